Background: an optimization exercise with open tools, aiming at small area and few clock cycles per item. Do not read the settings as production practice. Only simulation tests tie the RTL to the original design; equivalence was not proved. Order is by start time. A run may have started before the one above it ended, and the first run may already hold edits. Some runs may be left out. An edit can pass the tests and still lose a function that they never use.

==> flow/design.v <==
package sosg_pkg;
    localparam int unsigned PHASE_BITS_DEF      = 32;
    localparam int unsigned TABLE_ADDR_BITS_DEF = 10;
    localparam int unsigned SAMPLE_BITS_DEF     = 16;
    localparam int unsigned CELL_BITS = 8;
    localparam int unsigned AMP_BITS       = 15;
    localparam int unsigned STEP_BITS      = 32;
    localparam int unsigned APB_DATA_BITS  = 32;
    localparam int unsigned APB_ADDR_BITS  = 3;
    localparam logic [AMP_BITS-1:0]  AMP_RESET  = 15'd2048;
    localparam logic [STEP_BITS-1:0] STEP_RESET = 32'd0;
    localparam logic REG_AMPLITUDE  = 1'b0;
    localparam logic REG_PHASE_STEP = 1'b1;
    localparam int unsigned IN_DATA_BITS = 8;
    typedef struct packed {
        logic [AMP_BITS-1:0]  amplitude;
        logic [STEP_BITS-1:0] phase_step;
    } cfg_t;
    typedef struct packed {
        logic restart;
        logic block_end;
        logic carry;
    } cell_ctl_t;
endpackage
module sosg_regs (
    input  logic                                 clk,
    input  logic                                 rst_n,
    input  logic                                 psel,
    input  logic                                 penable,
    input  logic                                 pwrite,
    input  logic [sosg_pkg::APB_ADDR_BITS-1:0]   paddr,
    input  logic [sosg_pkg::APB_DATA_BITS-1:0]   pwdata,
    output logic [sosg_pkg::APB_DATA_BITS-1:0]   prdata,
    output logic                                 pready,
    output sosg_pkg::cfg_t                       cfg
);
    logic [sosg_pkg::AMP_BITS-1:0]  amplitude_reg;
    logic [sosg_pkg::STEP_BITS-1:0] phase_step_reg;
    logic                           wr_en;
    logic                           reg_idx;
    assign pready  = 1'b1;
    assign wr_en   = psel && penable && pwrite;
    assign reg_idx = paddr[2];
    always_ff @(posedge clk or negedge rst_n)
    begin
        if (!rst_n)
        begin
            amplitude_reg  <= sosg_pkg::AMP_RESET;
            phase_step_reg <= sosg_pkg::STEP_RESET;
        end
        else if (wr_en)
        begin
            case (reg_idx)
                sosg_pkg::REG_AMPLITUDE:  amplitude_reg  <= pwdata[sosg_pkg::AMP_BITS-1:0];
                sosg_pkg::REG_PHASE_STEP: phase_step_reg <= pwdata[sosg_pkg::STEP_BITS-1:0];
                default:                  ;
            endcase
        end
    end
    always_comb
    begin
        case (reg_idx)
            sosg_pkg::REG_AMPLITUDE:  prdata = sosg_pkg::APB_DATA_BITS'(amplitude_reg);
            sosg_pkg::REG_PHASE_STEP: prdata = sosg_pkg::APB_DATA_BITS'(phase_step_reg);
            default:                  prdata = '0;
        endcase
    end
    assign cfg.amplitude  = amplitude_reg;
    assign cfg.phase_step = phase_step_reg;
endmodule
module sosg_phase_cell #(
    parameter int unsigned PHASE_W = 32,
    parameter int unsigned IDX     = 0
) (
    input  logic                            clk,
    input  logic                            rst_n,
    input  logic                            in_valid,
    output logic                            in_ready,
    input  sosg_pkg::cell_ctl_t             in_ctl,
    input  logic [PHASE_W-1:0]              in_phase,
    input  logic [sosg_pkg::CELL_BITS-1:0]  step_slice,
    output logic                            out_valid,
    input  logic                            out_ready,
    output sosg_pkg::cell_ctl_t             out_ctl,
    output logic [PHASE_W-1:0]              out_phase
);
    localparam int unsigned W = sosg_pkg::CELL_BITS;
    logic [W-1:0]        slice_reg;
    logic [W-1:0]        slice_next;
    logic [W-1:0]        cur;
    logic [W:0]          sum;
    logic                valid_reg;
    sosg_pkg::cell_ctl_t ctl_reg;
    sosg_pkg::cell_ctl_t ctl_next;
    logic [PHASE_W-1:0]  phase_reg;
    logic [PHASE_W-1:0]  phase_next;
    logic                load;
    assign in_ready = !valid_reg || out_ready;
    assign load     = in_valid && in_ready;
    always_comb
    begin
        cur        = in_ctl.restart ? '0 : slice_reg;
        sum        = {1'b0, cur} + {1'b0, step_slice} + (W+1)'(in_ctl.carry);
        slice_next = sum[W-1:0];
        ctl_next       = in_ctl;
        ctl_next.carry = sum[W];
        phase_next = in_phase;
        phase_next[IDX*W +: W] = cur;
    end
    always_ff @(posedge clk or negedge rst_n)
    begin
        if (!rst_n)
        begin
            slice_reg <= '0;
            valid_reg <= 1'b0;
        end
        else
        begin
            if (load)
            begin
                slice_reg <= slice_next;
                valid_reg <= 1'b1;
            end
            else if (out_ready)
            begin
                valid_reg <= 1'b0;
            end
        end
    end
    always_ff @(posedge clk)
    begin
        if (load)
        begin
            ctl_reg   <= ctl_next;
            phase_reg <= phase_next;
        end
    end
    assign out_valid = valid_reg;
    assign out_ctl   = ctl_reg;
    assign out_phase = phase_reg;
endmodule
module sosg_qrom (
    input  logic [10:0] addr,
    output logic [15:0] data
);
    always_comb
    begin
        case (addr)
            11'd0: data = 16'd0;
            11'd1: data = 16'd50;
            11'd2: data = 16'd101;
            11'd3: data = 16'd151;
            11'd4: data = 16'd201;
            11'd5: data = 16'd251;
            11'd6: data = 16'd302;
            11'd7: data = 16'd352;
            11'd8: data = 16'd402;
            11'd9: data = 16'd452;
            11'd10: data = 16'd503;
            11'd11: data = 16'd553;
            11'd12: data = 16'd603;
            11'd13: data = 16'd653;
            11'd14: data = 16'd704;
            11'd15: data = 16'd754;
            11'd16: data = 16'd804;
            11'd17: data = 16'd854;
            11'd18: data = 16'd905;
            11'd19: data = 16'd955;
            11'd20: data = 16'd1005;
            11'd21: data = 16'd1055;
            11'd22: data = 16'd1106;
            11'd23: data = 16'd1156;
            11'd24: data = 16'd1206;
            11'd25: data = 16'd1256;
            11'd26: data = 16'd1307;
            11'd27: data = 16'd1357;
            11'd28: data = 16'd1407;
            11'd29: data = 16'd1457;
            11'd30: data = 16'd1507;
            11'd31: data = 16'd1558;
            11'd32: data = 16'd1608;
            11'd33: data = 16'd1658;
            11'd34: data = 16'd1708;
            11'd35: data = 16'd1758;
            11'd36: data = 16'd1809;
            11'd37: data = 16'd1859;
            11'd38: data = 16'd1909;
            11'd39: data = 16'd1959;
            11'd40: data = 16'd2009;
            11'd41: data = 16'd2060;
            11'd42: data = 16'd2110;
            11'd43: data = 16'd2160;
            11'd44: data = 16'd2210;
            11'd45: data = 16'd2260;
            11'd46: data = 16'd2310;
            11'd47: data = 16'd2360;
            11'd48: data = 16'd2411;
            11'd49: data = 16'd2461;
            11'd50: data = 16'd2511;
            11'd51: data = 16'd2561;
            11'd52: data = 16'd2611;
            11'd53: data = 16'd2661;
            11'd54: data = 16'd2711;
            11'd55: data = 16'd2761;
            11'd56: data = 16'd2811;
            11'd57: data = 16'd2861;
            11'd58: data = 16'd2912;
            11'd59: data = 16'd2962;
            11'd60: data = 16'd3012;
            11'd61: data = 16'd3062;
            11'd62: data = 16'd3112;
            11'd63: data = 16'd3162;
            11'd64: data = 16'd3212;
            11'd65: data = 16'd3262;
            11'd66: data = 16'd3312;
            11'd67: data = 16'd3362;
            11'd68: data = 16'd3412;
            11'd69: data = 16'd3462;
            11'd70: data = 16'd3512;
            11'd71: data = 16'd3562;
            11'd72: data = 16'd3612;
            11'd73: data = 16'd3662;
            11'd74: data = 16'd3712;
            11'd75: data = 16'd3762;
            11'd76: data = 16'd3812;
            11'd77: data = 16'd3861;
            11'd78: data = 16'd3911;
            11'd79: data = 16'd3961;
            11'd80: data = 16'd4011;
            11'd81: data = 16'd4061;
            11'd82: data = 16'd4111;
            11'd83: data = 16'd4161;
            11'd84: data = 16'd4211;
            11'd85: data = 16'd4260;
            11'd86: data = 16'd4310;
            11'd87: data = 16'd4360;
            11'd88: data = 16'd4410;
            11'd89: data = 16'd4460;
            11'd90: data = 16'd4510;
            11'd91: data = 16'd4559;
            11'd92: data = 16'd4609;
            11'd93: data = 16'd4659;
            11'd94: data = 16'd4709;
            11'd95: data = 16'd4758;
            11'd96: data = 16'd4808;
            11'd97: data = 16'd4858;
            11'd98: data = 16'd4907;
            11'd99: data = 16'd4957;
            11'd100: data = 16'd5007;
            11'd101: data = 16'd5057;
            11'd102: data = 16'd5106;
            11'd103: data = 16'd5156;
            11'd104: data = 16'd5205;
            11'd105: data = 16'd5255;
            11'd106: data = 16'd5305;
            11'd107: data = 16'd5354;
            11'd108: data = 16'd5404;
            11'd109: data = 16'd5453;
            11'd110: data = 16'd5503;
            11'd111: data = 16'd5553;
            11'd112: data = 16'd5602;
            11'd113: data = 16'd5652;
            11'd114: data = 16'd5701;
            11'd115: data = 16'd5751;
            11'd116: data = 16'd5800;
            11'd117: data = 16'd5850;
            11'd118: data = 16'd5899;
            11'd119: data = 16'd5948;
            11'd120: data = 16'd5998;
            11'd121: data = 16'd6047;
            11'd122: data = 16'd6097;
            11'd123: data = 16'd6146;
            11'd124: data = 16'd6195;
            11'd125: data = 16'd6245;
            11'd126: data = 16'd6294;
            11'd127: data = 16'd6343;
            11'd128: data = 16'd6393;
            11'd129: data = 16'd6442;
            11'd130: data = 16'd6491;
            11'd131: data = 16'd6541;
            11'd132: data = 16'd6590;
            11'd133: data = 16'd6639;
            11'd134: data = 16'd6688;
            11'd135: data = 16'd6737;
            11'd136: data = 16'd6787;
            11'd137: data = 16'd6836;
            11'd138: data = 16'd6885;
            11'd139: data = 16'd6934;
            11'd140: data = 16'd6983;
            11'd141: data = 16'd7032;
            11'd142: data = 16'd7081;
            11'd143: data = 16'd7130;
            11'd144: data = 16'd7180;
            11'd145: data = 16'd7229;
            11'd146: data = 16'd7278;
            11'd147: data = 16'd7327;
            11'd148: data = 16'd7376;
            11'd149: data = 16'd7425;
            11'd150: data = 16'd7473;
            11'd151: data = 16'd7522;
            11'd152: data = 16'd7571;
            11'd153: data = 16'd7620;
            11'd154: data = 16'd7669;
            11'd155: data = 16'd7718;
            11'd156: data = 16'd7767;
            11'd157: data = 16'd7816;
            11'd158: data = 16'd7864;
            11'd159: data = 16'd7913;
            11'd160: data = 16'd7962;
            11'd161: data = 16'd8011;
            11'd162: data = 16'd8059;
            11'd163: data = 16'd8108;
            11'd164: data = 16'd8157;
            11'd165: data = 16'd8206;
            11'd166: data = 16'd8254;
            11'd167: data = 16'd8303;
            11'd168: data = 16'd8351;
            11'd169: data = 16'd8400;
            11'd170: data = 16'd8449;
            11'd171: data = 16'd8497;
            11'd172: data = 16'd8546;
            11'd173: data = 16'd8594;
            11'd174: data = 16'd8643;
            11'd175: data = 16'd8691;
            11'd176: data = 16'd8740;
            11'd177: data = 16'd8788;
            11'd178: data = 16'd8836;
            11'd179: data = 16'd8885;
            11'd180: data = 16'd8933;
            11'd181: data = 16'd8982;
            11'd182: data = 16'd9030;
            11'd183: data = 16'd9078;
            11'd184: data = 16'd9127;
            11'd185: data = 16'd9175;
            11'd186: data = 16'd9223;
            11'd187: data = 16'd9271;
            11'd188: data = 16'd9319;
            11'd189: data = 16'd9368;
            11'd190: data = 16'd9416;
            11'd191: data = 16'd9464;
            11'd192: data = 16'd9512;
            11'd193: data = 16'd9560;
            11'd194: data = 16'd9608;
            11'd195: data = 16'd9656;
            11'd196: data = 16'd9704;
            11'd197: data = 16'd9752;
            11'd198: data = 16'd9800;
            11'd199: data = 16'd9848;
            11'd200: data = 16'd9896;
            11'd201: data = 16'd9944;
            11'd202: data = 16'd9992;
            11'd203: data = 16'd10040;
            11'd204: data = 16'd10088;
            11'd205: data = 16'd10135;
            11'd206: data = 16'd10183;
            11'd207: data = 16'd10231;
            11'd208: data = 16'd10279;
            11'd209: data = 16'd10326;
            11'd210: data = 16'd10374;
            11'd211: data = 16'd10422;
            11'd212: data = 16'd10469;
            11'd213: data = 16'd10517;
            11'd214: data = 16'd10565;
            11'd215: data = 16'd10612;
            11'd216: data = 16'd10660;
            11'd217: data = 16'd10707;
            11'd218: data = 16'd10755;
            11'd219: data = 16'd10802;
            11'd220: data = 16'd10850;
            11'd221: data = 16'd10897;
            11'd222: data = 16'd10945;
            11'd223: data = 16'd10992;
            11'd224: data = 16'd11039;
            11'd225: data = 16'd11087;
            11'd226: data = 16'd11134;
            11'd227: data = 16'd11181;
            11'd228: data = 16'd11228;
            11'd229: data = 16'd11276;
            11'd230: data = 16'd11323;
            11'd231: data = 16'd11370;
            11'd232: data = 16'd11417;
            11'd233: data = 16'd11464;
            11'd234: data = 16'd11511;
            11'd235: data = 16'd11558;
            11'd236: data = 16'd11605;
            11'd237: data = 16'd11652;
            11'd238: data = 16'd11699;
            11'd239: data = 16'd11746;
            11'd240: data = 16'd11793;
            11'd241: data = 16'd11840;
            11'd242: data = 16'd11887;
            11'd243: data = 16'd11934;
            11'd244: data = 16'd11980;
            11'd245: data = 16'd12027;
            11'd246: data = 16'd12074;
            11'd247: data = 16'd12121;
            11'd248: data = 16'd12167;
            11'd249: data = 16'd12214;
            11'd250: data = 16'd12261;
            11'd251: data = 16'd12307;
            11'd252: data = 16'd12354;
            11'd253: data = 16'd12400;
            11'd254: data = 16'd12447;
            11'd255: data = 16'd12493;
            11'd256: data = 16'd12540;
            11'd257: data = 16'd12586;
            11'd258: data = 16'd12633;
            11'd259: data = 16'd12679;
            11'd260: data = 16'd12725;
            11'd261: data = 16'd12772;
            11'd262: data = 16'd12818;
            11'd263: data = 16'd12864;
            11'd264: data = 16'd12910;
            11'd265: data = 16'd12957;
            11'd266: data = 16'd13003;
            11'd267: data = 16'd13049;
            11'd268: data = 16'd13095;
            11'd269: data = 16'd13141;
            11'd270: data = 16'd13187;
            11'd271: data = 16'd13233;
            11'd272: data = 16'd13279;
            11'd273: data = 16'd13325;
            11'd274: data = 16'd13371;
            11'd275: data = 16'd13417;
            11'd276: data = 16'd13463;
            11'd277: data = 16'd13508;
            11'd278: data = 16'd13554;
            11'd279: data = 16'd13600;
            11'd280: data = 16'd13646;
            11'd281: data = 16'd13691;
            11'd282: data = 16'd13737;
            11'd283: data = 16'd13783;
            11'd284: data = 16'd13828;
            11'd285: data = 16'd13874;
            11'd286: data = 16'd13919;
            11'd287: data = 16'd13965;
            11'd288: data = 16'd14010;
            11'd289: data = 16'd14056;
            11'd290: data = 16'd14101;
            11'd291: data = 16'd14146;
            11'd292: data = 16'd14192;
            11'd293: data = 16'd14237;
            11'd294: data = 16'd14282;
            11'd295: data = 16'd14327;
            11'd296: data = 16'd14373;
            11'd297: data = 16'd14418;
            11'd298: data = 16'd14463;
            11'd299: data = 16'd14508;
            11'd300: data = 16'd14553;
            11'd301: data = 16'd14598;
            11'd302: data = 16'd14643;
            11'd303: data = 16'd14688;
            11'd304: data = 16'd14733;
            11'd305: data = 16'd14778;
            11'd306: data = 16'd14823;
            11'd307: data = 16'd14867;
            11'd308: data = 16'd14912;
            11'd309: data = 16'd14957;
            11'd310: data = 16'd15002;
            11'd311: data = 16'd15046;
            11'd312: data = 16'd15091;
            11'd313: data = 16'd15136;
            11'd314: data = 16'd15180;
            11'd315: data = 16'd15225;
            11'd316: data = 16'd15269;
            11'd317: data = 16'd15314;
            11'd318: data = 16'd15358;
            11'd319: data = 16'd15402;
            11'd320: data = 16'd15447;
            11'd321: data = 16'd15491;
            11'd322: data = 16'd15535;
            11'd323: data = 16'd15580;
            11'd324: data = 16'd15624;
            11'd325: data = 16'd15668;
            11'd326: data = 16'd15712;
            11'd327: data = 16'd15756;
            11'd328: data = 16'd15800;
            11'd329: data = 16'd15844;
            11'd330: data = 16'd15888;
            11'd331: data = 16'd15932;
            11'd332: data = 16'd15976;
            11'd333: data = 16'd16020;
            11'd334: data = 16'd16064;
            11'd335: data = 16'd16108;
            11'd336: data = 16'd16151;
            11'd337: data = 16'd16195;
            11'd338: data = 16'd16239;
            11'd339: data = 16'd16282;
            11'd340: data = 16'd16326;
            11'd341: data = 16'd16369;
            11'd342: data = 16'd16413;
            11'd343: data = 16'd16456;
            11'd344: data = 16'd16500;
            11'd345: data = 16'd16543;
            11'd346: data = 16'd16587;
            11'd347: data = 16'd16630;
            11'd348: data = 16'd16673;
            11'd349: data = 16'd16717;
            11'd350: data = 16'd16760;
            11'd351: data = 16'd16803;
            11'd352: data = 16'd16846;
            11'd353: data = 16'd16889;
            11'd354: data = 16'd16932;
            11'd355: data = 16'd16975;
            11'd356: data = 16'd17018;
            11'd357: data = 16'd17061;
            11'd358: data = 16'd17104;
            11'd359: data = 16'd17147;
            11'd360: data = 16'd17190;
            11'd361: data = 16'd17233;
            11'd362: data = 16'd17275;
            11'd363: data = 16'd17318;
            11'd364: data = 16'd17361;
            11'd365: data = 16'd17403;
            11'd366: data = 16'd17446;
            11'd367: data = 16'd17488;
            11'd368: data = 16'd17531;
            11'd369: data = 16'd17573;
            11'd370: data = 16'd17616;
            11'd371: data = 16'd17658;
            11'd372: data = 16'd17700;
            11'd373: data = 16'd17743;
            11'd374: data = 16'd17785;
            11'd375: data = 16'd17827;
            11'd376: data = 16'd17869;
            11'd377: data = 16'd17911;
            11'd378: data = 16'd17953;
            11'd379: data = 16'd17995;
            11'd380: data = 16'd18037;
            11'd381: data = 16'd18079;
            11'd382: data = 16'd18121;
            11'd383: data = 16'd18163;
            11'd384: data = 16'd18205;
            11'd385: data = 16'd18247;
            11'd386: data = 16'd18288;
            11'd387: data = 16'd18330;
            11'd388: data = 16'd18372;
            11'd389: data = 16'd18413;
            11'd390: data = 16'd18455;
            11'd391: data = 16'd18496;
            11'd392: data = 16'd18538;
            11'd393: data = 16'd18579;
            11'd394: data = 16'd18621;
            11'd395: data = 16'd18662;
            11'd396: data = 16'd18703;
            11'd397: data = 16'd18745;
            11'd398: data = 16'd18786;
            11'd399: data = 16'd18827;
            11'd400: data = 16'd18868;
            11'd401: data = 16'd18909;
            11'd402: data = 16'd18950;
            11'd403: data = 16'd18991;
            11'd404: data = 16'd19032;
            11'd405: data = 16'd19073;
            11'd406: data = 16'd19114;
            11'd407: data = 16'd19155;
            11'd408: data = 16'd19195;
            11'd409: data = 16'd19236;
            11'd410: data = 16'd19277;
            11'd411: data = 16'd19317;
            11'd412: data = 16'd19358;
            11'd413: data = 16'd19399;
            11'd414: data = 16'd19439;
            11'd415: data = 16'd19479;
            11'd416: data = 16'd19520;
            11'd417: data = 16'd19560;
            11'd418: data = 16'd19601;
            11'd419: data = 16'd19641;
            11'd420: data = 16'd19681;
            11'd421: data = 16'd19721;
            11'd422: data = 16'd19761;
            11'd423: data = 16'd19801;
            11'd424: data = 16'd19841;
            11'd425: data = 16'd19881;
            11'd426: data = 16'd19921;
            11'd427: data = 16'd19961;
            11'd428: data = 16'd20001;
            11'd429: data = 16'd20041;
            11'd430: data = 16'd20081;
            11'd431: data = 16'd20120;
            11'd432: data = 16'd20160;
            11'd433: data = 16'd20200;
            11'd434: data = 16'd20239;
            11'd435: data = 16'd20279;
            11'd436: data = 16'd20318;
            11'd437: data = 16'd20357;
            11'd438: data = 16'd20397;
            11'd439: data = 16'd20436;
            11'd440: data = 16'd20475;
            11'd441: data = 16'd20515;
            11'd442: data = 16'd20554;
            11'd443: data = 16'd20593;
            11'd444: data = 16'd20632;
            11'd445: data = 16'd20671;
            11'd446: data = 16'd20710;
            11'd447: data = 16'd20749;
            11'd448: data = 16'd20788;
            11'd449: data = 16'd20827;
            11'd450: data = 16'd20865;
            11'd451: data = 16'd20904;
            11'd452: data = 16'd20943;
            11'd453: data = 16'd20981;
            11'd454: data = 16'd21020;
            11'd455: data = 16'd21059;
            11'd456: data = 16'd21097;
            11'd457: data = 16'd21136;
            11'd458: data = 16'd21174;
            11'd459: data = 16'd21212;
            11'd460: data = 16'd21251;
            11'd461: data = 16'd21289;
            11'd462: data = 16'd21327;
            11'd463: data = 16'd21365;
            11'd464: data = 16'd21403;
            11'd465: data = 16'd21441;
            11'd466: data = 16'd21479;
            11'd467: data = 16'd21517;
            11'd468: data = 16'd21555;
            11'd469: data = 16'd21593;
            11'd470: data = 16'd21631;
            11'd471: data = 16'd21668;
            11'd472: data = 16'd21706;
            11'd473: data = 16'd21744;
            11'd474: data = 16'd21781;
            11'd475: data = 16'd21819;
            11'd476: data = 16'd21856;
            11'd477: data = 16'd21894;
            11'd478: data = 16'd21931;
            11'd479: data = 16'd21968;
            11'd480: data = 16'd22006;
            11'd481: data = 16'd22043;
            11'd482: data = 16'd22080;
            11'd483: data = 16'd22117;
            11'd484: data = 16'd22154;
            11'd485: data = 16'd22191;
            11'd486: data = 16'd22228;
            11'd487: data = 16'd22265;
            11'd488: data = 16'd22302;
            11'd489: data = 16'd22339;
            11'd490: data = 16'd22375;
            11'd491: data = 16'd22412;
            11'd492: data = 16'd22449;
            11'd493: data = 16'd22485;
            11'd494: data = 16'd22522;
            11'd495: data = 16'd22558;
            11'd496: data = 16'd22595;
            11'd497: data = 16'd22631;
            11'd498: data = 16'd22668;
            11'd499: data = 16'd22704;
            11'd500: data = 16'd22740;
            11'd501: data = 16'd22776;
            11'd502: data = 16'd22812;
            11'd503: data = 16'd22848;
            11'd504: data = 16'd22884;
            11'd505: data = 16'd22920;
            11'd506: data = 16'd22956;
            11'd507: data = 16'd22992;
            11'd508: data = 16'd23028;
            11'd509: data = 16'd23064;
            11'd510: data = 16'd23099;
            11'd511: data = 16'd23135;
            11'd512: data = 16'd23170;
            11'd513: data = 16'd23206;
            11'd514: data = 16'd23241;
            11'd515: data = 16'd23277;
            11'd516: data = 16'd23312;
            11'd517: data = 16'd23348;
            11'd518: data = 16'd23383;
            11'd519: data = 16'd23418;
            11'd520: data = 16'd23453;
            11'd521: data = 16'd23488;
            11'd522: data = 16'd23523;
            11'd523: data = 16'd23558;
            11'd524: data = 16'd23593;
            11'd525: data = 16'd23628;
            11'd526: data = 16'd23663;
            11'd527: data = 16'd23697;
            11'd528: data = 16'd23732;
            11'd529: data = 16'd23767;
            11'd530: data = 16'd23801;
            11'd531: data = 16'd23836;
            11'd532: data = 16'd23870;
            11'd533: data = 16'd23905;
            11'd534: data = 16'd23939;
            11'd535: data = 16'd23973;
            11'd536: data = 16'd24008;
            11'd537: data = 16'd24042;
            11'd538: data = 16'd24076;
            11'd539: data = 16'd24110;
            11'd540: data = 16'd24144;
            11'd541: data = 16'd24178;
            11'd542: data = 16'd24212;
            11'd543: data = 16'd24246;
            11'd544: data = 16'd24279;
            11'd545: data = 16'd24313;
            11'd546: data = 16'd24347;
            11'd547: data = 16'd24380;
            11'd548: data = 16'd24414;
            11'd549: data = 16'd24448;
            11'd550: data = 16'd24481;
            11'd551: data = 16'd24514;
            11'd552: data = 16'd24548;
            11'd553: data = 16'd24581;
            11'd554: data = 16'd24614;
            11'd555: data = 16'd24647;
            11'd556: data = 16'd24680;
            11'd557: data = 16'd24713;
            11'd558: data = 16'd24746;
            11'd559: data = 16'd24779;
            11'd560: data = 16'd24812;
            11'd561: data = 16'd24845;
            11'd562: data = 16'd24878;
            11'd563: data = 16'd24910;
            11'd564: data = 16'd24943;
            11'd565: data = 16'd24976;
            11'd566: data = 16'd25008;
            11'd567: data = 16'd25041;
            11'd568: data = 16'd25073;
            11'd569: data = 16'd25105;
            11'd570: data = 16'd25138;
            11'd571: data = 16'd25170;
            11'd572: data = 16'd25202;
            11'd573: data = 16'd25234;
            11'd574: data = 16'd25266;
            11'd575: data = 16'd25298;
            11'd576: data = 16'd25330;
            11'd577: data = 16'd25362;
            11'd578: data = 16'd25394;
            11'd579: data = 16'd25425;
            11'd580: data = 16'd25457;
            11'd581: data = 16'd25489;
            11'd582: data = 16'd25520;
            11'd583: data = 16'd25552;
            11'd584: data = 16'd25583;
            11'd585: data = 16'd25615;
            11'd586: data = 16'd25646;
            11'd587: data = 16'd25677;
            11'd588: data = 16'd25708;
            11'd589: data = 16'd25739;
            11'd590: data = 16'd25771;
            11'd591: data = 16'd25802;
            11'd592: data = 16'd25833;
            11'd593: data = 16'd25863;
            11'd594: data = 16'd25894;
            11'd595: data = 16'd25925;
            11'd596: data = 16'd25956;
            11'd597: data = 16'd25986;
            11'd598: data = 16'd26017;
            11'd599: data = 16'd26048;
            11'd600: data = 16'd26078;
            11'd601: data = 16'd26108;
            11'd602: data = 16'd26139;
            11'd603: data = 16'd26169;
            11'd604: data = 16'd26199;
            11'd605: data = 16'd26229;
            11'd606: data = 16'd26259;
            11'd607: data = 16'd26290;
            11'd608: data = 16'd26320;
            11'd609: data = 16'd26349;
            11'd610: data = 16'd26379;
            11'd611: data = 16'd26409;
            11'd612: data = 16'd26439;
            11'd613: data = 16'd26468;
            11'd614: data = 16'd26498;
            11'd615: data = 16'd26528;
            11'd616: data = 16'd26557;
            11'd617: data = 16'd26586;
            11'd618: data = 16'd26616;
            11'd619: data = 16'd26645;
            11'd620: data = 16'd26674;
            11'd621: data = 16'd26704;
            11'd622: data = 16'd26733;
            11'd623: data = 16'd26762;
            11'd624: data = 16'd26791;
            11'd625: data = 16'd26820;
            11'd626: data = 16'd26848;
            11'd627: data = 16'd26877;
            11'd628: data = 16'd26906;
            11'd629: data = 16'd26935;
            11'd630: data = 16'd26963;
            11'd631: data = 16'd26992;
            11'd632: data = 16'd27020;
            11'd633: data = 16'd27049;
            11'd634: data = 16'd27077;
            11'd635: data = 16'd27105;
            11'd636: data = 16'd27133;
            11'd637: data = 16'd27162;
            11'd638: data = 16'd27190;
            11'd639: data = 16'd27218;
            11'd640: data = 16'd27246;
            11'd641: data = 16'd27273;
            11'd642: data = 16'd27301;
            11'd643: data = 16'd27329;
            11'd644: data = 16'd27357;
            11'd645: data = 16'd27384;
            11'd646: data = 16'd27412;
            11'd647: data = 16'd27440;
            11'd648: data = 16'd27467;
            11'd649: data = 16'd27494;
            11'd650: data = 16'd27522;
            11'd651: data = 16'd27549;
            11'd652: data = 16'd27576;
            11'd653: data = 16'd27603;
            11'd654: data = 16'd27630;
            11'd655: data = 16'd27657;
            11'd656: data = 16'd27684;
            11'd657: data = 16'd27711;
            11'd658: data = 16'd27738;
            11'd659: data = 16'd27765;
            11'd660: data = 16'd27791;
            11'd661: data = 16'd27818;
            11'd662: data = 16'd27844;
            11'd663: data = 16'd27871;
            11'd664: data = 16'd27897;
            11'd665: data = 16'd27924;
            11'd666: data = 16'd27950;
            11'd667: data = 16'd27976;
            11'd668: data = 16'd28002;
            11'd669: data = 16'd28028;
            11'd670: data = 16'd28054;
            11'd671: data = 16'd28080;
            11'd672: data = 16'd28106;
            11'd673: data = 16'd28132;
            11'd674: data = 16'd28158;
            11'd675: data = 16'd28183;
            11'd676: data = 16'd28209;
            11'd677: data = 16'd28234;
            11'd678: data = 16'd28260;
            11'd679: data = 16'd28285;
            11'd680: data = 16'd28311;
            11'd681: data = 16'd28336;
            11'd682: data = 16'd28361;
            11'd683: data = 16'd28386;
            11'd684: data = 16'd28411;
            11'd685: data = 16'd28436;
            11'd686: data = 16'd28461;
            11'd687: data = 16'd28486;
            11'd688: data = 16'd28511;
            11'd689: data = 16'd28536;
            11'd690: data = 16'd28560;
            11'd691: data = 16'd28585;
            11'd692: data = 16'd28610;
            11'd693: data = 16'd28634;
            11'd694: data = 16'd28658;
            11'd695: data = 16'd28683;
            11'd696: data = 16'd28707;
            11'd697: data = 16'd28731;
            11'd698: data = 16'd28755;
            11'd699: data = 16'd28779;
            11'd700: data = 16'd28803;
            11'd701: data = 16'd28827;
            11'd702: data = 16'd28851;
            11'd703: data = 16'd28875;
            11'd704: data = 16'd28899;
            11'd705: data = 16'd28922;
            11'd706: data = 16'd28946;
            11'd707: data = 16'd28970;
            11'd708: data = 16'd28993;
            11'd709: data = 16'd29016;
            11'd710: data = 16'd29040;
            11'd711: data = 16'd29063;
            11'd712: data = 16'd29086;
            11'd713: data = 16'd29109;
            11'd714: data = 16'd29132;
            11'd715: data = 16'd29155;
            11'd716: data = 16'd29178;
            11'd717: data = 16'd29201;
            11'd718: data = 16'd29224;
            11'd719: data = 16'd29247;
            11'd720: data = 16'd29269;
            11'd721: data = 16'd29292;
            11'd722: data = 16'd29314;
            11'd723: data = 16'd29337;
            11'd724: data = 16'd29359;
            11'd725: data = 16'd29381;
            11'd726: data = 16'd29404;
            11'd727: data = 16'd29426;
            11'd728: data = 16'd29448;
            11'd729: data = 16'd29470;
            11'd730: data = 16'd29492;
            11'd731: data = 16'd29514;
            11'd732: data = 16'd29535;
            11'd733: data = 16'd29557;
            11'd734: data = 16'd29579;
            11'd735: data = 16'd29600;
            11'd736: data = 16'd29622;
            11'd737: data = 16'd29643;
            11'd738: data = 16'd29665;
            11'd739: data = 16'd29686;
            11'd740: data = 16'd29707;
            11'd741: data = 16'd29729;
            11'd742: data = 16'd29750;
            11'd743: data = 16'd29771;
            11'd744: data = 16'd29792;
            11'd745: data = 16'd29813;
            11'd746: data = 16'd29833;
            11'd747: data = 16'd29854;
            11'd748: data = 16'd29875;
            11'd749: data = 16'd29895;
            11'd750: data = 16'd29916;
            11'd751: data = 16'd29936;
            11'd752: data = 16'd29957;
            11'd753: data = 16'd29977;
            11'd754: data = 16'd29997;
            11'd755: data = 16'd30018;
            11'd756: data = 16'd30038;
            11'd757: data = 16'd30058;
            11'd758: data = 16'd30078;
            11'd759: data = 16'd30098;
            11'd760: data = 16'd30118;
            11'd761: data = 16'd30137;
            11'd762: data = 16'd30157;
            11'd763: data = 16'd30177;
            11'd764: data = 16'd30196;
            11'd765: data = 16'd30216;
            11'd766: data = 16'd30235;
            11'd767: data = 16'd30254;
            11'd768: data = 16'd30274;
            11'd769: data = 16'd30293;
            11'd770: data = 16'd30312;
            11'd771: data = 16'd30331;
            11'd772: data = 16'd30350;
            11'd773: data = 16'd30369;
            11'd774: data = 16'd30388;
            11'd775: data = 16'd30407;
            11'd776: data = 16'd30425;
            11'd777: data = 16'd30444;
            11'd778: data = 16'd30462;
            11'd779: data = 16'd30481;
            11'd780: data = 16'd30499;
            11'd781: data = 16'd30518;
            11'd782: data = 16'd30536;
            11'd783: data = 16'd30554;
            11'd784: data = 16'd30572;
            11'd785: data = 16'd30590;
            11'd786: data = 16'd30608;
            11'd787: data = 16'd30626;
            11'd788: data = 16'd30644;
            11'd789: data = 16'd30662;
            11'd790: data = 16'd30680;
            11'd791: data = 16'd30697;
            11'd792: data = 16'd30715;
            11'd793: data = 16'd30732;
            11'd794: data = 16'd30750;
            11'd795: data = 16'd30767;
            11'd796: data = 16'd30784;
            11'd797: data = 16'd30801;
            11'd798: data = 16'd30819;
            11'd799: data = 16'd30836;
            11'd800: data = 16'd30853;
            11'd801: data = 16'd30869;
            11'd802: data = 16'd30886;
            11'd803: data = 16'd30903;
            11'd804: data = 16'd30920;
            11'd805: data = 16'd30936;
            11'd806: data = 16'd30953;
            11'd807: data = 16'd30969;
            11'd808: data = 16'd30986;
            11'd809: data = 16'd31002;
            11'd810: data = 16'd31018;
            11'd811: data = 16'd31034;
            11'd812: data = 16'd31050;
            11'd813: data = 16'd31067;
            11'd814: data = 16'd31082;
            11'd815: data = 16'd31098;
            11'd816: data = 16'd31114;
            11'd817: data = 16'd31130;
            11'd818: data = 16'd31146;
            11'd819: data = 16'd31161;
            11'd820: data = 16'd31177;
            11'd821: data = 16'd31192;
            11'd822: data = 16'd31207;
            11'd823: data = 16'd31223;
            11'd824: data = 16'd31238;
            11'd825: data = 16'd31253;
            11'd826: data = 16'd31268;
            11'd827: data = 16'd31283;
            11'd828: data = 16'd31298;
            11'd829: data = 16'd31313;
            11'd830: data = 16'd31328;
            11'd831: data = 16'd31342;
            11'd832: data = 16'd31357;
            11'd833: data = 16'd31372;
            11'd834: data = 16'd31386;
            11'd835: data = 16'd31400;
            11'd836: data = 16'd31415;
            11'd837: data = 16'd31429;
            11'd838: data = 16'd31443;
            11'd839: data = 16'd31457;
            11'd840: data = 16'd31471;
            11'd841: data = 16'd31485;
            11'd842: data = 16'd31499;
            11'd843: data = 16'd31513;
            11'd844: data = 16'd31527;
            11'd845: data = 16'd31540;
            11'd846: data = 16'd31554;
            11'd847: data = 16'd31568;
            11'd848: data = 16'd31581;
            11'd849: data = 16'd31594;
            11'd850: data = 16'd31608;
            11'd851: data = 16'd31621;
            11'd852: data = 16'd31634;
            11'd853: data = 16'd31647;
            11'd854: data = 16'd31660;
            11'd855: data = 16'd31673;
            11'd856: data = 16'd31686;
            11'd857: data = 16'd31699;
            11'd858: data = 16'd31711;
            11'd859: data = 16'd31724;
            11'd860: data = 16'd31737;
            11'd861: data = 16'd31749;
            11'd862: data = 16'd31761;
            11'd863: data = 16'd31774;
            11'd864: data = 16'd31786;
            11'd865: data = 16'd31798;
            11'd866: data = 16'd31810;
            11'd867: data = 16'd31822;
            11'd868: data = 16'd31834;
            11'd869: data = 16'd31846;
            11'd870: data = 16'd31858;
            11'd871: data = 16'd31870;
            11'd872: data = 16'd31881;
            11'd873: data = 16'd31893;
            11'd874: data = 16'd31904;
            11'd875: data = 16'd31916;
            11'd876: data = 16'd31927;
            11'd877: data = 16'd31938;
            11'd878: data = 16'd31950;
            11'd879: data = 16'd31961;
            11'd880: data = 16'd31972;
            11'd881: data = 16'd31983;
            11'd882: data = 16'd31994;
            11'd883: data = 16'd32005;
            11'd884: data = 16'd32015;
            11'd885: data = 16'd32026;
            11'd886: data = 16'd32037;
            11'd887: data = 16'd32047;
            11'd888: data = 16'd32058;
            11'd889: data = 16'd32068;
            11'd890: data = 16'd32078;
            11'd891: data = 16'd32088;
            11'd892: data = 16'd32099;
            11'd893: data = 16'd32109;
            11'd894: data = 16'd32119;
            11'd895: data = 16'd32129;
            11'd896: data = 16'd32138;
            11'd897: data = 16'd32148;
            11'd898: data = 16'd32158;
            11'd899: data = 16'd32167;
            11'd900: data = 16'd32177;
            11'd901: data = 16'd32186;
            11'd902: data = 16'd32196;
            11'd903: data = 16'd32205;
            11'd904: data = 16'd32214;
            11'd905: data = 16'd32224;
            11'd906: data = 16'd32233;
            11'd907: data = 16'd32242;
            11'd908: data = 16'd32251;
            11'd909: data = 16'd32259;
            11'd910: data = 16'd32268;
            11'd911: data = 16'd32277;
            11'd912: data = 16'd32286;
            11'd913: data = 16'd32294;
            11'd914: data = 16'd32303;
            11'd915: data = 16'd32311;
            11'd916: data = 16'd32319;
            11'd917: data = 16'd32328;
            11'd918: data = 16'd32336;
            11'd919: data = 16'd32344;
            11'd920: data = 16'd32352;
            11'd921: data = 16'd32360;
            11'd922: data = 16'd32368;
            11'd923: data = 16'd32376;
            11'd924: data = 16'd32383;
            11'd925: data = 16'd32391;
            11'd926: data = 16'd32398;
            11'd927: data = 16'd32406;
            11'd928: data = 16'd32413;
            11'd929: data = 16'd32421;
            11'd930: data = 16'd32428;
            11'd931: data = 16'd32435;
            11'd932: data = 16'd32442;
            11'd933: data = 16'd32449;
            11'd934: data = 16'd32456;
            11'd935: data = 16'd32463;
            11'd936: data = 16'd32470;
            11'd937: data = 16'd32477;
            11'd938: data = 16'd32483;
            11'd939: data = 16'd32490;
            11'd940: data = 16'd32496;
            11'd941: data = 16'd32503;
            11'd942: data = 16'd32509;
            11'd943: data = 16'd32515;
            11'd944: data = 16'd32522;
            11'd945: data = 16'd32528;
            11'd946: data = 16'd32534;
            11'd947: data = 16'd32540;
            11'd948: data = 16'd32546;
            11'd949: data = 16'd32551;
            11'd950: data = 16'd32557;
            11'd951: data = 16'd32563;
            11'd952: data = 16'd32568;
            11'd953: data = 16'd32574;
            11'd954: data = 16'd32579;
            11'd955: data = 16'd32585;
            11'd956: data = 16'd32590;
            11'd957: data = 16'd32595;
            11'd958: data = 16'd32600;
            11'd959: data = 16'd32605;
            11'd960: data = 16'd32610;
            11'd961: data = 16'd32615;
            11'd962: data = 16'd32620;
            11'd963: data = 16'd32625;
            11'd964: data = 16'd32629;
            11'd965: data = 16'd32634;
            11'd966: data = 16'd32638;
            11'd967: data = 16'd32643;
            11'd968: data = 16'd32647;
            11'd969: data = 16'd32651;
            11'd970: data = 16'd32656;
            11'd971: data = 16'd32660;
            11'd972: data = 16'd32664;
            11'd973: data = 16'd32668;
            11'd974: data = 16'd32672;
            11'd975: data = 16'd32675;
            11'd976: data = 16'd32679;
            11'd977: data = 16'd32683;
            11'd978: data = 16'd32686;
            11'd979: data = 16'd32690;
            11'd980: data = 16'd32693;
            11'd981: data = 16'd32697;
            11'd982: data = 16'd32700;
            11'd983: data = 16'd32703;
            11'd984: data = 16'd32706;
            11'd985: data = 16'd32709;
            11'd986: data = 16'd32712;
            11'd987: data = 16'd32715;
            11'd988: data = 16'd32718;
            11'd989: data = 16'd32721;
            11'd990: data = 16'd32723;
            11'd991: data = 16'd32726;
            11'd992: data = 16'd32729;
            11'd993: data = 16'd32731;
            11'd994: data = 16'd32733;
            11'd995: data = 16'd32736;
            11'd996: data = 16'd32738;
            11'd997: data = 16'd32740;
            11'd998: data = 16'd32742;
            11'd999: data = 16'd32744;
            11'd1000: data = 16'd32746;
            11'd1001: data = 16'd32748;
            11'd1002: data = 16'd32749;
            11'd1003: data = 16'd32751;
            11'd1004: data = 16'd32753;
            11'd1005: data = 16'd32754;
            11'd1006: data = 16'd32756;
            11'd1007: data = 16'd32757;
            11'd1008: data = 16'd32758;
            11'd1009: data = 16'd32759;
            11'd1010: data = 16'd32760;
            11'd1011: data = 16'd32761;
            11'd1012: data = 16'd32762;
            11'd1013: data = 16'd32763;
            11'd1014: data = 16'd32764;
            11'd1015: data = 16'd32765;
            11'd1016: data = 16'd32766;
            11'd1017: data = 16'd32766;
            11'd1018: data = 16'd32767;
            11'd1019: data = 16'd32767;
            11'd1020: data = 16'd32767;
            11'd1021: data = 16'd32768;
            11'd1022: data = 16'd32768;
            11'd1023: data = 16'd32768;
            11'd1024: data = 16'd32768;
            default: data = 16'd0;
        endcase
    end
endmodule
module sosg_shaper #(
    parameter int unsigned PHASE_W         = 32,
    parameter int unsigned PHASE_BITS      = sosg_pkg::PHASE_BITS_DEF,
    parameter int unsigned TABLE_ADDR_BITS = sosg_pkg::TABLE_ADDR_BITS_DEF,
    parameter int unsigned SAMPLE_BITS     = sosg_pkg::SAMPLE_BITS_DEF,
    parameter int unsigned OUT_DATA_BITS   = 16
) (
    input  logic                            clk,
    input  logic                            rst_n,
    input  logic [sosg_pkg::AMP_BITS-1:0]   amplitude,
    input  logic                            in_valid,
    output logic                            in_ready,
    input  sosg_pkg::cell_ctl_t             in_ctl,
    input  logic [PHASE_W-1:0]              in_phase,
    output logic                            m_tvalid,
    input  logic                            m_tready,
    output logic [OUT_DATA_BITS-1:0]        m_tdata,
    output logic                            m_tlast
);
    localparam int unsigned TA      = TABLE_ADDR_BITS;
    localparam int unsigned SB      = SAMPLE_BITS;
    localparam int unsigned AB      = sosg_pkg::AMP_BITS;
    localparam int unsigned PROD_W  = AB + SB;
    localparam int unsigned MAG_W   = AB + 1;
    localparam int unsigned CMP_W   = (MAG_W > SB) ? MAG_W : SB;
    localparam logic [TA:0]      QTR_N   = (TA+1)'(1) << TA;
    localparam logic [CMP_W-1:0] MAG_MAX = CMP_W'({1'b0, {(SB-1){1'b1}}});
    logic [1:0]        quad;
    logic [TA-1:0]     k;
    logic [TA:0]       rom_addr;
    logic [SB-1:0]     rom_data;
    logic              v1_reg, v2_reg, v3_reg;
    logic              r1, r2, r3;
    logic [SB-1:0]     ent_reg;
    logic              neg1_reg, neg2_reg;
    logic              last1_reg, last2_reg, last3_reg;
    logic [PROD_W-1:0] prod_reg;
    logic [PROD_W-1:0] prod_next;
    logic [SB-1:0]     sample_reg;
    logic [SB-1:0]     sample_next;
    logic [CMP_W-1:0]  mag_w;
    logic [CMP_W-1:0]  mag_sat;
    logic [SB-1:0]     mag_sb;
    assign r3 = !v3_reg || m_tready;
    assign r2 = !v2_reg || r3;
    assign r1 = !v1_reg || r2;
    assign in_ready = r1;
    assign quad     = in_phase[PHASE_BITS-1 -: 2];
    assign k        = in_phase[PHASE_BITS-3 -: TA];
    assign rom_addr = quad[0] ? (QTR_N - {1'b0, k}) : {1'b0, k};
    sosg_qrom u_qrom (
        .addr (rom_addr),
        .data (rom_data)
    );
    assign prod_next = PROD_W'(amplitude) * PROD_W'(ent_reg);
    always_comb
    begin
        mag_w       = CMP_W'(prod_reg[PROD_W-1:SB-1]);
        mag_sat     = (mag_w > MAG_MAX) ? MAG_MAX : mag_w;
        mag_sb      = mag_sat[SB-1:0];
        sample_next = neg2_reg ? (SB'(0) - mag_sb) : mag_sb;
    end
    always_ff @(posedge clk or negedge rst_n)
    begin
        if (!rst_n)
        begin
            v1_reg <= 1'b0;
            v2_reg <= 1'b0;
            v3_reg <= 1'b0;
        end
        else
        begin
            if (r1)
                v1_reg <= in_valid;
            if (r2)
                v2_reg <= v1_reg;
            if (r3)
                v3_reg <= v2_reg;
        end
    end
    always_ff @(posedge clk)
    begin
        if (r1 && in_valid)
        begin
            ent_reg   <= rom_data;
            neg1_reg  <= quad[1];
            last1_reg <= in_ctl.block_end;
        end
        if (r2 && v1_reg)
        begin
            prod_reg  <= prod_next;
            neg2_reg  <= neg1_reg;
            last2_reg <= last1_reg;
        end
        if (r3 && v2_reg)
        begin
            sample_reg <= sample_next;
            last3_reg  <= last2_reg;
        end
    end
    assign m_tvalid = v3_reg;
    assign m_tdata  = OUT_DATA_BITS'(sample_reg);
    assign m_tlast  = last3_reg;
endmodule
module sine_oscillator_sample_generator #(
    parameter int unsigned PHASE_BITS      = sosg_pkg::PHASE_BITS_DEF,
    parameter int unsigned TABLE_ADDR_BITS = sosg_pkg::TABLE_ADDR_BITS_DEF,
    parameter int unsigned SAMPLE_BITS     = sosg_pkg::SAMPLE_BITS_DEF
) (
    input  logic                                clk,
    input  logic                                rst_n,
    input  logic                                s_tvalid,
    output logic                                s_tready,
    input  logic [sosg_pkg::IN_DATA_BITS-1:0]   s_tdata,   
    input  logic                                s_tlast,
    output logic                                m_tvalid,
    input  logic                                m_tready,
    output logic [((SAMPLE_BITS+7)/8)*8-1:0]    m_tdata,   
    output logic                                m_tlast,
    input  logic                                psel,
    input  logic                                penable,
    input  logic                                pwrite,
    input  logic [sosg_pkg::APB_ADDR_BITS-1:0]  paddr,
    input  logic [sosg_pkg::APB_DATA_BITS-1:0]  pwdata,
    output logic [sosg_pkg::APB_DATA_BITS-1:0]  prdata,
    output logic                                pready
);
    localparam int unsigned CB            = sosg_pkg::CELL_BITS;
    localparam int unsigned NUM_CELLS     = (PHASE_BITS + CB - 1) / CB;
    localparam int unsigned PHASE_W       = NUM_CELLS * CB;
    localparam int unsigned OUT_DATA_BITS = ((SAMPLE_BITS + 7) / 8) * 8;
    localparam int unsigned SB_W          = sosg_pkg::STEP_BITS;
    sosg_pkg::cfg_t cfg;
    logic                 cell_valid [0:NUM_CELLS];
    logic                 cell_ready [0:NUM_CELLS];
    logic [2:0]           cell_ctl   [0:NUM_CELLS];   
    logic [PHASE_W-1:0]   cell_phase [0:NUM_CELLS];
    logic [PHASE_W-1:0]   step_w;
    sosg_regs u_regs (
        .clk     (clk),
        .rst_n   (rst_n),
        .psel    (psel),
        .penable (penable),
        .pwrite  (pwrite),
        .paddr   (paddr),
        .pwdata  (pwdata),
        .prdata  (prdata),
        .pready  (pready),
        .cfg     (cfg)
    );
    genvar b;
    generate
        for (b = 0; b < PHASE_W; b++)
        begin : g_step
            if (b < SB_W && b < PHASE_BITS)
            begin : g_bit
                assign step_w[b] = cfg.phase_step[b];
            end
            else
            begin : g_pad
                assign step_w[b] = 1'b0;
            end
        end
    endgenerate
    assign cell_valid[0]         = s_tvalid;
    assign s_tready              = cell_ready[0];
    assign cell_ctl[0]           = {s_tdata[0], s_tlast, 1'b0};   
    assign cell_phase[0]         = '0;
    genvar i;
    generate
        for (i = 0; i < NUM_CELLS; i++)
        begin : g_cell
            sosg_phase_cell #(
                .PHASE_W (PHASE_W),
                .IDX     (i)
            ) u_cell (
                .clk        (clk),
                .rst_n      (rst_n),
                .in_valid   (cell_valid[i]),
                .in_ready   (cell_ready[i]),
                .in_ctl     (cell_ctl[i]),
                .in_phase   (cell_phase[i]),
                .step_slice (step_w[i*CB +: CB]),
                .out_valid  (cell_valid[i+1]),
                .out_ready  (cell_ready[i+1]),
                .out_ctl    (cell_ctl[i+1]),
                .out_phase  (cell_phase[i+1])
            );
        end
    endgenerate
    sosg_shaper #(
        .PHASE_W         (PHASE_W),
        .PHASE_BITS      (PHASE_BITS),
        .TABLE_ADDR_BITS (TABLE_ADDR_BITS),
        .SAMPLE_BITS     (SAMPLE_BITS),
        .OUT_DATA_BITS   (OUT_DATA_BITS)
    ) u_shaper (
        .clk       (clk),
        .rst_n     (rst_n),
        .amplitude (cfg.amplitude),
        .in_valid  (cell_valid[NUM_CELLS]),
        .in_ready  (cell_ready[NUM_CELLS]),
        .in_ctl    (cell_ctl[NUM_CELLS]),
        .in_phase  (cell_phase[NUM_CELLS]),
        .m_tvalid  (m_tvalid),
        .m_tready  (m_tready),
        .m_tdata   (m_tdata),
        .m_tlast   (m_tlast)
    );
endmodule
==> flow/run.sh <==
#!/bin/bash
# synth_recipe.tcl (not shown) runs the flow's synth.tcl, then flattens the netlist and writes it again
# the make line also repeats each setting of config.mk as NAME=value (left out here)
make -C /OpenROAD-flow-scripts/flow DESIGN_CONFIG=/design/flow/config.mk WORK_HOME=/design/flow/orfs CLKGATE_MAP_FILE= SYNTH_SCRIPT=/design/flow/synth_recipe.tcl finish
==> flow/config.mk <==
export PLATFORM = sky130hd
export DESIGN_NAME = sine_oscillator_sample_generator
export DESIGN_NICKNAME = sine_oscillator_sample_generator
export VERILOG_FILES = /design/flow/design.v
export SDC_FILE = /design/flow/constraint.sdc
export NUM_CORES = 4
export LEC_CHECK = 0
export CAP_MARGIN = 20
export CORE_MARGIN = 2
export CORE_UTILIZATION = 40
export SLEW_MARGIN = 20
export SYNTH_MEMORY_MAX_BITS = 65536
==> flow/constraint.sdc <==
create_clock -name core_clock -period 7.5 [get_ports {clk}]
set_input_delay 1.5000 -clock core_clock [delete_from_list [all_inputs] [get_ports {clk}]]
set_output_delay 1.5000 -clock core_clock [all_outputs]
set_load 0.01 [all_outputs]
==> impl_metrics.yaml, run 1 <==
clock_tree:
  cts_buffer_depth: 2
  postCtsHoldBufs: 0
  cts_sinks: 165
  cts.repair.resized: 0
  root_buffer: "clkbuf_16"
  numCtsBuffers: 17
  clk_latency_ns: 0.47
  clkTransAtPathRegs_ns: 0.07
  cts_tree: "done"
  cts_setup_buffers: 0
  cts_max_level: 4
yosys:
  ys_ff_latch: 165
  avgSynthCellArea_um2: 7.85
  syn-cell-area_um2: 26100
  synthArstFlopShare: 0.521
  synth_ff_type: "dfrtp_1"
  synth-edff-count: 79
  ys_warn_count: 15
  synthCells: 3321
  synth_seq_area_share: 0.174
  synth.distinct_cells: 109
critical_path:
  end_kind: "register"
  crit_slowest_cell: "dfrtp_1"
  required_ns: 7.70
  critical_path.max_stage_delay_ns: 0.62
  worstSetupStartpointType: "register"
  cp_top_family: "adder cells"
  arrival_ns: 6.95
  crit_chain: "and2_1, fa_1, inv_1, fa_1, inv_1, fa_1, inv_1, fa_1, inv_1, fa_1, inv_1, fa_1, inv_1, ha_1, or3_1, a221oi_1, o211ai_1, nand3_1, a211oi_1, nor2_1, nor3_1, a2111oi_0, xnor2_1"
  path_class: "register to register"
  cp_max_fo: 18
  crit_buf_inv: 6
detailed_routing:
  wl_per_cell_um: 32.3
  drc: 0
  drtAntennaViolNets: 0
  maxUsedRoutingLayer: "met5"
  vias_per_cell: 6.83
  drt-met1-wl_um: 52700
  wl_met3_um: 16100
  vias: 28500
  dr.pass1.iters: 13
  wl_um: 135000
  drtIter0Drc: 4415
  wl_met2_um: 54400
global_routing:
  antenna_found_initial: 14
  grt_pass1_wl_um: 192000
  grt_use_total: 0.393
  grt_pass1_vias: 27000
  grt-ovfl-total: 0
  grt_max_degree: 144
sta:
  setup_viol: 0
  tightest_slew_ns: 1.34
  hold_violations: 0
  slew_violations: 0
  finalCritPeriodShare: 0.900
  fin_skew_ns: 0.0136
  fmax_mhz: 148
  slew_headroom: 0.106
  tns_ns: 0
  finalCriticalPeriod_ns: 6.75
  rsz0062_at_grt: "no"
layout:
  n_fill_cell: 6673
  nets: 3672
  finalNonFillerCells: 4171
  syn_to_final_growth_pct: 9.87
  drive_above_1_share: 0.0956
die:
  ios: 103
  chipWidth_um: 259
  dieArea_um2: 67200
  start_util: 0.404
  core-area_um2: 64500
  rows: 93
  die_y_um: 259
min_path:
  hold_path_class: "register to register"
status:
  outcome: "timing/DRC/antenna clean"
place:
  place_congestion: 1.10
  port_buffers: 92
  placed_cells: 4129
  hpwlAfterDp_um: 96600
flow_run:
  max_cap_violations: 0
## synth_stat cells (11+ instances only)
| cell type | instances | share of area |
|---|---|---|
| a2111oi_0 | 15 | 0.0050 |
| a211oi_1 | 53 | 0.015 |
| a21boi_0 | 11 | 0.0032 |
| a21o_1 | 28 | 0.0081 |
| a21oi_1 | 281 | 0.054 |
| a221oi_1 | 31 | 0.010 |
| a22oi_1 | 12 | 0.0035 |
| a311oi_1 | 26 | 0.0087 |
| a31oi_1 | 56 | 0.013 |
| and2_1 | 171 | 0.041 |
| and3_1 | 12 | 0.0029 |
| buf_1 | 20 | 0.0029 |
| buf_2 | 106 | 0.020 |
| buf_4 | 19 | 0.0055 |
| clkbuf_1 | 129 | 0.019 |
| dfrtp_1 | 85 | 0.082 |
| edfxtp_1 | 79 | 0.091 |
| fa_1 | 186 | 0.14 |
| ha_1 | 141 | 0.068 |
| inv_1 | 250 | 0.036 |
| mux2_2 | 72 | 0.031 |
| mux2i_1 | 22 | 0.0084 |
| nand2_1 | 358 | 0.052 |
| nand2b_1 | 26 | 0.0062 |
| nand3_1 | 62 | 0.012 |
| nand4_1 | 16 | 0.0038 |
| nor2_1 | 202 | 0.029 |
| nor2b_1 | 56 | 0.013 |
| nor3_1 | 81 | 0.016 |
| nor4_1 | 24 | 0.0058 |
| o2111ai_1 | 14 | 0.0047 |
| o211ai_1 | 49 | 0.014 |
| o21ai_0 | 249 | 0.048 |
| o21ai_1 | 22 | 0.0042 |
| o221ai_1 | 32 | 0.011 |
| o22ai_1 | 32 | 0.0077 |
| o311ai_0 | 18 | 0.0060 |
| o31ai_1 | 19 | 0.0055 |
| or3_1 | 14 | 0.0034 |
| xnor2_1 | 27 | 0.0091 |
| xor2_1 | 21 | 0.0071 |
## layout make-up
type	instances	area, µm²	area share
Antenna cell	9	22.5	0.000786
Multi-Input combinational cell	2617	19400	0.677
Clock inverter	15	181	0.00633
Sequential cell	165	4530	0.158
Inverter	258	973	0.0340
Clock buffer	17	425	0.0149
Timing Repair Buffer	235	2050	0.0717
Tap cell	855	1070	0.0373
## cells in the final DEF, fill, tap and decap left out, drive strengths merged, types with 86 or more instances in the layout
cell and count:
a21oi 283, and2 171, buf 144, clkdlybuf4s50 91
fa 186, ha 141, inv 262, nand2 359
nor2 203, nor3 86, o21ai 276
## final timing paths
check | slack (ns) | to | cells past startpoint | start
setup / recovery | 0.75 | u_shaper.prod_reg[27]$_DFFE_PP_ | 23 | u_regs.amplitude_reg[2]$_DFFE_PN0P_
setup reg to reg | 0.75 | u_shaper.prod_reg[27]$_DFFE_PP_ | 23 | u_regs.amplitude_reg[2]$_DFFE_PN0P_
min in group asynchronous | 0.93 | u_regs.phase_step_reg[9]$_DFFE_PN0P_ | 1 | rst_n
max in group asynchronous | 5.41 | g_cell[2].u_cell.slice_reg[1]$_DFFE_PN0P_ | 2 | rst_n
hold reg to reg | 0.42 | u_shaper.last2_reg$_DFFE_PP_ | 0 | u_shaper.last1_reg$_DFFE_PP_
hold / removal | 0.42 | u_shaper.last2_reg$_DFFE_PP_ | 0 | u_shaper.last1_reg$_DFFE_PP_
## worst reg2reg max path, stage by stage (launching register included)
cell and delay [ns]:
dfrtp_1 0.62, and2_1 0.30, fa_1 0.48, inv_1 0.06
fa_1 0.53, inv_1 0.06, fa_1 0.49, inv_1 0.05
fa_1 0.52, inv_1 0.05, fa_1 0.47, inv_1 0.05
fa_1 0.47, inv_1 0.04, ha_1 0.16, or3_1 0.35
a221oi_1 0.21, o211ai_1 0.21, nand3_1 0.17, a211oi_1 0.12
nor2_1 0.29, nor3_1 0.10, a2111oi_0 0.58, xnor2_1 0.11
## cell families after synthesis
group / share of synthesized area
AO/OA/AOI/OAI: 0.265
XOR/XNOR: 0.0195
adder cells (fa/ha/maj): 0.210
buffers and inverters: 0.0874
flip-flops: 0.174
multiplexers: 0.0429
other: 0.000144
AND/OR/NAND/NOR: 0.201
## routing by layer
layer | GRT usage | vias up
met5 | 0 | -
met4 | 0.274 | 10
met3 | 0.127 | 682
met2 | 0.555 | 2158
met1 | 0.505 | 13800
li1 | - | 11800
## through the flow
step	hold WS [ns]	cell area, µm²	setup slack, ns	util
after CTS	0.427	28600	0.659	0.444
after floorplan	0.400	26100	1.44	-
after global placement	0.405	28000	0.734	0.434
after detailed placement	0.407	28000	0.688	0.434
after global routing	0.428	28600	0.280	0.444
final	0.425	28600	0.748	0.444
Testbench counts, summed over its fixed seeds: cycles 19,424, items 19,200.
Power of run 1 is left out: the tool's default activity adds up to more than one toggle a clock period on the data nets, which glitch-free logic cannot reach.
==> inputs of run 2 (changes only) <==
--- a/flow/design.v
+++ b/flow/design.v
@@ -68,77 +68,6 @@
     assign cfg.amplitude  = amplitude_reg;
     assign cfg.phase_step = phase_step_reg;
 endmodule
-module sosg_phase_cell #(
-    parameter int unsigned PHASE_W = 32,
-    parameter int unsigned IDX     = 0
-) (
-    input  logic                            clk,
-    input  logic                            rst_n,
-    input  logic                            in_valid,
-    output logic                            in_ready,
-    input  sosg_pkg::cell_ctl_t             in_ctl,
-    input  logic [PHASE_W-1:0]              in_phase,
-    input  logic [sosg_pkg::CELL_BITS-1:0]  step_slice,
-    output logic                            out_valid,
-    input  logic                            out_ready,
-    output sosg_pkg::cell_ctl_t             out_ctl,
-    output logic [PHASE_W-1:0]              out_phase
-);
-    localparam int unsigned W = sosg_pkg::CELL_BITS;
-    logic [W-1:0]        slice_reg;
-    logic [W-1:0]        slice_next;
-    logic [W-1:0]        cur;
-    logic [W:0]          sum;
-    logic                valid_reg;
-    sosg_pkg::cell_ctl_t ctl_reg;
-    sosg_pkg::cell_ctl_t ctl_next;
-    logic [PHASE_W-1:0]  phase_reg;
-    logic [PHASE_W-1:0]  phase_next;
-    logic                load;
-    assign in_ready = !valid_reg || out_ready;
-    assign load     = in_valid && in_ready;
-    always_comb
-    begin
-        cur        = in_ctl.restart ? '0 : slice_reg;
-        sum        = {1'b0, cur} + {1'b0, step_slice} + (W+1)'(in_ctl.carry);
-        slice_next = sum[W-1:0];
-        ctl_next       = in_ctl;
-        ctl_next.carry = sum[W];
-        phase_next = in_phase;
-        phase_next[IDX*W +: W] = cur;
-    end
-    always_ff @(posedge clk or negedge rst_n)
-    begin
-        if (!rst_n)
-        begin
-            slice_reg <= '0;
-            valid_reg <= 1'b0;
-        end
-        else
-        begin
-            if (load)
-            begin
-                slice_reg <= slice_next;
-                valid_reg <= 1'b1;
-            end
-            else if (out_ready)
-            begin
-                valid_reg <= 1'b0;
-            end
-        end
-    end
-    always_ff @(posedge clk)
-    begin
-        if (load)
-        begin
-            ctl_reg   <= ctl_next;
-            phase_reg <= phase_next;
-        end
-    end
-    assign out_valid = valid_reg;
-    assign out_ctl   = ctl_reg;
-    assign out_phase = phase_reg;
-endmodule
 module sosg_qrom (
     input  logic [10:0] addr,
     output logic [15:0] data
@@ -1175,109 +1104,23 @@
         endcase
     end
 endmodule
-module sosg_shaper #(
-    parameter int unsigned PHASE_W         = 32,
-    parameter int unsigned PHASE_BITS      = sosg_pkg::PHASE_BITS_DEF,
-    parameter int unsigned TABLE_ADDR_BITS = sosg_pkg::TABLE_ADDR_BITS_DEF,
-    parameter int unsigned SAMPLE_BITS     = sosg_pkg::SAMPLE_BITS_DEF,
-    parameter int unsigned OUT_DATA_BITS   = 16
-) (
-    input  logic                            clk,
-    input  logic                            rst_n,
-    input  logic [sosg_pkg::AMP_BITS-1:0]   amplitude,
-    input  logic                            in_valid,
-    output logic                            in_ready,
-    input  sosg_pkg::cell_ctl_t             in_ctl,
-    input  logic [PHASE_W-1:0]              in_phase,
-    output logic                            m_tvalid,
-    input  logic                            m_tready,
-    output logic [OUT_DATA_BITS-1:0]        m_tdata,
-    output logic                            m_tlast
+module sosg_shaper (
+    input  logic [14:0] amplitude,
+    input  logic [11:0] phase,       
+    output logic [14:0] mag
 );
-    localparam int unsigned TA      = TABLE_ADDR_BITS;
-    localparam int unsigned SB      = SAMPLE_BITS;
-    localparam int unsigned AB      = sosg_pkg::AMP_BITS;
-    localparam int unsigned PROD_W  = AB + SB;
-    localparam int unsigned MAG_W   = AB + 1;
-    localparam int unsigned CMP_W   = (MAG_W > SB) ? MAG_W : SB;
-    localparam logic [TA:0]      QTR_N   = (TA+1)'(1) << TA;
-    localparam logic [CMP_W-1:0] MAG_MAX = CMP_W'({1'b0, {(SB-1){1'b1}}});
-    logic [1:0]        quad;
-    logic [TA-1:0]     k;
-    logic [TA:0]       rom_addr;
-    logic [SB-1:0]     rom_data;
-    logic              v1_reg, v2_reg, v3_reg;
-    logic              r1, r2, r3;
-    logic [SB-1:0]     ent_reg;
-    logic              neg1_reg, neg2_reg;
-    logic              last1_reg, last2_reg, last3_reg;
-    logic [PROD_W-1:0] prod_reg;
-    logic [PROD_W-1:0] prod_next;
-    logic [SB-1:0]     sample_reg;
-    logic [SB-1:0]     sample_next;
-    logic [CMP_W-1:0]  mag_w;
-    logic [CMP_W-1:0]  mag_sat;
-    logic [SB-1:0]     mag_sb;
-    assign r3 = !v3_reg || m_tready;
-    assign r2 = !v2_reg || r3;
-    assign r1 = !v1_reg || r2;
-    assign in_ready = r1;
-    assign quad     = in_phase[PHASE_BITS-1 -: 2];
-    assign k        = in_phase[PHASE_BITS-3 -: TA];
-    assign rom_addr = quad[0] ? (QTR_N - {1'b0, k}) : {1'b0, k};
+    logic [9:0]  k;
+    logic [10:0] addr;
+    logic [15:0] ent;
+    logic [30:0] prod;
+    assign k    = phase[9:0];
+    assign addr = phase[10] ? (11'd1024 - {1'b0, k}) : {1'b0, k};
     sosg_qrom u_qrom (
-        .addr (rom_addr),
-        .data (rom_data)
+        .addr (addr),
+        .data (ent)
     );
-    assign prod_next = PROD_W'(amplitude) * PROD_W'(ent_reg);
-    always_comb
-    begin
-        mag_w       = CMP_W'(prod_reg[PROD_W-1:SB-1]);
-        mag_sat     = (mag_w > MAG_MAX) ? MAG_MAX : mag_w;
-        mag_sb      = mag_sat[SB-1:0];
-        sample_next = neg2_reg ? (SB'(0) - mag_sb) : mag_sb;
-    end
-    always_ff @(posedge clk or negedge rst_n)
-    begin
-        if (!rst_n)
-        begin
-            v1_reg <= 1'b0;
-            v2_reg <= 1'b0;
-            v3_reg <= 1'b0;
-        end
-        else
-        begin
-            if (r1)
-                v1_reg <= in_valid;
-            if (r2)
-                v2_reg <= v1_reg;
-            if (r3)
-                v3_reg <= v2_reg;
-        end
-    end
-    always_ff @(posedge clk)
-    begin
-        if (r1 && in_valid)
-        begin
-            ent_reg   <= rom_data;
-            neg1_reg  <= quad[1];
-            last1_reg <= in_ctl.block_end;
-        end
-        if (r2 && v1_reg)
-        begin
-            prod_reg  <= prod_next;
-            neg2_reg  <= neg1_reg;
-            last2_reg <= last1_reg;
-        end
-        if (r3 && v2_reg)
-        begin
-            sample_reg <= sample_next;
-            last3_reg  <= last2_reg;
-        end
-    end
-    assign m_tvalid = v3_reg;
-    assign m_tdata  = OUT_DATA_BITS'(sample_reg);
-    assign m_tlast  = last3_reg;
+    assign prod = 31'(amplitude) * 31'(ent);
+    assign mag  = prod[29:15];
 endmodule
 module sine_oscillator_sample_generator #(
     parameter int unsigned PHASE_BITS      = sosg_pkg::PHASE_BITS_DEF,
@@ -1302,17 +1145,15 @@
     output logic [sosg_pkg::APB_DATA_BITS-1:0]  prdata,
     output logic                                pready
 );
-    localparam int unsigned CB            = sosg_pkg::CELL_BITS;
-    localparam int unsigned NUM_CELLS     = (PHASE_BITS + CB - 1) / CB;
-    localparam int unsigned PHASE_W       = NUM_CELLS * CB;
-    localparam int unsigned OUT_DATA_BITS = ((SAMPLE_BITS + 7) / 8) * 8;
-    localparam int unsigned SB_W          = sosg_pkg::STEP_BITS;
     sosg_pkg::cfg_t cfg;
-    logic                 cell_valid [0:NUM_CELLS];
-    logic                 cell_ready [0:NUM_CELLS];
-    logic [2:0]           cell_ctl   [0:NUM_CELLS];   
-    logic [PHASE_W-1:0]   cell_phase [0:NUM_CELLS];
-    logic [PHASE_W-1:0]   step_w;
+    logic        acc;
+    logic        restart;
+    logic [31:0] phase_reg;
+    logic [14:0] mag;
+    logic [14:0] mag_reg;
+    logic        neg_reg;
+    logic        last_reg;
+    logic        valid_reg;
     sosg_regs u_regs (
         .clk     (clk),
         .rst_n   (rst_n),
@@ -1325,63 +1166,38 @@
         .pready  (pready),
         .cfg     (cfg)
     );
-    genvar b;
-    generate
-        for (b = 0; b < PHASE_W; b++)
-        begin : g_step
-            if (b < SB_W && b < PHASE_BITS)
-            begin : g_bit
-                assign step_w[b] = cfg.phase_step[b];
-            end
-            else
-            begin : g_pad
-                assign step_w[b] = 1'b0;
-            end
-        end
-    endgenerate
-    assign cell_valid[0]         = s_tvalid;
-    assign s_tready              = cell_ready[0];
-    assign cell_ctl[0]           = {s_tdata[0], s_tlast, 1'b0};   
-    assign cell_phase[0]         = '0;
-    genvar i;
-    generate
-        for (i = 0; i < NUM_CELLS; i++)
-        begin : g_cell
-            sosg_phase_cell #(
-                .PHASE_W (PHASE_W),
-                .IDX     (i)
-            ) u_cell (
-                .clk        (clk),
-                .rst_n      (rst_n),
-                .in_valid   (cell_valid[i]),
-                .in_ready   (cell_ready[i]),
-                .in_ctl     (cell_ctl[i]),
-                .in_phase   (cell_phase[i]),
-                .step_slice (step_w[i*CB +: CB]),
-                .out_valid  (cell_valid[i+1]),
-                .out_ready  (cell_ready[i+1]),
-                .out_ctl    (cell_ctl[i+1]),
-                .out_phase  (cell_phase[i+1])
-            );
-        end
-    endgenerate
-    sosg_shaper #(
-        .PHASE_W         (PHASE_W),
-        .PHASE_BITS      (PHASE_BITS),
-        .TABLE_ADDR_BITS (TABLE_ADDR_BITS),
-        .SAMPLE_BITS     (SAMPLE_BITS),
-        .OUT_DATA_BITS   (OUT_DATA_BITS)
-    ) u_shaper (
-        .clk       (clk),
-        .rst_n     (rst_n),
+    assign s_tready = !valid_reg || m_tready;
+    assign acc      = s_tvalid && s_tready;
+    assign restart  = s_tdata[0];
+    always_ff @(posedge clk or negedge rst_n)
+    begin
+        if (!rst_n)
+            phase_reg <= '0;
+        else if (acc)
+            phase_reg <= (restart ? 32'd0 : phase_reg) + cfg.phase_step;
+    end
+    sosg_shaper u_shaper (
         .amplitude (cfg.amplitude),
-        .in_valid  (cell_valid[NUM_CELLS]),
-        .in_ready  (cell_ready[NUM_CELLS]),
-        .in_ctl    (cell_ctl[NUM_CELLS]),
-        .in_phase  (cell_phase[NUM_CELLS]),
-        .m_tvalid  (m_tvalid),
-        .m_tready  (m_tready),
-        .m_tdata   (m_tdata),
-        .m_tlast   (m_tlast)
+        .phase     (phase_reg[31:20]),
+        .mag       (mag)
     );
+    always_ff @(posedge clk or negedge rst_n)
+    begin
+        if (!rst_n)
+            valid_reg <= 1'b0;
+        else if (s_tready)
+            valid_reg <= s_tvalid;
+    end
+    always_ff @(posedge clk)
+    begin
+        if (acc)
+        begin
+            mag_reg  <= restart ? 15'd0 : mag;
+            neg_reg  <= phase_reg[31];
+            last_reg <= s_tlast;
+        end
+    end
+    assign m_tvalid = valid_reg;
+    assign m_tdata  = neg_reg ? (16'd0 - {1'b0, mag_reg}) : {1'b0, mag_reg};
+    assign m_tlast  = last_reg;
 endmodule
--- a/flow/config.mk
+++ b/flow/config.mk
@@ -5,6 +5,7 @@
 export SDC_FILE = /design/flow/constraint.sdc
 export NUM_CORES = 4
 export LEC_CHECK = 0
+export ABC_AREA = 1
 export CAP_MARGIN = 20
 export CORE_MARGIN = 2
 export CORE_UTILIZATION = 40
==> run 2 against run 1 <==
- the layout now fails its checks (negative setup slack)
- register-to-register slack got worse by 1.6 ns
- clock skew fell by 0.0068 ns
- non-clock buffer count rose by 842
- synthesized cell count rose by 9.8%
- clock-buffer cell count fell by 8
==> impl_metrics.yaml, run 2 <==
status:
  outcome: "failed layout checks"
  violations: "negative setup slack"
sta:
  slew_violations: 0
  whs_ns: 0.495
  hold_violations: 0
  tightest_slew_ns: 0.936
  slew_headroom: 0.374
  setup_ws_ns: -0.890
  fmax_mhz: 119
  finalCriticalPeriod_ns: 8.39
  rsz0062_at_grt: "yes"
  finalCritPeriodShare: 1.12
  setup_viol: 15
  fin_skew_ns: 0.00686
yosys:
  ys_warn_count: 3
  ys_ff_latch: 97
  synth_mux_area_frac: 0.00853
  yosysMostFrequentCell: "nand2_1"
  synth_top_area_frac: 0.197
  netlist_top_cells_area: "nand2_1 (20%), fa_1 (16%), dfrtp_1 (8.8%)"
  synth.distinct_cells: 70
  synth_comb_area_leader: "simple AND/OR/NAND/NOR gates"
  synth_commonest_cells: "nand2_1 (1178), inv_1 (489), nor2_1 (327), nand3_1 (240), o21ai_0 (236)"
  synthAdderAreaFrac: 0.237
  yosysTopAreaCell: "nand2_1"
  synth_compound_area_frac: 0.175
  yosys.area_share.simple: 0.327
  syn-cell-area_um2: 22400
  synthCells: 3646
  synthArstFlopShare: 0.825
  synth-edff-count: 17
  synth_seq_area_share: 0.112
  synth_ff_type: "dfrtp_1"
  avgSynthCellArea_um2: 6.15
  synth_xor_area_frac: 0.0167
global_routing:
  antenna_found_initial: 5
  grt-ovfl-total: 0
  grt_pass1_wl_um: 196000
  grt_max_degree: 81
  grt_pass1_vias: 29700
  grt_use_total: 0.468
clock_tree:
  cts_tree: "done"
  clkTransAtPathRegs_ns: 0.07
  numCtsBuffers: 9
  cts_buffer_depth: 2
  clk_latency_ns: 0.37
  cts_sinks: 97
  cts_max_level: 3
  root_buffer: "clkbuf_16"
die:
  chipWidth_um: 241
  rows: 86
  dieArea_um2: 58000
  ios: 103
  start_util: 0.406
  die_y_um: 241
  core-area_um2: 55300
critical_path:
  end_kind: "register"
  arrival_ns: 8.52
  path_class: "register to register"
  critical_path.max_stage_delay_ns: 0.54
  cp_max_fo: 6
  worstSetupStartpoint: "phase_reg[21]$_DFFE_PN0P_"
  worstSetupStartpointType: "register"
  required_ns: 7.63
  crit_buf_inv: 12
  crit_slowest_cell: "fa_2"
  cp_common_cell: "fa_1"
  cp_top_family: "adder cells"
  reg2reg_from: "phase_reg[21]$_DFFE_PN0P_"
detailed_routing:
  vias_per_cell: 5.83
  drtIter0Drc: 4123
  wl_um: 138000
  wl_per_cell_um: 25.9
  vias: 31000
  drc: 0
  dr.pass1.iters: 6
  drtAntennaViolNets: 0
place:
  hpwlAfterDp_um: 111000
  postPlaceCellArea_um2: 31200
  port_buffers: 92
  place_congestion: 1.14
flow_run:
  max_cap_violations: 0
layout:
  syn_to_final_growth_pct: 54.8
  n_fill_cell: 5246
  nets: 4931
  layout_commonest_cell: "nand2_1"
  drive_above_1_share: 0.336
  layout_common_cells: "nand2_1 (1037), buf_4 (866), inv_1 (432), nor2_1 (259), nand3_1 (205)"
  finalInstanceArea_um2: 34700
min_path:
  hold_start: "phase_reg[15]$_DFFE_PN0P_"
  hold_path_class: "register to register"
-- run 2: cell type report --
cell class              instances  area, µm²  share of cell area
multi-input cells            2865      19700               0.566
clock buffers                   9        225             0.00648
repair buffers               1077       9310               0.268
flip-flops and latches         97       2520              0.0724
diodes                          4       10.0            0.000288
well taps                     748        936              0.0269
clock inverters                 7       67.6             0.00195
inverters                     512       2010              0.0580
-- run 2: path summary, 6_finish.rpt --
kind	to	slack [ns]	depth (start not counted)
max	mag_reg[7]$_SDFFCE_PP0P_	-0.89	42
min	phase_reg[15]$_DFFE_PN0P_	0.50	2
max in group asynchronous	phase_reg[20]$_DFFE_PN0P_	5.79	1
min reg2reg	phase_reg[15]$_DFFE_PN0P_	0.50	2
min in group asynchronous	phase_reg[9]$_DFFE_PN0P_	1.18	1
max reg2reg	mag_reg[7]$_SDFFCE_PP0P_	-0.89	42
-- run 2: cells by family after synthesis --
group / count (synthesis)
AO/OA/AOI/OAI: 662
XOR/XNOR: 42
adder cells (fa/ha/maj): 318
buffers and inverters: 684
flip-flops: 97
multiplexers: 17
other: 1
AND/OR/NAND/NOR: 1825
-- run 2: layer usage --
metal,wire length (µm),vias to the layer above,GRT usage
met5,33,-,0
met4,10000,4,0.275
met3,20300,536,0.173
met2,54200,2305,0.651
met1,53300,14500,0.617
li1,-,13700,-
-- run 2: repair_timing --
item / in CTS / in global routing
resized for setup: 380 / 240
setup buffers: 63 / 24
endpoints found under the hold margin: 0 / 0
hold buffers: 0 / 0
setup endpoints to repair: 15 / 15
pin swaps: 117 / 102
cloned: 4 / 3
-- run 2: metrics by stage --
stage | TNS, ns | util | setup WS [ns] | instances
after floorplan | -0.0711 | - | -0.0537 | 3646
after global placement | -16.37 | 0.564 | -1.28 | 5213
after detailed placement | -16.68 | 0.564 | -1.30 | 5213
after CTS | -8.03 | 0.607 | -0.649 | 5293
after global routing | -13.67 | 0.628 | -1.06 | 5315
final | -10.94 | 0.628 | -0.890 | 5319
-- run 2: worst reg2reg max path: cells and delay by family (launching register included) --
kind                       cells  cell delay, ns
DFF                            1            0.37
and+or+nand+nor               10            1.01
adders and majority gates      9            3.60
AOI/OAI and AO/OA             11            1.88
buffers and inverters         12            1.30
Testbench counts for the RTL of run 2, summed over its fixed seeds: cycles 19,232, items 19,200.
Power of run 2 is left out for the same reason.
==> inputs of run 3 (changes only) <==
--- a/flow/design.v
+++ b/flow/design.v
@@ -1105,22 +1105,17 @@
     end
 endmodule
 module sosg_shaper (
-    input  logic [14:0] amplitude,
     input  logic [11:0] phase,       
-    output logic [14:0] mag
+    output logic [15:0] ent
 );
     logic [9:0]  k;
     logic [10:0] addr;
-    logic [15:0] ent;
-    logic [30:0] prod;
     assign k    = phase[9:0];
     assign addr = phase[10] ? (11'd1024 - {1'b0, k}) : {1'b0, k};
     sosg_qrom u_qrom (
         .addr (addr),
         .data (ent)
     );
-    assign prod = 31'(amplitude) * 31'(ent);
-    assign mag  = prod[29:15];
 endmodule
 module sine_oscillator_sample_generator #(
     parameter int unsigned PHASE_BITS      = sosg_pkg::PHASE_BITS_DEF,
@@ -1146,14 +1141,20 @@
     output logic                                pready
 );
     sosg_pkg::cfg_t cfg;
+    logic        adv;
     logic        acc;
     logic        restart;
     logic [31:0] phase_reg;
+    logic [15:0] ent;
+    logic [15:0] ent_reg;
+    logic        neg1_reg;
+    logic        last1_reg;
+    logic        v1_reg;
     logic [14:0] mag;
     logic [14:0] mag_reg;
-    logic        neg_reg;
-    logic        last_reg;
-    logic        valid_reg;
+    logic        neg2_reg;
+    logic        last2_reg;
+    logic        v2_reg;
     sosg_regs u_regs (
         .clk     (clk),
         .rst_n   (rst_n),
@@ -1166,8 +1167,9 @@
         .pready  (pready),
         .cfg     (cfg)
     );
-    assign s_tready = !valid_reg || m_tready;
-    assign acc      = s_tvalid && s_tready;
+    assign adv      = !v2_reg || m_tready;
+    assign s_tready = adv;
+    assign acc      = s_tvalid && adv;
     assign restart  = s_tdata[0];
     always_ff @(posedge clk or negedge rst_n)
     begin
@@ -1176,28 +1178,42 @@
         else if (acc)
             phase_reg <= (restart ? 32'd0 : phase_reg) + cfg.phase_step;
     end
-    sosg_shaper u_shaper (
-        .amplitude (cfg.amplitude),
-        .phase     (phase_reg[31:20]),
-        .mag       (mag)
+    sosg_shaper u_lookup (
+        .phase (phase_reg[31:20]),
+        .ent   (ent)
     );
     always_ff @(posedge clk or negedge rst_n)
     begin
         if (!rst_n)
-            valid_reg <= 1'b0;
-        else if (s_tready)
-            valid_reg <= s_tvalid;
+        begin
+            v1_reg <= 1'b0;
+            v2_reg <= 1'b0;
+        end
+        else if (adv)
+        begin
+            v1_reg <= s_tvalid;
+            v2_reg <= v1_reg;
+        end
     end
     always_ff @(posedge clk)
     begin
-        if (acc)
+        if (adv)
         begin
-            mag_reg  <= restart ? 15'd0 : mag;
-            neg_reg  <= phase_reg[31];
-            last_reg <= s_tlast;
+            ent_reg   <= restart ? 16'd0 : ent;
+            neg1_reg  <= phase_reg[31];
+            last1_reg <= s_tlast;
+            mag_reg   <= mag;
+            neg2_reg  <= neg1_reg;
+            last2_reg <= last1_reg;
         end
     end
-    assign m_tvalid = valid_reg;
-    assign m_tdata  = neg_reg ? (16'd0 - {1'b0, mag_reg}) : {1'b0, mag_reg};
-    assign m_tlast  = last_reg;
+    always_comb
+    begin
+        logic [29:0] prod;
+        prod = 30'(cfg.amplitude) * 30'(ent_reg[14:0]);
+        mag  = ent_reg[15] ? cfg.amplitude : prod[29:15];
+    end
+    assign m_tvalid = v2_reg;
+    assign m_tdata  = neg2_reg ? (16'd0 - {1'b0, mag_reg}) : {1'b0, mag_reg};
+    assign m_tlast  = last2_reg;
 endmodule
==> run 3 against run 2 <==
- critical path depth shrank 20
- non-clock buffer count shrank 933
- sequential cell count grew 19
- core utilization shrank 19 points
- critical path type unchanged
- largest cell class unchanged
- hold slack lost 0.072 ns
- worst setup slack gained 2.2 ns
- synthesized cell count grew 8.6%
- first-iteration DRC count shrank 10%
- sequential share of layout area grew 4.8 points
- now clean on timing, DRC and antenna
- wire length shrank 18%
- synthesized area grew 5.2%
==> impl_metrics.yaml, run 3 <==
status:
  outcome: "timing/DRC/antenna clean"
yosys:
  synth.distinct_cells: 51
  ys_ff_latch: 116
  synthCells: 3958
  yosysMostFrequentCell: "nand2_1"
  synth_seq_area_share: 0.130
  synth-edff-count: 35
  ys_warn_count: 3
  synth_ff_type: "dfrtp_1"
  netlist_top_cells_area: "nand2_1 (25%), fa_1 (14%), inv_1 (8.5%)"
  synth_commonest_cells: "nand2_1 (1584), inv_1 (535), nand3_1 (284), a21oi_1 (208), nor2_1 (204)"
  synth_top_area_frac: 0.252
  syn-cell-area_um2: 23600
  yosysTopAreaCell: "nand2_1"
  avgSynthCellArea_um2: 5.96
  synthArstFlopShare: 0.698
critical_path:
  path_class: "register to register"
  reg2reg_from: "u_regs.amplitude_reg[12]$_DFFE_PN0P_"
  worstSetupStartpointType: "register"
  crit_slowest_cell: "dfrtp_1"
  critical_path.max_stage_delay_ns: 1.00
  rr_worst_depth: 22
  rrSetupSlack_ns: 1.30
  cp.depth: 22
  end_kind: "register"
  crit_chain: "nand2_1, inv_1, fa_1, inv_1, fa_1, inv_1, fa_1, fa_1, fa_1, inv_1, fa_1, inv_1, ha_1, a21oi_1, o21ai_0, a21oi_1, nand2_1, nand2_1, nand2_1, or2_2, nand3_1, o21ai_0"
  crit_buf_inv: 5
  required_ns: 7.68
  arrival_ns: 6.38
  worstReg2RegEnd: "mag_reg[4]$_DFFE_PN_"
  cp_max_fo: 18
  cp_top_family: "adder cells"
  cp_common_cell: "fa_1"
sta:
  setup_viol: 0
  finalCritPeriodShare: 0.827
  slew_headroom: 0.230
  tns_ns: 0
  fmax_mhz: 161
  rsz0062_at_grt: "no"
  setup_ws_ns: 1.30
  fin_skew_ns: 0.0137
  tightest_slew_ns: 1.15
  slew_violations: 0
  finalCriticalPeriod_ns: 6.20
  hold_violations: 0
clock_tree:
  cts_setup_buffers: 0
  postCtsHoldBufs: 0
  clk_latency_ns: 0.44
  clkTransAtPathRegs_ns: 0.06
  cts.repair.resized: 0
  cts_tree: "done"
  numCtsBuffers: 17
  root_buffer: "clkbuf_16"
  cts_buffer_depth: 2
  cts_sinks: 116
  cts_max_level: 4
die:
  start_util: 0.402
  ios: 103
  rows: 89
  core-area_um2: 58700
  chipWidth_um: 247
  die_y_um: 247
  dieArea_um2: 61000
detailed_routing:
  drtAntennaViolNets: 0
  vias_per_cell: 5.77
  dr.pass1.iters: 6
  wl_um: 113000
  drtIter0Drc: 3699
  wl_per_cell_um: 24.0
  drc: 0
  vias: 27200
place:
  dp_slack_ns: 1.32
  place_congestion: 1.09
  port_buffers: 92
  hpwlAfterDp_um: 84500
min_path:
  hold_path_class: "register to register"
  worst_hold_path.endpoint: "last2_reg$_DFFE_PN_"
  min_path_cells: 0
  hold_start: "last1_reg$_DFFE_PN_"
global_routing:
  busiest_layer: "met2"
  grt_pass1_vias: 25900
  grt_use_total: 0.369
  grt_pass1_wl_um: 167000
  antenna_found_initial: 4
  use_met3: 0.0771
  met1_usage: 0.469
  use_met2: 0.562
  grt_max_degree: 97
  grt-ovfl-total: 0
layout:
  syn_to_final_growth_pct: 8.73
  seq_area_um2: 3080
  drive_above_1_share: 0.0444
  layout_commonest_cell: "nand2_1"
  n_fill_cell: 6518
  multi_input_area_um2: 17600
  nets: 4290
  final_core_util: 0.437
  layout_common_cells: "nand2_1 (1584), inv_1 (534), nand3_1 (284), a21oi_1 (208), nor2_1 (202)"
flow_run:
  max_cap_violations: 0
-- run 3: through the flow --
step                std cells  hold WS, ns  cell area, µm²
CTS                      4716        0.425           25700
floorplan                3958        0.400           23600
global route             4716        0.449           25700
detailed placement       4684        0.415           25100
global placement         4684        0.405           25100
finish                   4719        0.423           25700
-- run 3: worst register-to-register path: stages (launching register included) --
cell,delay (ns)
dfrtp_1,1.00
nand2_1,0.11
inv_1,0.12
fa_1,0.39
inv_1,0.11
fa_1,0.42
inv_1,0.09
fa_1,0.46
fa_1,0.48
fa_1,0.54
inv_1,0.05
fa_1,0.52
inv_1,0.04
ha_1,0.31
a21oi_1,0.29
o21ai_0,0.13
a21oi_1,0.13
nand2_1,0.12
nand2_1,0.09
nand2_1,0.10
or2_2,0.28
nand3_1,0.06
o21ai_0,0.08
-- run 3: cells by family (layout without fill, tap and decap cells) --
kind of cell	count (synthesis)	count (layout)	share of synthesized area
buffers and inverters	745	730	0.127
AND/OR/NAND/NOR	2223	2223	0.387
AO/OA/AOI/OAI	507	507	0.116
flip-flops	116	116	0.130
multiplexers	17	17	0.00811
XOR/XNOR	40	40	0.0148
other	1	4	0.000159
adder cells (fa/ha/maj)	309	309	0.217
-- run 3: layer usage --
| metal | wire (µm) | part of all wire | vias up |
|---|---|---|---|
| met1 | 44100 | 0.39 | 12600 |
| met3 | 12100 | 0.11 | 498 |
| met4 | 8770 | 0.077 | 2 |
| li1 | - | - | 12400 |
| met5 | 7 | 0.000062 | - |
| met2 | 48300 | 0.43 | 1746 |
-- run 3: how the worst max path moves through the flow --
| stage | start | to | slack (ns) |
|---|---|---|---|
| floorplan | u_regs.amplitude_reg[10]$_DFFE_PN0P_ | mag_reg[9]$_DFFE_PN_ | 1.83 |
| global placement | u_regs.amplitude_reg[12]$_DFFE_PN0P_ | mag_reg[4]$_DFFE_PN_ | 1.31 |
| detailed placement | u_regs.amplitude_reg[12]$_DFFE_PN0P_ | mag_reg[4]$_DFFE_PN_ | 1.32 |
| CTS | u_regs.amplitude_reg[12]$_DFFE_PN0P_ | mag_reg[4]$_DFFE_PN_ | 1.31 |
| global route | u_regs.amplitude_reg[12]$_DFFE_PN0P_ | mag_reg[4]$_DFFE_PN_ | 0.92 |
| finish | u_regs.amplitude_reg[12]$_DFFE_PN0P_ | mag_reg[4]$_DFFE_PN_ | 1.30 |
-- run 3: cell type report --
| class | count | share of cell area |
|---|---|---|
| multi-input cells | 3097 | 0.684 |
| flip-flops and latches | 116 | 0.120 |
| inverters | 554 | 0.0812 |
| repair buffers | 144 | 0.0541 |
| well taps | 773 | 0.0377 |
| clock buffers | 23 | 0.0191 |
| clock inverters | 9 | 0.00351 |
| diodes | 3 | 0.000292 |
Testbench counts for the RTL of run 3, summed over its fixed seeds: cycles 19,264, items 19,200.
Power of run 3 is left out for the same reason.
==> inputs of run 4 (changes only) <==
==> flow/design.v (replaced) <==
package sosg_pkg;
    localparam int unsigned PHASE_BITS_DEF      = 32;
    localparam int unsigned TABLE_ADDR_BITS_DEF = 10;
    localparam int unsigned SAMPLE_BITS_DEF     = 16;
    localparam int unsigned CELL_BITS = 8;
    localparam int unsigned AMP_BITS       = 15;
    localparam int unsigned STEP_BITS      = 32;
    localparam int unsigned APB_DATA_BITS  = 32;
    localparam int unsigned APB_ADDR_BITS  = 3;
    localparam logic [AMP_BITS-1:0]  AMP_RESET  = 15'd2048;
    localparam logic [STEP_BITS-1:0] STEP_RESET = 32'd0;
    localparam logic REG_AMPLITUDE  = 1'b0;
    localparam logic REG_PHASE_STEP = 1'b1;
    localparam int unsigned IN_DATA_BITS = 8;
    typedef struct packed {
        logic [AMP_BITS-1:0]  amplitude;
        logic [STEP_BITS-1:0] phase_step;
    } cfg_t;
    typedef struct packed {
        logic restart;
        logic block_end;
        logic carry;
    } cell_ctl_t;
endpackage
module sosg_regs (
    input  logic                                 clk,
    input  logic                                 rst_n,
    input  logic                                 psel,
    input  logic                                 penable,
    input  logic                                 pwrite,
    input  logic [sosg_pkg::APB_ADDR_BITS-1:0]   paddr,
    input  logic [sosg_pkg::APB_DATA_BITS-1:0]   pwdata,
    output logic [sosg_pkg::APB_DATA_BITS-1:0]   prdata,
    output logic                                 pready,
    output sosg_pkg::cfg_t                       cfg
);
    logic [sosg_pkg::AMP_BITS-1:0]  amplitude_reg;
    logic [sosg_pkg::STEP_BITS-1:0] phase_step_reg;
    logic                           wr_en;
    logic                           reg_idx;
    assign pready  = 1'b1;
    assign wr_en   = psel && penable && pwrite;
    assign reg_idx = paddr[2];
    always_ff @(posedge clk or negedge rst_n)
    begin
        if (!rst_n)
        begin
            amplitude_reg  <= sosg_pkg::AMP_RESET;
            phase_step_reg <= sosg_pkg::STEP_RESET;
        end
        else if (wr_en)
        begin
            case (reg_idx)
                sosg_pkg::REG_AMPLITUDE:  amplitude_reg  <= pwdata[sosg_pkg::AMP_BITS-1:0];
                sosg_pkg::REG_PHASE_STEP: phase_step_reg <= pwdata[sosg_pkg::STEP_BITS-1:0];
                default:                  ;
            endcase
        end
    end
    always_comb
    begin
        case (reg_idx)
            sosg_pkg::REG_AMPLITUDE:  prdata = sosg_pkg::APB_DATA_BITS'(amplitude_reg);
            sosg_pkg::REG_PHASE_STEP: prdata = sosg_pkg::APB_DATA_BITS'(phase_step_reg);
            default:                  prdata = '0;
        endcase
    end
    assign cfg.amplitude  = amplitude_reg;
    assign cfg.phase_step = phase_step_reg;
endmodule
module sosg_qrom (
    input  logic [10:0] addr,
    output logic [15:0] data
);
    logic [6:0] x;
    logic [2:0] c;
    logic [17:0] u;
    logic [8:0] sl;
    logic e;
    logic [18:0] p;
    assign x = addr[9:3];
    assign c = addr[2:0];
    always_comb
    begin
        case (x)
            7'd0: u = 18'd4;
            7'd1: u = 18'd3220;
            7'd2: u = 18'd6436;
            7'd3: u = 18'd9654;
            7'd4: u = 18'd12868;
            7'd5: u = 18'd16079;
            7'd6: u = 18'd19295;
            7'd7: u = 18'd22494;
            7'd8: u = 18'd25703;
            7'd9: u = 18'd28900;
            7'd10: u = 18'd32092;
            7'd11: u = 18'd35284;
            7'd12: u = 18'd38466;
            7'd13: u = 18'd41646;
            7'd14: u = 18'd44823;
            7'd15: u = 18'd47986;
            7'd16: u = 18'd51149;
            7'd17: u = 18'd54303;
            7'd18: u = 18'd57445;
            7'd19: u = 18'd60573;
            7'd20: u = 18'd63698;
            7'd21: u = 18'd66812;
            7'd22: u = 18'd69921;
            7'd23: u = 18'd73019;
            7'd24: u = 18'd76103;
            7'd25: u = 18'd79172;
            7'd26: u = 18'd82234;
            7'd27: u = 18'd85280;
            7'd28: u = 18'd88318;
            7'd29: u = 18'd91343;
            7'd30: u = 18'd94350;
            7'd31: u = 18'd97340;
            7'd32: u = 18'd100322;
            7'd33: u = 18'd103287;
            7'd34: u = 18'd106236;
            7'd35: u = 18'd109169;
            7'd36: u = 18'd112086;
            7'd37: u = 18'd114991;
            7'd38: u = 18'd117868;
            7'd39: u = 18'd120735;
            7'd40: u = 18'd123581;
            7'd41: u = 18'd126407;
            7'd42: u = 18'd129212;
            7'd43: u = 18'd132002;
            7'd44: u = 18'd134775;
            7'd45: u = 18'd137524;
            7'd46: u = 18'd140250;
            7'd47: u = 18'd142959;
            7'd48: u = 18'd145644;
            7'd49: u = 18'd148306;
            7'd50: u = 18'd150951;
            7'd51: u = 18'd153564;
            7'd52: u = 18'd156166;
            7'd53: u = 18'd158734;
            7'd54: u = 18'd161287;
            7'd55: u = 18'd163807;
            7'd56: u = 18'd166309;
            7'd57: u = 18'd168782;
            7'd58: u = 18'd171230;
            7'd59: u = 18'd173655;
            7'd60: u = 18'd176055;
            7'd61: u = 18'd178420;
            7'd62: u = 18'd180766;
            7'd63: u = 18'd183077;
            7'd64: u = 18'd185367;
            7'd65: u = 18'd187630;
            7'd66: u = 18'd189863;
            7'd67: u = 18'd192071;
            7'd68: u = 18'd194236;
            7'd69: u = 18'd196391;
            7'd70: u = 18'd198503;
            7'd71: u = 18'd200590;
            7'd72: u = 18'd202647;
            7'd73: u = 18'd204668;
            7'd74: u = 18'd206664;
            7'd75: u = 18'd208630;
            7'd76: u = 18'd210560;
            7'd77: u = 18'd212458;
            7'd78: u = 18'd214330;
            7'd79: u = 18'd216166;
            7'd80: u = 18'd217968;
            7'd81: u = 18'd219742;
            7'd82: u = 18'd221479;
            7'd83: u = 18'd223183;
            7'd84: u = 18'd224852;
            7'd85: u = 18'd226495;
            7'd86: u = 18'd228092;
            7'd87: u = 18'd229663;
            7'd88: u = 18'd231192;
            7'd89: u = 18'd232695;
            7'd90: u = 18'd234159;
            7'd91: u = 18'd235588;
            7'd92: u = 18'd236978;
            7'd93: u = 18'd238340;
            7'd94: u = 18'd239661;
            7'd95: u = 18'd240944;
            7'd96: u = 18'd242199;
            7'd97: u = 18'd243407;
            7'd98: u = 18'd244582;
            7'd99: u = 18'd245724;
            7'd100: u = 18'd246826;
            7'd101: u = 18'd247895;
            7'd102: u = 18'd248916;
            7'd103: u = 18'd249910;
            7'd104: u = 18'd250862;
            7'd105: u = 18'd251772;
            7'd106: u = 18'd252654;
            7'd107: u = 18'd253492;
            7'd108: u = 18'd254295;
            7'd109: u = 18'd255055;
            7'd110: u = 18'd255780;
            7'd111: u = 18'd256468;
            7'd112: u = 18'd257108;
            7'd113: u = 18'd257719;
            7'd114: u = 18'd258290;
            7'd115: u = 18'd258823;
            7'd116: u = 18'd259311;
            7'd117: u = 18'd259767;
            7'd118: u = 18'd260180;
            7'd119: u = 18'd260550;
            7'd120: u = 18'd260887;
            7'd121: u = 18'd261183;
            7'd122: u = 18'd261439;
            7'd123: u = 18'd261653;
            7'd124: u = 18'd261837;
            7'd125: u = 18'd261972;
            7'd126: u = 18'd262071;
            7'd127: u = 18'd262130;
            default: u = 18'd0;
        endcase
    end
    always_comb
    begin
        case (x)
            7'd0: sl = 9'd402;
            7'd1: sl = 9'd402;
            7'd2: sl = 9'd402;
            7'd3: sl = 9'd401;
            7'd4: sl = 9'd401;
            7'd5: sl = 9'd401;
            7'd6: sl = 9'd399;
            7'd7: sl = 9'd401;
            7'd8: sl = 9'd399;
            7'd9: sl = 9'd399;
            7'd10: sl = 9'd399;
            7'd11: sl = 9'd398;
            7'd12: sl = 9'd398;
            7'd13: sl = 9'd397;
            7'd14: sl = 9'd395;
            7'd15: sl = 9'd395;
            7'd16: sl = 9'd393;
            7'd17: sl = 9'd391;
            7'd18: sl = 9'd391;
            7'd19: sl = 9'd391;
            7'd20: sl = 9'd390;
            7'd21: sl = 9'd389;
            7'd22: sl = 9'd387;
            7'd23: sl = 9'd385;
            7'd24: sl = 9'd383;
            7'd25: sl = 9'd383;
            7'd26: sl = 9'd381;
            7'd27: sl = 9'd380;
            7'd28: sl = 9'd378;
            7'd29: sl = 9'd375;
            7'd30: sl = 9'd374;
            7'd31: sl = 9'd373;
            7'd32: sl = 9'd371;
            7'd33: sl = 9'd369;
            7'd34: sl = 9'd367;
            7'd35: sl = 9'd365;
            7'd36: sl = 9'd362;
            7'd37: sl = 9'd359;
            7'd38: sl = 9'd358;
            7'd39: sl = 9'd355;
            7'd40: sl = 9'd353;
            7'd41: sl = 9'd351;
            7'd42: sl = 9'd349;
            7'd43: sl = 9'd347;
            7'd44: sl = 9'd343;
            7'd45: sl = 9'd341;
            7'd46: sl = 9'd339;
            7'd47: sl = 9'd335;
            7'd48: sl = 9'd333;
            7'd49: sl = 9'd331;
            7'd50: sl = 9'd327;
            7'd51: sl = 9'd325;
            7'd52: sl = 9'd321;
            7'd53: sl = 9'd319;
            7'd54: sl = 9'd315;
            7'd55: sl = 9'd313;
            7'd56: sl = 9'd309;
            7'd57: sl = 9'd306;
            7'd58: sl = 9'd303;
            7'd59: sl = 9'd299;
            7'd60: sl = 9'd295;
            7'd61: sl = 9'd293;
            7'd62: sl = 9'd289;
            7'd63: sl = 9'd287;
            7'd64: sl = 9'd283;
            7'd65: sl = 9'd279;
            7'd66: sl = 9'd275;
            7'd67: sl = 9'd271;
            7'd68: sl = 9'd269;
            7'd69: sl = 9'd263;
            7'd70: sl = 9'd261;
            7'd71: sl = 9'd257;
            7'd72: sl = 9'd253;
            7'd73: sl = 9'd250;
            7'd74: sl = 9'd246;
            7'd75: sl = 9'd241;
            7'd76: sl = 9'd238;
            7'd77: sl = 9'd235;
            7'd78: sl = 9'd230;
            7'd79: sl = 9'd226;
            7'd80: sl = 9'd222;
            7'd81: sl = 9'd217;
            7'd82: sl = 9'd213;
            7'd83: sl = 9'd209;
            7'd84: sl = 9'd205;
            7'd85: sl = 9'd199;
            7'd86: sl = 9'd196;
            7'd87: sl = 9'd191;
            7'd88: sl = 9'd188;
            7'd89: sl = 9'd183;
            7'd90: sl = 9'd179;
            7'd91: sl = 9'd174;
            7'd92: sl = 9'd171;
            7'd93: sl = 9'd165;
            7'd94: sl = 9'd161;
            7'd95: sl = 9'd156;
            7'd96: sl = 9'd151;
            7'd97: sl = 9'd147;
            7'd98: sl = 9'd143;
            7'd99: sl = 9'd138;
            7'd100: sl = 9'd133;
            7'd101: sl = 9'd127;
            7'd102: sl = 9'd124;
            7'd103: sl = 9'd119;
            7'd104: sl = 9'd114;
            7'd105: sl = 9'd111;
            7'd106: sl = 9'd105;
            7'd107: sl = 9'd100;
            7'd108: sl = 9'd95;
            7'd109: sl = 9'd91;
            7'd110: sl = 9'd86;
            7'd111: sl = 9'd81;
            7'd112: sl = 9'd77;
            7'd113: sl = 9'd71;
            7'd114: sl = 9'd67;
            7'd115: sl = 9'd61;
            7'd116: sl = 9'd57;
            7'd117: sl = 9'd51;
            7'd118: sl = 9'd47;
            7'd119: sl = 9'd42;
            7'd120: sl = 9'd37;
            7'd121: sl = 9'd31;
            7'd122: sl = 9'd27;
            7'd123: sl = 9'd23;
            7'd124: sl = 9'd17;
            7'd125: sl = 9'd13;
            7'd126: sl = 9'd7;
            7'd127: sl = 9'd3;
            default: sl = 9'd0;
        endcase
    end
    always_comb
    begin
        case (addr[9:0])
            10'd31: e = 1'b1;
            10'd117: e = 1'b1;
            10'd170: e = 1'b1;
            10'd250: e = 1'b1;
            10'd292: e = 1'b1;
            10'd317: e = 1'b1;
            10'd338: e = 1'b1;
            10'd410: e = 1'b1;
            10'd413: e = 1'b1;
            10'd460: e = 1'b1;
            10'd477: e = 1'b1;
            10'd517: e = 1'b1;
            10'd533: e = 1'b1;
            10'd546: e = 1'b1;
            10'd549: e = 1'b1;
            10'd585: e = 1'b1;
            10'd607: e = 1'b1;
            10'd659: e = 1'b1;
            10'd674: e = 1'b1;
            10'd692: e = 1'b1;
            10'd707: e = 1'b1;
            10'd731: e = 1'b1;
            10'd763: e = 1'b1;
            10'd765: e = 1'b1;
            10'd781: e = 1'b1;
            10'd804: e = 1'b1;
            10'd813: e = 1'b1;
            10'd818: e = 1'b1;
            10'd820: e = 1'b1;
            10'd836: e = 1'b1;
            10'd860: e = 1'b1;
            10'd883: e = 1'b1;
            10'd898: e = 1'b1;
            10'd905: e = 1'b1;
            10'd906: e = 1'b1;
            10'd907: e = 1'b1;
            10'd908: e = 1'b1;
            10'd923: e = 1'b1;
            10'd941: e = 1'b1;
            10'd955: e = 1'b1;
            10'd956: e = 1'b1;
            10'd963: e = 1'b1;
            10'd970: e = 1'b1;
            10'd971: e = 1'b1;
            10'd972: e = 1'b1;
            10'd973: e = 1'b1;
            10'd974: e = 1'b1;
            10'd981: e = 1'b1;
            default: e = 1'b0;
        endcase
    end
    assign p = 19'(u) + 19'(c) * 19'(sl);
    assign data = addr[10] ? 16'd32768 : 16'(p[18:3]) + 16'(e);
endmodule
module sosg_shaper (
    input  logic [11:0] phase,       
    output logic [15:0] ent
);
    logic [9:0]  k;
    logic [10:0] addr;
    assign k    = phase[9:0];
    assign addr = phase[10] ? (11'd1024 - {1'b0, k}) : {1'b0, k};
    sosg_qrom u_qrom (
        .addr (addr),
        .data (ent)
    );
endmodule
module sine_oscillator_sample_generator #(
    parameter int unsigned PHASE_BITS      = sosg_pkg::PHASE_BITS_DEF,
    parameter int unsigned TABLE_ADDR_BITS = sosg_pkg::TABLE_ADDR_BITS_DEF,
    parameter int unsigned SAMPLE_BITS     = sosg_pkg::SAMPLE_BITS_DEF
) (
    input  logic                                clk,
    input  logic                                rst_n,
    input  logic                                s_tvalid,
    output logic                                s_tready,
    input  logic [sosg_pkg::IN_DATA_BITS-1:0]   s_tdata,   
    input  logic                                s_tlast,
    output logic                                m_tvalid,
    input  logic                                m_tready,
    output logic [((SAMPLE_BITS+7)/8)*8-1:0]    m_tdata,   
    output logic                                m_tlast,
    input  logic                                psel,
    input  logic                                penable,
    input  logic                                pwrite,
    input  logic [sosg_pkg::APB_ADDR_BITS-1:0]  paddr,
    input  logic [sosg_pkg::APB_DATA_BITS-1:0]  pwdata,
    output logic [sosg_pkg::APB_DATA_BITS-1:0]  prdata,
    output logic                                pready
);
    sosg_pkg::cfg_t cfg;
    logic        adv;
    logic        acc;
    logic        restart;
    logic [31:0] phase_reg;
    logic [15:0] ent;
    logic [15:0] ent_reg;
    logic        neg1_reg;
    logic        last1_reg;
    logic        v1_reg;
    logic [14:0] mag;
    logic [14:0] mag_reg;
    logic        neg2_reg;
    logic        last2_reg;
    logic        v2_reg;
    sosg_regs u_regs (
        .clk     (clk),
        .rst_n   (rst_n),
        .psel    (psel),
        .penable (penable),
        .pwrite  (pwrite),
        .paddr   (paddr),
        .pwdata  (pwdata),
        .prdata  (prdata),
        .pready  (pready),
        .cfg     (cfg)
    );
    assign adv      = !v2_reg || m_tready;
    assign s_tready = adv;
    assign acc      = s_tvalid && adv;
    assign restart  = s_tdata[0];
    always_ff @(posedge clk or negedge rst_n)
    begin
        if (!rst_n)
            phase_reg <= '0;
        else if (acc)
            phase_reg <= (restart ? 32'd0 : phase_reg) + cfg.phase_step;
    end
    sosg_shaper u_lookup (
        .phase (phase_reg[31:20]),
        .ent   (ent)
    );
    always_ff @(posedge clk or negedge rst_n)
    begin
        if (!rst_n)
        begin
            v1_reg <= 1'b0;
            v2_reg <= 1'b0;
        end
        else if (adv)
        begin
            v1_reg <= s_tvalid;
            v2_reg <= v1_reg;
        end
    end
    always_ff @(posedge clk)
    begin
        if (adv)
        begin
            ent_reg   <= restart ? 16'd0 : ent;
            neg1_reg  <= phase_reg[31];
            last1_reg <= s_tlast;
            mag_reg   <= mag;
            neg2_reg  <= neg1_reg;
            last2_reg <= last1_reg;
        end
    end
    always_comb
    begin
        logic [29:0] prod;
        prod = 30'(cfg.amplitude) * 30'(ent_reg[14:0]);
        mag  = ent_reg[15] ? cfg.amplitude : prod[29:15];
    end
    assign m_tvalid = v2_reg;
    assign m_tdata  = neg2_reg ? (16'd0 - {1'b0, mag_reg}) : {1'b0, mag_reg};
    assign m_tlast  = last2_reg;
endmodule
==> run 4 against run 3 <==
- hold slack improved by 0.010 ns
- core utilization increased by 3.6 points
- synthesized area decreased by 19%
- clock-buffer cell count decreased by 4
- clock skew decreased by 0.0019 ns
- sequential share of layout area increased by 1.7 points
- global-route usage decreased by 7.5 points
- final area decreased by 12%
- final cell count decreased by 24%
- sequential cell count unchanged
- non-clock buffer count increased by 145
- critical endpoint is now ent_reg[14]$_SDFFCE_PP0N_
- highest routed layer unchanged
==> impl_metrics.yaml, run 4 <==
yosys:
  avgSynthCellArea_um2: 6.93
  synth_commonest_cells: "nand2_1 (727), inv_1 (502), nor2_1 (219), fa_1 (175), o21ai_0 (170)"
  synthArstFlopShare: 0.698
  synth_top_area_frac: 0.182
  yosysTopAreaCell: "fa_1"
  synth_ff_type: "dfrtp_1"
  synth_seq_area_share: 0.160
  synth_xor_area_frac: 0.0246
  synth.distinct_cells: 61
  ys_ff_latch: 116
  synthAdderAreaFrac: 0.291
  netlist_top_cells_area: "fa_1 (18%), nand2_1 (14%), ha_1 (11%)"
  synthCells: 2776
  synth_comb_area_leader: "adder cells"
  synth_mux_area_frac: 0.00996
  yosys.area_share.simple: 0.260
  synth_compound_area_frac: 0.129
  yosysMostFrequentCell: "nand2_1"
  syn-cell-area_um2: 19200
  ys_warn_count: 3
  synth-edff-count: 35
sta:
  fin_skew_ns: 0.0118
  finalCriticalPeriod_ns: 7.02
  setup_viol: 0
  slew_headroom: 0.374
  tightest_slew_ns: 0.927
  whs_ns: 0.433
  finalCritPeriodShare: 0.936
  fmax_mhz: 142
  slew_violations: 0
  tns_ns: 0
  hold_violations: 0
  rsz0062_at_grt: "no"
min_path:
  min_path_cells: 0
  hold_path_class: "register to register"
  hold_start: "last1_reg$_DFFE_PN_"
  worst_hold_path.endpoint: "last2_reg$_DFFE_PN_"
place:
  hpwlAfterDp_um: 58800
  place_congestion: 1.01
  port_buffers: 92
die:
  dieArea_um2: 49800
  rows: 80
  core-area_um2: 47600
  chipWidth_um: 223
  die_y_um: 223
  start_util: 0.404
  ios: 103
layout:
  layout_common_cells: "nand2_1 (726), inv_1 (501), nor2_1 (217), buf_4 (196), fa_1 (175)"
  diodes: 0
  syn_to_final_growth_pct: 17.4
  drive_above_1_share: 0.109
  n_fill_cell: 4864
  final_core_util: 0.474
  nets: 3365
  layout_commonest_cell: "nand2_1"
detailed_routing:
  vias_per_cell: 5.38
  wl_um: 72200
  wl_per_cell_um: 20.1
  drtIter0Drc: 1691
  vias: 19400
  drtAntennaViolNets: 0
  dr.pass1.iters: 7
  drc: 0
critical_path:
  crit_slowest_cell: "fa_1"
  critical_path.max_stage_delay_ns: 0.50
  required_ns: 7.69
  cp_max_fo: 7
  rrSetupSlack_ns: 0.48
  cp_top_family: "simple AND/OR/NAND/NOR gates"
  worstReg2RegEnd: "ent_reg[14]$_SDFFCE_PP0N_"
  arrival_ns: 7.20
  crit_buf_inv: 8
  worstSetupStartpointType: "register"
  path_class: "register to register"
  end_kind: "register"
  rr_worst_depth: 39
  reg2reg_from: "phase_reg[21]$_DFFE_PN0P_"
  cp_common_cell: "nand2_1"
global_routing:
  grt_use_total: 0.295
  antenna_found_initial: 1
  grt_pass1_wl_um: 112000
  grt_max_degree: 76
  grt_pass1_vias: 19400
  grt-ovfl-total: 0
clock_tree:
  numCtsBuffers: 17
  cts_buffer_depth: 2
  cts_setup_buffers: 0
  postCtsHoldBufs: 0
  clk_latency_ns: 0.44
  cts.repair.resized: 0
  cts_max_level: 4
  clkTransAtPathRegs_ns: 0.06
  cts_tree: "done"
  root_buffer: "clkbuf_16"
  cts_sinks: 116
status:
  outcome: "timing/DRC/antenna clean"
flow_run:
  max_cap_violations: 0
-- run 4: worst register-to-register path, delay by kind of cell, from the launching register on --
| kind | cells | cell delay [ns] |
|---|---|---|
| simple gates | 18 | 1.99 |
| fa+ha+maj | 5 | 1.75 |
| compound gates | 7 | 1.37 |
| buf+inv | 8 | 1.06 |
| flops | 1 | 0.41 |
| xor+xnor | 1 | 0.18 |
-- run 4: area by class of cell --
class                           count  area (µm²)  area share
Multi-Input combinational cell   2031       13800       0.610
Sequential cell                   116        3080       0.137
Timing Repair Buffer              289        2410       0.107
Inverter                          517        1940      0.0860
Tap cell                          615         769      0.0341
Clock buffer                       19         454      0.0201
Clock inverter                     13         144     0.00638
-- run 4: kinds of logic (layout without fill, tap and decap cells) --
kind of cell    after synthesis  in the layout
xor+xnor                     54             54
buf+inv                     629            838
mux                          17             17
flops                       116            116
fa+ha+maj                   342            342
compound gates              425            425
other cells                   1              1
simple gates               1192           1192
-- run 4: worst max-delay path by stage --
stage	start	to	slack (ns)	cells past startpoint
after floorplan	phase_reg[30]$_DFFE_PN0P_	ent_reg[11]$_SDFFCE_PP0N_	1.13	38
after global placement	phase_reg[20]$_DFFE_PN0P_	ent_reg[13]$_SDFFCE_PP0N_	0.24	39
after detailed placement	phase_reg[21]$_DFFE_PN0P_	ent_reg[14]$_SDFFCE_PP0N_	0.24	39
after CTS	phase_reg[30]$_DFFE_PN0P_	ent_reg[14]$_SDFFCE_PP0N_	0.18	37
after global routing	phase_reg[21]$_DFFE_PN0P_	ent_reg[13]$_SDFFCE_PP0N_	0.003	41
final	phase_reg[21]$_DFFE_PN0P_	ent_reg[14]$_SDFFCE_PP0N_	0.48	39
-- run 4: per-stage QoR --
stage	worst slack [ns]	cells	instance area, µm²
after floorplan	1.13	2776	19200
after global placement	0.237	3568	21900
after detailed placement	0.236	3568	21900
after CTS	0.182	3600	22500
after global routing	0.00288	3600	22600
final	0.482	3600	22600
-- run 4: metal layers --
| metal | GRT usage | up-vias | routed length, µm |
|---|---|---|---|
| met5 | 0 | - | 11 |
| li1 | - | 9165 | - |
| met2 | 0.491 | 737 | 33800 |
| met1 | 0.365 | 9271 | 29300 |
| met4 | 0.183 | 2 | 4910 |
| met3 | 0.0362 | 194 | 4100 |
Testbench counts for the RTL of run 4, summed over its fixed seeds: cycles 19,264, items 19,200.
Power of run 4 is left out for the same reason.
==> inputs of run 5 (changes only) <==
--- a/flow/design.v
+++ b/flow/design.v
@@ -22,51 +22,31 @@
         logic carry;
     } cell_ctl_t;
 endpackage
-module sosg_regs (
-    input  logic                                 clk,
-    input  logic                                 rst_n,
-    input  logic                                 psel,
-    input  logic                                 penable,
-    input  logic                                 pwrite,
-    input  logic [sosg_pkg::APB_ADDR_BITS-1:0]   paddr,
-    input  logic [sosg_pkg::APB_DATA_BITS-1:0]   pwdata,
-    output logic [sosg_pkg::APB_DATA_BITS-1:0]   prdata,
-    output logic                                 pready,
-    output sosg_pkg::cfg_t                       cfg
+module sosg_rca #(
+    parameter int unsigned W = 8
+) (
+    input  logic [W-1:0] a,
+    input  logic [W-1:0] b,
+    input  logic         ci,
+    output logic [W-1:0] s,
+    output logic         co
 );
-    logic [sosg_pkg::AMP_BITS-1:0]  amplitude_reg;
-    logic [sosg_pkg::STEP_BITS-1:0] phase_step_reg;
-    logic                           wr_en;
-    logic                           reg_idx;
-    assign pready  = 1'b1;
-    assign wr_en   = psel && penable && pwrite;
-    assign reg_idx = paddr[2];
-    always_ff @(posedge clk or negedge rst_n)
-    begin
-        if (!rst_n)
-        begin
-            amplitude_reg  <= sosg_pkg::AMP_RESET;
-            phase_step_reg <= sosg_pkg::STEP_RESET;
-        end
-        else if (wr_en)
-        begin
-            case (reg_idx)
-                sosg_pkg::REG_AMPLITUDE:  amplitude_reg  <= pwdata[sosg_pkg::AMP_BITS-1:0];
-                sosg_pkg::REG_PHASE_STEP: phase_step_reg <= pwdata[sosg_pkg::STEP_BITS-1:0];
-                default:                  ;
-            endcase
+    logic [W:0] c;
+    assign c[0] = ci;
+    genvar i;
+    generate
+        for (i = 0; i < W; i++)
+        begin : g_bit
+            sosg_fa u_fa (
+                .a  (a[i]),
+                .b  (b[i]),
+                .c  (c[i]),
+                .s  (s[i]),
+                .co (c[i+1])
+            );
         end
-    end
-    always_comb
-    begin
-        case (reg_idx)
-            sosg_pkg::REG_AMPLITUDE:  prdata = sosg_pkg::APB_DATA_BITS'(amplitude_reg);
-            sosg_pkg::REG_PHASE_STEP: prdata = sosg_pkg::APB_DATA_BITS'(phase_step_reg);
-            default:                  prdata = '0;
-        endcase
-    end
-    assign cfg.amplitude  = amplitude_reg;
-    assign cfg.phase_step = phase_step_reg;
+    endgenerate
+    assign co = c[W];
 endmodule
 module sosg_qrom (
     input  logic [10:0] addr,
@@ -405,18 +385,650 @@
     assign p = 19'(u) + 19'(c) * 19'(sl);
     assign data = addr[10] ? 16'd32768 : 16'(p[18:3]) + 16'(e);
 endmodule
-module sosg_shaper (
-    input  logic [11:0] phase,       
-    output logic [15:0] ent
+module sosg_mul (
+    input  logic [14:0] a,
+    input  logic [14:0] b,
+    output logic [14:0] p
 );
-    logic [9:0]  k;
-    logic [10:0] addr;
-    assign k    = phase[9:0];
-    assign addr = phase[10] ? (11'd1024 - {1'b0, k}) : {1'b0, k};
-    sosg_qrom u_qrom (
-        .addr (addr),
-        .data (ent)
-    );
+    logic [224:0] pp;
+    logic [29:0] nra, nrb, y;
+    logic n1;
+    logic n2;
+    logic n3;
+    logic n4;
+    logic n5;
+    logic n6;
+    logic n7;
+    logic n8;
+    logic n9;
+    logic n10;
+    logic n11;
+    logic n12;
+    logic n13;
+    logic n14;
+    logic n15;
+    logic n16;
+    logic n17;
+    logic n18;
+    logic n19;
+    logic n20;
+    logic n21;
+    logic n22;
+    logic n23;
+    logic n24;
+    logic n25;
+    logic n26;
+    logic n27;
+    logic n28;
+    logic n29;
+    logic n30;
+    logic n31;
+    logic n32;
+    logic n33;
+    logic n34;
+    logic n35;
+    logic n36;
+    logic n37;
+    logic n38;
+    logic n39;
+    logic n40;
+    logic n41;
+    logic n42;
+    logic n43;
+    logic n44;
+    logic n45;
+    logic n46;
+    logic n47;
+    logic n48;
+    logic n49;
+    logic n50;
+    logic n51;
+    logic n52;
+    logic n53;
+    logic n54;
+    logic n55;
+    logic n56;
+    logic n57;
+    logic n58;
+    logic n59;
+    logic n60;
+    logic n61;
+    logic n62;
+    logic n63;
+    logic n64;
+    logic n65;
+    logic n66;
+    logic n67;
+    logic n68;
+    logic n69;
+    logic n70;
+    logic n71;
+    logic n72;
+    logic n73;
+    logic n74;
+    logic n75;
+    logic n76;
+    logic n77;
+    logic n78;
+    logic n79;
+    logic n80;
+    logic n81;
+    logic n82;
+    logic n83;
+    logic n84;
+    logic n85;
+    logic n86;
+    logic n87;
+    logic n88;
+    logic n89;
+    logic n90;
+    logic n91;
+    logic n92;
+    logic n93;
+    logic n94;
+    logic n95;
+    logic n96;
+    logic n97;
+    logic n98;
+    logic n99;
+    logic n100;
+    logic n101;
+    logic n102;
+    logic n103;
+    logic n104;
+    logic n105;
+    logic n106;
+    logic n107;
+    logic n108;
+    logic n109;
+    logic n110;
+    logic n111;
+    logic n112;
+    logic n113;
+    logic n114;
+    logic n115;
+    logic n116;
+    logic n117;
+    logic n118;
+    logic n119;
+    logic n120;
+    logic n121;
+    logic n122;
+    logic n123;
+    logic n124;
+    logic n125;
+    logic n126;
+    logic n127;
+    logic n128;
+    logic n129;
+    logic n130;
+    logic n131;
+    logic n132;
+    logic n133;
+    logic n134;
+    logic n135;
+    logic n136;
+    logic n137;
+    logic n138;
+    logic n139;
+    logic n140;
+    logic n141;
+    logic n142;
+    logic n143;
+    logic n144;
+    logic n145;
+    logic n146;
+    logic n147;
+    logic n148;
+    logic n149;
+    logic n150;
+    logic n151;
+    logic n152;
+    logic n153;
+    logic n154;
+    logic n155;
+    logic n156;
+    logic n157;
+    logic n158;
+    logic n159;
+    logic n160;
+    logic n161;
+    logic n162;
+    logic n163;
+    logic n164;
+    logic n165;
+    logic n166;
+    logic n167;
+    logic n168;
+    logic n169;
+    logic n170;
+    logic n171;
+    logic n172;
+    logic n173;
+    logic n174;
+    logic n175;
+    logic n176;
+    logic n177;
+    logic n178;
+    logic n179;
+    logic n180;
+    logic n181;
+    logic n182;
+    logic n183;
+    logic n184;
+    logic n185;
+    logic n186;
+    logic n187;
+    logic n188;
+    logic n189;
+    logic n190;
+    logic n191;
+    logic n192;
+    logic n193;
+    logic n194;
+    logic n195;
+    logic n196;
+    logic n197;
+    logic n198;
+    logic n199;
+    logic n200;
+    logic n201;
+    logic n202;
+    logic n203;
+    logic n204;
+    logic n205;
+    logic n206;
+    logic n207;
+    logic n208;
+    logic n209;
+    logic n210;
+    logic n211;
+    logic n212;
+    logic n213;
+    logic n214;
+    logic n215;
+    logic n216;
+    logic n217;
+    logic n218;
+    logic n219;
+    logic n220;
+    logic n221;
+    logic n222;
+    logic n223;
+    logic n224;
+    logic n225;
+    logic n226;
+    logic n227;
+    logic n228;
+    logic n229;
+    logic n230;
+    logic n231;
+    logic n232;
+    logic n233;
+    logic n234;
+    logic n235;
+    logic n236;
+    logic n237;
+    logic n238;
+    logic n239;
+    logic n240;
+    logic n241;
+    logic n242;
+    logic n243;
+    logic n244;
+    logic n245;
+    logic n246;
+    logic n247;
+    logic n248;
+    logic n249;
+    logic n250;
+    logic n251;
+    logic n252;
+    logic n253;
+    logic n254;
+    logic n255;
+    logic n256;
+    logic n257;
+    logic n258;
+    logic n259;
+    logic n260;
+    logic n261;
+    logic n262;
+    logic n263;
+    logic n264;
+    logic n265;
+    logic n266;
+    logic n267;
+    logic n268;
+    logic n269;
+    logic n270;
+    logic n271;
+    logic n272;
+    logic n273;
+    logic n274;
+    logic n275;
+    logic n276;
+    logic n277;
+    logic n278;
+    logic n279;
+    logic n280;
+    logic n281;
+    logic n282;
+    logic n283;
+    logic n284;
+    logic n285;
+    logic n286;
+    logic n287;
+    logic n288;
+    logic n289;
+    logic n290;
+    logic n291;
+    logic n292;
+    logic n293;
+    logic n294;
+    logic n295;
+    logic n296;
+    logic n297;
+    logic n298;
+    logic n299;
+    logic n300;
+    logic n301;
+    logic n302;
+    logic n303;
+    logic n304;
+    logic n305;
+    logic n306;
+    logic n307;
+    logic n308;
+    logic n309;
+    logic n310;
+    logic n311;
+    logic n312;
+    logic n313;
+    logic n314;
+    logic n315;
+    logic n316;
+    logic n317;
+    logic n318;
+    logic n319;
+    logic n320;
+    logic n321;
+    logic n322;
+    logic n323;
+    logic n324;
+    logic n325;
+    logic n326;
+    logic n327;
+    logic n328;
+    logic n329;
+    logic n330;
+    logic n331;
+    logic n332;
+    logic n333;
+    logic n334;
+    logic n335;
+    logic n336;
+    logic n337;
+    logic n338;
+    logic n339;
+    logic n340;
+    logic n341;
+    logic n342;
+    logic n343;
+    logic n344;
+    logic n345;
+    logic n346;
+    logic n347;
+    logic n348;
+    logic n349;
+    logic n350;
+    logic n351;
+    logic n352;
+    logic n353;
+    logic n354;
+    logic n355;
+    logic n356;
+    logic n357;
+    logic n358;
+    logic n359;
+    logic n360;
+    logic n361;
+    logic n362;
+    logic n363;
+    logic n364;
+    genvar i, j;
+    generate
+        for (i = 0; i < 15; i++)
+        begin : g_a
+            for (j = 0; j < 15; j++)
+            begin : g_b
+                assign pp[i*15+j] = ~(a[i] & b[j]);
+            end
+        end
+    endgenerate
+    sosg_hac u_ha0 (.na(pp[13]), .nb(pp[27]), .ns(n1), .nco(n2));
+    sosg_fa u_fa0 (.a(n2), .b(pp[14]), .c(pp[28]), .s(n3), .co(n4));
+    sosg_hac u_ha1 (.na(pp[42]), .nb(pp[56]), .ns(n5), .nco(n6));
+    sosg_fa u_fa1 (.a(n4), .b(n6), .c(pp[29]), .s(n7), .co(n8));
+    sosg_hac u_ha2 (.na(pp[43]), .nb(pp[57]), .ns(n9), .nco(n10));
+    sosg_fa u_fa2 (.a(n8), .b(n10), .c(pp[44]), .s(n11), .co(n12));
+    sosg_hac u_ha3 (.na(pp[9]), .nb(pp[23]), .ns(n13), .nco(n14));
+    sosg_fa u_fa3 (.a(n14), .b(pp[10]), .c(pp[24]), .s(n15), .co(n16));
+    sosg_hac u_ha4 (.na(pp[38]), .nb(pp[52]), .ns(n17), .nco(n18));
+    sosg_fa u_fa4 (.a(n16), .b(n18), .c(pp[11]), .s(n19), .co(n20));
+    sosg_fa u_fa5 (.a(pp[25]), .b(pp[39]), .c(pp[53]), .s(n21), .co(n22));
+    sosg_hac u_ha5 (.na(pp[67]), .nb(pp[81]), .ns(n23), .nco(n24));
+    sosg_fa u_fa6 (.a(n20), .b(n22), .c(n24), .s(n25), .co(n26));
+    sosg_fa u_fa7 (.a(pp[12]), .b(pp[26]), .c(pp[40]), .s(n27), .co(n28));
+    sosg_fa u_fa8 (.a(pp[54]), .b(pp[68]), .c(pp[82]), .s(n29), .co(n30));
+    sosg_hac u_ha6 (.na(pp[96]), .nb(pp[110]), .ns(n31), .nco(n32));
+    sosg_fa u_fa9 (.a(n26), .b(n28), .c(n30), .s(n33), .co(n34));
+    sosg_fa u_fa10 (.a(n32), .b(pp[41]), .c(pp[55]), .s(n35), .co(n36));
+    sosg_fa u_fa11 (.a(pp[69]), .b(pp[83]), .c(pp[97]), .s(n37), .co(n38));
+    sosg_fa u_fa12 (.a(pp[111]), .b(pp[125]), .c(pp[139]), .s(n39), .co(n40));
+    sosg_fa u_fa13 (.a(n34), .b(n36), .c(n38), .s(n41), .co(n42));
+    sosg_fa u_fa14 (.a(n40), .b(pp[70]), .c(pp[84]), .s(n43), .co(n44));
+    sosg_fa u_fa15 (.a(pp[98]), .b(pp[112]), .c(pp[126]), .s(n45), .co(n46));
+    sosg_fa u_fa16 (.a(pp[140]), .b(pp[154]), .c(pp[168]), .s(n47), .co(n48));
+    sosg_fa u_fa17 (.a(n42), .b(n44), .c(n46), .s(n49), .co(n50));
+    sosg_fa u_fa18 (.a(n48), .b(pp[71]), .c(pp[85]), .s(n51), .co(n52));
+    sosg_fa u_fa19 (.a(pp[99]), .b(pp[113]), .c(pp[127]), .s(n53), .co(n54));
+    sosg_fa u_fa20 (.a(pp[141]), .b(pp[155]), .c(pp[169]), .s(n55), .co(n56));
+    sosg_fa u_fa21 (.a(n50), .b(n52), .c(n54), .s(n57), .co(n58));
+    sosg_fa u_fa22 (.a(n56), .b(pp[58]), .c(pp[72]), .s(n59), .co(n60));
+    sosg_fa u_fa23 (.a(pp[86]), .b(pp[100]), .c(pp[114]), .s(n61), .co(n62));
+    sosg_fa u_fa24 (.a(pp[128]), .b(pp[142]), .c(pp[156]), .s(n63), .co(n64));
+    sosg_fa u_fa25 (.a(n58), .b(n60), .c(n62), .s(n65), .co(n66));
+    sosg_fa u_fa26 (.a(n64), .b(n12), .c(pp[59]), .s(n67), .co(n68));
+    sosg_fa u_fa27 (.a(pp[73]), .b(pp[87]), .c(pp[101]), .s(n69), .co(n70));
+    sosg_fa u_fa28 (.a(pp[115]), .b(pp[129]), .c(pp[143]), .s(n71), .co(n72));
+    sosg_fa u_fa29 (.a(n66), .b(n68), .c(n70), .s(n73), .co(n74));
+    sosg_fa u_fa30 (.a(n72), .b(pp[74]), .c(pp[88]), .s(n75), .co(n76));
+    sosg_fa u_fa31 (.a(pp[102]), .b(pp[116]), .c(pp[130]), .s(n77), .co(n78));
+    sosg_fa u_fa32 (.a(n74), .b(n76), .c(n78), .s(n79), .co(n80));
+    sosg_fa u_fa33 (.a(pp[89]), .b(pp[103]), .c(pp[117]), .s(n81), .co(n82));
+    sosg_fa u_fa34 (.a(n80), .b(n82), .c(pp[104]), .s(n83), .co(n84));
+    sosg_hac u_ha7 (.na(pp[6]), .nb(pp[20]), .ns(n85), .nco(n86));
+    sosg_fa u_fa35 (.a(n86), .b(pp[7]), .c(pp[21]), .s(n87), .co(n88));
+    sosg_hac u_ha8 (.na(pp[35]), .nb(pp[49]), .ns(n89), .nco(n90));
+    sosg_fa u_fa36 (.a(n88), .b(n90), .c(pp[8]), .s(n91), .co(n92));
+    sosg_fa u_fa37 (.a(pp[22]), .b(pp[36]), .c(pp[50]), .s(n93), .co(n94));
+    sosg_hac u_ha9 (.na(pp[64]), .nb(pp[78]), .ns(n95), .nco(n96));
+    sosg_fa u_fa38 (.a(n92), .b(n94), .c(n96), .s(n97), .co(n98));
+    sosg_fa u_fa39 (.a(pp[37]), .b(pp[51]), .c(pp[65]), .s(n99), .co(n100));
+    sosg_fa u_fa40 (.a(pp[79]), .b(pp[93]), .c(pp[107]), .s(n101), .co(n102));
+    sosg_fa u_fa41 (.a(n98), .b(n100), .c(n102), .s(n103), .co(n104));
+    sosg_fa u_fa42 (.a(pp[66]), .b(pp[80]), .c(pp[94]), .s(n105), .co(n106));
+    sosg_fa u_fa43 (.a(pp[108]), .b(pp[122]), .c(pp[136]), .s(n107), .co(n108));
+    sosg_fa u_fa44 (.a(n104), .b(n106), .c(n108), .s(n109), .co(n110));
+    sosg_fa u_fa45 (.a(pp[95]), .b(pp[109]), .c(pp[123]), .s(n111), .co(n112));
+    sosg_fa u_fa46 (.a(pp[137]), .b(pp[151]), .c(pp[165]), .s(n113), .co(n114));
+    sosg_fa u_fa47 (.a(n110), .b(n112), .c(n114), .s(n115), .co(n116));
+    sosg_fa u_fa48 (.a(pp[124]), .b(pp[138]), .c(pp[152]), .s(n117), .co(n118));
+    sosg_fa u_fa49 (.a(pp[166]), .b(pp[180]), .c(n25), .s(n119), .co(n120));
+    sosg_fa u_fa50 (.a(n116), .b(n118), .c(n120), .s(n121), .co(n122));
+    sosg_fa u_fa51 (.a(pp[153]), .b(pp[167]), .c(pp[181]), .s(n123), .co(n124));
+    sosg_fa u_fa52 (.a(pp[195]), .b(n1), .c(n33), .s(n125), .co(n126));
+    sosg_fa u_fa53 (.a(n122), .b(n124), .c(n126), .s(n127), .co(n128));
+    sosg_fa u_fa54 (.a(pp[182]), .b(pp[196]), .c(pp[210]), .s(n129), .co(n130));
+    sosg_fa u_fa55 (.a(n3), .b(n5), .c(n41), .s(n131), .co(n132));
+    sosg_fa u_fa56 (.a(n128), .b(n130), .c(n132), .s(n133), .co(n134));
+    sosg_fa u_fa57 (.a(pp[183]), .b(pp[197]), .c(pp[211]), .s(n135), .co(n136));
+    sosg_fa u_fa58 (.a(n7), .b(n9), .c(n49), .s(n137), .co(n138));
+    sosg_fa u_fa59 (.a(n134), .b(n136), .c(n138), .s(n139), .co(n140));
+    sosg_fa u_fa60 (.a(pp[170]), .b(pp[184]), .c(pp[198]), .s(n141), .co(n142));
+    sosg_fa u_fa61 (.a(pp[212]), .b(n11), .c(n57), .s(n143), .co(n144));
+    sosg_fa u_fa62 (.a(n140), .b(n142), .c(n144), .s(n145), .co(n146));
+    sosg_fa u_fa63 (.a(pp[157]), .b(pp[171]), .c(pp[185]), .s(n147), .co(n148));
+    sosg_fa u_fa64 (.a(pp[199]), .b(pp[213]), .c(n65), .s(n149), .co(n150));
+    sosg_fa u_fa65 (.a(n146), .b(n148), .c(n150), .s(n151), .co(n152));
+    sosg_fa u_fa66 (.a(pp[144]), .b(pp[158]), .c(pp[172]), .s(n153), .co(n154));
+    sosg_fa u_fa67 (.a(pp[186]), .b(pp[200]), .c(pp[214]), .s(n155), .co(n156));
+    sosg_fa u_fa68 (.a(n152), .b(n154), .c(n156), .s(n157), .co(n158));
+    sosg_fa u_fa69 (.a(pp[131]), .b(pp[145]), .c(pp[159]), .s(n159), .co(n160));
+    sosg_fa u_fa70 (.a(pp[173]), .b(pp[187]), .c(pp[201]), .s(n161), .co(n162));
+    sosg_fa u_fa71 (.a(n158), .b(n160), .c(n162), .s(n163), .co(n164));
+    sosg_fa u_fa72 (.a(pp[118]), .b(pp[132]), .c(pp[146]), .s(n165), .co(n166));
+    sosg_fa u_fa73 (.a(pp[160]), .b(pp[174]), .c(pp[188]), .s(n167), .co(n168));
+    sosg_fa u_fa74 (.a(n164), .b(n166), .c(n168), .s(n169), .co(n170));
+    sosg_fa u_fa75 (.a(n84), .b(pp[119]), .c(pp[133]), .s(n171), .co(n172));
+    sosg_fa u_fa76 (.a(pp[147]), .b(pp[161]), .c(pp[175]), .s(n173), .co(n174));
+    sosg_fa u_fa77 (.a(n170), .b(n172), .c(n174), .s(n175), .co(n176));
+    sosg_fa u_fa78 (.a(pp[134]), .b(pp[148]), .c(pp[162]), .s(n177), .co(n178));
+    sosg_fa u_fa79 (.a(n176), .b(n178), .c(pp[149]), .s(n179), .co(n180));
+    sosg_hac u_ha10 (.na(pp[4]), .nb(pp[18]), .ns(n181), .nco(n182));
+    sosg_fa u_fa80 (.a(n182), .b(pp[5]), .c(pp[19]), .s(n183), .co(n184));
+    sosg_hac u_ha11 (.na(pp[33]), .nb(pp[47]), .ns(n185), .nco(n186));
+    sosg_fa u_fa81 (.a(n184), .b(n186), .c(pp[34]), .s(n187), .co(n188));
+    sosg_fa u_fa82 (.a(pp[48]), .b(pp[62]), .c(pp[76]), .s(n189), .co(n190));
+    sosg_fa u_fa83 (.a(n188), .b(n190), .c(pp[63]), .s(n191), .co(n192));
+    sosg_fa u_fa84 (.a(pp[77]), .b(pp[91]), .c(pp[105]), .s(n193), .co(n194));
+    sosg_fa u_fa85 (.a(n192), .b(n194), .c(pp[92]), .s(n195), .co(n196));
+    sosg_fa u_fa86 (.a(pp[106]), .b(pp[120]), .c(n91), .s(n197), .co(n198));
+    sosg_fa u_fa87 (.a(n196), .b(n198), .c(pp[121]), .s(n199), .co(n200));
+    sosg_fa u_fa88 (.a(pp[135]), .b(n13), .c(n97), .s(n201), .co(n202));
+    sosg_fa u_fa89 (.a(n200), .b(n202), .c(pp[150]), .s(n203), .co(n204));
+    sosg_fa u_fa90 (.a(n15), .b(n17), .c(n103), .s(n205), .co(n206));
+    sosg_fa u_fa91 (.a(n204), .b(n206), .c(n19), .s(n207), .co(n208));
+    sosg_fa u_fa92 (.a(n21), .b(n23), .c(n109), .s(n209), .co(n210));
+    sosg_fa u_fa93 (.a(n208), .b(n210), .c(n27), .s(n211), .co(n212));
+    sosg_fa u_fa94 (.a(n29), .b(n31), .c(n115), .s(n213), .co(n214));
+    sosg_fa u_fa95 (.a(n212), .b(n214), .c(n35), .s(n215), .co(n216));
+    sosg_fa u_fa96 (.a(n37), .b(n39), .c(n121), .s(n217), .co(n218));
+    sosg_fa u_fa97 (.a(n216), .b(n218), .c(n43), .s(n219), .co(n220));
+    sosg_fa u_fa98 (.a(n45), .b(n47), .c(n127), .s(n221), .co(n222));
+    sosg_fa u_fa99 (.a(n220), .b(n222), .c(n51), .s(n223), .co(n224));
+    sosg_fa u_fa100 (.a(n53), .b(n55), .c(n133), .s(n225), .co(n226));
+    sosg_fa u_fa101 (.a(n224), .b(n226), .c(n59), .s(n227), .co(n228));
+    sosg_fa u_fa102 (.a(n61), .b(n63), .c(n139), .s(n229), .co(n230));
+    sosg_fa u_fa103 (.a(n228), .b(n230), .c(n67), .s(n231), .co(n232));
+    sosg_fa u_fa104 (.a(n69), .b(n71), .c(n145), .s(n233), .co(n234));
+    sosg_fa u_fa105 (.a(n232), .b(n234), .c(n73), .s(n235), .co(n236));
+    sosg_fa u_fa106 (.a(n75), .b(n77), .c(n151), .s(n237), .co(n238));
+    sosg_fa u_fa107 (.a(n236), .b(n238), .c(pp[215]), .s(n239), .co(n240));
+    sosg_fa u_fa108 (.a(n79), .b(n81), .c(n157), .s(n241), .co(n242));
+    sosg_fa u_fa109 (.a(n240), .b(n242), .c(pp[202]), .s(n243), .co(n244));
+    sosg_fa u_fa110 (.a(pp[216]), .b(n83), .c(n163), .s(n245), .co(n246));
+    sosg_fa u_fa111 (.a(n244), .b(n246), .c(pp[189]), .s(n247), .co(n248));
+    sosg_fa u_fa112 (.a(pp[203]), .b(pp[217]), .c(n169), .s(n249), .co(n250));
+    sosg_fa u_fa113 (.a(n248), .b(n250), .c(pp[176]), .s(n251), .co(n252));
+    sosg_fa u_fa114 (.a(pp[190]), .b(pp[204]), .c(pp[218]), .s(n253), .co(n254));
+    sosg_fa u_fa115 (.a(n252), .b(n254), .c(pp[163]), .s(n255), .co(n256));
+    sosg_fa u_fa116 (.a(pp[177]), .b(pp[191]), .c(pp[205]), .s(n257), .co(n258));
+    sosg_fa u_fa117 (.a(n256), .b(n258), .c(n180), .s(n259), .co(n260));
+    sosg_fa u_fa118 (.a(pp[164]), .b(pp[178]), .c(pp[192]), .s(n261), .co(n262));
+    sosg_fa u_fa119 (.a(n260), .b(n262), .c(pp[179]), .s(n263), .co(n264));
+    sosg_hac u_ha12 (.na(pp[3]), .nb(pp[17]), .ns(n265), .nco(n266));
+    sosg_fa u_fa120 (.a(n266), .b(pp[32]), .c(pp[46]), .s(n267), .co(n268));
+    sosg_fa u_fa121 (.a(n268), .b(pp[61]), .c(pp[75]), .s(n269), .co(n270));
+    sosg_fa u_fa122 (.a(n270), .b(pp[90]), .c(n85), .s(n271), .co(n272));
+    sosg_fa u_fa123 (.a(n272), .b(n87), .c(n89), .s(n273), .co(n274));
+    sosg_fa u_fa124 (.a(n274), .b(n93), .c(n95), .s(n275), .co(n276));
+    sosg_fa u_fa125 (.a(n276), .b(n99), .c(n101), .s(n277), .co(n278));
+    sosg_fa u_fa126 (.a(n278), .b(n105), .c(n107), .s(n279), .co(n280));
+    sosg_fa u_fa127 (.a(n280), .b(n111), .c(n113), .s(n281), .co(n282));
+    sosg_fa u_fa128 (.a(n282), .b(n117), .c(n119), .s(n283), .co(n284));
+    sosg_fa u_fa129 (.a(n284), .b(n123), .c(n125), .s(n285), .co(n286));
+    sosg_fa u_fa130 (.a(n286), .b(n129), .c(n131), .s(n287), .co(n288));
+    sosg_fa u_fa131 (.a(n288), .b(n135), .c(n137), .s(n289), .co(n290));
+    sosg_fa u_fa132 (.a(n290), .b(n141), .c(n143), .s(n291), .co(n292));
+    sosg_fa u_fa133 (.a(n292), .b(n147), .c(n149), .s(n293), .co(n294));
+    sosg_fa u_fa134 (.a(n294), .b(n153), .c(n155), .s(n295), .co(n296));
+    sosg_fa u_fa135 (.a(n296), .b(n159), .c(n161), .s(n297), .co(n298));
+    sosg_fa u_fa136 (.a(n298), .b(n165), .c(n167), .s(n299), .co(n300));
+    sosg_fa u_fa137 (.a(n300), .b(n171), .c(n173), .s(n301), .co(n302));
+    sosg_fa u_fa138 (.a(n302), .b(n175), .c(n177), .s(n303), .co(n304));
+    sosg_fa u_fa139 (.a(n304), .b(pp[219]), .c(n179), .s(n305), .co(n306));
+    sosg_fa u_fa140 (.a(n306), .b(pp[206]), .c(pp[220]), .s(n307), .co(n308));
+    sosg_fa u_fa141 (.a(n308), .b(pp[193]), .c(pp[207]), .s(n309), .co(n310));
+    sosg_fa u_fa142 (.a(n310), .b(n264), .c(pp[194]), .s(n311), .co(n312));
+    sosg_hac u_ha13 (.na(pp[2]), .nb(pp[16]), .ns(n313), .nco(n314));
+    sosg_fa u_fa143 (.a(n314), .b(pp[31]), .c(pp[45]), .s(n315), .co(n316));
+    sosg_fa u_fa144 (.a(n316), .b(pp[60]), .c(n181), .s(n317), .co(n318));
+    sosg_fa u_fa145 (.a(n318), .b(n183), .c(n185), .s(n319), .co(n320));
+    sosg_fa u_fa146 (.a(n320), .b(n187), .c(n189), .s(n321), .co(n322));
+    sosg_fa u_fa147 (.a(n322), .b(n191), .c(n193), .s(n323), .co(n324));
+    sosg_fa u_fa148 (.a(n324), .b(n195), .c(n197), .s(n325), .co(n326));
+    sosg_fa u_fa149 (.a(n326), .b(n199), .c(n201), .s(n327), .co(n328));
+    sosg_fa u_fa150 (.a(n328), .b(n203), .c(n205), .s(n329), .co(n330));
+    sosg_fa u_fa151 (.a(n330), .b(n207), .c(n209), .s(n331), .co(n332));
+    sosg_fa u_fa152 (.a(n332), .b(n211), .c(n213), .s(n333), .co(n334));
+    sosg_fa u_fa153 (.a(n334), .b(n215), .c(n217), .s(n335), .co(n336));
+    sosg_fa u_fa154 (.a(n336), .b(n219), .c(n221), .s(n337), .co(n338));
+    sosg_fa u_fa155 (.a(n338), .b(n223), .c(n225), .s(n339), .co(n340));
+    sosg_fa u_fa156 (.a(n340), .b(n227), .c(n229), .s(n341), .co(n342));
+    sosg_fa u_fa157 (.a(n342), .b(n231), .c(n233), .s(n343), .co(n344));
+    sosg_fa u_fa158 (.a(n344), .b(n235), .c(n237), .s(n345), .co(n346));
+    sosg_fa u_fa159 (.a(n346), .b(n239), .c(n241), .s(n347), .co(n348));
+    sosg_fa u_fa160 (.a(n348), .b(n243), .c(n245), .s(n349), .co(n350));
+    sosg_fa u_fa161 (.a(n350), .b(n247), .c(n249), .s(n351), .co(n352));
+    sosg_fa u_fa162 (.a(n352), .b(n251), .c(n253), .s(n353), .co(n354));
+    sosg_fa u_fa163 (.a(n354), .b(n255), .c(n257), .s(n355), .co(n356));
+    sosg_fa u_fa164 (.a(n356), .b(n259), .c(n261), .s(n357), .co(n358));
+    sosg_fa u_fa165 (.a(n358), .b(pp[221]), .c(n263), .s(n359), .co(n360));
+    sosg_fa u_fa166 (.a(n360), .b(pp[208]), .c(pp[222]), .s(n361), .co(n362));
+    sosg_fa u_fa167 (.a(n362), .b(n312), .c(pp[209]), .s(n363), .co(n364));
+    assign nra[0] = pp[0];
+    assign nrb[0] = 1'b1;
+    assign nra[1] = pp[1];
+    assign nrb[1] = pp[15];
+    assign nra[2] = pp[30];
+    assign nrb[2] = n313;
+    assign nra[3] = n265;
+    assign nrb[3] = n315;
+    assign nra[4] = n267;
+    assign nrb[4] = n317;
+    assign nra[5] = n269;
+    assign nrb[5] = n319;
+    assign nra[6] = n271;
+    assign nrb[6] = n321;
+    assign nra[7] = n273;
+    assign nrb[7] = n323;
+    assign nra[8] = n275;
+    assign nrb[8] = n325;
+    assign nra[9] = n277;
+    assign nrb[9] = n327;
+    assign nra[10] = n279;
+    assign nrb[10] = n329;
+    assign nra[11] = n281;
+    assign nrb[11] = n331;
+    assign nra[12] = n283;
+    assign nrb[12] = n333;
+    assign nra[13] = n285;
+    assign nrb[13] = n335;
+    assign nra[14] = n287;
+    assign nrb[14] = n337;
+    assign nra[15] = n289;
+    assign nrb[15] = n339;
+    assign nra[16] = n291;
+    assign nrb[16] = n341;
+    assign nra[17] = n293;
+    assign nrb[17] = n343;
+    assign nra[18] = n295;
+    assign nrb[18] = n345;
+    assign nra[19] = n297;
+    assign nrb[19] = n347;
+    assign nra[20] = n299;
+    assign nrb[20] = n349;
+    assign nra[21] = n301;
+    assign nrb[21] = n351;
+    assign nra[22] = n303;
+    assign nrb[22] = n353;
+    assign nra[23] = n305;
+    assign nrb[23] = n355;
+    assign nra[24] = n307;
+    assign nrb[24] = n357;
+    assign nra[25] = n309;
+    assign nrb[25] = n359;
+    assign nra[26] = n311;
+    assign nrb[26] = n361;
+    assign nra[27] = pp[223];
+    assign nrb[27] = n363;
+    assign nra[28] = n364;
+    assign nrb[28] = pp[224];
+    assign nra[29] = 1'b1;
+    assign nrb[29] = 1'b1;
+    assign y = nra + nrb + 30'd1;
+    assign p = ~y[29:15];
+endmodule
+module sosg_fa (
+    input  logic a,
+    input  logic b,
+    input  logic c,
+    output logic s,
+    output logic co
+);
+    assign s  = a ^ b ^ c;
+    assign co = (a & b) | (a & c) | (b & c);
+endmodule
+module sosg_hac (
+    input  logic na,
+    input  logic nb,
+    output logic ns,
+    output logic nco
+);
+    assign ns  = ~(na ^ nb);
+    assign nco = na | nb;
 endmodule
 module sine_oscillator_sample_generator #(
     parameter int unsigned PHASE_BITS      = sosg_pkg::PHASE_BITS_DEF,
@@ -441,47 +1053,108 @@
     output logic [sosg_pkg::APB_DATA_BITS-1:0]  prdata,
     output logic                                pready
 );
-    sosg_pkg::cfg_t cfg;
+    logic [14:0] amplitude_reg;
+    logic [31:0] phase_step_reg;
+    logic        wr_en;
     logic        adv;
     logic        acc;
     logic        restart;
-    logic [31:0] phase_reg;
+    logic [10:0] p_lo;
+    logic [10:0] p_mid;
+    logic [9:0]  p_hi;
+    logic        c1;
+    logic        c2;
+    logic [10:0] sum_lo;
+    logic [10:0] sum_mid;
+    logic [9:0]  sum_hi;
+    logic        co_lo;
+    logic        co_mid;
+    logic        co_hi;
+    logic        mid_wrap;
+    logic [1:0]  mid_top;
+    logic [9:0]  hi_now;
+    logic [11:0] phase_top;
     logic [15:0] ent;
     logic [15:0] ent_reg;
     logic        neg1_reg;
     logic        last1_reg;
     logic        v1_reg;
+    logic [14:0] prod;
     logic [14:0] mag;
     logic [14:0] mag_reg;
     logic        neg2_reg;
     logic        last2_reg;
     logic        v2_reg;
-    sosg_regs u_regs (
-        .clk     (clk),
-        .rst_n   (rst_n),
-        .psel    (psel),
-        .penable (penable),
-        .pwrite  (pwrite),
-        .paddr   (paddr),
-        .pwdata  (pwdata),
-        .prdata  (prdata),
-        .pready  (pready),
-        .cfg     (cfg)
-    );
+    assign pready = 1'b1;
+    assign wr_en  = psel && penable && pwrite;
+    always_ff @(posedge clk or negedge rst_n)
+    begin
+        if (!rst_n)
+        begin
+            amplitude_reg  <= sosg_pkg::AMP_RESET;
+            phase_step_reg <= sosg_pkg::STEP_RESET;
+        end
+        else if (wr_en)
+        begin
+            if (paddr[2])
+                phase_step_reg <= pwdata;
+            else
+                amplitude_reg  <= pwdata[14:0];
+        end
+    end
+    assign prdata = paddr[2] ? phase_step_reg : {17'd0, amplitude_reg};
     assign adv      = !v2_reg || m_tready;
     assign s_tready = adv;
     assign acc      = s_tvalid && adv;
     assign restart  = s_tdata[0];
+    sosg_rca #(.W(11)) u_add_lo (
+        .a (p_lo), .b (phase_step_reg[10:0]),  .ci (1'b0), .s (sum_lo),  .co (co_lo)
+    );
+    sosg_rca #(.W(11)) u_add_mid (
+        .a (p_mid), .b (phase_step_reg[21:11]), .ci (c1),   .s (sum_mid), .co (co_mid)
+    );
+    sosg_rca #(.W(10)) u_add_hi (
+        .a (p_hi), .b (phase_step_reg[31:22]), .ci (c2),   .s (sum_hi),  .co (co_hi)
+    );
     always_ff @(posedge clk or negedge rst_n)
     begin
         if (!rst_n)
-            phase_reg <= '0;
+        begin
+            p_lo  <= '0;
+            p_mid <= '0;
+            p_hi  <= '0;
+            c1    <= 1'b0;
+            c2    <= 1'b0;
+        end
         else if (acc)
-            phase_reg <= (restart ? 32'd0 : phase_reg) + cfg.phase_step;
+        begin
+            if (restart)
+            begin
+                p_lo  <= phase_step_reg[10:0];
+                p_mid <= phase_step_reg[21:11];
+                p_hi  <= phase_step_reg[31:22];
+                c1    <= 1'b0;
+                c2    <= 1'b0;
+            end
+            else
+            begin
+                p_lo  <= sum_lo;
+                p_mid <= sum_mid;
+                p_hi  <= sum_hi;
+                c1    <= co_lo;
+                c2    <= co_mid;
+            end
+        end
     end
-    sosg_shaper u_lookup (
-        .phase (phase_reg[31:20]),
-        .ent   (ent)
+    assign mid_wrap  = c1 && (&p_mid);
+    assign mid_top   = p_mid[10:9] + {1'b0, (c1 && (&p_mid[8:0]))};
+    assign hi_now    = p_hi + {9'd0, c2} + {9'd0, mid_wrap};
+    assign phase_top = {hi_now, mid_top};
+    logic [10:0] rom_addr;
+    assign rom_addr = phase_top[10] ? (11'd1024 - {1'b0, phase_top[9:0]}) : {1'b0, phase_top[9:0]};
+    sosg_qrom u_qrom (
+        .addr (rom_addr),
+        .data (ent)
     );
     always_ff @(posedge clk or negedge rst_n)
     begin
@@ -501,19 +1174,19 @@
         if (adv)
         begin
             ent_reg   <= restart ? 16'd0 : ent;
-            neg1_reg  <= phase_reg[31];
+            neg1_reg  <= phase_top[11];
             last1_reg <= s_tlast;
             mag_reg   <= mag;
             neg2_reg  <= neg1_reg;
             last2_reg <= last1_reg;
         end
     end
-    always_comb
-    begin
-        logic [29:0] prod;
-        prod = 30'(cfg.amplitude) * 30'(ent_reg[14:0]);
-        mag  = ent_reg[15] ? cfg.amplitude : prod[29:15];
-    end
+    sosg_mul u_mul (
+        .a (amplitude_reg),
+        .b (ent_reg[14:0]),
+        .p (prod)
+    );
+    assign mag = ent_reg[15] ? amplitude_reg : prod;
     assign m_tvalid = v2_reg;
     assign m_tdata  = neg2_reg ? (16'd0 - {1'b0, mag_reg}) : {1'b0, mag_reg};
     assign m_tlast  = last2_reg;
--- a/flow/config.mk
+++ b/flow/config.mk
@@ -10,4 +10,6 @@
 export CORE_MARGIN = 2
 export CORE_UTILIZATION = 40
 export SLEW_MARGIN = 20
+export SYNTH_HIERARCHICAL = 1
 export SYNTH_MEMORY_MAX_BITS = 65536
+export SYNTH_MINIMUM_KEEP_SIZE = 0
==> run 5 against run 4 <==
- non-clock buffer count increased by 200
- the layout now fails its checks (negative setup slack)
- register-to-register slack got worse by 4.0 ns
- die area decreased by 4.6%
==> impl_metrics.yaml, run 5 <==
status:
  violations: "negative setup slack"
  outcome: "failed layout checks"
critical_path:
  cp_max_fo: 5
  worstSetupStartpointType: "register"
  required_ns: 7.65
  critical_path.max_stage_delay_ns: 0.56
  end_kind: "register"
  crit_slowest_cell: "fa_2"
  cp_common_cell: "fa_2"
  arrival_ns: 11.21
  path_class: "register to register"
yosys:
  synth_seq_area_share: 0.171
  synthArstFlopShare: 0.703
  synth.distinct_cells: 64
  netlist_top_cells_area: "fa_1 (24%), nand2_1 (16%), dfrtp_1 (11%)"
  yosysMostFrequentCell: "nand2_1"
  synth-edff-count: 35
  synth_ff_type: "dfrtp_1"
  synth_top_area_frac: 0.237
  syn-cell-area_um2: 18300
  avgSynthCellArea_um2: 7.11
  synthCells: 2579
  ys_warn_count: 8
  yosysTopAreaCell: "fa_1"
  synth_commonest_cells: "nand2_1 (760), inv_1 (359), nor2_1 (255), fa_1 (217), o21ai_0 (143)"
  ys_ff_latch: 118
layout:
  drive_above_1_share: 0.270
  layout_common_cells: "nand2_1 (718), buf_4 (367), inv_1 (331), nor2_1 (213), o21ai_0 (123)"
  largest_reg_flops: 32
  finalNonFillerCells: 3592
  nets: 3333
  layout_commonest_cell: "nand2_1"
  final_core_util: 0.544
  diodes: 0
  syn_to_final_growth_pct: 34.4
global_routing:
  grt-ovfl-total: 0
  grt_max_degree: 72
  antenna_found_initial: 0
  grt_pass1_vias: 19800
  grt_pass1_wl_um: 111000
  grt_use_total: 0.306
sta:
  slew_headroom: 0.266
  finalCritPeriodShare: 1.47
  finalCriticalPeriod_ns: 11.05
  setup_ws_ns: -3.55
  setup_viol: 12
  hold_violations: 0
  whs_ns: 0.426
  slew_violations: 0
  rsz0062_at_grt: "yes"
  fin_skew_ns: 0.00931
  tightest_slew_ns: 1.10
  fmax_mhz: 90.5
place:
  hpwlAfterDp_um: 58600
  placed_cells: 3521
  port_buffers: 92
  place_congestion: 1.07
detailed_routing:
  drtAntennaViolNets: 0
  dr.pass1.iters: 5
  vias: 19500
  drc: 0
  drtIter0Drc: 1528
  vias_per_cell: 5.42
  wl_per_cell_um: 20.1
  wl_um: 72400
die:
  chipWidth_um: 218
  start_util: 0.405
  die_y_um: 218
  rows: 78
  core-area_um2: 45300
  ios: 103
  dieArea_um2: 47600
clock_tree:
  cts_max_level: 4
  root_buffer: "clkbuf_16"
  cts_tree: "done"
  postCtsHoldBufs: 0
  cts_sinks: 118
  numCtsBuffers: 17
  clk_latency_ns: 0.45
  clkTransAtPathRegs_ns: 0.06
  cts_buffer_depth: 2
min_path:
  hold_path_class: "register to register"
flow_run:
  max_cap_violations: 0
-- run 5: worst max-delay path, delay by kind of cell, from the launching register on --
family          cells  cell delay, ns
buf+inv             3            0.20
fa+ha+maj          27            9.28
simple gates        6            0.36
flops               1            0.39
compound gates      4            0.50
-- run 5: metal layers --
layer  global-route usage  part of all wire  up-vias
met3               0.0472             0.062      251
met5                    0                 0        -
met4                0.176             0.066        0
li1                     -                 -     9025
met2                0.515              0.48      768
met1                0.373              0.39     9440
-- run 5: kinds of logic (layout without fill, tap and decap cells) --
logic type / Yosys count / in the layout / share of synthesized area
AO/OA/AOI/OAI: 401 / 401 / 0.128
XOR/XNOR: 24 / 24 / 0.0115
adder cells (fa/ha/maj): 303 / 303 / 0.296
buffers and inverters: 478 / 891 / 0.103
flip-flops: 118 / 118 / 0.171
multiplexers: 18 / 18 / 0.0111
other: 2 / 2 / 0.000410
AND/OR/NAND/NOR: 1235 / 1235 / 0.279
-- run 5: cell type report --
class,count,area (µm²)
Fill cell,4274,20600
Multi-Input combinational cell,1983,14700
Timing Repair Buffer,489,4120
Sequential cell,118,3130
Inverter,370,1410
Tap cell,600,751
Clock buffer,18,439
Clock inverter,14,123
-- run 5: modules after synthesis (local to each module, per instance), a selection --
module,flip-flops and latches,copies in the design,cell area [µm²],cells
sosg_qrom,0,1,5320,997
sosg_mul,0,1,2660,594
sine_oscillator_sample_generator,118,1,5970,718
sosg_hac,0,14,27.5,5
sosg_fa,0,200,20.0,1
-- run 5: repair_timing --
action / CTS / global route
pin swaps: 33 / 72
setup buffers: 8 / 32
resized for setup: 71 / 209
cloned: 1 / 1
setup endpoints to repair: 26 / 28
-- run 5: through the flow --
stage | setup slack, ns | cell area, µm² | TNS, ns
global route | -3.84 | 24600 | -27.31
finish | -3.55 | 24600 | -23.81
floorplan | -3.26 | 18800 | -20.14
CTS | -3.49 | 23700 | -23.44
detailed placement | -3.57 | 22800 | -28.24
global placement | -3.47 | 22800 | -26.84
-- run 5: worst paths after layout --
kind | startpoint | slack (ns) | endpoint | cells past startpoint
setup / recovery | amplitude_reg[0]$_DFFE_PN0P_ | -3.55 | mag_reg[13]$_DFFE_PN_ | 40
hold / removal | last1_reg$_DFFE_PN_ | 0.43 | last2_reg$_DFFE_PN_ | 0
setup reg to reg | amplitude_reg[0]$_DFFE_PN0P_ | -3.55 | mag_reg[13]$_DFFE_PN_ | 40
hold reg to reg | last1_reg$_DFFE_PN_ | 0.43 | last2_reg$_DFFE_PN_ | 0
max in group asynchronous | rst_n | 5.60 | amplitude_reg[0]$_DFFE_PN0P_ | 2
min in group asynchronous | rst_n | 0.89 | phase_step_reg[0]$_DFFE_PN0P_ | 1
Testbench counts for the RTL of run 5, summed over its fixed seeds: cycles 19,264, items 19,200.
Power of run 5 is left out for the same reason.
==> inputs of run 6 (changes only) <==
--- a/flow/config.mk
+++ b/flow/config.mk
@@ -9,6 +9,9 @@
 export CAP_MARGIN = 20
 export CORE_MARGIN = 2
 export CORE_UTILIZATION = 40
+export CTS_BUF_LIST = sky130_fd_sc_hd__clkbuf_8
+export CTS_CLUSTER_SIZE = 30
+export GPL_TIMING_DRIVEN = 0
 export SLEW_MARGIN = 20
 export SYNTH_HIERARCHICAL = 1
 export SYNTH_MEMORY_MAX_BITS = 65536
==> run 6 against run 5 <==
- still fails the layout checks on negative setup slack
- worst setup slack worse by 0.21 ns
- hold slack better by 0.0010 ns
- first-iteration DRC count up 16%
- register-to-register slack worse by 0.21 ns
- wire length up 8.2%
- clock-buffer cell count unchanged
- maximum frequency down 1.8%
- highest routed layer unchanged
- critical endpoint is now mag_reg[14]$_DFFE_PN_
- clock skew up 0.0019 ns
==> impl_metrics.yaml, run 6 <==
status:
  outcome: "failed layout checks"
  violations: "negative setup slack"
critical_path:
  reg2reg_from: "amplitude_reg[3]$_DFFE_PN0P_"
  rrSetupSlack_ns: -3.76
  critical_path.max_stage_delay_ns: 0.45
  path_class: "register to register"
  required_ns: 7.70
  cp_max_fo: 10
  worstSetupStartpoint: "amplitude_reg[3]$_DFFE_PN0P_"
  rr_worst_depth: 35
  worstSetupStartpointType: "register"
  worstReg2RegEnd: "mag_reg[14]$_DFFE_PN_"
  crit_slowest_cell: "dfrtp_2"
  end_kind: "register"
  worstSetupEndpoint: "mag_reg[14]$_DFFE_PN_"
  cp_common_cell: "fa_2"
  arrival_ns: 11.46
global_routing:
  grt_pass1_wl_um: 117000
  grt-ovfl-total: 0
  grt_pass1_vias: 19800
  antenna_found_initial: 0
  grt_use_total: 0.329
  grt_max_degree: 56
min_path:
  hold_path_class: "register to register"
sta:
  slew_headroom: 0.363
  fin_skew_ns: 0.0112
  setup_viol: 21
  tns_ns: -26.33
  finalCriticalPeriod_ns: 11.26
  finalCritPeriodShare: 1.50
  fmax_mhz: 88.8
  tightest_slew_ns: 0.953
  slew_violations: 0
  rsz0062_at_grt: "yes"
  setup_ws_ns: -3.76
  hold_violations: 0
yosys:
  synth_ff_type: "dfrtp_1"
  synthCells: 2579
  synth_commonest_cells: "nand2_1 (760), inv_1 (359), nor2_1 (255), fa_1 (217), o21ai_0 (143)"
  syn-cell-area_um2: 18300
  synth_xor_area_frac: 0.0115
  synth-edff-count: 35
  ys_ff_latch: 118
  synthArstFlopShare: 0.703
  netlist_top_cells_area: "fa_1 (24%), nand2_1 (16%), dfrtp_1 (11%)"
  yosysTopAreaCell: "fa_1"
  synth_compound_area_frac: 0.128
  synth_top_area_frac: 0.237
  synth.distinct_cells: 64
  synth_comb_area_leader: "adder cells"
  ys_warn_count: 8
  yosysMostFrequentCell: "nand2_1"
  synthAdderAreaFrac: 0.296
  avgSynthCellArea_um2: 7.11
  yosys.area_share.simple: 0.279
  synth_mux_area_frac: 0.0111
  synth_seq_area_share: 0.171
die:
  start_util: 0.405
  ios: 103
  die_y_um: 218
  rows: 78
  chipWidth_um: 218
  core-area_um2: 45300
  dieArea_um2: 47600
layout:
  layout_common_cells: "nand2_1 (679), inv_1 (311), nor2_1 (192), o21ai_0 (121)"
  nets: 3184
  finalNonFillerCells: 3443
  syn_to_final_growth_pct: 31.2
  layout_commonest_cell: "nand2_1"
  seq_area_um2: 3130
  drive_above_1_share: 0.260
  n_fill_cell: 4362
  final_core_util: 0.531
  diodes: 0
  multi_input_area_um2: 15300
  largest_reg_flops: 32
clock_tree:
  cts_max_level: 4
  cts_buffer_depth: 2
  root_buffer: "clkbuf_8"
  cts_sinks: 118
  postCtsHoldBufs: 0
  cts_tree: "done"
  numCtsBuffers: 17
  clk_latency_ns: 0.45
  clkTransAtPathRegs_ns: 0.08
flow_run:
  max_cap_violations: 0
place:
  port_buffers: 92
  hpwlAfterDp_um: 60700
  dp_slack_ns: -4.34
  placed_cells: 3273
  place_congestion: 1.02
detailed_routing:
  wl_um: 78300
  vias: 19400
  wl_per_cell_um: 22.7
  drtAntennaViolNets: 0
  drc: 0
  vias_per_cell: 5.64
  drtIter0Drc: 1780
  dr.pass1.iters: 7
run 6: cell counts after synthesis:
No cell type changed its count.
run 6: layer usage:
metal / vias up / track usage / share of wire
li1: 8727 / - / -
met1: 9576 / 0.405 / 0.39
met2: 875 / 0.552 / 0.48
met3: 237 / 0.0558 / 0.071
met4: 0 / 0.171 / 0.062
met5: - / 0 / 0
run 6: per-module statistics from Yosys, one instance, submodules excluded, excerpt:
module | cell area [µm²] | copies in the design | cells inside | flops+latches
sosg_qrom | 5320 | 1 | 997 | 0
sosg_mul | 2660 | 1 | 594 | 0
sosg_fa | 20.0 | 200 | 1 | 0
sine_oscillator_sample_generator | 5970 | 1 | 718 | 118
sosg_hac | 27.5 | 14 | 5 | 0
run 6: area by class of cell:
cell class	count	share of cell area
multi-input combinational	1983	0.638
sequential	118	0.130
timing repair buffer	232	0.0917
inverter	370	0.0600
tap	600	0.0312
buffer	108	0.0290
clock buffer	18	0.0103
clock inverter	14	0.00967
run 6: metrics by stage:
stage                     hold slack [ns]  instance area (µm²)
after detailed placement            0.410                20600
after global routing                0.432                24100
after CTS                           0.429                23000
final                               0.427                24100
after global placement              0.406                20500
after floorplan                     0.400                18800
run 6: how the worst min path moves through the flow:
stage	from	to	slack, ns	depth (start not counted)
floorplan	last1_reg$_DFFE_PN_	last2_reg$_DFFE_PN_	0.40	0
global route	last1_reg$_DFFE_PN_	last2_reg$_DFFE_PN_	0.43	0
global placement	last1_reg$_DFFE_PN_	last2_reg$_DFFE_PN_	0.41	0
finish	last1_reg$_DFFE_PN_	last2_reg$_DFFE_PN_	0.43	0
CTS	last1_reg$_DFFE_PN_	last2_reg$_DFFE_PN_	0.43	0
detailed placement	last1_reg$_DFFE_PN_	last2_reg$_DFFE_PN_	0.41	0
run 6: kinds of logic after synthesis:
logic type / count (synthesis)
mux: 18
simple gates: 1235
buf+inv: 478
xor+xnor: 24
fa+ha+maj: 303
flops: 118
other cells: 2
compound gates: 401
run 6: what timing repair did:
| item | 4_1_cts | 5_1_grt |
|---|---|---|
| setup endpoints to repair | 30 | 29 |
| pin swaps | 120 | 124 |
| setup buffers | 92 | 49 |
| resized for setup | 347 | 204 |
run 6: critical path, delay by kind of cell, from the launching register on:
kind	cells	cell delay, ns
adder cells (fa/ha/maj)	26	9.23
AND/OR/NAND/NOR	4	0.54
flip-flops	1	0.45
buffers and inverters	3	0.41
multiplexers	1	0.29
AO/OA/AOI/OAI	1	0.08
Power of run 6 is left out for the same reason.
==> inputs of run 7 (changes only) <==
--- a/flow/design.v
+++ b/flow/design.v
@@ -382,8 +382,8 @@
             default: e = 1'b0;
         endcase
     end
-    assign p = 19'(u) + 19'(c) * 19'(sl);
-    assign data = addr[10] ? 16'd32768 : 16'(p[18:3]) + 16'(e);
+    assign p = 19'(u) + 19'(c) * 19'(sl) + (19'(e) << 3);
+    assign data = addr[10] ? 16'd32768 : 16'(p[18:3]) ;
 endmodule
 module sosg_mul (
     input  logic [14:0] a,
@@ -391,7 +391,7 @@
     output logic [14:0] p
 );
     logic [224:0] pp;
-    logic [29:0] nra, nrb, y;
+    logic [29:0] nra, nrb;
     logic n1;
     logic n2;
     logic n3;
@@ -766,250 +766,366 @@
             end
         end
     endgenerate
-    sosg_hac u_ha0 (.na(pp[13]), .nb(pp[27]), .ns(n1), .nco(n2));
-    sosg_fa u_fa0 (.a(n2), .b(pp[14]), .c(pp[28]), .s(n3), .co(n4));
-    sosg_hac u_ha1 (.na(pp[42]), .nb(pp[56]), .ns(n5), .nco(n6));
-    sosg_fa u_fa1 (.a(n4), .b(n6), .c(pp[29]), .s(n7), .co(n8));
-    sosg_hac u_ha2 (.na(pp[43]), .nb(pp[57]), .ns(n9), .nco(n10));
-    sosg_fa u_fa2 (.a(n8), .b(n10), .c(pp[44]), .s(n11), .co(n12));
-    sosg_hac u_ha3 (.na(pp[9]), .nb(pp[23]), .ns(n13), .nco(n14));
-    sosg_fa u_fa3 (.a(n14), .b(pp[10]), .c(pp[24]), .s(n15), .co(n16));
-    sosg_hac u_ha4 (.na(pp[38]), .nb(pp[52]), .ns(n17), .nco(n18));
-    sosg_fa u_fa4 (.a(n16), .b(n18), .c(pp[11]), .s(n19), .co(n20));
-    sosg_fa u_fa5 (.a(pp[25]), .b(pp[39]), .c(pp[53]), .s(n21), .co(n22));
-    sosg_hac u_ha5 (.na(pp[67]), .nb(pp[81]), .ns(n23), .nco(n24));
-    sosg_fa u_fa6 (.a(n20), .b(n22), .c(n24), .s(n25), .co(n26));
-    sosg_fa u_fa7 (.a(pp[12]), .b(pp[26]), .c(pp[40]), .s(n27), .co(n28));
-    sosg_fa u_fa8 (.a(pp[54]), .b(pp[68]), .c(pp[82]), .s(n29), .co(n30));
-    sosg_hac u_ha6 (.na(pp[96]), .nb(pp[110]), .ns(n31), .nco(n32));
-    sosg_fa u_fa9 (.a(n26), .b(n28), .c(n30), .s(n33), .co(n34));
-    sosg_fa u_fa10 (.a(n32), .b(pp[41]), .c(pp[55]), .s(n35), .co(n36));
-    sosg_fa u_fa11 (.a(pp[69]), .b(pp[83]), .c(pp[97]), .s(n37), .co(n38));
-    sosg_fa u_fa12 (.a(pp[111]), .b(pp[125]), .c(pp[139]), .s(n39), .co(n40));
-    sosg_fa u_fa13 (.a(n34), .b(n36), .c(n38), .s(n41), .co(n42));
-    sosg_fa u_fa14 (.a(n40), .b(pp[70]), .c(pp[84]), .s(n43), .co(n44));
-    sosg_fa u_fa15 (.a(pp[98]), .b(pp[112]), .c(pp[126]), .s(n45), .co(n46));
-    sosg_fa u_fa16 (.a(pp[140]), .b(pp[154]), .c(pp[168]), .s(n47), .co(n48));
-    sosg_fa u_fa17 (.a(n42), .b(n44), .c(n46), .s(n49), .co(n50));
-    sosg_fa u_fa18 (.a(n48), .b(pp[71]), .c(pp[85]), .s(n51), .co(n52));
-    sosg_fa u_fa19 (.a(pp[99]), .b(pp[113]), .c(pp[127]), .s(n53), .co(n54));
-    sosg_fa u_fa20 (.a(pp[141]), .b(pp[155]), .c(pp[169]), .s(n55), .co(n56));
-    sosg_fa u_fa21 (.a(n50), .b(n52), .c(n54), .s(n57), .co(n58));
-    sosg_fa u_fa22 (.a(n56), .b(pp[58]), .c(pp[72]), .s(n59), .co(n60));
-    sosg_fa u_fa23 (.a(pp[86]), .b(pp[100]), .c(pp[114]), .s(n61), .co(n62));
-    sosg_fa u_fa24 (.a(pp[128]), .b(pp[142]), .c(pp[156]), .s(n63), .co(n64));
-    sosg_fa u_fa25 (.a(n58), .b(n60), .c(n62), .s(n65), .co(n66));
-    sosg_fa u_fa26 (.a(n64), .b(n12), .c(pp[59]), .s(n67), .co(n68));
-    sosg_fa u_fa27 (.a(pp[73]), .b(pp[87]), .c(pp[101]), .s(n69), .co(n70));
-    sosg_fa u_fa28 (.a(pp[115]), .b(pp[129]), .c(pp[143]), .s(n71), .co(n72));
-    sosg_fa u_fa29 (.a(n66), .b(n68), .c(n70), .s(n73), .co(n74));
-    sosg_fa u_fa30 (.a(n72), .b(pp[74]), .c(pp[88]), .s(n75), .co(n76));
-    sosg_fa u_fa31 (.a(pp[102]), .b(pp[116]), .c(pp[130]), .s(n77), .co(n78));
-    sosg_fa u_fa32 (.a(n74), .b(n76), .c(n78), .s(n79), .co(n80));
-    sosg_fa u_fa33 (.a(pp[89]), .b(pp[103]), .c(pp[117]), .s(n81), .co(n82));
-    sosg_fa u_fa34 (.a(n80), .b(n82), .c(pp[104]), .s(n83), .co(n84));
-    sosg_hac u_ha7 (.na(pp[6]), .nb(pp[20]), .ns(n85), .nco(n86));
-    sosg_fa u_fa35 (.a(n86), .b(pp[7]), .c(pp[21]), .s(n87), .co(n88));
-    sosg_hac u_ha8 (.na(pp[35]), .nb(pp[49]), .ns(n89), .nco(n90));
-    sosg_fa u_fa36 (.a(n88), .b(n90), .c(pp[8]), .s(n91), .co(n92));
-    sosg_fa u_fa37 (.a(pp[22]), .b(pp[36]), .c(pp[50]), .s(n93), .co(n94));
-    sosg_hac u_ha9 (.na(pp[64]), .nb(pp[78]), .ns(n95), .nco(n96));
-    sosg_fa u_fa38 (.a(n92), .b(n94), .c(n96), .s(n97), .co(n98));
-    sosg_fa u_fa39 (.a(pp[37]), .b(pp[51]), .c(pp[65]), .s(n99), .co(n100));
-    sosg_fa u_fa40 (.a(pp[79]), .b(pp[93]), .c(pp[107]), .s(n101), .co(n102));
-    sosg_fa u_fa41 (.a(n98), .b(n100), .c(n102), .s(n103), .co(n104));
-    sosg_fa u_fa42 (.a(pp[66]), .b(pp[80]), .c(pp[94]), .s(n105), .co(n106));
-    sosg_fa u_fa43 (.a(pp[108]), .b(pp[122]), .c(pp[136]), .s(n107), .co(n108));
-    sosg_fa u_fa44 (.a(n104), .b(n106), .c(n108), .s(n109), .co(n110));
-    sosg_fa u_fa45 (.a(pp[95]), .b(pp[109]), .c(pp[123]), .s(n111), .co(n112));
-    sosg_fa u_fa46 (.a(pp[137]), .b(pp[151]), .c(pp[165]), .s(n113), .co(n114));
-    sosg_fa u_fa47 (.a(n110), .b(n112), .c(n114), .s(n115), .co(n116));
-    sosg_fa u_fa48 (.a(pp[124]), .b(pp[138]), .c(pp[152]), .s(n117), .co(n118));
-    sosg_fa u_fa49 (.a(pp[166]), .b(pp[180]), .c(n25), .s(n119), .co(n120));
-    sosg_fa u_fa50 (.a(n116), .b(n118), .c(n120), .s(n121), .co(n122));
-    sosg_fa u_fa51 (.a(pp[153]), .b(pp[167]), .c(pp[181]), .s(n123), .co(n124));
-    sosg_fa u_fa52 (.a(pp[195]), .b(n1), .c(n33), .s(n125), .co(n126));
-    sosg_fa u_fa53 (.a(n122), .b(n124), .c(n126), .s(n127), .co(n128));
-    sosg_fa u_fa54 (.a(pp[182]), .b(pp[196]), .c(pp[210]), .s(n129), .co(n130));
-    sosg_fa u_fa55 (.a(n3), .b(n5), .c(n41), .s(n131), .co(n132));
-    sosg_fa u_fa56 (.a(n128), .b(n130), .c(n132), .s(n133), .co(n134));
-    sosg_fa u_fa57 (.a(pp[183]), .b(pp[197]), .c(pp[211]), .s(n135), .co(n136));
-    sosg_fa u_fa58 (.a(n7), .b(n9), .c(n49), .s(n137), .co(n138));
-    sosg_fa u_fa59 (.a(n134), .b(n136), .c(n138), .s(n139), .co(n140));
-    sosg_fa u_fa60 (.a(pp[170]), .b(pp[184]), .c(pp[198]), .s(n141), .co(n142));
-    sosg_fa u_fa61 (.a(pp[212]), .b(n11), .c(n57), .s(n143), .co(n144));
-    sosg_fa u_fa62 (.a(n140), .b(n142), .c(n144), .s(n145), .co(n146));
-    sosg_fa u_fa63 (.a(pp[157]), .b(pp[171]), .c(pp[185]), .s(n147), .co(n148));
-    sosg_fa u_fa64 (.a(pp[199]), .b(pp[213]), .c(n65), .s(n149), .co(n150));
-    sosg_fa u_fa65 (.a(n146), .b(n148), .c(n150), .s(n151), .co(n152));
-    sosg_fa u_fa66 (.a(pp[144]), .b(pp[158]), .c(pp[172]), .s(n153), .co(n154));
-    sosg_fa u_fa67 (.a(pp[186]), .b(pp[200]), .c(pp[214]), .s(n155), .co(n156));
-    sosg_fa u_fa68 (.a(n152), .b(n154), .c(n156), .s(n157), .co(n158));
-    sosg_fa u_fa69 (.a(pp[131]), .b(pp[145]), .c(pp[159]), .s(n159), .co(n160));
-    sosg_fa u_fa70 (.a(pp[173]), .b(pp[187]), .c(pp[201]), .s(n161), .co(n162));
-    sosg_fa u_fa71 (.a(n158), .b(n160), .c(n162), .s(n163), .co(n164));
-    sosg_fa u_fa72 (.a(pp[118]), .b(pp[132]), .c(pp[146]), .s(n165), .co(n166));
-    sosg_fa u_fa73 (.a(pp[160]), .b(pp[174]), .c(pp[188]), .s(n167), .co(n168));
-    sosg_fa u_fa74 (.a(n164), .b(n166), .c(n168), .s(n169), .co(n170));
-    sosg_fa u_fa75 (.a(n84), .b(pp[119]), .c(pp[133]), .s(n171), .co(n172));
-    sosg_fa u_fa76 (.a(pp[147]), .b(pp[161]), .c(pp[175]), .s(n173), .co(n174));
-    sosg_fa u_fa77 (.a(n170), .b(n172), .c(n174), .s(n175), .co(n176));
-    sosg_fa u_fa78 (.a(pp[134]), .b(pp[148]), .c(pp[162]), .s(n177), .co(n178));
-    sosg_fa u_fa79 (.a(n176), .b(n178), .c(pp[149]), .s(n179), .co(n180));
-    sosg_hac u_ha10 (.na(pp[4]), .nb(pp[18]), .ns(n181), .nco(n182));
-    sosg_fa u_fa80 (.a(n182), .b(pp[5]), .c(pp[19]), .s(n183), .co(n184));
-    sosg_hac u_ha11 (.na(pp[33]), .nb(pp[47]), .ns(n185), .nco(n186));
-    sosg_fa u_fa81 (.a(n184), .b(n186), .c(pp[34]), .s(n187), .co(n188));
-    sosg_fa u_fa82 (.a(pp[48]), .b(pp[62]), .c(pp[76]), .s(n189), .co(n190));
-    sosg_fa u_fa83 (.a(n188), .b(n190), .c(pp[63]), .s(n191), .co(n192));
-    sosg_fa u_fa84 (.a(pp[77]), .b(pp[91]), .c(pp[105]), .s(n193), .co(n194));
-    sosg_fa u_fa85 (.a(n192), .b(n194), .c(pp[92]), .s(n195), .co(n196));
-    sosg_fa u_fa86 (.a(pp[106]), .b(pp[120]), .c(n91), .s(n197), .co(n198));
-    sosg_fa u_fa87 (.a(n196), .b(n198), .c(pp[121]), .s(n199), .co(n200));
-    sosg_fa u_fa88 (.a(pp[135]), .b(n13), .c(n97), .s(n201), .co(n202));
-    sosg_fa u_fa89 (.a(n200), .b(n202), .c(pp[150]), .s(n203), .co(n204));
-    sosg_fa u_fa90 (.a(n15), .b(n17), .c(n103), .s(n205), .co(n206));
-    sosg_fa u_fa91 (.a(n204), .b(n206), .c(n19), .s(n207), .co(n208));
-    sosg_fa u_fa92 (.a(n21), .b(n23), .c(n109), .s(n209), .co(n210));
-    sosg_fa u_fa93 (.a(n208), .b(n210), .c(n27), .s(n211), .co(n212));
-    sosg_fa u_fa94 (.a(n29), .b(n31), .c(n115), .s(n213), .co(n214));
-    sosg_fa u_fa95 (.a(n212), .b(n214), .c(n35), .s(n215), .co(n216));
-    sosg_fa u_fa96 (.a(n37), .b(n39), .c(n121), .s(n217), .co(n218));
-    sosg_fa u_fa97 (.a(n216), .b(n218), .c(n43), .s(n219), .co(n220));
-    sosg_fa u_fa98 (.a(n45), .b(n47), .c(n127), .s(n221), .co(n222));
-    sosg_fa u_fa99 (.a(n220), .b(n222), .c(n51), .s(n223), .co(n224));
-    sosg_fa u_fa100 (.a(n53), .b(n55), .c(n133), .s(n225), .co(n226));
-    sosg_fa u_fa101 (.a(n224), .b(n226), .c(n59), .s(n227), .co(n228));
-    sosg_fa u_fa102 (.a(n61), .b(n63), .c(n139), .s(n229), .co(n230));
-    sosg_fa u_fa103 (.a(n228), .b(n230), .c(n67), .s(n231), .co(n232));
-    sosg_fa u_fa104 (.a(n69), .b(n71), .c(n145), .s(n233), .co(n234));
-    sosg_fa u_fa105 (.a(n232), .b(n234), .c(n73), .s(n235), .co(n236));
-    sosg_fa u_fa106 (.a(n75), .b(n77), .c(n151), .s(n237), .co(n238));
-    sosg_fa u_fa107 (.a(n236), .b(n238), .c(pp[215]), .s(n239), .co(n240));
-    sosg_fa u_fa108 (.a(n79), .b(n81), .c(n157), .s(n241), .co(n242));
-    sosg_fa u_fa109 (.a(n240), .b(n242), .c(pp[202]), .s(n243), .co(n244));
-    sosg_fa u_fa110 (.a(pp[216]), .b(n83), .c(n163), .s(n245), .co(n246));
-    sosg_fa u_fa111 (.a(n244), .b(n246), .c(pp[189]), .s(n247), .co(n248));
-    sosg_fa u_fa112 (.a(pp[203]), .b(pp[217]), .c(n169), .s(n249), .co(n250));
-    sosg_fa u_fa113 (.a(n248), .b(n250), .c(pp[176]), .s(n251), .co(n252));
-    sosg_fa u_fa114 (.a(pp[190]), .b(pp[204]), .c(pp[218]), .s(n253), .co(n254));
-    sosg_fa u_fa115 (.a(n252), .b(n254), .c(pp[163]), .s(n255), .co(n256));
-    sosg_fa u_fa116 (.a(pp[177]), .b(pp[191]), .c(pp[205]), .s(n257), .co(n258));
-    sosg_fa u_fa117 (.a(n256), .b(n258), .c(n180), .s(n259), .co(n260));
-    sosg_fa u_fa118 (.a(pp[164]), .b(pp[178]), .c(pp[192]), .s(n261), .co(n262));
-    sosg_fa u_fa119 (.a(n260), .b(n262), .c(pp[179]), .s(n263), .co(n264));
-    sosg_hac u_ha12 (.na(pp[3]), .nb(pp[17]), .ns(n265), .nco(n266));
-    sosg_fa u_fa120 (.a(n266), .b(pp[32]), .c(pp[46]), .s(n267), .co(n268));
-    sosg_fa u_fa121 (.a(n268), .b(pp[61]), .c(pp[75]), .s(n269), .co(n270));
-    sosg_fa u_fa122 (.a(n270), .b(pp[90]), .c(n85), .s(n271), .co(n272));
-    sosg_fa u_fa123 (.a(n272), .b(n87), .c(n89), .s(n273), .co(n274));
-    sosg_fa u_fa124 (.a(n274), .b(n93), .c(n95), .s(n275), .co(n276));
-    sosg_fa u_fa125 (.a(n276), .b(n99), .c(n101), .s(n277), .co(n278));
-    sosg_fa u_fa126 (.a(n278), .b(n105), .c(n107), .s(n279), .co(n280));
-    sosg_fa u_fa127 (.a(n280), .b(n111), .c(n113), .s(n281), .co(n282));
-    sosg_fa u_fa128 (.a(n282), .b(n117), .c(n119), .s(n283), .co(n284));
-    sosg_fa u_fa129 (.a(n284), .b(n123), .c(n125), .s(n285), .co(n286));
-    sosg_fa u_fa130 (.a(n286), .b(n129), .c(n131), .s(n287), .co(n288));
-    sosg_fa u_fa131 (.a(n288), .b(n135), .c(n137), .s(n289), .co(n290));
-    sosg_fa u_fa132 (.a(n290), .b(n141), .c(n143), .s(n291), .co(n292));
-    sosg_fa u_fa133 (.a(n292), .b(n147), .c(n149), .s(n293), .co(n294));
-    sosg_fa u_fa134 (.a(n294), .b(n153), .c(n155), .s(n295), .co(n296));
-    sosg_fa u_fa135 (.a(n296), .b(n159), .c(n161), .s(n297), .co(n298));
-    sosg_fa u_fa136 (.a(n298), .b(n165), .c(n167), .s(n299), .co(n300));
-    sosg_fa u_fa137 (.a(n300), .b(n171), .c(n173), .s(n301), .co(n302));
-    sosg_fa u_fa138 (.a(n302), .b(n175), .c(n177), .s(n303), .co(n304));
-    sosg_fa u_fa139 (.a(n304), .b(pp[219]), .c(n179), .s(n305), .co(n306));
-    sosg_fa u_fa140 (.a(n306), .b(pp[206]), .c(pp[220]), .s(n307), .co(n308));
-    sosg_fa u_fa141 (.a(n308), .b(pp[193]), .c(pp[207]), .s(n309), .co(n310));
-    sosg_fa u_fa142 (.a(n310), .b(n264), .c(pp[194]), .s(n311), .co(n312));
-    sosg_hac u_ha13 (.na(pp[2]), .nb(pp[16]), .ns(n313), .nco(n314));
-    sosg_fa u_fa143 (.a(n314), .b(pp[31]), .c(pp[45]), .s(n315), .co(n316));
-    sosg_fa u_fa144 (.a(n316), .b(pp[60]), .c(n181), .s(n317), .co(n318));
-    sosg_fa u_fa145 (.a(n318), .b(n183), .c(n185), .s(n319), .co(n320));
-    sosg_fa u_fa146 (.a(n320), .b(n187), .c(n189), .s(n321), .co(n322));
-    sosg_fa u_fa147 (.a(n322), .b(n191), .c(n193), .s(n323), .co(n324));
-    sosg_fa u_fa148 (.a(n324), .b(n195), .c(n197), .s(n325), .co(n326));
-    sosg_fa u_fa149 (.a(n326), .b(n199), .c(n201), .s(n327), .co(n328));
-    sosg_fa u_fa150 (.a(n328), .b(n203), .c(n205), .s(n329), .co(n330));
-    sosg_fa u_fa151 (.a(n330), .b(n207), .c(n209), .s(n331), .co(n332));
-    sosg_fa u_fa152 (.a(n332), .b(n211), .c(n213), .s(n333), .co(n334));
-    sosg_fa u_fa153 (.a(n334), .b(n215), .c(n217), .s(n335), .co(n336));
-    sosg_fa u_fa154 (.a(n336), .b(n219), .c(n221), .s(n337), .co(n338));
-    sosg_fa u_fa155 (.a(n338), .b(n223), .c(n225), .s(n339), .co(n340));
-    sosg_fa u_fa156 (.a(n340), .b(n227), .c(n229), .s(n341), .co(n342));
-    sosg_fa u_fa157 (.a(n342), .b(n231), .c(n233), .s(n343), .co(n344));
-    sosg_fa u_fa158 (.a(n344), .b(n235), .c(n237), .s(n345), .co(n346));
-    sosg_fa u_fa159 (.a(n346), .b(n239), .c(n241), .s(n347), .co(n348));
-    sosg_fa u_fa160 (.a(n348), .b(n243), .c(n245), .s(n349), .co(n350));
-    sosg_fa u_fa161 (.a(n350), .b(n247), .c(n249), .s(n351), .co(n352));
-    sosg_fa u_fa162 (.a(n352), .b(n251), .c(n253), .s(n353), .co(n354));
-    sosg_fa u_fa163 (.a(n354), .b(n255), .c(n257), .s(n355), .co(n356));
-    sosg_fa u_fa164 (.a(n356), .b(n259), .c(n261), .s(n357), .co(n358));
-    sosg_fa u_fa165 (.a(n358), .b(pp[221]), .c(n263), .s(n359), .co(n360));
-    sosg_fa u_fa166 (.a(n360), .b(pp[208]), .c(pp[222]), .s(n361), .co(n362));
-    sosg_fa u_fa167 (.a(n362), .b(n312), .c(pp[209]), .s(n363), .co(n364));
+    assign n1 = ~(pp[13] ^ pp[27]);
+    assign n2 = pp[13] | pp[27];
+    sosg_fa u_fa0 (.a(pp[14]), .b(pp[28]), .c(pp[42]), .s(n3), .co(n4));
+    assign n5 = ~(pp[56] ^ pp[70]);
+    assign n6 = pp[56] | pp[70];
+    sosg_fa u_fa1 (.a(pp[29]), .b(pp[43]), .c(pp[57]), .s(n7), .co(n8));
+    assign n9 = ~(pp[71] ^ pp[85]);
+    assign n10 = pp[71] | pp[85];
+    sosg_fa u_fa2 (.a(pp[44]), .b(pp[58]), .c(pp[72]), .s(n11), .co(n12));
+    assign n13 = ~(pp[9] ^ pp[23]);
+    assign n14 = pp[9] | pp[23];
+    sosg_fa u_fa3 (.a(pp[10]), .b(pp[24]), .c(pp[38]), .s(n15), .co(n16));
+    assign n17 = ~(pp[52] ^ pp[66]);
+    assign n18 = pp[52] | pp[66];
+    sosg_fa u_fa4 (.a(pp[11]), .b(pp[25]), .c(pp[39]), .s(n19), .co(n20));
+    sosg_fa u_fa5 (.a(pp[53]), .b(pp[67]), .c(pp[81]), .s(n21), .co(n22));
+    assign n23 = ~(pp[95] ^ pp[109]);
+    assign n24 = pp[95] | pp[109];
+    sosg_fa u_fa6 (.a(pp[12]), .b(pp[26]), .c(pp[40]), .s(n25), .co(n26));
+    sosg_fa u_fa7 (.a(pp[54]), .b(pp[68]), .c(pp[82]), .s(n27), .co(n28));
+    sosg_fa u_fa8 (.a(pp[96]), .b(pp[110]), .c(pp[124]), .s(n29), .co(n30));
+    assign n31 = ~(pp[138] ^ pp[152]);
+    assign n32 = pp[138] | pp[152];
+    sosg_fa u_fa9 (.a(pp[41]), .b(pp[55]), .c(pp[69]), .s(n33), .co(n34));
+    sosg_fa u_fa10 (.a(pp[83]), .b(pp[97]), .c(pp[111]), .s(n35), .co(n36));
+    sosg_fa u_fa11 (.a(pp[125]), .b(pp[139]), .c(pp[153]), .s(n37), .co(n38));
+    sosg_fa u_fa12 (.a(pp[167]), .b(pp[181]), .c(pp[195]), .s(n39), .co(n40));
+    sosg_fa u_fa13 (.a(pp[84]), .b(pp[98]), .c(pp[112]), .s(n41), .co(n42));
+    sosg_fa u_fa14 (.a(pp[126]), .b(pp[140]), .c(pp[154]), .s(n43), .co(n44));
+    sosg_fa u_fa15 (.a(pp[168]), .b(pp[182]), .c(pp[196]), .s(n45), .co(n46));
+    sosg_fa u_fa16 (.a(pp[210]), .b(n3), .c(n5), .s(n47), .co(n48));
+    sosg_fa u_fa17 (.a(pp[99]), .b(pp[113]), .c(pp[127]), .s(n49), .co(n50));
+    sosg_fa u_fa18 (.a(pp[141]), .b(pp[155]), .c(pp[169]), .s(n51), .co(n52));
+    sosg_fa u_fa19 (.a(pp[183]), .b(pp[197]), .c(pp[211]), .s(n53), .co(n54));
+    sosg_fa u_fa20 (.a(n7), .b(n9), .c(n4), .s(n55), .co(n56));
+    sosg_fa u_fa21 (.a(pp[86]), .b(pp[100]), .c(pp[114]), .s(n57), .co(n58));
+    sosg_fa u_fa22 (.a(pp[128]), .b(pp[142]), .c(pp[156]), .s(n59), .co(n60));
+    sosg_fa u_fa23 (.a(pp[170]), .b(pp[184]), .c(pp[198]), .s(n61), .co(n62));
+    sosg_fa u_fa24 (.a(pp[212]), .b(n11), .c(n8), .s(n63), .co(n64));
+    sosg_fa u_fa25 (.a(pp[59]), .b(pp[73]), .c(pp[87]), .s(n65), .co(n66));
+    sosg_fa u_fa26 (.a(pp[101]), .b(pp[115]), .c(pp[129]), .s(n67), .co(n68));
+    sosg_fa u_fa27 (.a(pp[143]), .b(pp[157]), .c(pp[171]), .s(n69), .co(n70));
+    sosg_fa u_fa28 (.a(pp[185]), .b(pp[199]), .c(pp[213]), .s(n71), .co(n72));
+    sosg_fa u_fa29 (.a(pp[74]), .b(pp[88]), .c(pp[102]), .s(n73), .co(n74));
+    sosg_fa u_fa30 (.a(pp[116]), .b(pp[130]), .c(pp[144]), .s(n75), .co(n76));
+    sosg_fa u_fa31 (.a(pp[158]), .b(pp[172]), .c(pp[186]), .s(n77), .co(n78));
+    sosg_fa u_fa32 (.a(pp[89]), .b(pp[103]), .c(pp[117]), .s(n79), .co(n80));
+    sosg_fa u_fa33 (.a(pp[131]), .b(pp[145]), .c(pp[159]), .s(n81), .co(n82));
+    sosg_fa u_fa34 (.a(pp[104]), .b(pp[118]), .c(pp[132]), .s(n83), .co(n84));
+    assign n85 = ~(pp[6] ^ pp[20]);
+    assign n86 = pp[6] | pp[20];
+    sosg_fa u_fa35 (.a(pp[7]), .b(pp[21]), .c(pp[35]), .s(n87), .co(n88));
+    assign n89 = ~(pp[49] ^ pp[63]);
+    assign n90 = pp[49] | pp[63];
+    sosg_fa u_fa36 (.a(pp[8]), .b(pp[22]), .c(pp[36]), .s(n91), .co(n92));
+    sosg_fa u_fa37 (.a(pp[50]), .b(pp[64]), .c(pp[78]), .s(n93), .co(n94));
+    assign n95 = ~(pp[92] ^ pp[106]);
+    assign n96 = pp[92] | pp[106];
+    sosg_fa u_fa38 (.a(pp[37]), .b(pp[51]), .c(pp[65]), .s(n97), .co(n98));
+    sosg_fa u_fa39 (.a(pp[79]), .b(pp[93]), .c(pp[107]), .s(n99), .co(n100));
+    sosg_fa u_fa40 (.a(pp[121]), .b(pp[135]), .c(n13), .s(n101), .co(n102));
+    sosg_fa u_fa41 (.a(pp[80]), .b(pp[94]), .c(pp[108]), .s(n103), .co(n104));
+    sosg_fa u_fa42 (.a(pp[122]), .b(pp[136]), .c(pp[150]), .s(n105), .co(n106));
+    sosg_fa u_fa43 (.a(n15), .b(n17), .c(n14), .s(n107), .co(n108));
+    sosg_fa u_fa44 (.a(pp[123]), .b(pp[137]), .c(pp[151]), .s(n109), .co(n110));
+    sosg_fa u_fa45 (.a(pp[165]), .b(n19), .c(n21), .s(n111), .co(n112));
+    sosg_fa u_fa46 (.a(n23), .b(n16), .c(n18), .s(n113), .co(n114));
+    sosg_fa u_fa47 (.a(pp[166]), .b(pp[180]), .c(n25), .s(n115), .co(n116));
+    sosg_fa u_fa48 (.a(n27), .b(n29), .c(n31), .s(n117), .co(n118));
+    sosg_fa u_fa49 (.a(n20), .b(n22), .c(n24), .s(n119), .co(n120));
+    sosg_fa u_fa50 (.a(n1), .b(n33), .c(n35), .s(n121), .co(n122));
+    sosg_fa u_fa51 (.a(n37), .b(n39), .c(n26), .s(n123), .co(n124));
+    sosg_fa u_fa52 (.a(n28), .b(n30), .c(n32), .s(n125), .co(n126));
+    sosg_fa u_fa53 (.a(n2), .b(n41), .c(n43), .s(n127), .co(n128));
+    sosg_fa u_fa54 (.a(n45), .b(n47), .c(n34), .s(n129), .co(n130));
+    sosg_fa u_fa55 (.a(n36), .b(n38), .c(n40), .s(n131), .co(n132));
+    sosg_fa u_fa56 (.a(n6), .b(n49), .c(n51), .s(n133), .co(n134));
+    sosg_fa u_fa57 (.a(n53), .b(n55), .c(n42), .s(n135), .co(n136));
+    sosg_fa u_fa58 (.a(n44), .b(n46), .c(n48), .s(n137), .co(n138));
+    sosg_fa u_fa59 (.a(n10), .b(n57), .c(n59), .s(n139), .co(n140));
+    sosg_fa u_fa60 (.a(n61), .b(n63), .c(n50), .s(n141), .co(n142));
+    sosg_fa u_fa61 (.a(n52), .b(n54), .c(n56), .s(n143), .co(n144));
+    sosg_fa u_fa62 (.a(n12), .b(n65), .c(n67), .s(n145), .co(n146));
+    sosg_fa u_fa63 (.a(n69), .b(n71), .c(n58), .s(n147), .co(n148));
+    sosg_fa u_fa64 (.a(n60), .b(n62), .c(n64), .s(n149), .co(n150));
+    sosg_fa u_fa65 (.a(pp[200]), .b(pp[214]), .c(n73), .s(n151), .co(n152));
+    sosg_fa u_fa66 (.a(n75), .b(n77), .c(n66), .s(n153), .co(n154));
+    sosg_fa u_fa67 (.a(n68), .b(n70), .c(n72), .s(n155), .co(n156));
+    sosg_fa u_fa68 (.a(pp[173]), .b(pp[187]), .c(pp[201]), .s(n157), .co(n158));
+    sosg_fa u_fa69 (.a(pp[215]), .b(n79), .c(n81), .s(n159), .co(n160));
+    sosg_fa u_fa70 (.a(n74), .b(n76), .c(n78), .s(n161), .co(n162));
+    sosg_fa u_fa71 (.a(pp[146]), .b(pp[160]), .c(pp[174]), .s(n163), .co(n164));
+    sosg_fa u_fa72 (.a(pp[188]), .b(pp[202]), .c(pp[216]), .s(n165), .co(n166));
+    sosg_fa u_fa73 (.a(n83), .b(n80), .c(n82), .s(n167), .co(n168));
+    sosg_fa u_fa74 (.a(pp[119]), .b(pp[133]), .c(pp[147]), .s(n169), .co(n170));
+    sosg_fa u_fa75 (.a(pp[161]), .b(pp[175]), .c(pp[189]), .s(n171), .co(n172));
+    sosg_fa u_fa76 (.a(pp[203]), .b(pp[217]), .c(n84), .s(n173), .co(n174));
+    sosg_fa u_fa77 (.a(pp[134]), .b(pp[148]), .c(pp[162]), .s(n175), .co(n176));
+    sosg_fa u_fa78 (.a(pp[176]), .b(pp[190]), .c(pp[204]), .s(n177), .co(n178));
+    sosg_fa u_fa79 (.a(pp[149]), .b(pp[163]), .c(pp[177]), .s(n179), .co(n180));
+    assign n181 = ~(pp[4] ^ pp[18]);
+    assign n182 = pp[4] | pp[18];
+    sosg_fa u_fa80 (.a(pp[5]), .b(pp[19]), .c(pp[33]), .s(n183), .co(n184));
+    assign n185 = ~(pp[47] ^ pp[61]);
+    assign n186 = pp[47] | pp[61];
+    sosg_fa u_fa81 (.a(pp[34]), .b(pp[48]), .c(pp[62]), .s(n187), .co(n188));
+    sosg_fa u_fa82 (.a(pp[76]), .b(pp[90]), .c(n85), .s(n189), .co(n190));
+    sosg_fa u_fa83 (.a(pp[77]), .b(pp[91]), .c(pp[105]), .s(n191), .co(n192));
+    sosg_fa u_fa84 (.a(n87), .b(n89), .c(n86), .s(n193), .co(n194));
+    sosg_fa u_fa85 (.a(pp[120]), .b(n91), .c(n93), .s(n195), .co(n196));
+    sosg_fa u_fa86 (.a(n95), .b(n88), .c(n90), .s(n197), .co(n198));
+    sosg_fa u_fa87 (.a(n97), .b(n99), .c(n101), .s(n199), .co(n200));
+    sosg_fa u_fa88 (.a(n92), .b(n94), .c(n96), .s(n201), .co(n202));
+    sosg_fa u_fa89 (.a(n103), .b(n105), .c(n107), .s(n203), .co(n204));
+    sosg_fa u_fa90 (.a(n98), .b(n100), .c(n102), .s(n205), .co(n206));
+    sosg_fa u_fa91 (.a(n109), .b(n111), .c(n113), .s(n207), .co(n208));
+    sosg_fa u_fa92 (.a(n104), .b(n106), .c(n108), .s(n209), .co(n210));
+    sosg_fa u_fa93 (.a(n115), .b(n117), .c(n119), .s(n211), .co(n212));
+    sosg_fa u_fa94 (.a(n110), .b(n112), .c(n114), .s(n213), .co(n214));
+    sosg_fa u_fa95 (.a(n121), .b(n123), .c(n125), .s(n215), .co(n216));
+    sosg_fa u_fa96 (.a(n116), .b(n118), .c(n120), .s(n217), .co(n218));
+    sosg_fa u_fa97 (.a(n127), .b(n129), .c(n131), .s(n219), .co(n220));
+    sosg_fa u_fa98 (.a(n122), .b(n124), .c(n126), .s(n221), .co(n222));
+    sosg_fa u_fa99 (.a(n133), .b(n135), .c(n137), .s(n223), .co(n224));
+    sosg_fa u_fa100 (.a(n128), .b(n130), .c(n132), .s(n225), .co(n226));
+    sosg_fa u_fa101 (.a(n139), .b(n141), .c(n143), .s(n227), .co(n228));
+    sosg_fa u_fa102 (.a(n134), .b(n136), .c(n138), .s(n229), .co(n230));
+    sosg_fa u_fa103 (.a(n145), .b(n147), .c(n149), .s(n231), .co(n232));
+    sosg_fa u_fa104 (.a(n140), .b(n142), .c(n144), .s(n233), .co(n234));
+    sosg_fa u_fa105 (.a(n151), .b(n153), .c(n155), .s(n235), .co(n236));
+    sosg_fa u_fa106 (.a(n146), .b(n148), .c(n150), .s(n237), .co(n238));
+    sosg_fa u_fa107 (.a(n157), .b(n159), .c(n161), .s(n239), .co(n240));
+    sosg_fa u_fa108 (.a(n152), .b(n154), .c(n156), .s(n241), .co(n242));
+    sosg_fa u_fa109 (.a(n163), .b(n165), .c(n167), .s(n243), .co(n244));
+    sosg_fa u_fa110 (.a(n158), .b(n160), .c(n162), .s(n245), .co(n246));
+    sosg_fa u_fa111 (.a(n169), .b(n171), .c(n173), .s(n247), .co(n248));
+    sosg_fa u_fa112 (.a(n164), .b(n166), .c(n168), .s(n249), .co(n250));
+    sosg_fa u_fa113 (.a(pp[218]), .b(n175), .c(n177), .s(n251), .co(n252));
+    sosg_fa u_fa114 (.a(n170), .b(n172), .c(n174), .s(n253), .co(n254));
+    sosg_fa u_fa115 (.a(pp[191]), .b(pp[205]), .c(pp[219]), .s(n255), .co(n256));
+    sosg_fa u_fa116 (.a(n179), .b(n176), .c(n178), .s(n257), .co(n258));
+    sosg_fa u_fa117 (.a(pp[164]), .b(pp[178]), .c(pp[192]), .s(n259), .co(n260));
+    sosg_fa u_fa118 (.a(pp[206]), .b(pp[220]), .c(n180), .s(n261), .co(n262));
+    sosg_fa u_fa119 (.a(pp[179]), .b(pp[193]), .c(pp[207]), .s(n263), .co(n264));
+    assign n265 = ~(pp[3] ^ pp[17]);
+    assign n266 = pp[3] | pp[17];
+    sosg_fa u_fa120 (.a(pp[32]), .b(pp[46]), .c(pp[60]), .s(n267), .co(n268));
+    sosg_fa u_fa121 (.a(pp[75]), .b(n183), .c(n185), .s(n269), .co(n270));
+    sosg_fa u_fa122 (.a(n187), .b(n189), .c(n184), .s(n271), .co(n272));
+    sosg_fa u_fa123 (.a(n191), .b(n193), .c(n188), .s(n273), .co(n274));
+    sosg_fa u_fa124 (.a(n195), .b(n197), .c(n192), .s(n275), .co(n276));
+    sosg_fa u_fa125 (.a(n199), .b(n201), .c(n196), .s(n277), .co(n278));
+    sosg_fa u_fa126 (.a(n203), .b(n205), .c(n200), .s(n279), .co(n280));
+    sosg_fa u_fa127 (.a(n207), .b(n209), .c(n204), .s(n281), .co(n282));
+    sosg_fa u_fa128 (.a(n211), .b(n213), .c(n208), .s(n283), .co(n284));
+    sosg_fa u_fa129 (.a(n215), .b(n217), .c(n212), .s(n285), .co(n286));
+    sosg_fa u_fa130 (.a(n219), .b(n221), .c(n216), .s(n287), .co(n288));
+    sosg_fa u_fa131 (.a(n223), .b(n225), .c(n220), .s(n289), .co(n290));
+    sosg_fa u_fa132 (.a(n227), .b(n229), .c(n224), .s(n291), .co(n292));
+    sosg_fa u_fa133 (.a(n231), .b(n233), .c(n228), .s(n293), .co(n294));
+    sosg_fa u_fa134 (.a(n235), .b(n237), .c(n232), .s(n295), .co(n296));
+    sosg_fa u_fa135 (.a(n239), .b(n241), .c(n236), .s(n297), .co(n298));
+    sosg_fa u_fa136 (.a(n243), .b(n245), .c(n240), .s(n299), .co(n300));
+    sosg_fa u_fa137 (.a(n247), .b(n249), .c(n244), .s(n301), .co(n302));
+    sosg_fa u_fa138 (.a(n251), .b(n253), .c(n248), .s(n303), .co(n304));
+    sosg_fa u_fa139 (.a(n255), .b(n257), .c(n252), .s(n305), .co(n306));
+    sosg_fa u_fa140 (.a(n259), .b(n261), .c(n256), .s(n307), .co(n308));
+    sosg_fa u_fa141 (.a(pp[221]), .b(n263), .c(n260), .s(n309), .co(n310));
+    sosg_fa u_fa142 (.a(pp[194]), .b(pp[208]), .c(pp[222]), .s(n311), .co(n312));
+    assign n313 = ~(pp[2] ^ pp[16]);
+    assign n314 = pp[2] | pp[16];
+    sosg_fa u_fa143 (.a(pp[31]), .b(pp[45]), .c(n265), .s(n315), .co(n316));
+    sosg_fa u_fa144 (.a(n181), .b(n267), .c(n266), .s(n317), .co(n318));
+    sosg_fa u_fa145 (.a(n182), .b(n269), .c(n268), .s(n319), .co(n320));
+    sosg_fa u_fa146 (.a(n186), .b(n271), .c(n270), .s(n321), .co(n322));
+    sosg_fa u_fa147 (.a(n190), .b(n273), .c(n272), .s(n323), .co(n324));
+    sosg_fa u_fa148 (.a(n194), .b(n275), .c(n274), .s(n325), .co(n326));
+    sosg_fa u_fa149 (.a(n198), .b(n277), .c(n276), .s(n327), .co(n328));
+    sosg_fa u_fa150 (.a(n202), .b(n279), .c(n278), .s(n329), .co(n330));
+    sosg_fa u_fa151 (.a(n206), .b(n281), .c(n280), .s(n331), .co(n332));
+    sosg_fa u_fa152 (.a(n210), .b(n283), .c(n282), .s(n333), .co(n334));
+    sosg_fa u_fa153 (.a(n214), .b(n285), .c(n284), .s(n335), .co(n336));
+    sosg_fa u_fa154 (.a(n218), .b(n287), .c(n286), .s(n337), .co(n338));
+    sosg_fa u_fa155 (.a(n222), .b(n289), .c(n288), .s(n339), .co(n340));
+    sosg_fa u_fa156 (.a(n226), .b(n291), .c(n290), .s(n341), .co(n342));
+    sosg_fa u_fa157 (.a(n230), .b(n293), .c(n292), .s(n343), .co(n344));
+    sosg_fa u_fa158 (.a(n234), .b(n295), .c(n294), .s(n345), .co(n346));
+    sosg_fa u_fa159 (.a(n238), .b(n297), .c(n296), .s(n347), .co(n348));
+    sosg_fa u_fa160 (.a(n242), .b(n299), .c(n298), .s(n349), .co(n350));
+    sosg_fa u_fa161 (.a(n246), .b(n301), .c(n300), .s(n351), .co(n352));
+    sosg_fa u_fa162 (.a(n250), .b(n303), .c(n302), .s(n353), .co(n354));
+    sosg_fa u_fa163 (.a(n254), .b(n305), .c(n304), .s(n355), .co(n356));
+    sosg_fa u_fa164 (.a(n258), .b(n307), .c(n306), .s(n357), .co(n358));
+    sosg_fa u_fa165 (.a(n262), .b(n309), .c(n308), .s(n359), .co(n360));
+    sosg_fa u_fa166 (.a(n264), .b(n311), .c(n310), .s(n361), .co(n362));
+    sosg_fa u_fa167 (.a(pp[209]), .b(pp[223]), .c(n312), .s(n363), .co(n364));
     assign nra[0] = pp[0];
     assign nrb[0] = 1'b1;
     assign nra[1] = pp[1];
     assign nrb[1] = pp[15];
     assign nra[2] = pp[30];
     assign nrb[2] = n313;
-    assign nra[3] = n265;
-    assign nrb[3] = n315;
-    assign nra[4] = n267;
-    assign nrb[4] = n317;
-    assign nra[5] = n269;
-    assign nrb[5] = n319;
-    assign nra[6] = n271;
-    assign nrb[6] = n321;
-    assign nra[7] = n273;
-    assign nrb[7] = n323;
-    assign nra[8] = n275;
-    assign nrb[8] = n325;
-    assign nra[9] = n277;
-    assign nrb[9] = n327;
-    assign nra[10] = n279;
-    assign nrb[10] = n329;
-    assign nra[11] = n281;
-    assign nrb[11] = n331;
-    assign nra[12] = n283;
-    assign nrb[12] = n333;
-    assign nra[13] = n285;
-    assign nrb[13] = n335;
-    assign nra[14] = n287;
-    assign nrb[14] = n337;
-    assign nra[15] = n289;
-    assign nrb[15] = n339;
-    assign nra[16] = n291;
-    assign nrb[16] = n341;
-    assign nra[17] = n293;
-    assign nrb[17] = n343;
-    assign nra[18] = n295;
-    assign nrb[18] = n345;
-    assign nra[19] = n297;
-    assign nrb[19] = n347;
-    assign nra[20] = n299;
-    assign nrb[20] = n349;
-    assign nra[21] = n301;
-    assign nrb[21] = n351;
-    assign nra[22] = n303;
-    assign nrb[22] = n353;
-    assign nra[23] = n305;
-    assign nrb[23] = n355;
-    assign nra[24] = n307;
-    assign nrb[24] = n357;
-    assign nra[25] = n309;
-    assign nrb[25] = n359;
-    assign nra[26] = n311;
-    assign nrb[26] = n361;
-    assign nra[27] = pp[223];
-    assign nrb[27] = n363;
-    assign nra[28] = n364;
-    assign nrb[28] = pp[224];
+    assign nra[3] = n315;
+    assign nrb[3] = n314;
+    assign nra[4] = n317;
+    assign nrb[4] = n316;
+    assign nra[5] = n319;
+    assign nrb[5] = n318;
+    assign nra[6] = n321;
+    assign nrb[6] = n320;
+    assign nra[7] = n323;
+    assign nrb[7] = n322;
+    assign nra[8] = n325;
+    assign nrb[8] = n324;
+    assign nra[9] = n327;
+    assign nrb[9] = n326;
+    assign nra[10] = n329;
+    assign nrb[10] = n328;
+    assign nra[11] = n331;
+    assign nrb[11] = n330;
+    assign nra[12] = n333;
+    assign nrb[12] = n332;
+    assign nra[13] = n335;
+    assign nrb[13] = n334;
+    assign nra[14] = n337;
+    assign nrb[14] = n336;
+    assign nra[15] = n339;
+    assign nrb[15] = n338;
+    assign nra[16] = n341;
+    assign nrb[16] = n340;
+    assign nra[17] = n343;
+    assign nrb[17] = n342;
+    assign nra[18] = n345;
+    assign nrb[18] = n344;
+    assign nra[19] = n347;
+    assign nrb[19] = n346;
+    assign nra[20] = n349;
+    assign nrb[20] = n348;
+    assign nra[21] = n351;
+    assign nrb[21] = n350;
+    assign nra[22] = n353;
+    assign nrb[22] = n352;
+    assign nra[23] = n355;
+    assign nrb[23] = n354;
+    assign nra[24] = n357;
+    assign nrb[24] = n356;
+    assign nra[25] = n359;
+    assign nrb[25] = n358;
+    assign nra[26] = n361;
+    assign nrb[26] = n360;
+    assign nra[27] = n363;
+    assign nrb[27] = n362;
+    assign nra[28] = pp[224];
+    assign nrb[28] = n364;
     assign nra[29] = 1'b1;
     assign nrb[29] = 1'b1;
-    assign y = nra + nrb + 30'd1;
-    assign p = ~y[29:15];
+    logic [29:0] g, t;
+    logic [15:0] cl;
+    assign g = nra & nrb;
+    assign t = nra ^ nrb;
+    assign cl[0] = 1'b1;
+    genvar k;
+    generate
+        for (k = 0; k < 15; k++)
+        begin : g_lo
+            assign cl[k+1] = g[k] | (t[k] & cl[k]);
+        end
+    endgenerate
+    logic gg0, gp0;
+    assign gg0 = g[16] | (t[16] & g[15]);
+    assign gp0 = t[16] & t[15];
+    logic gg1, gp1;
+    assign gg1 = g[18] | (t[18] & g[17]);
+    assign gp1 = t[18] & t[17];
+    logic gg2, gp2;
+    assign gg2 = g[20] | (t[20] & g[19]);
+    assign gp2 = t[20] & t[19];
+    logic gg3, gp3;
+    assign gg3 = g[22] | (t[22] & g[21]);
+    assign gp3 = t[22] & t[21];
+    logic gg4, gp4;
+    assign gg4 = g[24] | (t[24] & g[23]);
+    assign gp4 = t[24] & t[23];
+    logic gg5, gp5;
+    assign gg5 = g[26] | (t[26] & g[25]);
+    assign gp5 = t[26] & t[25];
+    logic gg6, gp6;
+    assign gg6 = g[28] | (t[28] & g[27]);
+    assign gp6 = t[28] & t[27];
+    logic gg7, gp7;
+    assign gg7 = g[17] | (t[17] & gg0);
+    assign gp7 = t[17] & gp0;
+    logic gg8, gp8;
+    assign gg8 = gg1 | (gp1 & gg0);
+    assign gp8 = gp1 & gp0;
+    logic gg9, gp9;
+    assign gg9 = g[21] | (t[21] & gg2);
+    assign gp9 = t[21] & gp2;
+    logic gg10, gp10;
+    assign gg10 = gg3 | (gp3 & gg2);
+    assign gp10 = gp3 & gp2;
+    logic gg11, gp11;
+    assign gg11 = g[25] | (t[25] & gg4);
+    assign gp11 = t[25] & gp4;
+    logic gg12, gp12;
+    assign gg12 = gg5 | (gp5 & gg4);
+    assign gp12 = gp5 & gp4;
+    logic gg13, gp13;
+    assign gg13 = g[19] | (t[19] & gg8);
+    assign gp13 = t[19] & gp8;
+    logic gg14, gp14;
+    assign gg14 = gg2 | (gp2 & gg8);
+    assign gp14 = gp2 & gp8;
+    logic gg15, gp15;
+    assign gg15 = gg9 | (gp9 & gg8);
+    assign gp15 = gp9 & gp8;
+    logic gg16, gp16;
+    assign gg16 = gg10 | (gp10 & gg8);
+    assign gp16 = gp10 & gp8;
+    logic gg17, gp17;
+    assign gg17 = g[27] | (t[27] & gg12);
+    assign gp17 = t[27] & gp12;
+    logic gg18, gp18;
+    assign gg18 = gg6 | (gp6 & gg12);
+    assign gp18 = gp6 & gp12;
+    logic gg19, gp19;
+    assign gg19 = g[23] | (t[23] & gg16);
+    assign gp19 = t[23] & gp16;
+    logic gg20, gp20;
+    assign gg20 = gg4 | (gp4 & gg16);
+    assign gp20 = gp4 & gp16;
+    logic gg21, gp21;
+    assign gg21 = gg11 | (gp11 & gg16);
+    assign gp21 = gp11 & gp16;
+    logic gg22, gp22;
+    assign gg22 = gg12 | (gp12 & gg16);
+    assign gp22 = gp12 & gp16;
+    logic gg23, gp23;
+    assign gg23 = gg17 | (gp17 & gg16);
+    assign gp23 = gp17 & gp16;
+    logic gg24, gp24;
+    assign gg24 = gg18 | (gp18 & gg16);
+    assign gp24 = gp18 & gp16;
+    logic [29:15] ch;
+    assign ch[15] = cl[15];
+    assign ch[16] = g[15] | (t[15] & cl[15]);
+    assign ch[17] = gg0 | (gp0 & cl[15]);
+    assign ch[18] = gg7 | (gp7 & cl[15]);
+    assign ch[19] = gg8 | (gp8 & cl[15]);
+    assign ch[20] = gg13 | (gp13 & cl[15]);
+    assign ch[21] = gg14 | (gp14 & cl[15]);
+    assign ch[22] = gg15 | (gp15 & cl[15]);
+    assign ch[23] = gg16 | (gp16 & cl[15]);
+    assign ch[24] = gg19 | (gp19 & cl[15]);
+    assign ch[25] = gg20 | (gp20 & cl[15]);
+    assign ch[26] = gg21 | (gp21 & cl[15]);
+    assign ch[27] = gg22 | (gp22 & cl[15]);
+    assign ch[28] = gg23 | (gp23 & cl[15]);
+    assign ch[29] = gg24 | (gp24 & cl[15]);
+    assign p = ~(t[29:15] ^ ch[29:15]);
 endmodule
 module sosg_fa (
     input  logic a,
@@ -1021,15 +1137,6 @@
     assign s  = a ^ b ^ c;
     assign co = (a & b) | (a & c) | (b & c);
 endmodule
-module sosg_hac (
-    input  logic na,
-    input  logic nb,
-    output logic ns,
-    output logic nco
-);
-    assign ns  = ~(na ^ nb);
-    assign nco = na | nb;
-endmodule
 module sine_oscillator_sample_generator #(
     parameter int unsigned PHASE_BITS      = sosg_pkg::PHASE_BITS_DEF,
     parameter int unsigned TABLE_ADDR_BITS = sosg_pkg::TABLE_ADDR_BITS_DEF,
--- a/flow/config.mk
+++ b/flow/config.mk
@@ -9,8 +9,7 @@
 export CAP_MARGIN = 20
 export CORE_MARGIN = 2
 export CORE_UTILIZATION = 40
-export CTS_BUF_LIST = sky130_fd_sc_hd__clkbuf_8
-export CTS_CLUSTER_SIZE = 30
+export CTS_BUF_LIST = sky130_fd_sc_hd__clkbuf_4 sky130_fd_sc_hd__clkbuf_8
 export GPL_TIMING_DRIVEN = 0
 export SLEW_MARGIN = 20
 export SYNTH_HIERARCHICAL = 1
==> run 7 against run 6 <==
- the layout still fails its checks (negative setup slack)
- via count fell by 11%
- clock-buffer cell count fell by 1
- final cell count down 10%
- global-route usage down 1.3 points
- worst setup slack better by 3.5 ns
- sequential cell count did not move
- register-to-register slack improved by 3.5 ns
- final area fell by 15%
==> impl_metrics.yaml, run 7 <==
layout:
  syn_to_final_growth_pct: 17.1
  layout_common_cells: "nand2_1 (700), inv_1 (289), fa_1 (219), nor2_1 (197), o21ai_0 (126)"
  seq_area_um2: 3130
  diodes: 0
  drive_above_1_share: 0.111
  largest_reg_flops: 32
  layout_commonest_cell: "nand2_1"
  nets: 2866
  n_fill_cell: 4434
  multi_input_area_um2: 13000
global_routing:
  grt_pass1_vias: 17400
  grt_use_total: 0.316
  grt_pass1_wl_um: 106000
  antenna_found_initial: 0
  grt_max_degree: 53
  grt-ovfl-total: 0
critical_path:
  cp_max_fo: 14
  rrSetupSlack_ns: -0.21
  critical_path.max_stage_delay_ns: 0.56
  rr_worst_depth: 43
  path_class: "register to register"
  reg2reg_from: "p_mid[1]$_DFFE_PN0P_"
  worstSetupStartpoint: "p_mid[1]$_DFFE_PN0P_"
  cp_top_family: "simple AND/OR/NAND/NOR gates"
  arrival_ns: 7.89
  crit_buf_inv: 10
  worstSetupStartpointType: "register"
  end_kind: "register"
  required_ns: 7.67
  crit_slowest_cell: "fa_1"
  worstReg2RegEnd: "ent_reg[5]$_SDFFCE_PP0N_"
yosys:
  synth_commonest_cells: "nand2_1 (719), inv_1 (300), fa_1 (221), nor2_1 (208), o21ai_0 (133)"
  synth-edff-count: 35
  yosysTopAreaCell: "fa_1"
  netlist_top_cells_area: "fa_1 (25%), nand2_1 (16%), dfrtp_1 (12%)"
  synth.distinct_cells: 61
  synth_ff_type: "dfrtp_1"
  synth_seq_area_share: 0.180
  ys_ff_latch: 118
  synth_top_area_frac: 0.254
  ys_warn_count: 8
  synthCells: 2344
  syn-cell-area_um2: 17400
  avgSynthCellArea_um2: 7.43
  synthArstFlopShare: 0.703
  yosysMostFrequentCell: "nand2_1"
detailed_routing:
  wl_um: 70000
  dr.pass1.iters: 6
  vias_per_cell: 5.59
  drtAntennaViolNets: 0
  drtIter0Drc: 1654
  wl_per_cell_um: 22.6
  vias: 17300
  drc: 0
die:
  chipWidth_um: 213
  rows: 76
  ios: 103
  dieArea_um2: 45200
  start_util: 0.405
  die_y_um: 213
  core-area_um2: 43000
sta:
  fin_skew_ns: 0.0151
  slew_violations: 0
  rsz0062_at_grt: "yes"
  finalCritPeriodShare: 1.03
  whs_ns: 0.426
  hold_violations: 0
  fmax_mhz: 130
  setup_viol: 8
  slew_headroom: 0.149
  setup_ws_ns: -0.213
  finalCriticalPeriod_ns: 7.71
  tightest_slew_ns: 1.27
flow_run:
  max_cap_violations: 0
min_path:
  hold_start: "last1_reg$_DFFE_PN_"
  hold_path_class: "register to register"
  worst_hold_path.endpoint: "last2_reg$_DFFE_PN_"
  min_path_cells: 0
clock_tree:
  root_buffer: "clkbuf_8"
  cts_buffer_depth: 2
  cts_tree: "done"
  numCtsBuffers: 17
  cts_sinks: 118
  clk_latency_ns: 0.46
  cts_max_level: 4
  clkTransAtPathRegs_ns: 0.08
place:
  hpwlAfterDp_um: 55200
  port_buffers: 92
  place_congestion: 1.04
status:
  violations: "negative setup slack"
  outcome: "failed layout checks"
run 7: worst max path at each step:
| stage | end | slack, ns | cells after the start |
|---|---|---|---|
| 6_report | ent_reg[5]$_SDFFCE_PP0N_ | -0.21 | 43 |
| 5_1_grt | ent_reg[13]$_SDFFCE_PP0N_ | -0.55 | 45 |
| 4_1_cts | ent_reg[13]$_SDFFCE_PP0N_ | -0.33 | 47 |
| 3_5_place_dp | ent_reg[15]$_SDFFCE_PP0N_ | -2.06 | 44 |
| 3_3_place_gp | ent_reg[15]$_SDFFCE_PP0N_ | -2.26 | 45 |
| 2_1_floorplan | ent_reg[13]$_SDFFCE_PP0N_ | 0.02 | 48 |
run 7: layout make-up:
type	count	share of cell area
Timing Repair Buffer	141	0.0664
Clock buffer	17	0.0115
Clock inverter	15	0.00817
Inverter	314	0.0591
Tap cell	585	0.0359
Buffer	111	0.0286
Sequential cell	118	0.154
Multi-Input combinational cell	1798	0.637
run 7: per-module statistics from Yosys, one instance, submodules excluded, a selection:
module | area [µm²] | copies in the design
sine_oscillator_sample_generator | 5970 | 1
sosg_fa | 20.0 | 200
sosg_mul | 2400 | 1
sosg_qrom | 5030 | 1
run 7: cell families after synthesis:
group / count (synthesis) / share of synthesized area
flip-flops: 118 / 0.180
adder cells (fa/ha/maj): 314 / 0.321
AND/OR/NAND/NOR: 1086 / 0.254
XOR/XNOR: 20 / 0.0101
multiplexers: 18 / 0.0116
AO/OA/AOI/OAI: 358 / 0.123
buffers and inverters: 428 / 0.0998
other: 2 / 0.000431
run 7: worst reg2reg max path: cells and delay by family (launching register included):
family / cells / cell delay (ns)
fa+ha+maj: 6 / 2.23
xor+xnor: 2 / 0.31
buf+inv: 10 / 1.35
flops: 1 / 0.37
compound gates: 3 / 0.53
simple gates: 22 / 2.64
run 7: metal layers:
metal | track usage | vias to the layer above | wire, µm
met5 | 0 | - | 0
met4 | 0.150 | 0 | 3650
met3 | 0.0433 | 181 | 4790
met2 | 0.517 | 805 | 32500
met1 | 0.413 | 8546 | 29100
li1 | - | 7784 | -
run 7: repair_timing:
action	4_1_cts	5_1_grt
setup endpoints to repair	16	19
pin swaps	33	29
setup buffers	38	12
resized for setup	89	47
hold buffers	0	0
run 7: per-stage QoR:
step / utilization / std cells / TNS (ns) / setup WS (ns) / instance area [µm²]
detailed placement: 0.446 / 3022 / -24.11 / -2.06 / 19200
global route: 0.474 / 3099 / -5.44 / -0.546 / 20400
global placement: 0.445 / 3021 / -27.30 / -2.26 / 19100
finish: 0.474 / 3099 / -0.985 / -0.213 / 20400
CTS: 0.469 / 3090 / -1.58 / -0.329 / 20200
floorplan: - / 2344 / 0 / 0.0155 / 17500
Testbench counts for the RTL of run 7, summed over its fixed seeds: cycles 19,264, items 19,200.
Power of run 7 is left out for the same reason.
==> inputs of run 8 (changes only) <==
--- a/flow/design.v
+++ b/flow/design.v
@@ -22,6 +22,40 @@
         logic carry;
     } cell_ctl_t;
 endpackage
+module sosg_add32 (
+    input  logic [31:0] a,
+    input  logic [31:0] b,
+    output logic [31:0] s
+);
+    logic [10:0] s_lo;
+    logic [10:0] s_mid0;
+    logic [10:0] s_mid1;
+    logic [9:0]  s_hi0;
+    logic [9:0]  s_hi1;
+    logic        c_lo;
+    logic        c_mid0;
+    logic        c_mid1;
+    logic        c_mid;
+    logic        c_hi0;
+    logic        c_hi1;
+    sosg_rca #(.W(11)) u_lo (
+        .a (a[10:0]),  .b (b[10:0]),  .ci (1'b0), .s (s_lo),   .co (c_lo)
+    );
+    sosg_rca #(.W(11)) u_mid0 (
+        .a (a[21:11]), .b (b[21:11]), .ci (1'b0), .s (s_mid0), .co (c_mid0)
+    );
+    sosg_rca #(.W(11)) u_mid1 (
+        .a (a[21:11]), .b (b[21:11]), .ci (1'b1), .s (s_mid1), .co (c_mid1)
+    );
+    sosg_rca #(.W(10)) u_hi0 (
+        .a (a[31:22]), .b (b[31:22]), .ci (1'b0), .s (s_hi0),  .co (c_hi0)
+    );
+    sosg_rca #(.W(10)) u_hi1 (
+        .a (a[31:22]), .b (b[31:22]), .ci (1'b1), .s (s_hi1),  .co (c_hi1)
+    );
+    assign c_mid = c_lo ? c_mid1 : c_mid0;
+    assign s     = {c_mid ? s_hi1 : s_hi0, c_lo ? s_mid1 : s_mid0, s_lo};
+endmodule
 module sosg_rca #(
     parameter int unsigned W = 8
 ) (
@@ -1166,21 +1200,10 @@
     logic        adv;
     logic        acc;
     logic        restart;
-    logic [10:0] p_lo;
-    logic [10:0] p_mid;
-    logic [9:0]  p_hi;
-    logic        c1;
-    logic        c2;
-    logic [10:0] sum_lo;
-    logic [10:0] sum_mid;
-    logic [9:0]  sum_hi;
-    logic        co_lo;
-    logic        co_mid;
-    logic        co_hi;
-    logic        mid_wrap;
-    logic [1:0]  mid_top;
-    logic [9:0]  hi_now;
+    logic [31:0] phase_reg;
+    logic [31:0] phase_sum;
     logic [11:0] phase_top;
+    logic [10:0] rom_addr;
     logic [15:0] ent;
     logic [15:0] ent_reg;
     logic        neg1_reg;
@@ -1214,50 +1237,19 @@
     assign s_tready = adv;
     assign acc      = s_tvalid && adv;
     assign restart  = s_tdata[0];
-    sosg_rca #(.W(11)) u_add_lo (
-        .a (p_lo), .b (phase_step_reg[10:0]),  .ci (1'b0), .s (sum_lo),  .co (co_lo)
-    );
-    sosg_rca #(.W(11)) u_add_mid (
-        .a (p_mid), .b (phase_step_reg[21:11]), .ci (c1),   .s (sum_mid), .co (co_mid)
-    );
-    sosg_rca #(.W(10)) u_add_hi (
-        .a (p_hi), .b (phase_step_reg[31:22]), .ci (c2),   .s (sum_hi),  .co (co_hi)
+    sosg_add32 u_add (
+        .a (phase_reg),
+        .b (phase_step_reg),
+        .s (phase_sum)
     );
     always_ff @(posedge clk or negedge rst_n)
     begin
         if (!rst_n)
-        begin
-            p_lo  <= '0;
-            p_mid <= '0;
-            p_hi  <= '0;
-            c1    <= 1'b0;
-            c2    <= 1'b0;
-        end
+            phase_reg <= '0;
         else if (acc)
-        begin
-            if (restart)
-            begin
-                p_lo  <= phase_step_reg[10:0];
-                p_mid <= phase_step_reg[21:11];
-                p_hi  <= phase_step_reg[31:22];
-                c1    <= 1'b0;
-                c2    <= 1'b0;
-            end
-            else
-            begin
-                p_lo  <= sum_lo;
-                p_mid <= sum_mid;
-                p_hi  <= sum_hi;
-                c1    <= co_lo;
-                c2    <= co_mid;
-            end
-        end
+            phase_reg <= restart ? phase_step_reg : phase_sum;
     end
-    assign mid_wrap  = c1 && (&p_mid);
-    assign mid_top   = p_mid[10:9] + {1'b0, (c1 && (&p_mid[8:0]))};
-    assign hi_now    = p_hi + {9'd0, c2} + {9'd0, mid_wrap};
-    assign phase_top = {hi_now, mid_top};
-    logic [10:0] rom_addr;
+    assign phase_top = phase_reg[31:20];
     assign rom_addr = phase_top[10] ? (11'd1024 - {1'b0, phase_top[9:0]}) : {1'b0, phase_top[9:0]};
     sosg_qrom u_qrom (
         .addr (rom_addr),
==> run 8 against run 7 <==
- now clean on timing, DRC and antenna
- final cell count is 0.65% higher
- critical path depth is 3 lower
- maximum frequency is 8.0% higher
- worst setup slack better by 0.57 ns
- sequential share of layout area hardly changed
- first-iteration DRC count is 5.2% higher
- register-to-register slack better by 0.57 ns
- die area is 1.6% higher
- synthesized cell count is 1.7% higher
- core utilization is 1.7 points lower
- clock-buffer cell count is 1 higher
- critical path type unchanged
==> impl_metrics.yaml, run 8 <==
yosys:
  yosysTopAreaCell: "fa_1"
  synth_commonest_cells: "nand2_1 (683), inv_1 (318), fa_1 (241), nor2_1 (208), o21ai_0 (132)"
  synth_ff_type: "dfrtp_1"
  avgSynthCellArea_um2: 7.42
  syn-cell-area_um2: 17700
  ys_warn_count: 8
  synth_top_area_frac: 0.273
  synth_seq_area_share: 0.174
  synth.distinct_cells: 58
  yosysMostFrequentCell: "nand2_1"
  netlist_top_cells_area: "fa_1 (27%), nand2_1 (14%), dfrtp_1 (11%)"
  synthCells: 2384
  synthArstFlopShare: 0.698
  synth-edff-count: 35
  ys_ff_latch: 116
place:
  hpwlAfterDp_um: 55000
  port_buffers: 91
  place_congestion: 1.05
global_routing:
  grt_pass1_vias: 17700
  antenna_found_initial: 0
  grt_pass1_wl_um: 107000
  grt-ovfl-total: 0
  grt_use_total: 0.306
  grt_max_degree: 53
clock_tree:
  clkTransAtPathRegs_ns: 0.08
  numCtsBuffers: 17
  cts_buffer_depth: 2
  cts_sinks: 116
  clk_latency_ns: 0.47
  postCtsHoldBufs: 0
  cts_max_level: 4
  root_buffer: "clkbuf_8"
  cts_tree: "done"
die:
  ios: 103
  chipWidth_um: 214
  dieArea_um2: 45900
  die_y_um: 214
  rows: 77
  start_util: 0.403
  core-area_um2: 43900
detailed_routing:
  wl_um: 70100
  drtAntennaViolNets: 0
  wl_per_cell_um: 22.5
  vias_per_cell: 5.65
  vias: 17600
  dr.pass1.iters: 6
  drtIter0Drc: 1740
  drc: 0
min_path:
  hold_start: "last1_reg$_DFFE_PN_"
  hold_path_class: "register to register"
layout:
  drive_above_1_share: 0.0732
  layout_common_cells: "nand2_1 (680), inv_1 (314), fa_1 (241), nor2_1 (204), o21ai_0 (130)"
  nets: 2897
  syn_to_final_growth_pct: 13.6
  diodes: 0
  layout_commonest_cell: "nand2_1"
  n_fill_cell: 4547
critical_path:
  arrival_ns: 7.35
  worstSetupStartpointType: "register"
  critical_path.max_stage_delay_ns: 0.53
  path_class: "register to register"
  worstSetupStartpoint: "phase_reg[20]$_DFFE_PN0P_"
  cp_max_fo: 18
  required_ns: 7.71
  reg2reg_from: "phase_reg[20]$_DFFE_PN0P_"
  cp_common_cell: "nand2_1"
  end_kind: "register"
  crit_slowest_cell: "fa_1"
sta:
  slew_violations: 0
  fmax_mhz: 140
  hold_violations: 0
  finalCritPeriodShare: 0.952
  finalCriticalPeriod_ns: 7.14
  slew_headroom: 0.306
  tns_ns: 0
  tightest_slew_ns: 1.04
  setup_viol: 0
  fin_skew_ns: 0.0145
flow_run:
  max_cap_violations: 0
status:
  outcome: "timing/DRC/antenna clean"
==> run 8: kinds of logic after synthesis <==
| kind of cell | Yosys count | share of synthesized area |
|---|---|---|
| flip-flops | 116 | 0.174 |
| AND/OR/NAND/NOR | 1071 | 0.246 |
| AO/OA/AOI/OAI | 406 | 0.134 |
| multiplexers | 1 | 0.000636 |
| XOR/XNOR | 14 | 0.00693 |
| other | 3 | 0.000636 |
| buffers and inverters | 441 | 0.101 |
| adder cells (fa/ha/maj) | 332 | 0.337 |
==> run 8: metrics by stage <==
| step | utilization | std cells | hold slack [ns] | area [µm²] | setup slack, ns |
|---|---|---|---|---|---|
| after floorplan | - | 2387 | 0.400 | 17700 | 0.500 |
| after global placement | 0.441 | 3070 | 0.403 | 19400 | -2.26 |
| after detailed placement | 0.442 | 3073 | 0.411 | 19400 | -0.928 |
| after CTS | 0.455 | 3111 | 0.448 | 20000 | 0.00892 |
| after global routing | 0.458 | 3119 | 0.448 | 20100 | -0.00739 |
| final | 0.458 | 3119 | 0.439 | 20100 | 0.360 |
==> run 8: per-module statistics from Yosys (local to each module, per instance), excerpt <==
| module | cell area, µm² | flip-flops and latches | cells inside |
|---|---|---|---|
| sosg_add32 | 315 | 0 | 74 |
| sosg_mul | 2400 | 0 | 510 |
| sosg_fa | 20.0 | 0 | 1 |
| sosg_qrom | 4860 | 0 | 884 |
| sine_oscillator_sample_generator | 5690 | 116 | 695 |
==> run 8: metal layers <==
| layer | part of all wire | up-vias | GRT usage | wire [µm] |
|---|---|---|---|---|
| met1 | 0.41 | 8651 | 0.410 | 29000 |
| met5 | 0 | - | 0 | 0 |
| met3 | 0.082 | 212 | 0.0487 | 5710 |
| li1 | - | 7847 | - | - |
| met4 | 0.053 | 0 | 0.146 | 3700 |
| met2 | 0.45 | 903 | 0.486 | 31700 |
==> run 8: critical path, delay by kind of cell (launching register included) <==
kind / cells / cell delay (ns)
and+or+nand+nor: 21 / 2.59
adders and majority gates: 5 / 1.95
buffers and inverters: 9 / 1.11
AOI/OAI and AO/OA: 4 / 0.54
DFF: 1 / 0.45
xor gates and xnor gates: 1 / 0.20
==> run 8: area by class of cell <==
class	instances	area (µm²)	share of cell area
multi-input combinational	1830	13000	0.645
sequential	116	3080	0.153
inverter	327	1230	0.0614
timing repair buffer	109	1080	0.0539
tap	592	741	0.0368
buffer	113	568	0.0283
clock buffer	18	241	0.0120
clock inverter	14	179	0.00890
==> run 8: final timing paths <==
| kind | to | slack (ns) | cells after the start |
|---|---|---|---|
| max in group asynchronous | phase_reg[21]$_DFFE_PN0P_ | 5.87 | 2 |
| min | last2_reg$_DFFE_PN_ | 0.44 | 0 |
| max | ent_reg[13]$_SDFFCE_PP0N_ | 0.36 | 40 |
| min reg2reg | last2_reg$_DFFE_PN_ | 0.44 | 0 |
| min in group asynchronous | phase_reg[3]$_DFFE_PN0P_ | 0.96 | 1 |
| max reg2reg | ent_reg[13]$_SDFFCE_PP0N_ | 0.36 | 40 |
==> run 8: repair_timing <==
item                                    CTS  global route
gates resized for setup                  14            27
setup buffers                             7             8
endpoints found under the setup margin   13             6
pin swaps                                 2             4
Testbench counts for the RTL of run 8, summed over its fixed seeds: cycles 19,264, items 19,200.
Power of run 8 is left out for the same reason.
==> inputs of run 9 (changes only) <==
--- a/flow/config.mk
+++ b/flow/config.mk
@@ -6,12 +6,13 @@
 export NUM_CORES = 4
 export LEC_CHECK = 0
 export ABC_AREA = 1
-export CAP_MARGIN = 20
+export CAP_MARGIN = 0
 export CORE_MARGIN = 2
-export CORE_UTILIZATION = 40
+export CORE_UTILIZATION = 60
 export CTS_BUF_LIST = sky130_fd_sc_hd__clkbuf_4 sky130_fd_sc_hd__clkbuf_8
 export GPL_TIMING_DRIVEN = 0
-export SLEW_MARGIN = 20
+export PLACE_DENSITY = 0.75
+export SLEW_MARGIN = 0
 export SYNTH_HIERARCHICAL = 1
 export SYNTH_MEMORY_MAX_BITS = 65536
 export SYNTH_MINIMUM_KEEP_SIZE = 0
==> run 9 against run 8 <==
- wire length grew 7.2%
- global-route usage grew 19 points
- die area shrank 33%
- largest cell class unchanged
- highest routed layer is now met5
==> impl_metrics.yaml, run 9 <==
min_path:
  hold_path_class: "register to register"
  worst_hold_path.endpoint: "last2_reg$_DFFE_PN_"
  min_path_cells: 0
  hold_start: "last1_reg$_DFFE_PN_"
clock_tree:
  clk_latency_ns: 0.49
  cts_sinks: 116
  numCtsBuffers: 17
  cts_buffer_depth: 2
  clkTransAtPathRegs_ns: 0.09
  cts_max_level: 4
  cts_tree: "done"
  root_buffer: "clkbuf_8"
  postCtsHoldBufs: 0
layout:
  syn_to_final_growth_pct: 11.7
  n_fill_cell: 2056
  layout_commonest_cell: "nand2_1"
  finalNonFillerCells: 2900
  finalInstanceArea_um2: 19800
  drive_above_1_share: 0.0728
  layout_common_cells: "nand2_1 (680), inv_1 (315), fa_1 (241), nor2_1 (203), o21ai_0 (131)"
  nets: 2885
sta:
  whs_ns: 0.426
  fin_skew_ns: 0.0162
  tightest_slew_ns: 1.28
  slew_violations: 0
  setup_viol: 0
  fmax_mhz: 138
  slew_headroom: 0.143
  finalCritPeriodShare: 0.968
  hold_violations: 0
  finalCriticalPeriod_ns: 7.26
place:
  place_congestion: 1.13
  postPlaceCellArea_um2: 19200
  hpwlAfterDp_um: 55100
  placed_cells: 2865
  port_buffers: 91
detailed_routing:
  vias_per_cell: 6.83
  drtAntennaViolNets: 0
  dr.pass1.iters: 13
  wl_um: 75100
  vias: 19800
  drtIter0Drc: 3749
  wl_per_cell_um: 25.9
  drc: 0
critical_path:
  crit_buf_inv: 6
  critical_path.max_stage_delay_ns: 0.48
  arrival_ns: 7.60
  cp_max_fo: 10
  worstSetupStartpointType: "register"
  crit_slowest_cell: "dfrtp_2"
  rrSetupSlack_ns: 0.24
  cp_common_cell: "nand2_1"
  rr_worst_depth: 35
  cp_top_family: "simple AND/OR/NAND/NOR gates"
  end_kind: "register"
  worstReg2RegEnd: "ent_reg[15]$_SDFFCE_PP0N_"
  required_ns: 7.84
  reg2reg_from: "phase_reg[21]$_DFFE_PN0P_"
  path_class: "register to register"
die:
  ios: 103
  die_y_um: 176
  dieArea_um2: 30900
  core-area_um2: 28900
  chipWidth_um: 176
  start_util: 0.613
  rows: 62
global_routing:
  grt_pass1_wl_um: 114000
  grt-ovfl-total: 0
  use_met2: 0.751
  grt_pass1_vias: 19800
  antenna_found_initial: 1
  grt_use_total: 0.497
  busiest_layer: "met2"
  met1_usage: 0.576
  use_met3: 0.199
  grt_max_degree: 72
yosys:
  yosysMostFrequentCell: "nand2_1"
  netlist_top_cells_area: "fa_1 (27%), nand2_1 (14%), dfrtp_1 (11%)"
  ys_ff_latch: 116
  synthCells: 2384
  synth-edff-count: 35
  synth.distinct_cells: 58
  ys_warn_count: 8
  synth_seq_area_share: 0.174
  synth_commonest_cells: "nand2_1 (683), inv_1 (318), fa_1 (241), nor2_1 (208), o21ai_0 (132)"
  synthArstFlopShare: 0.698
  synth_ff_type: "dfrtp_1"
  synth_top_area_frac: 0.273
  yosysTopAreaCell: "fa_1"
  avgSynthCellArea_um2: 7.42
  syn-cell-area_um2: 17700
status:
  outcome: "timing/DRC/antenna clean"
flow_run:
  max_cap_violations: 0
-- run 9: cell types whose count changed in the layout (fill, tap and decap cells not counted), sizes merged --
| cell | change |
|---|---|
| buf | -7 |
| inv | +7 |
| clkbuf | -6 |
| clkinvlp | -3 |
| clkinv | -2 |
| bufinv | -1 |
| diode | +1 |
-- run 9: per-module statistics from Yosys, one instance, submodules excluded, excerpt --
module / cell area, µm² / flip-flops and latches
sosg_qrom: 4860 / 0
sine_oscillator_sample_generator: 5690 / 116
sosg_fa: 20.0 / 0
sosg_add32: 315 / 0
sosg_mul: 2400 / 0
-- run 9: through the flow --
| stage | setup slack (ns) | TNS (ns) | util |
|---|---|---|---|
| floorplan | 0.500 | 0 | - |
| global placement | -1.90 | -19.80 | 0.662 |
| detailed placement | -1.13 | -7.94 | 0.664 |
| CTS | 0.0361 | 0 | 0.681 |
| global route | -0.00837 | -0.0119 | 0.685 |
| finish | 0.243 | 0 | 0.685 |
-- run 9: logic make-up (layout without fill, tap and decap cells) --
logic type	after synthesis	in the layout	synth area share
buffers and inverters	441	569	0.101
AO/OA/AOI/OAI	406	406	0.134
multiplexers	1	1	0.000636
AND/OR/NAND/NOR	1071	1071	0.246
XOR/XNOR	14	14	0.00693
adder cells (fa/ha/maj)	332	332	0.337
flip-flops	116	116	0.174
other	3	7	0.000636
-- run 9: worst max-delay path by stage --
| stage | from | end | cells after the start |
|---|---|---|---|
| after floorplan | phase_reg[20]$_DFFE_PN0P_ | ent_reg[13]$_SDFFCE_PP0N_ | 39 |
| after global placement | phase_reg[20]$_DFFE_PN0P_ | ent_reg[13]$_SDFFCE_PP0N_ | 39 |
| after detailed placement | phase_reg[20]$_DFFE_PN0P_ | ent_reg[13]$_SDFFCE_PP0N_ | 39 |
| after CTS | phase_reg[21]$_DFFE_PN0P_ | ent_reg[13]$_SDFFCE_PP0N_ | 39 |
| after global routing | phase_reg[21]$_DFFE_PN0P_ | ent_reg[13]$_SDFFCE_PP0N_ | 37 |
| final | phase_reg[21]$_DFFE_PN0P_ | ent_reg[15]$_SDFFCE_PP0N_ | 35 |
-- run 9: what timing repair did --
action | in CTS | in global routing
setup endpoints to repair | 16 | 11
setup buffers | 4 | 5
resized for setup | 14 | 36
pin swaps | 1 | 5
-- run 9: area by class of cell --
type | instances | area [µm²] | share of cell area
clock inverters | 15 | 186 | 0.00943
plain buffers | 107 | 543 | 0.0275
diodes | 1 | 2.50 | 0.000127
repair buffers | 103 | 1030 | 0.0519
well taps | 384 | 480 | 0.0243
inverters | 327 | 1230 | 0.0623
multi-input cells | 1830 | 13000 | 0.656
flip-flops and latches | 116 | 3090 | 0.156
clock buffers | 17 | 234 | 0.0118
-- run 9: metal layers --
metal  up-vias  share of wire
met5         -        0.00016
met4         2          0.094
met3       672           0.15
met2      2123           0.43
met1      9156           0.32
li1       7849              -
Power of run 9 is left out for the same reason.
==> inputs of run 10 (changes only) <==
--- a/flow/design.v
+++ b/flow/design.v
@@ -417,7 +417,7 @@
         endcase
     end
     assign p = 19'(u) + 19'(c) * 19'(sl) + (19'(e) << 3);
-    assign data = addr[10] ? 16'd32768 : 16'(p[18:3]) ;
+    assign data = {addr[10] | p[18], p[17:3]};
 endmodule
 module sosg_mul (
     input  logic [14:0] a,
@@ -1201,6 +1201,7 @@
     logic        acc;
     logic        restart;
     logic [31:0] phase_reg;
+    logic [31:0] phase_base;
     logic [31:0] phase_sum;
     logic [11:0] phase_top;
     logic [10:0] rom_addr;
@@ -1237,8 +1238,9 @@
     assign s_tready = adv;
     assign acc      = s_tvalid && adv;
     assign restart  = s_tdata[0];
+    assign phase_base = restart ? 32'd0 : phase_reg;
     sosg_add32 u_add (
-        .a (phase_reg),
+        .a (phase_base),
         .b (phase_step_reg),
         .s (phase_sum)
     );
@@ -1247,7 +1249,7 @@
         if (!rst_n)
             phase_reg <= '0;
         else if (acc)
-            phase_reg <= restart ? phase_step_reg : phase_sum;
+            phase_reg <= phase_sum;
     end
     assign phase_top = phase_reg[31:20];
     assign rom_addr = phase_top[10] ? (11'd1024 - {1'b0, phase_top[9:0]}) : {1'b0, phase_top[9:0]};
@@ -1285,7 +1287,7 @@
         .b (ent_reg[14:0]),
         .p (prod)
     );
-    assign mag = ent_reg[15] ? amplitude_reg : prod;
+    assign mag = prod | (amplitude_reg & {15{ent_reg[15]}});
     assign m_tvalid = v2_reg;
     assign m_tdata  = neg2_reg ? (16'd0 - {1'b0, mag_reg}) : {1'b0, mag_reg};
     assign m_tlast  = last2_reg;
--- a/flow/config.mk
+++ b/flow/config.mk
@@ -6,13 +6,12 @@
 export NUM_CORES = 4
 export LEC_CHECK = 0
 export ABC_AREA = 1
-export CAP_MARGIN = 0
+export CAP_MARGIN = 20
 export CORE_MARGIN = 2
-export CORE_UTILIZATION = 60
+export CORE_UTILIZATION = 40
 export CTS_BUF_LIST = sky130_fd_sc_hd__clkbuf_4 sky130_fd_sc_hd__clkbuf_8
 export GPL_TIMING_DRIVEN = 0
-export PLACE_DENSITY = 0.75
-export SLEW_MARGIN = 0
+export SLEW_MARGIN = 20
 export SYNTH_HIERARCHICAL = 1
 export SYNTH_MEMORY_MAX_BITS = 65536
 export SYNTH_MINIMUM_KEEP_SIZE = 0
==> run 10 against run 9 <==
- synthesized cell count decreased by 2.3%
- clock-buffer cell count unchanged
- synthesized area decreased by 0.93%
- critical endpoint is now ent_reg[13]$_SDFFCE_PP0N_
- largest cell class unchanged
==> impl_metrics.yaml, run 10 <==
yosys:
  ys_warn_count: 8
  yosysTopAreaCell: "fa_1"
  synth_top_area_frac: 0.275
  synth_ff_type: "dfrtp_1"
  ys_ff_latch: 116
  synth.distinct_cells: 68
  synth_seq_area_share: 0.176
  synthCells: 2328
  yosysMostFrequentCell: "nand2_1"
  netlist_top_cells_area: "fa_1 (28%), nand2_1 (15%), dfrtp_1 (11%)"
  synth_commonest_cells: "nand2_1 (693), inv_1 (287), fa_1 (241), nor2_1 (223), nand3_1 (120)"
  synth-edff-count: 35
  avgSynthCellArea_um2: 7.53
  syn-cell-area_um2: 17500
  synthArstFlopShare: 0.698
critical_path:
  worstSetupStartpointType: "register"
  path_class: "register to register"
  rrSetupSlack_ns: 0.33
  required_ns: 7.70
  rr_worst_depth: 27
  end_kind: "register"
  arrival_ns: 7.38
  cp_max_fo: 10
  reg2reg_from: "phase_reg[21]$_DFFE_PN0P_"
  worstReg2RegEnd: "ent_reg[13]$_SDFFCE_PP0N_"
detailed_routing:
  vias: 17200
  dr.pass1.iters: 6
  wl_per_cell_um: 23.7
  vias_per_cell: 5.62
  drtAntennaViolNets: 0
  wl_um: 72400
  drc: 0
  drtIter0Drc: 1732
min_path:
  hold_start: "last1_reg$_DFFE_PN_"
  worst_hold_path.endpoint: "last2_reg$_DFFE_PN_"
  hold_path_class: "register to register"
  min_path_cells: 0
clock_tree:
  numCtsBuffers: 17
  clk_latency_ns: 0.49
  postCtsHoldBufs: 0
  cts_sinks: 116
  cts_max_level: 4
  cts_buffer_depth: 2
  clkTransAtPathRegs_ns: 0.09
  root_buffer: "clkbuf_8"
  cts_tree: "done"
global_routing:
  antenna_found_initial: 0
  grt-ovfl-total: 0
  grt_max_degree: 53
  grt_pass1_vias: 17400
  grt_pass1_wl_um: 109000
  grt_use_total: 0.328
status:
  outcome: "timing/DRC/antenna clean"
sta:
  finalCritPeriodShare: 0.956
  finalCriticalPeriod_ns: 7.17
  fmax_mhz: 139
  rsz0062_at_grt: "no"
  setup_viol: 0
  slew_violations: 0
  hold_violations: 0
  tightest_slew_ns: 1.22
  fin_skew_ns: 0.0255
  slew_headroom: 0.184
die:
  ios: 103
  start_util: 0.406
  core-area_um2: 43200
  die_y_um: 213
  chipWidth_um: 213
  dieArea_um2: 45500
  rows: 76
layout:
  layout_common_cells: "nand2_1 (689), inv_1 (283), fa_1 (241), nor2_1 (218), nand3_1 (120)"
  nets: 2840
  finalInstanceArea_um2: 19900
  drive_above_1_share: 0.0733
  n_fill_cell: 4474
  layout_commonest_cell: "nand2_1"
  syn_to_final_growth_pct: 13.4
place:
  port_buffers: 91
  place_congestion: 1.02
  hpwlAfterDp_um: 57500
  postPlaceCellArea_um2: 19300
flow_run:
  max_cap_violations: 0
==> run 10: cell count changes in the layout (fill, tap and decap cells not counted), sizes merged, moves of 7 or more <==
| cell | delta |
|---|---|
| inv | -30 |
| o211ai | -17 |
| nand2 | +9 |
| nor2 | +11 |
| nor3 | -9 |
| o21ai | -63 |
| o21bai | +17 |
| nand3 | +12 |
| xor2 | +8 |
| a221oi | -7 |
| clkbuf | +7 |
==> run 10: final cells by class <==
| cell class | instances | area, µm² | area share |
|---|---|---|---|
| Buffer | 111 | 612 | 0.0308 |
| Tap cell | 585 | 732 | 0.0368 |
| Clock inverter | 15 | 163 | 0.00818 |
| Clock buffer | 17 | 234 | 0.0118 |
| Sequential cell | 116 | 3080 | 0.155 |
| Timing Repair Buffer | 107 | 1080 | 0.0542 |
| Multi-Input combinational cell | 1805 | 12800 | 0.646 |
| Inverter | 299 | 1130 | 0.0571 |
| Antenna cell | 1 | 2.50 | 0.000126 |
==> run 10: logic make-up (layout without fill, tap and decap cells) <==
logic type | Yosys count | after routing | synth area share
other cells | 3 | 7 | 0.000642
xor+xnor | 23 | 23 | 0.0115
buf+inv | 410 | 549 | 0.0983
fa+ha+maj | 332 | 332 | 0.340
flops | 116 | 116 | 0.176
simple gates | 1099 | 1099 | 0.254
compound gates | 345 | 345 | 0.120
==> run 10: modules after synthesis (local to each module, per instance), excerpt <==
module | copies in the design | area, µm²
sine_oscillator_sample_generator | 1 | 5560
sosg_qrom | 1 | 4830
sosg_mul | 1 | 2400
sosg_add32 | 1 | 315
sosg_fa | 221 | 20.0
==> run 10: stage by stage <==
stage                      util  std cells  setup slack, ns  TNS (ns)  hold slack (ns)
final                     0.461       3056            0.328         0            0.435
after global routing      0.461       3055          0.00364         0            0.459
after CTS                 0.458       3048           0.0201         0            0.443
after detailed placement  0.447       3013            -1.29    -15.46            0.406
after global placement    0.444       3007            -1.65    -21.08            0.418
after floorplan               -       2331            0.777         0            0.400
==> run 10: worst max path at each step <==
stage                                             from                        end  slack [ns]  depth (start not counted)
after global placement       phase_reg[20]$_DFFE_PN0P_  ent_reg[13]$_SDFFCE_PP0N_       -1.65                         35
after CTS                    phase_reg[20]$_DFFE_PN0P_  ent_reg[14]$_SDFFCE_PP0N_        0.02                         34
after floorplan                             s_tdata[0]  phase_reg[25]$_DFFE_PN0P_        0.78                         19
final                        phase_reg[21]$_DFFE_PN0P_  ent_reg[13]$_SDFFCE_PP0N_        0.33                         27
after global routing      amplitude_reg[1]$_DFFE_PN0P_      mag_reg[13]$_DFFE_PN_       0.004                         28
after detailed placement     phase_reg[20]$_DFFE_PN0P_  ent_reg[14]$_SDFFCE_PP0N_       -1.29                         32
==> run 10: timing repair <==
action | in CTS | in global routing
gates resized for setup | 10 | 24
endpoints found under the hold margin | 0 | 0
pin swaps | 0 | 5
setup buffers | 3 | 7
setup endpoints to repair | 16 | 10
==> run 10: critical path, stage by stage (launching register included) <==
cell	delay, ns
dfrtp_1	0.40
inv_1	0.15
ha_1	0.24
nand3_1	0.12
nor2_1	0.12
nand3_1	0.10
nand2_1	0.08
nand2_1	0.04
nand2_1	0.22
nand2_1	0.43
inv_1	0.31
clkbuf_1	0.85
o21ai_0	0.37
o221ai_1	0.40
nor2_1	0.14
fa_1	0.58
fa_1	0.42
ha_1	0.29
ha_1	0.37
nand2_1	0.10
o21ai_0	0.26
nand2_1	0.08
o2111ai_1	0.18
a21o_1	0.27
nand3_1	0.11
xor2_1	0.15
inv_1	0.06
nor2_1	0.03
==> run 10: metal layers <==
layer,wire [µm],GRT usage,part of all wire
met5,0,0,0
met4,4010,0.165,0.055
met3,6540,0.0688,0.090
met2,31600,0.502,0.44
met1,30300,0.442,0.42
Testbench counts for the RTL of run 10, summed over its fixed seeds: cycles 19,264, items 19,200.
Power of run 10 is left out for the same reason.
==> inputs of run 11 (changes only) <==
--- a/flow/design.v
+++ b/flow/design.v
@@ -416,7 +416,235 @@
             default: e = 1'b0;
         endcase
     end
-    assign p = 19'(u) + 19'(c) * 19'(sl) + (19'(e) << 3);
+    logic [18:0] ra, rb, g, t;
+    logic [3:0] cl;
+    logic [18:3] ch;
+    logic t1;
+    logic t2;
+    logic t3;
+    logic t4;
+    logic t5;
+    logic t6;
+    logic t7;
+    logic t8;
+    logic t9;
+    logic t10;
+    logic t11;
+    logic t12;
+    logic t13;
+    logic t14;
+    logic t15;
+    logic t16;
+    logic t17;
+    logic t18;
+    logic t19;
+    logic t20;
+    logic t21;
+    logic t22;
+    logic t23;
+    logic t24;
+    logic t25;
+    logic t26;
+    logic t27;
+    logic t28;
+    logic t29;
+    logic t30;
+    logic t31;
+    logic t32;
+    logic t33;
+    logic t34;
+    logic t35;
+    logic t36;
+    logic t37;
+    logic t38;
+    logic t39;
+    logic t40;
+    logic t41;
+    logic t42;
+    logic t43;
+    logic t44;
+    logic t45;
+    logic t46;
+    logic t47;
+    logic t48;
+    assign t1 = u[3] ^ (sl[3] & c[0]);
+    assign t2 = u[3] & (sl[3] & c[0]);
+    assign t3 = u[4] ^ (sl[4] & c[0]);
+    assign t4 = u[4] & (sl[4] & c[0]);
+    assign t5 = u[5] ^ (sl[5] & c[0]);
+    assign t6 = u[5] & (sl[5] & c[0]);
+    assign t7 = u[6] ^ (sl[6] & c[0]);
+    assign t8 = u[6] & (sl[6] & c[0]);
+    assign t9 = u[7] ^ (sl[7] & c[0]);
+    assign t10 = u[7] & (sl[7] & c[0]);
+    assign t11 = u[8] ^ (sl[8] & c[0]);
+    assign t12 = u[8] & (sl[8] & c[0]);
+    assign t13 = u[2] ^ (sl[2] & c[0]);
+    assign t14 = u[2] & (sl[2] & c[0]);
+    sosg_fa u_fa_t15 (.a((sl[2] & c[1])), .b((sl[1] & c[2])), .c(e), .s(t15), .co(t16));
+    sosg_fa u_fa_t17 (.a((sl[3] & c[1])), .b((sl[2] & c[2])), .c(t3), .s(t17), .co(t18));
+    sosg_fa u_fa_t19 (.a((sl[4] & c[1])), .b((sl[3] & c[2])), .c(t5), .s(t19), .co(t20));
+    sosg_fa u_fa_t21 (.a((sl[5] & c[1])), .b((sl[4] & c[2])), .c(t7), .s(t21), .co(t22));
+    sosg_fa u_fa_t23 (.a((sl[6] & c[1])), .b((sl[5] & c[2])), .c(t9), .s(t23), .co(t24));
+    sosg_fa u_fa_t25 (.a((sl[7] & c[1])), .b((sl[6] & c[2])), .c(t11), .s(t25), .co(t26));
+    sosg_fa u_fa_t27 (.a(u[9]), .b((sl[8] & c[1])), .c((sl[7] & c[2])), .s(t27), .co(t28));
+    assign t29 = u[1] ^ (sl[1] & c[0]);
+    assign t30 = u[1] & (sl[1] & c[0]);
+    sosg_fa u_fa_t31 (.a((sl[1] & c[1])), .b((sl[0] & c[2])), .c(t13), .s(t31), .co(t32));
+    sosg_fa u_fa_t33 (.a(t1), .b(t15), .c(t14), .s(t33), .co(t34));
+    sosg_fa u_fa_t35 (.a(t2), .b(t17), .c(t16), .s(t35), .co(t36));
+    sosg_fa u_fa_t37 (.a(t4), .b(t19), .c(t18), .s(t37), .co(t38));
+    sosg_fa u_fa_t39 (.a(t6), .b(t21), .c(t20), .s(t39), .co(t40));
+    sosg_fa u_fa_t41 (.a(t8), .b(t23), .c(t22), .s(t41), .co(t42));
+    sosg_fa u_fa_t43 (.a(t10), .b(t25), .c(t24), .s(t43), .co(t44));
+    sosg_fa u_fa_t45 (.a(t12), .b(t27), .c(t26), .s(t45), .co(t46));
+    sosg_fa u_fa_t47 (.a(u[10]), .b((sl[8] & c[2])), .c(t28), .s(t47), .co(t48));
+    assign ra[0] = u[0];
+    assign rb[0] = (sl[0] & c[0]);
+    assign ra[1] = (sl[0] & c[1]);
+    assign rb[1] = t29;
+    assign ra[2] = t31;
+    assign rb[2] = t30;
+    assign ra[3] = t33;
+    assign rb[3] = t32;
+    assign ra[4] = t35;
+    assign rb[4] = t34;
+    assign ra[5] = t37;
+    assign rb[5] = t36;
+    assign ra[6] = t39;
+    assign rb[6] = t38;
+    assign ra[7] = t41;
+    assign rb[7] = t40;
+    assign ra[8] = t43;
+    assign rb[8] = t42;
+    assign ra[9] = t45;
+    assign rb[9] = t44;
+    assign ra[10] = t47;
+    assign rb[10] = t46;
+    assign ra[11] = u[11];
+    assign rb[11] = t48;
+    assign ra[12] = u[12];
+    assign rb[12] = 1'b0;
+    assign ra[13] = u[13];
+    assign rb[13] = 1'b0;
+    assign ra[14] = u[14];
+    assign rb[14] = 1'b0;
+    assign ra[15] = u[15];
+    assign rb[15] = 1'b0;
+    assign ra[16] = u[16];
+    assign rb[16] = 1'b0;
+    assign ra[17] = u[17];
+    assign rb[17] = 1'b0;
+    assign ra[18] = 1'b0;
+    assign rb[18] = 1'b0;
+    assign g = ra & rb;
+    assign t = ra ^ rb;
+    assign cl[0] = 1'b0;
+    assign cl[1] = g[0] | (t[0] & cl[0]);
+    assign cl[2] = g[1] | (t[1] & cl[1]);
+    assign cl[3] = g[2] | (t[2] & cl[2]);
+    logic pg0, pp0;
+    assign pg0 = g[4] | (t[4] & g[3]);
+    assign pp0 = t[4] & t[3];
+    logic pg1, pp1;
+    assign pg1 = g[6] | (t[6] & g[5]);
+    assign pp1 = t[6] & t[5];
+    logic pg2, pp2;
+    assign pg2 = g[8] | (t[8] & g[7]);
+    assign pp2 = t[8] & t[7];
+    logic pg3, pp3;
+    assign pg3 = g[10] | (t[10] & g[9]);
+    assign pp3 = t[10] & t[9];
+    logic pg4, pp4;
+    assign pg4 = g[12] | (t[12] & g[11]);
+    assign pp4 = t[12] & t[11];
+    logic pg5, pp5;
+    assign pg5 = g[14] | (t[14] & g[13]);
+    assign pp5 = t[14] & t[13];
+    logic pg6, pp6;
+    assign pg6 = g[16] | (t[16] & g[15]);
+    assign pp6 = t[16] & t[15];
+    logic pg7, pp7;
+    assign pg7 = g[5] | (t[5] & pg0);
+    assign pp7 = t[5] & pp0;
+    logic pg8, pp8;
+    assign pg8 = pg1 | (pp1 & pg0);
+    assign pp8 = pp1 & pp0;
+    logic pg9, pp9;
+    assign pg9 = g[9] | (t[9] & pg2);
+    assign pp9 = t[9] & pp2;
+    logic pg10, pp10;
+    assign pg10 = pg3 | (pp3 & pg2);
+    assign pp10 = pp3 & pp2;
+    logic pg11, pp11;
+    assign pg11 = g[13] | (t[13] & pg4);
+    assign pp11 = t[13] & pp4;
+    logic pg12, pp12;
+    assign pg12 = pg5 | (pp5 & pg4);
+    assign pp12 = pp5 & pp4;
+    logic pg13, pp13;
+    assign pg13 = g[17] | (t[17] & pg6);
+    assign pp13 = t[17] & pp6;
+    logic pg14, pp14;
+    assign pg14 = g[7] | (t[7] & pg8);
+    assign pp14 = t[7] & pp8;
+    logic pg15, pp15;
+    assign pg15 = pg2 | (pp2 & pg8);
+    assign pp15 = pp2 & pp8;
+    logic pg16, pp16;
+    assign pg16 = pg9 | (pp9 & pg8);
+    assign pp16 = pp9 & pp8;
+    logic pg17, pp17;
+    assign pg17 = pg10 | (pp10 & pg8);
+    assign pp17 = pp10 & pp8;
+    logic pg18, pp18;
+    assign pg18 = g[15] | (t[15] & pg12);
+    assign pp18 = t[15] & pp12;
+    logic pg19, pp19;
+    assign pg19 = pg6 | (pp6 & pg12);
+    assign pp19 = pp6 & pp12;
+    logic pg20, pp20;
+    assign pg20 = pg13 | (pp13 & pg12);
+    assign pp20 = pp13 & pp12;
+    logic pg21, pp21;
+    assign pg21 = g[11] | (t[11] & pg17);
+    assign pp21 = t[11] & pp17;
+    logic pg22, pp22;
+    assign pg22 = pg4 | (pp4 & pg17);
+    assign pp22 = pp4 & pp17;
+    logic pg23, pp23;
+    assign pg23 = pg11 | (pp11 & pg17);
+    assign pp23 = pp11 & pp17;
+    logic pg24, pp24;
+    assign pg24 = pg12 | (pp12 & pg17);
+    assign pp24 = pp12 & pp17;
+    logic pg25, pp25;
+    assign pg25 = pg18 | (pp18 & pg17);
+    assign pp25 = pp18 & pp17;
+    logic pg26, pp26;
+    assign pg26 = pg19 | (pp19 & pg17);
+    assign pp26 = pp19 & pp17;
+    logic pg27, pp27;
+    assign pg27 = pg20 | (pp20 & pg17);
+    assign pp27 = pp20 & pp17;
+    assign ch[3] = cl[3];
+    assign ch[4] = g[3] | (t[3] & cl[3]);
+    assign ch[5] = pg0 | (pp0 & cl[3]);
+    assign ch[6] = pg7 | (pp7 & cl[3]);
+    assign ch[7] = pg8 | (pp8 & cl[3]);
+    assign ch[8] = pg14 | (pp14 & cl[3]);
+    assign ch[9] = pg15 | (pp15 & cl[3]);
+    assign ch[10] = pg16 | (pp16 & cl[3]);
+    assign ch[11] = pg17 | (pp17 & cl[3]);
+    assign ch[12] = pg21 | (pp21 & cl[3]);
+    assign ch[13] = pg22 | (pp22 & cl[3]);
+    assign ch[14] = pg23 | (pp23 & cl[3]);
+    assign ch[15] = pg24 | (pp24 & cl[3]);
+    assign ch[16] = pg25 | (pp25 & cl[3]);
+    assign ch[17] = pg26 | (pp26 & cl[3]);
+    assign ch[18] = pg27 | (pp27 & cl[3]);
+    assign p[2:0] = '0;
+    assign p[18:3] = t[18:3] ^ ch[18:3];
     assign data = {addr[10] | p[18], p[17:3]};
 endmodule
 module sosg_mul (
@@ -800,202 +1028,188 @@
             end
         end
     endgenerate
-    assign n1 = ~(pp[13] ^ pp[27]);
-    assign n2 = pp[13] | pp[27];
-    sosg_fa u_fa0 (.a(pp[14]), .b(pp[28]), .c(pp[42]), .s(n3), .co(n4));
-    assign n5 = ~(pp[56] ^ pp[70]);
-    assign n6 = pp[56] | pp[70];
-    sosg_fa u_fa1 (.a(pp[29]), .b(pp[43]), .c(pp[57]), .s(n7), .co(n8));
-    assign n9 = ~(pp[71] ^ pp[85]);
-    assign n10 = pp[71] | pp[85];
-    sosg_fa u_fa2 (.a(pp[44]), .b(pp[58]), .c(pp[72]), .s(n11), .co(n12));
-    assign n13 = ~(pp[9] ^ pp[23]);
-    assign n14 = pp[9] | pp[23];
-    sosg_fa u_fa3 (.a(pp[10]), .b(pp[24]), .c(pp[38]), .s(n15), .co(n16));
-    assign n17 = ~(pp[52] ^ pp[66]);
-    assign n18 = pp[52] | pp[66];
-    sosg_fa u_fa4 (.a(pp[11]), .b(pp[25]), .c(pp[39]), .s(n19), .co(n20));
-    sosg_fa u_fa5 (.a(pp[53]), .b(pp[67]), .c(pp[81]), .s(n21), .co(n22));
-    assign n23 = ~(pp[95] ^ pp[109]);
-    assign n24 = pp[95] | pp[109];
-    sosg_fa u_fa6 (.a(pp[12]), .b(pp[26]), .c(pp[40]), .s(n25), .co(n26));
-    sosg_fa u_fa7 (.a(pp[54]), .b(pp[68]), .c(pp[82]), .s(n27), .co(n28));
-    sosg_fa u_fa8 (.a(pp[96]), .b(pp[110]), .c(pp[124]), .s(n29), .co(n30));
-    assign n31 = ~(pp[138] ^ pp[152]);
-    assign n32 = pp[138] | pp[152];
-    sosg_fa u_fa9 (.a(pp[41]), .b(pp[55]), .c(pp[69]), .s(n33), .co(n34));
-    sosg_fa u_fa10 (.a(pp[83]), .b(pp[97]), .c(pp[111]), .s(n35), .co(n36));
-    sosg_fa u_fa11 (.a(pp[125]), .b(pp[139]), .c(pp[153]), .s(n37), .co(n38));
-    sosg_fa u_fa12 (.a(pp[167]), .b(pp[181]), .c(pp[195]), .s(n39), .co(n40));
-    sosg_fa u_fa13 (.a(pp[84]), .b(pp[98]), .c(pp[112]), .s(n41), .co(n42));
-    sosg_fa u_fa14 (.a(pp[126]), .b(pp[140]), .c(pp[154]), .s(n43), .co(n44));
-    sosg_fa u_fa15 (.a(pp[168]), .b(pp[182]), .c(pp[196]), .s(n45), .co(n46));
-    sosg_fa u_fa16 (.a(pp[210]), .b(n3), .c(n5), .s(n47), .co(n48));
-    sosg_fa u_fa17 (.a(pp[99]), .b(pp[113]), .c(pp[127]), .s(n49), .co(n50));
-    sosg_fa u_fa18 (.a(pp[141]), .b(pp[155]), .c(pp[169]), .s(n51), .co(n52));
-    sosg_fa u_fa19 (.a(pp[183]), .b(pp[197]), .c(pp[211]), .s(n53), .co(n54));
-    sosg_fa u_fa20 (.a(n7), .b(n9), .c(n4), .s(n55), .co(n56));
-    sosg_fa u_fa21 (.a(pp[86]), .b(pp[100]), .c(pp[114]), .s(n57), .co(n58));
-    sosg_fa u_fa22 (.a(pp[128]), .b(pp[142]), .c(pp[156]), .s(n59), .co(n60));
-    sosg_fa u_fa23 (.a(pp[170]), .b(pp[184]), .c(pp[198]), .s(n61), .co(n62));
-    sosg_fa u_fa24 (.a(pp[212]), .b(n11), .c(n8), .s(n63), .co(n64));
-    sosg_fa u_fa25 (.a(pp[59]), .b(pp[73]), .c(pp[87]), .s(n65), .co(n66));
-    sosg_fa u_fa26 (.a(pp[101]), .b(pp[115]), .c(pp[129]), .s(n67), .co(n68));
-    sosg_fa u_fa27 (.a(pp[143]), .b(pp[157]), .c(pp[171]), .s(n69), .co(n70));
-    sosg_fa u_fa28 (.a(pp[185]), .b(pp[199]), .c(pp[213]), .s(n71), .co(n72));
-    sosg_fa u_fa29 (.a(pp[74]), .b(pp[88]), .c(pp[102]), .s(n73), .co(n74));
-    sosg_fa u_fa30 (.a(pp[116]), .b(pp[130]), .c(pp[144]), .s(n75), .co(n76));
-    sosg_fa u_fa31 (.a(pp[158]), .b(pp[172]), .c(pp[186]), .s(n77), .co(n78));
-    sosg_fa u_fa32 (.a(pp[89]), .b(pp[103]), .c(pp[117]), .s(n79), .co(n80));
-    sosg_fa u_fa33 (.a(pp[131]), .b(pp[145]), .c(pp[159]), .s(n81), .co(n82));
-    sosg_fa u_fa34 (.a(pp[104]), .b(pp[118]), .c(pp[132]), .s(n83), .co(n84));
-    assign n85 = ~(pp[6] ^ pp[20]);
-    assign n86 = pp[6] | pp[20];
-    sosg_fa u_fa35 (.a(pp[7]), .b(pp[21]), .c(pp[35]), .s(n87), .co(n88));
-    assign n89 = ~(pp[49] ^ pp[63]);
-    assign n90 = pp[49] | pp[63];
-    sosg_fa u_fa36 (.a(pp[8]), .b(pp[22]), .c(pp[36]), .s(n91), .co(n92));
-    sosg_fa u_fa37 (.a(pp[50]), .b(pp[64]), .c(pp[78]), .s(n93), .co(n94));
-    assign n95 = ~(pp[92] ^ pp[106]);
-    assign n96 = pp[92] | pp[106];
-    sosg_fa u_fa38 (.a(pp[37]), .b(pp[51]), .c(pp[65]), .s(n97), .co(n98));
-    sosg_fa u_fa39 (.a(pp[79]), .b(pp[93]), .c(pp[107]), .s(n99), .co(n100));
-    sosg_fa u_fa40 (.a(pp[121]), .b(pp[135]), .c(n13), .s(n101), .co(n102));
-    sosg_fa u_fa41 (.a(pp[80]), .b(pp[94]), .c(pp[108]), .s(n103), .co(n104));
-    sosg_fa u_fa42 (.a(pp[122]), .b(pp[136]), .c(pp[150]), .s(n105), .co(n106));
-    sosg_fa u_fa43 (.a(n15), .b(n17), .c(n14), .s(n107), .co(n108));
-    sosg_fa u_fa44 (.a(pp[123]), .b(pp[137]), .c(pp[151]), .s(n109), .co(n110));
-    sosg_fa u_fa45 (.a(pp[165]), .b(n19), .c(n21), .s(n111), .co(n112));
-    sosg_fa u_fa46 (.a(n23), .b(n16), .c(n18), .s(n113), .co(n114));
-    sosg_fa u_fa47 (.a(pp[166]), .b(pp[180]), .c(n25), .s(n115), .co(n116));
-    sosg_fa u_fa48 (.a(n27), .b(n29), .c(n31), .s(n117), .co(n118));
-    sosg_fa u_fa49 (.a(n20), .b(n22), .c(n24), .s(n119), .co(n120));
-    sosg_fa u_fa50 (.a(n1), .b(n33), .c(n35), .s(n121), .co(n122));
-    sosg_fa u_fa51 (.a(n37), .b(n39), .c(n26), .s(n123), .co(n124));
-    sosg_fa u_fa52 (.a(n28), .b(n30), .c(n32), .s(n125), .co(n126));
-    sosg_fa u_fa53 (.a(n2), .b(n41), .c(n43), .s(n127), .co(n128));
-    sosg_fa u_fa54 (.a(n45), .b(n47), .c(n34), .s(n129), .co(n130));
-    sosg_fa u_fa55 (.a(n36), .b(n38), .c(n40), .s(n131), .co(n132));
-    sosg_fa u_fa56 (.a(n6), .b(n49), .c(n51), .s(n133), .co(n134));
-    sosg_fa u_fa57 (.a(n53), .b(n55), .c(n42), .s(n135), .co(n136));
-    sosg_fa u_fa58 (.a(n44), .b(n46), .c(n48), .s(n137), .co(n138));
-    sosg_fa u_fa59 (.a(n10), .b(n57), .c(n59), .s(n139), .co(n140));
-    sosg_fa u_fa60 (.a(n61), .b(n63), .c(n50), .s(n141), .co(n142));
-    sosg_fa u_fa61 (.a(n52), .b(n54), .c(n56), .s(n143), .co(n144));
-    sosg_fa u_fa62 (.a(n12), .b(n65), .c(n67), .s(n145), .co(n146));
-    sosg_fa u_fa63 (.a(n69), .b(n71), .c(n58), .s(n147), .co(n148));
-    sosg_fa u_fa64 (.a(n60), .b(n62), .c(n64), .s(n149), .co(n150));
-    sosg_fa u_fa65 (.a(pp[200]), .b(pp[214]), .c(n73), .s(n151), .co(n152));
-    sosg_fa u_fa66 (.a(n75), .b(n77), .c(n66), .s(n153), .co(n154));
-    sosg_fa u_fa67 (.a(n68), .b(n70), .c(n72), .s(n155), .co(n156));
-    sosg_fa u_fa68 (.a(pp[173]), .b(pp[187]), .c(pp[201]), .s(n157), .co(n158));
-    sosg_fa u_fa69 (.a(pp[215]), .b(n79), .c(n81), .s(n159), .co(n160));
-    sosg_fa u_fa70 (.a(n74), .b(n76), .c(n78), .s(n161), .co(n162));
-    sosg_fa u_fa71 (.a(pp[146]), .b(pp[160]), .c(pp[174]), .s(n163), .co(n164));
-    sosg_fa u_fa72 (.a(pp[188]), .b(pp[202]), .c(pp[216]), .s(n165), .co(n166));
-    sosg_fa u_fa73 (.a(n83), .b(n80), .c(n82), .s(n167), .co(n168));
-    sosg_fa u_fa74 (.a(pp[119]), .b(pp[133]), .c(pp[147]), .s(n169), .co(n170));
-    sosg_fa u_fa75 (.a(pp[161]), .b(pp[175]), .c(pp[189]), .s(n171), .co(n172));
-    sosg_fa u_fa76 (.a(pp[203]), .b(pp[217]), .c(n84), .s(n173), .co(n174));
-    sosg_fa u_fa77 (.a(pp[134]), .b(pp[148]), .c(pp[162]), .s(n175), .co(n176));
-    sosg_fa u_fa78 (.a(pp[176]), .b(pp[190]), .c(pp[204]), .s(n177), .co(n178));
-    sosg_fa u_fa79 (.a(pp[149]), .b(pp[163]), .c(pp[177]), .s(n179), .co(n180));
-    assign n181 = ~(pp[4] ^ pp[18]);
-    assign n182 = pp[4] | pp[18];
-    sosg_fa u_fa80 (.a(pp[5]), .b(pp[19]), .c(pp[33]), .s(n183), .co(n184));
-    assign n185 = ~(pp[47] ^ pp[61]);
-    assign n186 = pp[47] | pp[61];
-    sosg_fa u_fa81 (.a(pp[34]), .b(pp[48]), .c(pp[62]), .s(n187), .co(n188));
-    sosg_fa u_fa82 (.a(pp[76]), .b(pp[90]), .c(n85), .s(n189), .co(n190));
-    sosg_fa u_fa83 (.a(pp[77]), .b(pp[91]), .c(pp[105]), .s(n191), .co(n192));
-    sosg_fa u_fa84 (.a(n87), .b(n89), .c(n86), .s(n193), .co(n194));
-    sosg_fa u_fa85 (.a(pp[120]), .b(n91), .c(n93), .s(n195), .co(n196));
-    sosg_fa u_fa86 (.a(n95), .b(n88), .c(n90), .s(n197), .co(n198));
-    sosg_fa u_fa87 (.a(n97), .b(n99), .c(n101), .s(n199), .co(n200));
-    sosg_fa u_fa88 (.a(n92), .b(n94), .c(n96), .s(n201), .co(n202));
-    sosg_fa u_fa89 (.a(n103), .b(n105), .c(n107), .s(n203), .co(n204));
-    sosg_fa u_fa90 (.a(n98), .b(n100), .c(n102), .s(n205), .co(n206));
-    sosg_fa u_fa91 (.a(n109), .b(n111), .c(n113), .s(n207), .co(n208));
-    sosg_fa u_fa92 (.a(n104), .b(n106), .c(n108), .s(n209), .co(n210));
-    sosg_fa u_fa93 (.a(n115), .b(n117), .c(n119), .s(n211), .co(n212));
-    sosg_fa u_fa94 (.a(n110), .b(n112), .c(n114), .s(n213), .co(n214));
-    sosg_fa u_fa95 (.a(n121), .b(n123), .c(n125), .s(n215), .co(n216));
-    sosg_fa u_fa96 (.a(n116), .b(n118), .c(n120), .s(n217), .co(n218));
-    sosg_fa u_fa97 (.a(n127), .b(n129), .c(n131), .s(n219), .co(n220));
-    sosg_fa u_fa98 (.a(n122), .b(n124), .c(n126), .s(n221), .co(n222));
-    sosg_fa u_fa99 (.a(n133), .b(n135), .c(n137), .s(n223), .co(n224));
-    sosg_fa u_fa100 (.a(n128), .b(n130), .c(n132), .s(n225), .co(n226));
-    sosg_fa u_fa101 (.a(n139), .b(n141), .c(n143), .s(n227), .co(n228));
-    sosg_fa u_fa102 (.a(n134), .b(n136), .c(n138), .s(n229), .co(n230));
-    sosg_fa u_fa103 (.a(n145), .b(n147), .c(n149), .s(n231), .co(n232));
-    sosg_fa u_fa104 (.a(n140), .b(n142), .c(n144), .s(n233), .co(n234));
-    sosg_fa u_fa105 (.a(n151), .b(n153), .c(n155), .s(n235), .co(n236));
-    sosg_fa u_fa106 (.a(n146), .b(n148), .c(n150), .s(n237), .co(n238));
-    sosg_fa u_fa107 (.a(n157), .b(n159), .c(n161), .s(n239), .co(n240));
-    sosg_fa u_fa108 (.a(n152), .b(n154), .c(n156), .s(n241), .co(n242));
-    sosg_fa u_fa109 (.a(n163), .b(n165), .c(n167), .s(n243), .co(n244));
-    sosg_fa u_fa110 (.a(n158), .b(n160), .c(n162), .s(n245), .co(n246));
-    sosg_fa u_fa111 (.a(n169), .b(n171), .c(n173), .s(n247), .co(n248));
-    sosg_fa u_fa112 (.a(n164), .b(n166), .c(n168), .s(n249), .co(n250));
-    sosg_fa u_fa113 (.a(pp[218]), .b(n175), .c(n177), .s(n251), .co(n252));
-    sosg_fa u_fa114 (.a(n170), .b(n172), .c(n174), .s(n253), .co(n254));
-    sosg_fa u_fa115 (.a(pp[191]), .b(pp[205]), .c(pp[219]), .s(n255), .co(n256));
-    sosg_fa u_fa116 (.a(n179), .b(n176), .c(n178), .s(n257), .co(n258));
-    sosg_fa u_fa117 (.a(pp[164]), .b(pp[178]), .c(pp[192]), .s(n259), .co(n260));
-    sosg_fa u_fa118 (.a(pp[206]), .b(pp[220]), .c(n180), .s(n261), .co(n262));
-    sosg_fa u_fa119 (.a(pp[179]), .b(pp[193]), .c(pp[207]), .s(n263), .co(n264));
-    assign n265 = ~(pp[3] ^ pp[17]);
-    assign n266 = pp[3] | pp[17];
-    sosg_fa u_fa120 (.a(pp[32]), .b(pp[46]), .c(pp[60]), .s(n267), .co(n268));
-    sosg_fa u_fa121 (.a(pp[75]), .b(n183), .c(n185), .s(n269), .co(n270));
-    sosg_fa u_fa122 (.a(n187), .b(n189), .c(n184), .s(n271), .co(n272));
-    sosg_fa u_fa123 (.a(n191), .b(n193), .c(n188), .s(n273), .co(n274));
-    sosg_fa u_fa124 (.a(n195), .b(n197), .c(n192), .s(n275), .co(n276));
-    sosg_fa u_fa125 (.a(n199), .b(n201), .c(n196), .s(n277), .co(n278));
-    sosg_fa u_fa126 (.a(n203), .b(n205), .c(n200), .s(n279), .co(n280));
-    sosg_fa u_fa127 (.a(n207), .b(n209), .c(n204), .s(n281), .co(n282));
-    sosg_fa u_fa128 (.a(n211), .b(n213), .c(n208), .s(n283), .co(n284));
-    sosg_fa u_fa129 (.a(n215), .b(n217), .c(n212), .s(n285), .co(n286));
-    sosg_fa u_fa130 (.a(n219), .b(n221), .c(n216), .s(n287), .co(n288));
-    sosg_fa u_fa131 (.a(n223), .b(n225), .c(n220), .s(n289), .co(n290));
-    sosg_fa u_fa132 (.a(n227), .b(n229), .c(n224), .s(n291), .co(n292));
-    sosg_fa u_fa133 (.a(n231), .b(n233), .c(n228), .s(n293), .co(n294));
-    sosg_fa u_fa134 (.a(n235), .b(n237), .c(n232), .s(n295), .co(n296));
-    sosg_fa u_fa135 (.a(n239), .b(n241), .c(n236), .s(n297), .co(n298));
-    sosg_fa u_fa136 (.a(n243), .b(n245), .c(n240), .s(n299), .co(n300));
-    sosg_fa u_fa137 (.a(n247), .b(n249), .c(n244), .s(n301), .co(n302));
-    sosg_fa u_fa138 (.a(n251), .b(n253), .c(n248), .s(n303), .co(n304));
-    sosg_fa u_fa139 (.a(n255), .b(n257), .c(n252), .s(n305), .co(n306));
-    sosg_fa u_fa140 (.a(n259), .b(n261), .c(n256), .s(n307), .co(n308));
-    sosg_fa u_fa141 (.a(pp[221]), .b(n263), .c(n260), .s(n309), .co(n310));
-    sosg_fa u_fa142 (.a(pp[194]), .b(pp[208]), .c(pp[222]), .s(n311), .co(n312));
-    assign n313 = ~(pp[2] ^ pp[16]);
-    assign n314 = pp[2] | pp[16];
-    sosg_fa u_fa143 (.a(pp[31]), .b(pp[45]), .c(n265), .s(n315), .co(n316));
-    sosg_fa u_fa144 (.a(n181), .b(n267), .c(n266), .s(n317), .co(n318));
-    sosg_fa u_fa145 (.a(n182), .b(n269), .c(n268), .s(n319), .co(n320));
-    sosg_fa u_fa146 (.a(n186), .b(n271), .c(n270), .s(n321), .co(n322));
-    sosg_fa u_fa147 (.a(n190), .b(n273), .c(n272), .s(n323), .co(n324));
-    sosg_fa u_fa148 (.a(n194), .b(n275), .c(n274), .s(n325), .co(n326));
-    sosg_fa u_fa149 (.a(n198), .b(n277), .c(n276), .s(n327), .co(n328));
-    sosg_fa u_fa150 (.a(n202), .b(n279), .c(n278), .s(n329), .co(n330));
-    sosg_fa u_fa151 (.a(n206), .b(n281), .c(n280), .s(n331), .co(n332));
-    sosg_fa u_fa152 (.a(n210), .b(n283), .c(n282), .s(n333), .co(n334));
-    sosg_fa u_fa153 (.a(n214), .b(n285), .c(n284), .s(n335), .co(n336));
-    sosg_fa u_fa154 (.a(n218), .b(n287), .c(n286), .s(n337), .co(n338));
-    sosg_fa u_fa155 (.a(n222), .b(n289), .c(n288), .s(n339), .co(n340));
-    sosg_fa u_fa156 (.a(n226), .b(n291), .c(n290), .s(n341), .co(n342));
-    sosg_fa u_fa157 (.a(n230), .b(n293), .c(n292), .s(n343), .co(n344));
-    sosg_fa u_fa158 (.a(n234), .b(n295), .c(n294), .s(n345), .co(n346));
-    sosg_fa u_fa159 (.a(n238), .b(n297), .c(n296), .s(n347), .co(n348));
-    sosg_fa u_fa160 (.a(n242), .b(n299), .c(n298), .s(n349), .co(n350));
-    sosg_fa u_fa161 (.a(n246), .b(n301), .c(n300), .s(n351), .co(n352));
-    sosg_fa u_fa162 (.a(n250), .b(n303), .c(n302), .s(n353), .co(n354));
-    sosg_fa u_fa163 (.a(n254), .b(n305), .c(n304), .s(n355), .co(n356));
-    sosg_fa u_fa164 (.a(n258), .b(n307), .c(n306), .s(n357), .co(n358));
-    sosg_fa u_fa165 (.a(n262), .b(n309), .c(n308), .s(n359), .co(n360));
-    sosg_fa u_fa166 (.a(n264), .b(n311), .c(n310), .s(n361), .co(n362));
-    sosg_fa u_fa167 (.a(pp[209]), .b(pp[223]), .c(n312), .s(n363), .co(n364));
+    sosg_fa u_fa0 (.a(pp[13]), .b(pp[27]), .c(1'b1), .s(n1), .co(n2));
+    sosg_fa u_fa1 (.a(pp[14]), .b(pp[28]), .c(pp[42]), .s(n3), .co(n4));
+    sosg_fa u_fa2 (.a(pp[56]), .b(pp[70]), .c(1'b1), .s(n5), .co(n6));
+    sosg_fa u_fa3 (.a(pp[29]), .b(pp[43]), .c(pp[57]), .s(n7), .co(n8));
+    sosg_fa u_fa4 (.a(pp[71]), .b(pp[85]), .c(1'b1), .s(n9), .co(n10));
+    sosg_fa u_fa5 (.a(pp[44]), .b(pp[58]), .c(pp[72]), .s(n11), .co(n12));
+    sosg_fa u_fa6 (.a(pp[9]), .b(pp[23]), .c(1'b1), .s(n13), .co(n14));
+    sosg_fa u_fa7 (.a(pp[10]), .b(pp[24]), .c(pp[38]), .s(n15), .co(n16));
+    sosg_fa u_fa8 (.a(pp[52]), .b(pp[66]), .c(1'b1), .s(n17), .co(n18));
+    sosg_fa u_fa9 (.a(pp[11]), .b(pp[25]), .c(pp[39]), .s(n19), .co(n20));
+    sosg_fa u_fa10 (.a(pp[53]), .b(pp[67]), .c(pp[81]), .s(n21), .co(n22));
+    sosg_fa u_fa11 (.a(pp[95]), .b(pp[109]), .c(1'b1), .s(n23), .co(n24));
+    sosg_fa u_fa12 (.a(pp[12]), .b(pp[26]), .c(pp[40]), .s(n25), .co(n26));
+    sosg_fa u_fa13 (.a(pp[54]), .b(pp[68]), .c(pp[82]), .s(n27), .co(n28));
+    sosg_fa u_fa14 (.a(pp[96]), .b(pp[110]), .c(pp[124]), .s(n29), .co(n30));
+    sosg_fa u_fa15 (.a(pp[138]), .b(pp[152]), .c(1'b1), .s(n31), .co(n32));
+    sosg_fa u_fa16 (.a(pp[41]), .b(pp[55]), .c(pp[69]), .s(n33), .co(n34));
+    sosg_fa u_fa17 (.a(pp[83]), .b(pp[97]), .c(pp[111]), .s(n35), .co(n36));
+    sosg_fa u_fa18 (.a(pp[125]), .b(pp[139]), .c(pp[153]), .s(n37), .co(n38));
+    sosg_fa u_fa19 (.a(pp[167]), .b(pp[181]), .c(pp[195]), .s(n39), .co(n40));
+    sosg_fa u_fa20 (.a(pp[84]), .b(pp[98]), .c(pp[112]), .s(n41), .co(n42));
+    sosg_fa u_fa21 (.a(pp[126]), .b(pp[140]), .c(pp[154]), .s(n43), .co(n44));
+    sosg_fa u_fa22 (.a(pp[168]), .b(pp[182]), .c(pp[196]), .s(n45), .co(n46));
+    sosg_fa u_fa23 (.a(pp[210]), .b(n3), .c(n5), .s(n47), .co(n48));
+    sosg_fa u_fa24 (.a(pp[99]), .b(pp[113]), .c(pp[127]), .s(n49), .co(n50));
+    sosg_fa u_fa25 (.a(pp[141]), .b(pp[155]), .c(pp[169]), .s(n51), .co(n52));
+    sosg_fa u_fa26 (.a(pp[183]), .b(pp[197]), .c(pp[211]), .s(n53), .co(n54));
+    sosg_fa u_fa27 (.a(n7), .b(n9), .c(n4), .s(n55), .co(n56));
+    sosg_fa u_fa28 (.a(pp[86]), .b(pp[100]), .c(pp[114]), .s(n57), .co(n58));
+    sosg_fa u_fa29 (.a(pp[128]), .b(pp[142]), .c(pp[156]), .s(n59), .co(n60));
+    sosg_fa u_fa30 (.a(pp[170]), .b(pp[184]), .c(pp[198]), .s(n61), .co(n62));
+    sosg_fa u_fa31 (.a(pp[212]), .b(n11), .c(n8), .s(n63), .co(n64));
+    sosg_fa u_fa32 (.a(pp[59]), .b(pp[73]), .c(pp[87]), .s(n65), .co(n66));
+    sosg_fa u_fa33 (.a(pp[101]), .b(pp[115]), .c(pp[129]), .s(n67), .co(n68));
+    sosg_fa u_fa34 (.a(pp[143]), .b(pp[157]), .c(pp[171]), .s(n69), .co(n70));
+    sosg_fa u_fa35 (.a(pp[185]), .b(pp[199]), .c(pp[213]), .s(n71), .co(n72));
+    sosg_fa u_fa36 (.a(pp[74]), .b(pp[88]), .c(pp[102]), .s(n73), .co(n74));
+    sosg_fa u_fa37 (.a(pp[116]), .b(pp[130]), .c(pp[144]), .s(n75), .co(n76));
+    sosg_fa u_fa38 (.a(pp[158]), .b(pp[172]), .c(pp[186]), .s(n77), .co(n78));
+    sosg_fa u_fa39 (.a(pp[89]), .b(pp[103]), .c(pp[117]), .s(n79), .co(n80));
+    sosg_fa u_fa40 (.a(pp[131]), .b(pp[145]), .c(pp[159]), .s(n81), .co(n82));
+    sosg_fa u_fa41 (.a(pp[104]), .b(pp[118]), .c(pp[132]), .s(n83), .co(n84));
+    sosg_fa u_fa42 (.a(pp[6]), .b(pp[20]), .c(1'b1), .s(n85), .co(n86));
+    sosg_fa u_fa43 (.a(pp[7]), .b(pp[21]), .c(pp[35]), .s(n87), .co(n88));
+    sosg_fa u_fa44 (.a(pp[49]), .b(pp[63]), .c(1'b1), .s(n89), .co(n90));
+    sosg_fa u_fa45 (.a(pp[8]), .b(pp[22]), .c(pp[36]), .s(n91), .co(n92));
+    sosg_fa u_fa46 (.a(pp[50]), .b(pp[64]), .c(pp[78]), .s(n93), .co(n94));
+    sosg_fa u_fa47 (.a(pp[92]), .b(pp[106]), .c(1'b1), .s(n95), .co(n96));
+    sosg_fa u_fa48 (.a(pp[37]), .b(pp[51]), .c(pp[65]), .s(n97), .co(n98));
+    sosg_fa u_fa49 (.a(pp[79]), .b(pp[93]), .c(pp[107]), .s(n99), .co(n100));
+    sosg_fa u_fa50 (.a(pp[121]), .b(pp[135]), .c(n13), .s(n101), .co(n102));
+    sosg_fa u_fa51 (.a(pp[80]), .b(pp[94]), .c(pp[108]), .s(n103), .co(n104));
+    sosg_fa u_fa52 (.a(pp[122]), .b(pp[136]), .c(pp[150]), .s(n105), .co(n106));
+    sosg_fa u_fa53 (.a(n15), .b(n17), .c(n14), .s(n107), .co(n108));
+    sosg_fa u_fa54 (.a(pp[123]), .b(pp[137]), .c(pp[151]), .s(n109), .co(n110));
+    sosg_fa u_fa55 (.a(pp[165]), .b(n19), .c(n21), .s(n111), .co(n112));
+    sosg_fa u_fa56 (.a(n23), .b(n16), .c(n18), .s(n113), .co(n114));
+    sosg_fa u_fa57 (.a(pp[166]), .b(pp[180]), .c(n25), .s(n115), .co(n116));
+    sosg_fa u_fa58 (.a(n27), .b(n29), .c(n31), .s(n117), .co(n118));
+    sosg_fa u_fa59 (.a(n20), .b(n22), .c(n24), .s(n119), .co(n120));
+    sosg_fa u_fa60 (.a(n1), .b(n33), .c(n35), .s(n121), .co(n122));
+    sosg_fa u_fa61 (.a(n37), .b(n39), .c(n26), .s(n123), .co(n124));
+    sosg_fa u_fa62 (.a(n28), .b(n30), .c(n32), .s(n125), .co(n126));
+    sosg_fa u_fa63 (.a(n2), .b(n41), .c(n43), .s(n127), .co(n128));
+    sosg_fa u_fa64 (.a(n45), .b(n47), .c(n34), .s(n129), .co(n130));
+    sosg_fa u_fa65 (.a(n36), .b(n38), .c(n40), .s(n131), .co(n132));
+    sosg_fa u_fa66 (.a(n6), .b(n49), .c(n51), .s(n133), .co(n134));
+    sosg_fa u_fa67 (.a(n53), .b(n55), .c(n42), .s(n135), .co(n136));
+    sosg_fa u_fa68 (.a(n44), .b(n46), .c(n48), .s(n137), .co(n138));
+    sosg_fa u_fa69 (.a(n10), .b(n57), .c(n59), .s(n139), .co(n140));
+    sosg_fa u_fa70 (.a(n61), .b(n63), .c(n50), .s(n141), .co(n142));
+    sosg_fa u_fa71 (.a(n52), .b(n54), .c(n56), .s(n143), .co(n144));
+    sosg_fa u_fa72 (.a(n12), .b(n65), .c(n67), .s(n145), .co(n146));
+    sosg_fa u_fa73 (.a(n69), .b(n71), .c(n58), .s(n147), .co(n148));
+    sosg_fa u_fa74 (.a(n60), .b(n62), .c(n64), .s(n149), .co(n150));
+    sosg_fa u_fa75 (.a(pp[200]), .b(pp[214]), .c(n73), .s(n151), .co(n152));
+    sosg_fa u_fa76 (.a(n75), .b(n77), .c(n66), .s(n153), .co(n154));
+    sosg_fa u_fa77 (.a(n68), .b(n70), .c(n72), .s(n155), .co(n156));
+    sosg_fa u_fa78 (.a(pp[173]), .b(pp[187]), .c(pp[201]), .s(n157), .co(n158));
+    sosg_fa u_fa79 (.a(pp[215]), .b(n79), .c(n81), .s(n159), .co(n160));
+    sosg_fa u_fa80 (.a(n74), .b(n76), .c(n78), .s(n161), .co(n162));
+    sosg_fa u_fa81 (.a(pp[146]), .b(pp[160]), .c(pp[174]), .s(n163), .co(n164));
+    sosg_fa u_fa82 (.a(pp[188]), .b(pp[202]), .c(pp[216]), .s(n165), .co(n166));
+    sosg_fa u_fa83 (.a(n83), .b(n80), .c(n82), .s(n167), .co(n168));
+    sosg_fa u_fa84 (.a(pp[119]), .b(pp[133]), .c(pp[147]), .s(n169), .co(n170));
+    sosg_fa u_fa85 (.a(pp[161]), .b(pp[175]), .c(pp[189]), .s(n171), .co(n172));
+    sosg_fa u_fa86 (.a(pp[203]), .b(pp[217]), .c(n84), .s(n173), .co(n174));
+    sosg_fa u_fa87 (.a(pp[134]), .b(pp[148]), .c(pp[162]), .s(n175), .co(n176));
+    sosg_fa u_fa88 (.a(pp[176]), .b(pp[190]), .c(pp[204]), .s(n177), .co(n178));
+    sosg_fa u_fa89 (.a(pp[149]), .b(pp[163]), .c(pp[177]), .s(n179), .co(n180));
+    sosg_fa u_fa90 (.a(pp[4]), .b(pp[18]), .c(1'b1), .s(n181), .co(n182));
+    sosg_fa u_fa91 (.a(pp[5]), .b(pp[19]), .c(pp[33]), .s(n183), .co(n184));
+    sosg_fa u_fa92 (.a(pp[47]), .b(pp[61]), .c(1'b1), .s(n185), .co(n186));
+    sosg_fa u_fa93 (.a(pp[34]), .b(pp[48]), .c(pp[62]), .s(n187), .co(n188));
+    sosg_fa u_fa94 (.a(pp[76]), .b(pp[90]), .c(n85), .s(n189), .co(n190));
+    sosg_fa u_fa95 (.a(pp[77]), .b(pp[91]), .c(pp[105]), .s(n191), .co(n192));
+    sosg_fa u_fa96 (.a(n87), .b(n89), .c(n86), .s(n193), .co(n194));
+    sosg_fa u_fa97 (.a(pp[120]), .b(n91), .c(n93), .s(n195), .co(n196));
+    sosg_fa u_fa98 (.a(n95), .b(n88), .c(n90), .s(n197), .co(n198));
+    sosg_fa u_fa99 (.a(n97), .b(n99), .c(n101), .s(n199), .co(n200));
+    sosg_fa u_fa100 (.a(n92), .b(n94), .c(n96), .s(n201), .co(n202));
+    sosg_fa u_fa101 (.a(n103), .b(n105), .c(n107), .s(n203), .co(n204));
+    sosg_fa u_fa102 (.a(n98), .b(n100), .c(n102), .s(n205), .co(n206));
+    sosg_fa u_fa103 (.a(n109), .b(n111), .c(n113), .s(n207), .co(n208));
+    sosg_fa u_fa104 (.a(n104), .b(n106), .c(n108), .s(n209), .co(n210));
+    sosg_fa u_fa105 (.a(n115), .b(n117), .c(n119), .s(n211), .co(n212));
+    sosg_fa u_fa106 (.a(n110), .b(n112), .c(n114), .s(n213), .co(n214));
+    sosg_fa u_fa107 (.a(n121), .b(n123), .c(n125), .s(n215), .co(n216));
+    sosg_fa u_fa108 (.a(n116), .b(n118), .c(n120), .s(n217), .co(n218));
+    sosg_fa u_fa109 (.a(n127), .b(n129), .c(n131), .s(n219), .co(n220));
+    sosg_fa u_fa110 (.a(n122), .b(n124), .c(n126), .s(n221), .co(n222));
+    sosg_fa u_fa111 (.a(n133), .b(n135), .c(n137), .s(n223), .co(n224));
+    sosg_fa u_fa112 (.a(n128), .b(n130), .c(n132), .s(n225), .co(n226));
+    sosg_fa u_fa113 (.a(n139), .b(n141), .c(n143), .s(n227), .co(n228));
+    sosg_fa u_fa114 (.a(n134), .b(n136), .c(n138), .s(n229), .co(n230));
+    sosg_fa u_fa115 (.a(n145), .b(n147), .c(n149), .s(n231), .co(n232));
+    sosg_fa u_fa116 (.a(n140), .b(n142), .c(n144), .s(n233), .co(n234));
+    sosg_fa u_fa117 (.a(n151), .b(n153), .c(n155), .s(n235), .co(n236));
+    sosg_fa u_fa118 (.a(n146), .b(n148), .c(n150), .s(n237), .co(n238));
+    sosg_fa u_fa119 (.a(n157), .b(n159), .c(n161), .s(n239), .co(n240));
+    sosg_fa u_fa120 (.a(n152), .b(n154), .c(n156), .s(n241), .co(n242));
+    sosg_fa u_fa121 (.a(n163), .b(n165), .c(n167), .s(n243), .co(n244));
+    sosg_fa u_fa122 (.a(n158), .b(n160), .c(n162), .s(n245), .co(n246));
+    sosg_fa u_fa123 (.a(n169), .b(n171), .c(n173), .s(n247), .co(n248));
+    sosg_fa u_fa124 (.a(n164), .b(n166), .c(n168), .s(n249), .co(n250));
+    sosg_fa u_fa125 (.a(pp[218]), .b(n175), .c(n177), .s(n251), .co(n252));
+    sosg_fa u_fa126 (.a(n170), .b(n172), .c(n174), .s(n253), .co(n254));
+    sosg_fa u_fa127 (.a(pp[191]), .b(pp[205]), .c(pp[219]), .s(n255), .co(n256));
+    sosg_fa u_fa128 (.a(n179), .b(n176), .c(n178), .s(n257), .co(n258));
+    sosg_fa u_fa129 (.a(pp[164]), .b(pp[178]), .c(pp[192]), .s(n259), .co(n260));
+    sosg_fa u_fa130 (.a(pp[206]), .b(pp[220]), .c(n180), .s(n261), .co(n262));
+    sosg_fa u_fa131 (.a(pp[179]), .b(pp[193]), .c(pp[207]), .s(n263), .co(n264));
+    sosg_fa u_fa132 (.a(pp[3]), .b(pp[17]), .c(1'b1), .s(n265), .co(n266));
+    sosg_fa u_fa133 (.a(pp[32]), .b(pp[46]), .c(pp[60]), .s(n267), .co(n268));
+    sosg_fa u_fa134 (.a(pp[75]), .b(n183), .c(n185), .s(n269), .co(n270));
+    sosg_fa u_fa135 (.a(n187), .b(n189), .c(n184), .s(n271), .co(n272));
+    sosg_fa u_fa136 (.a(n191), .b(n193), .c(n188), .s(n273), .co(n274));
+    sosg_fa u_fa137 (.a(n195), .b(n197), .c(n192), .s(n275), .co(n276));
+    sosg_fa u_fa138 (.a(n199), .b(n201), .c(n196), .s(n277), .co(n278));
+    sosg_fa u_fa139 (.a(n203), .b(n205), .c(n200), .s(n279), .co(n280));
+    sosg_fa u_fa140 (.a(n207), .b(n209), .c(n204), .s(n281), .co(n282));
+    sosg_fa u_fa141 (.a(n211), .b(n213), .c(n208), .s(n283), .co(n284));
+    sosg_fa u_fa142 (.a(n215), .b(n217), .c(n212), .s(n285), .co(n286));
+    sosg_fa u_fa143 (.a(n219), .b(n221), .c(n216), .s(n287), .co(n288));
+    sosg_fa u_fa144 (.a(n223), .b(n225), .c(n220), .s(n289), .co(n290));
+    sosg_fa u_fa145 (.a(n227), .b(n229), .c(n224), .s(n291), .co(n292));
+    sosg_fa u_fa146 (.a(n231), .b(n233), .c(n228), .s(n293), .co(n294));
+    sosg_fa u_fa147 (.a(n235), .b(n237), .c(n232), .s(n295), .co(n296));
+    sosg_fa u_fa148 (.a(n239), .b(n241), .c(n236), .s(n297), .co(n298));
+    sosg_fa u_fa149 (.a(n243), .b(n245), .c(n240), .s(n299), .co(n300));
+    sosg_fa u_fa150 (.a(n247), .b(n249), .c(n244), .s(n301), .co(n302));
+    sosg_fa u_fa151 (.a(n251), .b(n253), .c(n248), .s(n303), .co(n304));
+    sosg_fa u_fa152 (.a(n255), .b(n257), .c(n252), .s(n305), .co(n306));
+    sosg_fa u_fa153 (.a(n259), .b(n261), .c(n256), .s(n307), .co(n308));
+    sosg_fa u_fa154 (.a(pp[221]), .b(n263), .c(n260), .s(n309), .co(n310));
+    sosg_fa u_fa155 (.a(pp[194]), .b(pp[208]), .c(pp[222]), .s(n311), .co(n312));
+    sosg_fa u_fa156 (.a(pp[2]), .b(pp[16]), .c(1'b1), .s(n313), .co(n314));
+    sosg_fa u_fa157 (.a(pp[31]), .b(pp[45]), .c(n265), .s(n315), .co(n316));
+    sosg_fa u_fa158 (.a(n181), .b(n267), .c(n266), .s(n317), .co(n318));
+    sosg_fa u_fa159 (.a(n182), .b(n269), .c(n268), .s(n319), .co(n320));
+    sosg_fa u_fa160 (.a(n186), .b(n271), .c(n270), .s(n321), .co(n322));
+    sosg_fa u_fa161 (.a(n190), .b(n273), .c(n272), .s(n323), .co(n324));
+    sosg_fa u_fa162 (.a(n194), .b(n275), .c(n274), .s(n325), .co(n326));
+    sosg_fa u_fa163 (.a(n198), .b(n277), .c(n276), .s(n327), .co(n328));
+    sosg_fa u_fa164 (.a(n202), .b(n279), .c(n278), .s(n329), .co(n330));
+    sosg_fa u_fa165 (.a(n206), .b(n281), .c(n280), .s(n331), .co(n332));
+    sosg_fa u_fa166 (.a(n210), .b(n283), .c(n282), .s(n333), .co(n334));
+    sosg_fa u_fa167 (.a(n214), .b(n285), .c(n284), .s(n335), .co(n336));
+    sosg_fa u_fa168 (.a(n218), .b(n287), .c(n286), .s(n337), .co(n338));
+    sosg_fa u_fa169 (.a(n222), .b(n289), .c(n288), .s(n339), .co(n340));
+    sosg_fa u_fa170 (.a(n226), .b(n291), .c(n290), .s(n341), .co(n342));
+    sosg_fa u_fa171 (.a(n230), .b(n293), .c(n292), .s(n343), .co(n344));
+    sosg_fa u_fa172 (.a(n234), .b(n295), .c(n294), .s(n345), .co(n346));
+    sosg_fa u_fa173 (.a(n238), .b(n297), .c(n296), .s(n347), .co(n348));
+    sosg_fa u_fa174 (.a(n242), .b(n299), .c(n298), .s(n349), .co(n350));
+    sosg_fa u_fa175 (.a(n246), .b(n301), .c(n300), .s(n351), .co(n352));
+    sosg_fa u_fa176 (.a(n250), .b(n303), .c(n302), .s(n353), .co(n354));
+    sosg_fa u_fa177 (.a(n254), .b(n305), .c(n304), .s(n355), .co(n356));
+    sosg_fa u_fa178 (.a(n258), .b(n307), .c(n306), .s(n357), .co(n358));
+    sosg_fa u_fa179 (.a(n262), .b(n309), .c(n308), .s(n359), .co(n360));
+    sosg_fa u_fa180 (.a(n264), .b(n311), .c(n310), .s(n361), .co(n362));
+    sosg_fa u_fa181 (.a(pp[209]), .b(pp[223]), .c(n312), .s(n363), .co(n364));
     assign nra[0] = pp[0];
     assign nrb[0] = 1'b1;
     assign nra[1] = pp[1];
==> flow/flow/run.sh (new file) <==
#!/bin/bash
set -euo pipefail
export BUFFER_PORTS_ARGS="-buffer_cell sky130_fd_sc_hd__buf_1"
bash standard.sh > standard.log 2>&1
==> flow/standard.sh (new file) <==
#!/bin/bash
# synth_recipe.tcl (not shown) runs the flow's synth.tcl, then flattens the netlist and writes it again
# the make line also repeats each setting of config.mk as NAME=value (left out here)
make -C /OpenROAD-flow-scripts/flow DESIGN_CONFIG=/design/flow/config.mk WORK_HOME=/design/flow/orfs CLKGATE_MAP_FILE= SYNTH_SCRIPT=/design/flow/synth_recipe.tcl "${@:-finish}"
removed: flow/run.sh
==> run 11 against run 10 <==
- still clean
- hold slack worse by 0.0038 ns
- synthesized area decreased by 0.70%
- final area down 3.6%
- die area down 0.69%
- clock skew is 0.0010 ns higher
- sequential cell count unchanged
- final cell count rose by 0.92%
- critical path depth grew 5
- sequential share of layout area is 0.57 points higher
- critical path type unchanged
- largest cell class unchanged
==> impl_metrics.yaml, run 11 <==
status:
  outcome: "timing/DRC/antenna clean"
sta:
  tightest_slew_ns: 1.04
  finalCritPeriodShare: 0.945
  whs_ns: 0.431
  fmax_mhz: 141
  slew_violations: 0
  setup_viol: 0
  slew_headroom: 0.305
  finalCriticalPeriod_ns: 7.09
  fin_skew_ns: 0.0266
  tns_ns: 0
  rsz0062_at_grt: "no"
  hold_violations: 0
place:
  placed_cells: 3044
  place_congestion: 1.05
  port_buffers: 91
  hpwlAfterDp_um: 53200
die:
  ios: 103
  core-area_um2: 43000
  die_y_um: 213
  dieArea_um2: 45200
  chipWidth_um: 213
  rows: 76
  start_util: 0.405
critical_path:
  crit_slowest_cell: "clkbuf_1"
  cp_common_cell: "nand2_1"
  rrSetupSlack_ns: 0.41
  reg2reg_from: "phase_reg[20]$_DFFE_PN0P_"
  rr_worst_depth: 32
  cp_max_fo: 10
  end_kind: "register"
  path_class: "register to register"
  critical_path.max_stage_delay_ns: 0.69
  required_ns: 7.68
  worstSetupStartpointType: "register"
  worstReg2RegEnd: "ent_reg[12]$_SDFFCE_PP0N_"
  arrival_ns: 7.27
clock_tree:
  clk_latency_ns: 0.47
  root_buffer: "clkbuf_8"
  clkTransAtPathRegs_ns: 0.07
  cts_sinks: 116
  postCtsHoldBufs: 0
  cts_buffer_depth: 2
  numCtsBuffers: 17
  cts_tree: "done"
  cts_max_level: 4
detailed_routing:
  wl_per_cell_um: 21.7
  drtIter0Drc: 1594
  dr.pass1.iters: 6
  vias: 17200
  drc: 0
  vias_per_cell: 5.59
  wl_um: 66800
  drtAntennaViolNets: 0
layout:
  syn_to_final_growth_pct: 10.1
  finalNonFillerCells: 3084
  nets: 2855
  drive_above_1_share: 0.0556
  n_fill_cell: 4540
  layout_common_cells: "nand2_1 (760), fa_1 (253), inv_1 (249), nor2_1 (220), nand3_1 (154)"
  layout_commonest_cell: "nand2_1"
yosys:
  synth_ff_type: "dfrtp_1"
  yosysTopAreaCell: "fa_1"
  netlist_top_cells_area: "fa_1 (29%), nand2_1 (16%), dfrtp_1 (11%)"
  synthCells: 2347
  synth.distinct_cells: 57
  ys_ff_latch: 116
  synth_seq_area_share: 0.177
  syn-cell-area_um2: 17400
  synth_top_area_frac: 0.291
  synth-edff-count: 35
  synthArstFlopShare: 0.698
  avgSynthCellArea_um2: 7.42
  yosysMostFrequentCell: "nand2_1"
  synth_commonest_cells: "nand2_1 (762), fa_1 (253), inv_1 (250), nor2_1 (220), nand3_1 (154)"
  ys_warn_count: 8
min_path:
  worst_hold_path.endpoint: "last2_reg$_DFFE_PN_"
  min_path_cells: 0
  hold_start: "last1_reg$_DFFE_PN_"
  hold_path_class: "register to register"
global_routing:
  grt_max_degree: 29
  grt_pass1_vias: 17500
  grt-ovfl-total: 0
  grt_use_total: 0.301
  antenna_found_initial: 0
  grt_pass1_wl_um: 102000
flow_run:
  max_cap_violations: 0
[run 11: per-layer routing]
layer	global-route usage	up-vias	wire, µm
met5	0	-	0
met4	0.143	0	3200
met3	0.0390	193	4590
met2	0.488	778	31000
met1	0.400	8514	28000
li1	-	7740	-
[run 11: kinds of logic (layout without fill, tap and decap cells)]
kind of cell / count (synthesis) / in the layout / synth area share
other: 4 / 21 / 0.000862
XOR/XNOR: 14 / 14 / 0.00704
AO/OA/AOI/OAI: 326 / 326 / 0.111
flip-flops: 116 / 116 / 0.177
buffers and inverters: 366 / 501 / 0.0868
adder cells (fa/ha/maj): 319 / 319 / 0.338
AND/OR/NAND/NOR: 1202 / 1202 / 0.279
[run 11: area by class of cell]
cell class / count / area [µm²] / share of cell area
multi-input combinational: 1881 / 12900 / 0.674
sequential: 116 / 3080 / 0.161
inverter: 258 / 972 / 0.0507
tap: 585 / 732 / 0.0382
buffer: 108 / 543 / 0.0283
timing repair buffer: 103 / 474 / 0.0247
clock buffer: 20 / 263 / 0.0137
clock inverter: 12 / 178 / 0.00927
antenna: 1 / 2.50 / 0.000131
[run 11: Yosys stat by module (local to each module, per instance), a selection]
module                            flops+latches  area (µm²)  copies in the design  cells inside
sosg_fa                                       0        20.0                   251             1
sosg_qrom                                     0        4480                     1           913
sosg_add32                                    0         315                     1            74
sosg_mul                                      0        2030                     1           446
sine_oscillator_sample_generator            116        5560                     1           663
[run 11: timing repair]
action,4_1_cts,5_1_grt
setup buffers,0,7
endpoints found under the setup margin,4,9
resized for setup,1,4
[run 11: metrics by stage]
stage / cell area, µm² / utilization / setup slack [ns]
floorplan: 17500 / - / 0.777
global placement: 18500 / 0.431 / -0.775
detailed placement: 18600 / 0.434 / -0.0792
CTS: 19100 / 0.444 / 0.132
global route: 19200 / 0.446 / 0.00579
finish: 19200 / 0.446 / 0.410
[run 11: how the worst max path moves through the flow]
stage                              startpoint  depth (start not counted)                         to  slack, ns
floorplan                          s_tdata[0]                         19  phase_reg[25]$_DFFE_PN0P_       0.78
global placement    phase_reg[20]$_DFFE_PN0P_                         31  ent_reg[10]$_SDFFCE_PP0N_      -0.77
detailed placement  phase_reg[20]$_DFFE_PN0P_                         31  ent_reg[12]$_SDFFCE_PP0N_      -0.08
CTS                 phase_reg[20]$_DFFE_PN0P_                         31  ent_reg[12]$_SDFFCE_PP0N_       0.13
global route        phase_reg[20]$_DFFE_PN0P_                         32  ent_reg[10]$_SDFFCE_PP0N_      0.006
finish              phase_reg[20]$_DFFE_PN0P_                         32  ent_reg[12]$_SDFFCE_PP0N_       0.41
[run 11: worst max-delay path, delay by kind of cell (launching register included)]
kind / cells / cell delay (ns)
simple gates: 18 / 2.10
buf+inv: 7 / 1.66
fa+ha+maj: 5 / 1.85
compound gates: 2 / 0.71
flops: 1 / 0.49
Testbench counts for the RTL of run 11, summed over its fixed seeds: cycles 19,264, items 19,200.
Power of run 11 is left out for the same reason.
==> inputs of run 12 (changes only) <==
==> flow/run.sh (new file) <==
#!/bin/bash
# synth_recipe.tcl (not shown) runs the flow's synth.tcl, then flattens the netlist and writes it again
# the make line also repeats each setting of config.mk as NAME=value (left out here)
make -C /OpenROAD-flow-scripts/flow DESIGN_CONFIG=/design/flow/config.mk WORK_HOME=/design/flow/orfs CLKGATE_MAP_FILE= SYNTH_SCRIPT=/design/flow/synth_recipe.tcl finish
removed: flow/flow/run.sh
removed: flow/standard.sh
==> run 12 against run 11 <==
- core utilization is 1.2 points higher
- clock-buffer cell count is 3 lower
- final cell count shrank 0.19%
- die area unchanged
- largest cell class unchanged
==> impl_metrics.yaml, run 12 <==
sta:
  slew_violations: 0
  fin_skew_ns: 0.0178
  finalCriticalPeriod_ns: 7.08
  tns_ns: 0
  fmax_mhz: 141
  finalCritPeriodShare: 0.944
  rsz0062_at_grt: "no"
  tightest_slew_ns: 1.01
  hold_violations: 0
  setup_viol: 0
  slew_headroom: 0.326
yosys:
  synth_top_area_frac: 0.291
  syn-cell-area_um2: 17400
  yosysTopAreaCell: "fa_1"
  synth_ff_type: "dfrtp_1"
  ys_ff_latch: 116
  ys_warn_count: 8
  synthCells: 2347
  synth_commonest_cells: "nand2_1 (762), fa_1 (253), inv_1 (250), nor2_1 (220), nand3_1 (154)"
  synthArstFlopShare: 0.698
  avgSynthCellArea_um2: 7.42
  synth.distinct_cells: 57
  netlist_top_cells_area: "fa_1 (29%), nand2_1 (16%), dfrtp_1 (11%)"
  yosysMostFrequentCell: "nand2_1"
  synth-edff-count: 35
  synth_seq_area_share: 0.177
layout:
  nets: 2850
  layout_common_cells: "nand2_1 (760), fa_1 (253), inv_1 (249), nor2_1 (220), nand3_1 (154)"
  syn_to_final_growth_pct: 13.0
  diodes: 0
  final_core_util: 0.458
  n_fill_cell: 4453
  layout_commonest_cell: "nand2_1"
  drive_above_1_share: 0.0533
global_routing:
  grt-ovfl-total: 0
  grt_use_total: 0.304
  grt_max_degree: 50
  grt_pass1_wl_um: 102000
  antenna_found_initial: 1
  grt_pass1_vias: 16900
critical_path:
  required_ns: 7.71
  worstSetupStartpointType: "register"
  arrival_ns: 7.30
  crit_buf_inv: 6
  critical_path.max_stage_delay_ns: 0.53
  path_class: "register to register"
  cp_top_family: "adder cells"
  end_kind: "register"
  cp_max_fo: 10
  cp_common_cell: "nand2_1"
  crit_slowest_cell: "dfrtp_1"
die:
  core-area_um2: 43000
  chipWidth_um: 213
  start_util: 0.405
  dieArea_um2: 45200
  rows: 76
  die_y_um: 213
  ios: 103
detailed_routing:
  drc: 0
  vias_per_cell: 5.53
  wl_per_cell_um: 21.8
  drtIter0Drc: 1851
  dr.pass1.iters: 6
  vias: 17000
  drtAntennaViolNets: 0
  wl_um: 67100
clock_tree:
  clk_latency_ns: 0.48
  clkTransAtPathRegs_ns: 0.07
  cts_tree: "done"
  root_buffer: "clkbuf_8"
  cts_max_level: 4
  cts_buffer_depth: 2
  cts_sinks: 116
  numCtsBuffers: 17
status:
  outcome: "timing/DRC/antenna clean"
place:
  place_congestion: 1.05
  hpwlAfterDp_um: 53400
  port_buffers: 91
min_path:
  hold_path_class: "register to register"
flow_run:
  max_cap_violations: 0
-- run 12: cell types whose count changed in the layout (fill, tap and decap cells not counted), sizes merged --
cell,before,now
diode,1,0
clkdlybuf4s50,0,90
clkinv,5,8
buf,159,64
clkbuf,72,69
-- run 12: cell families after synthesis --
kind of cell	count (synthesis)	share of synthesized area
AO/OA/AOI/OAI	326	0.111
XOR/XNOR	14	0.00704
adder cells (fa/ha/maj)	319	0.338
buffers and inverters	366	0.0868
flip-flops	116	0.177
other	4	0.000862
AND/OR/NAND/NOR	1202	0.279
-- run 12: per-stage QoR --
stage	setup slack (ns)	cells	area [µm²]	hold WS, ns
6_report	0.417	3078	19700	0.430
3_5_place_dp	-0.358	3042	19200	0.416
2_1_floorplan	0.777	2363	17500	0.400
3_3_place_gp	-0.979	3039	19100	0.413
5_1_grt	0.0230	3078	19700	0.440
4_1_cts	0.160	3075	19600	0.433
-- run 12: what timing repair did --
action	in CTS	in global routing
endpoints found under the setup margin	11	8
setup buffers	1	3
gates resized for setup	2	4
hold buffers	0	0
-- run 12: final timing paths --
check                                          startpoint                       endpoint  slack (ns)  cells past startpoint
worst max-delay path            phase_reg[20]$_DFFE_PN0P_      ent_reg[12]$_SDFFCE_PP0N_        0.42                     32
min in group asynchronous                           rst_n  amplitude_reg[14]$_DFFE_PN0P_        1.06                      1
max in group asynchronous                           rst_n      phase_reg[27]$_DFFE_PN0P_        5.81                      2
worst min-delay path                  last1_reg$_DFFE_PN_            last2_reg$_DFFE_PN_        0.43                      0
worst min register to register        last1_reg$_DFFE_PN_            last2_reg$_DFFE_PN_        0.43                      0
worst max register to register  phase_reg[20]$_DFFE_PN0P_      ent_reg[12]$_SDFFCE_PP0N_        0.42                     32
-- run 12: layer usage --
layer | up-vias | share of wire | global-route usage
met5 | - | 0.00019 | 0
met4 | 2 | 0.045 | 0.125
met3 | 167 | 0.072 | 0.0473
met2 | 766 | 0.46 | 0.495
met1 | 8366 | 0.42 | 0.403
li1 | 7720 | - | -
-- run 12: worst register-to-register path: cells and delay by family, from the launching register on --
family / cells / cell delay, ns
DFF: 1 / 0.53
and+or+nand+nor: 14 / 1.39
AOI/OAI and AO/OA: 6 / 1.23
xor gates and xnor gates: 1 / 0.30
adders and majority gates: 5 / 1.90
buffers and inverters: 6 / 1.48
-- run 12: per-module statistics from Yosys (local to each module, per instance), excerpt --
module / times used / cell area [µm²]
sine_oscillator_sample_generator: 1 / 5560
sosg_qrom: 1 / 4480
sosg_mul: 1 / 2030
sosg_add32: 1 / 315
sosg_fa: 251 / 20.0
-- run 12: cell type report --
type	instances	area, µm²	share of cell area
clock buffer	17	234	0.0119
clock inverter	15	186	0.00948
multi-input combinational	1881	12900	0.657
sequential	116	3080	0.157
buffer	108	543	0.0276
timing repair buffer	98	997	0.0507
inverter	258	972	0.0494
tap	585	732	0.0372
Power of run 12 is left out for the same reason.
==> inputs of run 13 (changes only) <==
==> flow/flow/run.sh (new file) <==
#!/bin/bash
set -euo pipefail
export BUFFER_PORTS_ARGS="-buffer_cell sky130_fd_sc_hd__buf_1"
export CTS_ARGS="-sink_clustering_enable -repair_clock_nets -buf_list {sky130_fd_sc_hd__clkbuf_4 sky130_fd_sc_hd__clkbuf_8} -sink_clustering_size 30 -sink_clustering_max_diameter 80 -dont_use_dummy_load"
bash standard.sh > standard.log 2>&1
==> flow/standard.sh (new file) <==
#!/bin/bash
# synth_recipe.tcl (not shown) runs the flow's synth.tcl, then flattens the netlist and writes it again
# the make line also repeats each setting of config.mk as NAME=value (left out here)
make -C /OpenROAD-flow-scripts/flow DESIGN_CONFIG=/design/flow/config.mk WORK_HOME=/design/flow/orfs CLKGATE_MAP_FILE= SYNTH_SCRIPT=/design/flow/synth_recipe.tcl "${@:-finish}"
removed: flow/run.sh
==> run 13 against run 12 <==
- non-clock buffer count up 5
- critical endpoint unchanged
- wire length down 0.37%
- global-route usage down 0.25 points
- worst setup slack worse by 0.086 ns
- final cell count down 0.29%
- clock skew up 0.019 ns
- first-iteration DRC count down 16%
==> impl_metrics.yaml, run 13 <==
detailed_routing:
  drtIter0Drc: 1556
  dr.pass1.iters: 6
  vias_per_cell: 5.58
  drtAntennaViolNets: 0
  drc: 0
  vias: 17100
  wl_um: 66800
  wl_per_cell_um: 21.8
yosys:
  synth_ff_type: "dfrtp_1"
  synth_xor_area_frac: 0.00704
  synth_commonest_cells: "nand2_1 (762), fa_1 (253), inv_1 (250), nor2_1 (220), nand3_1 (154)"
  yosysTopAreaCell: "fa_1"
  ys_warn_count: 8
  synth_seq_area_share: 0.177
  yosys.area_share.simple: 0.279
  synth_comb_area_leader: "adder cells"
  synth_mux_area_frac: 0
  avgSynthCellArea_um2: 7.42
  yosysMostFrequentCell: "nand2_1"
  netlist_top_cells_area: "fa_1 (29%), nand2_1 (16%), dfrtp_1 (11%)"
  synthAdderAreaFrac: 0.338
  synth_top_area_frac: 0.291
  syn-cell-area_um2: 17400
  synthArstFlopShare: 0.698
  synth_compound_area_frac: 0.111
  ys_ff_latch: 116
  synth-edff-count: 35
  synth.distinct_cells: 57
  synthCells: 2347
layout:
  syn_to_final_growth_pct: 8.94
  n_fill_cell: 4551
  nets: 2855
  seq_area_um2: 3080
  multi_input_area_um2: 12900
  drive_above_1_share: 0.0499
  final_core_util: 0.441
  layout_commonest_cell: "nand2_1"
  layout_common_cells: "nand2_1 (760), fa_1 (253), inv_1 (249), nor2_1 (220), nand3_1 (154)"
critical_path:
  rrSetupSlack_ns: 0.33
  path_class: "register to register"
  arrival_ns: 7.34
  worstReg2RegEnd: "ent_reg[12]$_SDFFCE_PP0N_"
  reg2reg_from: "phase_reg[20]$_DFFE_PN0P_"
  worstSetupEndpoint: "ent_reg[12]$_SDFFCE_PP0N_"
  cp_common_cell: "nand2_1"
  required_ns: 7.67
  worstSetupStartpoint: "phase_reg[20]$_DFFE_PN0P_"
  crit_slowest_cell: "clkbuf_1"
  cp_max_fo: 10
  rr_worst_depth: 32
  end_kind: "register"
  critical_path.max_stage_delay_ns: 0.74
  worstSetupStartpointType: "register"
die:
  core-area_um2: 43000
  start_util: 0.405
  chipWidth_um: 213
  ios: 103
  rows: 76
  dieArea_um2: 45200
  die_y_um: 213
clock_tree:
  numCtsBuffers: 17
  cts_buffer_depth: 2
  postCtsHoldBufs: 0
  root_buffer: "clkbuf_8"
  cts_tree: "done"
  clkTransAtPathRegs_ns: 0.06
  cts_max_level: 4
  clk_latency_ns: 0.47
  cts_sinks: 116
sta:
  slew_violations: 0
  rsz0062_at_grt: "no"
  fmax_mhz: 139
  finalCriticalPeriod_ns: 7.17
  slew_headroom: 0.321
  hold_violations: 0
  setup_viol: 0
  finalCritPeriodShare: 0.956
  tightest_slew_ns: 1.02
  fin_skew_ns: 0.0369
place:
  hpwlAfterDp_um: 53200
  place_congestion: 1.05
  port_buffers: 91
global_routing:
  grt_pass1_vias: 17500
  grt-ovfl-total: 0
  met1_usage: 0.398
  busiest_layer: "met2"
  use_met3: 0.0418
  use_met2: 0.493
  grt_max_degree: 29
  antenna_found_initial: 0
  grt_use_total: 0.301
  grt_pass1_wl_um: 102000
min_path:
  hold_path_class: "register to register"
status:
  outcome: "timing/DRC/antenna clean"
flow_run:
  max_cap_violations: 0
==> run 13: per-module statistics from Yosys (local to each module, per instance), excerpt <==
| module | cell area, µm² | cells | flip-flops and latches | times used |
|---|---|---|---|---|
| sosg_fa | 20.0 | 1 | 0 | 251 |
| sosg_add32 | 315 | 74 | 0 | 1 |
| sine_oscillator_sample_generator | 5560 | 663 | 116 | 1 |
| sosg_qrom | 4480 | 913 | 0 | 1 |
| sosg_mul | 2030 | 446 | 0 | 1 |
==> run 13: critical path, delay by kind of cell, from the launching register on <==
family	cells	cell delay, ns
simple gates	18	2.09
buf+inv	7	1.73
flops	1	0.48
compound gates	2	0.72
fa+ha+maj	5	1.85
==> run 13: per-stage QoR <==
stage          setup WS [ns]  std cells  hold WS (ns)  setup TNS, ns  instance area [µm²]
5_1_grt             0.000840       3068         0.467              0                19000
3_5_place_dp         -0.0792       3044         0.405         -0.172                18600
6_report               0.331       3069         0.427              0                19000
2_1_floorplan          0.777       2363         0.400              0                17500
3_3_place_gp          -0.775       3039         0.415          -7.43                18500
4_1_cts                0.127       3061         0.434              0                18900
==> run 13: layer usage <==
metal	vias up	part of all wire
li1	7711	-
met1	8455	0.42
met2	780	0.47
met3	171	0.067
met4	0	0.043
met5	-	0
==> run 13: worst min path at each step <==
| stage | startpoint | endpoint | slack [ns] | cells after the start |
|---|---|---|---|---|
| 6_report | last1_reg$_DFFE_PN_ | last2_reg$_DFFE_PN_ | 0.43 | 0 |
| 5_1_grt | last1_reg$_DFFE_PN_ | last2_reg$_DFFE_PN_ | 0.47 | 0 |
| 4_1_cts | last1_reg$_DFFE_PN_ | last2_reg$_DFFE_PN_ | 0.43 | 0 |
| 3_5_place_dp | last1_reg$_DFFE_PN_ | last2_reg$_DFFE_PN_ | 0.41 | 0 |
| 3_3_place_gp | last1_reg$_DFFE_PN_ | last2_reg$_DFFE_PN_ | 0.42 | 0 |
| 2_1_floorplan | last1_reg$_DFFE_PN_ | last2_reg$_DFFE_PN_ | 0.40 | 0 |
==> run 13: cell families (layout without fill, tap and decap cells) <==
| family | after synthesis | after routing |
|---|---|---|
| flip-flops | 116 | 116 |
| AND/OR/NAND/NOR | 1202 | 1202 |
| adder cells (fa/ha/maj) | 319 | 319 |
| buffers and inverters | 366 | 486 |
| XOR/XNOR | 14 | 14 |
| AO/OA/AOI/OAI | 326 | 326 |
| other | 4 | 21 |
==> run 13: layout make-up <==
type                       count  area share
clock buffer                  17      0.0123
sequential                   116       0.162
buffer                       108      0.0286
tap                          585      0.0386
multi-input combinational   1881       0.682
timing repair buffer         103      0.0250
antenna                        1    0.000132
inverter                     258      0.0513
==> run 13: what timing repair did <==
item / 4_1_cts / 5_1_grt
endpoints found under the hold margin: 0 / 0
setup buffers: 0 / 7
cloned: 0 / 0
setup endpoints to repair: 5 / 9
resized for setup: 1 / 4
Power of run 13 is left out for the same reason.
==> inputs of run 14 (changes only) <==
==> flow/flow/run.sh (replaced) <==
#!/bin/bash
set -euo pipefail
export BUFFER_PORTS_ARGS="-buffer_cell sky130_fd_sc_hd__buf_1"
bash standard.sh > standard.log 2>&1
--- a/flow/config.mk
+++ b/flow/config.mk
@@ -6,12 +6,12 @@
 export NUM_CORES = 4
 export LEC_CHECK = 0
 export ABC_AREA = 1
-export CAP_MARGIN = 20
+export CAP_MARGIN = 0
 export CORE_MARGIN = 2
 export CORE_UTILIZATION = 40
 export CTS_BUF_LIST = sky130_fd_sc_hd__clkbuf_4 sky130_fd_sc_hd__clkbuf_8
 export GPL_TIMING_DRIVEN = 0
-export SLEW_MARGIN = 20
+export SLEW_MARGIN = 0
 export SYNTH_HIERARCHICAL = 1
 export SYNTH_MEMORY_MAX_BITS = 65536
 export SYNTH_MINIMUM_KEEP_SIZE = 0
==> run 14 against run 13 <==
- die area is the same
- maximum frequency up 2.1%
- hold slack improved by 0.0035 ns
- final area up 1.0%
- largest cell class unchanged
==> impl_metrics.yaml, run 14 <==
status:
  outcome: "timing/DRC/antenna clean"
global_routing:
  antenna_found_initial: 1
  grt_use_total: 0.300
  grt_pass1_wl_um: 102000
  grt_pass1_vias: 17300
  grt-ovfl-total: 0
  grt_max_degree: 36
sta:
  hold_violations: 0
  slew_headroom: 0.297
  fin_skew_ns: 0.0249
  setup_ws_ns: 0.478
  finalCriticalPeriod_ns: 7.02
  slew_violations: 0
  fmax_mhz: 142
  tns_ns: 0
  whs_ns: 0.431
  tightest_slew_ns: 1.05
  rsz0062_at_grt: "no"
  finalCritPeriodShare: 0.936
  setup_viol: 0
detailed_routing:
  drc: 0
  vias_per_cell: 5.54
  drtAntennaViolNets: 0
  vias: 17100
  wl_um: 66400
  wl_per_cell_um: 21.6
  dr.pass1.iters: 6
  drtIter0Drc: 1667
die:
  dieArea_um2: 45200
  core-area_um2: 43000
  rows: 76
  chipWidth_um: 213
  die_y_um: 213
  start_util: 0.405
  ios: 103
yosys:
  avgSynthCellArea_um2: 7.42
  synth_seq_area_share: 0.177
  synthCells: 2347
  synth.distinct_cells: 57
  synth_commonest_cells: "nand2_1 (762), fa_1 (253), inv_1 (250), nor2_1 (220), nand3_1 (154)"
  syn-cell-area_um2: 17400
  yosysTopAreaCell: "fa_1"
  ys_ff_latch: 116
  synth_ff_type: "dfrtp_1"
  netlist_top_cells_area: "fa_1 (29%), nand2_1 (16%), dfrtp_1 (11%)"
  synthArstFlopShare: 0.698
  ys_warn_count: 8
  synth-edff-count: 35
  synth_top_area_frac: 0.291
  yosysMostFrequentCell: "nand2_1"
critical_path:
  path_class: "register to register"
  cp_common_cell: "nand2_1"
  arrival_ns: 7.21
  critical_path.max_stage_delay_ns: 0.51
  rr_worst_depth: 32
  worstSetupStartpointType: "register"
  cp_max_fo: 10
  end_kind: "register"
  required_ns: 7.69
  crit_slowest_cell: "fa_1"
layout:
  syn_to_final_growth_pct: 10.0
  layout_common_cells: "nand2_1 (760), fa_1 (253), inv_1 (249), nor2_1 (220), nand3_1 (154)"
  finalNonFillerCells: 3080
  drive_above_1_share: 0.0553
  nets: 2852
  layout_commonest_cell: "nand2_1"
  diodes: 0
clock_tree:
  cts_tree: "done"
  cts_max_level: 4
  cts_sinks: 116
  clk_latency_ns: 0.47
  postCtsHoldBufs: 0
  clkTransAtPathRegs_ns: 0.07
  root_buffer: "clkbuf_8"
  cts_buffer_depth: 2
  numCtsBuffers: 17
place:
  place_congestion: 1.05
  dp_slack_ns: -0.715
  placed_cells: 3043
  port_buffers: 91
  hpwlAfterDp_um: 53100
min_path:
  hold_path_class: "register to register"
  min_path_cells: 0
flow_run:
  max_cap_violations: 0
==> run 14: per-stage QoR <==
stage / utilization / instance area (µm²)
after floorplan: - / 17500
after global placement: 0.431 / 18500
after global routing: 0.446 / 19200
final: 0.446 / 19200
after detailed placement: 0.433 / 18600
after CTS: 0.444 / 19100
==> run 14: final cells by class <==
type | instances | area, µm²
Fill cell | 4566 | 23800
Buffer | 108 | 544
Timing Repair Buffer | 100 | 455
Multi-Input combinational cell | 1881 | 12900
Sequential cell | 116 | 3080
Tap cell | 585 | 732
Clock inverter | 12 | 180
Clock buffer | 20 | 263
Inverter | 258 | 972
==> run 14: routing by layer <==
metal	vias up	GRT usage	part of all wire
met2	776	0.496	0.47
met5	-	0	0
met3	184	0.0462	0.072
met1	8384	0.392	0.41
met4	0	0.130	0.048
li1	7722	-	-
==> run 14: modules after synthesis (local to each module, per instance), excerpt <==
module                            area (µm²)  flip-flops and latches  times used
sine_oscillator_sample_generator        5560                     116           1
sosg_mul                                2030                       0           1
sosg_fa                                 20.0                       0         251
sosg_qrom                               4480                       0           1
sosg_add32                               315                       0           1
==> run 14: logic make-up (layout without fill, tap and decap cells) <==
| logic type | Yosys count | in the layout | share of synthesized area |
|---|---|---|---|
| DFF | 116 | 116 | 0.177 |
| buffers and inverters | 366 | 498 | 0.0868 |
| xor gates and xnor gates | 14 | 14 | 0.00704 |
| AOI/OAI and AO/OA | 326 | 326 | 0.111 |
| other | 4 | 20 | 0.000862 |
| adders and majority gates | 319 | 319 | 0.338 |
| and+or+nand+nor | 1202 | 1202 | 0.279 |
==> run 14: final timing paths <==
kind / start / endpoint / slack, ns
min reg2reg: last1_reg$_DFFE_PN_ / last2_reg$_DFFE_PN_ / 0.43
min in group asynchronous: rst_n / amplitude_reg[4]$_DFFE_PN0P_ / 0.98
min: last1_reg$_DFFE_PN_ / last2_reg$_DFFE_PN_ / 0.43
max: phase_reg[20]$_DFFE_PN0P_ / ent_reg[12]$_SDFFCE_PP0N_ / 0.48
max reg2reg: phase_reg[20]$_DFFE_PN0P_ / ent_reg[12]$_SDFFCE_PP0N_ / 0.48
max in group asynchronous: rst_n / phase_reg[21]$_DFFE_PN0P_ / 5.74
==> run 14: worst max-delay path, delay by kind of cell (launching register included) <==
| family | cells | cell delay [ns] |
|---|---|---|
| AO/OA/AOI/OAI | 6 | 1.13 |
| XOR/XNOR | 1 | 0.34 |
| adder cells (fa/ha/maj) | 5 | 1.88 |
| buffers and inverters | 6 | 1.45 |
| flip-flops | 1 | 0.49 |
| AND/OR/NAND/NOR | 14 | 1.46 |
==> run 14: timing repair <==
action                                  4_1_cts  5_1_grt
resized for setup                             2        7
setup buffers                                 0        5
endpoints found under the setup margin       14       11
cloned                                        0        0
endpoints found under the hold margin         0        0
Power of run 14 is left out for the same reason.
==> inputs of run 15 (changes only) <==
--- a/flow/design.v
+++ b/flow/design.v
@@ -28,33 +28,38 @@
     output logic [31:0] s
 );
     logic [10:0] s_lo;
-    logic [10:0] s_mid0;
-    logic [10:0] s_mid1;
-    logic [9:0]  s_hi0;
-    logic [9:0]  s_hi1;
+    logic [10:0] s_mid;
+    logic [9:0]  s_hi;
+    logic [10:0] ones_mid;
+    logic [9:0]  ones_hi;
     logic        c_lo;
     logic        c_mid0;
-    logic        c_mid1;
     logic        c_mid;
     logic        c_hi0;
-    logic        c_hi1;
     sosg_rca #(.W(11)) u_lo (
-        .a (a[10:0]),  .b (b[10:0]),  .ci (1'b0), .s (s_lo),   .co (c_lo)
+        .a (a[10:0]),  .b (b[10:0]),  .ci (1'b0), .s (s_lo),  .co (c_lo)
     );
-    sosg_rca #(.W(11)) u_mid0 (
-        .a (a[21:11]), .b (b[21:11]), .ci (1'b0), .s (s_mid0), .co (c_mid0)
+    sosg_rca #(.W(11)) u_mid (
+        .a (a[21:11]), .b (b[21:11]), .ci (1'b0), .s (s_mid), .co (c_mid0)
     );
-    sosg_rca #(.W(11)) u_mid1 (
-        .a (a[21:11]), .b (b[21:11]), .ci (1'b1), .s (s_mid1), .co (c_mid1)
+    sosg_rca #(.W(10)) u_hi (
+        .a (a[31:22]), .b (b[31:22]), .ci (1'b0), .s (s_hi),  .co (c_hi0)
     );
-    sosg_rca #(.W(10)) u_hi0 (
-        .a (a[31:22]), .b (b[31:22]), .ci (1'b0), .s (s_hi0),  .co (c_hi0)
-    );
-    sosg_rca #(.W(10)) u_hi1 (
-        .a (a[31:22]), .b (b[31:22]), .ci (1'b1), .s (s_hi1),  .co (c_hi1)
-    );
-    assign c_mid = c_lo ? c_mid1 : c_mid0;
-    assign s     = {c_mid ? s_hi1 : s_hi0, c_lo ? s_mid1 : s_mid0, s_lo};
+    assign ones_mid[0] = 1'b1;
+    assign ones_hi[0]  = 1'b1;
+    genvar i;
+    generate
+        for (i = 1; i < 11; i++)
+        begin : g_mid
+            assign ones_mid[i] = ones_mid[i-1] & s_mid[i-1];
+        end
+        for (i = 1; i < 10; i++)
+        begin : g_hi
+            assign ones_hi[i] = ones_hi[i-1] & s_hi[i-1];
+        end
+    endgenerate
+    assign c_mid = c_mid0 | (c_lo & ones_mid[10] & s_mid[10]);
+    assign s     = {s_hi ^ ({10{c_mid}} & ones_hi), s_mid ^ ({11{c_lo}} & ones_mid), s_lo};
 endmodule
 module sosg_rca #(
     parameter int unsigned W = 8
@@ -652,8 +657,13 @@
     input  logic [14:0] b,
     output logic [14:0] p
 );
-    logic [224:0] pp;
-    logic [29:0] nra, nrb;
+    logic [16:0] ax;
+    logic [15:0] bx;
+    logic [7:0] one, two, sg, ns;
+    logic [15:0] pp [0:7];
+    logic [29:0] ra, rb, g, t;
+    logic [15:0] cl;
+    logic [29:15] ch;
     logic n1;
     logic n2;
     logic n3;
@@ -878,403 +888,218 @@
     logic n222;
     logic n223;
     logic n224;
-    logic n225;
-    logic n226;
-    logic n227;
-    logic n228;
-    logic n229;
-    logic n230;
-    logic n231;
-    logic n232;
-    logic n233;
-    logic n234;
-    logic n235;
-    logic n236;
-    logic n237;
-    logic n238;
-    logic n239;
-    logic n240;
-    logic n241;
-    logic n242;
-    logic n243;
-    logic n244;
-    logic n245;
-    logic n246;
-    logic n247;
-    logic n248;
-    logic n249;
-    logic n250;
-    logic n251;
-    logic n252;
-    logic n253;
-    logic n254;
-    logic n255;
-    logic n256;
-    logic n257;
-    logic n258;
-    logic n259;
-    logic n260;
-    logic n261;
-    logic n262;
-    logic n263;
-    logic n264;
-    logic n265;
-    logic n266;
-    logic n267;
-    logic n268;
-    logic n269;
-    logic n270;
-    logic n271;
-    logic n272;
-    logic n273;
-    logic n274;
-    logic n275;
-    logic n276;
-    logic n277;
-    logic n278;
-    logic n279;
-    logic n280;
-    logic n281;
-    logic n282;
-    logic n283;
-    logic n284;
-    logic n285;
-    logic n286;
-    logic n287;
-    logic n288;
-    logic n289;
-    logic n290;
-    logic n291;
-    logic n292;
-    logic n293;
-    logic n294;
-    logic n295;
-    logic n296;
-    logic n297;
-    logic n298;
-    logic n299;
-    logic n300;
-    logic n301;
-    logic n302;
-    logic n303;
-    logic n304;
-    logic n305;
-    logic n306;
-    logic n307;
-    logic n308;
-    logic n309;
-    logic n310;
-    logic n311;
-    logic n312;
-    logic n313;
-    logic n314;
-    logic n315;
-    logic n316;
-    logic n317;
-    logic n318;
-    logic n319;
-    logic n320;
-    logic n321;
-    logic n322;
-    logic n323;
-    logic n324;
-    logic n325;
-    logic n326;
-    logic n327;
-    logic n328;
-    logic n329;
-    logic n330;
-    logic n331;
-    logic n332;
-    logic n333;
-    logic n334;
-    logic n335;
-    logic n336;
-    logic n337;
-    logic n338;
-    logic n339;
-    logic n340;
-    logic n341;
-    logic n342;
-    logic n343;
-    logic n344;
-    logic n345;
-    logic n346;
-    logic n347;
-    logic n348;
-    logic n349;
-    logic n350;
-    logic n351;
-    logic n352;
-    logic n353;
-    logic n354;
-    logic n355;
-    logic n356;
-    logic n357;
-    logic n358;
-    logic n359;
-    logic n360;
-    logic n361;
-    logic n362;
-    logic n363;
-    logic n364;
+    assign ax = {1'd0, a, 1'b0};
+    assign bx = {b, 1'b0};
     genvar i, j;
     generate
-        for (i = 0; i < 15; i++)
-        begin : g_a
-            for (j = 0; j < 15; j++)
+        for (i = 0; i < 8; i++)
+        begin : g_d
+            assign one[i] = ax[2*i+1] ^ ax[2*i];
+            assign two[i] = (ax[2*i+2] & ~ax[2*i+1] & ~ax[2*i]) | (~ax[2*i+2] & ax[2*i+1] & ax[2*i]);
+            assign sg[i]  = ax[2*i+2] & ~(ax[2*i+1] & ax[2*i]);
+            assign ns[i]  = ~sg[i];
+            for (j = 0; j <= 15; j++)
             begin : g_b
-                assign pp[i*15+j] = ~(a[i] & b[j]);
+                assign pp[i][j] = (((j < 15) ? (one[i] & b[j < 15 ? j : 0]) : 1'b0) | (two[i] & bx[j])) ^ sg[i];
             end
         end
     endgenerate
-    sosg_fa u_fa0 (.a(pp[13]), .b(pp[27]), .c(1'b1), .s(n1), .co(n2));
-    sosg_fa u_fa1 (.a(pp[14]), .b(pp[28]), .c(pp[42]), .s(n3), .co(n4));
-    sosg_fa u_fa2 (.a(pp[56]), .b(pp[70]), .c(1'b1), .s(n5), .co(n6));
-    sosg_fa u_fa3 (.a(pp[29]), .b(pp[43]), .c(pp[57]), .s(n7), .co(n8));
-    sosg_fa u_fa4 (.a(pp[71]), .b(pp[85]), .c(1'b1), .s(n9), .co(n10));
-    sosg_fa u_fa5 (.a(pp[44]), .b(pp[58]), .c(pp[72]), .s(n11), .co(n12));
-    sosg_fa u_fa6 (.a(pp[9]), .b(pp[23]), .c(1'b1), .s(n13), .co(n14));
-    sosg_fa u_fa7 (.a(pp[10]), .b(pp[24]), .c(pp[38]), .s(n15), .co(n16));
-    sosg_fa u_fa8 (.a(pp[52]), .b(pp[66]), .c(1'b1), .s(n17), .co(n18));
-    sosg_fa u_fa9 (.a(pp[11]), .b(pp[25]), .c(pp[39]), .s(n19), .co(n20));
-    sosg_fa u_fa10 (.a(pp[53]), .b(pp[67]), .c(pp[81]), .s(n21), .co(n22));
-    sosg_fa u_fa11 (.a(pp[95]), .b(pp[109]), .c(1'b1), .s(n23), .co(n24));
-    sosg_fa u_fa12 (.a(pp[12]), .b(pp[26]), .c(pp[40]), .s(n25), .co(n26));
-    sosg_fa u_fa13 (.a(pp[54]), .b(pp[68]), .c(pp[82]), .s(n27), .co(n28));
-    sosg_fa u_fa14 (.a(pp[96]), .b(pp[110]), .c(pp[124]), .s(n29), .co(n30));
-    sosg_fa u_fa15 (.a(pp[138]), .b(pp[152]), .c(1'b1), .s(n31), .co(n32));
-    sosg_fa u_fa16 (.a(pp[41]), .b(pp[55]), .c(pp[69]), .s(n33), .co(n34));
-    sosg_fa u_fa17 (.a(pp[83]), .b(pp[97]), .c(pp[111]), .s(n35), .co(n36));
-    sosg_fa u_fa18 (.a(pp[125]), .b(pp[139]), .c(pp[153]), .s(n37), .co(n38));
-    sosg_fa u_fa19 (.a(pp[167]), .b(pp[181]), .c(pp[195]), .s(n39), .co(n40));
-    sosg_fa u_fa20 (.a(pp[84]), .b(pp[98]), .c(pp[112]), .s(n41), .co(n42));
-    sosg_fa u_fa21 (.a(pp[126]), .b(pp[140]), .c(pp[154]), .s(n43), .co(n44));
-    sosg_fa u_fa22 (.a(pp[168]), .b(pp[182]), .c(pp[196]), .s(n45), .co(n46));
-    sosg_fa u_fa23 (.a(pp[210]), .b(n3), .c(n5), .s(n47), .co(n48));
-    sosg_fa u_fa24 (.a(pp[99]), .b(pp[113]), .c(pp[127]), .s(n49), .co(n50));
-    sosg_fa u_fa25 (.a(pp[141]), .b(pp[155]), .c(pp[169]), .s(n51), .co(n52));
-    sosg_fa u_fa26 (.a(pp[183]), .b(pp[197]), .c(pp[211]), .s(n53), .co(n54));
-    sosg_fa u_fa27 (.a(n7), .b(n9), .c(n4), .s(n55), .co(n56));
-    sosg_fa u_fa28 (.a(pp[86]), .b(pp[100]), .c(pp[114]), .s(n57), .co(n58));
-    sosg_fa u_fa29 (.a(pp[128]), .b(pp[142]), .c(pp[156]), .s(n59), .co(n60));
-    sosg_fa u_fa30 (.a(pp[170]), .b(pp[184]), .c(pp[198]), .s(n61), .co(n62));
-    sosg_fa u_fa31 (.a(pp[212]), .b(n11), .c(n8), .s(n63), .co(n64));
-    sosg_fa u_fa32 (.a(pp[59]), .b(pp[73]), .c(pp[87]), .s(n65), .co(n66));
-    sosg_fa u_fa33 (.a(pp[101]), .b(pp[115]), .c(pp[129]), .s(n67), .co(n68));
-    sosg_fa u_fa34 (.a(pp[143]), .b(pp[157]), .c(pp[171]), .s(n69), .co(n70));
-    sosg_fa u_fa35 (.a(pp[185]), .b(pp[199]), .c(pp[213]), .s(n71), .co(n72));
-    sosg_fa u_fa36 (.a(pp[74]), .b(pp[88]), .c(pp[102]), .s(n73), .co(n74));
-    sosg_fa u_fa37 (.a(pp[116]), .b(pp[130]), .c(pp[144]), .s(n75), .co(n76));
-    sosg_fa u_fa38 (.a(pp[158]), .b(pp[172]), .c(pp[186]), .s(n77), .co(n78));
-    sosg_fa u_fa39 (.a(pp[89]), .b(pp[103]), .c(pp[117]), .s(n79), .co(n80));
-    sosg_fa u_fa40 (.a(pp[131]), .b(pp[145]), .c(pp[159]), .s(n81), .co(n82));
-    sosg_fa u_fa41 (.a(pp[104]), .b(pp[118]), .c(pp[132]), .s(n83), .co(n84));
-    sosg_fa u_fa42 (.a(pp[6]), .b(pp[20]), .c(1'b1), .s(n85), .co(n86));
-    sosg_fa u_fa43 (.a(pp[7]), .b(pp[21]), .c(pp[35]), .s(n87), .co(n88));
-    sosg_fa u_fa44 (.a(pp[49]), .b(pp[63]), .c(1'b1), .s(n89), .co(n90));
-    sosg_fa u_fa45 (.a(pp[8]), .b(pp[22]), .c(pp[36]), .s(n91), .co(n92));
-    sosg_fa u_fa46 (.a(pp[50]), .b(pp[64]), .c(pp[78]), .s(n93), .co(n94));
-    sosg_fa u_fa47 (.a(pp[92]), .b(pp[106]), .c(1'b1), .s(n95), .co(n96));
-    sosg_fa u_fa48 (.a(pp[37]), .b(pp[51]), .c(pp[65]), .s(n97), .co(n98));
-    sosg_fa u_fa49 (.a(pp[79]), .b(pp[93]), .c(pp[107]), .s(n99), .co(n100));
-    sosg_fa u_fa50 (.a(pp[121]), .b(pp[135]), .c(n13), .s(n101), .co(n102));
-    sosg_fa u_fa51 (.a(pp[80]), .b(pp[94]), .c(pp[108]), .s(n103), .co(n104));
-    sosg_fa u_fa52 (.a(pp[122]), .b(pp[136]), .c(pp[150]), .s(n105), .co(n106));
-    sosg_fa u_fa53 (.a(n15), .b(n17), .c(n14), .s(n107), .co(n108));
-    sosg_fa u_fa54 (.a(pp[123]), .b(pp[137]), .c(pp[151]), .s(n109), .co(n110));
-    sosg_fa u_fa55 (.a(pp[165]), .b(n19), .c(n21), .s(n111), .co(n112));
-    sosg_fa u_fa56 (.a(n23), .b(n16), .c(n18), .s(n113), .co(n114));
-    sosg_fa u_fa57 (.a(pp[166]), .b(pp[180]), .c(n25), .s(n115), .co(n116));
-    sosg_fa u_fa58 (.a(n27), .b(n29), .c(n31), .s(n117), .co(n118));
-    sosg_fa u_fa59 (.a(n20), .b(n22), .c(n24), .s(n119), .co(n120));
-    sosg_fa u_fa60 (.a(n1), .b(n33), .c(n35), .s(n121), .co(n122));
-    sosg_fa u_fa61 (.a(n37), .b(n39), .c(n26), .s(n123), .co(n124));
-    sosg_fa u_fa62 (.a(n28), .b(n30), .c(n32), .s(n125), .co(n126));
-    sosg_fa u_fa63 (.a(n2), .b(n41), .c(n43), .s(n127), .co(n128));
-    sosg_fa u_fa64 (.a(n45), .b(n47), .c(n34), .s(n129), .co(n130));
-    sosg_fa u_fa65 (.a(n36), .b(n38), .c(n40), .s(n131), .co(n132));
-    sosg_fa u_fa66 (.a(n6), .b(n49), .c(n51), .s(n133), .co(n134));
-    sosg_fa u_fa67 (.a(n53), .b(n55), .c(n42), .s(n135), .co(n136));
-    sosg_fa u_fa68 (.a(n44), .b(n46), .c(n48), .s(n137), .co(n138));
-    sosg_fa u_fa69 (.a(n10), .b(n57), .c(n59), .s(n139), .co(n140));
-    sosg_fa u_fa70 (.a(n61), .b(n63), .c(n50), .s(n141), .co(n142));
-    sosg_fa u_fa71 (.a(n52), .b(n54), .c(n56), .s(n143), .co(n144));
-    sosg_fa u_fa72 (.a(n12), .b(n65), .c(n67), .s(n145), .co(n146));
-    sosg_fa u_fa73 (.a(n69), .b(n71), .c(n58), .s(n147), .co(n148));
-    sosg_fa u_fa74 (.a(n60), .b(n62), .c(n64), .s(n149), .co(n150));
-    sosg_fa u_fa75 (.a(pp[200]), .b(pp[214]), .c(n73), .s(n151), .co(n152));
-    sosg_fa u_fa76 (.a(n75), .b(n77), .c(n66), .s(n153), .co(n154));
-    sosg_fa u_fa77 (.a(n68), .b(n70), .c(n72), .s(n155), .co(n156));
-    sosg_fa u_fa78 (.a(pp[173]), .b(pp[187]), .c(pp[201]), .s(n157), .co(n158));
-    sosg_fa u_fa79 (.a(pp[215]), .b(n79), .c(n81), .s(n159), .co(n160));
-    sosg_fa u_fa80 (.a(n74), .b(n76), .c(n78), .s(n161), .co(n162));
-    sosg_fa u_fa81 (.a(pp[146]), .b(pp[160]), .c(pp[174]), .s(n163), .co(n164));
-    sosg_fa u_fa82 (.a(pp[188]), .b(pp[202]), .c(pp[216]), .s(n165), .co(n166));
-    sosg_fa u_fa83 (.a(n83), .b(n80), .c(n82), .s(n167), .co(n168));
-    sosg_fa u_fa84 (.a(pp[119]), .b(pp[133]), .c(pp[147]), .s(n169), .co(n170));
-    sosg_fa u_fa85 (.a(pp[161]), .b(pp[175]), .c(pp[189]), .s(n171), .co(n172));
-    sosg_fa u_fa86 (.a(pp[203]), .b(pp[217]), .c(n84), .s(n173), .co(n174));
-    sosg_fa u_fa87 (.a(pp[134]), .b(pp[148]), .c(pp[162]), .s(n175), .co(n176));
-    sosg_fa u_fa88 (.a(pp[176]), .b(pp[190]), .c(pp[204]), .s(n177), .co(n178));
-    sosg_fa u_fa89 (.a(pp[149]), .b(pp[163]), .c(pp[177]), .s(n179), .co(n180));
-    sosg_fa u_fa90 (.a(pp[4]), .b(pp[18]), .c(1'b1), .s(n181), .co(n182));
-    sosg_fa u_fa91 (.a(pp[5]), .b(pp[19]), .c(pp[33]), .s(n183), .co(n184));
-    sosg_fa u_fa92 (.a(pp[47]), .b(pp[61]), .c(1'b1), .s(n185), .co(n186));
-    sosg_fa u_fa93 (.a(pp[34]), .b(pp[48]), .c(pp[62]), .s(n187), .co(n188));
-    sosg_fa u_fa94 (.a(pp[76]), .b(pp[90]), .c(n85), .s(n189), .co(n190));
-    sosg_fa u_fa95 (.a(pp[77]), .b(pp[91]), .c(pp[105]), .s(n191), .co(n192));
-    sosg_fa u_fa96 (.a(n87), .b(n89), .c(n86), .s(n193), .co(n194));
-    sosg_fa u_fa97 (.a(pp[120]), .b(n91), .c(n93), .s(n195), .co(n196));
-    sosg_fa u_fa98 (.a(n95), .b(n88), .c(n90), .s(n197), .co(n198));
-    sosg_fa u_fa99 (.a(n97), .b(n99), .c(n101), .s(n199), .co(n200));
-    sosg_fa u_fa100 (.a(n92), .b(n94), .c(n96), .s(n201), .co(n202));
-    sosg_fa u_fa101 (.a(n103), .b(n105), .c(n107), .s(n203), .co(n204));
-    sosg_fa u_fa102 (.a(n98), .b(n100), .c(n102), .s(n205), .co(n206));
-    sosg_fa u_fa103 (.a(n109), .b(n111), .c(n113), .s(n207), .co(n208));
-    sosg_fa u_fa104 (.a(n104), .b(n106), .c(n108), .s(n209), .co(n210));
-    sosg_fa u_fa105 (.a(n115), .b(n117), .c(n119), .s(n211), .co(n212));
-    sosg_fa u_fa106 (.a(n110), .b(n112), .c(n114), .s(n213), .co(n214));
-    sosg_fa u_fa107 (.a(n121), .b(n123), .c(n125), .s(n215), .co(n216));
-    sosg_fa u_fa108 (.a(n116), .b(n118), .c(n120), .s(n217), .co(n218));
-    sosg_fa u_fa109 (.a(n127), .b(n129), .c(n131), .s(n219), .co(n220));
-    sosg_fa u_fa110 (.a(n122), .b(n124), .c(n126), .s(n221), .co(n222));
-    sosg_fa u_fa111 (.a(n133), .b(n135), .c(n137), .s(n223), .co(n224));
-    sosg_fa u_fa112 (.a(n128), .b(n130), .c(n132), .s(n225), .co(n226));
-    sosg_fa u_fa113 (.a(n139), .b(n141), .c(n143), .s(n227), .co(n228));
-    sosg_fa u_fa114 (.a(n134), .b(n136), .c(n138), .s(n229), .co(n230));
-    sosg_fa u_fa115 (.a(n145), .b(n147), .c(n149), .s(n231), .co(n232));
-    sosg_fa u_fa116 (.a(n140), .b(n142), .c(n144), .s(n233), .co(n234));
-    sosg_fa u_fa117 (.a(n151), .b(n153), .c(n155), .s(n235), .co(n236));
-    sosg_fa u_fa118 (.a(n146), .b(n148), .c(n150), .s(n237), .co(n238));
-    sosg_fa u_fa119 (.a(n157), .b(n159), .c(n161), .s(n239), .co(n240));
-    sosg_fa u_fa120 (.a(n152), .b(n154), .c(n156), .s(n241), .co(n242));
-    sosg_fa u_fa121 (.a(n163), .b(n165), .c(n167), .s(n243), .co(n244));
-    sosg_fa u_fa122 (.a(n158), .b(n160), .c(n162), .s(n245), .co(n246));
-    sosg_fa u_fa123 (.a(n169), .b(n171), .c(n173), .s(n247), .co(n248));
-    sosg_fa u_fa124 (.a(n164), .b(n166), .c(n168), .s(n249), .co(n250));
-    sosg_fa u_fa125 (.a(pp[218]), .b(n175), .c(n177), .s(n251), .co(n252));
-    sosg_fa u_fa126 (.a(n170), .b(n172), .c(n174), .s(n253), .co(n254));
-    sosg_fa u_fa127 (.a(pp[191]), .b(pp[205]), .c(pp[219]), .s(n255), .co(n256));
-    sosg_fa u_fa128 (.a(n179), .b(n176), .c(n178), .s(n257), .co(n258));
-    sosg_fa u_fa129 (.a(pp[164]), .b(pp[178]), .c(pp[192]), .s(n259), .co(n260));
-    sosg_fa u_fa130 (.a(pp[206]), .b(pp[220]), .c(n180), .s(n261), .co(n262));
-    sosg_fa u_fa131 (.a(pp[179]), .b(pp[193]), .c(pp[207]), .s(n263), .co(n264));
-    sosg_fa u_fa132 (.a(pp[3]), .b(pp[17]), .c(1'b1), .s(n265), .co(n266));
-    sosg_fa u_fa133 (.a(pp[32]), .b(pp[46]), .c(pp[60]), .s(n267), .co(n268));
-    sosg_fa u_fa134 (.a(pp[75]), .b(n183), .c(n185), .s(n269), .co(n270));
-    sosg_fa u_fa135 (.a(n187), .b(n189), .c(n184), .s(n271), .co(n272));
-    sosg_fa u_fa136 (.a(n191), .b(n193), .c(n188), .s(n273), .co(n274));
-    sosg_fa u_fa137 (.a(n195), .b(n197), .c(n192), .s(n275), .co(n276));
-    sosg_fa u_fa138 (.a(n199), .b(n201), .c(n196), .s(n277), .co(n278));
-    sosg_fa u_fa139 (.a(n203), .b(n205), .c(n200), .s(n279), .co(n280));
-    sosg_fa u_fa140 (.a(n207), .b(n209), .c(n204), .s(n281), .co(n282));
-    sosg_fa u_fa141 (.a(n211), .b(n213), .c(n208), .s(n283), .co(n284));
-    sosg_fa u_fa142 (.a(n215), .b(n217), .c(n212), .s(n285), .co(n286));
-    sosg_fa u_fa143 (.a(n219), .b(n221), .c(n216), .s(n287), .co(n288));
-    sosg_fa u_fa144 (.a(n223), .b(n225), .c(n220), .s(n289), .co(n290));
-    sosg_fa u_fa145 (.a(n227), .b(n229), .c(n224), .s(n291), .co(n292));
-    sosg_fa u_fa146 (.a(n231), .b(n233), .c(n228), .s(n293), .co(n294));
-    sosg_fa u_fa147 (.a(n235), .b(n237), .c(n232), .s(n295), .co(n296));
-    sosg_fa u_fa148 (.a(n239), .b(n241), .c(n236), .s(n297), .co(n298));
-    sosg_fa u_fa149 (.a(n243), .b(n245), .c(n240), .s(n299), .co(n300));
-    sosg_fa u_fa150 (.a(n247), .b(n249), .c(n244), .s(n301), .co(n302));
-    sosg_fa u_fa151 (.a(n251), .b(n253), .c(n248), .s(n303), .co(n304));
-    sosg_fa u_fa152 (.a(n255), .b(n257), .c(n252), .s(n305), .co(n306));
-    sosg_fa u_fa153 (.a(n259), .b(n261), .c(n256), .s(n307), .co(n308));
-    sosg_fa u_fa154 (.a(pp[221]), .b(n263), .c(n260), .s(n309), .co(n310));
-    sosg_fa u_fa155 (.a(pp[194]), .b(pp[208]), .c(pp[222]), .s(n311), .co(n312));
-    sosg_fa u_fa156 (.a(pp[2]), .b(pp[16]), .c(1'b1), .s(n313), .co(n314));
-    sosg_fa u_fa157 (.a(pp[31]), .b(pp[45]), .c(n265), .s(n315), .co(n316));
-    sosg_fa u_fa158 (.a(n181), .b(n267), .c(n266), .s(n317), .co(n318));
-    sosg_fa u_fa159 (.a(n182), .b(n269), .c(n268), .s(n319), .co(n320));
-    sosg_fa u_fa160 (.a(n186), .b(n271), .c(n270), .s(n321), .co(n322));
-    sosg_fa u_fa161 (.a(n190), .b(n273), .c(n272), .s(n323), .co(n324));
-    sosg_fa u_fa162 (.a(n194), .b(n275), .c(n274), .s(n325), .co(n326));
-    sosg_fa u_fa163 (.a(n198), .b(n277), .c(n276), .s(n327), .co(n328));
-    sosg_fa u_fa164 (.a(n202), .b(n279), .c(n278), .s(n329), .co(n330));
-    sosg_fa u_fa165 (.a(n206), .b(n281), .c(n280), .s(n331), .co(n332));
-    sosg_fa u_fa166 (.a(n210), .b(n283), .c(n282), .s(n333), .co(n334));
-    sosg_fa u_fa167 (.a(n214), .b(n285), .c(n284), .s(n335), .co(n336));
-    sosg_fa u_fa168 (.a(n218), .b(n287), .c(n286), .s(n337), .co(n338));
-    sosg_fa u_fa169 (.a(n222), .b(n289), .c(n288), .s(n339), .co(n340));
-    sosg_fa u_fa170 (.a(n226), .b(n291), .c(n290), .s(n341), .co(n342));
-    sosg_fa u_fa171 (.a(n230), .b(n293), .c(n292), .s(n343), .co(n344));
-    sosg_fa u_fa172 (.a(n234), .b(n295), .c(n294), .s(n345), .co(n346));
-    sosg_fa u_fa173 (.a(n238), .b(n297), .c(n296), .s(n347), .co(n348));
-    sosg_fa u_fa174 (.a(n242), .b(n299), .c(n298), .s(n349), .co(n350));
-    sosg_fa u_fa175 (.a(n246), .b(n301), .c(n300), .s(n351), .co(n352));
-    sosg_fa u_fa176 (.a(n250), .b(n303), .c(n302), .s(n353), .co(n354));
-    sosg_fa u_fa177 (.a(n254), .b(n305), .c(n304), .s(n355), .co(n356));
-    sosg_fa u_fa178 (.a(n258), .b(n307), .c(n306), .s(n357), .co(n358));
-    sosg_fa u_fa179 (.a(n262), .b(n309), .c(n308), .s(n359), .co(n360));
-    sosg_fa u_fa180 (.a(n264), .b(n311), .c(n310), .s(n361), .co(n362));
-    sosg_fa u_fa181 (.a(pp[209]), .b(pp[223]), .c(n312), .s(n363), .co(n364));
-    assign nra[0] = pp[0];
-    assign nrb[0] = 1'b1;
-    assign nra[1] = pp[1];
-    assign nrb[1] = pp[15];
-    assign nra[2] = pp[30];
-    assign nrb[2] = n313;
-    assign nra[3] = n315;
-    assign nrb[3] = n314;
-    assign nra[4] = n317;
-    assign nrb[4] = n316;
-    assign nra[5] = n319;
-    assign nrb[5] = n318;
-    assign nra[6] = n321;
-    assign nrb[6] = n320;
-    assign nra[7] = n323;
-    assign nrb[7] = n322;
-    assign nra[8] = n325;
-    assign nrb[8] = n324;
-    assign nra[9] = n327;
-    assign nrb[9] = n326;
-    assign nra[10] = n329;
-    assign nrb[10] = n328;
-    assign nra[11] = n331;
-    assign nrb[11] = n330;
-    assign nra[12] = n333;
-    assign nrb[12] = n332;
-    assign nra[13] = n335;
-    assign nrb[13] = n334;
-    assign nra[14] = n337;
-    assign nrb[14] = n336;
-    assign nra[15] = n339;
-    assign nrb[15] = n338;
-    assign nra[16] = n341;
-    assign nrb[16] = n340;
-    assign nra[17] = n343;
-    assign nrb[17] = n342;
-    assign nra[18] = n345;
-    assign nrb[18] = n344;
-    assign nra[19] = n347;
-    assign nrb[19] = n346;
-    assign nra[20] = n349;
-    assign nrb[20] = n348;
-    assign nra[21] = n351;
-    assign nrb[21] = n350;
-    assign nra[22] = n353;
-    assign nrb[22] = n352;
-    assign nra[23] = n355;
-    assign nrb[23] = n354;
-    assign nra[24] = n357;
-    assign nrb[24] = n356;
-    assign nra[25] = n359;
-    assign nrb[25] = n358;
-    assign nra[26] = n361;
-    assign nrb[26] = n360;
-    assign nra[27] = n363;
-    assign nrb[27] = n362;
-    assign nra[28] = pp[224];
-    assign nrb[28] = n364;
-    assign nra[29] = 1'b1;
-    assign nrb[29] = 1'b1;
-    logic [29:0] g, t;
-    logic [15:0] cl;
-    assign g = nra & nrb;
-    assign t = nra ^ nrb;
-    assign cl[0] = 1'b1;
+    assign n1 = pp[0][10] ^ pp[1][8];
+    assign n2 = pp[0][10] & pp[1][8];
+    assign n3 = pp[0][11] ^ pp[1][9];
+    assign n4 = pp[0][11] & pp[1][9];
+    sosg_fa u_fa0 (.a(pp[0][12]), .b(pp[1][10]), .c(pp[2][8]), .s(n5), .co(n6));
+    assign n7 = pp[3][6] ^ pp[4][4];
+    assign n8 = pp[3][6] & pp[4][4];
+    sosg_fa u_fa1 (.a(pp[0][13]), .b(pp[1][11]), .c(pp[2][9]), .s(n9), .co(n10));
+    assign n11 = pp[3][7] ^ pp[4][5];
+    assign n12 = pp[3][7] & pp[4][5];
+    sosg_fa u_fa2 (.a(pp[0][14]), .b(pp[1][12]), .c(pp[2][10]), .s(n13), .co(n14));
+    sosg_fa u_fa3 (.a(pp[3][8]), .b(pp[4][6]), .c(pp[5][4]), .s(n15), .co(n16));
+    assign n17 = pp[6][2] ^ pp[7][0];
+    assign n18 = pp[6][2] & pp[7][0];
+    sosg_fa u_fa4 (.a(pp[0][15]), .b(pp[1][13]), .c(pp[2][11]), .s(n19), .co(n20));
+    sosg_fa u_fa5 (.a(pp[3][9]), .b(pp[4][7]), .c(pp[5][5]), .s(n21), .co(n22));
+    assign n23 = pp[6][3] ^ pp[7][1];
+    assign n24 = pp[6][3] & pp[7][1];
+    sosg_fa u_fa6 (.a(ns[0]), .b(pp[1][14]), .c(pp[2][12]), .s(n25), .co(n26));
+    sosg_fa u_fa7 (.a(pp[3][10]), .b(pp[4][8]), .c(pp[5][6]), .s(n27), .co(n28));
+    sosg_fa u_fa8 (.a(pp[6][4]), .b(pp[7][2]), .c(1'b1), .s(n29), .co(n30));
+    sosg_fa u_fa9 (.a(pp[1][15]), .b(pp[2][13]), .c(pp[3][11]), .s(n31), .co(n32));
+    sosg_fa u_fa10 (.a(pp[4][9]), .b(pp[5][7]), .c(pp[6][5]), .s(n33), .co(n34));
+    assign n35 = pp[7][3] ^ 1'b1;
+    assign n36 = pp[7][3] & 1'b1;
+    sosg_fa u_fa11 (.a(ns[1]), .b(pp[2][14]), .c(pp[3][12]), .s(n37), .co(n38));
+    sosg_fa u_fa12 (.a(pp[4][10]), .b(pp[5][8]), .c(pp[6][6]), .s(n39), .co(n40));
+    sosg_fa u_fa13 (.a(pp[2][15]), .b(pp[3][13]), .c(pp[4][11]), .s(n41), .co(n42));
+    assign n43 = pp[5][9] ^ pp[6][7];
+    assign n44 = pp[5][9] & pp[6][7];
+    sosg_fa u_fa14 (.a(ns[2]), .b(pp[3][14]), .c(pp[4][12]), .s(n45), .co(n46));
+    assign n47 = pp[3][15] ^ pp[4][13];
+    assign n48 = pp[3][15] & pp[4][13];
+    assign n49 = pp[0][6] ^ pp[1][4];
+    assign n50 = pp[0][6] & pp[1][4];
+    assign n51 = pp[0][7] ^ pp[1][5];
+    assign n52 = pp[0][7] & pp[1][5];
+    sosg_fa u_fa15 (.a(pp[0][8]), .b(pp[1][6]), .c(pp[2][4]), .s(n53), .co(n54));
+    assign n55 = pp[3][2] ^ pp[4][0];
+    assign n56 = pp[3][2] & pp[4][0];
+    sosg_fa u_fa16 (.a(pp[0][9]), .b(pp[1][7]), .c(pp[2][5]), .s(n57), .co(n58));
+    assign n59 = pp[3][3] ^ pp[4][1];
+    assign n60 = pp[3][3] & pp[4][1];
+    sosg_fa u_fa17 (.a(pp[2][6]), .b(pp[3][4]), .c(pp[4][2]), .s(n61), .co(n62));
+    sosg_fa u_fa18 (.a(pp[5][0]), .b(sg[5]), .c(n1), .s(n63), .co(n64));
+    sosg_fa u_fa19 (.a(pp[2][7]), .b(pp[3][5]), .c(pp[4][3]), .s(n65), .co(n66));
+    sosg_fa u_fa20 (.a(pp[5][1]), .b(n3), .c(n2), .s(n67), .co(n68));
+    sosg_fa u_fa21 (.a(pp[5][2]), .b(pp[6][0]), .c(sg[6]), .s(n69), .co(n70));
+    sosg_fa u_fa22 (.a(n5), .b(n7), .c(n4), .s(n71), .co(n72));
+    sosg_fa u_fa23 (.a(pp[5][3]), .b(pp[6][1]), .c(n9), .s(n73), .co(n74));
+    sosg_fa u_fa24 (.a(n11), .b(n6), .c(n8), .s(n75), .co(n76));
+    sosg_fa u_fa25 (.a(sg[7]), .b(n13), .c(n15), .s(n77), .co(n78));
+    sosg_fa u_fa26 (.a(n17), .b(n10), .c(n12), .s(n79), .co(n80));
+    sosg_fa u_fa27 (.a(n19), .b(n21), .c(n23), .s(n81), .co(n82));
+    sosg_fa u_fa28 (.a(n14), .b(n16), .c(n18), .s(n83), .co(n84));
+    sosg_fa u_fa29 (.a(n25), .b(n27), .c(n29), .s(n85), .co(n86));
+    sosg_fa u_fa30 (.a(n20), .b(n22), .c(n24), .s(n87), .co(n88));
+    sosg_fa u_fa31 (.a(n31), .b(n33), .c(n35), .s(n89), .co(n90));
+    sosg_fa u_fa32 (.a(n26), .b(n28), .c(n30), .s(n91), .co(n92));
+    sosg_fa u_fa33 (.a(pp[7][4]), .b(n37), .c(n39), .s(n93), .co(n94));
+    sosg_fa u_fa34 (.a(n32), .b(n34), .c(n36), .s(n95), .co(n96));
+    sosg_fa u_fa35 (.a(pp[7][5]), .b(1'b1), .c(n41), .s(n97), .co(n98));
+    sosg_fa u_fa36 (.a(n43), .b(n38), .c(n40), .s(n99), .co(n100));
+    sosg_fa u_fa37 (.a(pp[5][10]), .b(pp[6][8]), .c(pp[7][6]), .s(n101), .co(n102));
+    sosg_fa u_fa38 (.a(n45), .b(n42), .c(n44), .s(n103), .co(n104));
+    sosg_fa u_fa39 (.a(pp[5][11]), .b(pp[6][9]), .c(pp[7][7]), .s(n105), .co(n106));
+    sosg_fa u_fa40 (.a(1'b1), .b(n47), .c(n46), .s(n107), .co(n108));
+    sosg_fa u_fa41 (.a(ns[3]), .b(pp[4][14]), .c(pp[5][12]), .s(n109), .co(n110));
+    sosg_fa u_fa42 (.a(pp[6][10]), .b(pp[7][8]), .c(n48), .s(n111), .co(n112));
+    sosg_fa u_fa43 (.a(pp[4][15]), .b(pp[5][13]), .c(pp[6][11]), .s(n113), .co(n114));
+    assign n115 = pp[7][9] ^ 1'b1;
+    assign n116 = pp[7][9] & 1'b1;
+    sosg_fa u_fa44 (.a(ns[4]), .b(pp[5][14]), .c(pp[6][12]), .s(n117), .co(n118));
+    assign n119 = pp[5][15] ^ pp[6][13];
+    assign n120 = pp[5][15] & pp[6][13];
+    assign n121 = pp[0][4] ^ pp[1][2];
+    assign n122 = pp[0][4] & pp[1][2];
+    assign n123 = pp[0][5] ^ pp[1][3];
+    assign n124 = pp[0][5] & pp[1][3];
+    sosg_fa u_fa45 (.a(pp[2][2]), .b(pp[3][0]), .c(sg[3]), .s(n125), .co(n126));
+    sosg_fa u_fa46 (.a(pp[2][3]), .b(pp[3][1]), .c(n51), .s(n127), .co(n128));
+    sosg_fa u_fa47 (.a(sg[4]), .b(n53), .c(n55), .s(n129), .co(n130));
+    sosg_fa u_fa48 (.a(n57), .b(n59), .c(n54), .s(n131), .co(n132));
+    sosg_fa u_fa49 (.a(n61), .b(n63), .c(n58), .s(n133), .co(n134));
+    sosg_fa u_fa50 (.a(n65), .b(n67), .c(n62), .s(n135), .co(n136));
+    sosg_fa u_fa51 (.a(n69), .b(n71), .c(n66), .s(n137), .co(n138));
+    sosg_fa u_fa52 (.a(n73), .b(n75), .c(n70), .s(n139), .co(n140));
+    sosg_fa u_fa53 (.a(n77), .b(n79), .c(n74), .s(n141), .co(n142));
+    sosg_fa u_fa54 (.a(n81), .b(n83), .c(n78), .s(n143), .co(n144));
+    sosg_fa u_fa55 (.a(n85), .b(n87), .c(n82), .s(n145), .co(n146));
+    sosg_fa u_fa56 (.a(n89), .b(n91), .c(n86), .s(n147), .co(n148));
+    sosg_fa u_fa57 (.a(n93), .b(n95), .c(n90), .s(n149), .co(n150));
+    sosg_fa u_fa58 (.a(n97), .b(n99), .c(n94), .s(n151), .co(n152));
+    sosg_fa u_fa59 (.a(n101), .b(n103), .c(n98), .s(n153), .co(n154));
+    sosg_fa u_fa60 (.a(n105), .b(n107), .c(n102), .s(n155), .co(n156));
+    sosg_fa u_fa61 (.a(n109), .b(n111), .c(n106), .s(n157), .co(n158));
+    sosg_fa u_fa62 (.a(n113), .b(n115), .c(n110), .s(n159), .co(n160));
+    sosg_fa u_fa63 (.a(pp[7][10]), .b(n117), .c(n114), .s(n161), .co(n162));
+    sosg_fa u_fa64 (.a(pp[7][11]), .b(1'b1), .c(n119), .s(n163), .co(n164));
+    sosg_fa u_fa65 (.a(ns[5]), .b(pp[6][14]), .c(pp[7][12]), .s(n165), .co(n166));
+    assign n167 = pp[6][15] ^ pp[7][13];
+    assign n168 = pp[6][15] & pp[7][13];
+    assign n169 = pp[0][2] ^ pp[1][0];
+    assign n170 = pp[0][2] & pp[1][0];
+    assign n171 = pp[0][3] ^ pp[1][1];
+    assign n172 = pp[0][3] & pp[1][1];
+    sosg_fa u_fa66 (.a(pp[2][0]), .b(sg[2]), .c(n121), .s(n173), .co(n174));
+    sosg_fa u_fa67 (.a(pp[2][1]), .b(n123), .c(n122), .s(n175), .co(n176));
+    sosg_fa u_fa68 (.a(n49), .b(n125), .c(n124), .s(n177), .co(n178));
+    sosg_fa u_fa69 (.a(n50), .b(n127), .c(n126), .s(n179), .co(n180));
+    sosg_fa u_fa70 (.a(n52), .b(n129), .c(n128), .s(n181), .co(n182));
+    sosg_fa u_fa71 (.a(n56), .b(n131), .c(n130), .s(n183), .co(n184));
+    sosg_fa u_fa72 (.a(n60), .b(n133), .c(n132), .s(n185), .co(n186));
+    sosg_fa u_fa73 (.a(n64), .b(n135), .c(n134), .s(n187), .co(n188));
+    sosg_fa u_fa74 (.a(n68), .b(n137), .c(n136), .s(n189), .co(n190));
+    sosg_fa u_fa75 (.a(n72), .b(n139), .c(n138), .s(n191), .co(n192));
+    sosg_fa u_fa76 (.a(n76), .b(n141), .c(n140), .s(n193), .co(n194));
+    sosg_fa u_fa77 (.a(n80), .b(n143), .c(n142), .s(n195), .co(n196));
+    sosg_fa u_fa78 (.a(n84), .b(n145), .c(n144), .s(n197), .co(n198));
+    sosg_fa u_fa79 (.a(n88), .b(n147), .c(n146), .s(n199), .co(n200));
+    sosg_fa u_fa80 (.a(n92), .b(n149), .c(n148), .s(n201), .co(n202));
+    sosg_fa u_fa81 (.a(n96), .b(n151), .c(n150), .s(n203), .co(n204));
+    sosg_fa u_fa82 (.a(n100), .b(n153), .c(n152), .s(n205), .co(n206));
+    sosg_fa u_fa83 (.a(n104), .b(n155), .c(n154), .s(n207), .co(n208));
+    sosg_fa u_fa84 (.a(n108), .b(n157), .c(n156), .s(n209), .co(n210));
+    sosg_fa u_fa85 (.a(n112), .b(n159), .c(n158), .s(n211), .co(n212));
+    sosg_fa u_fa86 (.a(n116), .b(n161), .c(n160), .s(n213), .co(n214));
+    sosg_fa u_fa87 (.a(n118), .b(n163), .c(n162), .s(n215), .co(n216));
+    sosg_fa u_fa88 (.a(n120), .b(n165), .c(n164), .s(n217), .co(n218));
+    sosg_fa u_fa89 (.a(1'b1), .b(n167), .c(n166), .s(n219), .co(n220));
+    sosg_fa u_fa90 (.a(ns[6]), .b(pp[7][14]), .c(n168), .s(n221), .co(n222));
+    assign n223 = pp[7][15] ^ 1'b1;
+    assign n224 = pp[7][15] & 1'b1;
+    assign ra[0] = pp[0][0];
+    assign rb[0] = sg[0];
+    assign ra[1] = pp[0][1];
+    assign rb[1] = 1'b0;
+    assign ra[2] = sg[1];
+    assign rb[2] = n169;
+    assign ra[3] = n171;
+    assign rb[3] = n170;
+    assign ra[4] = n173;
+    assign rb[4] = n172;
+    assign ra[5] = n175;
+    assign rb[5] = n174;
+    assign ra[6] = n177;
+    assign rb[6] = n176;
+    assign ra[7] = n179;
+    assign rb[7] = n178;
+    assign ra[8] = n181;
+    assign rb[8] = n180;
+    assign ra[9] = n183;
+    assign rb[9] = n182;
+    assign ra[10] = n185;
+    assign rb[10] = n184;
+    assign ra[11] = n187;
+    assign rb[11] = n186;
+    assign ra[12] = n189;
+    assign rb[12] = n188;
+    assign ra[13] = n191;
+    assign rb[13] = n190;
+    assign ra[14] = n193;
+    assign rb[14] = n192;
+    assign ra[15] = n195;
+    assign rb[15] = n194;
+    assign ra[16] = n197;
+    assign rb[16] = n196;
+    assign ra[17] = n199;
+    assign rb[17] = n198;
+    assign ra[18] = n201;
+    assign rb[18] = n200;
+    assign ra[19] = n203;
+    assign rb[19] = n202;
+    assign ra[20] = n205;
+    assign rb[20] = n204;
+    assign ra[21] = n207;
+    assign rb[21] = n206;
+    assign ra[22] = n209;
+    assign rb[22] = n208;
+    assign ra[23] = n211;
+    assign rb[23] = n210;
+    assign ra[24] = n213;
+    assign rb[24] = n212;
+    assign ra[25] = n215;
+    assign rb[25] = n214;
+    assign ra[26] = n217;
+    assign rb[26] = n216;
+    assign ra[27] = n219;
+    assign rb[27] = n218;
+    assign ra[28] = n221;
+    assign rb[28] = n220;
+    assign ra[29] = n223;
+    assign rb[29] = n222;
+    assign g = ra & rb;
+    assign t = ra ^ rb;
+    assign cl[0] = 1'b0;
     genvar k;
     generate
         for (k = 0; k < 15; k++)
@@ -1357,7 +1182,6 @@
     logic gg24, gp24;
     assign gg24 = gg18 | (gp18 & gg16);
     assign gp24 = gp18 & gp16;
-    logic [29:15] ch;
     assign ch[15] = cl[15];
     assign ch[16] = g[15] | (t[15] & cl[15]);
     assign ch[17] = gg0 | (gp0 & cl[15]);
@@ -1373,7 +1197,7 @@
     assign ch[27] = gg22 | (gp22 & cl[15]);
     assign ch[28] = gg23 | (gp23 & cl[15]);
     assign ch[29] = gg24 | (gp24 & cl[15]);
-    assign p = ~(t[29:15] ^ ch[29:15]);
+    assign p = t[29:15] ^ ch[29:15];
 endmodule
 module sosg_fa (
     input  logic a,
@@ -1415,7 +1239,6 @@
     logic        acc;
     logic        restart;
     logic [31:0] phase_reg;
-    logic [31:0] phase_base;
     logic [31:0] phase_sum;
     logic [11:0] phase_top;
     logic [10:0] rom_addr;
@@ -1452,9 +1275,8 @@
     assign s_tready = adv;
     assign acc      = s_tvalid && adv;
     assign restart  = s_tdata[0];
-    assign phase_base = restart ? 32'd0 : phase_reg;
     sosg_add32 u_add (
-        .a (phase_base),
+        .a (phase_reg),
         .b (phase_step_reg),
         .s (phase_sum)
     );
@@ -1463,7 +1285,7 @@
         if (!rst_n)
             phase_reg <= '0;
         else if (acc)
-            phase_reg <= phase_sum;
+            phase_reg <= restart ? phase_step_reg : phase_sum;
     end
     assign phase_top = phase_reg[31:20];
     assign rom_addr = phase_top[10] ? (11'd1024 - {1'b0, phase_top[9:0]}) : {1'b0, phase_top[9:0]};
==> flow/flow/run.sh (replaced) <==
#!/bin/bash
set -euo pipefail
export BUFFER_PORTS_ARGS="-buffer_cell sky130_fd_sc_hd__buf_1"
export CTS_ARGS="-sink_clustering_enable -repair_clock_nets -buf_list {sky130_fd_sc_hd__clkbuf_4 sky130_fd_sc_hd__clkbuf_8} -sink_clustering_size 30 -sink_clustering_max_diameter 80 -dont_use_dummy_load"
bash standard.sh > standard.log 2>&1
--- a/flow/config.mk
+++ b/flow/config.mk
@@ -6,12 +6,12 @@
 export NUM_CORES = 4
 export LEC_CHECK = 0
 export ABC_AREA = 1
-export CAP_MARGIN = 0
+export CAP_MARGIN = 20
 export CORE_MARGIN = 2
 export CORE_UTILIZATION = 40
 export CTS_BUF_LIST = sky130_fd_sc_hd__clkbuf_4 sky130_fd_sc_hd__clkbuf_8
 export GPL_TIMING_DRIVEN = 0
-export SLEW_MARGIN = 0
+export SLEW_MARGIN = 20
 export SYNTH_HIERARCHICAL = 1
 export SYNTH_MEMORY_MAX_BITS = 65536
 export SYNTH_MINIMUM_KEEP_SIZE = 0
==> run 15 against run 14 <==
- register-to-register slack lost 0.08 ns
- global-route usage grew 2.4 points
- via count up 2.9%
- clock skew is 0.0062 ns higher
- sequential cell count is the same
- clock-buffer cell count fell by 3
- first-iteration DRC count shrank 7.3%
- non-clock buffer count increased by 5
- core utilization is 0.60 points lower
- maximum frequency is 1.1% lower
- hold slack improved by 0.0020 ns
==> impl_metrics.yaml, run 15 <==
status:
  outcome: "timing/DRC/antenna clean"
global_routing:
  met1_usage: 0.400
  use_met3: 0.0423
  grt_pass1_wl_um: 107000
  grt-ovfl-total: 0
  grt_max_degree: 31
  busiest_layer: "met2"
  grt_pass1_vias: 17500
  use_met2: 0.551
  antenna_found_initial: 0
  grt_use_total: 0.324
layout:
  n_fill_cell: 4425
  layout_common_cells: "nand2_1 (535), inv_1 (309), nor2_1 (197), o21ai_0 (151), fa_1 (141)"
  diodes: 0
  drive_above_1_share: 0.0585
  seq_area_um2: 3080
  layout_commonest_cell: "nand2_1"
  syn_to_final_growth_pct: 8.52
  nets: 2782
  multi_input_area_um2: 12200
yosys:
  yosysMostFrequentCell: "nand2_1"
  synth-edff-count: 35
  synth_commonest_cells: "nand2_1 (537), inv_1 (311), nor2_1 (200), o21ai_0 (151), fa_1 (141)"
  yosysTopAreaCell: "fa_1"
  synthCells: 2373
  synth_seq_area_share: 0.181
  synth_top_area_frac: 0.166
  netlist_top_cells_area: "fa_1 (17%), nand2_1 (12%), dfrtp_1 (12%)"
  synthArstFlopShare: 0.698
  ys_warn_count: 11
  avgSynthCellArea_um2: 7.16
  syn-cell-area_um2: 17000
  ys_ff_latch: 116
  synth.distinct_cells: 58
  synth_ff_type: "dfrtp_1"
sta:
  fin_skew_ns: 0.0311
  setup_viol: 0
  slew_headroom: 0.271
  hold_violations: 0
  finalCriticalPeriod_ns: 7.10
  slew_violations: 0
  fmax_mhz: 141
  tightest_slew_ns: 1.09
  rsz0062_at_grt: "no"
  whs_ns: 0.433
  finalCritPeriodShare: 0.946
detailed_routing:
  wl_per_cell_um: 23.3
  drtIter0Drc: 1545
  vias: 17600
  dr.pass1.iters: 6
  vias_per_cell: 5.79
  drtAntennaViolNets: 0
  wl_um: 70700
  drc: 0
clock_tree:
  clk_latency_ns: 0.50
  cts_sinks: 116
  postCtsHoldBufs: 0
  cts_tree: "done"
  cts_max_level: 4
  clkTransAtPathRegs_ns: 0.06
  numCtsBuffers: 17
  cts_buffer_depth: 2
  root_buffer: "clkbuf_8"
critical_path:
  worstSetupStartpointType: "register"
  reg2reg_from: "phase_reg[20]$_DFFE_PN0P_"
  cp_max_fo: 10
  required_ns: 7.72
  critical_path.max_stage_delay_ns: 0.61
  cp_common_cell: "nand2_1"
  end_kind: "register"
  worstSetupStartpoint: "phase_reg[20]$_DFFE_PN0P_"
  arrival_ns: 7.32
  crit_slowest_cell: "buf_1"
  path_class: "register to register"
die:
  die_y_um: 210
  ios: 103
  core-area_um2: 41900
  chipWidth_um: 210
  dieArea_um2: 44200
  rows: 75
  start_util: 0.405
flow_run:
  max_cap_violations: 0
place:
  hpwlAfterDp_um: 56700
  place_congestion: 1.01
  port_buffers: 91
min_path:
  hold_start: "last1_reg$_DFFE_PN_"
  hold_path_class: "register to register"
-- run 15: cell types whose count changed after synthesis, sizes merged, moves of 5 or more --
cell,change
ha,+28
a21oi,-15
nand4,+9
nand2,-220
xnor2,+8
xor2,+113
inv,+66
nand3,-33
o21ai,+64
o211ai,+11
fa,-112
nor2,-12
clkbuf,+5
o22ai,+111
-- run 15: cell families (layout without fill, tap and decap cells) --
kind of cell,Yosys count,after routing,synth area share
AO/OA/AOI/OAI,500,500,0.173
XOR/XNOR,135,135,0.0696
AND/OR/NAND/NOR,944,944,0.234
buffers and inverters,439,554,0.106
adder cells (fa/ha/maj),235,235,0.235
flip-flops,116,116,0.181
other,4,10,0.000883
-- run 15: final timing paths --
check,endpoint,depth (start not counted),slack (ns)
hold / removal,last2_reg$_DFFE_PN_,0,0.43
setup reg to reg,ent_reg[10]$_SDFFCE_PP0N_,31,0.40
max in group asynchronous,amplitude_reg[11]$_DFFE_PN1P_,3,5.57
min in group asynchronous,phase_step_reg[25]$_DFFE_PN0P_,1,1.04
hold reg to reg,last2_reg$_DFFE_PN_,0,0.43
setup / recovery,ent_reg[10]$_SDFFCE_PP0N_,31,0.40
-- run 15: what timing repair did --
action,4_1_cts,5_1_grt
setup buffers,1,2
resized for setup,3,9
setup endpoints to repair,11,11
pin swaps,0,1
-- run 15: critical path, delay by kind of cell (launching register included) --
| kind | cells | cell delay (ns) |
|---|---|---|
| compound gates | 5 | 1.15 |
| simple gates | 16 | 1.88 |
| buf+inv | 6 | 1.63 |
| flops | 1 | 0.49 |
| fa+ha+maj | 4 | 1.66 |
-- run 15: area by class of cell --
type                       count  area share
multi-input combinational   1824       0.662
sequential                   116       0.167
inverter                     324      0.0661
tap                          539      0.0366
buffer                       115      0.0320
timing repair buffer          98      0.0241
clock buffer                  17      0.0127
-- run 15: per-module statistics from Yosys, one instance, submodules excluded, excerpt --
module / cells / cell area, µm² / copies in the design
sine_oscillator_sample_generator: 681 / 5700 / 1
sosg_fa: 1 / 20.0 / 139
sosg_qrom: 913 / 4480 / 1
sosg_add32: 67 / 442 / 1
sosg_mul: 573 / 3590 / 1
-- run 15: metrics by stage --
step	setup TNS, ns	instances	utilization	area [µm²]	worst slack (ns)
final	0	3033	0.440	18400	0.403
after global routing	0	3033	0.440	18400	0.0300
after CTS	0	3031	0.439	18400	0.144
after detailed placement	-3.93	3013	0.432	18100	-0.533
after global placement	-16.15	3009	0.430	18000	-1.34
after floorplan	0	2379	-	17000	1.41
-- run 15: layer usage --
metal	up-vias	wire (µm)
li1	8014	-
met1	8556	28500
met2	784	33700
met3	207	4270
met4	0	4210
met5	-	0
Testbench counts for the RTL of run 15, summed over its fixed seeds: cycles 19,264, items 19,200.
Power of run 15 is left out for the same reason.
==> inputs of run 16 (changes only) <==
--- a/flow/config.mk
+++ b/flow/config.mk
@@ -11,6 +11,7 @@
 export CORE_UTILIZATION = 40
 export CTS_BUF_LIST = sky130_fd_sc_hd__clkbuf_4 sky130_fd_sc_hd__clkbuf_8
 export GPL_TIMING_DRIVEN = 0
+export SETUP_SLACK_MARGIN = 0.2
 export SLEW_MARGIN = 20
 export SYNTH_HIERARCHICAL = 1
 export SYNTH_MEMORY_MAX_BITS = 65536
==> run 16 against run 15 <==
- final cell count unchanged
- clock-buffer cell count unchanged
- final area increased by 0.16%
- global-route usage about the same
- synthesized cell count unchanged
- wire length increased by 0.20%
- critical endpoint unchanged
- sequential share of layout area about the same
- largest cell class unchanged
==> impl_metrics.yaml, run 16 <==
critical_path:
  path_class: "register to register"
  end_kind: "register"
  cp_max_fo: 10
  critical_path.max_stage_delay_ns: 0.51
  crit_slowest_cell: "fa_1"
  cp_common_cell: "nand2_1"
  arrival_ns: 7.16
  required_ns: 7.72
  worstSetupStartpointType: "register"
detailed_routing:
  dr.pass1.iters: 6
  wl_met2_um: 33900
  vias: 17600
  drtIter0Drc: 1511
  drtAntennaViolNets: 0
  wl_met3_um: 4350
  drt-met1-wl_um: 28400
  maxUsedRoutingLayer: "met4"
  wl_per_cell_um: 23.3
  drc: 0
  vias_per_cell: 5.79
  wl_um: 70800
die:
  rows: 75
  core-area_um2: 41900
  die_y_um: 210
  ios: 103
  dieArea_um2: 44200
  start_util: 0.405
  chipWidth_um: 210
sta:
  finalCritPeriodShare: 0.925
  fin_skew_ns: 0.0332
  slew_headroom: 0.284
  finalCriticalPeriod_ns: 6.94
  setup_viol: 0
  slew_violations: 0
  hold_violations: 0
  whs_ns: 0.433
  rsz0062_at_grt: "no"
  tightest_slew_ns: 1.07
  fmax_mhz: 144
yosys:
  synth_commonest_cells: "nand2_1 (537), inv_1 (311), nor2_1 (200), o21ai_0 (151), fa_1 (141)"
  avgSynthCellArea_um2: 7.16
  synth_top_area_frac: 0.166
  synthArstFlopShare: 0.698
  synth_seq_area_share: 0.181
  synth-edff-count: 35
  ys_ff_latch: 116
  ys_warn_count: 11
  synthCells: 2373
  synth_ff_type: "dfrtp_1"
  syn-cell-area_um2: 17000
  yosysMostFrequentCell: "nand2_1"
  synth.distinct_cells: 58
  netlist_top_cells_area: "fa_1 (17%), nand2_1 (12%), dfrtp_1 (12%)"
  yosysTopAreaCell: "fa_1"
clock_tree:
  numCtsBuffers: 17
  cts_tree: "done"
  clk_latency_ns: 0.50
  cts_buffer_depth: 2
  clkTransAtPathRegs_ns: 0.06
  cts_max_level: 4
  cts_sinks: 116
  root_buffer: "clkbuf_8"
place:
  port_buffers: 91
  hpwlAfterDp_um: 56700
  postPlaceCellArea_um2: 18100
  place_congestion: 1.01
  placed_cells: 3013
layout:
  finalInstanceArea_um2: 18500
  drive_above_1_share: 0.0621
  syn_to_final_growth_pct: 8.69
  layout_commonest_cell: "nand2_1"
  diodes: 0
  layout_common_cells: "nand2_1 (534), inv_1 (309), nor2_1 (196), o21ai_0 (151), fa_1 (141)"
  finalNonFillerCells: 3033
  n_fill_cell: 4421
  nets: 2782
global_routing:
  grt_use_total: 0.324
  antenna_found_initial: 0
  grt_pass1_wl_um: 108000
  grt-ovfl-total: 0
  grt_max_degree: 31
  grt_pass1_vias: 17600
status:
  outcome: "timing/DRC/antenna clean"
flow_run:
  max_cap_violations: 0
min_path:
  hold_path_class: "register to register"
==> run 16: area by class of cell <==
type	count	area (µm²)	share of cell area
Tap cell	539	674	0.0365
Sequential cell	116	3080	0.167
Buffer	115	599	0.0324
Timing Repair Buffer	98	444	0.0240
Multi-Input combinational cell	1824	12200	0.662
Clock buffer	17	234	0.0127
Inverter	324	1220	0.0660
==> run 16: layer usage <==
metal,up-vias,track usage
li1,8018,-
met1,8533,0.400
met2,801,0.552
met3,222,0.0423
met4,0,0.176
met5,-,0
==> run 16: modules after synthesis (local to each module, per instance), a selection <==
module / cells inside / copies in the design / flip-flops and latches / area [µm²]
sosg_qrom: 913 / 1 / 0 / 4480
sosg_mul: 573 / 1 / 0 / 3590
sine_oscillator_sample_generator: 681 / 1 / 116 / 5700
sosg_fa: 1 / 139 / 0 / 20.0
sosg_add32: 67 / 1 / 0 / 442
==> run 16: path summary, 6_finish.rpt <==
check,start,to,slack [ns],cells past startpoint
max in group asynchronous,rst_n,amplitude_reg[11]$_DFFE_PN1P_,5.57,3
worst min register to register,last1_reg$_DFFE_PN_,last2_reg$_DFFE_PN_,0.43,0
worst min-delay path,last1_reg$_DFFE_PN_,last2_reg$_DFFE_PN_,0.43,0
worst max-delay path,phase_reg[20]$_DFFE_PN0P_,ent_reg[10]$_SDFFCE_PP0N_,0.56,30
min in group asynchronous,rst_n,phase_step_reg[25]$_DFFE_PN0P_,1.04,1
worst max register to register,phase_reg[20]$_DFFE_PN0P_,ent_reg[10]$_SDFFCE_PP0N_,0.56,30
==> run 16: kinds of logic after synthesis <==
family,count (synthesis),synth area share
AOI/OAI and AO/OA,500,0.173
and+or+nand+nor,944,0.234
adders and majority gates,235,0.235
other,4,0.000883
buffers and inverters,439,0.106
xor gates and xnor gates,135,0.0696
DFF,116,0.181
==> run 16: worst max-delay path, delay by kind of cell, from the launching register on <==
kind,cells,cell delay (ns)
fa+ha+maj,4,1.66
compound gates,5,1.06
simple gates,15,1.88
flops,1,0.49
buf+inv,6,1.53
==> run 16: per-stage QoR <==
stage                     TNS (ns)  worst slack [ns]   util
after floorplan                  0              1.41      -
after global placement      -16.15             -1.34  0.430
after detailed placement     -3.93            -0.533  0.432
after CTS                        0             0.235  0.439
after global routing             0             0.220  0.440
final                            0             0.563  0.440
==> run 16: timing repair <==
| item | in CTS | in global routing |
|---|---|---|
| endpoints found under the setup margin | 14 | 14 |
| setup buffers | 2 | 1 |
| cloned | 0 | 0 |
| resized for setup | 3 | 24 |
| hold buffers | 0 | 0 |
| pin swaps | 1 | 0 |
Power of run 16 is left out for the same reason.
==> inputs of run 17 (changes only) <==
--- a/flow/design.v
+++ b/flow/design.v
@@ -1242,6 +1242,7 @@
     logic [31:0] phase_sum;
     logic [11:0] phase_top;
     logic [10:0] rom_addr;
+    logic [9:0]  lower_set;
     logic [15:0] ent;
     logic [15:0] ent_reg;
     logic        neg1_reg;
@@ -1288,7 +1289,16 @@
             phase_reg <= restart ? phase_step_reg : phase_sum;
     end
     assign phase_top = phase_reg[31:20];
-    assign rom_addr = phase_top[10] ? (11'd1024 - {1'b0, phase_top[9:0]}) : {1'b0, phase_top[9:0]};
+    assign lower_set[0] = 1'b0;
+    genvar gi;
+    generate
+        for (gi = 1; gi < 10; gi++)
+        begin : g_neg
+            assign lower_set[gi] = lower_set[gi-1] | phase_top[gi-1];
+        end
+    endgenerate
+    assign rom_addr = {phase_top[10] & !(lower_set[9] | phase_top[9]),
+                       phase_top[9:0] ^ ({10{phase_top[10]}} & lower_set)};
     sosg_qrom u_qrom (
         .addr (rom_addr),
         .data (ent)
--- a/flow/config.mk
+++ b/flow/config.mk
@@ -11,7 +11,6 @@
 export CORE_UTILIZATION = 40
 export CTS_BUF_LIST = sky130_fd_sc_hd__clkbuf_4 sky130_fd_sc_hd__clkbuf_8
 export GPL_TIMING_DRIVEN = 0
-export SETUP_SLACK_MARGIN = 0.2
 export SLEW_MARGIN = 20
 export SYNTH_HIERARCHICAL = 1
 export SYNTH_MEMORY_MAX_BITS = 65536
==> run 17 against run 16 <==
- final cell count fell by 0.56%
- still clean on timing, DRC and antenna
- wire length fell by 4.5%
- worst setup slack got worse by 0.13 ns
- largest cell class unchanged
- final area rose by 0.13%
==> impl_metrics.yaml, run 17 <==
yosys:
  avgSynthCellArea_um2: 7.24
  ys_warn_count: 11
  synth_xor_area_frac: 0.0698
  ys_ff_latch: 116
  yosysTopAreaCell: "fa_1"
  synth_commonest_cells: "nand2_1 (509), inv_1 (297), nor2_1 (184), fa_1 (141), xor2_1 (125)"
  synthArstFlopShare: 0.698
  synth_comb_area_leader: "simple AND/OR/NAND/NOR gates"
  synth-edff-count: 35
  synth_compound_area_frac: 0.171
  synth_top_area_frac: 0.165
  netlist_top_cells_area: "fa_1 (17%), dfrtp_1 (12%), nand2_1 (11%)"
  synth_mux_area_frac: 0
  synth_ff_type: "dfrtp_1"
  yosys.area_share.simple: 0.238
  syn-cell-area_um2: 17100
  synthCells: 2358
  synthAdderAreaFrac: 0.233
  yosysMostFrequentCell: "nand2_1"
  synth_seq_area_share: 0.180
  synth.distinct_cells: 60
place:
  place_congestion: 1.04
  hpwlAfterDp_um: 53600
  port_buffers: 91
detailed_routing:
  vias_per_cell: 5.84
  wl_um: 67600
  wl_per_cell_um: 22.4
  drc: 0
  drtAntennaViolNets: 0
  drtIter0Drc: 1684
  dr.pass1.iters: 6
  vias: 17600
sta:
  fin_skew_ns: 0.0468
  finalCritPeriodShare: 0.943
  rsz0062_at_grt: "no"
  slew_headroom: 0.375
  finalCriticalPeriod_ns: 7.07
  tns_ns: 0
  whs_ns: 0.425
  fmax_mhz: 141
  setup_viol: 0
  hold_violations: 0
  tightest_slew_ns: 0.937
  slew_violations: 0
global_routing:
  grt_max_degree: 40
  grt-ovfl-total: 0
  grt_pass1_vias: 17300
  grt_pass1_wl_um: 103000
  grt_use_total: 0.307
  antenna_found_initial: 0
critical_path:
  end_kind: "register"
  worstSetupStartpointType: "register"
  path_class: "register to register"
  required_ns: 7.68
  cp_common_cell: "nand2_1"
  arrival_ns: 7.26
  critical_path.max_stage_delay_ns: 0.54
  crit_slowest_cell: "dfrtp_1"
  rrSetupSlack_ns: 0.43
  cp_max_fo: 11
die:
  rows: 75
  core-area_um2: 42000
  die_y_um: 211
  ios: 103
  dieArea_um2: 44400
  chipWidth_um: 211
  start_util: 0.406
layout:
  syn_to_final_growth_pct: 8.33
  layout_commonest_cell: "nand2_1"
  nets: 2763
  drive_above_1_share: 0.0771
  n_fill_cell: 4471
  layout_common_cells: "nand2_1 (507), inv_1 (297), nor2_1 (179), fa_1 (141), nand3_1 (123)"
min_path:
  hold_path_class: "register to register"
clock_tree:
  cts_max_level: 4
  numCtsBuffers: 17
  cts_buffer_depth: 2
  clk_latency_ns: 0.47
  cts_sinks: 116
  cts_tree: "done"
  root_buffer: "clkbuf_8"
  clkTransAtPathRegs_ns: 0.07
status:
  outcome: "timing/DRC/antenna clean"
flow_run:
  max_cap_violations: 0
[run 17: per-stage QoR]
step | std cells | util | worst slack [ns] | instance area (µm²)
finish | 3016 | 0.440 | 0.429 | 18500
global route | 3015 | 0.440 | 0.0122 | 18500
CTS | 3014 | 0.438 | 0.0961 | 18400
detailed placement | 2997 | 0.432 | -0.200 | 18200
global placement | 2994 | 0.431 | -1.06 | 18100
floorplan | 2364 | - | 1.42 | 17100
[run 17: worst paths after layout]
| check | cells after the start | to | startpoint |
|---|---|---|---|
| worst max register to register | 33 | ent_reg[12]$_SDFFCE_PP0N_ | phase_reg[20]$_DFFE_PN0P_ |
| worst min-delay path | 0 | neg2_reg$_DFFE_PN_ | neg1_reg$_DFFE_PN_ |
| worst min register to register | 0 | neg2_reg$_DFFE_PN_ | neg1_reg$_DFFE_PN_ |
| worst max-delay path | 33 | ent_reg[12]$_SDFFCE_PP0N_ | phase_reg[20]$_DFFE_PN0P_ |
| max in group asynchronous | 3 | amplitude_reg[11]$_DFFE_PN1P_ | rst_n |
| min in group asynchronous | 1 | phase_step_reg[26]$_DFFE_PN0P_ | rst_n |
[run 17: routing by layer]
metal	share of wire	vias to the layer above	track usage
met4	0.062	0	0.172
met2	0.47	970	0.508
met5	0	-	0
li1	-	7974	-
met3	0.075	240	0.0482
met1	0.40	8438	0.384
[run 17: timing repair]
action | CTS | global route
pin swaps | 0 | 1
setup endpoints to repair | 7 | 12
hold buffers | 0 | 0
gates resized for setup | 1 | 25
setup buffers | 0 | 3
[run 17: kinds of logic (layout without fill, tap and decap cells)]
group | Yosys count | in the layout
AO/OA/AOI/OAI | 492 | 492
flip-flops | 116 | 116
AND/OR/NAND/NOR | 933 | 933
XOR/XNOR | 136 | 136
other | 4 | 11
adder cells (fa/ha/maj) | 234 | 234
buffers and inverters | 443 | 555
[run 17: layout make-up]
class | count | area, µm² | share of cell area
Clock buffer | 17 | 234 | 0.0126
Buffer | 119 | 607 | 0.0328
Antenna cell | 1 | 2.50 | 0.000135
Inverter | 322 | 1210 | 0.0653
Multi-Input combinational cell | 1805 | 12300 | 0.664
Timing Repair Buffer | 97 | 417 | 0.0225
Tap cell | 539 | 674 | 0.0365
Sequential cell | 116 | 3080 | 0.166
[run 17: modules after synthesis (local to each module, per instance), excerpt]
module	cells	copies in the design	area, µm²	flip-flops and latches
sosg_add32	67	1	442	0
sosg_qrom	907	1	4620	0
sine_oscillator_sample_generator	672	1	5640	116
sosg_mul	573	1	3590	0
sosg_fa	1	139	20.0	0
[run 17: critical path: cells and delay by family, from the launching register on]
family,cells,cell delay [ns]
AO/OA/AOI/OAI,8,1.93
XOR/XNOR,1,0.28
AND/OR/NAND/NOR,14,1.60
flip-flops,1,0.54
adder cells (fa/ha/maj),5,1.83
buffers and inverters,5,0.62
Testbench counts for the RTL of run 17, summed over its fixed seeds: cycles 19,264, items 19,200.
Power of run 17 is left out for the same reason.
==> inputs of run 18 (changes only) <==
--- a/flow/design.v
+++ b/flow/design.v
@@ -1243,6 +1243,7 @@
     logic [11:0] phase_top;
     logic [10:0] rom_addr;
     logic [9:0]  lower_set;
+    logic [14:0] flip;
     logic [15:0] ent;
     logic [15:0] ent_reg;
     logic        neg1_reg;
@@ -1335,6 +1336,13 @@
     );
     assign mag = prod | (amplitude_reg & {15{ent_reg[15]}});
     assign m_tvalid = v2_reg;
-    assign m_tdata  = neg2_reg ? (16'd0 - {1'b0, mag_reg}) : {1'b0, mag_reg};
+    assign flip[0] = 1'b0;
+    generate
+        for (gi = 1; gi < 15; gi++)
+        begin : g_flip
+            assign flip[gi] = flip[gi-1] | (neg2_reg & mag_reg[gi-1]);
+        end
+    endgenerate
+    assign m_tdata  = {flip[14] | (neg2_reg & mag_reg[14]), mag_reg ^ flip};
     assign m_tlast  = last2_reg;
 endmodule
--- a/flow/config.mk
+++ b/flow/config.mk
@@ -11,6 +11,7 @@
 export CORE_UTILIZATION = 40
 export CTS_BUF_LIST = sky130_fd_sc_hd__clkbuf_4 sky130_fd_sc_hd__clkbuf_8
 export GPL_TIMING_DRIVEN = 0
+export SETUP_SLACK_MARGIN = 0.2
 export SLEW_MARGIN = 20
 export SYNTH_HIERARCHICAL = 1
 export SYNTH_MEMORY_MAX_BITS = 65536
==> run 18 against run 17 <==
- still clean
- critical path depth stayed put
- maximum frequency grew 0.42%
- wire length grew 3.3%
- hold slack lost 0.0041 ns
- final area about the same
- sequential share of layout area about the same
- worst setup slack better by 0.030 ns
- via count decreased by 1.2%
- non-clock buffer count increased by 13
- global-route usage up 1.1 points
- die area decreased by 0.84%
- clock skew shrank 0.0035 ns
- highest routed layer unchanged
==> impl_metrics.yaml, run 18 <==
status:
  outcome: "timing/DRC/antenna clean"
yosys:
  synth_ff_type: "dfrtp_1"
  synthArstFlopShare: 0.698
  synth_top_area_frac: 0.167
  synthCells: 2328
  ys_ff_latch: 116
  yosysTopAreaCell: "fa_1"
  ys_warn_count: 11
  synth_seq_area_share: 0.182
  netlist_top_cells_area: "fa_1 (17%), dfrtp_1 (12%), nand2_1 (11%)"
  syn-cell-area_um2: 16900
  synth-edff-count: 35
  synth.distinct_cells: 58
  yosysMostFrequentCell: "nand2_1"
  synth_commonest_cells: "nand2_1 (485), inv_1 (297), nor2_1 (190), o21ai_0 (161), fa_1 (141)"
  avgSynthCellArea_um2: 7.27
place:
  hpwlAfterDp_um: 55800
  place_congestion: 1.00
  port_buffers: 91
layout:
  syn_to_final_growth_pct: 9.31
  diodes: 0
  drive_above_1_share: 0.0736
  layout_commonest_cell: "nand2_1"
  nets: 2746
  layout_common_cells: "nand2_1 (484), inv_1 (295), nor2_1 (186), o21ai_0 (160), fa_1 (141)"
sta:
  hold_violations: 0
  tns_ns: 0
  slew_headroom: 0.323
  tightest_slew_ns: 1.01
  fmax_mhz: 142
  finalCriticalPeriod_ns: 7.04
  rsz0062_at_grt: "yes"
  fin_skew_ns: 0.0433
  setup_viol: 0
  slew_violations: 0
  whs_ns: 0.421
  finalCritPeriodShare: 0.939
detailed_routing:
  dr.pass1.iters: 5
  drtAntennaViolNets: 0
  drtIter0Drc: 1629
  vias_per_cell: 5.81
  wl_per_cell_um: 23.3
  vias: 17400
  drc: 0
  wl_um: 69800
critical_path:
  cp_common_cell: "nand2_1"
  crit_slowest_cell: "clkbuf_1"
  critical_path.max_stage_delay_ns: 0.72
  required_ns: 7.68
  arrival_ns: 7.22
  worstSetupStartpointType: "register"
  reg2reg_from: "phase_reg[22]$_DFFE_PN0P_"
  cp_max_fo: 10
  end_kind: "register"
  worstSetupStartpoint: "phase_reg[22]$_DFFE_PN0P_"
  path_class: "register to register"
die:
  ios: 103
  chipWidth_um: 210
  start_util: 0.404
  die_y_um: 210
  rows: 75
  dieArea_um2: 44000
  core-area_um2: 41900
global_routing:
  met1_usage: 0.393
  busiest_layer: "met2"
  grt_pass1_wl_um: 105000
  grt_max_degree: 32
  use_met3: 0.0429
  grt_pass1_vias: 17500
  use_met2: 0.535
  grt_use_total: 0.319
  antenna_found_initial: 0
  grt-ovfl-total: 0
flow_run:
  max_cap_violations: 0
min_path:
  hold_path_class: "register to register"
  hold_start: "neg1_reg$_DFFE_PN_"
clock_tree:
  numCtsBuffers: 17
  root_buffer: "clkbuf_8"
  postCtsHoldBufs: 0
  cts_sinks: 116
  clkTransAtPathRegs_ns: 0.06
  clk_latency_ns: 0.49
  cts_buffer_depth: 2
  cts_max_level: 4
  cts_tree: "done"
## run 18: cell types whose count changed after synthesis, moves of 6 or more
cell      delta
o21ai_0     +38
o21ai_1     -38
nand2_1     -24
buf_2       -21
clkbuf_1    +20
nand3_1      -9
xor2_1       +8
nor2_1       +6
## run 18: cell type report
cell class	count	area (µm²)
Clock buffer	17	234
Fill cell	4452	23300
Buffer	120	603
Timing Repair Buffer	109	527
Multi-Input combinational cell	1778	12200
Tap cell	539	674
Inverter	320	1200
Sequential cell	116	3080
## run 18: routing by layer
metal,part of all wire,vias to the layer above
li1,-,7896
met1,0.40,8423
met2,0.47,864
met3,0.071,234
met4,0.063,0
met5,0,-
## run 18: critical path, delay by kind of cell (launching register included)
| family | cells | cell delay [ns] |
|---|---|---|
| compound gates | 6 | 1.17 |
| fa+ha+maj | 4 | 1.56 |
| buf+inv | 7 | 1.57 |
| flops | 1 | 0.41 |
| simple gates | 15 | 1.72 |
| xor+xnor | 1 | 0.28 |
## run 18: logic make-up after synthesis
| kind of cell | count (synthesis) | share of synthesized area |
|---|---|---|
| other | 4 | 0.000887 |
| flip-flops | 116 | 0.182 |
| AND/OR/NAND/NOR | 899 | 0.231 |
| adder cells (fa/ha/maj) | 233 | 0.235 |
| XOR/XNOR | 144 | 0.0745 |
| AO/OA/AOI/OAI | 492 | 0.172 |
| buffers and inverters | 440 | 0.105 |
## run 18: what timing repair did
item | 4_1_cts | 5_1_grt
setup buffers | 1 | 13
endpoints found under the setup margin | 10 | 14
resized for setup | 8 | 32
pin swaps | 1 | 7
## run 18: final timing paths
path                                                   to  cells past startpoint  slack [ns]
max                             ent_reg[12]$_SDFFCE_PP0N_                     33        0.46
min                                    neg2_reg$_DFFE_PN_                      0        0.42
max reg2reg                     ent_reg[12]$_SDFFCE_PP0N_                     33        0.46
min reg2reg                            neg2_reg$_DFFE_PN_                      0        0.42
max in group asynchronous   amplitude_reg[11]$_DFFE_PN1P_                      3        5.60
min in group asynchronous  phase_step_reg[20]$_DFFE_PN0P_                      1        1.02
## run 18: through the flow
step	area, µm²	instances	util	setup WS, ns
floorplan	17000	2334	-	1.41
CTS	18300	2986	0.438	0.206
finish	18500	2999	0.442	0.459
global route	18500	2999	0.442	0.186
global placement	18000	2964	0.429	-1.08
detailed placement	18100	2968	0.432	-0.405
## run 18: per-module statistics from Yosys (local to each module, per instance), excerpt
module / cells inside / copies in the design / area, µm² / flip-flops and latches
sosg_qrom: 907 / 1 / 4620 / 0
sosg_add32: 67 / 1 / 442 / 0
sine_oscillator_sample_generator: 642 / 1 / 5490 / 116
sosg_mul: 573 / 1 / 3590 / 0
sosg_fa: 1 / 139 / 20.0 / 0
Testbench counts for the RTL of run 18, summed over its fixed seeds: cycles 19,264, items 19,200.
Power of run 18 is left out for the same reason.
==> inputs of run 19 (changes only) <==
==> flow/flow/run.sh (replaced) <==
#!/bin/bash
set -euo pipefail
export REMOVE_ABC_BUFFERS=1
export BUFFER_PORTS_ARGS="-buffer_cell sky130_fd_sc_hd__buf_1"
export CTS_ARGS="-sink_clustering_enable -repair_clock_nets -buf_list {sky130_fd_sc_hd__clkbuf_4 sky130_fd_sc_hd__clkbuf_8} -sink_clustering_size 30 -sink_clustering_max_diameter 80 -dont_use_dummy_load"
bash standard.sh > standard.log 2>&1
==> run 19 against run 18 <==
- global-route usage is 4.2 points lower
- final area down 0.36%
- first-iteration DRC count decreased by 8.0%
- maximum frequency grew 1.1%
==> impl_metrics.yaml, run 19 <==
detailed_routing:
  wl_per_cell_um: 20.7
  drtAntennaViolNets: 0
  vias_per_cell: 5.72
  dr.pass1.iters: 6
  drtIter0Drc: 1498
  vias: 16600
  drc: 0
  wl_um: 60100
min_path:
  min_path_cells: 0
  hold_start: "last1_reg$_DFFE_PN_"
  worst_hold_path.endpoint: "last2_reg$_DFFE_PN_"
  hold_path_class: "register to register"
layout:
  drive_above_1_share: 0.0741
  layout_commonest_cell: "nand2_1"
  finalInstanceArea_um2: 18400
  diodes: 0
  syn_to_final_growth_pct: 8.91
  nets: 2648
  layout_common_cells: "nand2_1 (480), inv_1 (295), nor2_1 (182), o21ai_0 (161), fa_1 (141)"
clock_tree:
  root_buffer: "clkbuf_8"
  clkTransAtPathRegs_ns: 0.05
  cts_tree: "done"
  clk_latency_ns: 0.47
  numCtsBuffers: 17
  cts_max_level: 4
  cts_sinks: 116
  cts_buffer_depth: 2
  postCtsHoldBufs: 0
yosys:
  ys_ff_latch: 116
  synth_seq_area_share: 0.182
  ys_warn_count: 11
  synthCells: 2328
  syn-cell-area_um2: 16900
  synth_ff_type: "dfrtp_1"
  synthArstFlopShare: 0.698
  avgSynthCellArea_um2: 7.27
  synth_top_area_frac: 0.167
  synth-edff-count: 35
  yosysTopAreaCell: "fa_1"
  synth_commonest_cells: "nand2_1 (485), inv_1 (297), nor2_1 (190), o21ai_0 (161), fa_1 (141)"
  synth.distinct_cells: 58
  netlist_top_cells_area: "fa_1 (17%), dfrtp_1 (12%), nand2_1 (11%)"
  yosysMostFrequentCell: "nand2_1"
die:
  dieArea_um2: 44000
  die_y_um: 210
  ios: 103
  chipWidth_um: 210
  rows: 75
  start_util: 0.404
  core-area_um2: 41900
critical_path:
  worstSetupStartpointType: "register"
  cp_max_fo: 20
  reg2reg_from: "phase_reg[20]$_DFFE_PN0P_"
  end_kind: "register"
  rr_worst_depth: 33
  arrival_ns: 7.16
  cp_common_cell: "nand2_1"
  cp_top_family: "simple AND/OR/NAND/NOR gates"
  worstReg2RegEnd: "ent_reg[12]$_SDFFCE_PP0N_"
  path_class: "register to register"
  required_ns: 7.69
  crit_slowest_cell: "dfrtp_2"
  crit_buf_inv: 6
  cp.depth: 33
  rrSetupSlack_ns: 0.54
  critical_path.max_stage_delay_ns: 0.51
sta:
  tightest_slew_ns: 1.11
  hold_violations: 0
  fmax_mhz: 144
  fin_skew_ns: 0.0351
  setup_viol: 0
  finalCriticalPeriod_ns: 6.96
  finalCritPeriodShare: 0.929
  tns_ns: 0
  rsz0062_at_grt: "yes"
  slew_headroom: 0.258
  slew_violations: 0
global_routing:
  grt_max_degree: 50
  grt_pass1_vias: 16500
  antenna_found_initial: 1
  grt-ovfl-total: 0
  grt_pass1_wl_um: 94300
  grt_use_total: 0.276
flow_run:
  max_cap_violations: 0
place:
  hpwlAfterDp_um: 45800
  postPlaceCellArea_um2: 18000
  place_congestion: 0.974
  port_buffers: 92
status:
  outcome: "timing/DRC/antenna clean"
[run 19: cell counts after synthesis]
No cell type changed its count.
[run 19: worst reg2reg max path, delay by kind of cell, from the launching register on]
| family | cells | cell delay (ns) |
|---|---|---|
| compound gates | 7 | 1.58 |
| buf+inv | 6 | 0.95 |
| flops | 1 | 0.51 |
| xor+xnor | 1 | 0.25 |
| simple gates | 15 | 1.84 |
| fa+ha+maj | 4 | 1.61 |
[run 19: per-module statistics from Yosys (local to each module, per instance), excerpt]
module	flip-flops and latches	cell area, µm²	copies in the design	cells inside
sine_oscillator_sample_generator	116	5490	1	642
sosg_add32	0	442	1	67
sosg_qrom	0	4620	1	907
sosg_fa	0	20.0	139	1
sosg_mul	0	3590	1	573
[run 19: timing repair]
action | in CTS | in global routing
gates resized for setup | 8 | 14
pin swaps | 2 | 4
endpoints found under the setup margin | 12 | 14
setup buffers | 9 | 10
gates cloned | 0 | 1
[run 19: cells by family after synthesis]
kind of cell | Yosys count | share of synthesized area
buffers and inverters | 440 | 0.105
other | 4 | 0.000887
xor gates and xnor gates | 144 | 0.0745
DFF | 116 | 0.182
adders and majority gates | 233 | 0.235
and+or+nand+nor | 899 | 0.231
AOI/OAI and AO/OA | 492 | 0.172
[run 19: worst max path at each step]
stage | start | end | slack, ns
after floorplan | phase_reg[20]$_DFFE_PN0P_ | ent_reg[12]$_SDFFCE_PP0N_ | -0.75
after global placement | phase_reg[20]$_DFFE_PN0P_ | ent_reg[12]$_SDFFCE_PP0N_ | -5.30
after detailed placement | phase_reg[20]$_DFFE_PN0P_ | ent_reg[12]$_SDFFCE_PP0N_ | -0.43
after CTS | phase_reg[20]$_DFFE_PN0P_ | ent_reg[12]$_SDFFCE_PP0N_ | 0.20
after global routing | phase_reg[20]$_DFFE_PN0P_ | ent_reg[12]$_SDFFCE_PP0N_ | 0.12
final | phase_reg[20]$_DFFE_PN0P_ | ent_reg[12]$_SDFFCE_PP0N_ | 0.54
[run 19: area by class of cell]
| cell class | count | area [µm²] |
|---|---|---|
| Fill cell | 4333 | 23400 |
| Multi-Input combinational cell | 1779 | 12300 |
| Sequential cell | 116 | 3080 |
| Inverter | 320 | 1210 |
| Timing Repair Buffer | 130 | 916 |
| Tap cell | 539 | 674 |
| Clock buffer | 17 | 234 |
[run 19: stage by stage]
stage	cells	hold WS (ns)	setup WS (ns)	utilization
final	2901	0.421	0.536	0.441
after global routing	2901	0.422	0.121	0.441
after CTS	2890	0.420	0.196	0.437
after detailed placement	2864	0.407	-0.430	0.429
after global placement	2845	0.402	-5.30	0.416
after floorplan	2214	0.400	-0.754	-
[run 19: layer usage]
metal | global-route usage | share of wire | up-vias
li1 | - | - | 7697
met1 | 0.342 | 0.41 | 8032
met2 | 0.471 | 0.48 | 709
met3 | 0.0398 | 0.063 | 162
met4 | 0.139 | 0.052 | 2
met5 | 0 | 0.00022 | -
Power of run 19 is left out for the same reason.
==> inputs of run 20 (changes only) <==
--- a/flow/design.v
+++ b/flow/design.v
@@ -1242,8 +1242,6 @@
     logic [31:0] phase_sum;
     logic [11:0] phase_top;
     logic [10:0] rom_addr;
-    logic [9:0]  lower_set;
-    logic [14:0] flip;
     logic [15:0] ent;
     logic [15:0] ent_reg;
     logic        neg1_reg;
@@ -1290,16 +1288,7 @@
             phase_reg <= restart ? phase_step_reg : phase_sum;
     end
     assign phase_top = phase_reg[31:20];
-    assign lower_set[0] = 1'b0;
-    genvar gi;
-    generate
-        for (gi = 1; gi < 10; gi++)
-        begin : g_neg
-            assign lower_set[gi] = lower_set[gi-1] | phase_top[gi-1];
-        end
-    endgenerate
-    assign rom_addr = {phase_top[10] & !(lower_set[9] | phase_top[9]),
-                       phase_top[9:0] ^ ({10{phase_top[10]}} & lower_set)};
+    assign rom_addr = phase_top[10] ? (11'd1024 - {1'b0, phase_top[9:0]}) : {1'b0, phase_top[9:0]};
     sosg_qrom u_qrom (
         .addr (rom_addr),
         .data (ent)
@@ -1336,13 +1325,6 @@
     );
     assign mag = prod | (amplitude_reg & {15{ent_reg[15]}});
     assign m_tvalid = v2_reg;
-    assign flip[0] = 1'b0;
-    generate
-        for (gi = 1; gi < 15; gi++)
-        begin : g_flip
-            assign flip[gi] = flip[gi-1] | (neg2_reg & mag_reg[gi-1]);
-        end
-    endgenerate
-    assign m_tdata  = {flip[14] | (neg2_reg & mag_reg[14]), mag_reg ^ flip};
+    assign m_tdata  = neg2_reg ? (16'd0 - {1'b0, mag_reg}) : {1'b0, mag_reg};
     assign m_tlast  = last2_reg;
 endmodule
==> run 20 against run 19 <==
- still clean on timing, DRC and antenna
- critical path depth down 1
- final cell count is 1.4% higher
- wire length is essentially flat
- highest routed layer is now met4
==> impl_metrics.yaml, run 20 <==
status:
  outcome: "timing/DRC/antenna clean"
detailed_routing:
  wl_per_cell_um: 20.4
  wl_um: 60000
  drtAntennaViolNets: 0
  vias_per_cell: 5.76
  vias: 16900
  dr.pass1.iters: 5
  drc: 0
  drtIter0Drc: 1733
sta:
  tightest_slew_ns: 0.972
  setup_viol: 0
  rsz0062_at_grt: "yes"
  fin_skew_ns: 0.0383
  finalCritPeriodShare: 0.928
  finalCriticalPeriod_ns: 6.96
  slew_headroom: 0.351
  slew_violations: 0
  fmax_mhz: 144
  whs_ns: 0.440
  tns_ns: 0
  hold_violations: 0
die:
  die_y_um: 210
  chipWidth_um: 210
  start_util: 0.405
  rows: 75
  core-area_um2: 41900
  ios: 103
  dieArea_um2: 44200
global_routing:
  grt_pass1_vias: 16900
  grt_max_degree: 65
  antenna_found_initial: 0
  grt-ovfl-total: 0
  grt_pass1_wl_um: 94600
  grt_use_total: 0.274
min_path:
  min_path_cells: 0
  hold_path_class: "register to register"
yosys:
  ys_ff_latch: 116
  synth.distinct_cells: 58
  synth-edff-count: 35
  yosysMostFrequentCell: "nand2_1"
  synthArstFlopShare: 0.698
  synth_top_area_frac: 0.166
  yosysTopAreaCell: "fa_1"
  ys_warn_count: 11
  syn-cell-area_um2: 17000
  synth_commonest_cells: "nand2_1 (537), inv_1 (311), nor2_1 (200), o21ai_0 (151), fa_1 (141)"
  synth_ff_type: "dfrtp_1"
  synthCells: 2373
  avgSynthCellArea_um2: 7.16
  netlist_top_cells_area: "fa_1 (17%), nand2_1 (12%), dfrtp_1 (12%)"
  synth_seq_area_share: 0.181
clock_tree:
  cts_max_level: 4
  clkTransAtPathRegs_ns: 0.06
  postCtsHoldBufs: 0
  cts_tree: "done"
  root_buffer: "clkbuf_8"
  cts_buffer_depth: 2
  numCtsBuffers: 17
  cts_sinks: 116
  clk_latency_ns: 0.47
critical_path:
  crit_slowest_cell: "dfrtp_2"
  cp_common_cell: "nand2_1"
  required_ns: 7.69
  cp_max_fo: 26
  worstSetupStartpointType: "register"
  arrival_ns: 7.14
  rr_worst_depth: 32
  path_class: "register to register"
  critical_path.max_stage_delay_ns: 0.50
  end_kind: "register"
flow_run:
  max_cap_violations: 0
place:
  placed_cells: 2910
  port_buffers: 92
  hpwlAfterDp_um: 45500
  place_congestion: 1.01
layout:
  finalNonFillerCells: 2942
  layout_common_cells: "nand2_1 (532), inv_1 (308), nor2_1 (191), o21ai_0 (151), fa_1 (141)"
  n_fill_cell: 4347
  diodes: 0
  drive_above_1_share: 0.0545
  layout_commonest_cell: "nand2_1"
  syn_to_final_growth_pct: 7.63
  nets: 2691
  final_core_util: 0.436
==> run 20: cell types whose count changed after synthesis, moves of 10 or more <==
cell,delta
buf_2,+11
clkbuf_1,-25
inv_1,+14
inv_2,-10
nand2_1,+52
nand2_2,-18
nor2_1,+10
o211ai_1,-10
o21ai_0,-10
o21ai_1,+29
xor2_1,-10
==> run 20: per-module statistics from Yosys, one instance, submodules excluded, excerpt <==
module / area [µm²] / flip-flops and latches / cells inside
sosg_add32: 442 / 0 / 67
sosg_qrom: 4480 / 0 / 913
sosg_mul: 3590 / 0 / 573
sosg_fa: 20.0 / 0 / 1
sine_oscillator_sample_generator: 5700 / 116 / 681
==> run 20: final timing paths <==
check / start / end / slack, ns
max: phase_reg[20]$_DFFE_PN0P_ / ent_reg[12]$_SDFFCE_PP0N_ / 0.54
min: last1_reg$_DFFE_PN_ / last2_reg$_DFFE_PN_ / 0.44
max reg2reg: phase_reg[20]$_DFFE_PN0P_ / ent_reg[12]$_SDFFCE_PP0N_ / 0.54
min reg2reg: last1_reg$_DFFE_PN_ / last2_reg$_DFFE_PN_ / 0.44
max in group asynchronous: rst_n / amplitude_reg[11]$_DFFE_PN1P_ / 5.77
min in group asynchronous: rst_n / phase_step_reg[23]$_DFFE_PN0P_ / 1.04
==> run 20: worst max-delay path: cells and delay by family, from the launching register on <==
kind,cells,cell delay [ns]
xor gates and xnor gates,1,0.46
and+or+nand+nor,18,2.47
buffers and inverters,4,0.81
DFF,1,0.50
adders and majority gates,4,1.49
AOI/OAI and AO/OA,5,0.95
==> run 20: stage by stage <==
step                instance area (µm²)  worst slack (ns)
floorplan                         16400            -0.449
global placement                  17500             -4.74
detailed placement                17900            -0.316
CTS                               18100             0.231
global route                      18300             0.198
finish                            18300             0.542
==> run 20: area by class of cell <==
type | count | area (µm²) | share of cell area
multi-input cells | 1824 | 12300 | 0.673
flip-flops and latches | 116 | 3080 | 0.169
inverters | 324 | 1230 | 0.0672
repair buffers | 122 | 768 | 0.0420
well taps | 539 | 674 | 0.0369
clock buffers | 17 | 234 | 0.0128
==> run 20: logic make-up after synthesis <==
logic type                 Yosys count  share of synthesized area
buffers and inverters              439                      0.106
AOI/OAI and AO/OA                  500                      0.173
adders and majority gates          235                      0.235
xor gates and xnor gates           135                     0.0696
and+or+nand+nor                    944                      0.234
other                                4                   0.000883
DFF                                116                      0.181
==> run 20: repair_timing <==
item,CTS,global route
endpoints found under the setup margin,12,15
gates cloned,0,0
pin swaps,0,4
gates resized for setup,7,14
setup buffers,2,13
==> run 20: layer usage <==
layer	GRT usage	part of all wire
met2	0.474	0.48
met1	0.338	0.40
met5	0	0
met4	0.131	0.050
met3	0.0375	0.067
Testbench counts for the RTL of run 20, summed over its fixed seeds: cycles 19,264, items 19,200.
Power of run 20 is left out for the same reason.
==> inputs of run 21 (changes only) <==
--- a/flow/config.mk
+++ b/flow/config.mk
@@ -8,9 +8,10 @@
 export ABC_AREA = 1
 export CAP_MARGIN = 20
 export CORE_MARGIN = 2
-export CORE_UTILIZATION = 40
+export CORE_UTILIZATION = 50
 export CTS_BUF_LIST = sky130_fd_sc_hd__clkbuf_4 sky130_fd_sc_hd__clkbuf_8
 export GPL_TIMING_DRIVEN = 0
+export PLACE_DENSITY = 0.65
 export SETUP_SLACK_MARGIN = 0.2
 export SLEW_MARGIN = 20
 export SYNTH_HIERARCHICAL = 1
==> run 21 against run 20 <==
- wire length is 2.2% lower
- hold slack lost 0.017 ns
- die area shrank 20%
- synthesized area stayed put
- clock-buffer cell count is the same
- non-clock buffer count is 4 lower
- clock skew decreased by 0.0011 ns
- worst setup slack worse by 0.029 ns
- first-iteration DRC count increased by 12%
- final area decreased by 0.92%
==> impl_metrics.yaml, run 21 <==
yosys:
  ys_warn_count: 11
  yosysMostFrequentCell: "nand2_1"
  ys_ff_latch: 116
  synthCells: 2373
  synth_seq_area_share: 0.181
  synthArstFlopShare: 0.698
  netlist_top_cells_area: "fa_1 (17%), nand2_1 (12%), dfrtp_1 (12%)"
  synth_top_area_frac: 0.166
  synth_commonest_cells: "nand2_1 (537), inv_1 (311), nor2_1 (200), o21ai_0 (151), fa_1 (141)"
  syn-cell-area_um2: 17000
  synth-edff-count: 35
  yosysTopAreaCell: "fa_1"
  synth.distinct_cells: 58
  synth_ff_type: "dfrtp_1"
  avgSynthCellArea_um2: 7.16
global_routing:
  grt_max_degree: 65
  grt-ovfl-total: 0
  grt_use_total: 0.332
  grt_pass1_wl_um: 92700
  grt_pass1_vias: 16700
  antenna_found_initial: 0
die:
  chipWidth_um: 188
  start_util: 0.507
  dieArea_um2: 35500
  core-area_um2: 33500
  rows: 67
  die_y_um: 188
  ios: 103
flow_run:
  max_cap_violations: 0
layout:
  seq_area_um2: 3080
  syn_to_final_growth_pct: 6.64
  multi_input_area_um2: 12300
  finalInstanceArea_um2: 18100
  layout_common_cells: "nand2_1 (532), inv_1 (308), nor2_1 (191), o21ai_0 (151), fa_1 (141)"
  nets: 2687
  layout_commonest_cell: "nand2_1"
  diodes: 0
  final_core_util: 0.541
  drive_above_1_share: 0.0521
  n_fill_cell: 3299
sta:
  fin_skew_ns: 0.0371
  slew_violations: 0
  finalCriticalPeriod_ns: 6.99
  whs_ns: 0.424
  tightest_slew_ns: 0.890
  rsz0062_at_grt: "yes"
  finalCritPeriodShare: 0.931
  setup_viol: 0
  fmax_mhz: 143
  slew_headroom: 0.406
  hold_violations: 0
place:
  postPlaceCellArea_um2: 17700
  port_buffers: 92
  place_congestion: 1.01
  hpwlAfterDp_um: 44200
critical_path:
  required_ns: 7.68
  path_class: "register to register"
  worstSetupStartpointType: "register"
  end_kind: "register"
  cp_common_cell: "nand2_1"
  cp_max_fo: 49
  critical_path.max_stage_delay_ns: 0.57
  crit_slowest_cell: "nand2_2"
  arrival_ns: 7.16
detailed_routing:
  vias: 17100
  dr.pass1.iters: 6
  drc: 0
  drtIter0Drc: 1941
  drtAntennaViolNets: 0
  wl_per_cell_um: 20.6
  wl_um: 58700
  vias_per_cell: 5.99
clock_tree:
  clk_latency_ns: 0.45
  postCtsHoldBufs: 0
  cts_buffer_depth: 2
  cts_max_level: 4
  cts_tree: "done"
  root_buffer: "clkbuf_8"
  numCtsBuffers: 17
  clkTransAtPathRegs_ns: 0.07
  cts_sinks: 116
min_path:
  hold_path_class: "register to register"
status:
  outcome: "timing/DRC/antenna clean"
## run 21: cells by family after synthesis
group                      share of synthesized area
xor gates and xnor gates                      0.0696
adders and majority gates                      0.235
DFF                                            0.181
AOI/OAI and AO/OA                              0.173
and+or+nand+nor                                0.234
other                                       0.000883
buffers and inverters                          0.106
## run 21: stage by stage
step	instances	setup WS (ns)	setup TNS (ns)
after CTS	2836	0.240	0
after global routing	2847	0.186	0
after global placement	2804	-5.18	-77.55
after floorplan	2264	-0.449	-3.45
final	2847	0.514	0
after detailed placement	2818	-0.267	-1.55
## run 21: layer usage
layer	routed length [µm]	vias to the layer above	track usage
met5	0	-	0
met4	2770	0	0.149
met3	4820	192	0.0551
met2	27300	874	0.548
met1	23800	8171	0.429
li1	-	7827	-
## run 21: path summary, 6_finish.rpt
check / from / to / slack (ns) / cells after the start
max reg2reg: phase_reg[20]$_DFFE_PN0P_ / ent_reg[12]$_SDFFCE_PP0N_ / 0.51 / 29
max in group asynchronous: rst_n / phase_step_reg[8]$_DFFE_PN0P_ / 5.57 / 3
min reg2reg: last1_reg$_DFFE_PN_ / last2_reg$_DFFE_PN_ / 0.42 / 0
max: phase_reg[20]$_DFFE_PN0P_ / ent_reg[12]$_SDFFCE_PP0N_ / 0.51 / 29
min in group asynchronous: rst_n / phase_step_reg[22]$_DFFE_PN0P_ / 1.09 / 1
min: last1_reg$_DFFE_PN_ / last2_reg$_DFFE_PN_ / 0.42 / 0
## run 21: worst max-delay path: cells and delay by family (launching register included)
family | cells | cell delay, ns
AND/OR/NAND/NOR | 16 | 2.40
AO/OA/AOI/OAI | 6 | 1.56
buffers and inverters | 3 | 0.50
flip-flops | 1 | 0.51
adder cells (fa/ha/maj) | 4 | 1.67
## run 21: per-module statistics from Yosys, one instance, submodules excluded, excerpt
module / cell area (µm²) / flip-flops and latches / times used / cells inside
sine_oscillator_sample_generator: 5700 / 116 / 1 / 681
sosg_add32: 442 / 0 / 1 / 67
sosg_mul: 3590 / 0 / 1 / 573
sosg_fa: 20.0 / 0 / 139 / 1
sosg_qrom: 4480 / 0 / 1 / 913
## run 21: cell type report
class / instances / area share
clock buffer: 17 / 0.0129
inverter: 324 / 0.0678
multi-input combinational: 1824 / 0.679
sequential: 116 / 0.170
tap: 448 / 0.0309
timing repair buffer: 118 / 0.0394
## run 21: timing repair
action,4_1_cts,5_1_grt
pin swaps,1,4
setup buffers,1,10
endpoints found under the setup margin,12,15
resized for setup,5,13
Power of run 21 is left out for the same reason.
==> inputs of run 22 (changes only) <==
--- a/flow/config.mk
+++ b/flow/config.mk
@@ -8,11 +8,9 @@
 export ABC_AREA = 1
 export CAP_MARGIN = 20
 export CORE_MARGIN = 2
-export CORE_UTILIZATION = 50
+export CORE_UTILIZATION = 40
 export CTS_BUF_LIST = sky130_fd_sc_hd__clkbuf_4 sky130_fd_sc_hd__clkbuf_8
 export GPL_TIMING_DRIVEN = 0
-export PLACE_DENSITY = 0.65
-export SETUP_SLACK_MARGIN = 0.2
 export SLEW_MARGIN = 20
 export SYNTH_HIERARCHICAL = 1
 export SYNTH_MEMORY_MAX_BITS = 65536
==> run 22 against run 21 <==
- worst setup slack worse by 0.074 ns
- global-route usage down 6.0 points
- sequential share of layout area fell by 0.14 points
- critical endpoint unchanged
- register-to-register slack got worse by 0.07 ns
- wire length grew 1.5%
- critical path type unchanged
==> impl_metrics.yaml, run 22 <==
status:
  outcome: "timing/DRC/antenna clean"
yosys:
  ys_warn_count: 11
  synthArstFlopShare: 0.698
  synth_ff_type: "dfrtp_1"
  yosysMostFrequentCell: "nand2_1"
  ys_ff_latch: 116
  synth_top_area_frac: 0.166
  yosysTopAreaCell: "fa_1"
  synth_seq_area_share: 0.181
  synth_commonest_cells: "nand2_1 (537), inv_1 (311), nor2_1 (200), o21ai_0 (151), fa_1 (141)"
  netlist_top_cells_area: "fa_1 (17%), nand2_1 (12%), dfrtp_1 (12%)"
  synth-edff-count: 35
  avgSynthCellArea_um2: 7.16
  synth.distinct_cells: 58
  synthCells: 2373
  syn-cell-area_um2: 17000
critical_path:
  crit_slowest_cell: "dfrtp_2"
  cp_common_cell: "nand2_1"
  cp_max_fo: 10
  reg2reg_from: "phase_reg[20]$_DFFE_PN0P_"
  cp_top_family: "simple AND/OR/NAND/NOR gates"
  required_ns: 7.69
  rrSetupSlack_ns: 0.44
  crit_buf_inv: 4
  path_class: "register to register"
  worstSetupStartpoint: "phase_reg[20]$_DFFE_PN0P_"
  arrival_ns: 7.25
  critical_path.max_stage_delay_ns: 0.51
  end_kind: "register"
  worstSetupStartpointType: "register"
sta:
  finalCriticalPeriod_ns: 7.06
  fmax_mhz: 142
  slew_headroom: 0.339
  tightest_slew_ns: 0.991
  hold_violations: 0
  setup_viol: 0
  fin_skew_ns: 0.0382
  finalCritPeriodShare: 0.941
  rsz0062_at_grt: "no"
  tns_ns: 0
  slew_violations: 0
detailed_routing:
  vias: 17000
  drtIter0Drc: 1708
  drtAntennaViolNets: 0
  wl_per_cell_um: 20.3
  vias_per_cell: 5.79
  dr.pass1.iters: 6
  wl_um: 59600
  drc: 0
die:
  core-area_um2: 41900
  dieArea_um2: 44200
  ios: 103
  chipWidth_um: 210
  rows: 75
  die_y_um: 210
  start_util: 0.405
global_routing:
  grt-ovfl-total: 0
  grt_use_total: 0.272
  grt_pass1_wl_um: 94100
  grt_pass1_vias: 16800
  grt_max_degree: 65
  antenna_found_initial: 0
place:
  postPlaceCellArea_um2: 17900
  port_buffers: 92
  hpwlAfterDp_um: 45500
  place_congestion: 1.01
min_path:
  hold_path_class: "register to register"
  hold_start: "last1_reg$_DFFE_PN_"
clock_tree:
  cts_sinks: 116
  numCtsBuffers: 17
  postCtsHoldBufs: 0
  root_buffer: "clkbuf_8"
  cts_max_level: 4
  cts_tree: "done"
  clkTransAtPathRegs_ns: 0.06
  clk_latency_ns: 0.47
  cts_buffer_depth: 2
layout:
  drive_above_1_share: 0.0529
  layout_common_cells: "nand2_1 (533), inv_1 (308), nor2_1 (191), o21ai_0 (151), fa_1 (141)"
  finalInstanceArea_um2: 18300
  diodes: 0
  nets: 2689
  layout_commonest_cell: "nand2_1"
  n_fill_cell: 4349
  syn_to_final_growth_pct: 7.41
flow_run:
  max_cap_violations: 0
==> run 22: cell counts after synthesis <==
No cell type changed its count.
==> run 22: routing by layer <==
metal	global-route usage	wire (µm)
met5	0	0
met3	0.0368	4120
met2	0.468	28400
met4	0.133	3210
met1	0.337	23900
==> run 22: final cells by class <==
cell class | count | area (µm²) | area share
sequential | 116 | 3080 | 0.169
inverter | 324 | 1230 | 0.0673
multi-input combinational | 1824 | 12300 | 0.673
timing repair buffer | 120 | 753 | 0.0413
tap | 539 | 674 | 0.0369
clock buffer | 17 | 234 | 0.0128
==> run 22: per-module statistics from Yosys, one instance, submodules excluded, excerpt <==
module                            area, µm²  cells inside
sine_oscillator_sample_generator       5700           681
sosg_add32                              442            67
sosg_fa                                20.0             1
sosg_mul                               3590           573
sosg_qrom                              4480           913
==> run 22: metrics by stage <==
step | util | setup WS [ns] | std cells | hold WS (ns)
floorplan | - | -0.449 | 2264 | 0.400
CTS | 0.431 | 0.0327 | 2927 | 0.439
global route | 0.435 | 0.0219 | 2940 | 0.446
finish | 0.435 | 0.440 | 2940 | 0.443
global placement | 0.416 | -4.74 | 2895 | 0.401
detailed placement | 0.426 | -0.316 | 2910 | 0.420
==> run 22: kinds of logic after synthesis <==
family,count (synthesis),share of synthesized area
and+or+nand+nor,944,0.234
AOI/OAI and AO/OA,500,0.173
buffers and inverters,439,0.106
adders and majority gates,235,0.235
xor gates and xnor gates,135,0.0696
DFF,116,0.181
other,4,0.000883
==> run 22: path summary, 6_finish.rpt <==
check	endpoint	depth (start not counted)
setup / recovery	ent_reg[12]$_SDFFCE_PP0N_	32
hold / removal	last2_reg$_DFFE_PN_	0
setup reg to reg	ent_reg[12]$_SDFFCE_PP0N_	32
hold reg to reg	last2_reg$_DFFE_PN_	0
max in group asynchronous	amplitude_reg[11]$_DFFE_PN1P_	2
min in group asynchronous	phase_step_reg[23]$_DFFE_PN0P_	1
==> run 22: repair_timing <==
action,CTS,global route
endpoints found under the setup margin,9,14
gates resized for setup,1,14
endpoints found under the hold margin,0,0
pin swaps,0,3
setup buffers,0,13
gates cloned,0,0
Power of run 22 is left out for the same reason.

separate check: timing with driven ports:
Ports are ideal in the flow. The routed layouts listed here were re-timed in OpenROAD.
Step 1, drivers: a clkbuf_16 drives clk and a buf_2 each remaining input, both assumed.
Step 2 times the ports against the registers' clock, not the clock port: input delays grow and output delays shrink by t, the midpoint of the rising clock arrivals with the driver on.
a / b / c = ideal / step 1 / step 2; a / b = the first two.
run | t, ns | slack for setup (ns) | clock arrival spread, ns | slew at the worst register clock pin (ns) | worst data-port slew with drivers (ns)
run 1 | 0.520 | 0.748 / 0.748 / 0.748 | 0.016 / 0.017 | 0.08 / 0.08 | 0.06
run 2 | 0.414 | -0.890 / -0.890 / -0.890 | 0.008 / 0.007 | 0.08 / 0.08 | 0.06
run 3 | 0.492 | 1.299 / 1.299 / 1.299 | 0.014 / 0.014 | 0.06 / 0.06 | 0.06
run 4 | 0.492 | 0.482 / 0.482 / 0.482 | 0.013 / 0.013 | 0.06 / 0.06 | 0.04
run 5 | 0.497 | -3.554 / -3.554 / -3.554 | 0.009 / 0.009 | 0.06 / 0.06 | 0.06
run 6 | 0.483 | -3.760 / -3.760 / -3.760 | 0.011 / 0.011 | 0.08 / 0.08 | 0.05
run 7 | 0.493 | -0.213 / -0.213 / -0.213 | 0.015 / 0.015 | 0.09 / 0.09 | 0.05
run 8 | 0.502 | 0.360 / 0.360 / 0.360 | 0.015 / 0.015 | 0.09 / 0.09 | 0.05
run 9 | 0.526 | 0.243 / 0.243 / 0.243 | 0.017 / 0.017 | 0.09 / 0.09 | 0.05
run 10 | 0.537 | 0.328 / 0.328 / 0.138 | 0.027 / 0.026 | 0.09 / 0.09 | 0.11
run 11 | 0.502 | 0.410 / 0.410 / 0.184 | 0.027 / 0.027 | 0.09 / 0.09 | 0.09
run 12 | 0.525 | 0.417 / 0.417 / 0.143 | 0.017 / 0.018 | 0.08 / 0.08 | 0.09
run 13 | 0.497 | 0.331 / 0.331 / 0.186 | 0.038 / 0.038 | 0.09 / 0.09 | 0.09
run 14 | 0.496 | 0.478 / 0.478 / 0.201 | 0.025 / 0.025 | 0.09 / 0.09 | 0.09
run 15 | 0.533 | 0.403 / 0.403 / 0.403 | 0.032 / 0.032 | 0.09 / 0.09 | 0.05
run 16 | 0.534 | 0.563 / 0.563 / 0.563 | 0.035 / 0.034 | 0.09 / 0.09 | 0.05
run 17 | 0.492 | 0.429 / 0.429 / 0.429 | 0.047 / 0.047 | 0.09 / 0.09 | 0.07
run 18 | 0.520 | 0.459 / 0.459 / 0.459 | 0.044 / 0.044 | 0.09 / 0.09 | 0.06
run 19 | 0.502 | 0.536 / 0.536 / 0.536 | 0.035 / 0.036 | 0.09 / 0.09 | 0.06
run 20 | 0.495 | 0.542 / 0.542 / 0.542 | 0.038 / 0.038 | 0.09 / 0.09 | 0.04
run 21 | 0.477 | 0.514 / 0.514 / 0.514 | 0.037 / 0.037 | 0.09 / 0.09 | 0.04
run 22 | 0.499 | 0.440 / 0.440 / 0.440 | 0.038 / 0.038 | 0.09 / 0.09 | 0.04
For run 14, which loses most, drivers alone change the setup slack by 0.000 ns; drivers and shift together by -0.277 ns.
